What follows belongs to an exercise in optimizing a design on an open flow for small area, a short achievable clock period and few clock cycles per item; a production flow would make more cautious choices. At most, simulation tests tie the RTL to the original design; equivalence was not proved. Order is by start time. A run may have started before the one above it ended, and the first run may already hold edits. The series may have gaps, and a smaller design here may also do less where the tests do not look. Function not checked in runs 3 to 9, 20, 25 and 27: the RTL went through the layout flow alone.

==> flow/design.v <==
package oqke_pkg;
    localparam logic [2:0] OP_INSERT  = 3'd0;
    localparam logic [2:0] OP_SEARCH  = 3'd1;
    localparam logic [2:0] OP_MODIFY  = 3'd2;
    localparam logic [2:0] OP_DELETE  = 3'd3;
    localparam logic [2:0] OP_DISPLAY = 3'd4;
    localparam logic [1:0] ST_OK      = 2'd0;
    localparam logic [1:0] ST_MISSING = 2'd1;
    localparam logic [1:0] ST_EMPTY   = 2'd2;
    localparam logic [1:0] ST_FULL    = 2'd3;
    typedef struct packed {
        logic [2:0]         op;
        logic signed [31:0] key;
        logic signed [31:0] new_value;
    } request_t;
    typedef struct packed {
        logic [1:0]         status;
        logic signed [31:0] element;
        logic               last;
        logic [4:0]         entries_held;
    } result_t;
    typedef struct packed {
        logic capture;      
        logic write_tail;   
        logic write_first;  
        logic shift;        
        logic rotate;       
    } cell_cmd_t;
endpackage
module oqke_cell #(
    parameter int INDEX = 0,
    parameter int CW    = 5
) (
    input  logic                  clk,
    input  oqke_pkg::cell_cmd_t   cmd,
    input  logic [CW-1:0]         count,
    input  logic signed [31:0]    cmp_key,
    input  logic signed [31:0]    wdata,
    input  logic signed [31:0]    head,
    input  logic signed [31:0]    nbr,
    input  logic                  first,
    input  logic                  after,
    output logic signed [31:0]    entry,
    output logic                  hit
);
    logic signed [31:0] entry_reg;
    logic signed [31:0] entry_next;
    logic               hit_reg;
    logic               hit_next;
    logic               held;
    logic               at_tail;
    logic               last_held;
    assign held      = CW'(INDEX) < count;
    assign at_tail   = CW'(INDEX) == count;
    assign last_held = (CW'(INDEX) + CW'(1)) == count;
    always_comb
    begin
        entry_next = entry_reg;
        if (cmd.write_tail && at_tail)
        begin
            entry_next = wdata;
        end
        if (cmd.write_first && first)
        begin
            entry_next = wdata;
        end
        if (cmd.shift && after)
        begin
            entry_next = nbr;
        end
        if (cmd.rotate)
        begin
            entry_next = last_held ? head : nbr;
        end
    end
    assign hit_next = cmd.capture ? (held && (entry_reg == cmp_key)) : hit_reg;
    always_ff @(posedge clk)
    begin
        entry_reg <= entry_next;
        hit_reg   <= hit_next;
    end
    assign entry = entry_reg;
    assign hit   = hit_reg;
endmodule
module oqke_ctrl #(
    parameter int DEPTH = 16,
    parameter int CW    = 5
) (
    input  logic                  clk,
    input  logic                  rst_n,
    input  logic                  start,
    output logic                  busy,
    input  oqke_pkg::request_t    request,
    output oqke_pkg::result_t     result,
    output logic                  done,
    input  logic [DEPTH-1:0]      hit,
    input  logic signed [31:0]    head,
    output oqke_pkg::cell_cmd_t   cmd,
    output logic [DEPTH-1:0]      first,
    output logic [DEPTH-1:0]      after,
    output logic [CW-1:0]         count,
    output logic signed [31:0]    wdata
);
    localparam int IW = (DEPTH > 1) ? $clog2(DEPTH) : 1;
    localparam logic [2:0] S_IDLE = 3'b001;
    localparam logic [2:0] S_EXEC = 3'b010;
    localparam logic [2:0] S_DISP = 3'b100;
    logic [2:0]         state_reg, state_next;
    logic [CW-1:0]      count_reg, count_next;
    logic [IW-1:0]      disp_reg, disp_next;
    logic               done_reg, done_next;
    logic [2:0]         op_reg, op_next;
    logic signed [31:0] key_reg, key_next;
    logic signed [31:0] nv_reg, nv_next;
    oqke_pkg::result_t            result_reg;
    oqke_pkg::result_t            result_next;
    logic               any_hit;
    logic               disp_last;
    assign first     = hit & (~hit + DEPTH'(1));
    assign after     = ~(first - DEPTH'(1));
    assign any_hit   = |hit;
    assign disp_last = (CW'(disp_reg) + CW'(1)) == count_reg;
    assign wdata     = (op_reg == oqke_pkg::OP_INSERT) ? key_reg : nv_reg;
    always_comb
    begin
        state_next  = state_reg;
        count_next  = count_reg;
        disp_next   = disp_reg;
        done_next   = 1'b0;
        op_next     = op_reg;
        key_next    = key_reg;
        nv_next     = nv_reg;
        result_next = result_reg;
        cmd         = '0;
        case (state_reg)
            S_IDLE:
            begin
                if (start)
                begin
                    cmd.capture = 1'b1;
                    op_next     = request.op;
                    key_next    = request.key;
                    nv_next     = request.new_value;
                    disp_next   = '0;
                    if (request.op == oqke_pkg::OP_DISPLAY && count_reg != '0)
                    begin
                        state_next = S_DISP;
                    end
                    else
                    begin
                        state_next = S_EXEC;
                    end
                end
            end
            S_EXEC:
            begin
                done_next          = 1'b1;
                state_next         = S_IDLE;
                result_next.status = oqke_pkg::ST_OK;
                if (op_reg == oqke_pkg::OP_INSERT)
                begin
                    if (count_reg == CW'(DEPTH))
                    begin
                        result_next.status = oqke_pkg::ST_FULL;
                    end
                    else
                    begin
                        cmd.write_tail = 1'b1;
                        count_next     = count_reg + CW'(1);
                    end
                end
                else if (op_reg > oqke_pkg::OP_DISPLAY)
                begin
                    result_next.status = oqke_pkg::ST_OK;
                end
                else if (count_reg == '0)
                begin
                    result_next.status = oqke_pkg::ST_EMPTY;
                end
                else if (!any_hit)
                begin
                    result_next.status = oqke_pkg::ST_MISSING;
                end
                else
                begin
                    case (op_reg)
                        oqke_pkg::OP_MODIFY:
                        begin
                            cmd.write_first = 1'b1;
                        end
                        oqke_pkg::OP_DELETE:
                        begin
                            cmd.shift  = 1'b1;
                            count_next = count_reg - CW'(1);
                        end
                        default:
                        begin
                            cmd.shift = 1'b0;
                        end
                    endcase
                end
                result_next.element      = '0;
                result_next.last         = 1'b1;
                result_next.entries_held = 5'(count_next);
            end
            S_DISP:
            begin
                done_next                = 1'b1;
                cmd.rotate               = 1'b1;
                result_next.status       = oqke_pkg::ST_OK;
                result_next.element      = head;
                result_next.last         = disp_last;
                result_next.entries_held = 5'(count_reg);
                disp_next                = disp_reg + IW'(1);
                if (disp_last)
                begin
                    state_next = S_IDLE;
                end
            end
            default:
            begin
                state_next = S_IDLE;
            end
        endcase
    end
    always_ff @(posedge clk or negedge rst_n)
    begin
        if (!rst_n)
        begin
            state_reg <= S_IDLE;
            count_reg <= '0;
            disp_reg  <= '0;
            done_reg  <= 1'b0;
        end
        else
        begin
            state_reg <= state_next;
            count_reg <= count_next;
            disp_reg  <= disp_next;
            done_reg  <= done_next;
        end
    end
    always_ff @(posedge clk)
    begin
        op_reg     <= op_next;
        key_reg    <= key_next;
        nv_reg     <= nv_next;
        result_reg <= result_next;
    end
    assign busy   = (state_reg != S_IDLE);
    assign done   = done_reg;
    assign result = result_reg;
    assign count  = count_reg;
endmodule
module ordered_queue_with_key_edit #(
    parameter int DEPTH = 16
) (
    input  logic                clk,
    input  logic                rst_n,
    input  logic                start,
    output logic                busy,
    input  oqke_pkg::request_t  request,
    output oqke_pkg::result_t   result,
    output logic                done
);
    localparam int CW = $clog2(DEPTH + 1);
    oqke_pkg::cell_cmd_t          cmd;
    logic [DEPTH-1:0]   hit;
    logic [DEPTH-1:0]   first;
    logic [DEPTH-1:0]   after;
    logic [CW-1:0]      count;
    logic signed [31:0] wdata;
    logic signed [31:0] entry [DEPTH];
    oqke_ctrl #(
        .DEPTH (DEPTH),
        .CW    (CW)
    ) u_ctrl (
        .clk     (clk),
        .rst_n   (rst_n),
        .start   (start),
        .busy    (busy),
        .request (request),
        .result  (result),
        .done    (done),
        .hit     (hit),
        .head    (entry[0]),
        .cmd     (cmd),
        .first   (first),
        .after   (after),
        .count   (count),
        .wdata   (wdata)
    );
    for (genvar i = 0; i < DEPTH; i++)
    begin : g_cell
        logic signed [31:0] nbr;
        if (i == DEPTH - 1)
        begin : g_end
            assign nbr = entry[i];
        end
        else
        begin : g_mid
            assign nbr = entry[i + 1];
        end
        oqke_cell #(
            .INDEX (i),
            .CW    (CW)
        ) u_cell (
            .clk     (clk),
            .cmd     (cmd),
            .count   (count),
            .cmp_key (request.key),
            .wdata   (wdata),
            .head    (entry[0]),
            .nbr     (nbr),
            .first   (first[i]),
            .after   (after[i]),
            .entry   (entry[i]),
            .hit     (hit[i])
        );
    end
endmodule
module oqke_top (
    input  logic        clk,
    input  logic        rst_n,
    input  logic        start,
    output logic        busy,
    input  logic [2:0]  req_op,
    input  logic [31:0] req_key,
    input  logic [31:0] req_new_value,
    output logic [1:0]  res_status,
    output logic [31:0] res_element,
    output logic        res_last,
    output logic [4:0]  res_entries_held,
    output logic        done
);
    oqke_pkg::request_t request;
    oqke_pkg::result_t  result;
    assign request.op        = req_op;
    assign request.key       = req_key;
    assign request.new_value = req_new_value;
    ordered_queue_with_key_edit #(
        .DEPTH (16)
    ) u_queue (
        .clk     (clk),
        .rst_n   (rst_n),
        .start   (start),
        .busy    (busy),
        .request (request),
        .result  (result),
        .done    (done)
    );
    assign res_status       = result.status;
    assign res_element      = result.element;
    assign res_last         = result.last;
    assign res_entries_held = result.entries_held;
endmodule
==> flow/run.sh <==
#!/bin/bash
# synth_recipe.tcl (not shown) runs the flow's synth.tcl, then flattens the netlist and writes it again
# the make line also repeats each setting of config.mk as NAME=value (left out here)
make -C /OpenROAD-flow-scripts/flow DESIGN_CONFIG=/design/flow/config.mk WORK_HOME=/design/flow/orfs CLKGATE_MAP_FILE= SYNTH_SCRIPT=/design/flow/synth_recipe.tcl finish
==> flow/config.mk <==
export PLATFORM = sky130hd
export DESIGN_NAME = oqke_top
export DESIGN_NICKNAME = oqke_top
export VERILOG_FILES = /design/flow/design.v
export SDC_FILE = /design/flow/constraint.sdc
export NUM_CORES = 4
export LEC_CHECK = 0
export CAP_MARGIN = 20
export CORE_MARGIN = 2
export CORE_UTILIZATION = 40
export SLEW_MARGIN = 20
==> flow/constraint.sdc <==
create_clock -name core_clock -period 5.0 [get_ports {clk}]
set_input_delay 1.0000 -clock core_clock [delete_from_list [all_inputs] [get_ports {clk}]]
set_output_delay 1.0000 -clock core_clock [all_outputs]
set_load 0.01 [all_outputs]
==> reports/qor.csv, run 1 <==
metric,value,unit
root buffer cell,clkbuf_16,
TritonCTS clock tree,built,
most common library cells after synthesis,"635 x edfxtp_1, 427 x nor2_1, 337 x xor2_1, 280 x clkbuf_1, 224 x nand2_1",
category of the worst setup path capture point,register,
maximum level of the CTS H-tree,3,
floorplan die height,308,um
Post-synth EDFFs,635,
RSZ-0062 raised after global routing,no,
"Clk Latency, worst-skew pair",690,ps
clock period minus worst slack,4400,ps
number of maximum-capacitance constraint violations,0,
signal arrival time at the worst endpoint,4930,ps
flip-flop count of the largest register after layout,512,
setup slack at placement,711,ps
Total Routing Usage GR,0.440,
crit start category,register,
number of clock sinks,648,
top cell type's share of synthesized area,0.515,
detailed-route via count,32571,
Max Fclk,227,MHz
width of the chip,308,um
area enclosed by the die boundary,0.0951,mm^2
"Cell Area, Synth",0.0370,mm^2
number of global-route vias before repair,29375,
post-detailed-route via-to-cell ratio,7.04,
"CTS clk-pin slew, worst paths",60,ps
standard cell core area,0.0917,mm^2
slew margin rel.,0.154,
IO Port Bufs,111,
Post-CTS Hold Buffers,0,
count of warnings emitted by yosys,19,
synthesized area divided by synthesized cell count,11.2,um^2
outcome,"complete, no violations",
Simple-Gate Fraction of Synth Area,0.130,
fraction of synthesized area in multiplexers,0.0234,
number of pins with negative max-slew slack in the final report,0,
"Non-Filler Cell Area, Final",0.0429,mm^2
first-iteration detailed-routing DRC count,6393,
"share of synthesized cell area in full adder, half adder and majority cells",0.00230,
routability congestion estimate from global placement,1.07,
distinct cell type count after synthesis,76,
count of final hold-check violations,0,
slew at the pin closest to its max-slew limit,1260,ps
"antenna viol nets, final",0,
synthesis-stage register bit count,648,
most instantiated library cell after synthesis,edfxtp_1,
share of the clock period used by the worst path,0.879,
final layout net count,3448,
number of buffers inserted by post-CTS setup repair,0,
critical path required time,5530,ps
total global routing overflow,0,
DRC viols,0,
IO Pins,112,
cell type with the largest total area after synthesis,edfxtp_1,
compound-cell area share of the yosys netlist,0.157,
"Async S/R FF share, synth",0.0201,
DRT Wirelength,212000,um
area after detailed placement,0.0404,mm^2
post-route clock skew,36.5,ps
highest net fanout along the worst path,17,
worst hold-check path type,reg -> reg,
layout overhead on the synthesized area,15.8,%
part of the Yosys area used for sequential elements,0.524,
Rows,111,
Syn Inst Count,3317,
Setup-failing EPs final,0,
deepest clock path buffer count,3,
effective utilization at floorplan,0.404,
count of instances resized after the clock tree is built,0,
largest net degree at the start of global routing,75,
XOR/XNOR Fraction of Synth Area,0.122,
proportion of layout cells with a drive suffix above 1,0.161,
first-pass GRT wire length,279000,um
antenna violations before repair,20,
final-layout setup total negative slack,0,ps
total CTS buffers,80,
type of the worst setup path,reg -> reg,
combinational family with the most area after synthesis,compound AO/OA/AOI/OAI gates,
synth top area cells,"edfxtp_1 51%, xor2_1 8.0%, a221o_1 5.9%, nor2_1 4.3%, xnor2_1 4.2%",
routed length per instance,45.9,um
most instantiated flip-flop cell in the synthesis netlist,edfxtp_1,
number of nets produced by synthesis,3393,
worst-case setup margin in the final layout,603,ps
HPWL reported at the end of detailed placement,155000,um
Detailed Routing Iterations Pass 1,8,
[cell usage in the layout (no fill, tap or decap), types with 20 or more instances in the layout]
cell type,instances
clkdlybuf4s50_1,111
nor4_1,97
clkbuf_16,82
a2bb2oi_1,32
nor2_1,423
mux2i_1,71
and2_1,57
edfxtp_1,635
a221oi_2,29
o311ai_0,20
xnor2_1,178
nand3_1,37
nor3_1,60
nand4_1,59
o22ai_1,47
o221a_2,96
xor2_1,337
clkbuf_1,20
a21oi_1,48
buf_4,224
a221o_1,219
o21ai_0,36
nand2_1,217
a211o_1,20
[routing by layer]
layer  track usage  wire length, um  vias to the layer above
met5             0              102                        -
met4         0.274            17200                       18
met3         0.145            28900                      624
met2         0.626            86700                     2902
met1         0.575            79400                    16394
li1              -                -                    12633
[critical path, cell delays in order (launching register included)]
cell	delay [ps]
dfrtp_1	380
inv_1	180
ha_1	340
nor4b_2	650
or3_1	980
o21a_1	280
buf_4	290
nand2b_2	610
buf_12	270
o221a_2	210
[logic make-up (layout without fill, tap and decap cells)]
kind of cell / count (synthesis) / after routing
AO/OA/AOI/OAI: 643 / 643
XOR/XNOR: 515 / 515
adder cells (fa/ha/maj): 7 / 7
buffers and inverters: 386 / 502
flip-flops: 648 / 648
multiplexers: 85 / 85
other: 0 / 6
AND/OR/NAND/NOR: 1033 / 1033
[metrics by stage]
stage | utilization | std cells | hold slack (ps)
final | 0.468 | 4625 | 562
after global routing | 0.468 | 4621 | 597
after CTS | 0.468 | 4619 | 564
after detailed placement | 0.441 | 4476 | 557
after global placement | 0.440 | 4473 | 544
after floorplan | - | 3317 | 524
[cell type report]
| class | count | area [um^2] |
|---|---|---|
| Fill cell | 8503 | 48800 |
| Sequential cell | 648 | 19400 |
| Multi-Input combinational cell | 2283 | 16400 |
| Timing Repair Buffer | 350 | 3090 |
| Clock buffer | 102 | 2130 |
| Tap cell | 1186 | 1480 |
| Clock inverter | 41 | 343 |
| Inverter | 9 | 36.3 |
| Antenna cell | 6 | 15.0 |
[path summary, 6_finish.rpt]
kind | from | end | slack (ps) | cells past startpoint
min in group asynchronous | rst_n | u_queue.u_ctrl.count_reg[1]$_DFFE_PN0N_ | 730 | 1
worst min register to register | u_queue.u_ctrl.disp_reg[1]$_DFFE_PN0P_ | u_queue.u_ctrl.disp_reg[1]$_DFFE_PN0P_ | 560 | 2
worst max-delay path | u_queue.u_ctrl.count_reg[0]$_DFFE_PN0N_ | u_queue.g_cell[4].u_cell.entry_reg[15]$_DFFE_PP_ | 600 | 9
worst max register to register | u_queue.u_ctrl.count_reg[0]$_DFFE_PN0N_ | u_queue.g_cell[4].u_cell.entry_reg[15]$_DFFE_PP_ | 600 | 9
worst min-delay path | u_queue.u_ctrl.disp_reg[1]$_DFFE_PN0P_ | u_queue.u_ctrl.disp_reg[1]$_DFFE_PN0P_ | 560 | 2
max in group asynchronous | rst_n | u_queue.u_ctrl.done_reg$_DFF_PN0_ | 3860 | 1
Testbench counts, summed over its fixed seeds: cycles 13,651, requests 4,800.
Power of run 1 is not shown: the default activity estimate is doubtful for this run.
==> run 2: changes to the inputs <==
==> flow/design.v (replaced) <==
package oqke_pkg;
    localparam logic [2:0] OP_INSERT  = 3'd0;
    localparam logic [2:0] OP_SEARCH  = 3'd1;
    localparam logic [2:0] OP_MODIFY  = 3'd2;
    localparam logic [2:0] OP_DELETE  = 3'd3;
    localparam logic [2:0] OP_DISPLAY = 3'd4;
    localparam logic [1:0] ST_OK      = 2'd0;
    localparam logic [1:0] ST_MISSING = 2'd1;
    localparam logic [1:0] ST_EMPTY   = 2'd2;
    localparam logic [1:0] ST_FULL    = 2'd3;
    typedef struct packed {
        logic [2:0]         op;
        logic signed [31:0] key;
        logic signed [31:0] new_value;
    } request_t;
    typedef struct packed {
        logic [1:0]         status;
        logic signed [31:0] element;
        logic               last;
        logic [4:0]         entries_held;
    } result_t;
    typedef struct packed {
        logic capture;      
        logic write_tail;   
        logic write_first;  
        logic shift;        
        logic rotate;       
    } cell_cmd_t;
endpackage
module oqke_cell (
    input  logic               clk,
    input  logic               we,       
    input  logic               sh,       
    input  logic signed [31:0] wdata,
    input  logic signed [31:0] nbr,
    input  logic signed [31:0] cmp_key,
    output logic signed [31:0] entry,
    output logic               eq
);
    always_ff @(posedge clk)
    begin
        if (we)
            entry <= wdata;
        else if (sh)
            entry <= nbr;
    end
    assign eq = (entry == cmp_key);
endmodule
module oqke_ctrl #(
    parameter int DEPTH = 16,
    parameter int CW    = 5
) (
    input  logic                  clk,
    input  logic                  rst_n,
    input  logic                  start,
    output logic                  busy,
    input  oqke_pkg::request_t    request,
    output oqke_pkg::result_t     result,
    output logic                  done,
    input  logic [DEPTH-1:0]      eq,
    input  logic signed [31:0]    head,
    output logic [DEPTH-1:0]      we,
    output logic [DEPTH-1:0]      sh,
    output logic signed [31:0]    key,
    output logic signed [31:0]    wdata
);
    logic               v_r;
    logic [2:0]         op_r;
    logic signed [31:0] key_r;
    logic signed [31:0] nv_r;
    logic [CW-1:0]      count_r, count_next;
    logic               disp_r;
    logic [CW-1:0]      dleft_r;
    logic               busy_r;
    logic               done_r;
    oqke_pkg::result_t  result_r, result_next;
    logic [DEPTH-1:0]   held, tail, lasth, hit, after, first;
    logic               any_hit, empty, full;
    logic               is_ins, is_mod, is_del, is_disp, is_other;
    logic               rot;
    logic [CW-1:0]      cur_rem;
    logic               take;
    assign take = start && !busy_r;
    always_comb
    begin
        for (int i = 0; i < DEPTH; i++)
        begin
            held[i]  = CW'(i) < count_r;
            tail[i]  = CW'(i) == count_r;
            lasth[i] = CW'(i + 1) == count_r;
        end
    end
    assign hit     = eq & held;
    assign any_hit = |hit;
    always_comb
    begin
        after[0] = hit[0];
        for (int i = 1; i < DEPTH; i++)
            after[i] = after[i - 1] | hit[i];
    end
    assign first = hit & ~(after << 1);
    assign empty    = (count_r == '0);
    assign full     = (count_r == CW'(DEPTH));
    assign is_ins   = v_r && (op_r == oqke_pkg::OP_INSERT);
    assign is_mod   = v_r && (op_r == oqke_pkg::OP_MODIFY);
    assign is_del   = v_r && (op_r == oqke_pkg::OP_DELETE);
    assign is_disp  = v_r && (op_r == oqke_pkg::OP_DISPLAY);
    assign is_other = op_r > oqke_pkg::OP_DISPLAY;
    assign rot     = (is_disp && !empty) || disp_r;
    assign cur_rem = disp_r ? dleft_r : count_r;
    assign wdata = rot ? head : ((op_r == oqke_pkg::OP_INSERT) ? key_r : nv_r);
    assign key   = key_r;
    always_comb
    begin
        for (int i = 0; i < DEPTH; i++)
        begin
            we[i] = (is_ins && !full && tail[i]) || (is_mod && first[i]) || (rot && lasth[i]);
            sh[i] = (is_del && after[i]) || (rot && held[i] && !lasth[i]);
        end
    end
    always_comb
    begin
        count_next = count_r;
        if (is_ins && !full)
            count_next = count_r + CW'(1);
        else if (is_del && any_hit)
            count_next = count_r - CW'(1);
    end
    always_comb
    begin
        result_next.element      = '0;
        result_next.last         = 1'b1;
        result_next.entries_held = 5'(count_next);
        if (op_r == oqke_pkg::OP_INSERT)
            result_next.status = full ? oqke_pkg::ST_FULL : oqke_pkg::ST_OK;
        else if (is_other)
            result_next.status = oqke_pkg::ST_OK;
        else if (empty)
            result_next.status = oqke_pkg::ST_EMPTY;
        else if (!any_hit && op_r != oqke_pkg::OP_DISPLAY)
            result_next.status = oqke_pkg::ST_MISSING;
        else
            result_next.status = oqke_pkg::ST_OK;
        if (rot)
        begin
            result_next.status  = oqke_pkg::ST_OK;
            result_next.element = head;
            result_next.last    = (cur_rem == CW'(1));
        end
    end
    always_ff @(posedge clk or negedge rst_n)
    begin
        if (!rst_n)
        begin
            v_r     <= 1'b0;
            count_r <= '0;
            disp_r  <= 1'b0;
            busy_r  <= 1'b0;
            done_r  <= 1'b0;
        end
        else
        begin
            v_r     <= take;
            count_r <= count_next;
            disp_r  <= rot && (cur_rem != CW'(1));
            busy_r  <= (take && request.op == oqke_pkg::OP_DISPLAY) || (rot && cur_rem > CW'(2));
            done_r  <= v_r || disp_r;
        end
    end
    always_ff @(posedge clk)
    begin
        op_r     <= request.op;
        key_r    <= request.key;
        nv_r     <= request.new_value;
        dleft_r  <= cur_rem - CW'(1);
        result_r <= result_next;
    end
    assign busy   = busy_r;
    assign done   = done_r;
    assign result = result_r;
endmodule
module ordered_queue_with_key_edit #(
    parameter int DEPTH = 16
) (
    input  logic                clk,
    input  logic                rst_n,
    input  logic                start,
    output logic                busy,
    input  oqke_pkg::request_t  request,
    output oqke_pkg::result_t   result,
    output logic                done
);
    localparam int CW = $clog2(DEPTH + 1);
    logic [DEPTH-1:0]   eq, we, sh;
    logic signed [31:0] key, wdata;
    logic signed [31:0] entry [DEPTH];
    oqke_ctrl #(
        .DEPTH (DEPTH),
        .CW    (CW)
    ) u_ctrl (
        .clk     (clk),
        .rst_n   (rst_n),
        .start   (start),
        .busy    (busy),
        .request (request),
        .result  (result),
        .done    (done),
        .eq      (eq),
        .head    (entry[0]),
        .we      (we),
        .sh      (sh),
        .key     (key),
        .wdata   (wdata)
    );
    for (genvar i = 0; i < DEPTH; i++)
    begin : g_cell
        oqke_cell u_cell (
            .clk     (clk),
            .we      (we[i]),
            .sh      (sh[i]),
            .wdata   (wdata),
            .nbr     (entry[(i == DEPTH - 1) ? i : i + 1]),
            .cmp_key (key),
            .entry   (entry[i]),
            .eq      (eq[i])
        );
    end
endmodule
module oqke_top (
    input  logic        clk,
    input  logic        rst_n,
    input  logic        start,
    output logic        busy,
    input  logic [2:0]  req_op,
    input  logic [31:0] req_key,
    input  logic [31:0] req_new_value,
    output logic [1:0]  res_status,
    output logic [31:0] res_element,
    output logic        res_last,
    output logic [4:0]  res_entries_held,
    output logic        done
);
    oqke_pkg::request_t request;
    oqke_pkg::result_t  result;
    assign request.op        = req_op;
    assign request.key       = req_key;
    assign request.new_value = req_new_value;
    ordered_queue_with_key_edit #(
        .DEPTH (16)
    ) u_queue (
        .clk     (clk),
        .rst_n   (rst_n),
        .start   (start),
        .busy    (busy),
        .request (request),
        .result  (result),
        .done    (done)
    );
    assign res_status       = result.status;
    assign res_element      = result.element;
    assign res_last         = result.last;
    assign res_entries_held = result.entries_held;
endmodule
==> run 2 against run 1 <==
  * Hold slack worse by 81 ps
  * Clock-buffer cell count increased by 9
  * Maximum frequency decreased by 2.2%
  * Flip-flop and latch count is 15 lower
  * Synthesized cell count shrank 24%
  * Clock skew fell by 8.4 ps
  * Critical path depth rose by 2
  * Global-route usage is 15 points lower
  * Utilization increased by 0.29 points
  * Critical endpoint is now u_queue.u_ctrl.result_r[38]$_SDFF_PN0_
  * Synthesized area down 9.7%
  * Worst setup slack got worse by 100 ps
  * Die area is 9.6% lower
==> reports/qor.csv, run 2 <==
metric,value,unit
post-detailed-route via-to-cell ratio,6.12,
Total Routing Usage GR,0.294,
Filler cells,7224,
slew at the pin closest to its max-slew limit,1190,ps
Rows,106,
most instantiated flip-flop cell in the synthesis netlist,edfxtp_1,
"CTS clk-pin slew, worst paths",60,ps
non-filler instance count after layout,3796,
proportion of layout cells with a drive suffix above 1,0.281,
synthesis-stage register bit count,633,
distinct cell type count after synthesis,71,
total global routing overflow,0,
highest net fanout along the worst path,8,
top cell type's share of synthesized area,0.460,
count of warnings emitted by yosys,4,
number of pins with negative max-slew slack in the final report,0,
floorplan die height,293,um
number of clock sinks,633,
standard cell core area,0.0832,mm^2
crit start category,register,
"Async S/R FF share, synth",0.0142,
"Clk Latency, worst-skew pair",640,ps
maximum level of the CTS H-tree,3,
post-route clock skew,28.1,ps
IO Pins,112,
routed length per instance,33.9,um
Setup-failing EPs final,0,
"most common cell after layout, fill and taps aside",edfxtp_1,
count of final hold-check violations,0,
flip-flop count of the largest register after layout,512,
ordered cell list for the critical path,"buf_4, buf_4, xor2_1, nor4b_1, nand4_1, o311ai_0, buf_4, nor4_2, a31oi_1, a2111oi_0, buf_4",
HPWL reported at the end of detailed placement,90300,um
count of instances resized after the clock tree is built,0,
most instantiated library cell after synthesis,edfxtp_1,
first-pass GRT wire length,178000,um
signal arrival time at the worst endpoint,5080,ps
layout overhead on the synthesized area,17.1,%
Buf/Inv on CP,4,
synth top area cells,"edfxtp_1 46%, mux2_2 15%, xnor2_1 8.1%, dfxtp_1 6.7%, xor2_1 5.4%",
cell type with the largest total area after synthesis,edfxtp_1,
effective utilization at floorplan,0.402,
DRC viols,0,
crit-path leading delay family,simple AND/OR/NAND/NOR gates,
synthesized area divided by synthesized cell count,13.3,um^2
detailed-route via count,23220,
TritonCTS clock tree,built,
Inst Count DP,3657,
critical path required time,5590,ps
Post-CTS Hold Buffers,0,
number of global-route vias before repair,22872,
antenna violations before repair,2,
critical path's slowest cell,nor4_2,
number of maximum-capacitance constraint violations,0,
final-layout setup total negative slack,0,ps
area after detailed placement,0.0366,mm^2
Post-synth EDFFs,512,
area enclosed by the die boundary,0.0859,mm^2
Syn Inst Count,2521,
part of the Yosys area used for sequential elements,0.533,
width of the chip,293,um
category of the worst setup path capture point,register,
"antenna viol nets, final",0,
number of nets produced by synthesis,2599,
clock period minus worst slack,4500,ps
R2R setup slack,500,ps
largest net degree at the start of global routing,67,
IO Port Bufs,111,
Max Fclk,222,MHz
total CTS buffers,75,
CP peak stage delay,820,ps
Detailed Routing Iterations Pass 1,6,
"commonest cells after routing, fill and taps aside","512 x edfxtp_1, 439 x mux2_2, 309 x xnor2_1",
DRT Wirelength,128000,um
most common library cells after synthesis,"512 x edfxtp_1, 439 x mux2_2, 309 x xnor2_1, 208 x xor2_1, 146 x nand4_1",
first-iteration detailed-routing DRC count,3091,
type of the worst setup path,reg -> reg,
root buffer cell,clkbuf_16,
final layout net count,2732,
RSZ-0062 raised after global routing,no,
worst hold-check path type,reg -> reg,
"Non-Filler Cell Area, Final",0.0392,mm^2
slew margin rel.,0.208,
CP dominant cell by count,buf_4,
number of buffers inserted by post-CTS setup repair,0,
share of the clock period used by the worst path,0.899,
outcome,"complete, no violations",
final cell utilization of the core,0.471,
routability congestion estimate from global placement,0.975,
deepest clock path buffer count,3,
"Cell Area, Synth",0.0334,mm^2
## run 2: cell count changes after synthesis, moves of 36 or more
| cell | before | now |
|---|---|---|
| nand2_1 | 224 | 52 |
| clkbuf_1 | 280 | 56 |
| a21oi_1 | 50 | 12 |
| dfxtp_1 | 0 | 112 |
| a221o_1 | 219 | 0 |
| o221a_2 | 96 | 0 |
| o22ai_1 | 48 | 1 |
| nor2_1 | 427 | 57 |
| nand4_1 | 59 | 146 |
| xnor2_1 | 178 | 309 |
| xor2_1 | 337 | 208 |
| mux2_2 | 13 | 439 |
| edfxtp_1 | 635 | 512 |
| buf_1 | 39 | 3 |
## run 2: layout make-up
type	instances	area, um^2	area share
clock inverter	27	277	0.00706
clock buffer	111	2250	0.0575
inverter	11	41.3	0.00105
timing repair buffer	225	2300	0.0587
multi-input combinational	1708	15100	0.386
tap	1080	1350	0.0345
antenna	1	2.50	0.0000639
sequential	633	17800	0.456
## run 2: logic make-up after synthesis
group | count (synthesis) | share of synthesized area
xor+xnor | 517 | 0.135
simple gates | 539 | 0.0945
buf+inv | 180 | 0.0282
mux | 519 | 0.177
fa+ha+maj | 8 | 0.00299
flops | 633 | 0.533
compound gates | 125 | 0.0287
## run 2: worst register-to-register path, cell delays in order, from the launching register on
cell	delay, ps
dfxtp_1	700
buf_4	280
buf_4	280
xor2_1	300
nor4b_1	120
nand4_1	320
o311ai_0	240
buf_4	230
nor4_2	820
a31oi_1	180
a2111oi_0	750
buf_4	220
## run 2: final timing paths
kind | startpoint | end | depth (start not counted)
max | u_queue.u_ctrl.key_r[30]$_DFF_P_ | u_queue.u_ctrl.result_r[38]$_SDFF_PN0_ | 11
min | u_queue.u_ctrl.busy_r$_DFF_PN0_ | u_queue.u_ctrl.v_r$_DFF_PN0_ | 1
max reg2reg | u_queue.u_ctrl.key_r[30]$_DFF_P_ | u_queue.u_ctrl.result_r[38]$_SDFF_PN0_ | 11
min reg2reg | u_queue.u_ctrl.busy_r$_DFF_PN0_ | u_queue.u_ctrl.v_r$_DFF_PN0_ | 1
max in group asynchronous | rst_n | u_queue.u_ctrl.count_r[1]$_DFF_PN0_ | 1
min in group asynchronous | rst_n | u_queue.u_ctrl.disp_r$_DFF_PN0_ | 1
## run 2: stage by stage
step | setup WS, ps | hold slack [ps]
after floorplan | 684 | 481
after global placement | 459 | 462
after detailed placement | 603 | 468
after CTS | 588 | 481
after global routing | 355 | 503
final | 503 | 480
## run 2: layer usage
metal  GRT usage  wire [um]
met1       0.428      57300
met2       0.436      55200
met3      0.0533      10800
met4       0.112       5250
met5           0          0
Testbench counts for the RTL of run 2, summed over its fixed seeds: cycles 8,862, requests 4,800.
Power of run 2 is not shown: the default activity estimate is doubtful for this run.
==> run 3: changes to the inputs <==
--- a/flow/design.v
+++ b/flow/design.v
@@ -39,8 +39,7 @@
 );
+    logic hold;
+    assign hold = !(we || sh);
     always_ff @(posedge clk)
     begin
-        if (we)
-            entry <= wdata;
-        else if (sh)
-            entry <= nbr;
+        entry <= ({32{we}} & wdata) | ({32{sh}} & nbr) | ({32{hold}} & entry);
     end
--- a/flow/config.mk
+++ b/flow/config.mk
@@ -7,2 +7,3 @@
 export LEC_CHECK = 0
+export ABC_CLOCK_PERIOD_IN_PS = 2500
 export CAP_MARGIN = 20
@@ -10,2 +11,3 @@
 export CORE_UTILIZATION = 40
+export SETUP_SLACK_MARGIN = 2.5
 export SLEW_MARGIN = 20
==> run 3 against run 2 <==
  * Clock-buffer cell count fell by 4
  * Highest routed layer is now met5
  * Critical path depth rose by 1
  * Maximum frequency rose by 31%
==> reports/qor.csv, run 3 <==
metric,value,unit
Crit Reg-Reg Endpoint,u_queue.g_cell[11].u_cell.entry[6]$_DFF_P_,
share of the clock period used by the worst path,0.689,
Buf/Inv on CP,4,
floorplan die height,280,um
storage element area,0.0128,mm^2
number of clock sinks,633,
most common library cells after synthesis,"624 x dfxtp_1, 442 x nor2_1, 416 x a221o_1, 377 x xor2_1, 169 x clkbuf_1",
category of the worst setup path capture point,register,
post-route clock skew,32.7,ps
layout overhead on the synthesized area,40.8,%
detailed-route via count,31326,
ordered cell list for the critical path,"buf_12, xnor2_1, nand2_1, or2_2, or4_4, and3b_1, nor4b_4, buf_4, buf_6, o21ai_4, clkbuf_16, a221o_1",
signal arrival time at the worst endpoint,4020,ps
number of global-route vias before repair,28175,
synthesized area divided by synthesized cell count,9.42,um^2
number of nets produced by synthesis,3319,
width of the chip,280,um
root buffer cell,clkbuf_16,
proportion of layout cells with a drive suffix above 1,0.276,
outcome,"complete, no violations",
number of maximum-capacitance constraint violations,0,
maximum level of the CTS H-tree,3,
clock period minus worst slack,3440,ps
IO Port Bufs,111,
"most common cell after layout, fill and taps aside",dfxtp_1,
distinct cell type count after synthesis,77,
slew at the pin closest to its max-slew limit,856,ps
synthesis-stage register bit count,633,
crit start category,register,
routability congestion estimate from global placement,1.02,
slew margin rel.,0.427,
Detailed Routing Iterations Pass 1,6,
CP peak stage delay,550,ps
crit-path leading delay family,simple AND/OR/NAND/NOR gates,
"antenna viol nets, final",0,
number of pins with negative max-slew slack in the final report,0,
post-detailed-route via-to-cell ratio,6.73,
"commonest cells after routing, fill and taps aside","597 x dfxtp_1, 416 x a221o_1, 372 x nor2_1",
HPWL reported at the end of detailed placement,111000,um
final cell utilization of the core,0.568,
cell depth of the worst flop-to-flop path,12,
synth top area cells,"dfxtp_1 41%, a221o_1 14%, xor2_1 11%, nor2_1 5.4%, xnor2_1 4.1%",
RSZ-0062 raised after global routing,yes,
Hold EP,u_queue.u_ctrl.v_r$_DFF_PN0_,
first-iteration detailed-routing DRC count,5620,
R2R setup slack,1560,ps
Total Routing Usage GR,0.405,
IO Pins,112,
"Async S/R FF share, synth",0.0142,
critical path required time,5580,ps
cell type with the largest total area after synthesis,dfxtp_1,
Filler cells,6398,
worst hold-check path type,reg -> reg,
DRC viols,0,
"CTS clk-pin slew, worst paths",60,ps
count of warnings emitted by yosys,4,
Max Fclk,290,MHz
Post-synth EDFFs,0,
critical path's slowest cell,or4_4,
type of the worst setup path,reg -> reg,
"Clk Latency, worst-skew pair",640,ps
area taken by multi-input logic gates,0.0188,mm^2
standard cell core area,0.0757,mm^2
part of the Yosys area used for sequential elements,0.417,
total global routing overflow,0,
highest net fanout along the worst path,12,
deepest clock path buffer count,3,
start point of the worst min-delay path,u_queue.u_ctrl.busy_r$_DFF_PN0_,
routed length per instance,36.7,um
Rows,101,
top cell type's share of synthesized area,0.409,
TritonCTS clock tree,built,
Syn Inst Count,3241,
Setup-failing EPs final,0,
flip-flop count of the largest register after layout,512,
final-layout setup total negative slack,0,ps
Hold Path Cell Cnt,1,
area enclosed by the die boundary,0.0785,mm^2
first-pass GRT wire length,224000,um
total CTS buffers,72,
antenna violations before repair,12,
"Cell Area, Synth",0.0305,mm^2
final layout net count,3697,
DRT Wirelength,171000,um
most instantiated flip-flop cell in the synthesis netlist,dfxtp_1,
count of final hold-check violations,0,
largest net degree at the start of global routing,33,
Critical R2R Launch,u_queue.u_ctrl.key_r[23]$_DFF_P_,
effective utilization at floorplan,0.403,
most instantiated library cell after synthesis,dfxtp_1,
-- run 3: cell count changes after synthesis, moves of 44 or more --
cell / delta
a21oi_1: +44
a221o_1: +416
clkbuf_1: +113
dfxtp_1: +512
edfxtp_1: -512
inv_1: +68
mux2_2: -407
nand4_1: -65
nor2_1: +385
nor2b_1: +44
nor4_1: +59
xnor2_1: -167
xor2_1: +169
-- run 3: metal layers --
layer / vias up / wire, um / track usage / part of all wire
li1: 12757 / - / - / -
met1: 15318 / 65900 / 0.550 / 0.39
met2: 2652 / 68700 / 0.573 / 0.40
met3: 589 / 24100 / 0.113 / 0.14
met4: 10 / 12300 / 0.226 / 0.072
met5: - / 61 / 0 / 0.00036
-- run 3: logic make-up after synthesis --
group,synth area share
xor gates and xnor gates,0.149
buffers and inverters,0.0516
adders and majority gates,0.00328
DFF,0.417
AOI/OAI and AO/OA,0.198
and+or+nand+nor,0.168
muxes,0.0134
-- run 3: worst max path at each step --
stage	depth (start not counted)	to	start	slack, ps
finish	12	u_queue.g_cell[11].u_cell.entry[6]$_DFF_P_	u_queue.u_ctrl.key_r[23]$_DFF_P_	1560
global route	13	u_queue.g_cell[11].u_cell.entry[10]$_DFF_P_	u_queue.u_ctrl.key_r[28]$_DFF_P_	1550
CTS	13	u_queue.g_cell[12].u_cell.entry[29]$_DFF_P_	u_queue.u_ctrl.count_r[3]$_DFF_PN0_	1660
detailed placement	11	u_queue.g_cell[14].u_cell.entry[1]$_DFF_P_	u_queue.u_ctrl.key_r[2]$_DFF_P_	590
global placement	11	u_queue.g_cell[14].u_cell.entry[27]$_DFF_P_	u_queue.u_ctrl.key_r[2]$_DFF_P_	560
floorplan	12	u_queue.g_cell[12].u_cell.entry[10]$_DFF_P_	u_queue.u_ctrl.count_r[3]$_DFF_PN0_	2110
-- run 3: layout make-up --
cell class,instances,share of cell area
Antenna cell,6,0.000349
Clock buffer,107,0.0497
Clock inverter,20,0.00614
Inverter,79,0.00696
Multi-Input combinational cell,2252,0.438
Sequential cell,633,0.298
Tap cell,978,0.0285
Timing Repair Buffer,581,0.172
-- run 3: worst register-to-register path, stage by stage (launching register included) --
cell	delay [ps]
dfxtp_1	340
buf_12	190
xnor2_1	350
nand2_1	170
or2_2	340
or4_4	550
and3b_1	220
nor4b_4	150
buf_4	160
buf_6	110
o21ai_4	380
clkbuf_16	270
a221o_1	140
-- run 3: per-stage QoR --
stage	setup slack [ps]	hold WS, ps	cell area (um^2)	std cells
final	1560	447	43000	4656
after detailed placement	590	439	33500	4237
after global placement	556	434	33500	4237
after floorplan	2110	460	31400	3241
after CTS	1660	445	40200	4558
after global routing	1550	458	43000	4651
-- run 3: repair_timing --
action | CTS | global route
setup buffers | 155 | 67
pin swaps | 52 | 124
hold buffers | 0 | 0
gates cloned | 39 | 25
gates resized for setup | 437 | 385
endpoints found under the setup margin | 569 | 529
Power of run 3 is not shown: the default activity estimate is doubtful for this run.
==> run 4: changes to the inputs <==
--- a/flow/design.v
+++ b/flow/design.v
@@ -36,4 +36,7 @@
     input  logic signed [31:0] cmp_key,
+    input  logic               eq_w,     
+    input  logic               eq_nbr,   
     output logic signed [31:0] entry,
-    output logic               eq
+    output logic               eq,       
+    output logic               hit       
 );
@@ -41,2 +44,3 @@
     assign hold = !(we || sh);
+    assign eq   = (entry == cmp_key);
     always_ff @(posedge clk)
@@ -44,4 +48,4 @@
         entry <= ({32{we}} & wdata) | ({32{sh}} & nbr) | ({32{hold}} & entry);
-    end
-    assign eq = (entry == cmp_key);
+        hit   <= (we & eq_w) | (sh & eq_nbr) | (hold & eq);
+    end
 endmodule
@@ -58,3 +62,3 @@
     output logic                  done,
-    input  logic [DEPTH-1:0]      eq,
+    input  logic [DEPTH-1:0]      hit_reg,
     input  logic signed [31:0]    head,
@@ -63,8 +67,12 @@
     output logic signed [31:0]    key,
-    output logic signed [31:0]    wdata
-);
-    logic               v_r;
-    logic [2:0]         op_r;
-    logic signed [31:0] key_r;
-    logic signed [31:0] nv_r;
+    output logic signed [31:0]    wdata,
+    output logic                  eq_w
+);
+    logic               va_r;
+    logic [2:0]         opa_r;
+    logic signed [31:0] keya_r;
+    logic signed [31:0] nva_r;
+    logic               vb_r;
+    logic [2:0]         opb_r;
+    logic signed [31:0] wdb_r;
     logic [CW-1:0]      count_r, count_next;
@@ -91,3 +99,3 @@
     end
-    assign hit     = eq & held;
+    assign hit     = hit_reg & held;
     assign any_hit = |hit;
@@ -102,11 +110,12 @@
     assign full     = (count_r == CW'(DEPTH));
-    assign is_ins   = v_r && (op_r == oqke_pkg::OP_INSERT);
-    assign is_mod   = v_r && (op_r == oqke_pkg::OP_MODIFY);
-    assign is_del   = v_r && (op_r == oqke_pkg::OP_DELETE);
-    assign is_disp  = v_r && (op_r == oqke_pkg::OP_DISPLAY);
-    assign is_other = op_r > oqke_pkg::OP_DISPLAY;
+    assign is_ins   = vb_r && (opb_r == oqke_pkg::OP_INSERT);
+    assign is_mod   = vb_r && (opb_r == oqke_pkg::OP_MODIFY);
+    assign is_del   = vb_r && (opb_r == oqke_pkg::OP_DELETE);
+    assign is_disp  = vb_r && (opb_r == oqke_pkg::OP_DISPLAY);
+    assign is_other = opb_r > oqke_pkg::OP_DISPLAY;
     assign rot     = (is_disp && !empty) || disp_r;
     assign cur_rem = disp_r ? dleft_r : count_r;
-    assign wdata = rot ? head : ((op_r == oqke_pkg::OP_INSERT) ? key_r : nv_r);
-    assign key   = key_r;
+    assign wdata = rot ? head : wdb_r;
+    assign key   = keya_r;
+    assign eq_w  = (keya_r == wdata);
     always_comb
@@ -132,3 +141,3 @@
         result_next.entries_held = 5'(count_next);
-        if (op_r == oqke_pkg::OP_INSERT)
+        if (opb_r == oqke_pkg::OP_INSERT)
             result_next.status = full ? oqke_pkg::ST_FULL : oqke_pkg::ST_OK;
@@ -138,3 +147,3 @@
             result_next.status = oqke_pkg::ST_EMPTY;
-        else if (!any_hit && op_r != oqke_pkg::OP_DISPLAY)
+        else if (!any_hit && opb_r != oqke_pkg::OP_DISPLAY)
             result_next.status = oqke_pkg::ST_MISSING;
@@ -153,3 +162,4 @@
         begin
-            v_r     <= 1'b0;
+            va_r    <= 1'b0;
+            vb_r    <= 1'b0;
             count_r <= '0;
@@ -161,7 +171,10 @@
         begin
-            v_r     <= take;
+            va_r    <= take;
+            vb_r    <= va_r;
             count_r <= count_next;
             disp_r  <= rot && (cur_rem != CW'(1));
-            busy_r  <= (take && request.op == oqke_pkg::OP_DISPLAY) || (rot && cur_rem > CW'(2));
-            done_r  <= v_r || disp_r;
+            busy_r  <= (take && request.op == oqke_pkg::OP_DISPLAY)
+                    || (va_r && opa_r == oqke_pkg::OP_DISPLAY && count_next >= CW'(3))
+                    || (rot && cur_rem >= CW'(4));
+            done_r  <= vb_r || disp_r;
         end
@@ -170,5 +183,7 @@
     begin
-        op_r     <= request.op;
-        key_r    <= request.key;
-        nv_r     <= request.new_value;
+        opa_r    <= request.op;
+        keya_r   <= request.key;
+        nva_r    <= request.new_value;
+        opb_r    <= opa_r;
+        wdb_r    <= (opa_r == oqke_pkg::OP_INSERT) ? keya_r : nva_r;
         dleft_r  <= cur_rem - CW'(1);
@@ -192,4 +207,5 @@
     localparam int CW = $clog2(DEPTH + 1);
-    logic [DEPTH-1:0]   eq, we, sh;
+    logic [DEPTH-1:0]   eq, hit, we, sh;
     logic signed [31:0] key, wdata;
+    logic               eq_w;
     logic signed [31:0] entry [DEPTH];
@@ -206,3 +222,3 @@
         .done    (done),
-        .eq      (eq),
+        .hit_reg (hit),
         .head    (entry[0]),
@@ -211,3 +227,4 @@
         .key     (key),
-        .wdata   (wdata)
+        .wdata   (wdata),
+        .eq_w    (eq_w)
     );
@@ -215,2 +232,3 @@
     begin : g_cell
+        localparam int N = (i == DEPTH - 1) ? i : i + 1;
         oqke_cell u_cell (
@@ -220,6 +238,9 @@
             .wdata   (wdata),
-            .nbr     (entry[(i == DEPTH - 1) ? i : i + 1]),
+            .nbr     (entry[N]),
             .cmp_key (key),
+            .eq_w    (eq_w),
+            .eq_nbr  (eq[N]),
             .entry   (entry[i]),
-            .eq      (eq[i])
+            .eq      (eq[i]),
+            .hit     (hit[i])
         );
--- a/flow/config.mk
+++ b/flow/config.mk
@@ -7,3 +7,3 @@
 export LEC_CHECK = 0
-export ABC_CLOCK_PERIOD_IN_PS = 2500
+export ABC_CLOCK_PERIOD_IN_PS = 2200
 export CAP_MARGIN = 20
@@ -11,3 +11,3 @@
 export CORE_UTILIZATION = 40
-export SETUP_SLACK_MARGIN = 2.5
+export SETUP_SLACK_MARGIN = 2.8
 export SLEW_MARGIN = 20
==> run 4 against run 3 <==
  * Utilization is 0.10 points higher
  * Design area is 2.2% higher
  * Hold slack got worse by 76 ps
  * Worst setup slack improved by 230 ps
  * Critical path depth is 2 higher
  * Clock-buffer cell count decreased by 6
  * Wire length is 6.0% lower
  * Cell count down 0.67%
  * Non-clock buffer count fell by 18
  * Synthesized cell count fell by 2.7%
  * Maximum frequency grew 7.3%
  * First-iteration DRC count down 8.8%
  * Critical endpoint is now u_queue.g_cell[1].u_cell.entry[13]$_DFF_P_
==> reports/qor.csv, run 4 <==
metric,value,unit
outcome,"complete, no violations",
routing usage on met1,0.464,
signal arrival time at the worst endpoint,3730,ps
category of the worst setup path capture point,register,
RSZ-0062 raised after global routing,yes,
final-layout setup total negative slack,0,ps
post-detailed-route via-to-cell ratio,6.74,
Post-synth EDFFs,0,
CP dominant cell by count,buf_4,
synthesized area divided by synthesized cell count,9.84,um^2
cell type with the largest total area after synthesis,dfxtp_1,
share of the clock period used by the worst path,0.642,
"CTS clk-pin slew, worst paths",70,ps
root buffer cell,clkbuf_16,
launching element of the worst setup path,u_queue.u_ctrl.count_r[1]$_DFF_PN0_,
"antenna viol nets, final",0,
number of nets produced by synthesis,3233,
most common library cells after synthesis,"675 x dfxtp_1, 524 x nor2_1, 481 x a221o_1, 357 x xor2_1, 182 x clkbuf_1",
HPWL reported at the end of detailed placement,91500,um
type of the worst setup path,reg -> reg,
flip-flop count of the largest register after layout,512,
TritonCTS clock tree,built,
"Cell Area, Synth",0.0311,mm^2
width of the chip,283,um
"Clk Latency, worst-skew pair",650,ps
count of warnings emitted by yosys,4,
Total Routing Usage GR,0.374,
Critical R2R Launch,u_queue.u_ctrl.count_r[1]$_DFF_PN0_,
standard cell core area,0.0772,mm^2
maximum level of the CTS H-tree,3,
layout overhead on the synthesized area,41.5,%
top cell type's share of synthesized area,0.435,
number of global-route vias before repair,29052,
total global routing overflow,0,
number of clock sinks,685,
most instantiated flip-flop cell in the synthesis netlist,dfxtp_1,
proportion of layout cells with a drive suffix above 1,0.303,
distinct cell type count after synthesis,94,
DRT Wirelength,161000,um
"commonest cells after routing, fill and taps aside","667 x dfxtp_1, 481 x a221o_1, 355 x xor2_1",
IO Pins,112,
Crit Reg-Reg Endpoint,u_queue.g_cell[1].u_cell.entry[13]$_DFF_P_,
Detailed Routing Iterations Pass 1,7,
met3 GRT Util,0.108,
clock period minus worst slack,3210,ps
Max Fclk,312,MHz
first-iteration detailed-routing DRC count,5126,
first-pass GRT wire length,214000,um
global routing usage on met2,0.548,
Setup-failing EPs final,0,
part of the Yosys area used for sequential elements,0.443,
slew margin rel.,0.0756,
highest net fanout along the worst path,8,
number of maximum-capacitance constraint violations,0,
largest net degree at the start of global routing,36,
total CTS buffers,77,
IO Port Bufs,111,
Syn Inst Count,3155,
crit start category,register,
ordered cell list for the critical path,"buf_12, clkinv_8, ha_4, or4b_4, a41o_4, buf_6, buf_4, a22oi_2, o32a_1, buf_4, buf_8, clkbuf_16, nor2_1, a221o_1",
routed length per instance,34.7,um
Filler cells,6178,
capture point of the worst path,u_queue.g_cell[1].u_cell.entry[13]$_DFF_P_,
cell depth of the worst flop-to-flop path,14,
synthesis-stage register bit count,685,
routability congestion estimate from global placement,0.996,
synth top area cells,"dfxtp_1 44%, a221o_1 16%, xor2_1 10%, nor2_1 6.3%, xnor2_1 4.3%",
CP peak stage delay,500,ps
Rows,102,
final layout net count,3603,
critical path required time,5520,ps
"most common cell after layout, fill and taps aside",dfxtp_1,
effective utilization at floorplan,0.402,
critical path's slowest cell,or4b_4,
antenna violations before repair,4,
deepest clock path buffer count,3,
"Async S/R FF share, synth",0.0146,
DRC viols,0,
count of final hold-check violations,0,
detailed-route via count,31189,
floorplan die height,283,um
most crowded layer after global routing,met2,
number of pins with negative max-slew slack in the final report,0,
post-route clock skew,31.1,ps
R2R setup slack,1790,ps
Post-CTS Hold Buffers,0,
most instantiated library cell after synthesis,dfxtp_1,
area enclosed by the die boundary,0.0799,mm^2
worst hold-check path type,reg -> reg,
slew at the pin closest to its max-slew limit,1380,ps
## run 4: logic make-up (layout without fill, tap and decap cells)
logic type                 Yosys count  after routing  share of synthesized area
adders and majority gates            8              8                    0.00322
other                                0              2                          0
and+or+nand+nor                    882            899                      0.133
DFF                                685            685                      0.443
AOI/OAI and AO/OA                  692            695                      0.212
muxes                               54             54                     0.0189
buffers and inverters              325            733                     0.0454
xor gates and xnor gates           509            509                      0.144
## run 4: what timing repair did
item / in CTS / in global routing
gates resized for setup: 595 / 417
setup buffers: 194 / 72
endpoints found under the setup margin: 611 / 590
cloned: 60 / 32
pin swaps: 84 / 129
## run 4: worst min path at each step
stage                                          from                               to  slack [ps]  depth (start not counted)
floorplan           u_queue.u_ctrl.opa_r[0]$_DFF_P_  u_queue.u_ctrl.opb_r[0]$_DFF_P_         350                          0
global placement      u_queue.u_ctrl.va_r$_DFF_PN0_    u_queue.u_ctrl.vb_r$_DFF_PN0_         370                          0
detailed placement    u_queue.u_ctrl.va_r$_DFF_PN0_    u_queue.u_ctrl.vb_r$_DFF_PN0_         370                          0
CTS                 u_queue.u_ctrl.opa_r[2]$_DFF_P_  u_queue.u_ctrl.opb_r[2]$_DFF_P_         370                          0
global route        u_queue.u_ctrl.opa_r[2]$_DFF_P_  u_queue.u_ctrl.opb_r[2]$_DFF_P_         380                          0
finish              u_queue.u_ctrl.opa_r[2]$_DFF_P_  u_queue.u_ctrl.opb_r[2]$_DFF_P_         370                          0
## run 4: metal layers
metal	routed length, um	vias up
li1	-	12446
met1	57000	15098
met2	67000	2779
met3	21300	866
met4	15400	0
met5	0	-
## run 4: layout make-up
type | instances | area [um^2] | share of cell area
Multi-Input combinational cell | 2165 | 18700 | 0.425
Sequential cell | 685 | 13800 | 0.314
Timing Repair Buffer | 563 | 7450 | 0.170
Clock buffer | 101 | 2150 | 0.0489
Tap cell | 1040 | 1300 | 0.0296
Clock inverter | 36 | 437 | 0.00994
Inverter | 33 | 143 | 0.00325
Antenna cell | 2 | 5.00 | 0.000114
## run 4: per-stage QoR
stage           util  hold WS [ps]  area [um^2]  setup slack, ps  instances
3_5_place_dp   0.434           370        33500              993       4128
6_report       0.569           371        43900             1790       4625
4_1_cts        0.533           373        41200             1930       4519
5_1_grt        0.569           380        43900             1740       4623
3_3_place_gp   0.434           367        33500             1090       4128
2_1_floorplan      -           351        32200             1860       3155
## run 4: critical path, delay by kind of cell, from the launching register on
kind,cells,cell delay [ps]
AO/OA/AOI/OAI,4,1020
buffers and inverters,7,930
adder cells (fa/ha/maj),1,130
AND/OR/NAND/NOR,2,570
flip-flops,1,440
Power of run 4 is not shown: the default activity estimate is doubtful for this run.
==> run 5: changes to the inputs <==
--- a/flow/config.mk
+++ b/flow/config.mk
@@ -7,3 +7,3 @@
 export LEC_CHECK = 0
-export ABC_CLOCK_PERIOD_IN_PS = 2200
+export ABC_CLOCK_PERIOD_IN_PS = 2600
 export CAP_MARGIN = 20
@@ -11,3 +11,3 @@
 export CORE_UTILIZATION = 40
-export SETUP_SLACK_MARGIN = 2.8
+export SETUP_SLACK_MARGIN = 2.4
 export SLEW_MARGIN = 20
==> run 5 against run 4 <==
  * Critical path depth did not move
  * Register-to-register slack barely moved
  * Non-clock buffer count fell by 83
  * Synthesized area unchanged
  * Synthesized cell count unchanged
  * Clock skew decreased by 8.7 ps
  * Critical endpoint is now u_queue.g_cell[9].u_cell.hit$_DFF_P_
  * Die area stayed put
  * First-iteration DRC count decreased by 5.2%
  * Utilization shrank 1.5 points
  * Hold slack gained 11 ps
  * Wire length fell by 1.6%
==> reports/qor.csv, run 5 <==
metric,value,unit
outcome,"complete, no violations",
Filler cells,6456,
type of the worst setup path,reg -> reg,
area enclosed by the die boundary,0.0799,mm^2
XOR/XNOR Fraction of Synth Area,0.144,
"Async S/R FF share, synth",0.0146,
width of the chip,283,um
effective utilization at floorplan,0.402,
Detailed Routing Iterations Pass 1,6,
most instantiated flip-flop cell in the synthesis netlist,dfxtp_1,
"most common cell after layout, fill and taps aside",dfxtp_1,
TritonCTS clock tree,built,
Syn Inst Count,3155,
most instantiated library cell after synthesis,dfxtp_1,
most common library cells after synthesis,"675 x dfxtp_1, 524 x nor2_1, 481 x a221o_1, 357 x xor2_1, 182 x clkbuf_1",
final cell utilization of the core,0.554,
post-route clock skew,22.4,ps
number of clock sinks,685,
number of nets produced by synthesis,3233,
HPWL reported at the end of detailed placement,91900,um
synthesized area divided by synthesized cell count,9.84,um^2
final hold slack,382,ps
"Non-Filler Cell Area, Final",0.0428,mm^2
IO Pins,112,
routability congestion estimate from global placement,0.983,
IO Port Bufs,111,
layout overhead on the synthesized area,37.7,%
DRC viols,0,
standard cell core area,0.0772,mm^2
compound-cell area share of the yosys netlist,0.212,
worst hold-check path type,reg -> reg,
area taken by multi-input logic gates,0.0183,mm^2
detailed-route via count,30658,
storage element area,0.0138,mm^2
slew margin rel.,0.131,
area after detailed placement,0.0335,mm^2
total global routing overflow,0,
first-pass GRT wire length,216000,um
clock period minus worst slack,3210,ps
Post-CTS Hold Buffers,0,
cell type with the largest total area after synthesis,dfxtp_1,
root buffer cell,clkbuf_16,
top cell type's share of synthesized area,0.435,
fraction of synthesized area in multiplexers,0.0189,
share of the clock period used by the worst path,0.642,
number of maximum-capacitance constraint violations,0,
Setup-failing EPs final,0,
"antenna viol nets, final",0,
distinct cell type count after synthesis,94,
"commonest cells after routing, fill and taps aside","673 x dfxtp_1, 481 x a221o_1, 366 x nor2_1",
count of warnings emitted by yosys,4,
maximum level of the CTS H-tree,3,
critical path required time,5570,ps
final layout net count,3514,
flip-flop count of the largest register after layout,512,
Max Fclk,311,MHz
final-layout setup total negative slack,0,ps
post-detailed-route via-to-cell ratio,6.76,
part of the Yosys area used for sequential elements,0.443,
synth top area cells,"dfxtp_1 44%, a221o_1 16%, xor2_1 10%, nor2_1 6.3%, xnor2_1 4.3%",
DRT Wirelength,158000,um
largest net degree at the start of global routing,35,
routed length per instance,34.8,um
category of the worst setup path capture point,register,
slew at the pin closest to its max-slew limit,1300,ps
total CTS buffers,75,
number of global-route vias before repair,28814,
"share of synthesized cell area in full adder, half adder and majority cells",0.00322,
deepest clock path buffer count,3,
combinational family with the most area after synthesis,compound AO/OA/AOI/OAI gates,
"Clk Latency, worst-skew pair",640,ps
"Cell Area, Synth",0.0311,mm^2
Post-synth EDFFs,0,
RSZ-0062 raised after global routing,yes,
cell depth of the worst flop-to-flop path,14,
Hold Path Cell Cnt,0,
floorplan die height,283,um
highest net fanout along the worst path,6,
count of final hold-check violations,0,
number of pins with negative max-slew slack in the final report,0,
synthesis-stage register bit count,685,
Total Routing Usage GR,0.379,
signal arrival time at the worst endpoint,3780,ps
first-iteration detailed-routing DRC count,4860,
Rows,102,
"CTS clk-pin slew, worst paths",60,ps
crit start category,register,
proportion of layout cells with a drive suffix above 1,0.255,
Simple-Gate Fraction of Synth Area,0.133,
antenna violations before repair,12,
[run 5: path summary, 6_finish.rpt]
kind                                                           from                                   end  slack, ps
worst max-delay path            u_queue.u_ctrl.count_r[1]$_DFF_PN0_  u_queue.g_cell[9].u_cell.hit$_DFF_P_       1790
worst min-delay path                u_queue.u_ctrl.opa_r[1]$_DFF_P_       u_queue.u_ctrl.opb_r[1]$_DFF_P_        380
worst max register to register  u_queue.u_ctrl.count_r[1]$_DFF_PN0_  u_queue.g_cell[9].u_cell.hit$_DFF_P_       1790
worst min register to register      u_queue.u_ctrl.opa_r[1]$_DFF_P_       u_queue.u_ctrl.opb_r[1]$_DFF_P_        380
max in group asynchronous                                     rst_n   u_queue.u_ctrl.count_r[1]$_DFF_PN0_       3880
min in group asynchronous                                     rst_n         u_queue.u_ctrl.va_r$_DFF_PN0_        710
[run 5: worst max-delay path, cell delays in order (launching register included)]
cell	delay (ps)
dfrtp_4	510
inv_8	60
ha_4	130
or4b_4	510
a41oi_4	230
buf_12	170
buf_8	110
buf_6	100
mux2i_4	250
o2bb2ai_4	90
nor4_4	340
nand4_4	190
buf_12	190
buf_16	130
o211ai_2	120
[run 5: routing by layer]
layer	wire (um)	track usage	part of all wire	vias up
met1	56900	0.466	0.36	14944
li1	-	-	-	12274
met4	15900	0.299	0.10	6
met2	65300	0.552	0.41	2632
met5	43	0	0.00027	-
met3	20000	0.114	0.13	802
[run 5: kinds of logic after synthesis]
group                      after synthesis
AOI/OAI and AO/OA                      692
xor gates and xnor gates               509
adders and majority gates                8
buffers and inverters                  325
DFF                                    685
muxes                                   54
and+or+nand+nor                        882
[run 5: cell type report]
cell class / instances / area share
clock inverters: 33 / 0.00925
flip-flops and latches: 685 / 0.322
inverters: 33 / 0.00313
multi-input cells: 2161 / 0.428
well taps: 1040 / 0.0304
repair buffers: 480 / 0.157
clock buffers: 103 / 0.0501
diodes: 3 / 0.000176
[run 5: through the flow]
| stage | instances | setup WS, ps |
|---|---|---|
| floorplan | 3155 | 1860 |
| global placement | 4121 | 1080 |
| detailed placement | 4121 | 964 |
| CTS | 4479 | 1810 |
| global route | 4538 | 1750 |
| finish | 4538 | 1790 |
[run 5: timing repair]
item | CTS | global route
endpoints found under the setup margin | 564 | 540
setup buffers | 159 | 42
gates cloned | 63 | 14
pin swaps | 58 | 88
resized for setup | 416 | 301
Power of run 5 is not shown: the default activity estimate is doubtful for this run.
==> run 6: changes to the inputs <==
--- a/flow/design.v
+++ b/flow/design.v
@@ -78,2 +78,3 @@
     logic [CW-1:0]      count_r, count_next;
+    logic [DEPTH-1:0]   hm_r, hm_next;       
     logic               disp_r;
@@ -90,11 +91,5 @@
     assign take = start && !busy_r;
-    always_comb
-    begin
-        for (int i = 0; i < DEPTH; i++)
-        begin
-            held[i]  = CW'(i) < count_r;
-            tail[i]  = CW'(i) == count_r;
-            lasth[i] = CW'(i + 1) == count_r;
-        end
-    end
+    assign held  = hm_r;
+    assign tail  = ~hm_r & {hm_r[DEPTH-2:0], 1'b1};
+    assign lasth = hm_r & ~{1'b0, hm_r[DEPTH-1:1]};
     assign hit     = hit_reg & held;
@@ -108,4 +103,4 @@
     assign first = hit & ~(after << 1);
-    assign empty    = (count_r == '0);
-    assign full     = (count_r == CW'(DEPTH));
+    assign empty    = !hm_r[0];
+    assign full     = hm_r[DEPTH-1];
     assign is_ins   = vb_r && (opb_r == oqke_pkg::OP_INSERT);
@@ -131,6 +126,13 @@
         count_next = count_r;
+        hm_next    = hm_r;
         if (is_ins && !full)
+        begin
             count_next = count_r + CW'(1);
+            hm_next    = {hm_r[DEPTH-2:0], 1'b1};
+        end
         else if (is_del && any_hit)
+        begin
             count_next = count_r - CW'(1);
+            hm_next    = {1'b0, hm_r[DEPTH-1:1]};
+        end
     end
@@ -165,2 +167,3 @@
             count_r <= '0;
+            hm_r    <= '0;
             disp_r  <= 1'b0;
@@ -174,2 +177,3 @@
             count_r <= count_next;
+            hm_r    <= hm_next;
             disp_r  <= rot && (cur_rem != CW'(1));
--- a/flow/config.mk
+++ b/flow/config.mk
@@ -7,3 +7,3 @@
 export LEC_CHECK = 0
-export ABC_CLOCK_PERIOD_IN_PS = 2600
+export ABC_CLOCK_PERIOD_IN_PS = 2200
 export CAP_MARGIN = 20
@@ -11,3 +11,3 @@
 export CORE_UTILIZATION = 40
-export SETUP_SLACK_MARGIN = 2.4
+export SETUP_SLACK_MARGIN = 2.8
 export SLEW_MARGIN = 20
==> run 6 against run 5 <==
  * Cell count is 4.8% higher
  * Clock-buffer cell count up 6
  * Register-to-register slack improved by 290 ps
  * Critical path type unchanged
  * Non-clock buffer count grew 64
  * Utilization grew 0.44 points
  * Critical path depth fell by 5
==> reports/qor.csv, run 6 <==
metric,value,unit
maximum level of the CTS H-tree,3,
cell type with the largest total area after synthesis,dfxtp_1,
RSZ-0062 raised after global routing,yes,
area enclosed by the die boundary,0.0814,mm^2
count of final hold-check violations,0,
signal arrival time at the worst endpoint,3480,ps
synthesis-stage register bit count,701,
"antenna viol nets, final",0,
floorplan die height,285,um
flip-flop count of the largest register after layout,512,
Critical R2R Launch,u_queue.u_ctrl.keya_r[3]$_DFF_P_,
DRC viols,0,
TritonCTS clock tree,built,
"commonest cells after routing, fill and taps aside","643 x dfxtp_1, 480 x a221o_1, 450 x nor2_1",
"Async S/R FF share, synth",0.0371,
"CTS clk-pin slew, worst paths",60,ps
Inst Count DP,4270,
routed length per instance,32.5,um
category of the worst setup path capture point,register,
detailed-route via count,31218,
total global routing overflow,0,
"most common cell after layout, fill and taps aside",dfxtp_1,
proportion of layout cells with a drive suffix above 1,0.251,
total CTS buffers,77,
synth top area cells,"dfxtp_1 43%, a221o_1 15%, xnor2_1 10%, nor2_1 6.3%, xor2_1 4.1%",
effective utilization at floorplan,0.403,
outcome,"complete, no violations",
critical path required time,5560,ps
Post-synth EDFFs,0,
type of the worst setup path,reg -> reg,
most instantiated library cell after synthesis,dfxtp_1,
post-route clock skew,29.8,ps
"Clk Latency, worst-skew pair",650,ps
clock period minus worst slack,2920,ps
root buffer cell,clkbuf_16,
routability congestion estimate from global placement,0.954,
top cell type's share of synthesized area,0.427,
first-pass GRT wire length,213000,um
synthesized area divided by synthesized cell count,9.55,um^2
slew margin rel.,0.404,
number of maximum-capacitance constraint violations,0,
Syn Inst Count,3313,
number of nets produced by synthesis,3388,
R2R setup slack,2080,ps
HPWL reported at the end of detailed placement,84900,um
IO Pins,112,
start point of the worst min-delay path,u_queue.u_ctrl.opa_r[2]$_DFF_P_,
largest net degree at the start of global routing,36,
worst hold-check path type,reg -> reg,
Total Routing Usage GR,0.357,
Setup-failing EPs final,0,
most common library cells after synthesis,"675 x dfxtp_1, 530 x nor2_1, 480 x a221o_1, 368 x xnor2_1, 223 x clkbuf_1",
non-filler instance count after layout,4754,
standard cell core area,0.0786,mm^2
"Cell Area, Synth",0.0316,mm^2
final-layout setup total negative slack,0,ps
Hold EP,u_queue.u_ctrl.opb_r[2]$_DFF_P_,
share of the clock period used by the worst path,0.584,
Crit Reg-Reg Endpoint,u_queue.g_cell[2].u_cell.hit$_DFF_P_,
post-detailed-route via-to-cell ratio,6.57,
cell depth of the worst flop-to-flop path,9,
highest net fanout along the worst path,19,
layout overhead on the synthesized area,38.7,%
antenna violations before repair,3,
number of clock sinks,701,
Max Fclk,343,MHz
IO Port Bufs,111,
count of warnings emitted by yosys,4,
crit start category,register,
slew at the pin closest to its max-slew limit,886,ps
Hold Path Cell Cnt,0,
part of the Yosys area used for sequential elements,0.448,
number of pins with negative max-slew slack in the final report,0,
most instantiated flip-flop cell in the synthesis netlist,dfxtp_1,
first-iteration detailed-routing DRC count,5204,
DRT Wirelength,154000,um
Rows,103,
distinct cell type count after synthesis,80,
final layout net count,3717,
deepest clock path buffer count,3,
number of global-route vias before repair,29125,
Detailed Routing Iterations Pass 1,9,
width of the chip,285,um
## run 6: what timing repair did
item	in CTS	in global routing
resized for setup	595	234
gates cloned	82	9
setup buffers	204	48
hold buffers	0	0
setup endpoints to repair	623	564
pin swaps	86	56
## run 6: how the worst max path moves through the flow
stage | startpoint | end | slack [ps]
2_1_floorplan | u_queue.u_ctrl.hm_r[0]$_DFFE_PN0P_ | u_queue.g_cell[14].u_cell.entry[10]$_DFF_P_ | 2380
3_3_place_gp | u_queue.u_ctrl.hm_r[0]$_DFFE_PN0P_ | u_queue.g_cell[0].u_cell.entry[5]$_DFF_P_ | 1440
3_5_place_dp | u_queue.u_ctrl.hm_r[0]$_DFFE_PN0P_ | u_queue.g_cell[0].u_cell.entry[18]$_DFF_P_ | 1380
4_1_cts | u_queue.u_ctrl.keya_r[24]$_DFF_P_ | u_queue.g_cell[2].u_cell.hit$_DFF_P_ | 2150
5_1_grt | u_queue.u_ctrl.keya_r[24]$_DFF_P_ | u_queue.g_cell[2].u_cell.hit$_DFF_P_ | 2040
6_report | u_queue.u_ctrl.keya_r[3]$_DFF_P_ | u_queue.g_cell[2].u_cell.hit$_DFF_P_ | 2080
## run 6: logic make-up after synthesis
logic type / Yosys count / synth area share
simple gates: 950 / 0.137
flops: 701 / 0.448
compound gates: 739 / 0.207
mux: 52 / 0.0180
buf+inv: 350 / 0.0454
xor+xnor: 516 / 0.143
fa+ha+maj: 5 / 0.00198
## run 6: final cells by class
| cell class | instances | area (um^2) |
|---|---|---|
| clock buffers | 109 | 2280 |
| diodes | 1 | 2.50 |
| inverters | 41 | 163 |
| multi-input cells | 2277 | 17900 |
| flip-flops and latches | 701 | 14300 |
| fillers | 6475 | 34700 |
| well taps | 1050 | 1310 |
| repair buffers | 544 | 7650 |
| clock inverters | 31 | 347 |
## run 6: layer usage
layer,vias to the layer above,global-route usage,wire [um]
li1,12866,-,-
met1,15115,0.441,56200
met2,2466,0.528,64400
met3,767,0.112,19900
met4,4,0.249,13700
met5,-,0.00174,25
## run 6: per-stage QoR
step | worst slack, ps | cell area, um^2 | util | hold WS [ps]
detailed placement | 1380 | 34100 | 0.433 | 368
CTS | 2150 | 42500 | 0.540 | 380
floorplan | 2380 | 32500 | - | 344
finish | 2080 | 43900 | 0.558 | 383
global placement | 1440 | 34100 | 0.433 | 371
global route | 2040 | 43900 | 0.558 | 398
## run 6: worst max-delay path, cell delays in order (launching register included)
cell and delay (ps):
dfxtp_1 450, buf_8 360, inv_1 140, a222oi_1 270, o2111ai_1 230, nor4_2 330
a21oi_1 110, or4_4 570, buf_12 190, o221ai_2 150
Power of run 6 is not shown: the default activity estimate is doubtful for this run.
==> run 7: changes to the inputs <==
--- a/flow/design.v
+++ b/flow/design.v
@@ -68,2 +68,3 @@
     output logic signed [31:0]    wdata,
+    input  logic                  eq_head,
     output logic                  eq_w
@@ -77,2 +78,4 @@
     logic signed [31:0] wdb_r;
+    logic               insb_r, modb_r, delb_r, dispb_r;
+    logic               eqx_r;       
     logic [CW-1:0]      count_r, count_next;
@@ -105,6 +108,6 @@
     assign full     = hm_r[DEPTH-1];
-    assign is_ins   = vb_r && (opb_r == oqke_pkg::OP_INSERT);
-    assign is_mod   = vb_r && (opb_r == oqke_pkg::OP_MODIFY);
-    assign is_del   = vb_r && (opb_r == oqke_pkg::OP_DELETE);
-    assign is_disp  = vb_r && (opb_r == oqke_pkg::OP_DISPLAY);
+    assign is_ins   = insb_r;
+    assign is_mod   = modb_r;
+    assign is_del   = delb_r;
+    assign is_disp  = dispb_r;
     assign is_other = opb_r > oqke_pkg::OP_DISPLAY;
@@ -114,3 +117,3 @@
     assign key   = keya_r;
-    assign eq_w  = (keya_r == wdata);
+    assign eq_w  = rot ? eq_head : eqx_r;
     always_comb
@@ -166,2 +169,6 @@
             vb_r    <= 1'b0;
+            insb_r  <= 1'b0;
+            modb_r  <= 1'b0;
+            delb_r  <= 1'b0;
+            dispb_r <= 1'b0;
             count_r <= '0;
@@ -176,2 +183,6 @@
             vb_r    <= va_r;
+            insb_r  <= va_r && (opa_r == oqke_pkg::OP_INSERT);
+            modb_r  <= va_r && (opa_r == oqke_pkg::OP_MODIFY);
+            delb_r  <= va_r && (opa_r == oqke_pkg::OP_DELETE);
+            dispb_r <= va_r && (opa_r == oqke_pkg::OP_DISPLAY);
             count_r <= count_next;
@@ -180,3 +191,3 @@
             busy_r  <= (take && request.op == oqke_pkg::OP_DISPLAY)
-                    || (va_r && opa_r == oqke_pkg::OP_DISPLAY && count_next >= CW'(3))
+                    || (va_r && opa_r == oqke_pkg::OP_DISPLAY && hm_next[2])
                     || (rot && cur_rem >= CW'(4));
@@ -192,2 +203,3 @@
         wdb_r    <= (opa_r == oqke_pkg::OP_INSERT) ? keya_r : nva_r;
+        eqx_r    <= (request.key == ((opa_r == oqke_pkg::OP_INSERT) ? keya_r : nva_r));
         dleft_r  <= cur_rem - CW'(1);
@@ -232,2 +244,3 @@
         .wdata   (wdata),
+        .eq_head (eq[0]),
         .eq_w    (eq_w)
==> run 7 against run 6 <==
  * Cell count down 0.67%
  * Synthesized cell count down 1.6%
  * Clock skew up 9.1 ps
  * Die area down 0.42%
  * Utilization up 2.3 points
  * Non-clock buffer count up 34
  * Register-to-register slack better by 230 ps
  * First-iteration DRC count up 0.25%
  * Hold slack better by 33 ps
  * Synthesized area down 0.42%
  * Maximum frequency up 8.5%
  * Via count up 0.53%
  * Critical path type unchanged
  * Largest cell class unchanged
==> reports/qor.csv, run 7 <==
metric,value,unit
outcome,"complete, no violations",
number of nets produced by synthesis,3334,
slew at the pin closest to its max-slew limit,728,ps
synthesis-stage register bit count,706,
count of warnings emitted by yosys,4,
routing usage on met1,0.470,
DRC viols,0,
TritonCTS clock tree,built,
area enclosed by the die boundary,0.0810,mm^2
CP dominant cell by count,buf_4,
detailed-route via count,31384,
Total Routing Usage GR,0.356,
start point of the worst min-delay path,u_queue.u_ctrl.opa_r[1]$_DFF_P_,
deepest clock path buffer count,3,
"antenna viol nets, final",0,
Rows,102,
met3 GRT Util,0.111,
post-detailed-route via-to-cell ratio,6.65,
Detailed Routing Iterations Pass 1,6,
Post-CTS Hold Buffers,0,
count of final hold-check violations,0,
number of maximum-capacitance constraint violations,0,
RSZ-0062 raised after global routing,yes,
width of the chip,285,um
first-pass GRT wire length,211000,um
most instantiated flip-flop cell in the synthesis netlist,dfxtp_1,
Critical R2R Launch,u_queue.u_ctrl.hm_r[5]$_DFFE_PN0P_,
worst hold-check path type,reg -> reg,
effective utilization at floorplan,0.405,
IO Port Bufs,111,
Setup-failing EPs final,0,
most instantiated library cell after synthesis,dfxtp_1,
synth top area cells,"dfxtp_1 43%, a221o_1 15%, xor2_1 11%, nor2_1 6.1%, xnor2_1 4.0%",
final-layout setup total negative slack,0,ps
routability congestion estimate from global placement,0.916,
proportion of layout cells with a drive suffix above 1,0.273,
number of clock sinks,706,
top cell type's share of synthesized area,0.429,
DRT Wirelength,156000,um
Hold EP,u_queue.u_ctrl.opb_r[1]$_DFF_P_,
synthesized area divided by synthesized cell count,9.67,um^2
routed length per instance,33.1,um
first-iteration detailed-routing DRC count,5217,
Crit Reg-Reg Endpoint,u_queue.g_cell[15].u_cell.entry[28]$_DFF_P_,
root buffer cell,clkbuf_16,
critical path required time,5530,ps
"CTS clk-pin slew, worst paths",70,ps
type of the worst setup path,reg -> reg,
standard cell core area,0.0777,mm^2
most crowded layer after global routing,met2,
non-filler instance count after layout,4722,
part of the Yosys area used for sequential elements,0.453,
IO Pins,112,
slew margin rel.,0.513,
"most common cell after layout, fill and taps aside",dfxtp_1,
"commonest cells after routing, fill and taps aside","641 x dfxtp_1, 480 x a221o_1, 413 x nor2_1",
R2R setup slack,2310,ps
Inst Count DP,4198,
number of pins with negative max-slew slack in the final report,0,
total global routing overflow,0,
ordered cell list for the critical path,"a222oi_1, buf_4, nand4_1, buf_4, buf_6, o21a_4, or2_4, clkbuf_16, o2bb2ai_4",
signal arrival time at the worst endpoint,3220,ps
layout overhead on the synthesized area,43.3,%
number of global-route vias before repair,28982,
distinct cell type count after synthesis,70,
flip-flop count of the largest register after layout,512,
final layout net count,3698,
HPWL reported at the end of detailed placement,82700,um
floorplan die height,285,um
highest net fanout along the worst path,13,
CP peak stage delay,550,ps
post-route clock skew,38.9,ps
"Async S/R FF share, synth",0.0425,
share of the clock period used by the worst path,0.538,
category of the worst setup path capture point,register,
clock period minus worst slack,2690,ps
Buf/Inv on CP,4,
cell type with the largest total area after synthesis,dfxtp_1,
crit start category,register,
Hold Path Cell Cnt,0,
crit-path leading delay family,buffers and inverters,
Syn Inst Count,3259,
total CTS buffers,79,
global routing usage on met2,0.497,
"Clk Latency, worst-skew pair",660,ps
most common library cells after synthesis,"676 x dfxtp_1, 510 x nor2_1, 480 x a221o_1, 402 x xor2_1, 231 x clkbuf_1",
antenna violations before repair,3,
maximum level of the CTS H-tree,3,
largest net degree at the start of global routing,35,
cell depth of the worst flop-to-flop path,9,
"Cell Area, Synth",0.0315,mm^2
Max Fclk,372,MHz
Post-synth EDFFs,0,
critical path's slowest cell,dfrtp_2,
## run 7: cell types whose count changed in the layout (fill, tap and decap cells not counted), moves of 24 or more
| cell | change |
|---|---|
| xor2_1 | +255 |
| xnor2_1 | -226 |
| nand4_1 | -51 |
| o21ai_0 | -48 |
| nor4_1 | +42 |
| nor2_1 | -37 |
| mux2_2 | -31 |
| nand2_1 | +24 |
## run 7: worst max path at each step
stage / cells past startpoint / slack (ps) / start / end
finish: 9 / 2310 / u_queue.u_ctrl.hm_r[5]$_DFFE_PN0P_ / u_queue.g_cell[15].u_cell.entry[28]$_DFF_P_
CTS: 10 / 2410 / u_queue.u_ctrl.hm_r[1]$_DFFE_PN0P_ / u_queue.g_cell[11].u_cell.entry[1]$_DFF_P_
global placement: 7 / 1730 / u_queue.u_ctrl.hm_r[0]$_DFFE_PN0P_ / u_queue.g_cell[9].u_cell.entry[0]$_DFF_P_
detailed placement: 7 / 1690 / u_queue.u_ctrl.hm_r[0]$_DFFE_PN0P_ / u_queue.g_cell[9].u_cell.entry[9]$_DFF_P_
global route: 12 / 2310 / u_queue.u_ctrl.hm_r[1]$_DFFE_PN0P_ / u_queue.g_cell[7].u_cell.entry[6]$_DFF_P_
floorplan: 8 / 2550 / u_queue.u_ctrl.hm_r[7]$_DFFE_PN0P_ / u_queue.g_cell[11].u_cell.entry[22]$_DFF_P_
## run 7: worst register-to-register path, delay by kind of cell, from the launching register on
kind | cells | cell delay, ps
and+or+nand+nor | 2 | 560
AOI/OAI and AO/OA | 3 | 710
buffers and inverters | 4 | 780
DFF | 1 | 550
## run 7: repair_timing
action / in CTS / in global routing
gates cloned: 88 / 26
endpoints found under the setup margin: 599 / 561
pin swaps: 117 / 112
resized for setup: 780 / 256
setup buffers: 233 / 37
## run 7: final cells by class
class | count | area (um^2)
Tap cell | 1040 | 1300
Timing Repair Buffer | 578 | 8340
Multi-Input combinational cell | 2220 | 18300
Fill cell | 6033 | 32600
Clock buffer | 115 | 2320
Antenna cell | 1 | 2.50
Inverter | 38 | 143
Clock inverter | 24 | 339
Sequential cell | 706 | 14400
## run 7: cells by family (layout without fill, tap and decap cells)
family / count (synthesis) / in the layout / share of synthesized area
compound gates: 708 / 716 / 0.205
other cells: 0 / 1 / 0
buf+inv: 348 / 755 / 0.0466
simple gates: 921 / 926 / 0.133
mux: 25 / 27 / 0.00826
flops: 706 / 706 / 0.453
xor+xnor: 546 / 546 / 0.152
fa+ha+maj: 5 / 5 / 0.00199
## run 7: stage by stage
stage | setup slack [ps] | area [um^2] | hold slack, ps | utilization
floorplan | 2550 | 32000 | 386 | -
detailed placement | 1690 | 33800 | 431 | 0.434
global placement | 1730 | 33700 | 414 | 0.434
global route | 2310 | 45100 | 425 | 0.581
CTS | 2410 | 43000 | 420 | 0.554
finish | 2310 | 45100 | 417 | 0.581
## run 7: metal layers
layer  vias up  wire [um]
li1      12699          -
met3       717      22300
met5         -         10
met2      2842      62500
met4         2      13900
met1     15124      57600
Power of run 7 is not shown: the default activity estimate is doubtful for this run.
==> run 8: changes to the inputs <==
--- a/flow/config.mk
+++ b/flow/config.mk
@@ -10,3 +10,4 @@
 export CORE_MARGIN = 2
-export CORE_UTILIZATION = 40
+export CORE_UTILIZATION = 65
+export PLACE_DENSITY = 0.75
 export SETUP_SLACK_MARGIN = 2.8
==> run 8 against run 7 <==
  * The flow now stops in 5_1_grt
  * Synthesized cell count unchanged
  * Synthesized area unchanged
==> reports/qor.csv, run 8 <==
metric,value,unit
outcome,stopped before the end,
Fail Step,5_1_grt,
error message,[ERROR GRT-0232] Routing congestion too high. Check the congestion heatmap in the GUI.,
synth top area cells,"dfxtp_1 43%, a221o_1 15%, xor2_1 11%, nor2_1 6.1%, xnor2_1 4.0%",
most instantiated library cell after synthesis,dfxtp_1,
Rows,80,
maximum level of the CTS H-tree,3,
most instantiated flip-flop cell in the synthesis netlist,dfxtp_1,
HPWL reported at the end of detailed placement,78300,um
IO Port Bufs,111,
total global routing overflow,239,
synthesis-stage register bit count,706,
endpoint with the least setup slack after the last global-route repair,u_queue.g_cell[14].u_cell.entry[10]$_DFF_P_/D,
distinct cell type count after synthesis,70,
Post-CTS Hold Buffers,0,
deepest clock path buffer count,3,
root buffer cell,clkbuf_16,
routability congestion estimate from global placement,0.958,
"Async S/R FF share, synth",0.0425,
Syn Inst Count,3259,
cell type with the largest total area after synthesis,dfxtp_1,
Worst endpoint type,register data pin,
number of clock sinks,706,
count of warnings emitted by yosys,4,
width of the chip,224,um
IO Pins,112,
effective utilization at floorplan,0.659,
synthesized area divided by synthesized cell count,9.67,um^2
Post-synth EDFFs,0,
part of the Yosys area used for sequential elements,0.453,
Total Routing Usage GR,0.841,
total CTS buffers,73,
top cell type's share of synthesized area,0.429,
"Cell Area, Synth",0.0315,mm^2
most common library cells after synthesis,"676 x dfxtp_1, 510 x nor2_1, 480 x a221o_1, 402 x xor2_1, 231 x clkbuf_1",
largest net degree at the start of global routing,38,
number of nets produced by synthesis,3334,
Inst Count DP,3768,
floorplan die height,224,um
==> run 8: cell counts after synthesis <==
Identical to the previous run, type by type.
==> run 8: layer usage <==
| metal | track usage | overflow |
|---|---|---|
| met5 | 0.524 | 2 |
| met4 | 0.841 | 114 |
| met3 | 0.747 | 5 |
| met2 | 0.952 | 115 |
| met1 | 0.836 | 3 |
==> run 8: kinds of logic after synthesis <==
logic type,synth area share
XOR/XNOR,0.152
adder cells (fa/ha/maj),0.00199
AND/OR/NAND/NOR,0.133
multiplexers,0.00826
buffers and inverters,0.0466
AO/OA/AOI/OAI,0.205
flip-flops,0.453
==> run 8: how the worst max path moves through the flow <==
stage                                                        to  cells after the start
detailed placement   u_queue.g_cell[9].u_cell.entry[29]$_DFF_P_                      5
global placement           u_queue.g_cell[9].u_cell.hit$_DFF_P_                      6
CTS                 u_queue.g_cell[14].u_cell.entry[20]$_DFF_P_                      7
floorplan           u_queue.g_cell[11].u_cell.entry[22]$_DFF_P_                      8
==> run 8: timing repair <==
| action | in CTS |
|---|---|
| endpoints found under the setup margin | 599 |
| pin swaps | 134 |
| cloned | 72 |
| setup buffers | 197 |
| gates resized for setup | 740 |
==> run 8: per-stage QoR <==
| step | cell area (um^2) | setup WS [ps] |
|---|---|---|
| 3_5_place_dp | 33100 | 851 |
| 3_3_place_gp | 33100 | 924 |
| 4_1_cts | 41300 | 2500 |
| 2_1_floorplan | 32000 | 2550 |
==> run 9: changes to the inputs <==
--- a/flow/config.mk
+++ b/flow/config.mk
@@ -11,2 +11,4 @@
 export CORE_UTILIZATION = 65
+export CTS_CLUSTER_DIAMETER = 80
+export CTS_CLUSTER_SIZE = 30
 export PLACE_DENSITY = 0.75
==> run 9 against run 8 <==
  * The run now finishes clean
  * Synthesized cell count did not move
  * Synthesized area stayed put
==> reports/qor.csv, run 9 <==
metric,value,unit
layout overhead on the synthesized area,26.0,%
floorplan die height,224,um
CP peak stage delay,490,ps
IO Pins,112,
root buffer cell,clkbuf_16,
Post-synth EDFFs,0,
total CTS buffers,37,
cell type with the largest total area after synthesis,dfxtp_1,
first-iteration detailed-routing DRC count,6436,
crit-path leading delay family,compound AO/OA/AOI/OAI gates,
synth top area cells,"dfxtp_1 43%, a221o_1 15%, xor2_1 11%, nor2_1 6.1%, xnor2_1 4.0%",
clock period minus worst slack,2660,ps
worst hold-check path type,reg -> reg,
critical path's slowest cell,or3b_4,
count of final hold-check violations,0,
Detailed Routing Iterations Pass 1,10,
"Clk Latency, worst-skew pair",620,ps
antenna violations before repair,6,
category of the worst setup path capture point,register,
met3 wirelength from detailed routing,24300,um
most instantiated flip-flop cell in the synthesis netlist,dfxtp_1,
area enclosed by the die boundary,0.0503,mm^2
"Cell Area, Synth",0.0315,mm^2
"antenna viol nets, final",0,
DR WL met2,56200,um
slew at the pin closest to its max-slew limit,746,ps
width of the chip,224,um
most common library cells after synthesis,"676 x dfxtp_1, 510 x nor2_1, 480 x a221o_1, 402 x xor2_1, 231 x clkbuf_1",
critical path required time,5520,ps
setup slack at placement,851,ps
type of the worst setup path,reg -> reg,
deepest clock path buffer count,3,
number of nets produced by synthesis,3334,
detailed-route via count,31745,
number of global-route vias before repair,28106,
"Async S/R FF share, synth",0.0425,
HPWL reported at the end of detailed placement,78300,um
RSZ-0062 raised after global routing,yes,
non-filler instance count after layout,4100,
Max Fclk,376,MHz
flip-flop count of the largest register after layout,512,
total global routing overflow,0,
"CTS clk-pin slew, worst paths",110,ps
effective utilization at floorplan,0.659,
largest net degree at the start of global routing,44,
signal arrival time at the worst endpoint,3180,ps
"commonest cells after routing, fill and taps aside","638 x dfxtp_1, 499 x nor2_1, 480 x a221o_1",
Filler cells,2663,
post-route clock skew,22.4,ps
Rows,80,
top cell type's share of synthesized area,0.429,
count of warnings emitted by yosys,4,
proportion of layout cells with a drive suffix above 1,0.203,
final layout net count,3533,
number of pins with negative max-slew slack in the final report,0,
crit start category,register,
distinct cell type count after synthesis,70,
highest net fanout along the worst path,8,
"most common cell after layout, fill and taps aside",dfxtp_1,
Buf/Inv on CP,2,
final hold slack,442,ps
part of the Yosys area used for sequential elements,0.453,
most instantiated library cell after synthesis,dfxtp_1,
synthesized area divided by synthesized cell count,9.67,um^2
outcome,"complete, no violations",
share of the clock period used by the worst path,0.532,
first-pass GRT wire length,187000,um
routability congestion estimate from global placement,0.958,
DRT Wirelength,143000,um
number of clock sinks,706,
worst-case setup margin in the final layout,2340,ps
post-detailed-route via-to-cell ratio,7.74,
Total Routing Usage GR,0.501,
DRC viols,0,
final-layout setup total negative slack,0,ps
IO Port Bufs,111,
maximum level of the CTS H-tree,2,
Post-CTS Hold Buffers,0,
metal1 wirelength,47000,um
TritonCTS clock tree,built,
R2R setup slack,2340,ps
Inst Count DP,3768,
number of maximum-capacitance constraint violations,0,
standard cell core area,0.0478,mm^2
ordered cell list for the critical path,"a222oi_1, buf_4, nand4_1, buf_6, or3b_4, a32o_2, a221o_1",
Syn Inst Count,3259,
routed length per instance,34.9,um
slew margin rel.,0.501,
DR top layer,met5,
synthesis-stage register bit count,706,
Setup-failing EPs final,0,
-- run 9: per-layer routing --
layer,track usage,up-vias
li1,-,12355
met1,0.652,14871
met2,0.704,3445
met3,0.155,1066
met4,0.358,8
met5,0,-
-- run 9: layout make-up --
cell class	count	area, um^2	area share
Antenna cell	5	12.5	0.000315
Timing Repair Buffer	430	5280	0.133
Sequential cell	706	14400	0.363
Inverter	38	143	0.00359
Clock inverter	22	283	0.00712
Multi-Input combinational cell	2245	17900	0.450
Tap cell	615	769	0.0194
Clock buffer	39	953	0.0240
-- run 9: worst paths after layout --
check,startpoint,end,depth (start not counted)
hold reg to reg,u_queue.u_ctrl.opa_r[1]$_DFF_P_,u_queue.u_ctrl.opb_r[1]$_DFF_P_,0
min in group asynchronous,rst_n,u_queue.u_ctrl.count_r[2]$_DFF_PN0_,2
setup / recovery,u_queue.u_ctrl.hm_r[1]$_DFFE_PN0P_,u_queue.g_cell[14].u_cell.entry[8]$_DFF_P_,7
setup reg to reg,u_queue.u_ctrl.hm_r[1]$_DFFE_PN0P_,u_queue.g_cell[14].u_cell.entry[8]$_DFF_P_,7
max in group asynchronous,rst_n,u_queue.u_ctrl.delb_r$_DFF_PN0_,2
hold / removal,u_queue.u_ctrl.opa_r[1]$_DFF_P_,u_queue.u_ctrl.opb_r[1]$_DFF_P_,0
-- run 9: cells by family (layout without fill, tap and decap cells) --
| logic type | Yosys count | after routing | synth area share |
|---|---|---|---|
| multiplexers | 25 | 26 | 0.00826 |
| adder cells (fa/ha/maj) | 5 | 5 | 0.00199 |
| AO/OA/AOI/OAI | 708 | 722 | 0.205 |
| AND/OR/NAND/NOR | 921 | 946 | 0.133 |
| other | 0 | 5 | 0 |
| flip-flops | 706 | 706 | 0.453 |
| buffers and inverters | 348 | 529 | 0.0466 |
| XOR/XNOR | 546 | 546 | 0.152 |
-- run 9: stage by stage --
stage	cell area (um^2)	util
floorplan	32000	-
global placement	33100	0.692
detailed placement	33100	0.693
CTS	37800	0.789
global route	39700	0.830
finish	39700	0.830
-- run 9: what timing repair did --
action                     CTS  global route
pin swaps                   44            82
gates cloned                47            34
gates resized for setup    440           230
setup endpoints to repair  599           585
hold endpoints to repair     0             0
setup buffers              121            64
Power of run 9 is not shown: the default activity estimate is doubtful for this run.
==> run 10: changes to the inputs <==
--- a/flow/design.v
+++ b/flow/design.v
@@ -38,2 +38,3 @@
     input  logic               eq_nbr,   
+    input  logic               held,     
     output logic signed [31:0] entry,
@@ -44,3 +45,3 @@
     assign hold = !(we || sh);
-    assign eq   = (entry == cmp_key);
+    assign eq   = held && (entry == cmp_key);
     always_ff @(posedge clk)
@@ -63,2 +64,3 @@
     input  logic [DEPTH-1:0]      hit_reg,
+    output logic [DEPTH-1:0]      held,
     input  logic signed [31:0]    head,
@@ -87,3 +89,3 @@
     oqke_pkg::result_t  result_r, result_next;
-    logic [DEPTH-1:0]   held, tail, lasth, hit, after, first;
+    logic [DEPTH-1:0]   tail, lasth, hit, after, first;
     logic               any_hit, empty, full;
@@ -97,3 +99,3 @@
     assign lasth = hm_r & ~{1'b0, hm_r[DEPTH-1:1]};
-    assign hit     = hit_reg & held;
+    assign hit     = hit_reg;
     assign any_hit = |hit;
@@ -101,5 +103,4 @@
     begin
-        after[0] = hit[0];
-        for (int i = 1; i < DEPTH; i++)
-            after[i] = after[i - 1] | hit[i];
+        for (int i = 0; i < DEPTH; i++)
+            after[i] = |(hit & DEPTH'((32'd1 << (i + 1)) - 32'd1));
     end
@@ -223,3 +224,3 @@
     localparam int CW = $clog2(DEPTH + 1);
-    logic [DEPTH-1:0]   eq, hit, we, sh;
+    logic [DEPTH-1:0]   eq, hit, we, sh, held;
     logic signed [31:0] key, wdata;
@@ -239,2 +240,3 @@
         .hit_reg (hit),
+        .held    (held),
         .head    (entry[0]),
@@ -258,3 +260,4 @@
             .eq_w    (eq_w),
-            .eq_nbr  (eq[N]),
+            .eq_nbr  ((i == DEPTH - 1) ? 1'b0 : eq[N]),
+            .held    (held[i]),
             .entry   (entry[i]),
--- a/flow/config.mk
+++ b/flow/config.mk
@@ -7,9 +7,5 @@
 export LEC_CHECK = 0
-export ABC_CLOCK_PERIOD_IN_PS = 2200
 export CAP_MARGIN = 20
 export CORE_MARGIN = 2
-export CORE_UTILIZATION = 65
-export CTS_CLUSTER_DIAMETER = 80
-export CTS_CLUSTER_SIZE = 30
-export PLACE_DENSITY = 0.75
+export CORE_UTILIZATION = 50
 export SETUP_SLACK_MARGIN = 2.8
==> run 10 against run 9 <==
  * Still clean on timing, DRC and antenna
  * Worst setup slack gained 120 ps
  * Via count grew 0.63%
  * Clock skew grew 14 ps
  * Critical path depth grew 1
  * First-iteration DRC count shrank 13%
  * Synthesized cell count shrank 1.3%
  * Cell count grew 10%
  * Maximum frequency grew 4.8%
  * Non-clock buffer count grew 180
  * Synthesized area shrank 1.3%
  * Hold slack lost 25 ps
  * Highest routed layer unchanged
==> reports/qor.csv, run 10 <==
metric,value,unit
outcome,"complete, no violations",
most instantiated library cell after synthesis,dfxtp_1,
slew at the pin closest to its max-slew limit,1380,ps
area enclosed by the die boundary,0.0642,mm^2
RSZ-0062 raised after global routing,yes,
post-route clock skew,36.6,ps
HPWL reported at the end of detailed placement,87800,um
signal arrival time at the worst endpoint,3060,ps
"antenna viol nets, final",0,
crit start category,register,
post-detailed-route via-to-cell ratio,7.06,
number of global-route vias before repair,27586,
"Async S/R FF share, synth",0.0425,
number of maximum-capacitance constraint violations,0,
Syn Inst Count,3218,
Filler cells,4249,
synth top area cells,"dfxtp_1 44%, a221o_1 15%, xor2_1 12%, nor2_1 6.0%, xnor2_1 3.6%",
Rows,91,
proportion of layout cells with a drive suffix above 1,0.303,
"Cell Area, Synth",0.0311,mm^2
final-layout setup total negative slack,0,ps
routability congestion estimate from global placement,1.01,
top cell type's share of synthesized area,0.435,
TritonCTS clock tree,built,
part of the Yosys area used for sequential elements,0.459,
final layout net count,3707,
Critical R2R Launch,u_queue.g_cell[9].u_cell.hit$_DFF_P_,
synthesis-stage register bit count,706,
total global routing overflow,0,
maximum level of the CTS H-tree,3,
number of pins with negative max-slew slack in the final report,0,
first-iteration detailed-routing DRC count,5570,
R2R setup slack,2460,ps
routed length per instance,36.2,um
Post-synth EDFFs,0,
clock period minus worst slack,2540,ps
flip-flop count of the largest register after layout,512,
share of the clock period used by the worst path,0.508,
critical path required time,5520,ps
count of warnings emitted by yosys,4,
Total Routing Usage GR,0.436,
synthesized area divided by synthesized cell count,9.66,um^2
distinct cell type count after synthesis,63,
number of nets produced by synthesis,3293,
first-pass GRT wire length,201000,um
DRC viols,0,
Crit Reg-Reg Endpoint,u_queue.g_cell[14].u_cell.entry[15]$_DFF_P_,
IO Port Bufs,111,
"Clk Latency, worst-skew pair",650,ps
"most common cell after layout, fill and taps aside",dfxtp_1,
slew margin rel.,0.0754,
most instantiated flip-flop cell in the synthesis netlist,dfxtp_1,
IO Pins,112,
number of clock sinks,706,
layout overhead on the synthesized area,43.8,%
"CTS clk-pin slew, worst paths",60,ps
launching element of the worst setup path,u_queue.g_cell[9].u_cell.hit$_DFF_P_,
Post-CTS Hold Buffers,0,
type of the worst setup path,reg -> reg,
"commonest cells after routing, fill and taps aside","632 x dfxtp_1, 479 x a221o_1, 419 x xor2_1",
standard cell core area,0.0616,mm^2
antenna violations before repair,2,
detailed-route via count,31944,
DRT Wirelength,164000,um
floorplan die height,253,um
effective utilization at floorplan,0.505,
category of the worst setup path capture point,register,
count of final hold-check violations,0,
highest net fanout along the worst path,8,
deepest clock path buffer count,3,
width of the chip,253,um
total CTS buffers,77,
Max Fclk,394,MHz
Detailed Routing Iterations Pass 1,6,
cell depth of the worst flop-to-flop path,8,
root buffer cell,clkbuf_16,
capture point of the worst path,u_queue.g_cell[14].u_cell.entry[15]$_DFF_P_,
largest net degree at the start of global routing,39,
Setup-failing EPs final,0,
worst hold-check path type,reg -> reg,
most common library cells after synthesis,"676 x dfxtp_1, 494 x nor2_1, 479 x a221o_1, 420 x xor2_1, 255 x clkbuf_1",
cell type with the largest total area after synthesis,dfxtp_1,
## run 10: changes by cell type in the layout (fill, tap and decap cells not counted), sizes merged, moves of 10 or more
cell / previous run / this run
nor2: 511 / 494
nand4: 64 / 45
a22oi: 22 / 6
nand3: 20 / 39
and3b: 11 / 0
xor2: 402 / 420
nor3: 6 / 27
xnor2: 144 / 129
clkinv: 9 / 19
buf: 312 / 458
clkbuf: 66 / 171
## run 10: worst min path at each step
stage,from,slack (ps),to,depth (start not counted)
finish,u_queue.u_ctrl.opa_r[2]$_DFF_P_,420,u_queue.u_ctrl.opb_r[2]$_DFF_P_,0
global route,u_queue.u_ctrl.opa_r[2]$_DFF_P_,430,u_queue.u_ctrl.opb_r[2]$_DFF_P_,0
CTS,u_queue.u_ctrl.opa_r[2]$_DFF_P_,420,u_queue.u_ctrl.opb_r[2]$_DFF_P_,0
detailed placement,u_queue.u_ctrl.opb_r[2]$_DFF_P_,420,u_queue.u_ctrl.result_r[38]$_SDFF_PN0_,1
global placement,u_queue.u_ctrl.vb_r$_DFF_PN0_,420,u_queue.u_ctrl.done_r$_DFF_PN0_,1
floorplan,u_queue.u_ctrl.va_r$_DFF_PN0_,390,u_queue.u_ctrl.vb_r$_DFF_PN0_,0
## run 10: logic make-up after synthesis
group | count (synthesis) | synth area share
flops | 706 | 0.459
mux | 21 | 0.00684
compound gates | 685 | 0.201
buf+inv | 335 | 0.0422
simple gates | 917 | 0.134
fa+ha+maj | 5 | 0.00201
xor+xnor | 549 | 0.155
## run 10: worst max-delay path, cell delays in order, from the launching register on
cell	delay, ps
dfxtp_4	340
or4_4	550
or3_4	450
nor2b_4	190
a21o_1	240
nor2_4	90
buf_6	130
buf_16	140
a221o_1	290
## run 10: timing repair
item / CTS / global route
setup buffers: 145 / 173
pin swaps: 64 / 159
gates resized for setup: 515 / 557
setup endpoints to repair: 599 / 534
endpoints found under the hold margin: 0 / 0
cloned: 30 / 73
## run 10: metal layers
| layer | GRT usage | wire, um | up-vias |
|---|---|---|---|
| met5 | 0.00618 | 10 | - |
| met4 | 0.265 | 14900 | 2 |
| met3 | 0.110 | 26000 | 731 |
| met2 | 0.606 | 64000 | 3075 |
| met1 | 0.603 | 59000 | 15469 |
| li1 | - | - | 12667 |
## run 10: area by class of cell
type                       instances  area (um^2)  share of cell area
inverter                          39          161             0.00361
clock buffer                     110         2290              0.0513
sequential                       706        14400               0.322
tap                              837         1050              0.0234
antenna                            1         2.50           0.0000559
multi-input combinational       2198        18400               0.412
clock inverter                    26          213             0.00475
timing repair buffer             610         8180               0.183
## run 10: stage by stage
step / setup slack (ps) / hold slack, ps / area, um^2 / util / instances
final: 2460 / 417 / 44700 / 0.726 / 4527
after global routing: 2420 / 425 / 44700 / 0.726 / 4526
after CTS: 2550 / 420 / 39700 / 0.644 / 4280
after detailed placement: 1550 / 423 / 33400 / 0.542 / 3969
after global placement: 1620 / 425 / 33400 / 0.542 / 3969
after floorplan: 2690 / 386 / 31300 / - / 3218
Testbench counts for the RTL of run 10, summed over its fixed seeds: cycles 8,870, requests 4,800.
Power of run 10 is not shown: the default activity estimate is doubtful for this run.
==> run 11: changes to the inputs <==
--- a/flow/config.mk
+++ b/flow/config.mk
@@ -9,3 +9,6 @@
 export CORE_MARGIN = 2
-export CORE_UTILIZATION = 50
+export CORE_UTILIZATION = 65
+export CTS_CLUSTER_DIAMETER = 80
+export CTS_CLUSTER_SIZE = 30
+export PLACE_DENSITY = 0.75
 export SETUP_SLACK_MARGIN = 2.8
==> run 11 against run 10 <==
  * The run now fails in 5_1_grt
  * Synthesized area is the same
  * Synthesized cell count stayed put
==> reports/qor.csv, run 11 <==
metric,value,unit
outcome,stopped before the end,
Fail Step,5_1_grt,
error message,[ERROR GRT-0232] Routing congestion too high. Check the congestion heatmap in the GUI.,
total CTS buffers,35,
maximum level of the CTS H-tree,2,
most instantiated flip-flop cell in the synthesis netlist,dfxtp_1,
number of clock sinks,706,
Rows,80,
routability congestion estimate from global placement,1.04,
deepest clock path buffer count,3,
number of nets produced by synthesis,3293,
most common library cells after synthesis,"676 x dfxtp_1, 494 x nor2_1, 479 x a221o_1, 420 x xor2_1, 255 x clkbuf_1",
"Cell Area, Synth",0.0311,mm^2
IO Port Bufs,111,
IO Pins,112,
Total Routing Usage GR,0.937,
cell type with the largest total area after synthesis,dfxtp_1,
total global routing overflow,959,
count of warnings emitted by yosys,4,
part of the Yosys area used for sequential elements,0.459,
width of the chip,223,um
floorplan die height,223,um
HPWL reported at the end of detailed placement,78700,um
Post-synth EDFFs,0,
Post-CTS Hold Buffers,0,
largest net degree at the start of global routing,37,
effective utilization at floorplan,0.655,
distinct cell type count after synthesis,63,
synthesis-stage register bit count,706,
Syn Inst Count,3218,
root buffer cell,clkbuf_16,
synthesized area divided by synthesized cell count,9.66,um^2
synth top area cells,"dfxtp_1 44%, a221o_1 15%, xor2_1 12%, nor2_1 6.0%, xnor2_1 3.6%",
top cell type's share of synthesized area,0.435,
area after detailed placement,0.0331,mm^2
most instantiated library cell after synthesis,dfxtp_1,
"Async S/R FF share, synth",0.0425,
==> run 11: stage by stage <==
| step | hold WS [ps] | utilization | std cells | setup WS [ps] |
|---|---|---|---|---|
| after CTS | 460 | 0.865 | 4121 | 2470 |
| after detailed placement | 432 | 0.697 | 3751 | 1600 |
| after global placement | 445 | 0.696 | 3750 | 1620 |
| after floorplan | 386 | - | 3218 | 2690 |
==> run 11: how the worst max path moves through the flow <==
stage                                                  to  slack [ps]  depth (start not counted)
2_1_floorplan  u_queue.g_cell[15].u_cell.entry[1]$_DFF_P_        2690                          8
3_3_place_gp         u_queue.g_cell[3].u_cell.hit$_DFF_P_        1620                          7
3_5_place_dp         u_queue.g_cell[3].u_cell.hit$_DFF_P_        1600                          7
4_1_cts                   u_queue.u_ctrl.busy_r$_DFF_PN0_        2470                          9
==> run 11: cells by family after synthesis <==
group / count (synthesis) / share of synthesized area
DFF: 706 / 0.459
muxes: 21 / 0.00684
AOI/OAI and AO/OA: 685 / 0.201
and+or+nand+nor: 917 / 0.134
buffers and inverters: 335 / 0.0422
adders and majority gates: 5 / 0.00201
xor gates and xnor gates: 549 / 0.155
==> run 11: routing by layer <==
layer,track usage,GRT overflow
met1,0.919,73
met2,1.02,492
met3,0.868,69
met4,0.956,305
met5,0.746,20
==> run 11: what timing repair did <==
item	CTS
cloned	80
resized for setup	789
pin swaps	149
setup buffers	229
endpoints found under the setup margin	599
==> run 12: changes to the inputs <==
--- a/flow/config.mk
+++ b/flow/config.mk
@@ -9,6 +9,6 @@
 export CORE_MARGIN = 2
-export CORE_UTILIZATION = 65
+export CORE_UTILIZATION = 70
 export CTS_CLUSTER_DIAMETER = 80
 export CTS_CLUSTER_SIZE = 30
-export PLACE_DENSITY = 0.75
+export PLACE_DENSITY = 0.8
 export SETUP_SLACK_MARGIN = 2.8
==> run 12 against run 11 <==
  * The flow again stops in 5_1_grt
  * Synthesized cell count unchanged
  * Synthesized area is the same
==> reports/qor.csv, run 12 <==
metric,value,unit
outcome,stopped before the end,
Fail Step,5_1_grt,
error message,[ERROR GRT-0232] Routing congestion too high. Check the congestion heatmap in the GUI.,
IO Pins,112,
root buffer cell,clkbuf_16,
effective utilization at floorplan,0.706,
fraction of synthesized area in multiplexers,0.00684,
"Async S/R FF share, synth",0.0425,
number of clock sinks,706,
largest net degree at the start of global routing,39,
XOR/XNOR Fraction of Synth Area,0.155,
most instantiated flip-flop cell in the synthesis netlist,dfxtp_1,
Simple-Gate Fraction of Synth Area,0.134,
IO Port Bufs,111,
deepest clock path buffer count,3,
"Cell Area, Synth",0.0311,mm^2
cell type with the largest total area after synthesis,dfxtp_1,
Post-synth EDFFs,0,
Rows,77,
routability congestion estimate from global placement,1.01,
part of the Yosys area used for sequential elements,0.459,
Syn Inst Count,3218,
width of the chip,215,um
most common library cells after synthesis,"676 x dfxtp_1, 494 x nor2_1, 479 x a221o_1, 420 x xor2_1, 255 x clkbuf_1",
HPWL reported at the end of detailed placement,79000,um
Post-CTS Hold Buffers,0,
floorplan die height,215,um
top cell type's share of synthesized area,0.435,
Total Routing Usage GR,0.939,
synthesized area divided by synthesized cell count,9.66,um^2
compound-cell area share of the yosys netlist,0.201,
maximum level of the CTS H-tree,2,
"share of synthesized cell area in full adder, half adder and majority cells",0.00201,
total global routing overflow,814,
synth top area cells,"dfxtp_1 44%, a221o_1 15%, xor2_1 12%, nor2_1 6.0%, xnor2_1 3.6%",
total CTS buffers,34,
most instantiated library cell after synthesis,dfxtp_1,
number of nets produced by synthesis,3293,
distinct cell type count after synthesis,63,
synthesis-stage register bit count,706,
combinational family with the most area after synthesis,compound AO/OA/AOI/OAI gates,
count of warnings emitted by yosys,4,
==> run 12: cell counts after synthesis <==
Identical to the previous run, type by type.
==> run 12: logic make-up after synthesis <==
kind of cell,count (synthesis)
AND/OR/NAND/NOR,917
flip-flops,706
AO/OA/AOI/OAI,685
XOR/XNOR,549
buffers and inverters,335
multiplexers,21
adder cells (fa/ha/maj),5
==> run 12: timing repair <==
item                       4_1_cts
pin swaps                       44
resized for setup              543
setup endpoints to repair      599
gates cloned                    45
hold endpoints to repair         0
setup buffers                  163
==> run 12: layer usage <==
layer | GRT overflow | track usage
met1 | 37 | 0.917
met2 | 440 | 1.03
met3 | 61 | 0.871
met4 | 267 | 0.969
met5 | 9 | 0.703
==> run 12: metrics by stage <==
stage / area [um^2] / cells / utilization / hold WS [ps] / setup slack (ps)
floorplan: 31300 / 3218 / - / 386 / 2690
global placement: 33000 / 3729 / 0.749 / 422 / 1680
detailed placement: 33000 / 3730 / 0.750 / 433 / 1600
CTS: 38500 / 3997 / 0.874 / 428 / 2570
==> run 12: worst max-delay path by stage <==
stage	from	end	slack, ps	cells after the start
detailed placement	u_queue.g_cell[0].u_cell.hit$_DFF_P_	u_queue.g_cell[9].u_cell.entry[16]$_DFF_P_	1600	7
CTS	u_queue.g_cell[9].u_cell.hit$_DFF_P_	u_queue.u_ctrl.hm_r[9]$_DFFE_PN0P_	2570	8
global placement	u_queue.g_cell[0].u_cell.hit$_DFF_P_	u_queue.g_cell[9].u_cell.entry[7]$_DFF_P_	1680	7
floorplan	u_queue.g_cell[9].u_cell.hit$_DFF_P_	u_queue.g_cell[15].u_cell.entry[1]$_DFF_P_	2690	8
==> run 13: changes to the inputs <==
--- a/flow/config.mk
+++ b/flow/config.mk
@@ -9,7 +9,8 @@
 export CORE_MARGIN = 2
-export CORE_UTILIZATION = 70
+export CORE_UTILIZATION = 55
 export CTS_CLUSTER_DIAMETER = 80
 export CTS_CLUSTER_SIZE = 30
-export PLACE_DENSITY = 0.8
+export PLACE_DENSITY = 0.7
 export SETUP_SLACK_MARGIN = 2.8
 export SLEW_MARGIN = 20
+export TNS_END_PERCENT = 10
==> run 13 against run 12 <==
  * Now clean on timing, DRC and antenna
  * Synthesized area is the same
  * Synthesized cell count did not move
==> reports/qor.csv, run 13 <==
metric,value,unit
outcome,"complete, no violations",
IO Pins,112,
storage element area,0.0144,mm^2
final-layout setup total negative slack,0,ps
number of clock sinks,706,
most instantiated library cell after synthesis,dfxtp_1,
slew margin rel.,0.221,
clock period minus worst slack,2580,ps
width of the chip,242,um
Hold Path Cell Cnt,1,
Setup-failing EPs final,0,
critical path required time,5520,ps
total global routing overflow,0,
count of warnings emitted by yosys,4,
"Clk Latency, worst-skew pair",620,ps
largest net degree at the start of global routing,38,
DRT Wirelength,135000,um
layout overhead on the synthesized area,21.7,%
RSZ-0062 raised after global routing,yes,
most crowded layer after global routing,met2,
"Non-Filler Cell Area, Final",0.0378,mm^2
Buf/Inv on CP,1,
routed length per instance,32.6,um
"CTS clk-pin slew, worst paths",110,ps
part of the Yosys area used for sequential elements,0.459,
category of the worst setup path capture point,register,
synth top area cells,"dfxtp_1 44%, a221o_1 15%, xor2_1 12%, nor2_1 6.0%, xnor2_1 3.6%",
global routing usage on met2,0.577,
worst hold-check path type,reg -> reg,
top cell type's share of synthesized area,0.435,
Max Fclk,388,MHz
synthesized area divided by synthesized cell count,9.66,um^2
floorplan die height,242,um
signal arrival time at the worst endpoint,3090,ps
root buffer cell,clkbuf_16,
cell count along the critical path,6,
antenna violations before repair,6,
Syn Inst Count,3218,
post-detailed-route via-to-cell ratio,7.08,
area after detailed placement,0.0333,mm^2
CP peak stage delay,560,ps
Post-synth EDFFs,0,
DRC viols,0,
Detailed Routing Iterations Pass 1,7,
"Cell Area, Synth",0.0311,mm^2
proportion of layout cells with a drive suffix above 1,0.155,
TritonCTS clock tree,built,
number of global-route vias before repair,26715,
count of final hold-check violations,0,
detailed-route via count,29308,
number of pins with negative max-slew slack in the final report,0,
R2R setup slack,2420,ps
critical path's slowest cell,dfrtp_2,
flip-flop count of the largest register after layout,512,
slew at the pin closest to its max-slew limit,1150,ps
total CTS buffers,35,
number of maximum-capacitance constraint violations,0,
crit-path leading delay family,simple AND/OR/NAND/NOR gates,
setup slack at placement,1350,ps
"Async S/R FF share, synth",0.0425,
standard cell core area,0.0562,mm^2
"commonest cells after routing, fill and taps aside","641 x dfxtp_1, 492 x nor2_1, 479 x a221o_1",
Filler cells,4334,
"antenna viol nets, final",0,
first-iteration detailed-routing DRC count,5639,
most instantiated flip-flop cell in the synthesis netlist,dfxtp_1,
HPWL reported at the end of detailed placement,83700,um
final layout net count,3434,
deepest clock path buffer count,3,
area enclosed by the die boundary,0.0585,mm^2
distinct cell type count after synthesis,63,
final cell utilization of the core,0.674,
cell type with the largest total area after synthesis,dfxtp_1,
Post-CTS Hold Buffers,0,
crit start category,register,
worst-case setup margin in the final layout,2420,ps
ordered cell list for the critical path,"nand2b_4, nor2_1, a221oi_4, buf_4, nand4_1, o221ai_1",
Total Routing Usage GR,0.423,
routing usage on met1,0.566,
share of the clock period used by the worst path,0.515,
post-route clock skew,37.0,ps
IO Port Bufs,111,
cell depth of the worst flop-to-flop path,6,
area taken by multi-input logic gates,0.0165,mm^2
type of the worst setup path,reg -> reg,
routability congestion estimate from global placement,1.03,
most common library cells after synthesis,"676 x dfxtp_1, 494 x nor2_1, 479 x a221o_1, 420 x xor2_1, 255 x clkbuf_1",
highest net fanout along the worst path,34,
number of nets produced by synthesis,3293,
Rows,87,
synthesis-stage register bit count,706,
met3 GRT Util,0.141,
effective utilization at floorplan,0.554,
first-pass GRT wire length,184000,um
maximum level of the CTS H-tree,2,
"most common cell after layout, fill and taps aside",dfxtp_1,
-- run 13: path summary, 6_finish.rpt --
kind,to,start
worst max-delay path,u_queue.g_cell[0].u_cell.hit$_DFF_P_,u_queue.u_ctrl.hm_r[15]$_DFFE_PN0P_
worst min-delay path,u_queue.u_ctrl.result_r[38]$_SDFF_PN0_,u_queue.u_ctrl.opb_r[2]$_DFF_P_
worst max register to register,u_queue.g_cell[0].u_cell.hit$_DFF_P_,u_queue.u_ctrl.hm_r[15]$_DFFE_PN0P_
worst min register to register,u_queue.u_ctrl.result_r[38]$_SDFF_PN0_,u_queue.u_ctrl.opb_r[2]$_DFF_P_
max in group asynchronous,u_queue.u_ctrl.delb_r$_DFF_PN0_,rst_n
min in group asynchronous,u_queue.u_ctrl.done_r$_DFF_PN0_,rst_n
-- run 13: cell families (layout without fill, tap and decap cells) --
logic type / after synthesis / after routing / synth area share
adders and majority gates: 5 / 5 / 0.00201
other: 0 / 2 / 0
muxes: 21 / 21 / 0.00684
xor gates and xnor gates: 549 / 549 / 0.155
and+or+nand+nor: 917 / 921 / 0.134
AOI/OAI and AO/OA: 685 / 686 / 0.201
buffers and inverters: 335 / 496 / 0.0422
DFF: 706 / 706 / 0.459
-- run 13: layer usage --
metal,wire length [um],part of all wire
met5,24,0.00018
met4,11000,0.081
met3,22600,0.17
met2,53400,0.40
met1,48000,0.36
-- run 13: metrics by stage --
| stage | std cells | hold WS, ps |
|---|---|---|
| 2_1_floorplan | 3218 | 386 |
| 3_3_place_gp | 3897 | 423 |
| 3_5_place_dp | 3897 | 421 |
| 4_1_cts | 4030 | 443 |
| 5_1_grt | 4140 | 468 |
| 6_report | 4142 | 441 |
-- run 13: repair_timing --
item | CTS | global route
setup endpoints to repair | 599 | 599
pin swaps | 15 | 15
setup buffers | 63 | 85
cloned | 8 | 25
gates resized for setup | 192 | 163
-- run 13: layout make-up --
class,count,area share
clock buffer,41,0.0254
tap,756,0.0250
inverter,39,0.00397
clock inverter,21,0.00750
timing repair buffer,395,0.120
sequential,706,0.381
multi-input combinational,2182,0.437
antenna,2,0.000132
-- run 13: worst reg2reg max path, cell delays in order, from the launching register on --
cell	delay, ps
dfrtp_2	560
nand2b_4	380
nor2_1	230
a221oi_4	410
buf_4	450
nand4_1	200
o221ai_1	250
Power of run 13 is not shown: the default activity estimate is doubtful for this run.
==> run 14: changes to the inputs <==
--- a/flow/config.mk
+++ b/flow/config.mk
@@ -13,3 +13,3 @@
 export PLACE_DENSITY = 0.7
-export SETUP_SLACK_MARGIN = 2.8
+export SETUP_SLACK_MARGIN = 2.5
 export SLEW_MARGIN = 20
==> run 14 against run 13 <==
  * Synthesized area unchanged
  * Cell count decreased by 2.6%
  * Largest cell class unchanged
  * Die area unchanged
  * Critical path depth decreased by 5
  * Worst setup slack got worse by 65 ps
  * Hold slack improved by 5.7 ps
  * Maximum frequency decreased by 2.5%
  * Critical path type is now reg -> out
  * Non-clock buffer count decreased by 105
  * Still clean
  * Highest routed layer unchanged
  * Utilization decreased by 2.9 points
==> reports/qor.csv, run 14 <==
metric,value,unit
crit start category,register,
category of the worst setup path capture point,output pin,
start point of the worst min-delay path,u_queue.u_ctrl.busy_r$_DFF_PN0_,
type of the worst setup path,reg -> out,
Total Routing Usage GR,0.430,
top cell type's share of synthesized area,0.435,
largest net degree at the start of global routing,41,
number of maximum-capacitance constraint violations,0,
outcome,"complete, no violations",
non-filler instance count after layout,4033,
number of nets produced by synthesis,3293,
first-iteration detailed-routing DRC count,4835,
routed length per instance,32.6,um
"Cell Area, Synth",0.0311,mm^2
final-layout setup total negative slack,0,ps
routability congestion estimate from global placement,0.994,
proportion of layout cells with a drive suffix above 1,0.116,
width of the chip,242,um
Rows,87,
Post-synth EDFFs,0,
CP peak stage delay,560,ps
count of final hold-check violations,0,
total global routing overflow,0,
launching element of the worst setup path,u_queue.u_ctrl.result_r[35]$_SDFF_PP0_,
DRC viols,0,
layout overhead on the synthesized area,16.4,%
clock period minus worst slack,2640,ps
setup slack at placement,1570,ps
most common library cells after synthesis,"676 x dfxtp_1, 494 x nor2_1, 479 x a221o_1, 420 x xor2_1, 255 x clkbuf_1",
count of warnings emitted by yosys,4,
maximum level of the CTS H-tree,2,
TritonCTS clock tree,built,
storage element area,0.0144,mm^2
"Async S/R FF share, synth",0.0425,
"Clk Latency, worst-skew pair",620,ps
area taken by multi-input logic gates,0.0164,mm^2
synthesis-stage register bit count,706,
Detailed Routing Iterations Pass 1,7,
Inst Count DP,3887,
worst hold-check path type,reg -> reg,
critical path required time,4000,ps
number of clock sinks,706,
total CTS buffers,35,
standard cell core area,0.0562,mm^2
antenna violations before repair,1,
root buffer cell,clkbuf_16,
synthesized area divided by synthesized cell count,9.66,um^2
post-route clock skew,34.0,ps
slew at the pin closest to its max-slew limit,970,ps
area enclosed by the die boundary,0.0585,mm^2
RSZ-0062 raised after global routing,yes,
DRT Wirelength,131000,um
most instantiated flip-flop cell in the synthesis netlist,dfxtp_1,
crit-path leading delay family,buffers and inverters,
Syn Inst Count,3218,
"CTS clk-pin slew, worst paths",120,ps
most instantiated library cell after synthesis,dfxtp_1,
highest net fanout along the worst path,1,
Max Fclk,379,MHz
ordered cell list for the critical path,clkdlybuf4s50_1,
ANT cells,0,
Buf/Inv on CP,1,
deepest clock path buffer count,3,
HPWL reported at the end of detailed placement,85700,um
share of the clock period used by the worst path,0.528,
floorplan die height,242,um
worst-case setup margin in the final layout,2360,ps
slew margin rel.,0.353,
Filler cells,4495,
post-detailed-route via-to-cell ratio,7.02,
number of global-route vias before repair,26434,
final layout net count,3328,
Critical R2R Launch,u_queue.u_ctrl.keya_r[2]$_DFF_P_,
"most common cell after layout, fill and taps aside",dfxtp_1,
distinct cell type count after synthesis,63,
detailed-route via count,28321,
"commonest cells after routing, fill and taps aside","647 x dfxtp_1, 492 x nor2_1, 479 x a221o_1",
signal arrival time at the worst endpoint,1640,ps
"antenna viol nets, final",0,
synth top area cells,"dfxtp_1 44%, a221o_1 15%, xor2_1 12%, nor2_1 6.0%, xnor2_1 3.6%",
first-pass GRT wire length,185000,um
flip-flop count of the largest register after layout,512,
effective utilization at floorplan,0.554,
critical path's slowest cell,clkdlybuf4s50_1,
Post-CTS Hold Buffers,0,
IO Port Bufs,111,
number of pins with negative max-slew slack in the final report,0,
Setup-failing EPs final,0,
part of the Yosys area used for sequential elements,0.459,
cell type with the largest total area after synthesis,dfxtp_1,
IO Pins,112,
## run 14: routing by layer
layer	routed length, um	GRT usage	vias up
met5	22	0	-
met4	9390	0.262	2
met3	20100	0.134	503
met2	52600	0.600	2361
met1	49400	0.579	13685
li1	-	-	11770
## run 14: final timing paths
path | end | slack [ps] | depth (start not counted)
max | res_element[29] | 2360 | 1
min | u_queue.u_ctrl.va_r$_DFF_PN0_ | 450 | 1
max reg2reg | u_queue.g_cell[3].u_cell.hit$_DFF_P_ | 2380 | 7
min reg2reg | u_queue.u_ctrl.va_r$_DFF_PN0_ | 450 | 1
max in group asynchronous | u_queue.u_ctrl.hm_r[1]$_DFFE_PN0P_ | 3840 | 2
min in group asynchronous | u_queue.u_ctrl.hm_r[14]$_DFFE_PN0P_ | 800 | 2
## run 14: final cells by class
class,instances,area share
multi-input combinational,2181,0.452
clock inverter,20,0.00705
inverter,39,0.00404
timing repair buffer,290,0.0874
clock buffer,41,0.0266
sequential,706,0.397
tap,756,0.0261
## run 14: kinds of logic after synthesis
| kind of cell | synth area share |
|---|---|
| AO/OA/AOI/OAI | 0.201 |
| XOR/XNOR | 0.155 |
| adder cells (fa/ha/maj) | 0.00201 |
| buffers and inverters | 0.0422 |
| flip-flops | 0.459 |
| multiplexers | 0.00684 |
| AND/OR/NAND/NOR | 0.134 |
## run 14: what timing repair did
| action | 4_1_cts | 5_1_grt |
|---|---|---|
| resized for setup | 56 | 91 |
| hold endpoints to repair | 0 | 0 |
| cloned | 3 | 4 |
| pin swaps | 3 | 6 |
| setup buffers | 48 | 30 |
| setup endpoints to repair | 572 | 585 |
## run 14: worst reg2reg max path: stages (launching register included)
cell and delay, ps:
dfxtp_2 630, buf_4 380, xor2_1 110, nor4_1 390, nand4_1 220, nor3_1 530
a22oi_1 170, o21ai_0 120
## run 14: through the flow
stage | utilization | hold slack [ps] | instance area [um^2]
floorplan | - | 386 | 31100
global placement | 0.591 | 420 | 33200
detailed placement | 0.592 | 418 | 33200
CTS | 0.632 | 447 | 35500
global route | 0.644 | 463 | 36200
finish | 0.644 | 447 | 36200
Power of run 14 is not shown: the default activity estimate is doubtful for this run.
==> run 15: changes to the inputs <==
--- a/flow/config.mk
+++ b/flow/config.mk
@@ -10,7 +10,7 @@
 export CORE_UTILIZATION = 55
-export CTS_CLUSTER_DIAMETER = 80
-export CTS_CLUSTER_SIZE = 30
+export CTS_CLUSTER_DIAMETER = 70
+export CTS_CLUSTER_SIZE = 24
 export PLACE_DENSITY = 0.7
-export SETUP_SLACK_MARGIN = 2.5
+export SETUP_SLACK_MARGIN = 2.2
 export SLEW_MARGIN = 20
-export TNS_END_PERCENT = 10
+export TNS_END_PERCENT = 5
==> run 15 against run 14 <==
  * Still clean on timing, DRC and antenna
  * Maximum frequency is 14% lower
  * Worst setup slack got worse by 420 ps
  * Critical path depth is 6 higher
  * Critical path type is now reg -> reg
==> reports/qor.csv, run 15 <==
metric,value,unit
outcome,"complete, no violations",
"most common cell after layout, fill and taps aside",dfxtp_1,
signal arrival time at the worst endpoint,3610,ps
ordered cell list for the critical path,"buf_4, xor2_1, nor4_1, nand4_1, nor4_1, a22oi_1, o21ai_1",
DRC viols,0,
most instantiated library cell after synthesis,dfxtp_1,
Total Routing Usage GR,0.422,
critical path's slowest cell,dfxtp_1,
floorplan die height,242,um
"antenna viol nets, final",0,
effective utilization at floorplan,0.554,
final-layout setup total negative slack,0,ps
flip-flop count of the largest register after layout,512,
number of maximum-capacitance constraint violations,0,
detailed-route via count,27906,
synthesis-stage register bit count,706,
worst hold-check path type,reg -> reg,
critical path required time,5550,ps
CP dominant cell by count,nor4_1,
RSZ-0062 raised after global routing,yes,
total CTS buffers,41,
Post-synth EDFFs,0,
maximum level of the CTS H-tree,2,
final layout net count,3291,
"CTS clk-pin slew, worst paths",100,ps
cell type with the largest total area after synthesis,dfxtp_1,
slew at the pin closest to its max-slew limit,1060,ps
Max Fclk,326,MHz
count of warnings emitted by yosys,4,
category of the worst setup path capture point,register,
top cell type's share of synthesized area,0.435,
CP peak stage delay,820,ps
most instantiated flip-flop cell in the synthesis netlist,dfxtp_1,
largest net degree at the start of global routing,41,
IO Port Bufs,111,
DRT Wirelength,128000,um
number of clock sinks,706,
slew margin rel.,0.292,
routability congestion estimate from global placement,0.994,
first-pass GRT wire length,182000,um
deepest clock path buffer count,3,
post-detailed-route via-to-cell ratio,6.97,
number of pins with negative max-slew slack in the final report,0,
Rows,87,
synthesized area divided by synthesized cell count,9.66,um^2
root buffer cell,clkbuf_16,
"Cell Area, Synth",0.0311,mm^2
standard cell core area,0.0562,mm^2
Detailed Routing Iterations Pass 1,8,
Setup-failing EPs final,0,
number of nets produced by synthesis,3293,
synth top area cells,"dfxtp_1 44%, a221o_1 15%, xor2_1 12%, nor2_1 6.0%, xnor2_1 3.6%",
Post-CTS Hold Buffers,0,
first-iteration detailed-routing DRC count,4326,
IO Pins,112,
count of final hold-check violations,0,
proportion of layout cells with a drive suffix above 1,0.0962,
clock period minus worst slack,3060,ps
Syn Inst Count,3218,
Filler cells,4604,
"commonest cells after routing, fill and taps aside","657 x dfxtp_1, 493 x nor2_1, 479 x a221o_1",
area enclosed by the die boundary,0.0585,mm^2
routed length per instance,32.1,um
share of the clock period used by the worst path,0.613,
part of the Yosys area used for sequential elements,0.459,
number of global-route vias before repair,26196,
HPWL reported at the end of detailed placement,85700,um
antenna violations before repair,4,
"Clk Latency, worst-skew pair",620,ps
most common library cells after synthesis,"676 x dfxtp_1, 494 x nor2_1, 479 x a221o_1, 420 x xor2_1, 255 x clkbuf_1",
layout overhead on the synthesized area,13.9,%
area taken by multi-input logic gates,0.0162,mm^2
Buf/Inv on CP,1,
total global routing overflow,0,
"Async S/R FF share, synth",0.0425,
distinct cell type count after synthesis,63,
storage element area,0.0143,mm^2
TritonCTS clock tree,built,
crit start category,register,
type of the worst setup path,reg -> reg,
highest net fanout along the worst path,11,
post-route clock skew,27.3,ps
crit-path leading delay family,simple AND/OR/NAND/NOR gates,
width of the chip,242,um
==> run 15: cell type report <==
class                      instances  share of cell area
timing repair buffer             250              0.0713
sequential                       706               0.404
clock inverter                    22             0.00508
tap                              756              0.0267
antenna                            2            0.000141
inverter                          39             0.00413
multi-input combinational       2178               0.456
clock buffer                      49              0.0322
==> run 15: cell families (layout without fill, tap and decap cells) <==
group           after synthesis  after routing  synth area share
compound gates              685            686             0.201
xor+xnor                    549            549             0.155
fa+ha+maj                     5              5           0.00201
buf+inv                     335            360            0.0422
flops                       706            706             0.459
mux                          21             21           0.00684
other cells                   0              2                 0
simple gates                917            917             0.134
==> run 15: worst register-to-register path, stage by stage (launching register included) <==
cell     delay, ps
dfxtp_1        820
buf_4          470
xor2_1         180
nor4_1         360
nand4_1        140
nor4_1         740
a22oi_1        190
o21ai_1        110
==> run 15: layer usage <==
layer	GRT usage	share of wire
met1	0.559	0.38
met2	0.588	0.40
met3	0.153	0.15
met4	0.250	0.073
met5	0	0
==> run 15: repair_timing <==
action | CTS | global route
endpoints found under the setup margin | 504 | 545
setup buffers | 2 | 36
resized for setup | 18 | 33
cloned | 0 | 2
pin swaps | 0 | 2
==> run 15: final timing paths <==
check,to,cells after the start,from,slack [ps]
min reg2reg,u_queue.u_ctrl.opb_r[1]$_DFF_P_,0,u_queue.u_ctrl.opa_r[1]$_DFF_P_,440
max in group asynchronous,u_queue.u_ctrl.hm_r[15]$_DFFE_PN0P_,2,rst_n,3840
max reg2reg,u_queue.g_cell[4].u_cell.hit$_DFF_P_,7,u_queue.u_ctrl.keya_r[19]$_DFF_P_,1940
min in group asynchronous,u_queue.u_ctrl.vb_r$_DFF_PN0_,2,rst_n,800
min,u_queue.u_ctrl.opb_r[1]$_DFF_P_,0,u_queue.u_ctrl.opa_r[1]$_DFF_P_,440
max,u_queue.g_cell[4].u_cell.hit$_DFF_P_,7,u_queue.u_ctrl.keya_r[19]$_DFF_P_,1940
==> run 15: through the flow <==
stage | cells | hold slack [ps] | cell area [um^2] | utilization | worst slack (ps)
global route | 4000 | 459 | 35400 | 0.631 | 1980
detailed placement | 3887 | 418 | 33200 | 0.592 | 1570
CTS | 3960 | 442 | 34600 | 0.617 | 1960
floorplan | 3218 | 386 | 31100 | - | 2580
finish | 4002 | 444 | 35400 | 0.631 | 1940
global placement | 3886 | 420 | 33200 | 0.591 | 1710
Power of run 15 is not shown: the default activity estimate is doubtful for this run.
==> run 16: changes to the inputs <==
--- a/flow/config.mk
+++ b/flow/config.mk
@@ -13,4 +13,4 @@
 export PLACE_DENSITY = 0.7
-export SETUP_SLACK_MARGIN = 2.2
+export SETUP_SLACK_MARGIN = 2.5
 export SLEW_MARGIN = 20
-export TNS_END_PERCENT = 5
+export TNS_END_PERCENT = 30
==> run 16 against run 15 <==
  * Die area is the same
  * Register-to-register slack gained 350 ps
  * Flip-flop and latch count is the same
  * Hold slack lost 3.6 ps
  * Critical path depth is the same
  * Wire length grew 2.8%
  * Utilization grew 1.9 points
  * Global-route usage grew 0.70 points
==> reports/qor.csv, run 16 <==
metric,value,unit
Inst Count DP,3887,
layout overhead on the synthesized area,17.4,%
Total Routing Usage GR,0.429,
most instantiated library cell after synthesis,dfxtp_1,
DRT Wirelength,132000,um
final layout net count,3342,
number of nets produced by synthesis,3293,
DR WL met2,52000,um
RSZ-0062 raised after global routing,yes,
outcome,"complete, no violations",
number of clock sinks,706,
DRC viols,0,
Detailed Routing Iterations Pass 1,6,
"commonest cells after routing, fill and taps aside","643 x dfxtp_1, 493 x nor2_1, 479 x a221o_1",
"antenna viol nets, final",0,
met3 wirelength from detailed routing,20700,um
post-route clock skew,26.4,ps
worst hold-check path type,reg -> reg,
Filler cells,4448,
share of the clock period used by the worst path,0.543,
routability congestion estimate from global placement,0.994,
floorplan die height,242,um
type of the worst setup path,reg -> reg,
slew at the pin closest to its max-slew limit,990,ps
"Clk Latency, worst-skew pair",620,ps
HPWL reported at the end of detailed placement,85700,um
proportion of layout cells with a drive suffix above 1,0.124,
metal1 wirelength,49100,um
IO Pins,112,
Max Fclk,369,MHz
count of final hold-check violations,0,
most common library cells after synthesis,"676 x dfxtp_1, 494 x nor2_1, 479 x a221o_1, 420 x xor2_1, 255 x clkbuf_1",
standard cell core area,0.0562,mm^2
cell type with the largest total area after synthesis,dfxtp_1,
most instantiated flip-flop cell in the synthesis netlist,dfxtp_1,
crit start category,register,
count of warnings emitted by yosys,4,
non-filler instance count after layout,4052,
synth top area cells,"dfxtp_1 44%, a221o_1 15%, xor2_1 12%, nor2_1 6.0%, xnor2_1 3.6%",
first-pass GRT wire length,186000,um
Setup-failing EPs final,0,
total global routing overflow,0,
top cell type's share of synthesized area,0.435,
"most common cell after layout, fill and taps aside",dfxtp_1,
width of the chip,242,um
area enclosed by the die boundary,0.0585,mm^2
Post-synth EDFFs,0,
number of maximum-capacitance constraint violations,0,
Post-CTS Hold Buffers,0,
final hold slack,440,ps
critical path required time,5560,ps
maximum level of the CTS H-tree,2,
antenna violations before repair,5,
distinct cell type count after synthesis,63,
slew margin rel.,0.340,
TritonCTS clock tree,built,
DR top layer,met5,
clock period minus worst slack,2710,ps
category of the worst setup path capture point,register,
IO Port Bufs,111,
total CTS buffers,41,
part of the Yosys area used for sequential elements,0.459,
largest net degree at the start of global routing,41,
number of pins with negative max-slew slack in the final report,0,
deepest clock path buffer count,3,
post-detailed-route via-to-cell ratio,7.02,
effective utilization at floorplan,0.554,
CP peak stage delay,420,ps
highest net fanout along the worst path,40,
flip-flop count of the largest register after layout,512,
"Async S/R FF share, synth",0.0425,
routed length per instance,32.6,um
"Cell Area, Synth",0.0311,mm^2
signal arrival time at the worst endpoint,3280,ps
first-iteration detailed-routing DRC count,4352,
R2R setup slack,2290,ps
ordered cell list for the critical path,"or3_1, buf_8, mux2_2, xnor2_4, nand4_1, nor4b_2, and4_1",
critical path's slowest cell,or3_1,
final-layout setup total negative slack,0,ps
Syn Inst Count,3218,
"CTS clk-pin slew, worst paths",100,ps
Rows,87,
root buffer cell,clkbuf_16,
synthesized area divided by synthesized cell count,9.66,um^2
detailed-route via count,28438,
synthesis-stage register bit count,706,
number of global-route vias before repair,26698,
[run 16: cell count changes in the layout (fill, tap and decap cells not counted), moves of 4 or more]
cell / previous run / this run
o2bb2ai_1: 35 / 27
dfxtp_1: 657 / 643
or2_4: 0 / 4
o2bb2ai_2: 0 / 8
buf_12: 25 / 44
dfxtp_2: 18 / 12
nor4_1: 102 / 97
buf_6: 2 / 23
dfxtp_4: 1 / 21
buf_8: 2 / 6
[run 16: through the flow]
stage,area (um^2),utilization,worst slack [ps]
6_report,36500,0.650,2290
5_1_grt,36500,0.650,2260
4_1_cts,35800,0.637,2350
3_5_place_dp,33200,0.592,1570
3_3_place_gp,33200,0.591,1710
2_1_floorplan,31100,-,2580
[run 16: logic make-up (layout without fill, tap and decap cells)]
| family | Yosys count | after routing | synth area share |
|---|---|---|---|
| buffers and inverters | 335 | 405 | 0.0422 |
| AND/OR/NAND/NOR | 917 | 921 | 0.134 |
| flip-flops | 706 | 706 | 0.459 |
| other | 0 | 1 | 0 |
| multiplexers | 21 | 21 | 0.00684 |
| AO/OA/AOI/OAI | 685 | 688 | 0.201 |
| XOR/XNOR | 549 | 549 | 0.155 |
| adder cells (fa/ha/maj) | 5 | 5 | 0.00201 |
[run 16: final cells by class]
class,instances,area (um^2),area share
inverters,39,149,0.00408
clock inverters,22,180,0.00493
repair buffers,295,3260,0.0893
diodes,1,2.50,0.0000685
clock buffers,49,1140,0.0312
multi-input cells,2184,16500,0.451
flip-flops and latches,706,14400,0.394
well taps,756,946,0.0259
[run 16: layer usage]
| metal | vias to the layer above | track usage |
|---|---|---|
| met5 | - | 0 |
| met1 | 13667 | 0.566 |
| met4 | 4 | 0.268 |
| met2 | 2430 | 0.593 |
| li1 | 11791 | - |
| met3 | 546 | 0.156 |
[run 16: timing repair]
item / CTS / global route
endpoints found under the setup margin: 575 / 553
gates cloned: 2 / 8
setup buffers: 55 / 28
resized for setup: 85 / 99
pin swaps: 5 / 10
[run 16: path summary, 6_finish.rpt]
path / startpoint / endpoint / cells past startpoint
max: u_queue.u_ctrl.opa_r[2]$_DFF_P_ / u_queue.u_ctrl.eqx_r$_DFF_P_ / 7
min in group asynchronous: rst_n / u_queue.u_ctrl.vb_r$_DFF_PN0_ / 2
min: u_queue.u_ctrl.opa_r[2]$_DFF_P_ / u_queue.u_ctrl.opb_r[2]$_DFF_P_ / 0
max in group asynchronous: rst_n / u_queue.u_ctrl.hm_r[8]$_DFFE_PN0P_ / 2
min reg2reg: u_queue.u_ctrl.opa_r[2]$_DFF_P_ / u_queue.u_ctrl.opb_r[2]$_DFF_P_ / 0
max reg2reg: u_queue.u_ctrl.opa_r[2]$_DFF_P_ / u_queue.u_ctrl.eqx_r$_DFF_P_ / 7
[run 16: worst max-delay path, delay by kind of cell (launching register included)]
family	cells	cell delay, ps
AND/OR/NAND/NOR	4	1330
multiplexers	1	360
XOR/XNOR	1	390
flip-flops	1	380
buffers and inverters	1	200
Power of run 16 is not shown: the default activity estimate is doubtful for this run.
==> run 17: changes to the inputs <==
--- a/flow/config.mk
+++ b/flow/config.mk
@@ -13,4 +13,4 @@
 export PLACE_DENSITY = 0.7
-export SETUP_SLACK_MARGIN = 2.5
+export SETUP_SLACK_MARGIN = 2.65
 export SLEW_MARGIN = 20
-export TNS_END_PERCENT = 30
+export TNS_END_PERCENT = 10
==> run 17 against run 16 <==
  * Flip-flop and latch count unchanged
  * Global-route usage down 0.69 points
  * Synthesized cell count stayed put
  * Sequential share of layout area shrank 0.58 points
  * Utilization is 0.99 points higher
  * Clock skew increased by 3.7 ps
  * Critical path depth stayed put
  * Wire length about the same
  * Synthesized area stayed put
  * Register-to-register slack better by 110 ps
  * Largest cell class unchanged
==> reports/qor.csv, run 17 <==
metric,value,unit
slew at the pin closest to its max-slew limit,729,ps
worst-case setup margin in the final layout,2400,ps
HPWL reported at the end of detailed placement,86600,um
synthesized area divided by synthesized cell count,9.66,um^2
"commonest cells after routing, fill and taps aside","645 x dfxtp_1, 492 x nor2_1, 479 x a221o_1",
floorplan die height,242,um
RSZ-0062 raised after global routing,yes,
antenna violations before repair,4,
Critical R2R Launch,u_queue.g_cell[9].u_cell.hit$_DFF_P_,
cell count along the critical path,7,
CP dominant cell by count,buf_4,
largest net degree at the start of global routing,46,
Max Fclk,384,MHz
layout overhead on the synthesized area,19.2,%
crit-path leading delay family,simple AND/OR/NAND/NOR gates,
number of maximum-capacitance constraint violations,0,
number of global-route vias before repair,26588,
setup slack at placement,1500,ps
top cell type's share of synthesized area,0.435,
R2R setup slack,2400,ps
fraction of synthesized area in multiplexers,0.00684,
number of clock sinks,706,
cell depth of the worst flop-to-flop path,7,
TritonCTS clock tree,built,
Setup-failing EPs final,0,
"antenna viol nets, final",0,
IO Pins,112,
synthesis-stage register bit count,706,
first-pass GRT wire length,182000,um
synth top area cells,"dfxtp_1 44%, a221o_1 15%, xor2_1 12%, nor2_1 6.0%, xnor2_1 3.6%",
slew margin rel.,0.514,
maximum level of the CTS H-tree,2,
DR WL met2,53600,um
root buffer cell,clkbuf_16,
first-iteration detailed-routing DRC count,4820,
combinational family with the most area after synthesis,compound AO/OA/AOI/OAI gates,
number of pins with negative max-slew slack in the final report,0,
crit start category,register,
count of warnings emitted by yosys,4,
compound-cell area share of the yosys netlist,0.201,
XOR/XNOR Fraction of Synth Area,0.155,
flip-flop count of the largest register after layout,512,
met3 wirelength from detailed routing,19800,um
"CTS clk-pin slew, worst paths",100,ps
most common library cells after synthesis,"676 x dfxtp_1, 494 x nor2_1, 479 x a221o_1, 420 x xor2_1, 255 x clkbuf_1",
DRT Wirelength,132000,um
DRC viols,0,
routed length per instance,32.3,um
Rows,87,
post-detailed-route via-to-cell ratio,7.03,
count of final hold-check violations,0,
critical path's slowest cell,or4_4,
distinct cell type count after synthesis,63,
clock period minus worst slack,2600,ps
Buf/Inv on CP,2,
signal arrival time at the worst endpoint,3090,ps
final-layout setup total negative slack,0,ps
total global routing overflow,0,
Post-synth EDFFs,0,
number of nets produced by synthesis,3293,
Hold Path Cell Cnt,0,
effective utilization at floorplan,0.554,
cell type with the largest total area after synthesis,dfxtp_1,
deepest clock path buffer count,3,
Simple-Gate Fraction of Synth Area,0.134,
routability congestion estimate from global placement,0.997,
IO Port Bufs,111,
most instantiated library cell after synthesis,dfxtp_1,
metal1 wirelength,48700,um
Total Routing Usage GR,0.422,
total CTS buffers,40,
DR top layer,met5,
final layout net count,3385,
Crit Reg-Reg Endpoint,u_queue.g_cell[15].u_cell.entry[6]$_DFF_P_,
proportion of layout cells with a drive suffix above 1,0.138,
width of the chip,242,um
Syn Inst Count,3218,
CP peak stage delay,550,ps
"Async S/R FF share, synth",0.0425,
Post-CTS Hold Buffers,0,
post-route clock skew,30.2,ps
share of the clock period used by the worst path,0.521,
highest net fanout along the worst path,37,
part of the Yosys area used for sequential elements,0.459,
Hold EP,u_queue.u_ctrl.opb_r[1]$_DFF_P_,
worst hold-check path type,reg -> reg,
area enclosed by the die boundary,0.0585,mm^2
Detailed Routing Iterations Pass 1,6,
most instantiated flip-flop cell in the synthesis netlist,dfxtp_1,
critical path required time,5490,ps
"Clk Latency, worst-skew pair",630,ps
detailed-route via count,28745,
"Cell Area, Synth",0.0311,mm^2
"most common cell after layout, fill and taps aside",dfxtp_1,
start point of the worst min-delay path,u_queue.u_ctrl.opa_r[1]$_DFF_P_,
standard cell core area,0.0562,mm^2
category of the worst setup path capture point,register,
"share of synthesized cell area in full adder, half adder and majority cells",0.00201,
ordered cell list for the critical path,"or4_4, nor4_4, buf_4, a31oi_2, buf_4, or2_2, o2bb2ai_1",
type of the worst setup path,reg -> reg,
outcome,"complete, no violations",
final hold slack,429,ps
[run 17: cell counts after synthesis]
Identical to the previous run, type by type.
[run 17: timing repair]
item / 4_1_cts / 5_1_grt
cloned: 3 / 7
gates resized for setup: 92 / 174
pin swaps: 9 / 19
setup endpoints to repair: 598 / 588
setup buffers: 42 / 67
[run 17: how the worst max path moves through the flow]
| stage | start | to | slack [ps] |
|---|---|---|---|
| CTS | u_queue.g_cell[8].u_cell.hit$_DFF_P_ | u_queue.u_ctrl.busy_r$_DFF_PN0_ | 2330 |
| detailed placement | u_queue.g_cell[4].u_cell.hit$_DFF_P_ | u_queue.g_cell[13].u_cell.entry[15]$_DFF_P_ | 1500 |
| floorplan | u_queue.g_cell[8].u_cell.hit$_DFF_P_ | u_queue.g_cell[15].u_cell.entry[1]$_DFF_P_ | 2650 |
| finish | u_queue.g_cell[9].u_cell.hit$_DFF_P_ | u_queue.g_cell[15].u_cell.entry[6]$_DFF_P_ | 2400 |
| global route | u_queue.g_cell[8].u_cell.hit$_DFF_P_ | u_queue.g_cell[15].u_cell.entry[1]$_DFF_P_ | 2390 |
| global placement | u_queue.g_cell[4].u_cell.hit$_DFF_P_ | u_queue.g_cell[13].u_cell.entry[24]$_DFF_P_ | 1550 |
[run 17: cells by family (layout without fill, tap and decap cells)]
family                     after synthesis  after routing
muxes                                   21             21
DFF                                    706            706
adders and majority gates                5              5
xor gates and xnor gates               549            549
other                                    0              1
and+or+nand+nor                        917            920
AOI/OAI and AO/OA                      685            686
buffers and inverters                  335            444
[run 17: routing by layer]
metal	vias up	track usage
met5	-	0
met4	4	0.272
met3	509	0.128
met2	2480	0.602
met1	13878	0.555
li1	11874	-
[run 17: final cells by class]
cell class                      instances  area, um^2
Tap cell                              756         946
Antenna cell                            1        2.50
Multi-Input combinational cell       2181       16600
Fill cell                            4443       19100
Timing Repair Buffer                  342        3720
Sequential cell                       706       14400
Inverter                               39         149
Clock buffer                           48        1110
Clock inverter                         15         156
[run 17: per-stage QoR]
stage               instances  area (um^2)   util
floorplan                3218        31100      -
global placement         3905        33300  0.593
detailed placement       3905        33300  0.593
CTS                      4013        35600  0.635
global route             4087        37100  0.660
finish                   4088        37100  0.660
Power of run 17 is not shown: the default activity estimate is doubtful for this run.
==> run 18: changes to the inputs <==
==> flow/flow/run.sh (new file) <==
#!/bin/bash
set -o pipefail
export BUFFER_PORTS_ARGS="-buffer_cell sky130_fd_sc_hd__buf_2"
bash standard.sh > standard.log 2>&1
==> flow/standard.sh (new file) <==
#!/bin/bash
# synth_recipe.tcl (not shown) runs the flow's synth.tcl, then flattens the netlist and writes it again
# the make line also repeats each setting of config.mk as NAME=value (left out here)
make -C /OpenROAD-flow-scripts/flow DESIGN_CONFIG=/design/flow/config.mk WORK_HOME=/design/flow/orfs CLKGATE_MAP_FILE= SYNTH_SCRIPT=/design/flow/synth_recipe.tcl "${@:-finish}"
removed: flow/run.sh
==> run 18 against run 17 <==
  * Non-clock buffer count decreased by 1
  * Still clean
  * Clock-buffer cell count did not move
  * Critical endpoint is now u_queue.g_cell[14].u_cell.entry[11]$_DFF_P_
  * Via count is 1.3% higher
  * Critical path depth unchanged
  * Synthesized cell count stayed put
==> reports/qor.csv, run 18 <==
metric,value,unit
highest net fanout along the worst path,32,
area after detailed placement,0.0327,mm^2
"Clk Latency, worst-skew pair",630,ps
crit start category,register,
distinct cell type count after synthesis,63,
category of the worst setup path capture point,register,
routability congestion estimate from global placement,1.04,
Detailed Routing Iterations Pass 1,6,
final-layout setup total negative slack,0,ps
first-iteration detailed-routing DRC count,5235,
post-route clock skew,37.9,ps
Rows,87,
root buffer cell,clkbuf_16,
cell depth of the worst flop-to-flop path,7,
"commonest cells after routing, fill and taps aside","645 x dfxtp_1, 491 x nor2_1, 479 x a221o_1",
number of clock sinks,706,
"Non-Filler Cell Area, Final",0.0365,mm^2
layout overhead on the synthesized area,17.4,%
count of warnings emitted by yosys,4,
slew at the pin closest to its max-slew limit,909,ps
most common library cells after synthesis,"676 x dfxtp_1, 494 x nor2_1, 479 x a221o_1, 420 x xor2_1, 255 x clkbuf_1",
"Cell Area, Synth",0.0311,mm^2
Inst Count DP,3896,
area enclosed by the die boundary,0.0585,mm^2
HPWL reported at the end of detailed placement,84700,um
deepest clock path buffer count,3,
outcome,"complete, no violations",
critical path required time,5500,ps
number of pins with negative max-slew slack in the final report,0,
Max Fclk,388,MHz
total global routing overflow,0,
post-detailed-route via-to-cell ratio,7.11,
flip-flop count of the largest register after layout,512,
cell type with the largest total area after synthesis,dfxtp_1,
DRT Wirelength,132000,um
Setup-failing EPs final,0,
number of global-route vias before repair,27061,
Syn Inst Count,3218,
largest net degree at the start of global routing,39,
antenna violations before repair,2,
count of final hold-check violations,0,
standard cell core area,0.0562,mm^2
synthesized area divided by synthesized cell count,9.66,um^2
routed length per instance,32.2,um
IO Port Bufs,111,
number of nets produced by synthesis,3293,
most instantiated library cell after synthesis,dfxtp_1,
effective utilization at floorplan,0.554,
final layout net count,3391,
top cell type's share of synthesized area,0.435,
type of the worst setup path,reg -> reg,
"most common cell after layout, fill and taps aside",dfxtp_1,
synth top area cells,"dfxtp_1 44%, a221o_1 15%, xor2_1 12%, nor2_1 6.0%, xnor2_1 3.6%",
first-pass GRT wire length,185000,um
Post-synth EDFFs,0,
TritonCTS clock tree,built,
non-filler instance count after layout,4099,
detailed-route via count,29129,
signal arrival time at the worst endpoint,3070,ps
"Async S/R FF share, synth",0.0425,
proportion of layout cells with a drive suffix above 1,0.171,
worst hold-check path type,in -> async,
number of maximum-capacitance constraint violations,0,
clock period minus worst slack,2570,ps
total CTS buffers,41,
DRC viols,0,
Total Routing Usage GR,0.426,
slew margin rel.,0.387,
width of the chip,242,um
final hold slack,433,ps
maximum level of the CTS H-tree,2,
"CTS clk-pin slew, worst paths",90,ps
part of the Yosys area used for sequential elements,0.459,
share of the clock period used by the worst path,0.515,
RSZ-0062 raised after global routing,yes,
IO Pins,112,
floorplan die height,242,um
synthesis-stage register bit count,706,
"antenna viol nets, final",0,
most instantiated flip-flop cell in the synthesis netlist,dfxtp_1,
[run 18: per-stage QoR]
stage,setup WS (ps),util
2_1_floorplan,2650,-
3_5_place_dp,1480,0.582
5_1_grt,2430,0.650
4_1_cts,2430,0.630
6_report,2430,0.650
3_3_place_gp,1530,0.582
[run 18: per-layer routing]
layer	global-route usage	vias to the layer above	wire, um
met4	0.257	4	9800
li1	-	11903	-
met3	0.159	582	21400
met1	0.564	14029	48800
met5	0	-	125
met2	0.587	2611	51900
[run 18: worst paths after layout]
path | from | endpoint | slack (ps)
max | u_queue.g_cell[8].u_cell.hit$_DFF_P_ | u_queue.g_cell[14].u_cell.entry[11]$_DFF_P_ | 2430
min | rst_n | u_queue.u_ctrl.hm_r[13]$_DFFE_PN0P_ | 430
max reg2reg | u_queue.g_cell[8].u_cell.hit$_DFF_P_ | u_queue.g_cell[14].u_cell.entry[11]$_DFF_P_ | 2430
min reg2reg | u_queue.u_ctrl.busy_r$_DFF_PN0_ | u_queue.u_ctrl.va_r$_DFF_PN0_ | 440
max in group asynchronous | rst_n | u_queue.u_ctrl.disp_r$_DFF_PN0_ | 4050
min in group core_clock | u_queue.u_ctrl.busy_r$_DFF_PN0_ | u_queue.u_ctrl.va_r$_DFF_PN0_ | 440
[run 18: critical path, stage by stage (launching register included)]
cell and delay (ps):
dfxtp_4 360, or4_4 560, or3_4 410, nor2b_2 310
a21o_1 240, nor2_2 70, buf_8 180, a221o_1 320
[run 18: what timing repair did]
| action | CTS | global route |
|---|---|---|
| gates cloned | 7 | 9 |
| endpoints found under the hold margin | 0 | 0 |
| endpoints found under the setup margin | 557 | 554 |
| resized for setup | 112 | 134 |
| setup buffers | 60 | 57 |
| pin swaps | 10 | 17 |
| hold buffers | 0 | 0 |
[run 18: final cells by class]
cell class                      count  area, um^2
Multi-Input combinational cell   2187       16500
Tap cell                          756         946
Antenna cell                        1        2.50
Fill cell                        4430       19700
Timing Repair Buffer              341        3150
Inverter                           39         151
Clock inverter                     21         226
Sequential cell                   706       14400
Clock buffer                       48        1120
[run 18: logic make-up (layout without fill, tap and decap cells)]
kind of cell / count (synthesis) / count (layout) / share of synthesized area
compound gates: 685 / 688 / 0.201
xor+xnor: 549 / 549 / 0.155
fa+ha+maj: 5 / 5 / 0.00201
buf+inv: 335 / 449 / 0.0422
flops: 706 / 706 / 0.459
mux: 21 / 21 / 0.00684
other cells: 0 / 1 / 0
simple gates: 917 / 924 / 0.134
Power of run 18 is not shown: the default activity estimate is doubtful for this run.
==> run 19: changes to the inputs <==
--- a/flow/config.mk
+++ b/flow/config.mk
@@ -9,6 +9,6 @@
 export CORE_MARGIN = 2
-export CORE_UTILIZATION = 55
+export CORE_UTILIZATION = 62
 export CTS_CLUSTER_DIAMETER = 70
 export CTS_CLUSTER_SIZE = 24
-export PLACE_DENSITY = 0.7
+export PLACE_DENSITY = 0.75
 export SETUP_SLACK_MARGIN = 2.65
==> run 19 against run 18 <==
  * Still clean
  * Utilization rose by 7.9 points
  * Design area is 0.38% lower
  * Flip-flop and latch count is the same
  * Critical path type unchanged
  * Critical endpoint is now u_queue.u_ctrl.eqx_r$_DFF_P_
  * Critical path depth is 1 lower
==> reports/qor.csv, run 19 <==
metric,value,unit
DRC viols,0,
routability congestion estimate from global placement,1.03,
final layout net count,3402,
Setup-failing EPs final,0,
ordered cell list for the critical path,"or3_4, buf_4, o21ai_0, a222oi_1, nor4b_2, and4_1",
outcome,"complete, no violations",
type of the worst setup path,reg -> reg,
signal arrival time at the worst endpoint,3160,ps
most common library cells after synthesis,"676 x dfxtp_1, 494 x nor2_1, 479 x a221o_1, 420 x xor2_1, 255 x clkbuf_1",
effective utilization at floorplan,0.624,
total CTS buffers,40,
post-detailed-route via-to-cell ratio,7.30,
synthesis-stage register bit count,706,
maximum level of the CTS H-tree,2,
slew margin rel.,0.196,
first-pass GRT wire length,177000,um
Crit Reg-Reg Endpoint,u_queue.u_ctrl.eqx_r$_DFF_P_,
start point of the worst min-delay path,u_queue.u_ctrl.vb_r$_DFF_PN0_,
part of the Yosys area used for sequential elements,0.459,
Detailed Routing Iterations Pass 1,7,
deepest clock path buffer count,3,
TritonCTS clock tree,built,
"Clk Latency, worst-skew pair",620,ps
number of maximum-capacitance constraint violations,0,
highest net fanout along the worst path,24,
area taken by multi-input logic gates,0.0165,mm^2
area enclosed by the die boundary,0.0520,mm^2
cell type with the largest total area after synthesis,dfxtp_1,
cell depth of the worst flop-to-flop path,6,
IO Pins,112,
CP peak stage delay,470,ps
"commonest cells after routing, fill and taps aside","650 x dfxtp_1, 493 x nor2_1, 479 x a221o_1",
Post-synth EDFFs,0,
worst hold-check path type,reg -> reg,
most instantiated flip-flop cell in the synthesis netlist,dfxtp_1,
layout overhead on the synthesized area,17.0,%
proportion of layout cells with a drive suffix above 1,0.172,
Critical R2R Launch,u_queue.u_ctrl.opa_r[0]$_DFF_P_,
number of global-route vias before repair,26904,
final-layout setup total negative slack,0,ps
distinct cell type count after synthesis,63,
root buffer cell,clkbuf_16,
Filler cells,3524,
floorplan die height,228,um
Total Routing Usage GR,0.457,
total global routing overflow,0,
"Cell Area, Synth",0.0311,mm^2
count of warnings emitted by yosys,4,
"CTS clk-pin slew, worst paths",90,ps
standard cell core area,0.0499,mm^2
flip-flop count of the largest register after layout,512,
routed length per instance,31.9,um
category of the worst setup path capture point,register,
HPWL reported at the end of detailed placement,79500,um
Max Fclk,384,MHz
RSZ-0062 raised after global routing,yes,
critical path's slowest cell,dfxtp_1,
top cell type's share of synthesized area,0.435,
"antenna viol nets, final",0,
synth top area cells,"dfxtp_1 44%, a221o_1 15%, xor2_1 12%, nor2_1 6.0%, xnor2_1 3.6%",
R2R setup slack,2390,ps
Hold Path Cell Cnt,1,
DRT Wirelength,128000,um
synthesized area divided by synthesized cell count,9.66,um^2
IO Port Bufs,111,
crit-path leading delay family,simple AND/OR/NAND/NOR gates,
number of pins with negative max-slew slack in the final report,0,
Post-CTS Hold Buffers,0,
share of the clock period used by the worst path,0.521,
critical path required time,5550,ps
count of final hold-check violations,0,
detailed-route via count,29347,
most instantiated library cell after synthesis,dfxtp_1,
"Async S/R FF share, synth",0.0425,
Buf/Inv on CP,1,
clock period minus worst slack,2610,ps
Syn Inst Count,3218,
largest net degree at the start of global routing,41,
Hold EP,u_queue.u_ctrl.done_r$_DFF_PN0_,
width of the chip,228,um
number of clock sinks,706,
crit start category,register,
slew at the pin closest to its max-slew limit,1190,ps
storage element area,0.0144,mm^2
"most common cell after layout, fill and taps aside",dfxtp_1,
first-iteration detailed-routing DRC count,5583,
antenna violations before repair,3,
post-route clock skew,20.9,ps
number of nets produced by synthesis,3293,
Rows,82,
run 19: stage by stage:
step	util	worst slack (ps)	hold slack [ps]	instances	cell area, um^2
2_1_floorplan	-	2650	386	3218	31100
3_3_place_gp	0.653	1650	416	3810	32600
3_5_place_dp	0.653	1530	419	3810	32600
4_1_cts	0.701	2430	440	3924	35000
5_1_grt	0.729	2420	462	4020	36400
6_report	0.730	2390	439	4021	36400
run 19: timing repair:
action | CTS | global route
cloned | 11 | 10
gates resized for setup | 119 | 110
endpoints found under the setup margin | 556 | 552
pin swaps | 13 | 17
setup buffers | 40 | 86
run 19: kinds of logic (layout without fill, tap and decap cells):
| family | count (synthesis) | count (layout) | share of synthesized area |
|---|---|---|---|
| and+or+nand+nor | 917 | 924 | 0.134 |
| DFF | 706 | 706 | 0.459 |
| AOI/OAI and AO/OA | 685 | 690 | 0.201 |
| xor gates and xnor gates | 549 | 549 | 0.155 |
| buffers and inverters | 335 | 453 | 0.0422 |
| muxes | 21 | 21 | 0.00684 |
| adders and majority gates | 5 | 5 | 0.00201 |
| other | 0 | 1 | 0 |
run 19: worst max path at each step:
stage	startpoint	endpoint	slack [ps]	cells past startpoint
6_report	u_queue.u_ctrl.opa_r[0]$_DFF_P_	u_queue.u_ctrl.eqx_r$_DFF_P_	2390	6
5_1_grt	u_queue.g_cell[8].u_cell.hit$_DFF_P_	u_queue.u_ctrl.busy_r$_DFF_PN0_	2420	8
4_1_cts	u_queue.u_ctrl.dispb_r$_DFF_PN0_	u_queue.g_cell[0].u_cell.entry[18]$_DFF_P_	2430	7
3_5_place_dp	u_queue.g_cell[0].u_cell.hit$_DFF_P_	u_queue.g_cell[15].u_cell.entry[2]$_DFF_P_	1530	5
3_3_place_gp	u_queue.g_cell[0].u_cell.hit$_DFF_P_	u_queue.g_cell[15].u_cell.entry[16]$_DFF_P_	1650	5
2_1_floorplan	u_queue.g_cell[8].u_cell.hit$_DFF_P_	u_queue.g_cell[15].u_cell.entry[1]$_DFF_P_	2650	8
run 19: metal layers:
metal	share of wire	vias up	GRT usage
met5	0	-	0
met4	0.084	0	0.329
met3	0.17	658	0.165
met2	0.39	2913	0.626
met1	0.35	13847	0.592
li1	-	11929	-
run 19: area by class of cell:
cell class	instances	area share
Antenna cell	1	0.0000688
Timing Repair Buffer	351	0.0892
Inverter	39	0.00409
Clock buffer	45	0.0289
Sequential cell	706	0.395
Clock inverter	18	0.00537
Multi-Input combinational cell	2189	0.454
Tap cell	672	0.0231
run 19: worst register-to-register path, stage by stage (launching register included):
cell and delay [ps]:
dfxtp_1 470, or3_4 340, buf_4 320, o21ai_0 270, a222oi_1 430, nor4b_2 430, and4_1 290
Power of run 19 is not shown: the default activity estimate is doubtful for this run.
==> run 20: changes to the inputs <==
--- a/flow/design.v
+++ b/flow/design.v
@@ -64,2 +64,3 @@
     input  logic [DEPTH-1:0]      hit_reg,
+    input  logic [DEPTH-1:0]      eq,
     output logic [DEPTH-1:0]      held,
@@ -82,2 +83,3 @@
     logic               eqx_r;       
+    logic               any_r;       
     logic [CW-1:0]      count_r, count_next;
@@ -100,3 +102,3 @@
     assign hit     = hit_reg;
-    assign any_hit = |hit;
+    assign any_hit = any_r;
     always_comb
@@ -130,12 +132,14 @@
         count_next = count_r;
-        hm_next    = hm_r;
         if (is_ins && !full)
-        begin
             count_next = count_r + CW'(1);
-            hm_next    = {hm_r[DEPTH-2:0], 1'b1};
-        end
         else if (is_del && any_hit)
-        begin
             count_next = count_r - CW'(1);
-            hm_next    = {1'b0, hm_r[DEPTH-1:1]};
+        for (int i = 0; i < DEPTH; i++)
+        begin
+            if (is_del && after[i])
+                hm_next[i] = (i == DEPTH - 1) ? 1'b0 : hm_r[(i == DEPTH - 1) ? i : i + 1];
+            else if (is_ins && tail[i])
+                hm_next[i] = 1'b1;
+            else
+                hm_next[i] = hm_r[i];
         end
@@ -179,2 +183,3 @@
             done_r  <= 1'b0;
+            any_r   <= 1'b0;
         end
@@ -195,2 +200,4 @@
             done_r  <= vb_r || disp_r;
+            any_r   <= (|(eq & ~(first & {DEPTH{is_del || is_mod}})))
+                    || (eqx_r && ((is_ins && !full) || (is_mod && any_hit)));
         end
@@ -240,2 +247,3 @@
         .hit_reg (hit),
+        .eq      (eq),
         .held    (held),
--- a/flow/config.mk
+++ b/flow/config.mk
@@ -9,6 +9,6 @@
 export CORE_MARGIN = 2
-export CORE_UTILIZATION = 62
+export CORE_UTILIZATION = 55
 export CTS_CLUSTER_DIAMETER = 70
 export CTS_CLUSTER_SIZE = 24
-export PLACE_DENSITY = 0.75
+export PLACE_DENSITY = 0.7
 export SETUP_SLACK_MARGIN = 2.65
==> run 20 against run 19 <==
  * Flip-flop and latch count is 1 higher
  * Worst setup slack got worse by 190 ps
  * Hold slack got worse by 21 ps
  * Die area increased by 12%
==> reports/qor.csv, run 20 <==
metric,value,unit
flip-flop count of the largest register after layout,512,
cell depth of the worst flop-to-flop path,9,
post-route clock skew,30.6,ps
Crit Reg-Reg Endpoint,u_queue.u_ctrl.any_r$_DFF_PN0_,
worst hold-check path type,reg -> reg,
width of the chip,242,um
largest net degree at the start of global routing,37,
Max Fclk,357,MHz
part of the Yosys area used for sequential elements,0.461,
layout overhead on the synthesized area,17.3,%
R2R setup slack,2200,ps
deepest clock path buffer count,3,
root buffer cell,clkbuf_16,
top cell type's share of synthesized area,0.436,
"Cell Area, Synth",0.0310,mm^2
Detailed Routing Iterations Pass 1,9,
proportion of layout cells with a drive suffix above 1,0.172,
count of warnings emitted by yosys,4,
HPWL reported at the end of detailed placement,87100,um
final cell utilization of the core,0.649,
routability congestion estimate from global placement,1.01,
"most common cell after layout, fill and taps aside",dfxtp_1,
detailed-route via count,29140,
DRT Wirelength,137000,um
signal arrival time at the worst endpoint,3340,ps
type of the worst setup path,reg -> reg,
share of the clock period used by the worst path,0.560,
synth top area cells,"dfxtp_1 44%, a221o_1 15%, xor2_1 9.4%, nor2_1 6.3%, xnor2_1 5.8%",
synthesized area divided by synthesized cell count,9.70,um^2
most instantiated flip-flop cell in the synthesis netlist,dfxtp_1,
total global routing overflow,0,
slew margin rel.,0.136,
effective utilization at floorplan,0.554,
number of maximum-capacitance constraint violations,0,
routed length per instance,33.5,um
IO Pins,112,
Rows,87,
Hold Path Cell Cnt,0,
number of pins with negative max-slew slack in the final report,0,
synthesis-stage register bit count,707,
RSZ-0062 raised after global routing,yes,
first-iteration detailed-routing DRC count,5388,
number of nets produced by synthesis,3277,
non-filler instance count after layout,4087,
TritonCTS clock tree,built,
Filler cells,4352,
highest net fanout along the worst path,16,
count of final hold-check violations,0,
final layout net count,3372,
standard cell core area,0.0561,mm^2
maximum level of the CTS H-tree,2,
Post-synth EDFFs,0,
antenna violations before repair,7,
most instantiated library cell after synthesis,dfxtp_1,
first-pass GRT wire length,190000,um
storage element area,0.0144,mm^2
IO Port Bufs,111,
category of the worst setup path capture point,register,
number of clock sinks,707,
critical path required time,5540,ps
"CTS clk-pin slew, worst paths",90,ps
DRC viols,0,
distinct cell type count after synthesis,66,
"commonest cells after routing, fill and taps aside","652 x dfxtp_1, 518 x nor2_1, 480 x a221o_1",
Syn Inst Count,3202,
Inst Count DP,3903,
Total Routing Usage GR,0.445,
most common library cells after synthesis,"676 x dfxtp_1, 521 x nor2_1, 480 x a221o_1, 334 x xor2_1",
area taken by multi-input logic gates,0.0164,mm^2
outcome,"complete, no violations",
Setup-failing EPs final,0,
number of global-route vias before repair,26951,
area enclosed by the die boundary,0.0584,mm^2
"Async S/R FF share, synth",0.0438,
cell type with the largest total area after synthesis,dfxtp_1,
"antenna viol nets, final",0,
final-layout setup total negative slack,0,ps
Hold EP,u_queue.u_ctrl.opb_r[0]$_DFF_P_,
start point of the worst min-delay path,u_queue.u_ctrl.opa_r[0]$_DFF_P_,
slew at the pin closest to its max-slew limit,1290,ps
crit start category,register,
clock period minus worst slack,2800,ps
total CTS buffers,43,
floorplan die height,242,um
post-detailed-route via-to-cell ratio,7.13,
"Clk Latency, worst-skew pair",620,ps
Post-CTS Hold Buffers,0,
Critical R2R Launch,u_queue.u_ctrl.keya_r[16]$_DFF_P_,
run 20: cell types whose count changed in the layout (fill, tap and decap cells not counted), sizes merged, moves of 29 or more:
cell / previous run / this run
xor2: 420 / 334
xnor2: 129 / 207
buf: 342 / 303
nand2: 116 / 82
o2bb2ai: 35 / 1
mux2: 2 / 32
nor2: 495 / 524
run 20: cell families after synthesis:
group,count (synthesis),share of synthesized area
compound gates,672,0.191
mux,38,0.0135
buf+inv,314,0.0415
fa+ha+maj,5,0.00201
flops,707,0.461
simple gates,925,0.138
xor+xnor,541,0.153
run 20: worst max-delay path by stage:
stage | startpoint | end | slack [ps]
2_1_floorplan | u_queue.g_cell[7].u_cell.hit$_DFF_P_ | u_queue.g_cell[12].u_cell.entry[23]$_DFF_P_ | 2480
4_1_cts | u_queue.u_ctrl.keya_r[10]$_DFF_P_ | u_queue.u_ctrl.any_r$_DFF_PN0_ | 2340
5_1_grt | u_queue.g_cell[4].u_cell.hit$_DFF_P_ | u_queue.g_cell[15].u_cell.entry[30]$_DFF_P_ | 2140
6_report | u_queue.u_ctrl.keya_r[16]$_DFF_P_ | u_queue.u_ctrl.any_r$_DFF_PN0_ | 2200
3_3_place_gp | u_queue.g_cell[7].u_cell.hit$_DFF_P_ | u_queue.g_cell[13].u_cell.hit$_DFF_P_ | 1590
3_5_place_dp | u_queue.u_ctrl.hm_r[0]$_DFFE_PN0P_ | u_queue.g_cell[4].u_cell.hit$_DFF_P_ | 1560
run 20: layer usage:
metal  up-vias  global-route usage  share of wire
met5         -              0.0131        0.00064
met2      2710               0.598           0.39
met1     13950               0.584           0.36
met4         6               0.290          0.081
li1      11832                   -              -
met3       642               0.178           0.17
run 20: through the flow:
step	hold slack, ps	setup slack [ps]	area [um^2]
2_1_floorplan	354	2480	31100
6_report	418	2200	36400
3_5_place_dp	399	1560	32600
5_1_grt	421	2140	36400
3_3_place_gp	388	1590	32600
4_1_cts	417	2340	35600
run 20: worst max-delay path: stages (launching register included):
cell	delay, ps
dfxtp_1	520
buf_12	270
xnor2_1	150
nand4_1	170
nor4_2	360
nand4_1	170
or4_4	640
o22ai_1	250
nor4_2	80
nand4_1	90
run 20: repair_timing:
action                                  4_1_cts  5_1_grt
endpoints found under the setup margin      532      531
pin swaps                                    25       15
resized for setup                           163       96
setup buffers                                53       26
cloned                                       15       11
run 20: area by class of cell:
cell class                 instances  share of cell area
multi-input combinational       2192               0.450
clock buffer                      48              0.0301
inverter                          35             0.00385
clock inverter                    28              0.0101
antenna                            3            0.000206
sequential                       707               0.395
tap                              756              0.0260
timing repair buffer             318              0.0846
Power of run 20 is not shown: the default activity estimate is doubtful for this run.
==> run 21: changes to the inputs <==
--- a/flow/design.v
+++ b/flow/design.v
@@ -64,3 +64,2 @@
     input  logic [DEPTH-1:0]      hit_reg,
-    input  logic [DEPTH-1:0]      eq,
     output logic [DEPTH-1:0]      held,
@@ -83,3 +82,2 @@
     logic               eqx_r;       
-    logic               any_r;       
     logic [CW-1:0]      count_r, count_next;
@@ -102,3 +100,3 @@
     assign hit     = hit_reg;
-    assign any_hit = any_r;
+    assign any_hit = |hit;
     always_comb
@@ -132,14 +130,12 @@
         count_next = count_r;
+        hm_next    = hm_r;
         if (is_ins && !full)
+        begin
             count_next = count_r + CW'(1);
+            hm_next    = {hm_r[DEPTH-2:0], 1'b1};
+        end
         else if (is_del && any_hit)
-            count_next = count_r - CW'(1);
-        for (int i = 0; i < DEPTH; i++)
         begin
-            if (is_del && after[i])
-                hm_next[i] = (i == DEPTH - 1) ? 1'b0 : hm_r[(i == DEPTH - 1) ? i : i + 1];
-            else if (is_ins && tail[i])
-                hm_next[i] = 1'b1;
-            else
-                hm_next[i] = hm_r[i];
+            count_next = count_r - CW'(1);
+            hm_next    = {1'b0, hm_r[DEPTH-1:1]};
         end
@@ -183,3 +179,2 @@
             done_r  <= 1'b0;
-            any_r   <= 1'b0;
         end
@@ -200,4 +195,2 @@
             done_r  <= vb_r || disp_r;
-            any_r   <= (|(eq & ~(first & {DEPTH{is_del || is_mod}})))
-                    || (eqx_r && ((is_ins && !full) || (is_mod && any_hit)));
         end
@@ -247,3 +240,2 @@
         .hit_reg (hit),
-        .eq      (eq),
         .held    (held),
--- a/flow/config.mk
+++ b/flow/config.mk
@@ -12,2 +12,3 @@
 export CTS_CLUSTER_SIZE = 24
+export GPL_TIMING_DRIVEN = 0
 export PLACE_DENSITY = 0.7
==> run 21 against run 20 <==
  * Still clean
  * Global-route usage grew 6.6 points
  * Clock-buffer cell count is 1 higher
  * Utilization rose by 1.6 points
  * Non-clock buffer count is 188 higher
  * Highest routed layer unchanged
==> reports/qor.csv, run 21 <==
metric,value,unit
outcome,"complete, no violations",
detailed-route via count,30879,
routability congestion estimate from global placement,1.06,
total global routing overflow,0,
final hold slack,389,ps
number of global-route vias before repair,27929,
number of pins with negative max-slew slack in the final report,0,
Detailed Routing Iterations Pass 1,9,
post-route clock skew,32.7,ps
signal arrival time at the worst endpoint,3550,ps
synth top area cells,"dfxtp_1 44%, a221o_1 15%, xor2_1 12%, nor2_1 6.0%, xnor2_1 3.6%",
non-filler instance count after layout,4261,
number of clock sinks,706,
category of the worst setup path capture point,register,
DRC viols,0,
"Non-Filler Cell Area, Final",0.0374,mm^2
crit start category,register,
HPWL reported at the end of detailed placement,109000,um
first-pass GRT wire length,212000,um
flip-flop count of the largest register after layout,512,
cell type with the largest total area after synthesis,dfxtp_1,
first-iteration detailed-routing DRC count,5878,
width of the chip,242,um
"Clk Latency, worst-skew pair",640,ps
highest net fanout along the worst path,7,
IO Pins,112,
"Cell Area, Synth",0.0311,mm^2
clock period minus worst slack,2990,ps
RSZ-0062 raised after global routing,yes,
area after detailed placement,0.0329,mm^2
most instantiated flip-flop cell in the synthesis netlist,dfxtp_1,
part of the Yosys area used for sequential elements,0.459,
maximum level of the CTS H-tree,2,
number of nets produced by synthesis,3293,
proportion of layout cells with a drive suffix above 1,0.180,
Filler cells,4356,
count of final hold-check violations,0,
type of the worst setup path,reg -> reg,
Critical R2R Launch,u_queue.u_ctrl.opa_r[2]$_DFF_P_,
Setup-failing EPs final,0,
floorplan die height,242,um
synthesized area divided by synthesized cell count,9.66,um^2
DRT Wirelength,157000,um
Post-CTS Hold Buffers,0,
most instantiated library cell after synthesis,dfxtp_1,
"commonest cells after routing, fill and taps aside","666 x dfxtp_1, 492 x nor2_1, 479 x a221o_1",
worst-case setup margin in the final layout,2010,ps
"most common cell after layout, fill and taps aside",dfxtp_1,
slew at the pin closest to its max-slew limit,986,ps
deepest clock path buffer count,3,
R2R setup slack,2010,ps
cell depth of the worst flop-to-flop path,7,
area enclosed by the die boundary,0.0585,mm^2
standard cell core area,0.0562,mm^2
top cell type's share of synthesized area,0.435,
most common library cells after synthesis,"676 x dfxtp_1, 494 x nor2_1, 479 x a221o_1, 420 x xor2_1, 255 x clkbuf_1",
number of maximum-capacitance constraint violations,0,
slew margin rel.,0.343,
total CTS buffers,41,
post-detailed-route via-to-cell ratio,7.25,
share of the clock period used by the worst path,0.598,
Inst Count DP,4094,
synthesis-stage register bit count,706,
Max Fclk,334,MHz
root buffer cell,clkbuf_16,
layout overhead on the synthesized area,20.2,%
critical path required time,5560,ps
"antenna viol nets, final",0,
effective utilization at floorplan,0.554,
distinct cell type count after synthesis,63,
final layout net count,3546,
Crit Reg-Reg Endpoint,u_queue.u_ctrl.eqx_r$_DFF_P_,
Post-synth EDFFs,0,
"CTS clk-pin slew, worst paths",100,ps
setup slack at placement,223,ps
worst hold-check path type,in -> async,
Rows,87,
routed length per instance,36.8,um
count of warnings emitted by yosys,4,
TritonCTS clock tree,built,
"Async S/R FF share, synth",0.0425,
Total Routing Usage GR,0.510,
Syn Inst Count,3218,
antenna violations before repair,9,
IO Port Bufs,111,
largest net degree at the start of global routing,31,
-- run 21: cell types whose count changed after synthesis, sizes merged, moves of 13 or more --
cell     delta
xor2       +86
xnor2      -78
clkbuf     +48
nand2      +34
o2bb2ai    +34
buf        -31
mux2       -30
nor2       -29
a21oi      -28
nor4       +18
o21ai      -17
nand4      -14
mux2i      +13
-- run 21: critical path: stages (launching register included) --
cell and delay, ps:
dfxtp_1 390, or3_1 390, clkbuf_2 260, mux2_2 360
xnor2_1 730, nand4_1 220, nor4b_1 300, and4_1 260
-- run 21: cells by family (layout without fill, tap and decap cells) --
group	count (synthesis)	count (layout)	synth area share
other cells	0	8	0
mux	21	21	0.00684
simple gates	917	917	0.134
fa+ha+maj	5	5	0.00201
flops	706	706	0.459
buf+inv	335	614	0.0422
compound gates	685	685	0.201
xor+xnor	549	549	0.155
-- run 21: how the worst max path moves through the flow --
stage	start	to	slack, ps
5_1_grt	u_queue.u_ctrl.hm_r[15]$_DFFE_PN0P_	u_queue.g_cell[1].u_cell.entry[11]$_DFF_P_	1990
6_report	u_queue.u_ctrl.opa_r[2]$_DFF_P_	u_queue.u_ctrl.eqx_r$_DFF_P_	2010
4_1_cts	u_queue.u_ctrl.keya_r[8]$_DFF_P_	u_queue.g_cell[3].u_cell.hit$_DFF_P_	2210
2_1_floorplan	u_queue.g_cell[8].u_cell.hit$_DFF_P_	u_queue.g_cell[15].u_cell.entry[1]$_DFF_P_	2650
3_3_place_gp	u_queue.u_ctrl.hm_r[0]$_DFFE_PN0P_	u_queue.g_cell[5].u_cell.entry[2]$_DFF_P_	-120
3_5_place_dp	u_queue.u_ctrl.hm_r[0]$_DFFE_PN0P_	u_queue.g_cell[1].u_cell.entry[29]$_DFF_P_	220
-- run 21: layout make-up --
class	instances	area, um^2	area share
clock buffer	49	1090	0.0290
multi-input combinational	2177	16700	0.447
clock inverter	20	246	0.00659
inverter	39	146	0.00392
tap	756	946	0.0253
sequential	706	14300	0.383
antenna	8	20.0	0.000535
buffer	296	2310	0.0619
timing repair buffer	210	1610	0.0429
-- run 21: timing repair --
| action | in CTS | in global routing |
|---|---|---|
| cloned | 8 | 3 |
| pin swaps | 15 | 26 |
| setup buffers | 47 | 32 |
| resized for setup | 404 | 322 |
| setup endpoints to repair | 602 | 565 |
-- run 21: through the flow --
stage	TNS [ps]	util
floorplan	0	-
global placement	-1630	0.580
detailed placement	0	0.585
CTS	0	0.645
global route	0	0.665
finish	0	0.666
-- run 21: metal layers --
layer / vias to the layer above / share of wire / GRT usage
met2: 3040 / 0.38 / 0.677
met5: - / 0.0015 / 0
met1: 14814 / 0.36 / 0.648
met3: 778 / 0.18 / 0.259
met4: 10 / 0.083 / 0.326
li1: 12237 / - / -
Testbench counts for the RTL of run 21, summed over its fixed seeds: cycles 8,870, requests 4,800.
Power of run 21 is not shown: the default activity estimate is doubtful for this run.
==> run 22: changes to the inputs <==
--- a/flow/config.mk
+++ b/flow/config.mk
@@ -12,6 +12,5 @@
 export CTS_CLUSTER_SIZE = 24
-export GPL_TIMING_DRIVEN = 0
 export PLACE_DENSITY = 0.7
-export SETUP_SLACK_MARGIN = 2.65
+export SETUP_SLACK_MARGIN = 2.7
 export SLEW_MARGIN = 20
-export TNS_END_PERCENT = 10
+export TNS_END_PERCENT = 0
==> run 22 against run 21 <==
  * Synthesized area is the same
  * Sequential share of layout area grew 1.9 points
  * Clock skew hardly changed
==> reports/qor.csv, run 22 <==
metric,value,unit
outcome,"complete, no violations",
share of the clock period used by the worst path,0.516,
routed length per instance,32.0,um
post-route clock skew,33.1,ps
type of the worst setup path,reg -> reg,
worst hold-check path type,reg -> reg,
cell count along the critical path,7,
detailed-route via count,28694,
"CTS clk-pin slew, worst paths",100,ps
number of nets produced by synthesis,3293,
count of final hold-check violations,0,
worst-case setup margin in the final layout,2420,ps
clock period minus worst slack,2580,ps
storage element area,0.0144,mm^2
area enclosed by the die boundary,0.0585,mm^2
number of clock sinks,706,
Syn Inst Count,3218,
total global routing overflow,0,
Crit Reg-Reg Endpoint,u_queue.g_cell[12].u_cell.hit$_DFF_P_,
part of the Yosys area used for sequential elements,0.459,
cell depth of the worst flop-to-flop path,7,
maximum level of the CTS H-tree,2,
area taken by multi-input logic gates,0.0164,mm^2
DRT Wirelength,129000,um
"antenna viol nets, final",0,
R2R setup slack,2420,ps
slew at the pin closest to its max-slew limit,1130,ps
top cell type's share of synthesized area,0.435,
post-detailed-route via-to-cell ratio,7.11,
layout overhead on the synthesized area,15.1,%
synth top area cells,"dfxtp_1 44%, a221o_1 15%, xor2_1 12%, nor2_1 6.0%, xnor2_1 3.6%",
number of global-route vias before repair,26543,
most common library cells after synthesis,"676 x dfxtp_1, 494 x nor2_1, 479 x a221o_1, 420 x xor2_1, 255 x clkbuf_1",
critical path's slowest cell,dfxtp_2,
Filler cells,4536,
number of maximum-capacitance constraint violations,0,
"Clk Latency, worst-skew pair",630,ps
final cell utilization of the core,0.637,
"Async S/R FF share, synth",0.0425,
Buf/Inv on CP,1,
TritonCTS clock tree,built,
final layout net count,3329,
"commonest cells after routing, fill and taps aside","644 x dfxtp_1, 493 x nor2_1, 479 x a221o_1",
Hold Path Cell Cnt,0,
flip-flop count of the largest register after layout,512,
proportion of layout cells with a drive suffix above 1,0.151,
Detailed Routing Iterations Pass 1,7,
cell type with the largest total area after synthesis,dfxtp_1,
signal arrival time at the worst endpoint,3130,ps
root buffer cell,clkbuf_16,
critical path required time,5550,ps
effective utilization at floorplan,0.554,
total CTS buffers,41,
deepest clock path buffer count,3,
category of the worst setup path capture point,register,
synthesis-stage register bit count,706,
number of pins with negative max-slew slack in the final report,0,
launching element of the worst setup path,u_queue.u_ctrl.keya_r[19]$_DFF_P_,
floorplan die height,242,um
HPWL reported at the end of detailed placement,83500,um
count of warnings emitted by yosys,4,
most instantiated library cell after synthesis,dfxtp_1,
first-iteration detailed-routing DRC count,4675,
Setup-failing EPs final,0,
standard cell core area,0.0562,mm^2
Critical R2R Launch,u_queue.u_ctrl.keya_r[19]$_DFF_P_,
IO Port Bufs,111,
ANT cells,0,
RSZ-0062 raised after global routing,yes,
IO Pins,112,
Total Routing Usage GR,0.423,
ordered cell list for the critical path,"buf_4, xor2_1, nor4_1, nand4_1, nor3_2, nand2_1, o221ai_1",
Post-CTS Hold Buffers,0,
"most common cell after layout, fill and taps aside",dfxtp_1,
capture point of the worst path,u_queue.g_cell[12].u_cell.hit$_DFF_P_,
crit start category,register,
Post-synth EDFFs,0,
synthesized area divided by synthesized cell count,9.66,um^2
routability congestion estimate from global placement,1.00,
slew margin rel.,0.238,
highest net fanout along the worst path,11,
distinct cell type count after synthesis,63,
crit-path leading delay family,simple AND/OR/NAND/NOR gates,
CP peak stage delay,730,ps
"Cell Area, Synth",0.0311,mm^2
largest net degree at the start of global routing,47,
final-layout setup total negative slack,0,ps
antenna violations before repair,2,
width of the chip,242,um
DRC viols,0,
most instantiated flip-flop cell in the synthesis netlist,dfxtp_1,
Rows,87,
Max Fclk,388,MHz
first-pass GRT wire length,184000,um
setup slack at placement,1620,ps
-- run 22: cell counts after synthesis --
No cell type changed its count.
-- run 22: kinds of logic after synthesis --
logic type / share of synthesized area
buffers and inverters: 0.0422
adders and majority gates: 0.00201
DFF: 0.459
AOI/OAI and AO/OA: 0.201
xor gates and xnor gates: 0.155
muxes: 0.00684
and+or+nand+nor: 0.134
-- run 22: cell type report --
type,instances,area share
Multi-Input combinational cell,2181,0.457
Sequential cell,706,0.402
Timing Repair Buffer,285,0.0716
Clock buffer,52,0.0321
Tap cell,756,0.0264
Clock inverter,18,0.00664
Inverter,39,0.00409
-- run 22: stage by stage --
step	area [um^2]	std cells	hold slack [ps]
after floorplan	31100	3218	386
after global placement	32700	3887	420
after detailed placement	32700	3887	427
after CTS	35500	4019	432
after global routing	35800	4037	431
final	35800	4037	419
-- run 22: worst min-delay path by stage --
stage,startpoint,endpoint,slack [ps]
4_1_cts,u_queue.u_ctrl.opa_r[2]$_DFF_P_,u_queue.u_ctrl.opb_r[2]$_DFF_P_,430
3_3_place_gp,u_queue.u_ctrl.busy_r$_DFF_PN0_,u_queue.u_ctrl.va_r$_DFF_PN0_,420
6_report,u_queue.u_ctrl.opa_r[1]$_DFF_P_,u_queue.u_ctrl.opb_r[1]$_DFF_P_,420
5_1_grt,u_queue.u_ctrl.opa_r[1]$_DFF_P_,u_queue.u_ctrl.opb_r[1]$_DFF_P_,430
3_5_place_dp,u_queue.u_ctrl.opa_r[2]$_DFF_P_,u_queue.u_ctrl.opb_r[2]$_DFF_P_,430
2_1_floorplan,u_queue.u_ctrl.va_r$_DFF_PN0_,u_queue.u_ctrl.vb_r$_DFF_PN0_,390
-- run 22: repair_timing --
| action | CTS | global route |
|---|---|---|
| pin swaps | 8 | 8 |
| resized for setup | 118 | 57 |
| setup buffers | 57 | 15 |
| endpoints found under the hold margin | 0 | 0 |
| setup endpoints to repair | 557 | 557 |
| cloned | 5 | 3 |
-- run 22: metal layers --
| metal | vias up | track usage | routed length [um] |
|---|---|---|---|
| met3 | 532 | 0.142 | 19900 |
| met4 | 0 | 0.246 | 9200 |
| met1 | 13908 | 0.564 | 48400 |
| met5 | - | 0 | 0 |
| li1 | 11786 | - | - |
| met2 | 2468 | 0.592 | 51900 |
Power of run 22 is not shown: the default activity estimate is doubtful for this run.
==> run 23: changes to the inputs <==
--- a/flow/config.mk
+++ b/flow/config.mk
@@ -10,7 +10,8 @@
 export CORE_UTILIZATION = 55
-export CTS_CLUSTER_DIAMETER = 70
-export CTS_CLUSTER_SIZE = 24
+export CTS_BUF_LIST = sky130_fd_sc_hd__clkbuf_8 sky130_fd_sc_hd__clkbuf_16
+export CTS_CLUSTER_DIAMETER = 60
+export CTS_CLUSTER_SIZE = 16
 export PLACE_DENSITY = 0.7
-export SETUP_SLACK_MARGIN = 2.7
+export SETUP_SLACK_MARGIN = 2.65
 export SLEW_MARGIN = 20
-export TNS_END_PERCENT = 0
+export TNS_END_PERCENT = 10
==> run 23 against run 22 <==
  * Synthesized cell count did not move
  * Synthesized area is the same
  * First-iteration DRC count increased by 4.3%
  * Utilization is 1.5 points higher
==> reports/qor.csv, run 23 <==
metric,value,unit
outcome,"complete, no violations",
share of the clock period used by the worst path,0.519,
"CTS clk-pin slew, worst paths",80,ps
DRC viols,0,
number of clock sinks,706,
"Clk Latency, worst-skew pair",660,ps
HPWL reported at the end of detailed placement,84700,um
area taken by multi-input logic gates,0.0165,mm^2
most instantiated library cell after synthesis,dfxtp_1,
signal arrival time at the worst endpoint,3140,ps
final layout net count,3408,
routability congestion estimate from global placement,1.04,
root buffer cell,clkbuf_16,
deepest clock path buffer count,3,
distinct cell type count after synthesis,63,
layout overhead on the synthesized area,17.8,%
part of the Yosys area used for sequential elements,0.459,
maximum level of the CTS H-tree,2,
clock period minus worst slack,2590,ps
IO Pins,112,
first-pass GRT wire length,185000,um
ordered cell list for the critical path,"or4_4, or3_4, o41ai_4, buf_4, buf_12, mux2i_4, a21oi_2, a21o_1",
"antenna viol nets, final",0,
slew margin rel.,0.411,
DRT Wirelength,132000,um
critical path required time,5550,ps
Max Fclk,385,MHz
proportion of layout cells with a drive suffix above 1,0.173,
standard cell core area,0.0562,mm^2
worst hold-check path type,in -> async,
Total Routing Usage GR,0.426,
number of global-route vias before repair,27131,
top cell type's share of synthesized area,0.435,
most instantiated flip-flop cell in the synthesis netlist,dfxtp_1,
synthesis-stage register bit count,706,
crit-path leading delay family,simple AND/OR/NAND/NOR gates,
most common library cells after synthesis,"676 x dfxtp_1, 494 x nor2_1, 479 x a221o_1, 420 x xor2_1, 255 x clkbuf_1",
flip-flop count of the largest register after layout,512,
cell type with the largest total area after synthesis,dfxtp_1,
Post-CTS Hold Buffers,0,
floorplan die height,242,um
count of final hold-check violations,0,
critical path's slowest cell,or4_4,
storage element area,0.0144,mm^2
effective utilization at floorplan,0.554,
first-iteration detailed-routing DRC count,4874,
width of the chip,242,um
type of the worst setup path,reg -> reg,
crit start category,register,
cell count along the critical path,8,
post-detailed-route via-to-cell ratio,7.09,
largest net degree at the start of global routing,39,
Rows,87,
total CTS buffers,52,
Inst Count DP,3896,
routed length per instance,32.2,um
Filler cells,4400,
count of warnings emitted by yosys,4,
DR WL met2,51100,um
met3 wirelength from detailed routing,21700,um
"commonest cells after routing, fill and taps aside","645 x dfxtp_1, 491 x nor2_1, 479 x a221o_1",
metal1 wirelength,48700,um
category of the worst setup path capture point,register,
setup slack at placement,1480,ps
post-route clock skew,24.1,ps
detailed-route via count,29121,
CP peak stage delay,550,ps
R2R setup slack,2410,ps
final cell utilization of the core,0.652,
synth top area cells,"dfxtp_1 44%, a221o_1 15%, xor2_1 12%, nor2_1 6.0%, xnor2_1 3.6%",
Post-synth EDFFs,0,
Detailed Routing Iterations Pass 1,6,
cell depth of the worst flop-to-flop path,8,
TritonCTS clock tree,built,
RSZ-0062 raised after global routing,yes,
DR top layer,met5,
number of pins with negative max-slew slack in the final report,0,
highest net fanout along the worst path,8,
IO Port Bufs,111,
antenna violations before repair,2,
Setup-failing EPs final,0,
area enclosed by the die boundary,0.0585,mm^2
number of maximum-capacitance constraint violations,0,
Syn Inst Count,3218,
Buf/Inv on CP,2,
"most common cell after layout, fill and taps aside",dfxtp_1,
total global routing overflow,0,
slew at the pin closest to its max-slew limit,874,ps
synthesized area divided by synthesized cell count,9.66,um^2
"Async S/R FF share, synth",0.0425,
non-filler instance count after layout,4109,
final-layout setup total negative slack,0,ps
"Cell Area, Synth",0.0311,mm^2
worst-case setup margin in the final layout,2410,ps
number of nets produced by synthesis,3293,
-- run 23: cell counts after synthesis --
Identical to the previous run, type by type.
-- run 23: what timing repair did --
action	in CTS	in global routing
gates cloned	6	8
pin swaps	8	19
setup endpoints to repair	557	553
gates resized for setup	111	125
endpoints found under the hold margin	0	0
setup buffers	53	72
-- run 23: final timing paths --
kind,start,end
min in group core_clock,req_new_value[27],u_queue.u_ctrl.nva_r[27]$_DFF_P_
setup reg to reg,u_queue.g_cell[8].u_cell.hit$_DFF_P_,u_queue.u_ctrl.busy_r$_DFF_PN0_
hold / removal,rst_n,u_queue.u_ctrl.hm_r[12]$_DFFE_PN0P_
setup / recovery,u_queue.g_cell[8].u_cell.hit$_DFF_P_,u_queue.u_ctrl.busy_r$_DFF_PN0_
max in group asynchronous,rst_n,u_queue.u_ctrl.hm_r[0]$_DFFE_PN0P_
hold reg to reg,u_queue.u_ctrl.busy_r$_DFF_PN0_,u_queue.u_ctrl.va_r$_DFF_PN0_
-- run 23: cell families (layout without fill, tap and decap cells) --
| logic type | count (synthesis) | in the layout | synth area share |
|---|---|---|---|
| muxes | 21 | 21 | 0.00684 |
| adders and majority gates | 5 | 5 | 0.00201 |
| buffers and inverters | 335 | 461 | 0.0422 |
| xor gates and xnor gates | 549 | 549 | 0.155 |
| and+or+nand+nor | 917 | 923 | 0.134 |
| other | 0 | 1 | 0 |
| DFF | 706 | 706 | 0.459 |
| AOI/OAI and AO/OA | 685 | 687 | 0.201 |
-- run 23: metal layers --
layer	global-route usage	vias to the layer above
li1	-	11934
met1	0.561	14033
met2	0.574	2596
met3	0.161	556
met5	0	-
met4	0.292	2
-- run 23: per-stage QoR --
stage	hold WS (ps)	area, um^2
2_1_floorplan	386	31100
3_3_place_gp	423	32700
3_5_place_dp	415	32700
4_1_cts	402	35400
5_1_grt	437	36600
6_report	383	36600
-- run 23: cell type report --
cell class | count | share of cell area
Multi-Input combinational cell | 2185 | 0.449
Sequential cell | 706 | 0.392
Timing Repair Buffer | 349 | 0.0869
Clock buffer | 54 | 0.0363
Tap cell | 756 | 0.0258
Clock inverter | 19 | 0.00553
Inverter | 39 | 0.00406
Antenna cell | 1 | 0.0000683
-- run 23: worst reg2reg max path: cells and delay by family (launching register included) --
family          cells  cell delay, ps
buf+inv             2             350
compound gates      3             540
simple gates        2             990
flops               1             350
mux                 1             250
Power of run 23 is not shown: the default activity estimate is doubtful for this run.
==> run 24: changes to the inputs <==
--- a/flow/design.v
+++ b/flow/design.v
@@ -78,3 +78,3 @@
     logic               vb_r;
-    logic [2:0]         opb_r;
+    logic               othb_r;
     logic signed [31:0] wdb_r;
@@ -113,3 +113,3 @@
     assign is_disp  = dispb_r;
-    assign is_other = opb_r > oqke_pkg::OP_DISPLAY;
+    assign is_other = othb_r;
     assign rot     = (is_disp && !empty) || disp_r;
@@ -146,4 +146,4 @@
         result_next.last         = 1'b1;
-        result_next.entries_held = 5'(count_next);
-        if (opb_r == oqke_pkg::OP_INSERT)
+        result_next.entries_held = '0;   
+        if (is_ins)
             result_next.status = full ? oqke_pkg::ST_FULL : oqke_pkg::ST_OK;
@@ -153,3 +153,3 @@
             result_next.status = oqke_pkg::ST_EMPTY;
-        else if (!any_hit && opb_r != oqke_pkg::OP_DISPLAY)
+        else if (!any_hit && !is_disp)
             result_next.status = oqke_pkg::ST_MISSING;
@@ -202,3 +202,3 @@
         nva_r    <= request.new_value;
-        opb_r    <= opa_r;
+        othb_r   <= opa_r > oqke_pkg::OP_DISPLAY;
         wdb_r    <= (opa_r == oqke_pkg::OP_INSERT) ? keya_r : nva_r;
@@ -210,3 +210,6 @@
     assign done   = done_r;
-    assign result = result_r;
+    assign result.status       = result_r.status;
+    assign result.element      = result_r.element;
+    assign result.last         = result_r.last;
+    assign result.entries_held = 5'(count_r);
 endmodule
==> flow/config.mk (replaced) <==
export PLATFORM = sky130hd
export DESIGN_NAME = oqke_top
export DESIGN_NICKNAME = oqke_top
export VERILOG_FILES = /design/flow/design.v
export SDC_FILE = /design/flow/constraint.sdc
export NUM_CORES = 4
export LEC_CHECK = 0
export CAP_MARGIN = 20
export CORE_MARGIN = 2
export CORE_UTILIZATION = 55
export CTS_CLUSTER_DIAMETER = 70
export CTS_CLUSTER_SIZE = 24
export PLACE_DENSITY = 0.7
export SETUP_SLACK_MARGIN = 2.7
export SLEW_MARGIN = 20
export TNS_END_PERCENT = 0
==> run 24 against run 23 <==
  * Utilization down 1.8 points
  * Critical path depth down 1
  * Flip-flop and latch count down 7
  * Largest cell class unchanged
  * Synthesized cell count up 2.8%
  * Hold slack better by 64 ps
==> reports/qor.csv, run 24 <==
metric,value,unit
top cell type's share of synthesized area,0.430,
type of the worst setup path,reg -> reg,
cell type with the largest total area after synthesis,dfxtp_1,
final-layout setup total negative slack,0,ps
maximum level of the CTS H-tree,2,
Post-CTS Hold Buffers,0,
number of pins with negative max-slew slack in the final report,0,
antenna violations before repair,8,
number of clock sinks,699,
DRT Wirelength,130000,um
root buffer cell,clkbuf_16,
most instantiated library cell after synthesis,dfxtp_1,
IO Port Bufs,111,
"most common cell after layout, fill and taps aside",dfxtp_1,
area enclosed by the die boundary,0.0586,mm^2
slew margin rel.,0.464,
Syn Inst Count,3309,
proportion of layout cells with a drive suffix above 1,0.144,
IO Pins,112,
number of global-route vias before repair,26483,
Rows,87,
"antenna viol nets, final",0,
post-detailed-route via-to-cell ratio,6.98,
number of maximum-capacitance constraint violations,0,
first-pass GRT wire length,183000,um
synthesis-stage register bit count,699,
clock period minus worst slack,2450,ps
Max Fclk,409,MHz
number of nets produced by synthesis,3386,
critical path required time,5530,ps
Detailed Routing Iterations Pass 1,7,
routability congestion estimate from global placement,1.04,
DRC viols,0,
"commonest cells after routing, fill and taps aside","655 x dfxtp_1, 409 x xor2_1, 344 x nor2_1",
total global routing overflow,0,
Inst Count DP,3975,
RSZ-0062 raised after global routing,yes,
Total Routing Usage GR,0.421,
part of the Yosys area used for sequential elements,0.454,
slew at the pin closest to its max-slew limit,804,ps
outcome,"complete, no violations",
share of the clock period used by the worst path,0.489,
Setup-failing EPs final,0,
layout overhead on the synthesized area,14.4,%
final cell utilization of the core,0.634,
cell depth of the worst flop-to-flop path,7,
synthesized area divided by synthesized cell count,9.41,um^2
count of warnings emitted by yosys,4,
crit start category,register,
floorplan die height,242,um
synth top area cells,"dfxtp_1 43%, xor2_1 11%, a221o_1 10%, nor2_1 4.2%, a22oi_1 4.1%",
most instantiated flip-flop cell in the synthesis netlist,dfxtp_1,
"Clk Latency, worst-skew pair",630,ps
worst hold-check path type,in -> async,
"Async S/R FF share, synth",0.0429,
width of the chip,242,um
"CTS clk-pin slew, worst paths",100,ps
most common library cells after synthesis,"669 x dfxtp_1, 409 x xor2_1, 345 x nor2_1, 319 x a221o_1, 189 x o21ai_0",
detailed-route via count,28877,
non-filler instance count after layout,4137,
signal arrival time at the worst endpoint,2970,ps
largest net degree at the start of global routing,41,
total CTS buffers,39,
flip-flop count of the largest register after layout,512,
highest net fanout along the worst path,10,
distinct cell type count after synthesis,80,
final layout net count,3430,
effective utilization at floorplan,0.555,
"Cell Area, Synth",0.0312,mm^2
TritonCTS clock tree,built,
standard cell core area,0.0562,mm^2
Post-synth EDFFs,0,
count of final hold-check violations,0,
category of the worst setup path capture point,register,
HPWL reported at the end of detailed placement,84600,um
routed length per instance,31.3,um
post-route clock skew,33.5,ps
deepest clock path buffer count,3,
first-iteration detailed-routing DRC count,4692,
-- run 24: cell count changes in the layout (fill, tap and decap cells not counted), moves of 29 or more --
cell     previous run  this run
a22oi_1             6       169
nand2_1           112       182
a221o_1           479       319
o21ai_1             3        32
buf_4             153       111
o21ai_0            31       186
nor2_1            491       344
-- run 24: layer usage --
metal | track usage | wire, um | vias to the layer above
met1 | 0.549 | 48000 | 13874
met3 | 0.133 | 18800 | 555
li1 | - | - | 12016
met2 | 0.588 | 52000 | 2422
met4 | 0.295 | 10800 | 10
met5 | 0 | 67 | -
-- run 24: kinds of logic after synthesis --
group / Yosys count / synth area share
AOI/OAI and AO/OA: 853 / 0.212
xor gates and xnor gates: 542 / 0.152
adders and majority gates: 7 / 0.00305
buffers and inverters: 337 / 0.0453
DFF: 699 / 0.454
muxes: 14 / 0.00470
and+or+nand+nor: 857 / 0.129
-- run 24: per-stage QoR --
step	setup WS (ps)	hold WS (ps)	instance area, um^2
2_1_floorplan	2700	369	31200
3_3_place_gp	1720	396	32400
3_5_place_dp	1680	413	32500
4_1_cts	2540	433	34800
5_1_grt	2560	447	35600
6_report	2550	448	35600
-- run 24: critical path: stages (launching register included) --
cell and delay (ps):
dfxtp_2 590, buf_4 350, xor2_1 150, nor4_1 380
nand4_1 220, nor3_2 390, nand2_1 110, o211ai_1 120
-- run 24: cell type report --
cell class / count / area [um^2]
Inverter: 45 / 181
Sequential cell: 699 / 14200
Clock inverter: 13 / 209
Fill cell: 4631 / 20500
Timing Repair Buffer: 291 / 2640
Clock buffer: 53 / 1160
Multi-Input combinational cell: 2276 / 16300
Timing Repair inverter: 1 / 7.51
Antenna cell: 3 / 7.51
Tap cell: 756 / 946
-- run 24: final timing paths --
| check | from | endpoint | slack [ps] |
|---|---|---|---|
| min in group core_clock | u_queue.u_ctrl.va_r$_DFF_PN0_ | u_queue.u_ctrl.vb_r$_DFF_PN0_ | 450 |
| min reg2reg | u_queue.u_ctrl.va_r$_DFF_PN0_ | u_queue.u_ctrl.vb_r$_DFF_PN0_ | 450 |
| max reg2reg | u_queue.u_ctrl.keya_r[26]$_DFF_P_ | u_queue.g_cell[9].u_cell.hit$_DFF_P_ | 2550 |
| max in group asynchronous | rst_n | u_queue.u_ctrl.hm_r[15]$_DFFE_PN0P_ | 3990 |
| max | u_queue.u_ctrl.keya_r[26]$_DFF_P_ | u_queue.g_cell[9].u_cell.hit$_DFF_P_ | 2550 |
| min | rst_n | u_queue.u_ctrl.va_r$_DFF_PN0_ | 450 |
-- run 24: repair_timing --
item | 4_1_cts | 5_1_grt
cloned | 4 | 4
setup endpoints to repair | 537 | 535
pin swaps | 5 | 11
setup buffers | 44 | 41
resized for setup | 82 | 107
Testbench counts for the RTL of run 24, summed over its fixed seeds: cycles 8,870, requests 4,800.
Power of run 24 is not shown: the default activity estimate is doubtful for this run.
==> run 25: changes to the inputs <==
--- a/flow/design.v
+++ b/flow/design.v
@@ -69,2 +69,3 @@
     output logic signed [31:0]    key,
+    output logic signed [31:0]    key_n,
     output logic signed [31:0]    wdata,
@@ -76,2 +77,3 @@
     logic signed [31:0] keya_r;
+    logic signed [31:0] keyan_r;     
     logic signed [31:0] nva_r;
@@ -118,2 +120,3 @@
     assign key   = keya_r;
+    assign key_n = keyan_r;
     assign eq_w  = rot ? eq_head : eqx_r;
@@ -201,2 +204,3 @@
         keya_r   <= request.key;
+        keyan_r  <= ~request.key;
         nva_r    <= request.new_value;
@@ -228,3 +232,3 @@
     logic [DEPTH-1:0]   eq, hit, we, sh, held;
-    logic signed [31:0] key, wdata;
+    logic signed [31:0] key, key_n, wdata;
     logic               eq_w;
@@ -248,2 +252,3 @@
         .key     (key),
+        .key_n   (key_n),
         .wdata   (wdata),
@@ -261,3 +266,3 @@
             .nbr     (entry[N]),
-            .cmp_key (key),
+            .cmp_key ((i < DEPTH / 2) ? key : ~key_n),
             .eq_w    (eq_w),
==> run 25 against run 24 <==
  * Still clean on timing, DRC and antenna
  * Maximum frequency shrank 0.38%
  * Design area grew 1.1%
  * Wire length shrank 3.1%
  * Via count shrank 1.7%
  * Utilization shrank 0.99 points
  * Clock-buffer cell count shrank 8
  * Die area grew 3.1%
  * Synthesized cell count shrank 2.2%
  * Worst setup slack lost 9.2 ps
  * Non-clock buffer count shrank 18
  * Critical endpoint is now u_queue.g_cell[11].u_cell.hit$_DFF_P_
  * Largest cell class unchanged
==> reports/qor.csv, run 25 <==
metric,value,unit
outcome,"complete, no violations",
part of the Yosys area used for sequential elements,0.460,
slew at the pin closest to its max-slew limit,773,ps
width of the chip,246,um
total CTS buffers,43,
largest net degree at the start of global routing,48,
layout overhead on the synthesized area,12.1,%
Max Fclk,407,MHz
worst-case setup margin in the final layout,2550,ps
type of the worst setup path,reg -> reg,
Inst Count DP,3914,
"Cell Area, Synth",0.0321,mm^2
area enclosed by the die boundary,0.0604,mm^2
flip-flop count of the largest register after layout,512,
synthesis-stage register bit count,731,
metal1 wirelength,47900,um
highest net fanout along the worst path,8,
category of the worst setup path capture point,register,
Post-synth EDFFs,0,
number of pins with negative max-slew slack in the final report,0,
Post-CTS Hold Buffers,0,
crit start category,register,
routed length per instance,31.0,um
number of global-route vias before repair,26555,
HPWL reported at the end of detailed placement,85700,um
maximum level of the CTS H-tree,2,
Critical R2R Launch,u_queue.u_ctrl.keyan_r[9]$_DFF_P_,
final-layout setup total negative slack,0,ps
post-route clock skew,31.9,ps
DR top layer,met5,
first-iteration detailed-routing DRC count,4205,
standard cell core area,0.0577,mm^2
slew margin rel.,0.483,
final layout net count,3344,
DR WL met2,52400,um
cell depth of the worst flop-to-flop path,6,
share of the clock period used by the worst path,0.491,
Syn Inst Count,3235,
DRC viols,0,
DRT Wirelength,126000,um
count of warnings emitted by yosys,4,
"most common cell after layout, fill and taps aside",dfxtp_1,
top cell type's share of synthesized area,0.437,
IO Port Bufs,111,
final hold slack,419,ps
most instantiated library cell after synthesis,dfxtp_1,
Rows,88,
signal arrival time at the worst endpoint,2980,ps
number of clock sinks,731,
"commonest cells after routing, fill and taps aside","656 x dfxtp_1, 404 x nor2_1, 384 x a221o_1",
antenna violations before repair,2,
Detailed Routing Iterations Pass 1,6,
number of maximum-capacitance constraint violations,0,
clock period minus worst slack,2450,ps
Filler cells,4705,
"Async S/R FF share, synth",0.0410,
number of nets produced by synthesis,3312,
met3 wirelength from detailed routing,16000,um
detailed-route via count,28381,
RSZ-0062 raised after global routing,yes,
setup slack at placement,1720,ps
most instantiated flip-flop cell in the synthesis netlist,dfxtp_1,
distinct cell type count after synthesis,79,
most common library cells after synthesis,"701 x dfxtp_1, 405 x nor2_1, 384 x a221o_1, 300 x xor2_1, 253 x xnor2_1",
floorplan die height,246,um
"antenna viol nets, final",0,
effective utilization at floorplan,0.557,
Total Routing Usage GR,0.399,
TritonCTS clock tree,built,
routability congestion estimate from global placement,0.993,
cell type with the largest total area after synthesis,dfxtp_1,
first-pass GRT wire length,179000,um
worst hold-check path type,in -> async,
proportion of layout cells with a drive suffix above 1,0.161,
synth top area cells,"dfxtp_1 44%, a221o_1 12%, xor2_1 8.2%, xnor2_1 6.9%, nor2_1 4.7%",
root buffer cell,clkbuf_16,
IO Pins,112,
critical path required time,5530,ps
synthesized area divided by synthesized cell count,9.94,um^2
"CTS clk-pin slew, worst paths",100,ps
deepest clock path buffer count,3,
R2R setup slack,2550,ps
"Clk Latency, worst-skew pair",630,ps
non-filler instance count after layout,4055,
post-detailed-route via-to-cell ratio,7.00,
total global routing overflow,0,
Setup-failing EPs final,0,
count of final hold-check violations,0,
Crit Reg-Reg Endpoint,u_queue.g_cell[11].u_cell.hit$_DFF_P_,
run 25: worst max-delay path by stage:
| stage | cells past startpoint | startpoint | slack (ps) | endpoint |
|---|---|---|---|---|
| 2_1_floorplan | 12 | u_queue.u_ctrl.hm_r[15]$_DFFE_PN0P_ | 2740 | u_queue.u_ctrl.count_r[4]$_DFFE_PN0P_ |
| 3_3_place_gp | 8 | u_queue.u_ctrl.hm_r[15]$_DFFE_PN0P_ | 1820 | u_queue.g_cell[11].u_cell.entry[17]$_DFF_P_ |
| 3_5_place_dp | 8 | u_queue.u_ctrl.hm_r[15]$_DFFE_PN0P_ | 1720 | u_queue.g_cell[11].u_cell.entry[25]$_DFF_P_ |
| 4_1_cts | 8 | u_queue.u_ctrl.disp_r$_DFF_PN0_ | 2480 | u_queue.g_cell[3].u_cell.entry[21]$_DFF_P_ |
| 5_1_grt | 7 | u_queue.u_ctrl.keya_r[5]$_DFF_P_ | 2550 | u_queue.g_cell[0].u_cell.hit$_DFF_P_ |
| 6_report | 6 | u_queue.u_ctrl.keyan_r[9]$_DFF_P_ | 2550 | u_queue.g_cell[11].u_cell.hit$_DFF_P_ |
run 25: cells by family (layout without fill, tap and decap cells):
| kind of cell | Yosys count | count (layout) | synth area share |
|---|---|---|---|
| flops | 731 | 731 | 0.460 |
| other cells | 0 | 1 | 0 |
| xor+xnor | 553 | 553 | 0.151 |
| fa+ha+maj | 7 | 7 | 0.00296 |
| compound gates | 790 | 795 | 0.211 |
| simple gates | 755 | 756 | 0.110 |
| buf+inv | 353 | 401 | 0.0499 |
| mux | 46 | 46 | 0.0155 |
run 25: critical path, cell delays in order (launching register included):
cell and delay (ps):
dfxtp_2 570, xor2_1 280, nand4_1 180, nor4_1 320
nand4_1 150, or4_1 660, o221ai_1 200
run 25: what timing repair did:
action	CTS	global route
gates resized for setup	67	120
gates cloned	2	5
endpoints found under the setup margin	534	534
pin swaps	3	11
setup buffers	24	42
run 25: final cells by class:
type                       instances  area, um^2  area share
tap                              765         957      0.0266
timing repair buffer             273        2260      0.0626
clock buffer                      45        1090      0.0303
antenna                            1        2.50   0.0000694
clock inverter                    22         288     0.00799
inverter                          61         245     0.00681
sequential                       731       14900       0.413
multi-input combinational       2157       16300       0.453
run 25: through the flow:
stage           util  instance area, um^2
5_1_grt        0.625                36000
2_1_floorplan      -                32100
3_3_place_gp   0.575                33200
4_1_cts        0.609                35100
3_5_place_dp   0.575                33200
6_report       0.625                36000
run 25: per-layer routing:
| layer | global-route usage | vias up |
|---|---|---|
| met4 | 0.251 | 2 |
| met2 | 0.581 | 2242 |
| met1 | 0.522 | 13798 |
| li1 | - | 11819 |
| met5 | 0 | - |
| met3 | 0.108 | 520 |
Power of run 25 is not shown: the default activity estimate is doubtful for this run.
==> run 26: changes to the inputs <==
--- a/flow/design.v
+++ b/flow/design.v
@@ -69,3 +69,2 @@
     output logic signed [31:0]    key,
-    output logic signed [31:0]    key_n,
     output logic signed [31:0]    wdata,
@@ -77,3 +76,2 @@
     logic signed [31:0] keya_r;
-    logic signed [31:0] keyan_r;     
     logic signed [31:0] nva_r;
@@ -120,3 +118,2 @@
     assign key   = keya_r;
-    assign key_n = keyan_r;
     assign eq_w  = rot ? eq_head : eqx_r;
@@ -204,3 +201,2 @@
         keya_r   <= request.key;
-        keyan_r  <= ~request.key;
         nva_r    <= request.new_value;
@@ -232,3 +228,3 @@
     logic [DEPTH-1:0]   eq, hit, we, sh, held;
-    logic signed [31:0] key, key_n, wdata;
+    logic signed [31:0] key, wdata;
     logic               eq_w;
@@ -252,3 +248,2 @@
         .key     (key),
-        .key_n   (key_n),
         .wdata   (wdata),
@@ -266,3 +261,3 @@
             .nbr     (entry[N]),
-            .cmp_key ((i < DEPTH / 2) ? key : ~key_n),
+            .cmp_key (key),
             .eq_w    (eq_w),
--- a/flow/config.mk
+++ b/flow/config.mk
@@ -13,3 +13,3 @@
 export PLACE_DENSITY = 0.7
-export SETUP_SLACK_MARGIN = 2.7
+export SETUP_SLACK_MARGIN = 2.85
 export SLEW_MARGIN = 20
==> run 26 against run 25 <==
  * Register-to-register slack improved by 90 ps
  * Sequential share of layout area is 1.9 points lower
  * Via count is 3.9% higher
  * Critical endpoint is now u_queue.g_cell[5].u_cell.hit$_DFF_P_
  * Global-route usage rose by 4.9 points
==> reports/qor.csv, run 26 <==
metric,value,unit
layout overhead on the synthesized area,15.8,%
deepest clock path buffer count,3,
Post-synth EDFFs,0,
part of the Yosys area used for sequential elements,0.454,
"most common cell after layout, fill and taps aside",dfxtp_1,
routed length per instance,32.6,um
highest net fanout along the worst path,10,
"commonest cells after routing, fill and taps aside","648 x dfxtp_1, 407 x xor2_1, 343 x nor2_1",
antenna violations before repair,7,
root buffer cell,clkbuf_16,
area enclosed by the die boundary,0.0586,mm^2
most instantiated library cell after synthesis,dfxtp_1,
signal arrival time at the worst endpoint,2930,ps
synthesis-stage register bit count,699,
crit start category,register,
"Cell Area, Synth",0.0312,mm^2
share of the clock period used by the worst path,0.472,
proportion of layout cells with a drive suffix above 1,0.159,
top cell type's share of synthesized area,0.430,
effective utilization at floorplan,0.555,
"antenna viol nets, final",0,
first-iteration detailed-routing DRC count,4986,
IO Port Bufs,111,
slew at the pin closest to its max-slew limit,859,ps
global routing usage on met2,0.614,
clock period minus worst slack,2360,ps
non-filler instance count after layout,4175,
"Async S/R FF share, synth",0.0429,
number of nets produced by synthesis,3386,
most crowded layer after global routing,met2,
crit-path leading delay family,simple AND/OR/NAND/NOR gates,
critical path required time,5570,ps
number of global-route vias before repair,27675,
distinct cell type count after synthesis,80,
DRT Wirelength,136000,um
routing usage on met1,0.580,
Buf/Inv on CP,1,
number of pins with negative max-slew slack in the final report,0,
critical path's slowest cell,dfxtp_2,
Total Routing Usage GR,0.448,
outcome,"complete, no violations",
routability congestion estimate from global placement,1.02,
"Clk Latency, worst-skew pair",630,ps
maximum level of the CTS H-tree,2,
ordered cell list for the critical path,"buf_6, xor2_1, nor4_1, nand4_1, nor3_2, a22oi_1, nand2_1",
worst hold-check path type,reg -> reg,
number of clock sinks,699,
cell type with the largest total area after synthesis,dfxtp_1,
width of the chip,242,um
count of final hold-check violations,0,
detailed-route via count,29492,
"CTS clk-pin slew, worst paths",100,ps
most common library cells after synthesis,"669 x dfxtp_1, 409 x xor2_1, 345 x nor2_1, 319 x a221o_1, 189 x o21ai_0",
largest net degree at the start of global routing,38,
category of the worst setup path capture point,register,
synthesized area divided by synthesized cell count,9.41,um^2
Inst Count DP,3987,
final-layout setup total negative slack,0,ps
first-pass GRT wire length,194000,um
standard cell core area,0.0562,mm^2
Setup-failing EPs final,0,
total CTS buffers,40,
post-detailed-route via-to-cell ratio,7.06,
final layout net count,3466,
floorplan die height,242,um
DRC viols,0,
HPWL reported at the end of detailed placement,85400,um
most instantiated flip-flop cell in the synthesis netlist,dfxtp_1,
slew margin rel.,0.426,
met3 GRT Util,0.155,
type of the worst setup path,reg -> reg,
IO Pins,112,
number of maximum-capacitance constraint violations,0,
Rows,87,
Syn Inst Count,3309,
TritonCTS clock tree,built,
Detailed Routing Iterations Pass 1,7,
flip-flop count of the largest register after layout,512,
CP peak stage delay,600,ps
synth top area cells,"dfxtp_1 43%, xor2_1 11%, a221o_1 10%, nor2_1 4.2%, a22oi_1 4.1%",
total global routing overflow,0,
RSZ-0062 raised after global routing,yes,
count of warnings emitted by yosys,4,
post-route clock skew,44.3,ps
Max Fclk,424,MHz
-- run 26: through the flow --
stage / worst slack, ps / hold slack, ps / utilization / instance area, um^2
2_1_floorplan: 2810 / 369 / - / 31200
3_3_place_gp: 1710 / 388 / 0.578 / 32500
3_5_place_dp: 1600 / 406 / 0.578 / 32500
4_1_cts: 2750 / 427 / 0.637 / 35800
5_1_grt: 2630 / 441 / 0.642 / 36100
6_report: 2640 / 433 / 0.642 / 36100
-- run 26: final timing paths --
kind / cells after the start / end / start / slack (ps)
hold / removal: 0 / u_queue.u_ctrl.vb_r$_DFF_PN0_ / u_queue.u_ctrl.va_r$_DFF_PN0_ / 430
setup / recovery: 7 / u_queue.g_cell[5].u_cell.hit$_DFF_P_ / u_queue.u_ctrl.keya_r[10]$_DFF_P_ / 2640
min in group asynchronous: 1 / u_queue.u_ctrl.va_r$_DFF_PN0_ / rst_n / 440
max in group asynchronous: 1 / u_queue.u_ctrl.hm_r[1]$_DFFE_PN0P_ / rst_n / 4010
hold reg to reg: 0 / u_queue.u_ctrl.vb_r$_DFF_PN0_ / u_queue.u_ctrl.va_r$_DFF_PN0_ / 430
setup reg to reg: 7 / u_queue.g_cell[5].u_cell.hit$_DFF_P_ / u_queue.u_ctrl.keya_r[10]$_DFF_P_ / 2640
-- run 26: cell families after synthesis --
family                   share of synthesized area
XOR/XNOR                                     0.152
buffers and inverters                       0.0453
flip-flops                                   0.454
AO/OA/AOI/OAI                                0.212
adder cells (fa/ha/maj)                    0.00305
multiplexers                               0.00470
AND/OR/NAND/NOR                              0.129
-- run 26: repair_timing --
| action | in CTS | in global routing |
|---|---|---|
| cloned | 16 | 2 |
| resized for setup | 218 | 43 |
| setup endpoints to repair | 567 | 565 |
| hold buffers | 0 | 0 |
| pin swaps | 21 | 7 |
| setup buffers | 85 | 13 |
-- run 26: layer usage --
metal  vias to the layer above  routed length (um)
met2                      2685               53900
li1                      12103                   -
met1                     14111               49400
met3                       585               20800
met4                         8               12000
met5                         -                  63
-- run 26: cell type report --
type	instances	area (um^2)
Sequential cell	699	14200
Timing Repair Buffer	319	2900
Antenna cell	2	5.00
Clock buffer	51	1120
Multi-Input combinational cell	2283	16500
Inverter	45	185
Fill cell	4622	20100
Timing Repair inverter	1	7.51
Tap cell	756	946
Clock inverter	19	235
Testbench counts for the RTL of run 26, summed over its fixed seeds: cycles 8,870, requests 4,800.
Power of run 26 is not shown: the default activity estimate is doubtful for this run.
==> run 27: changes to the inputs <==
--- a/flow/design.v
+++ b/flow/design.v
@@ -69,2 +69,3 @@
     output logic signed [31:0]    key,
+    output logic signed [31:0]    key_n,
     output logic signed [31:0]    wdata,
@@ -76,2 +77,3 @@
     logic signed [31:0] keya_r;
+    logic signed [31:0] keyan_r;     
     logic signed [31:0] nva_r;
@@ -118,2 +120,3 @@
     assign key   = keya_r;
+    assign key_n = keyan_r;
     assign eq_w  = rot ? eq_head : eqx_r;
@@ -201,2 +204,3 @@
         keya_r   <= request.key;
+        keyan_r  <= ~request.key;
         nva_r    <= request.new_value;
@@ -228,3 +232,3 @@
     logic [DEPTH-1:0]   eq, hit, we, sh, held;
-    logic signed [31:0] key, wdata;
+    logic signed [31:0] key, key_n, wdata;
     logic               eq_w;
@@ -248,2 +252,3 @@
         .key     (key),
+        .key_n   (key_n),
         .wdata   (wdata),
@@ -261,3 +266,3 @@
             .nbr     (entry[N]),
-            .cmp_key (key),
+            .cmp_key ((i < DEPTH / 2) ? key : ~key_n),
             .eq_w    (eq_w),
==> run 27 against run 26 <==
  * First-iteration DRC count shrank 8.0%
  * Critical path depth fell by 1
  * Maximum frequency decreased by 5.4%
  * Flip-flop and latch count up 32
  * Via count down 3.2%
  * Die area is 3.1% higher
  * Synthesized cell count decreased by 2.2%
  * Synthesized area is 3.2% higher
  * Clock-buffer cell count is 5 lower
  * Cell count is 2.4% lower
  * Critical endpoint is now u_queue.g_cell[0].u_cell.hit$_DFF_P_
==> reports/qor.csv, run 27 <==
metric,value,unit
number of maximum-capacitance constraint violations,0,
Buf/Inv on CP,1,
"most common cell after layout, fill and taps aside",dfxtp_1,
area enclosed by the die boundary,0.0604,mm^2
Inst Count DP,3911,
launching element of the worst setup path,u_queue.u_ctrl.keya_r[5]$_DFF_P_,
number of pins with negative max-slew slack in the final report,0,
synthesized area divided by synthesized cell count,9.94,um^2
ANT cells,0,
part of the Yosys area used for sequential elements,0.460,
crit-path leading delay family,simple AND/OR/NAND/NOR gates,
share of the clock period used by the worst path,0.499,
critical path's slowest cell,or4_4,
Post-CTS Hold Buffers,0,
most instantiated library cell after synthesis,dfxtp_1,
Syn Inst Count,3235,
"Async S/R FF share, synth",0.0410,
post-route clock skew,39.6,ps
Detailed Routing Iterations Pass 1,6,
total global routing overflow,0,
"antenna viol nets, final",0,
routability congestion estimate from global placement,0.998,
count of warnings emitted by yosys,4,
non-filler instance count after layout,4074,
TritonCTS clock tree,built,
"commonest cells after routing, fill and taps aside","658 x dfxtp_1, 403 x nor2_1, 384 x a221o_1",
proportion of layout cells with a drive suffix above 1,0.168,
layout overhead on the synthesized area,13.1,%
count of final hold-check violations,0,
signal arrival time at the worst endpoint,3010,ps
top cell type's share of synthesized area,0.437,
DRT Wirelength,131000,um
R2R setup slack,2500,ps
post-detailed-route via-to-cell ratio,7.01,
effective utilization at floorplan,0.557,
most instantiated flip-flop cell in the synthesis netlist,dfxtp_1,
slew margin rel.,0.436,
largest net degree at the start of global routing,48,
Max Fclk,401,MHz
outcome,"complete, no violations",
detailed-route via count,28559,
synthesis-stage register bit count,731,
Setup-failing EPs final,0,
antenna violations before repair,3,
distinct cell type count after synthesis,79,
slew at the pin closest to its max-slew limit,839,ps
flip-flop count of the largest register after layout,512,
"CTS clk-pin slew, worst paths",100,ps
first-iteration detailed-routing DRC count,4588,
type of the worst setup path,reg -> reg,
cell type with the largest total area after synthesis,dfxtp_1,
number of nets produced by synthesis,3312,
worst hold-check path type,in -> async,
standard cell core area,0.0577,mm^2
Rows,88,
number of global-route vias before repair,26980,
maximum level of the CTS H-tree,2,
most common library cells after synthesis,"701 x dfxtp_1, 405 x nor2_1, 384 x a221o_1, 300 x xor2_1, 253 x xnor2_1",
DRC viols,0,
deepest clock path buffer count,3,
category of the worst setup path capture point,register,
ordered cell list for the critical path,"inv_1, a21oi_4, nand4_1, or4_4, o21a_4, o221ai_4",
"Cell Area, Synth",0.0321,mm^2
root buffer cell,clkbuf_16,
Total Routing Usage GR,0.423,
RSZ-0062 raised after global routing,yes,
HPWL reported at the end of detailed placement,88100,um
final layout net count,3364,
first-pass GRT wire length,187000,um
number of clock sinks,731,
IO Pins,112,
Critical R2R Launch,u_queue.u_ctrl.keya_r[5]$_DFF_P_,
routed length per instance,32.2,um
IO Port Bufs,111,
synth top area cells,"dfxtp_1 44%, a221o_1 12%, xor2_1 8.2%, xnor2_1 6.9%, nor2_1 4.7%",
final-layout setup total negative slack,0,ps
floorplan die height,246,um
CP peak stage delay,670,ps
highest net fanout along the worst path,8,
critical path required time,5510,ps
"Clk Latency, worst-skew pair",640,ps
total CTS buffers,42,
Post-synth EDFFs,0,
crit start category,register,
width of the chip,246,um
clock period minus worst slack,2500,ps
==> run 27: final timing paths <==
| check | to | cells past startpoint |
|---|---|---|
| setup / recovery | u_queue.g_cell[0].u_cell.hit$_DFF_P_ | 6 |
| hold / removal | u_queue.u_ctrl.count_r[3]$_DFFE_PN0P_ | 1 |
| setup reg to reg | u_queue.g_cell[0].u_cell.hit$_DFF_P_ | 6 |
| hold reg to reg | u_queue.u_ctrl.vb_r$_DFF_PN0_ | 0 |
| max in group asynchronous | u_queue.u_ctrl.disp_r$_DFF_PN0_ | 1 |
| min in group core_clock | u_queue.u_ctrl.vb_r$_DFF_PN0_ | 0 |
==> run 27: area by class of cell <==
cell class                      instances  area [um^2]
Tap cell                              765          957
Fill cell                            4699        21300
Timing Repair Buffer                  293         2490
Multi-Input combinational cell       2158        16500
Sequential cell                       731        14900
Clock inverter                         20          233
Clock buffer                           46         1090
Inverter                               61          236
==> run 27: logic make-up after synthesis <==
kind of cell,synth area share
muxes,0.0155
xor gates and xnor gates,0.151
buffers and inverters,0.0499
and+or+nand+nor,0.110
AOI/OAI and AO/OA,0.211
DFF,0.460
adders and majority gates,0.00296
==> run 27: stage by stage <==
step,setup WS [ps],utilization,cell area [um^2],hold WS [ps]
floorplan,2860,-,32100,386
global placement,1520,0.576,33200,410
detailed placement,1500,0.576,33300,424
CTS,2670,0.625,36000,413
global route,2560,0.630,36400,452
finish,2500,0.630,36400,410
==> run 27: repair_timing <==
action	4_1_cts	5_1_grt
pin swaps	16	5
cloned	7	2
endpoints found under the setup margin	561	543
resized for setup	150	46
setup buffers	71	17
==> run 27: routing by layer <==
metal / routed length, um / vias up / GRT usage
met2: 53600 / 2294 / 0.610
li1: - / 11855 / -
met4: 11100 / 2 / 0.294
met3: 18100 / 578 / 0.130
met1: 48300 / 13830 / 0.540
met5: 9 / - / 0
Power of run 27 is not shown: the default activity estimate is doubtful for this run.
==> run 28: changes to the inputs <==
--- a/flow/design.v
+++ b/flow/design.v
@@ -69,3 +69,2 @@
     output logic signed [31:0]    key,
-    output logic signed [31:0]    key_n,
     output logic signed [31:0]    wdata,
@@ -77,3 +76,2 @@
     logic signed [31:0] keya_r;
-    logic signed [31:0] keyan_r;     
     logic signed [31:0] nva_r;
@@ -120,3 +118,2 @@
     assign key   = keya_r;
-    assign key_n = keyan_r;
     assign eq_w  = rot ? eq_head : eqx_r;
@@ -204,3 +201,2 @@
         keya_r   <= request.key;
-        keyan_r  <= ~request.key;
         nva_r    <= request.new_value;
@@ -232,3 +228,3 @@
     logic [DEPTH-1:0]   eq, hit, we, sh, held;
-    logic signed [31:0] key, key_n, wdata;
+    logic signed [31:0] key, wdata;
     logic               eq_w;
@@ -252,3 +248,2 @@
         .key     (key),
-        .key_n   (key_n),
         .wdata   (wdata),
@@ -266,3 +261,3 @@
             .nbr     (entry[N]),
-            .cmp_key ((i < DEPTH / 2) ? key : ~key_n),
+            .cmp_key (key),
             .eq_w    (eq_w),
--- a/flow/config.mk
+++ b/flow/config.mk
@@ -13,3 +13,3 @@
 export PLACE_DENSITY = 0.7
-export SETUP_SLACK_MARGIN = 2.85
+export SETUP_SLACK_MARGIN = 3.0
 export SLEW_MARGIN = 20
==> run 28 against run 27 <==
  * Still clean on timing, DRC and antenna
  * Die area is 3.0% lower
  * Utilization is 1.2 points higher
  * Maximum frequency is 5.7% higher
  * Synthesized cell count is 2.3% higher
  * Non-clock buffer count is 26 higher
  * Hold slack better by 23 ps
  * First-iteration DRC count is 8.7% higher
  * Clock skew is 4.7 ps higher
==> reports/qor.csv, run 28 <==
metric,value,unit
post-detailed-route via-to-cell ratio,7.06,
worst hold-check path type,reg -> reg,
"most common cell after layout, fill and taps aside",dfxtp_1,
HPWL reported at the end of detailed placement,85400,um
part of the Yosys area used for sequential elements,0.454,
most instantiated flip-flop cell in the synthesis netlist,dfxtp_1,
Total Routing Usage GR,0.448,
Filler cells,4622,
storage element area,0.0142,mm^2
number of clock sinks,699,
standard cell core area,0.0562,mm^2
root buffer cell,clkbuf_16,
deepest clock path buffer count,3,
TritonCTS clock tree,built,
number of maximum-capacitance constraint violations,0,
floorplan die height,242,um
"CTS clk-pin slew, worst paths",100,ps
"Async S/R FF share, synth",0.0429,
first-pass GRT wire length,194000,um
clock period minus worst slack,2360,ps
width of the chip,242,um
IO Pins,112,
highest net fanout along the worst path,10,
signal arrival time at the worst endpoint,2930,ps
Post-synth EDFFs,0,
slew margin rel.,0.426,
final layout net count,3466,
Setup-failing EPs final,0,
RSZ-0062 raised after global routing,yes,
synthesized area divided by synthesized cell count,9.41,um^2
"antenna viol nets, final",0,
final-layout setup total negative slack,0,ps
IO Port Bufs,111,
synth top area cells,"dfxtp_1 43%, xor2_1 11%, a221o_1 10%, nor2_1 4.2%, a22oi_1 4.1%",
area taken by multi-input logic gates,0.0165,mm^2
"commonest cells after routing, fill and taps aside","648 x dfxtp_1, 407 x xor2_1, 343 x nor2_1",
routability congestion estimate from global placement,1.02,
count of final hold-check violations,0,
most instantiated library cell after synthesis,dfxtp_1,
routed length per instance,32.6,um
share of the clock period used by the worst path,0.472,
Syn Inst Count,3309,
DRT Wirelength,136000,um
flip-flop count of the largest register after layout,512,
slew at the pin closest to its max-slew limit,859,ps
top cell type's share of synthesized area,0.430,
first-iteration detailed-routing DRC count,4986,
Detailed Routing Iterations Pass 1,7,
crit start category,register,
type of the worst setup path,reg -> reg,
detailed-route via count,29492,
post-route clock skew,44.3,ps
largest net degree at the start of global routing,38,
"Non-Filler Cell Area, Final",0.0361,mm^2
antenna violations before repair,7,
"Clk Latency, worst-skew pair",630,ps
"Cell Area, Synth",0.0312,mm^2
total global routing overflow,0,
number of global-route vias before repair,27675,
layout overhead on the synthesized area,15.8,%
cell type with the largest total area after synthesis,dfxtp_1,
DRC viols,0,
critical path required time,5570,ps
number of nets produced by synthesis,3386,
number of pins with negative max-slew slack in the final report,0,
effective utilization at floorplan,0.555,
count of warnings emitted by yosys,4,
most common library cells after synthesis,"669 x dfxtp_1, 409 x xor2_1, 345 x nor2_1, 319 x a221o_1, 189 x o21ai_0",
final cell utilization of the core,0.642,
total CTS buffers,40,
synthesis-stage register bit count,699,
Max Fclk,424,MHz
Rows,87,
maximum level of the CTS H-tree,2,
proportion of layout cells with a drive suffix above 1,0.159,
area enclosed by the die boundary,0.0586,mm^2
outcome,"complete, no violations",
category of the worst setup path capture point,register,
distinct cell type count after synthesis,80,
area after detailed placement,0.0325,mm^2
[run 28: cell types whose count changed in the layout (fill, tap and decap cells not counted), sizes merged, moves of 65 or more]
cell   previous run  this run
o21ai           140       221
xnor2           253       133
a221o           384       319
a22oi           103       169
xor2            300       409
nand2            61       187
[run 28: final timing paths]
path | start | endpoint | slack, ps | depth (start not counted)
max | u_queue.u_ctrl.keya_r[10]$_DFF_P_ | u_queue.g_cell[5].u_cell.hit$_DFF_P_ | 2640 | 7
min reg2reg | u_queue.u_ctrl.va_r$_DFF_PN0_ | u_queue.u_ctrl.vb_r$_DFF_PN0_ | 430 | 0
max reg2reg | u_queue.u_ctrl.keya_r[10]$_DFF_P_ | u_queue.g_cell[5].u_cell.hit$_DFF_P_ | 2640 | 7
min | u_queue.u_ctrl.va_r$_DFF_PN0_ | u_queue.u_ctrl.vb_r$_DFF_PN0_ | 430 | 0
min in group asynchronous | rst_n | u_queue.u_ctrl.va_r$_DFF_PN0_ | 440 | 1
max in group asynchronous | rst_n | u_queue.u_ctrl.hm_r[1]$_DFFE_PN0P_ | 4010 | 1
[run 28: critical path: stages, from the launching register on]
cell,delay [ps]
dfxtp_2,600
buf_6,330
xor2_1,110
nor4_1,420
nand4_1,210
nor3_2,340
a22oi_1,140
nand2_1,130
[run 28: repair_timing]
| item | in CTS | in global routing |
|---|---|---|
| pin swaps | 21 | 7 |
| gates cloned | 16 | 2 |
| setup buffers | 85 | 13 |
| gates resized for setup | 218 | 43 |
| setup endpoints to repair | 613 | 593 |
| hold buffers | 0 | 0 |
[run 28: cell families (layout without fill, tap and decap cells)]
logic type / after synthesis / in the layout / share of synthesized area
fa+ha+maj: 7 / 7 / 0.00305
flops: 699 / 699 / 0.454
other cells: 0 / 2 / 0
simple gates: 857 / 864 / 0.129
xor+xnor: 542 / 542 / 0.152
mux: 14 / 14 / 0.00470
compound gates: 853 / 856 / 0.212
buf+inv: 337 / 435 / 0.0453
[run 28: layer usage]
metal / part of all wire / global-route usage / routed length, um / vias up
li1: - / - / - / 12103
met1: 0.36 / 0.580 / 49400 / 14111
met2: 0.40 / 0.614 / 53900 / 2685
met3: 0.15 / 0.155 / 20800 / 585
met4: 0.088 / 0.327 / 12000 / 8
met5: 0.00046 / 0 / 63 / -
[run 28: per-stage QoR]
stage | setup WS, ps | instances | hold slack [ps]
after floorplan | 2810 | 3309 | 369
after global placement | 1710 | 3987 | 388
after detailed placement | 1600 | 3987 | 406
after CTS | 2750 | 4158 | 427
after global routing | 2630 | 4174 | 441
final | 2640 | 4175 | 433
[run 28: cell type report]
cell class | instances | area share
Antenna cell | 2 | 0.000139
Sequential cell | 699 | 0.394
Timing Repair Buffer | 319 | 0.0802
Multi-Input combinational cell | 2283 | 0.457
Clock inverter | 19 | 0.00652
Clock buffer | 51 | 0.0312
Timing Repair inverter | 1 | 0.000208
Inverter | 45 | 0.00513
Tap cell | 756 | 0.0262
Testbench counts for the RTL of run 28, summed over its fixed seeds: cycles 8,870, requests 4,800.
Power of run 28 is not shown: the default activity estimate is doubtful for this run.
==> run 29: changes to the inputs <==
--- a/flow/config.mk
+++ b/flow/config.mk
@@ -9,7 +9,7 @@
 export CORE_MARGIN = 2
-export CORE_UTILIZATION = 55
+export CORE_UTILIZATION = 50
 export CTS_CLUSTER_DIAMETER = 70
 export CTS_CLUSTER_SIZE = 24
-export PLACE_DENSITY = 0.7
-export SETUP_SLACK_MARGIN = 3.0
+export PLACE_DENSITY = 0.65
+export SETUP_SLACK_MARGIN = 2.85
 export SLEW_MARGIN = 20
==> run 29 against run 28 <==
  * Hold slack got worse by 8.4 ps
  * Clock skew down 6.8 ps
  * Worst setup slack got worse by 95 ps
  * Flip-flop and latch count unchanged
  * First-iteration DRC count fell by 6.7%
  * Synthesized area is the same
==> reports/qor.csv, run 29 <==
metric,value,unit
outcome,"complete, no violations",
Filler cells,5203,
routability congestion estimate from global placement,0.971,
DR WL met2,54700,um
Syn Inst Count,3309,
count of warnings emitted by yosys,4,
Rows,91,
storage element area,0.0142,mm^2
first-pass GRT wire length,197000,um
synthesis-stage register bit count,699,
synth top area cells,"dfxtp_1 43%, xor2_1 11%, a221o_1 10%, nor2_1 4.2%, a22oi_1 4.1%",
final-layout setup total negative slack,0,ps
TritonCTS clock tree,built,
IO Port Bufs,111,
cell type with the largest total area after synthesis,dfxtp_1,
DRT Wirelength,139000,um
deepest clock path buffer count,3,
RSZ-0062 raised after global routing,yes,
signal arrival time at the worst endpoint,2990,ps
worst hold-check path type,reg -> reg,
Setup-failing EPs final,0,
first-iteration detailed-routing DRC count,4654,
floorplan die height,254,um
area taken by multi-input logic gates,0.0166,mm^2
type of the worst setup path,reg -> reg,
area after detailed placement,0.0326,mm^2
routed length per instance,32.5,um
"CTS clk-pin slew, worst paths",100,ps
"Clk Latency, worst-skew pair",640,ps
"Async S/R FF share, synth",0.0429,
total CTS buffers,41,
proportion of layout cells with a drive suffix above 1,0.168,
width of the chip,254,um
Max Fclk,407,MHz
"Cell Area, Synth",0.0312,mm^2
number of clock sinks,699,
part of the Yosys area used for sequential elements,0.454,
share of the clock period used by the worst path,0.491,
total global routing overflow,0,
synthesized area divided by synthesized cell count,9.41,um^2
HPWL reported at the end of detailed placement,87000,um
number of pins with negative max-slew slack in the final report,0,
effective utilization at floorplan,0.506,
most common library cells after synthesis,"669 x dfxtp_1, 409 x xor2_1, 345 x nor2_1, 319 x a221o_1, 189 x o21ai_0",
Post-synth EDFFs,0,
DR top layer,met5,
clock period minus worst slack,2460,ps
Total Routing Usage GR,0.424,
crit start category,register,
count of final hold-check violations,0,
post-detailed-route via-to-cell ratio,6.88,
critical path required time,5530,ps
launching element of the worst setup path,u_queue.u_ctrl.keya_r[2]$_DFF_P_,
final layout net count,3495,
top cell type's share of synthesized area,0.430,
number of maximum-capacitance constraint violations,0,
"commonest cells after routing, fill and taps aside","654 x dfxtp_1, 409 x xor2_1, 338 x nor2_1",
number of global-route vias before repair,27581,
detailed-route via count,29461,
slew at the pin closest to its max-slew limit,1010,ps
root buffer cell,clkbuf_16,
slew margin rel.,0.318,
Crit Reg-Reg Endpoint,u_queue.g_cell[13].u_cell.hit$_DFF_P_,
post-route clock skew,37.5,ps
"most common cell after layout, fill and taps aside",dfxtp_1,
metal1 wirelength,51700,um
highest net fanout along the worst path,11,
DRC viols,0,
distinct cell type count after synthesis,80,
largest net degree at the start of global routing,38,
standard cell core area,0.0616,mm^2
most instantiated flip-flop cell in the synthesis netlist,dfxtp_1,
Critical R2R Launch,u_queue.u_ctrl.keya_r[2]$_DFF_P_,
most instantiated library cell after synthesis,dfxtp_1,
antenna violations before repair,4,
IO Pins,112,
cell depth of the worst flop-to-flop path,7,
Detailed Routing Iterations Pass 1,9,
R2R setup slack,2540,ps
category of the worst setup path capture point,register,
layout overhead on the synthesized area,17.7,%
final hold slack,425,ps
area enclosed by the die boundary,0.0643,mm^2
"Non-Filler Cell Area, Final",0.0367,mm^2
flip-flop count of the largest register after layout,512,
met3 wirelength from detailed routing,20000,um
capture point of the worst path,u_queue.g_cell[13].u_cell.hit$_DFF_P_,
maximum level of the CTS H-tree,2,
"antenna viol nets, final",0,
number of nets produced by synthesis,3386,
[run 29: repair_timing]
| item | 4_1_cts | 5_1_grt |
|---|---|---|
| cloned | 21 | 0 |
| setup endpoints to repair | 570 | 553 |
| setup buffers | 128 | 5 |
| pin swaps | 23 | 4 |
| gates resized for setup | 220 | 23 |
| hold buffers | 0 | 0 |
[run 29: metal layers]
layer | vias to the layer above | GRT usage
met1 | 14230 | 0.544
li1 | 12182 | -
met3 | 601 | 0.145
met2 | 2440 | 0.588
met4 | 8 | 0.311
met5 | - | 0
[run 29: cells by family after synthesis]
kind of cell	after synthesis	share of synthesized area
xor+xnor	542	0.152
compound gates	853	0.212
flops	699	0.454
fa+ha+maj	7	0.00305
mux	14	0.00470
simple gates	857	0.129
buf+inv	337	0.0453
[run 29: area by class of cell]
class,count,area share
diodes,1,0.0000682
clock buffers,51,0.0304
clock inverters,21,0.00730
inverters,45,0.00508
multi-input cells,2284,0.452
flip-flops and latches,699,0.387
well taps,837,0.0285
repair buffers,345,0.0895
repair inverters,2,0.000375
[run 29: worst min path at each step]
stage                                       start                       endpoint  slack, ps  cells after the start
floorplan           u_queue.u_ctrl.va_r$_DFF_PN0_  u_queue.u_ctrl.vb_r$_DFF_PN0_        370                      0
finish              u_queue.u_ctrl.va_r$_DFF_PN0_  u_queue.u_ctrl.vb_r$_DFF_PN0_        420                      0
global placement    u_queue.u_ctrl.va_r$_DFF_PN0_  u_queue.u_ctrl.vb_r$_DFF_PN0_        400                      0
global route        u_queue.u_ctrl.va_r$_DFF_PN0_  u_queue.u_ctrl.vb_r$_DFF_PN0_        450                      0
detailed placement  u_queue.u_ctrl.va_r$_DFF_PN0_  u_queue.u_ctrl.vb_r$_DFF_PN0_        400                      0
CTS                 u_queue.u_ctrl.va_r$_DFF_PN0_  u_queue.u_ctrl.vb_r$_DFF_PN0_        420                      0
[run 29: through the flow]
step           instances  setup WS (ps)  utilization
2_1_floorplan       3309           2810            -
3_3_place_gp        4057           1710        0.529
3_5_place_dp        4058           1660        0.529
4_1_cts             4279           2750        0.593
5_1_grt             4284           2600        0.595
6_report            4285           2540        0.595
[run 29: critical path, cell delays in order (launching register included)]
cell	delay [ps]
dfxtp_1	480
xor2_1	750
nor4_4	140
nand3_1	210
o41ai_4	80
buf_6	180
buf_4	150
a221o_1	340
Power of run 29 is not shown: the default activity estimate is doubtful for this run.
==> run 30: changes to the inputs <==
--- a/flow/config.mk
+++ b/flow/config.mk
@@ -9,6 +9,6 @@
 export CORE_MARGIN = 2
-export CORE_UTILIZATION = 50
+export CORE_UTILIZATION = 58
 export CTS_CLUSTER_DIAMETER = 70
 export CTS_CLUSTER_SIZE = 24
-export PLACE_DENSITY = 0.65
+export PLACE_DENSITY = 0.72
 export SETUP_SLACK_MARGIN = 2.85
==> run 30 against run 29 <==
  * Synthesized cell count unchanged
  * Hold slack worse by 2.7 ps
  * Largest cell class unchanged
  * Worst setup slack improved by 42 ps
  * Still clean
  * Wire length shrank 0.47%
  * Critical path type unchanged
==> reports/qor.csv, run 30 <==
metric,value,unit
cell type with the largest total area after synthesis,dfxtp_1,
number of clock sinks,699,
floorplan die height,236,um
slew at the pin closest to its max-slew limit,993,ps
Critical R2R Launch,u_queue.u_ctrl.keya_r[6]$_DFF_P_,
worst hold-check path type,reg -> reg,
layout overhead on the synthesized area,18.1,%
final layout net count,3503,
top cell type's share of synthesized area,0.430,
flip-flop count of the largest register after layout,512,
synthesis-stage register bit count,699,
antenna violations before repair,6,
standard cell core area,0.0529,mm^2
"antenna viol nets, final",0,
"Cell Area, Synth",0.0312,mm^2
routability congestion estimate from global placement,0.995,
CP peak stage delay,510,ps
"Clk Latency, worst-skew pair",620,ps
share of the clock period used by the worst path,0.483,
clock period minus worst slack,2410,ps
signal arrival time at the worst endpoint,2980,ps
number of pins with negative max-slew slack in the final report,0,
most common library cells after synthesis,"669 x dfxtp_1, 409 x xor2_1, 345 x nor2_1, 319 x a221o_1, 189 x o21ai_0",
start point of the worst min-delay path,u_queue.u_ctrl.va_r$_DFF_PN0_,
Total Routing Usage GR,0.473,
"Async S/R FF share, synth",0.0429,
distinct cell type count after synthesis,80,
largest net degree at the start of global routing,37,
crit start category,register,
synth top area cells,"dfxtp_1 43%, xor2_1 11%, a221o_1 10%, nor2_1 4.2%, a22oi_1 4.1%",
DRC viols,0,
detailed-route via count,30157,
type of the worst setup path,reg -> reg,
critical path's slowest cell,nor3_1,
area taken by multi-input logic gates,0.0166,mm^2
number of nets produced by synthesis,3386,
IO Port Bufs,111,
TritonCTS clock tree,built,
number of maximum-capacitance constraint violations,0,
Max Fclk,414,MHz
"CTS clk-pin slew, worst paths",90,ps
outcome,"complete, no violations",
HPWL reported at the end of detailed placement,82900,um
Post-synth EDFFs,0,
category of the worst setup path capture point,register,
cell depth of the worst flop-to-flop path,7,
highest net fanout along the worst path,16,
proportion of layout cells with a drive suffix above 1,0.170,
area enclosed by the die boundary,0.0556,mm^2
ordered cell list for the critical path,"buf_4, xor2_1, nor4_1, nand4_1, nor3_1, a22oi_1, nand2_1",
routed length per instance,33.4,um
maximum level of the CTS H-tree,2,
Syn Inst Count,3309,
number of global-route vias before repair,28110,
Hold Path Cell Cnt,0,
DRT Wirelength,138000,um
Detailed Routing Iterations Pass 1,8,
root buffer cell,clkbuf_16,
final-layout setup total negative slack,0,ps
storage element area,0.0142,mm^2
total CTS buffers,38,
first-iteration detailed-routing DRC count,5177,
part of the Yosys area used for sequential elements,0.454,
effective utilization at floorplan,0.589,
post-route clock skew,28.2,ps
post-detailed-route via-to-cell ratio,7.28,
most instantiated flip-flop cell in the synthesis netlist,dfxtp_1,
Rows,84,
count of final hold-check violations,0,
slew margin rel.,0.332,
launching element of the worst setup path,u_queue.u_ctrl.keya_r[6]$_DFF_P_,
width of the chip,236,um
synthesized area divided by synthesized cell count,9.41,um^2
IO Pins,112,
Filler cells,4017,
critical path required time,5570,ps
Setup-failing EPs final,0,
deepest clock path buffer count,3,
"commonest cells after routing, fill and taps aside","657 x dfxtp_1, 409 x xor2_1, 336 x nor2_1",
most instantiated library cell after synthesis,dfxtp_1,
total global routing overflow,0,
first-pass GRT wire length,193000,um
"most common cell after layout, fill and taps aside",dfxtp_1,
count of warnings emitted by yosys,4,
RSZ-0062 raised after global routing,yes,
## run 30: cell counts after synthesis
Identical to the previous run, type by type.
## run 30: timing repair
item,CTS,global route
gates resized for setup,210,65
setup buffers,116,21
setup endpoints to repair,561,557
gates cloned,22,7
pin swaps,28,11
hold buffers,0,0
## run 30: worst paths after layout
path | endpoint | slack (ps)
setup / recovery | u_queue.g_cell[5].u_cell.hit$_DFF_P_ | 2590
hold / removal | u_queue.u_ctrl.vb_r$_DFF_PN0_ | 420
setup reg to reg | u_queue.g_cell[5].u_cell.hit$_DFF_P_ | 2590
hold reg to reg | u_queue.u_ctrl.vb_r$_DFF_PN0_ | 420
max in group asynchronous | u_queue.u_ctrl.disp_r$_DFF_PN0_ | 3960
min in group asynchronous | u_queue.u_ctrl.busy_r$_DFF_PN0_ | 460
## run 30: logic make-up after synthesis
group / synth area share
adder cells (fa/ha/maj): 0.00305
buffers and inverters: 0.0453
AO/OA/AOI/OAI: 0.212
multiplexers: 0.00470
AND/OR/NAND/NOR: 0.129
flip-flops: 0.454
XOR/XNOR: 0.152
## run 30: through the flow
stage / cell area (um^2) / worst slack, ps / utilization / hold WS, ps / instances
after floorplan: 31200 / 2810 / - / 369 / 3309
after global placement: 32400 / 1770 / 0.613 / 383 / 3908
after detailed placement: 32400 / 1630 / 0.613 / 402 / 3908
after CTS: 36200 / 2710 / 0.685 / 422 / 4110
after global routing: 36800 / 2590 / 0.696 / 438 / 4138
final: 36800 / 2590 / 0.696 / 422 / 4141
## run 30: area by class of cell
class,count,area share
flip-flops and latches,699,0.385
inverters,45,0.00489
repair inverters,2,0.000374
clock inverters,14,0.00557
repair buffers,356,0.0994
well taps,688,0.0234
multi-input cells,2284,0.451
diodes,3,0.000204
clock buffers,50,0.0302
## run 30: critical path, delay by kind of cell, from the launching register on
kind            cells  cell delay, ps
compound gates      1             190
simple gates        4            1100
buf+inv             1             460
flops               1             450
xor+xnor            1             130
## run 30: metal layers
layer  global-route usage  routed length [um]  vias to the layer above
met1                0.593               48400                    14444
li1                     -                   -                    12178
met4                0.357               14000                        8
met3                0.181               22100                      721
met5                    0                  51                        -
met2                0.656               54000                     2806
Power of run 30 is not shown: the default activity estimate is doubtful for this run.
==> run 31: changes to the inputs <==
--- a/flow/config.mk
+++ b/flow/config.mk
@@ -7,8 +7,9 @@
 export LEC_CHECK = 0
+export ABC_AREA = 1
 export CAP_MARGIN = 20
 export CORE_MARGIN = 2
-export CORE_UTILIZATION = 58
+export CORE_UTILIZATION = 55
 export CTS_CLUSTER_DIAMETER = 70
 export CTS_CLUSTER_SIZE = 24
-export PLACE_DENSITY = 0.72
+export PLACE_DENSITY = 0.7
 export SETUP_SLACK_MARGIN = 2.85
==> run 31 against run 30 <==
  * Wire length is 10% higher
  * Flip-flop and latch count stayed put
  * Clock-buffer cell count increased by 1
  * Die area grew 21%
  * Critical path depth rose by 6
  * Largest cell class unchanged
  * Hold slack gained 11 ps
  * Utilization is 7.3 points lower
==> reports/qor.csv, run 31 <==
metric,value,unit
most instantiated library cell after synthesis,nand2_1,
root buffer cell,clkbuf_16,
distinct cell type count after synthesis,50,
Syn Inst Count,5578,
highest net fanout along the worst path,17,
total global routing overflow,0,
width of the chip,260,um
Critical R2R Launch,u_queue.u_ctrl.keya_r[16]$_DFF_P_,
category of the worst setup path capture point,register,
count of warnings emitted by yosys,4,
number of clock sinks,699,
total CTS buffers,44,
"Cell Area, Synth",0.0360,mm^2
Setup-failing EPs final,0,
crit start category,register,
worst hold-check path type,reg -> reg,
final layout net count,5728,
"commonest cells after routing, fill and taps aside","2,594 x nand2_1, 650 x dfxtp_1, 517 x nand3_1",
number of nets produced by synthesis,5655,
flip-flop count of the largest register after layout,512,
share of the clock period used by the worst path,0.470,
post-route clock skew,34.4,ps
synthesized area divided by synthesized cell count,6.45,um^2
signal arrival time at the worst endpoint,2940,ps
IO Port Bufs,111,
CP peak stage delay,480,ps
setup slack at placement,1500,ps
HPWL reported at the end of detailed placement,93400,um
Detailed Routing Iterations Pass 1,7,
most common library cells after synthesis,"2,602 x nand2_1, 669 x dfxtp_1, 519 x nand3_1, 484 x inv_1, 344 x nor2_1",
CP dominant cell by count,nand2_1,
antenna violations before repair,9,
first-pass GRT wire length,216000,um
maximum level of the CTS H-tree,2,
outcome,"complete, no violations",
most instantiated flip-flop cell in the synthesis netlist,dfxtp_1,
count of final hold-check violations,0,
standard cell core area,0.0646,mm^2
proportion of layout cells with a drive suffix above 1,0.108,
effective utilization at floorplan,0.557,
RSZ-0062 raised after global routing,yes,
Post-CTS Hold Buffers,0,
detailed-route via count,38441,
start point of the worst min-delay path,u_queue.u_ctrl.va_r$_DFF_PN0_,
launching element of the worst setup path,u_queue.u_ctrl.keya_r[16]$_DFF_P_,
first-iteration detailed-routing DRC count,6269,
"antenna viol nets, final",0,
number of global-route vias before repair,33697,
routed length per instance,23.3,um
slew margin rel.,0.271,
crit-path leading delay family,simple AND/OR/NAND/NOR gates,
Filler cells,6037,
synth top area cells,"dfxtp_1 37%, nand2_1 27%, nand3_1 7.2%, inv_1 5.1%, nor2_1 3.6%",
IO Pins,112,
area enclosed by the die boundary,0.0675,mm^2
Max Fclk,425,MHz
clock period minus worst slack,2350,ps
largest net degree at the start of global routing,40,
post-detailed-route via-to-cell ratio,5.87,
"Clk Latency, worst-skew pair",650,ps
top cell type's share of synthesized area,0.372,
layout overhead on the synthesized area,11.8,%
number of maximum-capacitance constraint violations,0,
type of the worst setup path,reg -> reg,
final-layout setup total negative slack,0,ps
Post-synth EDFFs,0,
critical path's slowest cell,nor2_1,
TritonCTS clock tree,built,
part of the Yosys area used for sequential elements,0.393,
"CTS clk-pin slew, worst paths",100,ps
Rows,93,
synthesis-stage register bit count,699,
floorplan die height,260,um
Buf/Inv on CP,3,
"Async S/R FF share, synth",0.0429,
Total Routing Usage GR,0.430,
DRT Wirelength,153000,um
routability congestion estimate from global placement,1.02,
ordered cell list for the critical path,"buf_6, clkinvlp_4, nand2_1, nand2_1, nor2_1, nand2_1, nor2_1, nand2_1, nor2_1, nand3_1, nand2_1, inv_1, nand2_1",
"most common cell after layout, fill and taps aside",nand2_1,
slew at the pin closest to its max-slew limit,1090,ps
worst-case setup margin in the final layout,2650,ps
deepest clock path buffer count,3,
cell type with the largest total area after synthesis,dfxtp_1,
critical path required time,5590,ps
number of pins with negative max-slew slack in the final report,0,
DRC viols,0,
[run 31: cell count changes after synthesis, sizes merged, moves of 49 or more]
cell    change
nor4       -98
a22oi     -151
o21ai      -69
nand3     +478
buf       +108
o211ai     +52
nand2    +2456
clkbuf    -116
a221o     -319
inv       +462
xor2      -388
o221ai     +49
[run 31: final cells by class]
type | instances | area (um^2) | share of cell area
Multi-Input combinational cell | 4098 | 18800 | 0.468
Sequential cell | 699 | 14200 | 0.353
Timing Repair Buffer | 292 | 2470 | 0.0614
Inverter | 511 | 2050 | 0.0511
Clock buffer | 51 | 1200 | 0.0298
Tap cell | 855 | 1070 | 0.0266
Clock inverter | 30 | 340 | 0.00846
Timing Repair inverter | 5 | 37.5 | 0.000933
Antenna cell | 7 | 17.5 | 0.000435
[run 31: repair_timing]
item | in CTS | in global routing
resized for setup | 97 | 116
endpoints found under the setup margin | 543 | 544
setup buffers | 36 | 82
pin swaps | 15 | 18
gates cloned | 15 | 8
[run 31: cell families after synthesis]
logic type / share of synthesized area
and+or+nand+nor: 0.408
buffers and inverters: 0.0967
DFF: 0.393
AOI/OAI and AO/OA: 0.0674
xor gates and xnor gates: 0.0324
adders and majority gates: 0.00264
[run 31: stage by stage]
| stage | std cells | cell area (um^2) | util | hold slack (ps) |
|---|---|---|---|---|
| 2_1_floorplan | 5578 | 36000 | - | 374 |
| 3_3_place_gp | 6318 | 36600 | 0.566 | 402 |
| 3_5_place_dp | 6319 | 36600 | 0.567 | 402 |
| 4_1_cts | 6451 | 38900 | 0.602 | 422 |
| 5_1_grt | 6543 | 40200 | 0.623 | 436 |
| 6_report | 6548 | 40200 | 0.623 | 433 |
[run 31: metal layers]
metal,GRT usage,up-vias,part of all wire
li1,-,17453,-
met1,0.554,17488,0.37
met2,0.615,2810,0.40
met3,0.124,680,0.14
met4,0.303,10,0.086
met5,0,-,0.0017
[run 31: final timing paths]
path | to | slack, ps | depth (start not counted)
max in group asynchronous | u_queue.u_ctrl.count_r[0]$_DFFE_PN0P_ | 3920 | 1
max | u_queue.g_cell[8].u_cell.hit$_DFF_P_ | 2650 | 13
max reg2reg | u_queue.g_cell[8].u_cell.hit$_DFF_P_ | 2650 | 13
min in group asynchronous | u_queue.u_ctrl.busy_r$_DFF_PN0_ | 450 | 1
min | u_queue.u_ctrl.vb_r$_DFF_PN0_ | 430 | 0
min reg2reg | u_queue.u_ctrl.vb_r$_DFF_PN0_ | 430 | 0
Power of run 31 is not shown: the default activity estimate is doubtful for this run.
==> run 32: changes to the inputs <==
--- a/flow/config.mk
+++ b/flow/config.mk
@@ -7,3 +7,2 @@
 export LEC_CHECK = 0
-export ABC_AREA = 1
 export CAP_MARGIN = 20
@@ -13,3 +12,4 @@
 export CTS_CLUSTER_SIZE = 24
-export PLACE_DENSITY = 0.7
+export GPL_ROUTABILITY_DRIVEN = 0
+export PLACE_DENSITY = 0.75
 export SETUP_SLACK_MARGIN = 2.85
==> run 32 against run 31 <==
  * Still clean on timing, DRC and antenna
  * Clock-buffer cell count decreased by 5
  * Worst setup slack lost 95 ps
  * First-iteration DRC count down 2.1%
  * Non-clock buffer count grew 3
  * Synthesized area fell by 13%
  * Critical path depth is 6 lower
  * Design area decreased by 11%
  * Critical path type unchanged
==> reports/qor.csv, run 32 <==
metric,value,unit
area taken by multi-input logic gates,0.0163,mm^2
HPWL reported at the end of detailed placement,81200,um
distinct cell type count after synthesis,80,
final hold slack,423,ps
storage element area,0.0142,mm^2
final-layout setup total negative slack,0,ps
synthesis-stage register bit count,699,
root buffer cell,clkbuf_16,
part of the Yosys area used for sequential elements,0.454,
routed length per instance,32.1,um
detailed-route via count,29943,
antenna violations before repair,2,
number of nets produced by synthesis,3386,
area enclosed by the die boundary,0.0586,mm^2
signal arrival time at the worst endpoint,2960,ps
DRT Wirelength,133000,um
first-iteration detailed-routing DRC count,6138,
final layout net count,3441,
slew margin rel.,0.356,
width of the chip,242,um
global routing usage on met2,0.588,
total global routing overflow,0,
CP peak stage delay,480,ps
floorplan die height,242,um
number of maximum-capacitance constraint violations,0,
most crowded layer after global routing,met2,
highest net fanout along the worst path,16,
largest net degree at the start of global routing,38,
Max Fclk,409,MHz
synth top area cells,"dfxtp_1 43%, xor2_1 11%, a221o_1 10%, nor2_1 4.2%, a22oi_1 4.1%",
"Cell Area, Synth",0.0312,mm^2
Detailed Routing Iterations Pass 1,12,
post-route clock skew,51.9,ps
IO Pins,112,
critical path required time,5520,ps
effective utilization at floorplan,0.555,
crit-path leading delay family,compound AO/OA/AOI/OAI gates,
number of pins with negative max-slew slack in the final report,0,
R2R setup slack,2550,ps
Rows,87,
Syn Inst Count,3309,
"most common cell after layout, fill and taps aside",dfxtp_1,
"commonest cells after routing, fill and taps aside","657 x dfxtp_1, 409 x xor2_1, 343 x nor2_1",
RSZ-0062 raised after global routing,yes,
Setup-failing EPs final,0,
maximum level of the CTS H-tree,2,
flip-flop count of the largest register after layout,512,
"Clk Latency, worst-skew pair",670,ps
Filler cells,4410,
count of final hold-check violations,0,
first-pass GRT wire length,188000,um
critical path's slowest cell,buf_4,
share of the clock period used by the worst path,0.489,
count of warnings emitted by yosys,4,
"CTS clk-pin slew, worst paths",90,ps
deepest clock path buffer count,3,
standard cell core area,0.0562,mm^2
most instantiated flip-flop cell in the synthesis netlist,dfxtp_1,
type of the worst setup path,reg -> reg,
final cell utilization of the core,0.634,
ordered cell list for the critical path,"a21o_4, buf_12, and2_1, a21oi_1, buf_4, nor2_1, a221o_1",
total CTS buffers,40,
Buf/Inv on CP,2,
"Async S/R FF share, synth",0.0429,
Post-CTS Hold Buffers,0,
IO Port Bufs,111,
met3 GRT Util,0.180,
"Non-Filler Cell Area, Final",0.0356,mm^2
post-detailed-route via-to-cell ratio,7.22,
worst hold-check path type,in -> async,
category of the worst setup path capture point,register,
Post-synth EDFFs,0,
area after detailed placement,0.0324,mm^2
slew at the pin closest to its max-slew limit,959,ps
number of global-route vias before repair,28061,
cell type with the largest total area after synthesis,dfxtp_1,
layout overhead on the synthesized area,14.3,%
Total Routing Usage GR,0.430,
DRC viols,0,
"antenna viol nets, final",0,
crit start category,register,
outcome,"complete, no violations",
top cell type's share of synthesized area,0.430,
number of clock sinks,699,
routing usage on met1,0.521,
synthesized area divided by synthesized cell count,9.41,um^2
TritonCTS clock tree,built,
clock period minus worst slack,2450,ps
most common library cells after synthesis,"669 x dfxtp_1, 409 x xor2_1, 345 x nor2_1, 319 x a221o_1, 189 x o21ai_0",
most instantiated library cell after synthesis,dfxtp_1,
proportion of layout cells with a drive suffix above 1,0.145,
[run 32: cell types whose count changed in the layout (fill, tap and decap cells not counted), sizes merged, moves of 40 or more]
cell and delta:
o21ai +69, inv -451, nor4 +98, o211ai -52, o221ai -49, nand2 -2460, xor2 +388, a221o +319
nand3 -478, and2 +40, a22oi +151
[run 32: path summary, 6_finish.rpt]
kind / startpoint / endpoint / depth (start not counted)
worst max-delay path: u_queue.u_ctrl.hm_r[0]$_DFFE_PN0P_ / u_queue.g_cell[1].u_cell.entry[4]$_DFF_P_ / 7
max in group asynchronous: rst_n / u_queue.u_ctrl.hm_r[1]$_DFFE_PN0P_ / 1
min in group core_clock: req_new_value[31] / u_queue.u_ctrl.nva_r[31]$_DFF_P_ / 1
worst max register to register: u_queue.u_ctrl.hm_r[0]$_DFFE_PN0P_ / u_queue.g_cell[1].u_cell.entry[4]$_DFF_P_ / 7
worst min register to register: u_queue.u_ctrl.vb_r$_DFF_PN0_ / u_queue.u_ctrl.done_r$_DFF_PN0_ / 1
worst min-delay path: rst_n / u_queue.u_ctrl.delb_r$_DFF_PN0_ / 1
[run 32: final cells by class]
class	instances	share of cell area
Tap cell	756	0.0266
Sequential cell	699	0.398
Inverter	45	0.00506
Multi-Input combinational cell	2281	0.457
Antenna cell	3	0.000211
Timing Repair Buffer	295	0.0753
Timing Repair inverter	2	0.000386
Clock inverter	19	0.00776
Clock buffer	46	0.0296
[run 32: metrics by stage]
stage	setup slack (ps)	cells
CTS	2730	4121
global route	2450	4143
finish	2550	4146
floorplan	2810	3309
detailed placement	1640	3989
global placement	1760	3988
[run 32: cell families after synthesis]
family / after synthesis / share of synthesized area
flops: 699 / 0.454
xor+xnor: 542 / 0.152
simple gates: 857 / 0.129
mux: 14 / 0.00470
compound gates: 853 / 0.212
fa+ha+maj: 7 / 0.00305
buf+inv: 337 / 0.0453
[run 32: layer usage]
metal | share of wire | wire length [um]
met5 | 0.00028 | 37
met3 | 0.17 | 22600
met1 | 0.33 | 44600
met4 | 0.11 | 14700
met2 | 0.38 | 51200
[run 32: what timing repair did]
item | 4_1_cts | 5_1_grt
pin swaps | 18 | 15
gates cloned | 13 | 10
endpoints found under the setup margin | 562 | 556
gates resized for setup | 170 | 38
setup buffers | 54 | 12
Power of run 32 is not shown: the default activity estimate is doubtful for this run.
==> run 33: changes to the inputs <==
--- a/flow/config.mk
+++ b/flow/config.mk
@@ -13,3 +13,3 @@
 export GPL_ROUTABILITY_DRIVEN = 0
-export PLACE_DENSITY = 0.75
+export PLACE_DENSITY = 0.7
 export SETUP_SLACK_MARGIN = 2.85
==> run 33 against run 32 <==
  * Still clean
  * Critical path depth increased by 1
  * Synthesized area unchanged
  * Hold slack improved by 12 ps
  * Critical path type unchanged
  * Maximum frequency increased by 5.7%
  * Clock skew decreased by 20 ps
  * Utilization increased by 1.5 points
  * Die area unchanged
  * Worst setup slack improved by 130 ps
==> reports/qor.csv, run 33 <==
metric,value,unit
proportion of layout cells with a drive suffix above 1,0.161,
number of maximum-capacitance constraint violations,0,
part of the Yosys area used for sequential elements,0.454,
worst-case setup margin in the final layout,2690,ps
TritonCTS clock tree,built,
"most common cell after layout, fill and taps aside",dfxtp_1,
floorplan die height,242,um
number of pins with negative max-slew slack in the final report,0,
synth top area cells,"dfxtp_1 43%, xor2_1 11%, a221o_1 10%, nor2_1 4.2%, a22oi_1 4.1%",
number of global-route vias before repair,27653,
worst hold-check path type,in -> async,
routing usage on met1,0.566,
final-layout setup total negative slack,0,ps
largest net degree at the start of global routing,38,
number of nets produced by synthesis,3386,
"commonest cells after routing, fill and taps aside","648 x dfxtp_1, 408 x xor2_1, 343 x nor2_1",
synthesis-stage register bit count,699,
count of final hold-check violations,0,
setup slack at placement,1840,ps
maximum level of the CTS H-tree,2,
Filler cells,4444,
total CTS buffers,39,
layout overhead on the synthesized area,17.0,%
first-pass GRT wire length,190000,um
storage element area,0.0142,mm^2
Detailed Routing Iterations Pass 1,13,
DRT Wirelength,137000,um
routed length per instance,32.7,um
Crit Reg-Reg Endpoint,u_queue.g_cell[1].u_cell.entry[6]$_DFF_P_,
slew at the pin closest to its max-slew limit,907,ps
category of the worst setup path capture point,register,
global routing usage on met2,0.587,
Critical R2R Launch,u_queue.u_ctrl.hm_r[0]$_DFFE_PN0P_,
"Clk Latency, worst-skew pair",640,ps
width of the chip,242,um
count of warnings emitted by yosys,4,
met3 GRT Util,0.150,
CP dominant cell by count,buf_12,
post-route clock skew,31.8,ps
standard cell core area,0.0562,mm^2
crit-path leading delay family,buffers and inverters,
most crowded layer after global routing,met2,
slew margin rel.,0.390,
cell depth of the worst flop-to-flop path,8,
deepest clock path buffer count,3,
"CTS clk-pin slew, worst paths",100,ps
"antenna viol nets, final",0,
type of the worst setup path,reg -> reg,
ordered cell list for the critical path,"a21oi_4, buf_12, buf_12, buf_12, a21oi_1, buf_4, nor2_1, a221o_1",
outcome,"complete, no violations",
IO Port Bufs,111,
cell type with the largest total area after synthesis,dfxtp_1,
critical path required time,5530,ps
area enclosed by the die boundary,0.0586,mm^2
"Cell Area, Synth",0.0312,mm^2
Post-synth EDFFs,0,
effective utilization at floorplan,0.555,
Setup-failing EPs final,0,
number of clock sinks,699,
CP peak stage delay,540,ps
most instantiated library cell after synthesis,dfxtp_1,
Buf/Inv on CP,4,
synthesized area divided by synthesized cell count,9.41,um^2
Total Routing Usage GR,0.435,
clock period minus worst slack,2310,ps
"Async S/R FF share, synth",0.0429,
post-detailed-route via-to-cell ratio,7.17,
signal arrival time at the worst endpoint,2840,ps
Max Fclk,432,MHz
final layout net count,3476,
IO Pins,112,
top cell type's share of synthesized area,0.430,
antenna violations before repair,7,
Syn Inst Count,3309,
distinct cell type count after synthesis,80,
R2R setup slack,2690,ps
area taken by multi-input logic gates,0.0167,mm^2
most instantiated flip-flop cell in the synthesis netlist,dfxtp_1,
DRC viols,0,
crit start category,register,
RSZ-0062 raised after global routing,yes,
share of the clock period used by the worst path,0.463,
detailed-route via count,30038,
flip-flop count of the largest register after layout,512,
root buffer cell,clkbuf_16,
critical path's slowest cell,dfrtp_2,
HPWL reported at the end of detailed placement,83800,um
total global routing overflow,0,
Rows,87,
highest net fanout along the worst path,18,
first-iteration detailed-routing DRC count,5595,
most common library cells after synthesis,"669 x dfxtp_1, 409 x xor2_1, 345 x nor2_1, 319 x a221o_1, 189 x o21ai_0",
[run 33: cell count changes in the layout (fill, tap and decap cells not counted), sizes merged, moves of 2 or more]
cell,previous run,this run
and3,8,10
buf,280,309
or2,3,6
clkbuf,54,57
diode,3,5
a21o,5,7
o21ai,221,225
bufbuf,7,4
inv,52,50
clkinv,10,8
[run 33: per-layer routing]
layer / vias up / wire (um)
li1: 12132 / -
met1: 14371 / 48700
met2: 2808 / 53400
met3: 717 / 21500
met4: 10 / 13100
met5: - / 211
[run 33: final cells by class]
class,count,area share
repair inverters,2,0.000378
diodes,5,0.000343
inverters,45,0.00511
clock inverters,17,0.00587
flip-flops and latches,699,0.390
well taps,756,0.0260
clock buffers,51,0.0297
repair buffers,319,0.0858
multi-input cells,2293,0.457
[run 33: kinds of logic (layout without fill, tap and decap cells)]
logic type,Yosys count,count (layout),synth area share
DFF,699,699,0.454
muxes,14,14,0.00470
buffers and inverters,337,434,0.0453
adders and majority gates,7,7,0.00305
AOI/OAI and AO/OA,853,863,0.212
other,0,5,0
xor gates and xnor gates,542,542,0.152
and+or+nand+nor,857,867,0.129
[run 33: worst max-delay path by stage]
stage / startpoint / to / slack [ps] / depth (start not counted)
after global placement: u_queue.u_ctrl.disp_r$_DFF_PN0_ / u_queue.g_cell[15].u_cell.entry[16]$_DFF_P_ / 1650 / 7
final: u_queue.u_ctrl.hm_r[0]$_DFFE_PN0P_ / u_queue.g_cell[1].u_cell.entry[6]$_DFF_P_ / 2690 / 8
after CTS: u_queue.g_cell[7].u_cell.hit$_DFF_P_ / u_queue.g_cell[11].u_cell.entry[29]$_DFF_P_ / 2720 / 6
after detailed placement: u_queue.u_ctrl.hm_r[0]$_DFFE_PN0P_ / u_queue.g_cell[8].u_cell.entry[16]$_DFF_P_ / 1840 / 7
after global routing: u_queue.u_ctrl.delb_r$_DFF_PN0_ / u_queue.g_cell[1].u_cell.entry[8]$_DFF_P_ / 2680 / 7
after floorplan: req_key[19] / u_queue.u_ctrl.eqx_r$_DFF_P_ / 2810 / 5
[run 33: worst reg2reg max path: stages, from the launching register on]
cell     delay (ps)
dfrtp_2         540
a21oi_4         120
buf_12          150
buf_12          170
buf_12          210
a21oi_1         160
buf_4           420
nor2_1          150
a221o_1         290
[run 33: per-stage QoR]
step | std cells | hold slack, ps | instance area, um^2 | utilization
5_1_grt | 4183 | 449 | 36400 | 0.649
3_5_place_dp | 3982 | 397 | 32500 | 0.578
2_1_floorplan | 3309 | 369 | 31200 | -
3_3_place_gp | 3982 | 397 | 32400 | 0.577
4_1_cts | 4127 | 427 | 35300 | 0.629
6_report | 4187 | 435 | 36500 | 0.649
[run 33: repair_timing]
item                                    in CTS  in global routing
hold buffers                                 0                  0
resized for setup                          169                130
pin swaps                                   21                 26
setup buffers                               61                 40
gates cloned                                16                 15
endpoints found under the setup margin     567                556
Power of run 33 is not shown: the default activity estimate is doubtful for this run.
==> run 34: changes to the inputs <==
--- a/flow/config.mk
+++ b/flow/config.mk
@@ -16,2 +16,2 @@
 export SLEW_MARGIN = 20
-export TNS_END_PERCENT = 0
+export TNS_END_PERCENT = 3
==> run 34 against run 33 <==
  * Still clean
  * Global-route usage rose by 0.26 points
  * Critical path depth fell by 1
  * Clock-buffer cell count did not move
  * Maximum frequency fell by 2.4%
  * Wire length rose by 3.2%
  * Design area rose by 1.8%
  * Critical path type unchanged
==> reports/qor.csv, run 34 <==
metric,value,unit
critical path's slowest cell,dfxtp_4,
number of maximum-capacitance constraint violations,0,
Total Routing Usage GR,0.438,
largest net degree at the start of global routing,38,
"most common cell after layout, fill and taps aside",dfxtp_1,
worst hold-check path type,reg -> reg,
slew at the pin closest to its max-slew limit,925,ps
"share of synthesized cell area in full adder, half adder and majority cells",0.00305,
number of clock sinks,699,
first-pass GRT wire length,191000,um
critical path required time,5540,ps
cell depth of the worst flop-to-flop path,7,
Hold Path Cell Cnt,0,
type of the worst setup path,reg -> reg,
synthesis-stage register bit count,699,
IO Port Bufs,111,
"Clk Latency, worst-skew pair",640,ps
cell count along the critical path,7,
combinational family with the most area after synthesis,compound AO/OA/AOI/OAI gates,
"antenna viol nets, final",0,
Detailed Routing Iterations Pass 1,7,
ordered cell list for the critical path,"buf_4, xor2_1, nor4_1, nand4_1, nor3_1, nand2_1, o211ai_1",
CP peak stage delay,540,ps
DRC viols,0,
most instantiated flip-flop cell in the synthesis netlist,dfxtp_1,
DRT Wirelength,141000,um
final cell utilization of the core,0.661,
most instantiated library cell after synthesis,dfxtp_1,
launching element of the worst setup path,u_queue.u_ctrl.keya_r[25]$_DFF_P_,
Filler cells,4305,
TritonCTS clock tree,built,
number of nets produced by synthesis,3386,
Critical R2R Launch,u_queue.u_ctrl.keya_r[25]$_DFF_P_,
total CTS buffers,39,
fraction of synthesized area in multiplexers,0.00470,
part of the Yosys area used for sequential elements,0.454,
antenna violations before repair,4,
highest net fanout along the worst path,11,
Rows,87,
root buffer cell,clkbuf_16,
signal arrival time at the worst endpoint,2910,ps
synth top area cells,"dfxtp_1 43%, xor2_1 11%, a221o_1 10%, nor2_1 4.2%, a22oi_1 4.1%",
width of the chip,242,um
detailed-route via count,30562,
post-route clock skew,30.1,ps
maximum level of the CTS H-tree,2,
distinct cell type count after synthesis,80,
total global routing overflow,0,
"commonest cells after routing, fill and taps aside","646 x dfxtp_1, 408 x xor2_1, 329 x nor2_1",
RSZ-0062 raised after global routing,yes,
clock period minus worst slack,2370,ps
capture point of the worst path,u_queue.g_cell[11].u_cell.hit$_DFF_P_,
IO Pins,112,
standard cell core area,0.0562,mm^2
number of pins with negative max-slew slack in the final report,0,
area enclosed by the die boundary,0.0586,mm^2
routed length per instance,33.4,um
HPWL reported at the end of detailed placement,83800,um
final layout net count,3518,
Syn Inst Count,3309,
count of final hold-check violations,0,
crit-path leading delay family,simple AND/OR/NAND/NOR gates,
Buf/Inv on CP,1,
count of warnings emitted by yosys,4,
most common library cells after synthesis,"669 x dfxtp_1, 409 x xor2_1, 345 x nor2_1, 319 x a221o_1, 189 x o21ai_0",
Setup-failing EPs final,0,
Post-synth EDFFs,0,
start point of the worst min-delay path,u_queue.u_ctrl.va_r$_DFF_PN0_,
final-layout setup total negative slack,0,ps
deepest clock path buffer count,3,
Crit Reg-Reg Endpoint,u_queue.g_cell[11].u_cell.hit$_DFF_P_,
effective utilization at floorplan,0.555,
share of the clock period used by the worst path,0.474,
number of global-route vias before repair,27828,
Simple-Gate Fraction of Synth Area,0.129,
flip-flop count of the largest register after layout,512,
"Cell Area, Synth",0.0312,mm^2
outcome,"complete, no violations",
"Async S/R FF share, synth",0.0429,
slew margin rel.,0.379,
floorplan die height,242,um
top cell type's share of synthesized area,0.430,
category of the worst setup path capture point,register,
synthesized area divided by synthesized cell count,9.41,um^2
cell type with the largest total area after synthesis,dfxtp_1,
layout overhead on the synthesized area,19.1,%
"CTS clk-pin slew, worst paths",90,ps
proportion of layout cells with a drive suffix above 1,0.178,
R2R setup slack,2630,ps
post-detailed-route via-to-cell ratio,7.23,
XOR/XNOR Fraction of Synth Area,0.152,
crit start category,register,
Max Fclk,422,MHz
compound-cell area share of the yosys netlist,0.212,
first-iteration detailed-routing DRC count,5800,
[run 34: cell count changes in the layout (fill, tap and decap cells not counted), sizes merged]
cell	delta
and2	+3
inv	+1
a21o	+1
bufinv	-1
buf	+28
clkbuf	+6
and3	+3
nand2	+1
[run 34: worst min path at each step]
stage	end	slack, ps
global placement	u_queue.u_ctrl.vb_r$_DFF_PN0_	400
floorplan	u_queue.u_ctrl.vb_r$_DFF_PN0_	370
finish	u_queue.u_ctrl.vb_r$_DFF_PN0_	420
CTS	u_queue.u_ctrl.vb_r$_DFF_PN0_	430
global route	u_queue.u_ctrl.vb_r$_DFF_PN0_	430
detailed placement	u_queue.u_ctrl.vb_r$_DFF_PN0_	400
[run 34: area by class of cell]
cell class / instances / area [um^2] / share of cell area
diodes: 5 / 12.5 / 0.000337
clock buffers: 51 / 1080 / 0.0292
clock inverters: 17 / 214 / 0.00576
inverters: 45 / 183 / 0.00492
multi-input cells: 2301 / 16800 / 0.453
flip-flops and latches: 699 / 14200 / 0.383
well taps: 756 / 946 / 0.0255
repair buffers: 353 / 3620 / 0.0977
repair inverters: 2 / 13.8 / 0.000371
[run 34: cells by family (layout without fill, tap and decap cells)]
logic type      after synthesis  after routing
fa+ha+maj                     7              7
simple gates                857            874
buf+inv                     337            468
flops                       699            699
compound gates              853            864
mux                          14             14
xor+xnor                    542            542
other cells                   0              5
[run 34: through the flow]
step / instances / worst slack (ps) / hold WS (ps) / cell area, um^2
2_1_floorplan: 3309 / 2810 / 369 / 31200
3_3_place_gp: 3982 / 1650 / 397 / 32400
3_5_place_dp: 3982 / 1840 / 397 / 32500
4_1_cts: 4138 / 2720 / 427 / 35600
5_1_grt: 4224 / 2640 / 434 / 37100
6_report: 4229 / 2630 / 424 / 37100
[run 34: what timing repair did]
action,in CTS,in global routing
pin swaps,23,39
setup buffers,69,57
gates resized for setup,195,162
gates cloned,19,29
endpoints found under the hold margin,0,0
hold buffers,0,0
endpoints found under the setup margin,567,554
[run 34: worst register-to-register path: cells and delay by family (launching register included)]
kind	cells	cell delay (ps)
AOI/OAI and AO/OA	1	100
buffers and inverters	1	380
xor gates and xnor gates	1	150
and+or+nand+nor	4	1120
DFF	1	540
[run 34: metal layers]
layer  vias to the layer above  routed length (um)  part of all wire  GRT usage
met5                         -                  54           0.00038          0
met4                         8               14200              0.10      0.350
met3                       803               23400              0.17      0.156
met2                      3023               54700              0.39      0.589
met1                     14489               48900              0.35      0.563
li1                      12239                   -                 -          -
Power of run 34 is not shown: the default activity estimate is doubtful for this run.
==> run 35: changes to the inputs <==
--- a/flow/config.mk
+++ b/flow/config.mk
@@ -7,3 +7,3 @@
 export LEC_CHECK = 0
-export CAP_MARGIN = 20
+export CAP_MARGIN = 5
 export CORE_MARGIN = 2
@@ -15,3 +15,3 @@
 export SETUP_SLACK_MARGIN = 2.85
-export SLEW_MARGIN = 20
-export TNS_END_PERCENT = 3
+export SLEW_MARGIN = 5
+export TNS_END_PERCENT = 0
==> run 35 against run 34 <==
  * Clock-buffer cell count is 6 lower
  * Via count is 2.7% lower
  * Flip-flop and latch count stayed put
  * Hold slack worse by 1.5 ps
  * Worst setup slack better by 14 ps
  * Critical path depth is 1 lower
  * Utilization is 1.7 points lower
  * Global-route usage is 0.13 points lower
  * Non-clock buffer count is 36 lower
  * Die area stayed put
  * Wire length is 4.0% lower
  * Critical endpoint is now u_queue.g_cell[0].u_cell.entry[12]$_DFF_P_
==> reports/qor.csv, run 35 <==
metric,value,unit
synth top area cells,"dfxtp_1 43%, xor2_1 11%, a221o_1 10%, nor2_1 4.2%, a22oi_1 4.1%",
total CTS buffers,39,
cell depth of the worst flop-to-flop path,6,
Setup-failing EPs final,0,
antenna violations before repair,1,
detailed-route via count,29738,
distinct cell type count after synthesis,80,
"most common cell after layout, fill and taps aside",dfxtp_1,
start point of the worst min-delay path,u_queue.u_ctrl.va_r$_DFF_PN0_,
"CTS clk-pin slew, worst paths",90,ps
proportion of layout cells with a drive suffix above 1,0.163,
Total Routing Usage GR,0.437,
type of the worst setup path,reg -> reg,
deepest clock path buffer count,3,
category of the worst setup path capture point,register,
count of warnings emitted by yosys,4,
Hold Path Cell Cnt,0,
IO Pins,112,
post-route clock skew,24.4,ps
outcome,"complete, no violations",
Post-CTS Hold Buffers,0,
top cell type's share of synthesized area,0.430,
HPWL reported at the end of detailed placement,83800,um
area after detailed placement,0.0324,mm^2
number of clock sinks,699,
Max Fclk,425,MHz
most instantiated flip-flop cell in the synthesis netlist,dfxtp_1,
"antenna viol nets, final",0,
cell type with the largest total area after synthesis,dfxtp_1,
"Clk Latency, worst-skew pair",630,ps
highest net fanout along the worst path,35,
number of nets produced by synthesis,3386,
width of the chip,242,um
flip-flop count of the largest register after layout,512,
TritonCTS clock tree,built,
first-iteration detailed-routing DRC count,5408,
Filler cells,4444,
most common library cells after synthesis,"669 x dfxtp_1, 409 x xor2_1, 345 x nor2_1, 319 x a221o_1, 189 x o21ai_0",
maximum level of the CTS H-tree,2,
root buffer cell,clkbuf_16,
slew margin rel.,0.397,
"Non-Filler Cell Area, Final",0.0362,mm^2
part of the Yosys area used for sequential elements,0.454,
"Cell Area, Synth",0.0312,mm^2
critical path required time,5500,ps
DRC viols,0,
largest net degree at the start of global routing,38,
"commonest cells after routing, fill and taps aside","650 x dfxtp_1, 409 x xor2_1, 343 x nor2_1",
Rows,87,
final cell utilization of the core,0.644,
Hold EP,u_queue.u_ctrl.vb_r$_DFF_PN0_,
signal arrival time at the worst endpoint,2850,ps
floorplan die height,242,um
Crit Reg-Reg Endpoint,u_queue.g_cell[0].u_cell.entry[12]$_DFF_P_,
standard cell core area,0.0562,mm^2
Critical R2R Launch,u_queue.u_ctrl.hm_r[1]$_DFFE_PN0P_,
Post-synth EDFFs,0,
area enclosed by the die boundary,0.0586,mm^2
total global routing overflow,0,
number of pins with negative max-slew slack in the final report,0,
share of the clock period used by the worst path,0.471,
clock period minus worst slack,2360,ps
first-pass GRT wire length,190000,um
count of final hold-check violations,0,
RSZ-0062 raised after global routing,yes,
Detailed Routing Iterations Pass 1,10,
post-detailed-route via-to-cell ratio,7.12,
"Async S/R FF share, synth",0.0429,
most instantiated library cell after synthesis,dfxtp_1,
number of global-route vias before repair,27539,
IO Port Bufs,111,
crit start category,register,
effective utilization at floorplan,0.555,
synthesized area divided by synthesized cell count,9.41,um^2
final layout net count,3475,
layout overhead on the synthesized area,16.1,%
worst hold-check path type,reg -> reg,
Syn Inst Count,3309,
DRT Wirelength,136000,um
slew at the pin closest to its max-slew limit,897,ps
synthesis-stage register bit count,699,
R2R setup slack,2640,ps
number of maximum-capacitance constraint violations,0,
routed length per instance,32.5,um
final-layout setup total negative slack,0,ps
-- run 35: cell counts after synthesis --
Identical to the previous run, type by type.
-- run 35: repair_timing --
| action | CTS | global route |
|---|---|---|
| pin swaps | 22 | 18 |
| gates cloned | 18 | 13 |
| gates resized for setup | 204 | 70 |
| setup buffers | 81 | 19 |
| setup endpoints to repair | 566 | 562 |
-- run 35: cell type report --
cell class	instances	area, um^2	area share
tap	756	946	0.0261
multi-input combinational	2294	16600	0.460
antenna	1	2.50	0.0000692
inverter	45	186	0.00515
sequential	699	14200	0.393
clock buffer	45	1050	0.0290
timing repair inverter	2	13.8	0.000380
clock inverter	20	219	0.00605
timing repair buffer	317	2920	0.0806
-- run 35: metal layers --
| metal | share of wire | vias to the layer above | wire, um | GRT usage |
|---|---|---|---|---|
| li1 | - | 12139 | - | - |
| met1 | 0.35 | 14129 | 48100 | 0.557 |
| met2 | 0.39 | 2762 | 52600 | 0.600 |
| met3 | 0.16 | 706 | 21600 | 0.158 |
| met4 | 0.099 | 2 | 13400 | 0.328 |
| met5 | 0.000096 | - | 13 | 0 |
-- run 35: how the worst max path moves through the flow --
| stage | start | endpoint | slack [ps] | cells after the start |
|---|---|---|---|---|
| 2_1_floorplan | req_key[19] | u_queue.u_ctrl.eqx_r$_DFF_P_ | 2810 | 5 |
| 3_3_place_gp | u_queue.u_ctrl.disp_r$_DFF_PN0_ | u_queue.g_cell[15].u_cell.entry[16]$_DFF_P_ | 1650 | 7 |
| 3_5_place_dp | u_queue.u_ctrl.hm_r[0]$_DFFE_PN0P_ | u_queue.g_cell[15].u_cell.entry[29]$_DFF_P_ | 1560 | 7 |
| 4_1_cts | u_queue.u_ctrl.disp_r$_DFF_PN0_ | u_queue.g_cell[9].u_cell.entry[28]$_DFF_P_ | 2740 | 9 |
| 5_1_grt | req_key[8] | u_queue.u_ctrl.eqx_r$_DFF_P_ | 2650 | 7 |
| 6_report | u_queue.u_ctrl.hm_r[1]$_DFFE_PN0P_ | u_queue.g_cell[0].u_cell.entry[12]$_DFF_P_ | 2640 | 6 |
-- run 35: cells by family after synthesis --
family | after synthesis | share of synthesized area
and+or+nand+nor | 857 | 0.129
AOI/OAI and AO/OA | 853 | 0.212
DFF | 699 | 0.454
xor gates and xnor gates | 542 | 0.152
buffers and inverters | 337 | 0.0453
muxes | 14 | 0.00470
adders and majority gates | 7 | 0.00305
-- run 35: worst max-delay path, cell delays in order, from the launching register on --
cell	delay, ps
dfrtp_1	650
o211ai_1	340
nand2_1	150
buf_4	420
nor2b_2	100
buf_8	210
a221o_1	330
-- run 35: metrics by stage --
stage | setup slack, ps | instances | hold slack [ps]
floorplan | 2810 | 3309 | 369
global placement | 1650 | 3982 | 397
detailed placement | 1560 | 3982 | 396
CTS | 2740 | 4146 | 415
global route | 2650 | 4178 | 437
finish | 2640 | 4179 | 422
Power of run 35 is not shown: the default activity estimate is doubtful for this run.
==> run 36: changes to the inputs <==
--- a/flow/config.mk
+++ b/flow/config.mk
@@ -7,3 +7,3 @@
 export LEC_CHECK = 0
-export CAP_MARGIN = 5
+export CAP_MARGIN = 20
 export CORE_MARGIN = 2
@@ -14,4 +14,4 @@
 export PLACE_DENSITY = 0.7
-export SETUP_SLACK_MARGIN = 2.85
-export SLEW_MARGIN = 5
+export SETUP_SLACK_MARGIN = 2.7
+export SLEW_MARGIN = 20
 export TNS_END_PERCENT = 0
==> run 36 against run 35 <==
  * Synthesized cell count did not move
  * Die area did not move
  * Wire length fell by 1.6%
  * Register-to-register slack got worse by 110 ps
  * Maximum frequency fell by 4.6%
  * Synthesized area did not move
  * Via count fell by 0.91%
  * Largest cell class unchanged
  * Highest routed layer unchanged
==> reports/qor.csv, run 36 <==
metric,value,unit
outcome,"complete, no violations",
effective utilization at floorplan,0.555,
final layout net count,3446,
count of warnings emitted by yosys,4,
flip-flop count of the largest register after layout,512,
Setup-failing EPs final,0,
largest net degree at the start of global routing,38,
Post-synth EDFFs,0,
distinct cell type count after synthesis,80,
first-iteration detailed-routing DRC count,5415,
DRT Wirelength,134000,um
total global routing overflow,0,
worst hold-check path type,in -> async,
"Clk Latency, worst-skew pair",650,ps
highest net fanout along the worst path,16,
number of pins with negative max-slew slack in the final report,0,
total CTS buffers,41,
number of maximum-capacitance constraint violations,0,
width of the chip,242,um
Critical R2R Launch,u_queue.u_ctrl.hm_r[0]$_DFFE_PN0P_,
number of nets produced by synthesis,3386,
clock period minus worst slack,2470,ps
slew margin rel.,0.298,
routed length per instance,32.1,um
post-route clock skew,52.2,ps
crit start category,register,
synthesized area divided by synthesized cell count,9.41,um^2
slew at the pin closest to its max-slew limit,1040,ps
HPWL reported at the end of detailed placement,83200,um
floorplan die height,242,um
cell depth of the worst flop-to-flop path,7,
"Async S/R FF share, synth",0.0429,
maximum level of the CTS H-tree,2,
proportion of layout cells with a drive suffix above 1,0.149,
count of final hold-check violations,0,
deepest clock path buffer count,3,
IO Pins,112,
type of the worst setup path,reg -> reg,
Rows,87,
most common library cells after synthesis,"669 x dfxtp_1, 409 x xor2_1, 345 x nor2_1, 319 x a221o_1, 189 x o21ai_0",
detailed-route via count,29468,
"Cell Area, Synth",0.0312,mm^2
signal arrival time at the worst endpoint,3050,ps
ordered cell list for the critical path,"a21o_4, a222oi_1, bufbuf_16, inv_2, nor2_4, clkbuf_16, a221o_1",
"commonest cells after routing, fill and taps aside","662 x dfxtp_1, 406 x xor2_1, 343 x nor2_1",
top cell type's share of synthesized area,0.430,
standard cell core area,0.0562,mm^2
first-pass GRT wire length,188000,um
post-detailed-route via-to-cell ratio,7.09,
most instantiated flip-flop cell in the synthesis netlist,dfxtp_1,
Syn Inst Count,3309,
critical path required time,5590,ps
"most common cell after layout, fill and taps aside",dfxtp_1,
Max Fclk,405,MHz
Crit Reg-Reg Endpoint,u_queue.g_cell[1].u_cell.entry[11]$_DFF_P_,
RSZ-0062 raised after global routing,yes,
part of the Yosys area used for sequential elements,0.454,
crit-path leading delay family,compound AO/OA/AOI/OAI gates,
TritonCTS clock tree,built,
cell type with the largest total area after synthesis,dfxtp_1,
number of clock sinks,699,
critical path's slowest cell,a222oi_1,
most instantiated library cell after synthesis,dfxtp_1,
area enclosed by the die boundary,0.0586,mm^2
Detailed Routing Iterations Pass 1,6,
synthesis-stage register bit count,699,
antenna violations before repair,10,
root buffer cell,clkbuf_16,
final-layout setup total negative slack,0,ps
"antenna viol nets, final",0,
IO Port Bufs,111,
"CTS clk-pin slew, worst paths",100,ps
layout overhead on the synthesized area,14.7,%
Filler cells,4576,
Buf/Inv on CP,3,
cell count along the critical path,7,
category of the worst setup path capture point,register,
synth top area cells,"dfxtp_1 43%, xor2_1 11%, a221o_1 10%, nor2_1 4.2%, a22oi_1 4.1%",
CP peak stage delay,540,ps
number of global-route vias before repair,27616,
Total Routing Usage GR,0.433,
share of the clock period used by the worst path,0.494,
R2R setup slack,2530,ps
DRC viols,0,
==> run 36: cell type report <==
class / count / area (um^2) / share of cell area
Multi-Input combinational cell: 2283 / 16500 / 0.461
Sequential cell: 699 / 14200 / 0.396
Timing Repair Buffer: 297 / 2580 / 0.0724
Clock buffer: 48 / 1090 / 0.0306
Tap cell: 756 / 946 / 0.0265
Clock inverter: 22 / 255 / 0.00714
Inverter: 45 / 186 / 0.00522
Antenna cell: 6 / 15.0 / 0.000420
Timing Repair inverter: 2 / 13.8 / 0.000385
==> run 36: repair_timing <==
| action | 4_1_cts | 5_1_grt |
|---|---|---|
| resized for setup | 116 | 89 |
| gates cloned | 10 | 6 |
| hold buffers | 0 | 0 |
| pin swaps | 13 | 13 |
| setup endpoints to repair | 552 | 530 |
| setup buffers | 60 | 28 |
==> run 36: worst reg2reg max path, delay by kind of cell (launching register included) <==
family / cells / cell delay (ps)
buffers and inverters: 3 / 640
AO/OA/AOI/OAI: 3 / 1060
flip-flops: 1 / 510
AND/OR/NAND/NOR: 1 / 200
==> run 36: metrics by stage <==
stage,hold slack [ps],worst slack (ps),instance area [um^2],instances,util
global route,440,2520,35700,4157,0.636
CTS,422,2620,35100,4118,0.624
detailed placement,416,1770,32500,3978,0.578
finish,438,2530,35700,4158,0.636
floorplan,369,2700,31200,3309,-
global placement,400,1700,32400,3977,0.577
==> run 36: how the worst max path moves through the flow <==
stage | start | endpoint | slack [ps]
floorplan | u_queue.u_ctrl.hm_r[15]$_DFFE_PN0P_ | u_queue.u_ctrl.count_r[3]$_DFFE_PN0P_ | 2700
global placement | u_queue.u_ctrl.hm_r[0]$_DFFE_PN0P_ | u_queue.g_cell[14].u_cell.entry[28]$_DFF_P_ | 1700
detailed placement | u_queue.u_ctrl.hm_r[0]$_DFFE_PN0P_ | u_queue.g_cell[3].u_cell.entry[10]$_DFF_P_ | 1770
CTS | u_queue.u_ctrl.keya_r[1]$_DFF_P_ | u_queue.g_cell[11].u_cell.hit$_DFF_P_ | 2620
global route | u_queue.u_ctrl.keya_r[0]$_DFF_P_ | u_queue.g_cell[11].u_cell.hit$_DFF_P_ | 2520
finish | u_queue.u_ctrl.hm_r[0]$_DFFE_PN0P_ | u_queue.g_cell[1].u_cell.entry[11]$_DFF_P_ | 2530
==> run 36: per-layer routing <==
layer | wire [um] | global-route usage | vias up
li1 | - | - | 12065
met3 | 20500 | 0.163 | 670
met5 | 56 | 0.00163 | -
met2 | 52500 | 0.602 | 2693
met1 | 47900 | 0.544 | 14032
met4 | 12600 | 0.319 | 8
==> run 36: logic make-up (layout without fill, tap and decap cells) <==
group           Yosys count  count (layout)  share of synthesized area
flops                   699             699                      0.454
simple gates            857             863                      0.129
other cells               0               6                          0
fa+ha+maj                 7               7                    0.00305
xor+xnor                542             542                      0.152
compound gates          853             857                      0.212
mux                      14              14                    0.00470
buf+inv                 337             414                     0.0453
Power of run 36 is not shown: the default activity estimate is doubtful for this run.
==> run 37: changes to the inputs <==
--- a/flow/config.mk
+++ b/flow/config.mk
@@ -13,4 +13,4 @@
 export GPL_ROUTABILITY_DRIVEN = 0
-export PLACE_DENSITY = 0.7
-export SETUP_SLACK_MARGIN = 2.7
+export PLACE_DENSITY = 0.65
+export SETUP_SLACK_MARGIN = 2.85
 export SLEW_MARGIN = 20
==> run 37 against run 36 <==
  * Die area did not move
  * Synthesized area stayed put
  * Worst setup slack better by 110 ps
  * Register-to-register slack better by 110 ps
  * Still clean on timing, DRC and antenna
==> reports/qor.csv, run 37 <==
metric,value,unit
outcome,"complete, no violations",
synthesized area divided by synthesized cell count,9.41,um^2
most instantiated library cell after synthesis,dfxtp_1,
category of the worst setup path capture point,register,
Filler cells,4610,
Simple-Gate Fraction of Synth Area,0.129,
Setup-failing EPs final,0,
synth top area cells,"dfxtp_1 43%, xor2_1 11%, a221o_1 10%, nor2_1 4.2%, a22oi_1 4.1%",
count of final hold-check violations,0,
area enclosed by the die boundary,0.0586,mm^2
"most common cell after layout, fill and taps aside",dfxtp_1,
first-iteration detailed-routing DRC count,5061,
"Async S/R FF share, synth",0.0429,
"CTS clk-pin slew, worst paths",100,ps
"antenna viol nets, final",0,
Max Fclk,424,MHz
layout overhead on the synthesized area,16.0,%
clock period minus worst slack,2360,ps
antenna violations before repair,9,
R2R setup slack,2640,ps
synthesis-stage register bit count,699,
number of nets produced by synthesis,3386,
combinational family with the most area after synthesis,compound AO/OA/AOI/OAI gates,
fraction of synthesized area in multiplexers,0.00470,
most common library cells after synthesis,"669 x dfxtp_1, 409 x xor2_1, 345 x nor2_1, 319 x a221o_1, 189 x o21ai_0",
cell type with the largest total area after synthesis,dfxtp_1,
final-layout setup total negative slack,0,ps
storage element area,0.0142,mm^2
number of global-route vias before repair,27144,
number of clock sinks,699,
worst hold-check path type,in -> async,
"Clk Latency, worst-skew pair",630,ps
floorplan die height,242,um
count of warnings emitted by yosys,4,
IO Pins,112,
first-pass GRT wire length,192000,um
highest net fanout along the worst path,16,
share of the clock period used by the worst path,0.471,
deepest clock path buffer count,3,
number of maximum-capacitance constraint violations,0,
width of the chip,242,um
most instantiated flip-flop cell in the synthesis netlist,dfxtp_1,
critical path required time,5540,ps
IO Port Bufs,111,
HPWL reported at the end of detailed placement,84700,um
top cell type's share of synthesized area,0.430,
final layout net count,3474,
type of the worst setup path,reg -> reg,
DRT Wirelength,135000,um
"share of synthesized cell area in full adder, half adder and majority cells",0.00305,
post-detailed-route via-to-cell ratio,6.99,
Post-synth EDFFs,0,
proportion of layout cells with a drive suffix above 1,0.159,
distinct cell type count after synthesis,80,
slew margin rel.,0.304,
part of the Yosys area used for sequential elements,0.454,
"Cell Area, Synth",0.0312,mm^2
effective utilization at floorplan,0.555,
total CTS buffers,39,
total global routing overflow,0,
area taken by multi-input logic gates,0.0165,mm^2
Detailed Routing Iterations Pass 1,6,
Post-CTS Hold Buffers,0,
number of pins with negative max-slew slack in the final report,0,
post-route clock skew,40.1,ps
crit start category,register,
detailed-route via count,29255,
XOR/XNOR Fraction of Synth Area,0.152,
RSZ-0062 raised after global routing,yes,
root buffer cell,clkbuf_16,
standard cell core area,0.0562,mm^2
DRC viols,0,
flip-flop count of the largest register after layout,512,
maximum level of the CTS H-tree,2,
"commonest cells after routing, fill and taps aside","653 x dfxtp_1, 407 x xor2_1, 343 x nor2_1",
Total Routing Usage GR,0.444,
routed length per instance,32.2,um
largest net degree at the start of global routing,38,
compound-cell area share of the yosys netlist,0.212,
TritonCTS clock tree,built,
signal arrival time at the worst endpoint,2900,ps
slew at the pin closest to its max-slew limit,1040,ps
Rows,87,
Syn Inst Count,3309,
run 37: through the flow:
stage	setup WS (ps)	cells	area, um^2	utilization	hold slack [ps]
global placement	1630	3975	32500	0.578	415
CTS	2770	4170	35900	0.640	453
finish	2640	4187	36100	0.644	445
detailed placement	1720	3975	32500	0.578	430
floorplan	2810	3309	31200	-	369
global route	2610	4186	36100	0.643	468
run 37: cells by family (layout without fill, tap and decap cells):
kind of cell / after synthesis / in the layout
DFF: 699 / 699
xor gates and xnor gates: 542 / 542
AOI/OAI and AO/OA: 853 / 856
and+or+nand+nor: 857 / 862
muxes: 14 / 14
adders and majority gates: 7 / 7
buffers and inverters: 337 / 445
other: 0 / 6
run 37: path summary, 6_finish.rpt:
check,endpoint,depth (start not counted),start
max in group asynchronous,u_queue.u_ctrl.disp_r$_DFF_PN0_,1,rst_n
hold / removal,u_queue.u_ctrl.busy_r$_DFF_PN0_,1,rst_n
setup / recovery,u_queue.g_cell[13].u_cell.entry[2]$_DFF_P_,8,u_queue.g_cell[9].u_cell.hit$_DFF_P_
hold reg to reg,u_queue.u_ctrl.done_r$_DFF_PN0_,1,u_queue.u_ctrl.vb_r$_DFF_PN0_
setup reg to reg,u_queue.g_cell[13].u_cell.entry[2]$_DFF_P_,8,u_queue.g_cell[9].u_cell.hit$_DFF_P_
min in group core_clock,u_queue.u_ctrl.done_r$_DFF_PN0_,1,u_queue.u_ctrl.vb_r$_DFF_PN0_
run 37: area by class of cell:
cell class / count / share of cell area
repair buffers: 330 / 0.0840
flip-flops and latches: 699 / 0.393
clock inverters: 18 / 0.00592
well taps: 756 / 0.0262
inverters: 45 / 0.00516
multi-input cells: 2281 / 0.456
repair inverters: 1 / 0.000208
clock buffers: 51 / 0.0291
diodes: 6 / 0.000415
run 37: repair_timing:
item | CTS | global route
resized for setup | 203 | 21
setup buffers | 113 | 10
endpoints found under the setup margin | 586 | 548
gates cloned | 13 | 1
pin swaps | 23 | 9
run 37: routing by layer:
layer,global-route usage,vias to the layer above,wire length [um]
met2,0.613,2449,53300
met1,0.576,14152,50000
met3,0.150,527,19500
met4,0.319,8,12100
li1,-,12119,-
met5,0.00572,-,62
run 37: critical path, stage by stage, from the launching register on:
cell,delay (ps)
dfxtp_1,400
nor4_4,290
buf_4,200
and3_1,260
a41oi_1,210
nand2_1,330
clkinvlp_4,190
buf_12,180
o21ai_0,210
Power of run 37 is not shown: the default activity estimate is doubtful for this run.

separate check: timing with driven ports:
No port has a modelled driver above. Below, the same layouts with a new extraction and two added sets of constraints. Step 1, drivers: a clkbuf_16 drives clk and a buf_2 each remaining input, both assumed. Step 2 also shifts input and output timing later by t, the mid clock arrival at the registers, as if the neighbouring blocks saw the same clock. Slacks: no drivers / after step 1 / after step 2; pairs: no drivers / after step 1.
run	shift t [ns]	setup slack, ns	worst setup path at the end	slew at the worst register clock pin (ns)	cell pins on the clock port's net
run 1	0.752	0.603 / 0.603 / 0.464	input to register	0.07 / 0.07	1
run 2	0.696	0.503 / 0.503 / 0.503	register to register	0.07 / 0.07	1
run 3	0.693	1.557 / 1.557 / 1.557	register to register	0.07 / 0.07	1
run 4	0.697	1.790 / 1.790 / 1.790	register to register	0.07 / 0.07	1
run 5	0.703	1.789 / 1.789 / 1.789	register to register	0.07 / 0.07	1
run 6	0.699	2.081 / 2.081 / 2.081	register to register	0.07 / 0.07	1
run 7	0.720	2.310 / 2.310 / 1.944	input to register	0.07 / 0.07	1
run 9	0.683	2.341 / 2.341 / 1.912	input to register	0.11 / 0.11	1
run 10	0.700	2.462 / 2.462 / 2.172	input to register	0.07 / 0.07	1
run 13	0.674	2.423 / 2.423 / 1.926	input to register	0.12 / 0.12	1
run 14	0.669	2.358 / 2.293 / 1.869	input to register	0.12 / 0.12	1
run 15	0.674	1.936 / 1.936 / 1.846	input to register	0.10 / 0.10	1
run 16	0.675	2.287 / 2.287 / 1.735	input to register	0.10 / 0.10	1
run 17	0.679	2.396 / 2.366 / 2.050	input to register	0.11 / 0.11	1
run 18	0.672	2.426 / 2.426 / 2.356	input to register	0.10 / 0.10	1
run 19	0.673	2.393 / 2.393 / 2.237	input to register	0.10 / 0.10	1
run 20	0.663	2.202 / 2.202 / 2.202	register to register	0.10 / 0.10	1
run 21	0.692	2.008 / 2.008 / 2.008	register to register	0.10 / 0.10	1
run 22	0.680	2.422 / 2.422 / 2.315	input to register	0.10 / 0.10	1
run 23	0.711	2.405 / 2.405 / 2.321	input to register	0.08 / 0.08	1
run 24	0.675	2.555 / 2.555 / 2.252	input to register	0.10 / 0.10	1
run 25	0.672	2.546 / 2.546 / 2.162	input to register	0.10 / 0.10	1
run 26	0.675	2.640 / 2.640 / 2.065	input to register	0.10 / 0.10	1
run 27	0.686	2.505 / 2.505 / 2.313	input to register	0.10 / 0.10	1
run 28	0.675	2.640 / 2.640 / 2.065	input to register	0.10 / 0.10	1
run 29	0.689	2.545 / 2.545 / 1.970	input to register	0.10 / 0.10	1
run 30	0.675	2.587 / 2.587 / 2.019	input to register	0.10 / 0.10	1
run 31	0.702	2.649 / 2.601 / 2.649	register to register	0.10 / 0.10	1
run 32	0.706	2.554 / 2.554 / 1.908	input to register	0.10 / 0.10	1
run 33	0.687	2.687 / 2.671 / 2.040	input to register	0.10 / 0.10	1
run 34	0.689	2.630 / 2.630 / 2.014	input to register	0.11 / 0.11	1
run 35	0.674	2.644 / 2.644 / 2.075	input to register	0.10 / 0.10	1
run 36	0.686	2.532 / 2.532 / 2.051	input to register	0.10 / 0.10	1
run 37	0.678	2.643 / 2.643 / 2.033	input to register	0.10 / 0.10	1
After both steps every run listed still meets setup and hold. The setup slack of run 33, which loses most, moves by -0.016 ns with the drivers and by -0.647 ns with both steps.
